What follows belongs to an exercise in optimizing a design on an open flow for small area, a short achievable clock period and few clock cycles per item; a production flow would make more cautious choices. In this exercise RTL edits were held to simulation tests only and were not proved equivalent to the original. Runs are listed by start time; runs that overlapped did not see each other's results, and the first one shown may already differ from the original design. Not every run is shown, and edits may drop behaviour that the tests do not exercise.

[flow/run.sh]
#!/bin/bash
# synth_recipe.tcl (not shown) runs the flow's synth.tcl, then flattens the netlist and writes it again
# the make line also repeats each setting of config.mk as NAME=value (left out here)
make -C /OpenROAD-flow-scripts/flow DESIGN_CONFIG=/design/flow/config.mk WORK_HOME=/design/flow/orfs CLKGATE_MAP_FILE= SYNTH_SCRIPT=/design/flow/synth_recipe.tcl finish
[flow/config.mk]
export PLATFORM = sky130hd
export DESIGN_NAME = catmull_rom_closed_curve_point
export DESIGN_NICKNAME = catmull_rom_closed_curve_point
export VERILOG_FILES = /design/flow/design.v
export SDC_FILE = /design/flow/constraint.sdc
export NUM_CORES = 4
export LEC_CHECK = 0
export CAP_MARGIN = 20
export CORE_MARGIN = 2
export CORE_UTILIZATION = 40
export PLACE_DENSITY = 0.6
export SLEW_MARGIN = 20
[flow/constraint.sdc]
create_clock -name core_clock -period 9.0 [get_ports {i_clk}]
set_input_delay 1.8000 -clock core_clock [delete_from_list [all_inputs] [get_ports {i_clk}]]
set_output_delay 1.8000 -clock core_clock [all_outputs]
set_load 0.01 [all_outputs]
[flow/design.v]
`default_nettype none
package ccrcp_pkg;
    localparam int COORD_BITS  = 16;
    localparam int STEP_BITS   = 10;
    localparam int IDX_BITS    = 3;
    localparam int RING_POINTS = 8;
    localparam int STEPS_RESET = 200;
    localparam int FRAC_BITS   = 16;
    localparam int PAY_BITS    = 52;
endpackage
`default_nettype wire
`default_nettype none
module ccrcp_ring (
    input  wire logic         i_clk,
    input  wire logic         i_rst_n,
    input  wire logic         i_wr_en,
    input  wire logic [2:0]   i_wr_idx,
    input  wire logic [47:0]  i_wr_pt,
    input  wire logic [2:0]   i_seg,
    output logic [47:0]       o_p0,
    output logic [47:0]       o_p1,
    output logic [47:0]       o_p2,
    output logic [47:0]       o_p3
);
    logic [47:0] r_pt [8];
    logic [7:0]  r_vld;
    always_ff @(posedge i_clk) begin
        if (!i_rst_n) begin
            r_vld <= '0;
        end else if (i_wr_en) begin
            r_vld[i_wr_idx] <= 1'b1;
        end
    end
    always_ff @(posedge i_clk) begin
        for (int i = 0; i < 8; i++) begin
            if (i_wr_en && (i_wr_idx == 3'(i))) begin
                r_pt[i] <= i_wr_pt;
            end
        end
    end
    always_comb begin
        logic [2:0] a;
        o_p0 = '0;
        o_p1 = '0;
        o_p2 = '0;
        o_p3 = '0;
        for (int i = 0; i < 8; i++) begin
            a = 3'(i);
            if (r_vld[i] && (a == i_seg - 3'd1)) o_p0 = o_p0 | r_pt[i];
            if (r_vld[i] && (a == i_seg))        o_p1 = o_p1 | r_pt[i];
            if (r_vld[i] && (a == i_seg + 3'd1)) o_p2 = o_p2 | r_pt[i];
            if (r_vld[i] && (a == i_seg + 3'd2)) o_p3 = o_p3 | r_pt[i];
        end
    end
endmodule
`default_nettype wire
`default_nettype none
module ccrcp_div_step #(
    parameter int HI = 15,
    parameter int LO = 12
) (
    input  wire logic [9:0]  i_r,
    input  wire logic [9:0]  i_n,
    input  wire logic [11:0] i_n3,
    input  wire logic [15:0] i_q,
    output logic [9:0]       o_r,
    output logic [15:0]      o_q
);
    always_comb begin
        logic [11:0] t;
        logic [12:0] d1, d2, d3;
        logic [9:0]  r;
        r   = i_r;
        o_q = i_q;
        for (int i = HI; i > LO; i -= 2) begin
            t  = {r, (i <= 8) ? i_n[i+1] : 1'b0, (i - 1 <= 8) ? i_n[i] : 1'b0};
            d1 = {1'b0, t} - {3'b000, i_n};
            d2 = {1'b0, t} - {2'b00, i_n, 1'b0};
            d3 = {1'b0, t} - {1'b0, i_n3};
            if (!d3[12]) begin
                o_q[i -: 2] = 2'd3;
                r = d3[9:0];
            end else if (!d2[12]) begin
                o_q[i -: 2] = 2'd2;
                r = d2[9:0];
            end else if (!d1[12]) begin
                o_q[i -: 2] = 2'd1;
                r = d1[9:0];
            end else begin
                o_q[i -: 2] = 2'd0;
                r = t[9:0];
            end
        end
        o_r = r;
    end
endmodule
`default_nettype wire
`default_nettype none
module ccrcp_coef (
    input  wire logic signed [15:0] i_p0,
    input  wire logic signed [15:0] i_p1,
    input  wire logic signed [15:0] i_p2,
    input  wire logic signed [15:0] i_p3,
    output logic signed [16:0]      o_c1,
    output logic signed [19:0]      o_c2,
    output logic signed [18:0]      o_c3
);
    wire c1_0 = i_p2[0] ^ ~i_p0[0];
    wire c1_1 = i_p2[0] & ~i_p0[0];
    wire c1_2 = i_p2[1] ^ ~i_p0[1];
    wire c1_3 = i_p2[1] & ~i_p0[1];
    wire c1_4 = i_p2[2] ^ ~i_p0[2];
    wire c1_5 = i_p2[2] & ~i_p0[2];
    wire c1_6 = i_p2[3] ^ ~i_p0[3];
    wire c1_7 = i_p2[3] & ~i_p0[3];
    wire c1_8 = i_p2[4] ^ ~i_p0[4];
    wire c1_9 = i_p2[4] & ~i_p0[4];
    wire c1_10 = i_p2[5] ^ ~i_p0[5];
    wire c1_11 = i_p2[5] & ~i_p0[5];
    wire c1_12 = i_p2[6] ^ ~i_p0[6];
    wire c1_13 = i_p2[6] & ~i_p0[6];
    wire c1_14 = i_p2[7] ^ ~i_p0[7];
    wire c1_15 = i_p2[7] & ~i_p0[7];
    wire c1_16 = i_p2[8] ^ ~i_p0[8];
    wire c1_17 = i_p2[8] & ~i_p0[8];
    wire c1_18 = i_p2[9] ^ ~i_p0[9];
    wire c1_19 = i_p2[9] & ~i_p0[9];
    wire c1_20 = i_p2[10] ^ ~i_p0[10];
    wire c1_21 = i_p2[10] & ~i_p0[10];
    wire c1_22 = i_p2[11] ^ ~i_p0[11];
    wire c1_23 = i_p2[11] & ~i_p0[11];
    wire c1_24 = i_p2[12] ^ ~i_p0[12];
    wire c1_25 = i_p2[12] & ~i_p0[12];
    wire c1_26 = i_p2[13] ^ ~i_p0[13];
    wire c1_27 = i_p2[13] & ~i_p0[13];
    wire c1_28 = i_p2[14] ^ ~i_p0[14];
    wire c1_29 = i_p2[14] & ~i_p0[14];
    wire c1_30 = ~i_p2[15] ^ i_p0[15];
    wire c1_31 = ~i_p2[15] & i_p0[15];
    wire [16:0] c1_a = {1'b1, c1_29, c1_27, c1_25, c1_23, c1_21, c1_19, c1_17, c1_15, c1_13, c1_11, c1_9, c1_7, c1_5, c1_3, c1_1, 1'b1};
    wire [16:0] c1_b = {c1_31, c1_30, c1_28, c1_26, c1_24, c1_22, c1_20, c1_18, c1_16, c1_14, c1_12, c1_10, c1_8, c1_6, c1_4, c1_2, c1_0};
    assign o_c1 = c1_a + c1_b;
    wire c2_0 = i_p0[1] ^ i_p2[0] ^ ~i_p1[0];
    wire c2_1 = (i_p0[1] & i_p2[0]) | (i_p0[1] & ~i_p1[0]) | (i_p2[0] & ~i_p1[0]);
    wire c2_2 = i_p0[2] ^ i_p2[1] ^ ~i_p1[1];
    wire c2_3 = (i_p0[2] & i_p2[1]) | (i_p0[2] & ~i_p1[1]) | (i_p2[1] & ~i_p1[1]);
    wire c2_4 = i_p0[3] ^ i_p2[2] ^ ~i_p1[2];
    wire c2_5 = (i_p0[3] & i_p2[2]) | (i_p0[3] & ~i_p1[2]) | (i_p2[2] & ~i_p1[2]);
    wire c2_6 = i_p0[4] ^ i_p2[3] ^ ~i_p1[3];
    wire c2_7 = (i_p0[4] & i_p2[3]) | (i_p0[4] & ~i_p1[3]) | (i_p2[3] & ~i_p1[3]);
    wire c2_8 = i_p0[5] ^ i_p2[4] ^ ~i_p1[4];
    wire c2_9 = (i_p0[5] & i_p2[4]) | (i_p0[5] & ~i_p1[4]) | (i_p2[4] & ~i_p1[4]);
    wire c2_10 = i_p0[6] ^ i_p2[5] ^ ~i_p1[5];
    wire c2_11 = (i_p0[6] & i_p2[5]) | (i_p0[6] & ~i_p1[5]) | (i_p2[5] & ~i_p1[5]);
    wire c2_12 = i_p0[7] ^ i_p2[6] ^ ~i_p1[6];
    wire c2_13 = (i_p0[7] & i_p2[6]) | (i_p0[7] & ~i_p1[6]) | (i_p2[6] & ~i_p1[6]);
    wire c2_14 = i_p0[8] ^ i_p2[7] ^ ~i_p1[7];
    wire c2_15 = (i_p0[8] & i_p2[7]) | (i_p0[8] & ~i_p1[7]) | (i_p2[7] & ~i_p1[7]);
    wire c2_16 = i_p0[9] ^ i_p2[8] ^ ~i_p1[8];
    wire c2_17 = (i_p0[9] & i_p2[8]) | (i_p0[9] & ~i_p1[8]) | (i_p2[8] & ~i_p1[8]);
    wire c2_18 = i_p0[10] ^ i_p2[9] ^ ~i_p1[9];
    wire c2_19 = (i_p0[10] & i_p2[9]) | (i_p0[10] & ~i_p1[9]) | (i_p2[9] & ~i_p1[9]);
    wire c2_20 = i_p0[11] ^ i_p2[10] ^ ~i_p1[10];
    wire c2_21 = (i_p0[11] & i_p2[10]) | (i_p0[11] & ~i_p1[10]) | (i_p2[10] & ~i_p1[10]);
    wire c2_22 = i_p0[12] ^ i_p2[11] ^ ~i_p1[11];
    wire c2_23 = (i_p0[12] & i_p2[11]) | (i_p0[12] & ~i_p1[11]) | (i_p2[11] & ~i_p1[11]);
    wire c2_24 = i_p0[13] ^ i_p2[12] ^ ~i_p1[12];
    wire c2_25 = (i_p0[13] & i_p2[12]) | (i_p0[13] & ~i_p1[12]) | (i_p2[12] & ~i_p1[12]);
    wire c2_26 = i_p0[14] ^ i_p2[13] ^ ~i_p1[13];
    wire c2_27 = (i_p0[14] & i_p2[13]) | (i_p0[14] & ~i_p1[13]) | (i_p2[13] & ~i_p1[13]);
    wire c2_28 = i_p0[0] ^ ~i_p1[1];
    wire c2_29 = i_p0[0] & ~i_p1[1];
    wire c2_30 = ~i_p1[2] ^ ~i_p3[2] ^ 1'b1;
    wire c2_31 = (~i_p1[2] & ~i_p3[2]) | (~i_p1[2] & 1'b1) | (~i_p3[2] & 1'b1);
    wire c2_32 = ~i_p1[3] ^ ~i_p3[3] ^ c2_1;
    wire c2_33 = (~i_p1[3] & ~i_p3[3]) | (~i_p1[3] & c2_1) | (~i_p3[3] & c2_1);
    wire c2_34 = ~i_p1[4] ^ ~i_p3[4] ^ c2_3;
    wire c2_35 = (~i_p1[4] & ~i_p3[4]) | (~i_p1[4] & c2_3) | (~i_p3[4] & c2_3);
    wire c2_36 = ~i_p1[5] ^ ~i_p3[5] ^ c2_5;
    wire c2_37 = (~i_p1[5] & ~i_p3[5]) | (~i_p1[5] & c2_5) | (~i_p3[5] & c2_5);
    wire c2_38 = ~i_p1[6] ^ ~i_p3[6] ^ c2_7;
    wire c2_39 = (~i_p1[6] & ~i_p3[6]) | (~i_p1[6] & c2_7) | (~i_p3[6] & c2_7);
    wire c2_40 = ~i_p1[7] ^ ~i_p3[7] ^ c2_9;
    wire c2_41 = (~i_p1[7] & ~i_p3[7]) | (~i_p1[7] & c2_9) | (~i_p3[7] & c2_9);
    wire c2_42 = ~i_p1[8] ^ ~i_p3[8] ^ c2_11;
    wire c2_43 = (~i_p1[8] & ~i_p3[8]) | (~i_p1[8] & c2_11) | (~i_p3[8] & c2_11);
    wire c2_44 = ~i_p1[9] ^ ~i_p3[9] ^ c2_13;
    wire c2_45 = (~i_p1[9] & ~i_p3[9]) | (~i_p1[9] & c2_13) | (~i_p3[9] & c2_13);
    wire c2_46 = ~i_p1[10] ^ ~i_p3[10] ^ c2_15;
    wire c2_47 = (~i_p1[10] & ~i_p3[10]) | (~i_p1[10] & c2_15) | (~i_p3[10] & c2_15);
    wire c2_48 = ~i_p1[11] ^ ~i_p3[11] ^ c2_17;
    wire c2_49 = (~i_p1[11] & ~i_p3[11]) | (~i_p1[11] & c2_17) | (~i_p3[11] & c2_17);
    wire c2_50 = ~i_p1[12] ^ ~i_p3[12] ^ c2_19;
    wire c2_51 = (~i_p1[12] & ~i_p3[12]) | (~i_p1[12] & c2_19) | (~i_p3[12] & c2_19);
    wire c2_52 = ~i_p1[13] ^ ~i_p3[13] ^ c2_21;
    wire c2_53 = (~i_p1[13] & ~i_p3[13]) | (~i_p1[13] & c2_21) | (~i_p3[13] & c2_21);
    wire c2_54 = ~i_p1[14] ^ ~i_p3[14] ^ c2_23;
    wire c2_55 = (~i_p1[14] & ~i_p3[14]) | (~i_p1[14] & c2_23) | (~i_p3[14] & c2_23);
    wire c2_56 = i_p1[15] ^ i_p3[15] ^ c2_25;
    wire c2_57 = (i_p1[15] & i_p3[15]) | (i_p1[15] & c2_25) | (i_p3[15] & c2_25);
    wire c2_58 = ~i_p0[15] ^ i_p2[14] ^ ~i_p1[14];
    wire c2_59 = (~i_p0[15] & i_p2[14]) | (~i_p0[15] & ~i_p1[14]) | (i_p2[14] & ~i_p1[14]);
    wire c2_60 = ~i_p2[15] ^ i_p1[15];
    wire c2_61 = ~i_p2[15] & i_p1[15];
    wire c2_62 = ~i_p3[1] ^ 1'b1;
    wire c2_63 = ~i_p3[1] & 1'b1;
    wire c2_64 = c2_0 ^ c2_29 ^ c2_30;
    wire c2_65 = (c2_0 & c2_29) | (c2_0 & c2_30) | (c2_29 & c2_30);
    wire c2_66 = c2_2 ^ c2_31 ^ c2_32;
    wire c2_67 = (c2_2 & c2_31) | (c2_2 & c2_32) | (c2_31 & c2_32);
    wire c2_68 = c2_4 ^ c2_33 ^ c2_34;
    wire c2_69 = (c2_4 & c2_33) | (c2_4 & c2_34) | (c2_33 & c2_34);
    wire c2_70 = c2_6 ^ c2_35 ^ c2_36;
    wire c2_71 = (c2_6 & c2_35) | (c2_6 & c2_36) | (c2_35 & c2_36);
    wire c2_72 = c2_8 ^ c2_37 ^ c2_38;
    wire c2_73 = (c2_8 & c2_37) | (c2_8 & c2_38) | (c2_37 & c2_38);
    wire c2_74 = c2_10 ^ c2_39 ^ c2_40;
    wire c2_75 = (c2_10 & c2_39) | (c2_10 & c2_40) | (c2_39 & c2_40);
    wire c2_76 = c2_12 ^ c2_41 ^ c2_42;
    wire c2_77 = (c2_12 & c2_41) | (c2_12 & c2_42) | (c2_41 & c2_42);
    wire c2_78 = c2_14 ^ c2_43 ^ c2_44;
    wire c2_79 = (c2_14 & c2_43) | (c2_14 & c2_44) | (c2_43 & c2_44);
    wire c2_80 = c2_16 ^ c2_45 ^ c2_46;
    wire c2_81 = (c2_16 & c2_45) | (c2_16 & c2_46) | (c2_45 & c2_46);
    wire c2_82 = c2_18 ^ c2_47 ^ c2_48;
    wire c2_83 = (c2_18 & c2_47) | (c2_18 & c2_48) | (c2_47 & c2_48);
    wire c2_84 = c2_20 ^ c2_49 ^ c2_50;
    wire c2_85 = (c2_20 & c2_49) | (c2_20 & c2_50) | (c2_49 & c2_50);
    wire c2_86 = c2_22 ^ c2_51 ^ c2_52;
    wire c2_87 = (c2_22 & c2_51) | (c2_22 & c2_52) | (c2_51 & c2_52);
    wire c2_88 = c2_24 ^ c2_53 ^ c2_54;
    wire c2_89 = (c2_24 & c2_53) | (c2_24 & c2_54) | (c2_53 & c2_54);
    wire c2_90 = c2_26 ^ c2_55 ^ c2_56;
    wire c2_91 = (c2_26 & c2_55) | (c2_26 & c2_56) | (c2_55 & c2_56);
    wire c2_92 = c2_27 ^ c2_57 ^ c2_58;
    wire c2_93 = (c2_27 & c2_57) | (c2_27 & c2_58) | (c2_57 & c2_58);
    wire c2_94 = 1'b1 ^ c2_59 ^ c2_60;
    wire c2_95 = (1'b1 & c2_59) | (1'b1 & c2_60) | (c2_59 & c2_60);
    wire [19:0] c2_a = {1'b1, c2_61, c2_93, c2_91, c2_89, c2_87, c2_85, c2_83, c2_81, c2_79, c2_77, c2_75, c2_73, c2_71, c2_69, c2_67, c2_65, c2_63, c2_28, ~i_p1[0]};
    wire [19:0] c2_b = {1'b0, c2_95, c2_94, c2_92, c2_90, c2_88, c2_86, c2_84, c2_82, c2_80, c2_78, c2_76, c2_74, c2_72, c2_70, c2_68, c2_66, c2_64, c2_62, ~i_p3[0]};
    assign o_c2 = c2_a + c2_b;
    wire c3_0 = i_p3[2] ^ ~i_p0[2];
    wire c3_1 = i_p3[2] & ~i_p0[2];
    wire c3_2 = i_p3[3] ^ ~i_p0[3];
    wire c3_3 = i_p3[3] & ~i_p0[3];
    wire c3_4 = i_p3[4] ^ ~i_p0[4];
    wire c3_5 = i_p3[4] & ~i_p0[4];
    wire c3_6 = i_p3[5] ^ ~i_p0[5];
    wire c3_7 = i_p3[5] & ~i_p0[5];
    wire c3_8 = i_p3[6] ^ ~i_p0[6];
    wire c3_9 = i_p3[6] & ~i_p0[6];
    wire c3_10 = i_p3[7] ^ ~i_p0[7];
    wire c3_11 = i_p3[7] & ~i_p0[7];
    wire c3_12 = i_p3[8] ^ ~i_p0[8];
    wire c3_13 = i_p3[8] & ~i_p0[8];
    wire c3_14 = i_p3[9] ^ ~i_p0[9];
    wire c3_15 = i_p3[9] & ~i_p0[9];
    wire c3_16 = i_p3[10] ^ ~i_p0[10];
    wire c3_17 = i_p3[10] & ~i_p0[10];
    wire c3_18 = i_p3[11] ^ ~i_p0[11];
    wire c3_19 = i_p3[11] & ~i_p0[11];
    wire c3_20 = i_p3[12] ^ ~i_p0[12];
    wire c3_21 = i_p3[12] & ~i_p0[12];
    wire c3_22 = i_p3[13] ^ ~i_p0[13];
    wire c3_23 = i_p3[13] & ~i_p0[13];
    wire c3_24 = i_p3[14] ^ ~i_p0[14];
    wire c3_25 = i_p3[14] & ~i_p0[14];
    wire c3_26 = ~i_p3[15] ^ i_p0[15];
    wire c3_27 = ~i_p3[15] & i_p0[15];
    wire c3_28 = i_p3[1] ^ ~i_p0[1] ^ i_p1[0];
    wire c3_29 = (i_p3[1] & ~i_p0[1]) | (i_p3[1] & i_p1[0]) | (~i_p0[1] & i_p1[0]);
    wire c3_30 = i_p1[1] ^ i_p1[2] ^ ~i_p2[1];
    wire c3_31 = (i_p1[1] & i_p1[2]) | (i_p1[1] & ~i_p2[1]) | (i_p1[2] & ~i_p2[1]);
    wire c3_32 = ~i_p2[2] ^ 1'b1;
    wire c3_33 = ~i_p2[2] & 1'b1;
    wire c3_34 = i_p1[2] ^ i_p1[3] ^ ~i_p2[2];
    wire c3_35 = (i_p1[2] & i_p1[3]) | (i_p1[2] & ~i_p2[2]) | (i_p1[3] & ~i_p2[2]);
    wire c3_36 = ~i_p2[3] ^ c3_1 ^ c3_2;
    wire c3_37 = (~i_p2[3] & c3_1) | (~i_p2[3] & c3_2) | (c3_1 & c3_2);
    wire c3_38 = i_p1[3] ^ i_p1[4] ^ ~i_p2[3];
    wire c3_39 = (i_p1[3] & i_p1[4]) | (i_p1[3] & ~i_p2[3]) | (i_p1[4] & ~i_p2[3]);
    wire c3_40 = ~i_p2[4] ^ c3_3 ^ c3_4;
    wire c3_41 = (~i_p2[4] & c3_3) | (~i_p2[4] & c3_4) | (c3_3 & c3_4);
    wire c3_42 = i_p1[4] ^ i_p1[5] ^ ~i_p2[4];
    wire c3_43 = (i_p1[4] & i_p1[5]) | (i_p1[4] & ~i_p2[4]) | (i_p1[5] & ~i_p2[4]);
    wire c3_44 = ~i_p2[5] ^ c3_5 ^ c3_6;
    wire c3_45 = (~i_p2[5] & c3_5) | (~i_p2[5] & c3_6) | (c3_5 & c3_6);
    wire c3_46 = i_p1[5] ^ i_p1[6] ^ ~i_p2[5];
    wire c3_47 = (i_p1[5] & i_p1[6]) | (i_p1[5] & ~i_p2[5]) | (i_p1[6] & ~i_p2[5]);
    wire c3_48 = ~i_p2[6] ^ c3_7 ^ c3_8;
    wire c3_49 = (~i_p2[6] & c3_7) | (~i_p2[6] & c3_8) | (c3_7 & c3_8);
    wire c3_50 = i_p1[6] ^ i_p1[7] ^ ~i_p2[6];
    wire c3_51 = (i_p1[6] & i_p1[7]) | (i_p1[6] & ~i_p2[6]) | (i_p1[7] & ~i_p2[6]);
    wire c3_52 = ~i_p2[7] ^ c3_9 ^ c3_10;
    wire c3_53 = (~i_p2[7] & c3_9) | (~i_p2[7] & c3_10) | (c3_9 & c3_10);
    wire c3_54 = i_p1[7] ^ i_p1[8] ^ ~i_p2[7];
    wire c3_55 = (i_p1[7] & i_p1[8]) | (i_p1[7] & ~i_p2[7]) | (i_p1[8] & ~i_p2[7]);
    wire c3_56 = ~i_p2[8] ^ c3_11 ^ c3_12;
    wire c3_57 = (~i_p2[8] & c3_11) | (~i_p2[8] & c3_12) | (c3_11 & c3_12);
    wire c3_58 = i_p1[8] ^ i_p1[9] ^ ~i_p2[8];
    wire c3_59 = (i_p1[8] & i_p1[9]) | (i_p1[8] & ~i_p2[8]) | (i_p1[9] & ~i_p2[8]);
    wire c3_60 = ~i_p2[9] ^ c3_13 ^ c3_14;
    wire c3_61 = (~i_p2[9] & c3_13) | (~i_p2[9] & c3_14) | (c3_13 & c3_14);
    wire c3_62 = i_p1[9] ^ i_p1[10] ^ ~i_p2[9];
    wire c3_63 = (i_p1[9] & i_p1[10]) | (i_p1[9] & ~i_p2[9]) | (i_p1[10] & ~i_p2[9]);
    wire c3_64 = ~i_p2[10] ^ c3_15 ^ c3_16;
    wire c3_65 = (~i_p2[10] & c3_15) | (~i_p2[10] & c3_16) | (c3_15 & c3_16);
    wire c3_66 = i_p1[10] ^ i_p1[11] ^ ~i_p2[10];
    wire c3_67 = (i_p1[10] & i_p1[11]) | (i_p1[10] & ~i_p2[10]) | (i_p1[11] & ~i_p2[10]);
    wire c3_68 = ~i_p2[11] ^ c3_17 ^ c3_18;
    wire c3_69 = (~i_p2[11] & c3_17) | (~i_p2[11] & c3_18) | (c3_17 & c3_18);
    wire c3_70 = i_p1[11] ^ i_p1[12] ^ ~i_p2[11];
    wire c3_71 = (i_p1[11] & i_p1[12]) | (i_p1[11] & ~i_p2[11]) | (i_p1[12] & ~i_p2[11]);
    wire c3_72 = ~i_p2[12] ^ c3_19 ^ c3_20;
    wire c3_73 = (~i_p2[12] & c3_19) | (~i_p2[12] & c3_20) | (c3_19 & c3_20);
    wire c3_74 = i_p1[12] ^ i_p1[13] ^ ~i_p2[12];
    wire c3_75 = (i_p1[12] & i_p1[13]) | (i_p1[12] & ~i_p2[12]) | (i_p1[13] & ~i_p2[12]);
    wire c3_76 = ~i_p2[13] ^ c3_21 ^ c3_22;
    wire c3_77 = (~i_p2[13] & c3_21) | (~i_p2[13] & c3_22) | (c3_21 & c3_22);
    wire c3_78 = i_p1[13] ^ i_p1[14] ^ ~i_p2[13];
    wire c3_79 = (i_p1[13] & i_p1[14]) | (i_p1[13] & ~i_p2[13]) | (i_p1[14] & ~i_p2[13]);
    wire c3_80 = ~i_p2[14] ^ c3_23 ^ c3_24;
    wire c3_81 = (~i_p2[14] & c3_23) | (~i_p2[14] & c3_24) | (c3_23 & c3_24);
    wire c3_82 = i_p1[14] ^ ~i_p1[15] ^ ~i_p2[14];
    wire c3_83 = (i_p1[14] & ~i_p1[15]) | (i_p1[14] & ~i_p2[14]) | (~i_p1[15] & ~i_p2[14]);
    wire c3_84 = i_p2[15] ^ c3_25 ^ c3_26;
    wire c3_85 = (i_p2[15] & c3_25) | (i_p2[15] & c3_26) | (c3_25 & c3_26);
    wire c3_86 = ~i_p1[15] ^ i_p2[15];
    wire c3_87 = ~i_p1[15] & i_p2[15];
    wire c3_88 = i_p3[0] ^ ~i_p0[0];
    wire c3_89 = i_p3[0] & ~i_p0[0];
    wire c3_90 = i_p1[1] ^ ~i_p2[0] ^ ~i_p2[1];
    wire c3_91 = (i_p1[1] & ~i_p2[0]) | (i_p1[1] & ~i_p2[1]) | (~i_p2[0] & ~i_p2[1]);
    wire c3_92 = c3_0 ^ c3_29 ^ c3_30;
    wire c3_93 = (c3_0 & c3_29) | (c3_0 & c3_30) | (c3_29 & c3_30);
    wire c3_94 = c3_31 ^ c3_33 ^ c3_34;
    wire c3_95 = (c3_31 & c3_33) | (c3_31 & c3_34) | (c3_33 & c3_34);
    wire c3_96 = c3_35 ^ c3_37 ^ c3_38;
    wire c3_97 = (c3_35 & c3_37) | (c3_35 & c3_38) | (c3_37 & c3_38);
    wire c3_98 = c3_39 ^ c3_41 ^ c3_42;
    wire c3_99 = (c3_39 & c3_41) | (c3_39 & c3_42) | (c3_41 & c3_42);
    wire c3_100 = c3_43 ^ c3_45 ^ c3_46;
    wire c3_101 = (c3_43 & c3_45) | (c3_43 & c3_46) | (c3_45 & c3_46);
    wire c3_102 = c3_47 ^ c3_49 ^ c3_50;
    wire c3_103 = (c3_47 & c3_49) | (c3_47 & c3_50) | (c3_49 & c3_50);
    wire c3_104 = c3_51 ^ c3_53 ^ c3_54;
    wire c3_105 = (c3_51 & c3_53) | (c3_51 & c3_54) | (c3_53 & c3_54);
    wire c3_106 = c3_55 ^ c3_57 ^ c3_58;
    wire c3_107 = (c3_55 & c3_57) | (c3_55 & c3_58) | (c3_57 & c3_58);
    wire c3_108 = c3_59 ^ c3_61 ^ c3_62;
    wire c3_109 = (c3_59 & c3_61) | (c3_59 & c3_62) | (c3_61 & c3_62);
    wire c3_110 = c3_63 ^ c3_65 ^ c3_66;
    wire c3_111 = (c3_63 & c3_65) | (c3_63 & c3_66) | (c3_65 & c3_66);
    wire c3_112 = c3_67 ^ c3_69 ^ c3_70;
    wire c3_113 = (c3_67 & c3_69) | (c3_67 & c3_70) | (c3_69 & c3_70);
    wire c3_114 = c3_71 ^ c3_73 ^ c3_74;
    wire c3_115 = (c3_71 & c3_73) | (c3_71 & c3_74) | (c3_73 & c3_74);
    wire c3_116 = c3_75 ^ c3_77 ^ c3_78;
    wire c3_117 = (c3_75 & c3_77) | (c3_75 & c3_78) | (c3_77 & c3_78);
    wire c3_118 = c3_79 ^ c3_81 ^ c3_82;
    wire c3_119 = (c3_79 & c3_81) | (c3_79 & c3_82) | (c3_81 & c3_82);
    wire c3_120 = c3_27 ^ c3_83 ^ c3_85;
    wire c3_121 = (c3_27 & c3_83) | (c3_27 & c3_85) | (c3_83 & c3_85);
    wire c3_122 = i_p1[0] ^ ~i_p2[0];
    wire c3_123 = i_p1[0] & ~i_p2[0];
    wire c3_124 = c3_28 ^ c3_89 ^ c3_90;
    wire c3_125 = (c3_28 & c3_89) | (c3_28 & c3_90) | (c3_89 & c3_90);
    wire c3_126 = c3_32 ^ c3_91 ^ c3_92;
    wire c3_127 = (c3_32 & c3_91) | (c3_32 & c3_92) | (c3_91 & c3_92);
    wire c3_128 = c3_36 ^ c3_93 ^ c3_94;
    wire c3_129 = (c3_36 & c3_93) | (c3_36 & c3_94) | (c3_93 & c3_94);
    wire c3_130 = c3_40 ^ c3_95 ^ c3_96;
    wire c3_131 = (c3_40 & c3_95) | (c3_40 & c3_96) | (c3_95 & c3_96);
    wire c3_132 = c3_44 ^ c3_97 ^ c3_98;
    wire c3_133 = (c3_44 & c3_97) | (c3_44 & c3_98) | (c3_97 & c3_98);
    wire c3_134 = c3_48 ^ c3_99 ^ c3_100;
    wire c3_135 = (c3_48 & c3_99) | (c3_48 & c3_100) | (c3_99 & c3_100);
    wire c3_136 = c3_52 ^ c3_101 ^ c3_102;
    wire c3_137 = (c3_52 & c3_101) | (c3_52 & c3_102) | (c3_101 & c3_102);
    wire c3_138 = c3_56 ^ c3_103 ^ c3_104;
    wire c3_139 = (c3_56 & c3_103) | (c3_56 & c3_104) | (c3_103 & c3_104);
    wire c3_140 = c3_60 ^ c3_105 ^ c3_106;
    wire c3_141 = (c3_60 & c3_105) | (c3_60 & c3_106) | (c3_105 & c3_106);
    wire c3_142 = c3_64 ^ c3_107 ^ c3_108;
    wire c3_143 = (c3_64 & c3_107) | (c3_64 & c3_108) | (c3_107 & c3_108);
    wire c3_144 = c3_68 ^ c3_109 ^ c3_110;
    wire c3_145 = (c3_68 & c3_109) | (c3_68 & c3_110) | (c3_109 & c3_110);
    wire c3_146 = c3_72 ^ c3_111 ^ c3_112;
    wire c3_147 = (c3_72 & c3_111) | (c3_72 & c3_112) | (c3_111 & c3_112);
    wire c3_148 = c3_76 ^ c3_113 ^ c3_114;
    wire c3_149 = (c3_76 & c3_113) | (c3_76 & c3_114) | (c3_113 & c3_114);
    wire c3_150 = c3_80 ^ c3_115 ^ c3_116;
    wire c3_151 = (c3_80 & c3_115) | (c3_80 & c3_116) | (c3_115 & c3_116);
    wire c3_152 = c3_84 ^ c3_117 ^ c3_118;
    wire c3_153 = (c3_84 & c3_117) | (c3_84 & c3_118) | (c3_117 & c3_118);
    wire c3_154 = c3_86 ^ c3_119 ^ c3_120;
    wire c3_155 = (c3_86 & c3_119) | (c3_86 & c3_120) | (c3_119 & c3_120);
    wire c3_156 = c3_87 ^ c3_121;
    wire c3_157 = c3_87 & c3_121;
    wire [18:0] c3_a = {1'b1, c3_155, c3_153, c3_151, c3_149, c3_147, c3_145, c3_143, c3_141, c3_139, c3_137, c3_135, c3_133, c3_131, c3_129, c3_127, c3_125, c3_123, c3_88};
    wire [18:0] c3_b = {c3_157, c3_156, c3_154, c3_152, c3_150, c3_148, c3_146, c3_144, c3_142, c3_140, c3_138, c3_136, c3_134, c3_132, c3_130, c3_128, c3_126, c3_124, c3_122};
    assign o_c3 = c3_a + c3_b;
endmodule
module ccrcp_booth_enc (
    input  wire logic [15:0] i_u,
    output logic [26:0]      o_d
);
    always_comb begin
        logic [18:0] x;
        x = {2'b00, i_u, 1'b0};
        for (int i = 0; i < 9; i++) begin
            o_d[3*i]     = x[2*i+1] ^ x[2*i];
            o_d[3*i + 1] = (x[2*i+2] & ~x[2*i+1] & ~x[2*i]) | (~x[2*i+2] & x[2*i+1] & x[2*i]);
            o_d[3*i + 2] = x[2*i+2];
        end
    end
endmodule
module ccrcp_blend (
    input  wire logic [26:0]        i_d1,
    input  wire logic [26:0]        i_d2,
    input  wire logic [26:0]        i_d3,
    input  wire logic signed [15:0] i_p1,
    input  wire logic signed [16:0] i_c1,
    input  wire logic signed [19:0] i_c2,
    input  wire logic signed [18:0] i_c3,
    output logic [19:0]             o_ha,
    output logic [19:0]             o_hb,
    output logic                    o_c
);
    wire [17:0] e1 = {i_c1[16], i_c1};
    wire [20:0] e2 = {i_c2[19], i_c2};
    wire [19:0] e3 = {i_c3[18], i_c3};
    wire        p1n = ~i_p1[15];
    wire t_0 = (i_d1[0] & e1[0]) ^ i_d1[2];
    wire t_1 = ((i_d1[0] & e1[1]) | (i_d1[1] & e1[0])) ^ i_d1[2];
    wire t_2 = ((i_d1[0] & e1[2]) | (i_d1[1] & e1[1])) ^ i_d1[2];
    wire t_3 = ((i_d1[0] & e1[3]) | (i_d1[1] & e1[2])) ^ i_d1[2];
    wire t_4 = ((i_d1[0] & e1[4]) | (i_d1[1] & e1[3])) ^ i_d1[2];
    wire t_5 = ((i_d1[0] & e1[5]) | (i_d1[1] & e1[4])) ^ i_d1[2];
    wire t_6 = ((i_d1[0] & e1[6]) | (i_d1[1] & e1[5])) ^ i_d1[2];
    wire t_7 = ((i_d1[0] & e1[7]) | (i_d1[1] & e1[6])) ^ i_d1[2];
    wire t_8 = ((i_d1[0] & e1[8]) | (i_d1[1] & e1[7])) ^ i_d1[2];
    wire t_9 = ((i_d1[0] & e1[9]) | (i_d1[1] & e1[8])) ^ i_d1[2];
    wire t_10 = ((i_d1[0] & e1[10]) | (i_d1[1] & e1[9])) ^ i_d1[2];
    wire t_11 = ((i_d1[0] & e1[11]) | (i_d1[1] & e1[10])) ^ i_d1[2];
    wire t_12 = ((i_d1[0] & e1[12]) | (i_d1[1] & e1[11])) ^ i_d1[2];
    wire t_13 = ((i_d1[0] & e1[13]) | (i_d1[1] & e1[12])) ^ i_d1[2];
    wire t_14 = ((i_d1[0] & e1[14]) | (i_d1[1] & e1[13])) ^ i_d1[2];
    wire t_15 = ((i_d1[0] & e1[15]) | (i_d1[1] & e1[14])) ^ i_d1[2];
    wire t_16 = ((i_d1[0] & e1[16]) | (i_d1[1] & e1[15])) ^ i_d1[2];
    wire t_17 = ((i_d1[0] & e1[17]) | (i_d1[1] & e1[16])) ^ i_d1[2];
    wire t_18 = ~t_17;
    wire t_19 = (i_d1[3] & e1[0]) ^ i_d1[5];
    wire t_20 = ((i_d1[3] & e1[1]) | (i_d1[4] & e1[0])) ^ i_d1[5];
    wire t_21 = ((i_d1[3] & e1[2]) | (i_d1[4] & e1[1])) ^ i_d1[5];
    wire t_22 = ((i_d1[3] & e1[3]) | (i_d1[4] & e1[2])) ^ i_d1[5];
    wire t_23 = ((i_d1[3] & e1[4]) | (i_d1[4] & e1[3])) ^ i_d1[5];
    wire t_24 = ((i_d1[3] & e1[5]) | (i_d1[4] & e1[4])) ^ i_d1[5];
    wire t_25 = ((i_d1[3] & e1[6]) | (i_d1[4] & e1[5])) ^ i_d1[5];
    wire t_26 = ((i_d1[3] & e1[7]) | (i_d1[4] & e1[6])) ^ i_d1[5];
    wire t_27 = ((i_d1[3] & e1[8]) | (i_d1[4] & e1[7])) ^ i_d1[5];
    wire t_28 = ((i_d1[3] & e1[9]) | (i_d1[4] & e1[8])) ^ i_d1[5];
    wire t_29 = ((i_d1[3] & e1[10]) | (i_d1[4] & e1[9])) ^ i_d1[5];
    wire t_30 = ((i_d1[3] & e1[11]) | (i_d1[4] & e1[10])) ^ i_d1[5];
    wire t_31 = ((i_d1[3] & e1[12]) | (i_d1[4] & e1[11])) ^ i_d1[5];
    wire t_32 = ((i_d1[3] & e1[13]) | (i_d1[4] & e1[12])) ^ i_d1[5];
    wire t_33 = ((i_d1[3] & e1[14]) | (i_d1[4] & e1[13])) ^ i_d1[5];
    wire t_34 = ((i_d1[3] & e1[15]) | (i_d1[4] & e1[14])) ^ i_d1[5];
    wire t_35 = ((i_d1[3] & e1[16]) | (i_d1[4] & e1[15])) ^ i_d1[5];
    wire t_36 = ((i_d1[3] & e1[17]) | (i_d1[4] & e1[16])) ^ i_d1[5];
    wire t_37 = ~t_36;
    wire t_38 = (i_d1[6] & e1[0]) ^ i_d1[8];
    wire t_39 = ((i_d1[6] & e1[1]) | (i_d1[7] & e1[0])) ^ i_d1[8];
    wire t_40 = ((i_d1[6] & e1[2]) | (i_d1[7] & e1[1])) ^ i_d1[8];
    wire t_41 = ((i_d1[6] & e1[3]) | (i_d1[7] & e1[2])) ^ i_d1[8];
    wire t_42 = ((i_d1[6] & e1[4]) | (i_d1[7] & e1[3])) ^ i_d1[8];
    wire t_43 = ((i_d1[6] & e1[5]) | (i_d1[7] & e1[4])) ^ i_d1[8];
    wire t_44 = ((i_d1[6] & e1[6]) | (i_d1[7] & e1[5])) ^ i_d1[8];
    wire t_45 = ((i_d1[6] & e1[7]) | (i_d1[7] & e1[6])) ^ i_d1[8];
    wire t_46 = ((i_d1[6] & e1[8]) | (i_d1[7] & e1[7])) ^ i_d1[8];
    wire t_47 = ((i_d1[6] & e1[9]) | (i_d1[7] & e1[8])) ^ i_d1[8];
    wire t_48 = ((i_d1[6] & e1[10]) | (i_d1[7] & e1[9])) ^ i_d1[8];
    wire t_49 = ((i_d1[6] & e1[11]) | (i_d1[7] & e1[10])) ^ i_d1[8];
    wire t_50 = ((i_d1[6] & e1[12]) | (i_d1[7] & e1[11])) ^ i_d1[8];
    wire t_51 = ((i_d1[6] & e1[13]) | (i_d1[7] & e1[12])) ^ i_d1[8];
    wire t_52 = ((i_d1[6] & e1[14]) | (i_d1[7] & e1[13])) ^ i_d1[8];
    wire t_53 = ((i_d1[6] & e1[15]) | (i_d1[7] & e1[14])) ^ i_d1[8];
    wire t_54 = ((i_d1[6] & e1[16]) | (i_d1[7] & e1[15])) ^ i_d1[8];
    wire t_55 = ((i_d1[6] & e1[17]) | (i_d1[7] & e1[16])) ^ i_d1[8];
    wire t_56 = ~t_55;
    wire t_57 = (i_d1[9] & e1[0]) ^ i_d1[11];
    wire t_58 = ((i_d1[9] & e1[1]) | (i_d1[10] & e1[0])) ^ i_d1[11];
    wire t_59 = ((i_d1[9] & e1[2]) | (i_d1[10] & e1[1])) ^ i_d1[11];
    wire t_60 = ((i_d1[9] & e1[3]) | (i_d1[10] & e1[2])) ^ i_d1[11];
    wire t_61 = ((i_d1[9] & e1[4]) | (i_d1[10] & e1[3])) ^ i_d1[11];
    wire t_62 = ((i_d1[9] & e1[5]) | (i_d1[10] & e1[4])) ^ i_d1[11];
    wire t_63 = ((i_d1[9] & e1[6]) | (i_d1[10] & e1[5])) ^ i_d1[11];
    wire t_64 = ((i_d1[9] & e1[7]) | (i_d1[10] & e1[6])) ^ i_d1[11];
    wire t_65 = ((i_d1[9] & e1[8]) | (i_d1[10] & e1[7])) ^ i_d1[11];
    wire t_66 = ((i_d1[9] & e1[9]) | (i_d1[10] & e1[8])) ^ i_d1[11];
    wire t_67 = ((i_d1[9] & e1[10]) | (i_d1[10] & e1[9])) ^ i_d1[11];
    wire t_68 = ((i_d1[9] & e1[11]) | (i_d1[10] & e1[10])) ^ i_d1[11];
    wire t_69 = ((i_d1[9] & e1[12]) | (i_d1[10] & e1[11])) ^ i_d1[11];
    wire t_70 = ((i_d1[9] & e1[13]) | (i_d1[10] & e1[12])) ^ i_d1[11];
    wire t_71 = ((i_d1[9] & e1[14]) | (i_d1[10] & e1[13])) ^ i_d1[11];
    wire t_72 = ((i_d1[9] & e1[15]) | (i_d1[10] & e1[14])) ^ i_d1[11];
    wire t_73 = ((i_d1[9] & e1[16]) | (i_d1[10] & e1[15])) ^ i_d1[11];
    wire t_74 = ((i_d1[9] & e1[17]) | (i_d1[10] & e1[16])) ^ i_d1[11];
    wire t_75 = ~t_74;
    wire t_76 = (i_d1[12] & e1[0]) ^ i_d1[14];
    wire t_77 = ((i_d1[12] & e1[1]) | (i_d1[13] & e1[0])) ^ i_d1[14];
    wire t_78 = ((i_d1[12] & e1[2]) | (i_d1[13] & e1[1])) ^ i_d1[14];
    wire t_79 = ((i_d1[12] & e1[3]) | (i_d1[13] & e1[2])) ^ i_d1[14];
    wire t_80 = ((i_d1[12] & e1[4]) | (i_d1[13] & e1[3])) ^ i_d1[14];
    wire t_81 = ((i_d1[12] & e1[5]) | (i_d1[13] & e1[4])) ^ i_d1[14];
    wire t_82 = ((i_d1[12] & e1[6]) | (i_d1[13] & e1[5])) ^ i_d1[14];
    wire t_83 = ((i_d1[12] & e1[7]) | (i_d1[13] & e1[6])) ^ i_d1[14];
    wire t_84 = ((i_d1[12] & e1[8]) | (i_d1[13] & e1[7])) ^ i_d1[14];
    wire t_85 = ((i_d1[12] & e1[9]) | (i_d1[13] & e1[8])) ^ i_d1[14];
    wire t_86 = ((i_d1[12] & e1[10]) | (i_d1[13] & e1[9])) ^ i_d1[14];
    wire t_87 = ((i_d1[12] & e1[11]) | (i_d1[13] & e1[10])) ^ i_d1[14];
    wire t_88 = ((i_d1[12] & e1[12]) | (i_d1[13] & e1[11])) ^ i_d1[14];
    wire t_89 = ((i_d1[12] & e1[13]) | (i_d1[13] & e1[12])) ^ i_d1[14];
    wire t_90 = ((i_d1[12] & e1[14]) | (i_d1[13] & e1[13])) ^ i_d1[14];
    wire t_91 = ((i_d1[12] & e1[15]) | (i_d1[13] & e1[14])) ^ i_d1[14];
    wire t_92 = ((i_d1[12] & e1[16]) | (i_d1[13] & e1[15])) ^ i_d1[14];
    wire t_93 = ((i_d1[12] & e1[17]) | (i_d1[13] & e1[16])) ^ i_d1[14];
    wire t_94 = ~t_93;
    wire t_95 = (i_d1[15] & e1[0]) ^ i_d1[17];
    wire t_96 = ((i_d1[15] & e1[1]) | (i_d1[16] & e1[0])) ^ i_d1[17];
    wire t_97 = ((i_d1[15] & e1[2]) | (i_d1[16] & e1[1])) ^ i_d1[17];
    wire t_98 = ((i_d1[15] & e1[3]) | (i_d1[16] & e1[2])) ^ i_d1[17];
    wire t_99 = ((i_d1[15] & e1[4]) | (i_d1[16] & e1[3])) ^ i_d1[17];
    wire t_100 = ((i_d1[15] & e1[5]) | (i_d1[16] & e1[4])) ^ i_d1[17];
    wire t_101 = ((i_d1[15] & e1[6]) | (i_d1[16] & e1[5])) ^ i_d1[17];
    wire t_102 = ((i_d1[15] & e1[7]) | (i_d1[16] & e1[6])) ^ i_d1[17];
    wire t_103 = ((i_d1[15] & e1[8]) | (i_d1[16] & e1[7])) ^ i_d1[17];
    wire t_104 = ((i_d1[15] & e1[9]) | (i_d1[16] & e1[8])) ^ i_d1[17];
    wire t_105 = ((i_d1[15] & e1[10]) | (i_d1[16] & e1[9])) ^ i_d1[17];
    wire t_106 = ((i_d1[15] & e1[11]) | (i_d1[16] & e1[10])) ^ i_d1[17];
    wire t_107 = ((i_d1[15] & e1[12]) | (i_d1[16] & e1[11])) ^ i_d1[17];
    wire t_108 = ((i_d1[15] & e1[13]) | (i_d1[16] & e1[12])) ^ i_d1[17];
    wire t_109 = ((i_d1[15] & e1[14]) | (i_d1[16] & e1[13])) ^ i_d1[17];
    wire t_110 = ((i_d1[15] & e1[15]) | (i_d1[16] & e1[14])) ^ i_d1[17];
    wire t_111 = ((i_d1[15] & e1[16]) | (i_d1[16] & e1[15])) ^ i_d1[17];
    wire t_112 = ((i_d1[15] & e1[17]) | (i_d1[16] & e1[16])) ^ i_d1[17];
    wire t_113 = ~t_112;
    wire t_114 = (i_d1[18] & e1[0]) ^ i_d1[20];
    wire t_115 = ((i_d1[18] & e1[1]) | (i_d1[19] & e1[0])) ^ i_d1[20];
    wire t_116 = ((i_d1[18] & e1[2]) | (i_d1[19] & e1[1])) ^ i_d1[20];
    wire t_117 = ((i_d1[18] & e1[3]) | (i_d1[19] & e1[2])) ^ i_d1[20];
    wire t_118 = ((i_d1[18] & e1[4]) | (i_d1[19] & e1[3])) ^ i_d1[20];
    wire t_119 = ((i_d1[18] & e1[5]) | (i_d1[19] & e1[4])) ^ i_d1[20];
    wire t_120 = ((i_d1[18] & e1[6]) | (i_d1[19] & e1[5])) ^ i_d1[20];
    wire t_121 = ((i_d1[18] & e1[7]) | (i_d1[19] & e1[6])) ^ i_d1[20];
    wire t_122 = ((i_d1[18] & e1[8]) | (i_d1[19] & e1[7])) ^ i_d1[20];
    wire t_123 = ((i_d1[18] & e1[9]) | (i_d1[19] & e1[8])) ^ i_d1[20];
    wire t_124 = ((i_d1[18] & e1[10]) | (i_d1[19] & e1[9])) ^ i_d1[20];
    wire t_125 = ((i_d1[18] & e1[11]) | (i_d1[19] & e1[10])) ^ i_d1[20];
    wire t_126 = ((i_d1[18] & e1[12]) | (i_d1[19] & e1[11])) ^ i_d1[20];
    wire t_127 = ((i_d1[18] & e1[13]) | (i_d1[19] & e1[12])) ^ i_d1[20];
    wire t_128 = ((i_d1[18] & e1[14]) | (i_d1[19] & e1[13])) ^ i_d1[20];
    wire t_129 = ((i_d1[18] & e1[15]) | (i_d1[19] & e1[14])) ^ i_d1[20];
    wire t_130 = ((i_d1[18] & e1[16]) | (i_d1[19] & e1[15])) ^ i_d1[20];
    wire t_131 = ((i_d1[18] & e1[17]) | (i_d1[19] & e1[16])) ^ i_d1[20];
    wire t_132 = ~t_131;
    wire t_133 = (i_d1[21] & e1[0]) ^ i_d1[23];
    wire t_134 = ((i_d1[21] & e1[1]) | (i_d1[22] & e1[0])) ^ i_d1[23];
    wire t_135 = ((i_d1[21] & e1[2]) | (i_d1[22] & e1[1])) ^ i_d1[23];
    wire t_136 = ((i_d1[21] & e1[3]) | (i_d1[22] & e1[2])) ^ i_d1[23];
    wire t_137 = ((i_d1[21] & e1[4]) | (i_d1[22] & e1[3])) ^ i_d1[23];
    wire t_138 = ((i_d1[21] & e1[5]) | (i_d1[22] & e1[4])) ^ i_d1[23];
    wire t_139 = ((i_d1[21] & e1[6]) | (i_d1[22] & e1[5])) ^ i_d1[23];
    wire t_140 = ((i_d1[21] & e1[7]) | (i_d1[22] & e1[6])) ^ i_d1[23];
    wire t_141 = ((i_d1[21] & e1[8]) | (i_d1[22] & e1[7])) ^ i_d1[23];
    wire t_142 = ((i_d1[21] & e1[9]) | (i_d1[22] & e1[8])) ^ i_d1[23];
    wire t_143 = ((i_d1[21] & e1[10]) | (i_d1[22] & e1[9])) ^ i_d1[23];
    wire t_144 = ((i_d1[21] & e1[11]) | (i_d1[22] & e1[10])) ^ i_d1[23];
    wire t_145 = ((i_d1[21] & e1[12]) | (i_d1[22] & e1[11])) ^ i_d1[23];
    wire t_146 = ((i_d1[21] & e1[13]) | (i_d1[22] & e1[12])) ^ i_d1[23];
    wire t_147 = ((i_d1[21] & e1[14]) | (i_d1[22] & e1[13])) ^ i_d1[23];
    wire t_148 = ((i_d1[21] & e1[15]) | (i_d1[22] & e1[14])) ^ i_d1[23];
    wire t_149 = ((i_d1[21] & e1[16]) | (i_d1[22] & e1[15])) ^ i_d1[23];
    wire t_150 = ((i_d1[21] & e1[17]) | (i_d1[22] & e1[16])) ^ i_d1[23];
    wire t_151 = ~t_150;
    wire t_152 = (i_d1[24] & e1[0]);
    wire t_153 = (i_d1[24] & e1[1]);
    wire t_154 = (i_d1[24] & e1[2]);
    wire t_155 = (i_d1[24] & e1[3]);
    wire t_156 = (i_d1[24] & e1[4]);
    wire t_157 = (i_d1[24] & e1[5]);
    wire t_158 = (i_d1[24] & e1[6]);
    wire t_159 = (i_d1[24] & e1[7]);
    wire t_160 = (i_d1[24] & e1[8]);
    wire t_161 = (i_d1[24] & e1[9]);
    wire t_162 = (i_d1[24] & e1[10]);
    wire t_163 = (i_d1[24] & e1[11]);
    wire t_164 = (i_d1[24] & e1[12]);
    wire t_165 = (i_d1[24] & e1[13]);
    wire t_166 = (i_d1[24] & e1[14]);
    wire t_167 = (i_d1[24] & e1[15]);
    wire t_168 = (i_d1[24] & e1[16]);
    wire t_169 = (i_d1[24] & e1[17]);
    wire t_170 = ~t_169;
    wire t_171 = (i_d2[0] & e2[0]) ^ i_d2[2];
    wire t_172 = ((i_d2[0] & e2[1]) | (i_d2[1] & e2[0])) ^ i_d2[2];
    wire t_173 = ((i_d2[0] & e2[2]) | (i_d2[1] & e2[1])) ^ i_d2[2];
    wire t_174 = ((i_d2[0] & e2[3]) | (i_d2[1] & e2[2])) ^ i_d2[2];
    wire t_175 = ((i_d2[0] & e2[4]) | (i_d2[1] & e2[3])) ^ i_d2[2];
    wire t_176 = ((i_d2[0] & e2[5]) | (i_d2[1] & e2[4])) ^ i_d2[2];
    wire t_177 = ((i_d2[0] & e2[6]) | (i_d2[1] & e2[5])) ^ i_d2[2];
    wire t_178 = ((i_d2[0] & e2[7]) | (i_d2[1] & e2[6])) ^ i_d2[2];
    wire t_179 = ((i_d2[0] & e2[8]) | (i_d2[1] & e2[7])) ^ i_d2[2];
    wire t_180 = ((i_d2[0] & e2[9]) | (i_d2[1] & e2[8])) ^ i_d2[2];
    wire t_181 = ((i_d2[0] & e2[10]) | (i_d2[1] & e2[9])) ^ i_d2[2];
    wire t_182 = ((i_d2[0] & e2[11]) | (i_d2[1] & e2[10])) ^ i_d2[2];
    wire t_183 = ((i_d2[0] & e2[12]) | (i_d2[1] & e2[11])) ^ i_d2[2];
    wire t_184 = ((i_d2[0] & e2[13]) | (i_d2[1] & e2[12])) ^ i_d2[2];
    wire t_185 = ((i_d2[0] & e2[14]) | (i_d2[1] & e2[13])) ^ i_d2[2];
    wire t_186 = ((i_d2[0] & e2[15]) | (i_d2[1] & e2[14])) ^ i_d2[2];
    wire t_187 = ((i_d2[0] & e2[16]) | (i_d2[1] & e2[15])) ^ i_d2[2];
    wire t_188 = ((i_d2[0] & e2[17]) | (i_d2[1] & e2[16])) ^ i_d2[2];
    wire t_189 = ((i_d2[0] & e2[18]) | (i_d2[1] & e2[17])) ^ i_d2[2];
    wire t_190 = ((i_d2[0] & e2[19]) | (i_d2[1] & e2[18])) ^ i_d2[2];
    wire t_191 = ((i_d2[0] & e2[20]) | (i_d2[1] & e2[19])) ^ i_d2[2];
    wire t_192 = ~t_191;
    wire t_193 = (i_d2[3] & e2[0]) ^ i_d2[5];
    wire t_194 = ((i_d2[3] & e2[1]) | (i_d2[4] & e2[0])) ^ i_d2[5];
    wire t_195 = ((i_d2[3] & e2[2]) | (i_d2[4] & e2[1])) ^ i_d2[5];
    wire t_196 = ((i_d2[3] & e2[3]) | (i_d2[4] & e2[2])) ^ i_d2[5];
    wire t_197 = ((i_d2[3] & e2[4]) | (i_d2[4] & e2[3])) ^ i_d2[5];
    wire t_198 = ((i_d2[3] & e2[5]) | (i_d2[4] & e2[4])) ^ i_d2[5];
    wire t_199 = ((i_d2[3] & e2[6]) | (i_d2[4] & e2[5])) ^ i_d2[5];
    wire t_200 = ((i_d2[3] & e2[7]) | (i_d2[4] & e2[6])) ^ i_d2[5];
    wire t_201 = ((i_d2[3] & e2[8]) | (i_d2[4] & e2[7])) ^ i_d2[5];
    wire t_202 = ((i_d2[3] & e2[9]) | (i_d2[4] & e2[8])) ^ i_d2[5];
    wire t_203 = ((i_d2[3] & e2[10]) | (i_d2[4] & e2[9])) ^ i_d2[5];
    wire t_204 = ((i_d2[3] & e2[11]) | (i_d2[4] & e2[10])) ^ i_d2[5];
    wire t_205 = ((i_d2[3] & e2[12]) | (i_d2[4] & e2[11])) ^ i_d2[5];
    wire t_206 = ((i_d2[3] & e2[13]) | (i_d2[4] & e2[12])) ^ i_d2[5];
    wire t_207 = ((i_d2[3] & e2[14]) | (i_d2[4] & e2[13])) ^ i_d2[5];
    wire t_208 = ((i_d2[3] & e2[15]) | (i_d2[4] & e2[14])) ^ i_d2[5];
    wire t_209 = ((i_d2[3] & e2[16]) | (i_d2[4] & e2[15])) ^ i_d2[5];
    wire t_210 = ((i_d2[3] & e2[17]) | (i_d2[4] & e2[16])) ^ i_d2[5];
    wire t_211 = ((i_d2[3] & e2[18]) | (i_d2[4] & e2[17])) ^ i_d2[5];
    wire t_212 = ((i_d2[3] & e2[19]) | (i_d2[4] & e2[18])) ^ i_d2[5];
    wire t_213 = ((i_d2[3] & e2[20]) | (i_d2[4] & e2[19])) ^ i_d2[5];
    wire t_214 = ~t_213;
    wire t_215 = (i_d2[6] & e2[0]) ^ i_d2[8];
    wire t_216 = ((i_d2[6] & e2[1]) | (i_d2[7] & e2[0])) ^ i_d2[8];
    wire t_217 = ((i_d2[6] & e2[2]) | (i_d2[7] & e2[1])) ^ i_d2[8];
    wire t_218 = ((i_d2[6] & e2[3]) | (i_d2[7] & e2[2])) ^ i_d2[8];
    wire t_219 = ((i_d2[6] & e2[4]) | (i_d2[7] & e2[3])) ^ i_d2[8];
    wire t_220 = ((i_d2[6] & e2[5]) | (i_d2[7] & e2[4])) ^ i_d2[8];
    wire t_221 = ((i_d2[6] & e2[6]) | (i_d2[7] & e2[5])) ^ i_d2[8];
    wire t_222 = ((i_d2[6] & e2[7]) | (i_d2[7] & e2[6])) ^ i_d2[8];
    wire t_223 = ((i_d2[6] & e2[8]) | (i_d2[7] & e2[7])) ^ i_d2[8];
    wire t_224 = ((i_d2[6] & e2[9]) | (i_d2[7] & e2[8])) ^ i_d2[8];
    wire t_225 = ((i_d2[6] & e2[10]) | (i_d2[7] & e2[9])) ^ i_d2[8];
    wire t_226 = ((i_d2[6] & e2[11]) | (i_d2[7] & e2[10])) ^ i_d2[8];
    wire t_227 = ((i_d2[6] & e2[12]) | (i_d2[7] & e2[11])) ^ i_d2[8];
    wire t_228 = ((i_d2[6] & e2[13]) | (i_d2[7] & e2[12])) ^ i_d2[8];
    wire t_229 = ((i_d2[6] & e2[14]) | (i_d2[7] & e2[13])) ^ i_d2[8];
    wire t_230 = ((i_d2[6] & e2[15]) | (i_d2[7] & e2[14])) ^ i_d2[8];
    wire t_231 = ((i_d2[6] & e2[16]) | (i_d2[7] & e2[15])) ^ i_d2[8];
    wire t_232 = ((i_d2[6] & e2[17]) | (i_d2[7] & e2[16])) ^ i_d2[8];
    wire t_233 = ((i_d2[6] & e2[18]) | (i_d2[7] & e2[17])) ^ i_d2[8];
    wire t_234 = ((i_d2[6] & e2[19]) | (i_d2[7] & e2[18])) ^ i_d2[8];
    wire t_235 = ((i_d2[6] & e2[20]) | (i_d2[7] & e2[19])) ^ i_d2[8];
    wire t_236 = ~t_235;
    wire t_237 = (i_d2[9] & e2[0]) ^ i_d2[11];
    wire t_238 = ((i_d2[9] & e2[1]) | (i_d2[10] & e2[0])) ^ i_d2[11];
    wire t_239 = ((i_d2[9] & e2[2]) | (i_d2[10] & e2[1])) ^ i_d2[11];
    wire t_240 = ((i_d2[9] & e2[3]) | (i_d2[10] & e2[2])) ^ i_d2[11];
    wire t_241 = ((i_d2[9] & e2[4]) | (i_d2[10] & e2[3])) ^ i_d2[11];
    wire t_242 = ((i_d2[9] & e2[5]) | (i_d2[10] & e2[4])) ^ i_d2[11];
    wire t_243 = ((i_d2[9] & e2[6]) | (i_d2[10] & e2[5])) ^ i_d2[11];
    wire t_244 = ((i_d2[9] & e2[7]) | (i_d2[10] & e2[6])) ^ i_d2[11];
    wire t_245 = ((i_d2[9] & e2[8]) | (i_d2[10] & e2[7])) ^ i_d2[11];
    wire t_246 = ((i_d2[9] & e2[9]) | (i_d2[10] & e2[8])) ^ i_d2[11];
    wire t_247 = ((i_d2[9] & e2[10]) | (i_d2[10] & e2[9])) ^ i_d2[11];
    wire t_248 = ((i_d2[9] & e2[11]) | (i_d2[10] & e2[10])) ^ i_d2[11];
    wire t_249 = ((i_d2[9] & e2[12]) | (i_d2[10] & e2[11])) ^ i_d2[11];
    wire t_250 = ((i_d2[9] & e2[13]) | (i_d2[10] & e2[12])) ^ i_d2[11];
    wire t_251 = ((i_d2[9] & e2[14]) | (i_d2[10] & e2[13])) ^ i_d2[11];
    wire t_252 = ((i_d2[9] & e2[15]) | (i_d2[10] & e2[14])) ^ i_d2[11];
    wire t_253 = ((i_d2[9] & e2[16]) | (i_d2[10] & e2[15])) ^ i_d2[11];
    wire t_254 = ((i_d2[9] & e2[17]) | (i_d2[10] & e2[16])) ^ i_d2[11];
    wire t_255 = ((i_d2[9] & e2[18]) | (i_d2[10] & e2[17])) ^ i_d2[11];
    wire t_256 = ((i_d2[9] & e2[19]) | (i_d2[10] & e2[18])) ^ i_d2[11];
    wire t_257 = ((i_d2[9] & e2[20]) | (i_d2[10] & e2[19])) ^ i_d2[11];
    wire t_258 = ~t_257;
    wire t_259 = (i_d2[12] & e2[0]) ^ i_d2[14];
    wire t_260 = ((i_d2[12] & e2[1]) | (i_d2[13] & e2[0])) ^ i_d2[14];
    wire t_261 = ((i_d2[12] & e2[2]) | (i_d2[13] & e2[1])) ^ i_d2[14];
    wire t_262 = ((i_d2[12] & e2[3]) | (i_d2[13] & e2[2])) ^ i_d2[14];
    wire t_263 = ((i_d2[12] & e2[4]) | (i_d2[13] & e2[3])) ^ i_d2[14];
    wire t_264 = ((i_d2[12] & e2[5]) | (i_d2[13] & e2[4])) ^ i_d2[14];
    wire t_265 = ((i_d2[12] & e2[6]) | (i_d2[13] & e2[5])) ^ i_d2[14];
    wire t_266 = ((i_d2[12] & e2[7]) | (i_d2[13] & e2[6])) ^ i_d2[14];
    wire t_267 = ((i_d2[12] & e2[8]) | (i_d2[13] & e2[7])) ^ i_d2[14];
    wire t_268 = ((i_d2[12] & e2[9]) | (i_d2[13] & e2[8])) ^ i_d2[14];
    wire t_269 = ((i_d2[12] & e2[10]) | (i_d2[13] & e2[9])) ^ i_d2[14];
    wire t_270 = ((i_d2[12] & e2[11]) | (i_d2[13] & e2[10])) ^ i_d2[14];
    wire t_271 = ((i_d2[12] & e2[12]) | (i_d2[13] & e2[11])) ^ i_d2[14];
    wire t_272 = ((i_d2[12] & e2[13]) | (i_d2[13] & e2[12])) ^ i_d2[14];
    wire t_273 = ((i_d2[12] & e2[14]) | (i_d2[13] & e2[13])) ^ i_d2[14];
    wire t_274 = ((i_d2[12] & e2[15]) | (i_d2[13] & e2[14])) ^ i_d2[14];
    wire t_275 = ((i_d2[12] & e2[16]) | (i_d2[13] & e2[15])) ^ i_d2[14];
    wire t_276 = ((i_d2[12] & e2[17]) | (i_d2[13] & e2[16])) ^ i_d2[14];
    wire t_277 = ((i_d2[12] & e2[18]) | (i_d2[13] & e2[17])) ^ i_d2[14];
    wire t_278 = ((i_d2[12] & e2[19]) | (i_d2[13] & e2[18])) ^ i_d2[14];
    wire t_279 = ((i_d2[12] & e2[20]) | (i_d2[13] & e2[19])) ^ i_d2[14];
    wire t_280 = ~t_279;
    wire t_281 = (i_d2[15] & e2[0]) ^ i_d2[17];
    wire t_282 = ((i_d2[15] & e2[1]) | (i_d2[16] & e2[0])) ^ i_d2[17];
    wire t_283 = ((i_d2[15] & e2[2]) | (i_d2[16] & e2[1])) ^ i_d2[17];
    wire t_284 = ((i_d2[15] & e2[3]) | (i_d2[16] & e2[2])) ^ i_d2[17];
    wire t_285 = ((i_d2[15] & e2[4]) | (i_d2[16] & e2[3])) ^ i_d2[17];
    wire t_286 = ((i_d2[15] & e2[5]) | (i_d2[16] & e2[4])) ^ i_d2[17];
    wire t_287 = ((i_d2[15] & e2[6]) | (i_d2[16] & e2[5])) ^ i_d2[17];
    wire t_288 = ((i_d2[15] & e2[7]) | (i_d2[16] & e2[6])) ^ i_d2[17];
    wire t_289 = ((i_d2[15] & e2[8]) | (i_d2[16] & e2[7])) ^ i_d2[17];
    wire t_290 = ((i_d2[15] & e2[9]) | (i_d2[16] & e2[8])) ^ i_d2[17];
    wire t_291 = ((i_d2[15] & e2[10]) | (i_d2[16] & e2[9])) ^ i_d2[17];
    wire t_292 = ((i_d2[15] & e2[11]) | (i_d2[16] & e2[10])) ^ i_d2[17];
    wire t_293 = ((i_d2[15] & e2[12]) | (i_d2[16] & e2[11])) ^ i_d2[17];
    wire t_294 = ((i_d2[15] & e2[13]) | (i_d2[16] & e2[12])) ^ i_d2[17];
    wire t_295 = ((i_d2[15] & e2[14]) | (i_d2[16] & e2[13])) ^ i_d2[17];
    wire t_296 = ((i_d2[15] & e2[15]) | (i_d2[16] & e2[14])) ^ i_d2[17];
    wire t_297 = ((i_d2[15] & e2[16]) | (i_d2[16] & e2[15])) ^ i_d2[17];
    wire t_298 = ((i_d2[15] & e2[17]) | (i_d2[16] & e2[16])) ^ i_d2[17];
    wire t_299 = ((i_d2[15] & e2[18]) | (i_d2[16] & e2[17])) ^ i_d2[17];
    wire t_300 = ((i_d2[15] & e2[19]) | (i_d2[16] & e2[18])) ^ i_d2[17];
    wire t_301 = ((i_d2[15] & e2[20]) | (i_d2[16] & e2[19])) ^ i_d2[17];
    wire t_302 = ~t_301;
    wire t_303 = (i_d2[18] & e2[0]) ^ i_d2[20];
    wire t_304 = ((i_d2[18] & e2[1]) | (i_d2[19] & e2[0])) ^ i_d2[20];
    wire t_305 = ((i_d2[18] & e2[2]) | (i_d2[19] & e2[1])) ^ i_d2[20];
    wire t_306 = ((i_d2[18] & e2[3]) | (i_d2[19] & e2[2])) ^ i_d2[20];
    wire t_307 = ((i_d2[18] & e2[4]) | (i_d2[19] & e2[3])) ^ i_d2[20];
    wire t_308 = ((i_d2[18] & e2[5]) | (i_d2[19] & e2[4])) ^ i_d2[20];
    wire t_309 = ((i_d2[18] & e2[6]) | (i_d2[19] & e2[5])) ^ i_d2[20];
    wire t_310 = ((i_d2[18] & e2[7]) | (i_d2[19] & e2[6])) ^ i_d2[20];
    wire t_311 = ((i_d2[18] & e2[8]) | (i_d2[19] & e2[7])) ^ i_d2[20];
    wire t_312 = ((i_d2[18] & e2[9]) | (i_d2[19] & e2[8])) ^ i_d2[20];
    wire t_313 = ((i_d2[18] & e2[10]) | (i_d2[19] & e2[9])) ^ i_d2[20];
    wire t_314 = ((i_d2[18] & e2[11]) | (i_d2[19] & e2[10])) ^ i_d2[20];
    wire t_315 = ((i_d2[18] & e2[12]) | (i_d2[19] & e2[11])) ^ i_d2[20];
    wire t_316 = ((i_d2[18] & e2[13]) | (i_d2[19] & e2[12])) ^ i_d2[20];
    wire t_317 = ((i_d2[18] & e2[14]) | (i_d2[19] & e2[13])) ^ i_d2[20];
    wire t_318 = ((i_d2[18] & e2[15]) | (i_d2[19] & e2[14])) ^ i_d2[20];
    wire t_319 = ((i_d2[18] & e2[16]) | (i_d2[19] & e2[15])) ^ i_d2[20];
    wire t_320 = ((i_d2[18] & e2[17]) | (i_d2[19] & e2[16])) ^ i_d2[20];
    wire t_321 = ((i_d2[18] & e2[18]) | (i_d2[19] & e2[17])) ^ i_d2[20];
    wire t_322 = ((i_d2[18] & e2[19]) | (i_d2[19] & e2[18])) ^ i_d2[20];
    wire t_323 = ((i_d2[18] & e2[20]) | (i_d2[19] & e2[19])) ^ i_d2[20];
    wire t_324 = ~t_323;
    wire t_325 = (i_d2[21] & e2[0]) ^ i_d2[23];
    wire t_326 = ((i_d2[21] & e2[1]) | (i_d2[22] & e2[0])) ^ i_d2[23];
    wire t_327 = ((i_d2[21] & e2[2]) | (i_d2[22] & e2[1])) ^ i_d2[23];
    wire t_328 = ((i_d2[21] & e2[3]) | (i_d2[22] & e2[2])) ^ i_d2[23];
    wire t_329 = ((i_d2[21] & e2[4]) | (i_d2[22] & e2[3])) ^ i_d2[23];
    wire t_330 = ((i_d2[21] & e2[5]) | (i_d2[22] & e2[4])) ^ i_d2[23];
    wire t_331 = ((i_d2[21] & e2[6]) | (i_d2[22] & e2[5])) ^ i_d2[23];
    wire t_332 = ((i_d2[21] & e2[7]) | (i_d2[22] & e2[6])) ^ i_d2[23];
    wire t_333 = ((i_d2[21] & e2[8]) | (i_d2[22] & e2[7])) ^ i_d2[23];
    wire t_334 = ((i_d2[21] & e2[9]) | (i_d2[22] & e2[8])) ^ i_d2[23];
    wire t_335 = ((i_d2[21] & e2[10]) | (i_d2[22] & e2[9])) ^ i_d2[23];
    wire t_336 = ((i_d2[21] & e2[11]) | (i_d2[22] & e2[10])) ^ i_d2[23];
    wire t_337 = ((i_d2[21] & e2[12]) | (i_d2[22] & e2[11])) ^ i_d2[23];
    wire t_338 = ((i_d2[21] & e2[13]) | (i_d2[22] & e2[12])) ^ i_d2[23];
    wire t_339 = ((i_d2[21] & e2[14]) | (i_d2[22] & e2[13])) ^ i_d2[23];
    wire t_340 = ((i_d2[21] & e2[15]) | (i_d2[22] & e2[14])) ^ i_d2[23];
    wire t_341 = ((i_d2[21] & e2[16]) | (i_d2[22] & e2[15])) ^ i_d2[23];
    wire t_342 = ((i_d2[21] & e2[17]) | (i_d2[22] & e2[16])) ^ i_d2[23];
    wire t_343 = ((i_d2[21] & e2[18]) | (i_d2[22] & e2[17])) ^ i_d2[23];
    wire t_344 = ((i_d2[21] & e2[19]) | (i_d2[22] & e2[18])) ^ i_d2[23];
    wire t_345 = ((i_d2[21] & e2[20]) | (i_d2[22] & e2[19])) ^ i_d2[23];
    wire t_346 = ~t_345;
    wire t_347 = (i_d2[24] & e2[0]);
    wire t_348 = (i_d2[24] & e2[1]);
    wire t_349 = (i_d2[24] & e2[2]);
    wire t_350 = (i_d2[24] & e2[3]);
    wire t_351 = (i_d2[24] & e2[4]);
    wire t_352 = (i_d2[24] & e2[5]);
    wire t_353 = (i_d2[24] & e2[6]);
    wire t_354 = (i_d2[24] & e2[7]);
    wire t_355 = (i_d2[24] & e2[8]);
    wire t_356 = (i_d2[24] & e2[9]);
    wire t_357 = (i_d2[24] & e2[10]);
    wire t_358 = (i_d2[24] & e2[11]);
    wire t_359 = (i_d2[24] & e2[12]);
    wire t_360 = (i_d2[24] & e2[13]);
    wire t_361 = (i_d2[24] & e2[14]);
    wire t_362 = (i_d2[24] & e2[15]);
    wire t_363 = (i_d2[24] & e2[16]);
    wire t_364 = (i_d2[24] & e2[17]);
    wire t_365 = (i_d2[24] & e2[18]);
    wire t_366 = (i_d2[24] & e2[19]);
    wire t_367 = (i_d2[24] & e2[20]);
    wire t_368 = ~t_367;
    wire t_369 = (i_d3[0] & e3[0]) ^ i_d3[2];
    wire t_370 = ((i_d3[0] & e3[1]) | (i_d3[1] & e3[0])) ^ i_d3[2];
    wire t_371 = ((i_d3[0] & e3[2]) | (i_d3[1] & e3[1])) ^ i_d3[2];
    wire t_372 = ((i_d3[0] & e3[3]) | (i_d3[1] & e3[2])) ^ i_d3[2];
    wire t_373 = ((i_d3[0] & e3[4]) | (i_d3[1] & e3[3])) ^ i_d3[2];
    wire t_374 = ((i_d3[0] & e3[5]) | (i_d3[1] & e3[4])) ^ i_d3[2];
    wire t_375 = ((i_d3[0] & e3[6]) | (i_d3[1] & e3[5])) ^ i_d3[2];
    wire t_376 = ((i_d3[0] & e3[7]) | (i_d3[1] & e3[6])) ^ i_d3[2];
    wire t_377 = ((i_d3[0] & e3[8]) | (i_d3[1] & e3[7])) ^ i_d3[2];
    wire t_378 = ((i_d3[0] & e3[9]) | (i_d3[1] & e3[8])) ^ i_d3[2];
    wire t_379 = ((i_d3[0] & e3[10]) | (i_d3[1] & e3[9])) ^ i_d3[2];
    wire t_380 = ((i_d3[0] & e3[11]) | (i_d3[1] & e3[10])) ^ i_d3[2];
    wire t_381 = ((i_d3[0] & e3[12]) | (i_d3[1] & e3[11])) ^ i_d3[2];
    wire t_382 = ((i_d3[0] & e3[13]) | (i_d3[1] & e3[12])) ^ i_d3[2];
    wire t_383 = ((i_d3[0] & e3[14]) | (i_d3[1] & e3[13])) ^ i_d3[2];
    wire t_384 = ((i_d3[0] & e3[15]) | (i_d3[1] & e3[14])) ^ i_d3[2];
    wire t_385 = ((i_d3[0] & e3[16]) | (i_d3[1] & e3[15])) ^ i_d3[2];
    wire t_386 = ((i_d3[0] & e3[17]) | (i_d3[1] & e3[16])) ^ i_d3[2];
    wire t_387 = ((i_d3[0] & e3[18]) | (i_d3[1] & e3[17])) ^ i_d3[2];
    wire t_388 = ((i_d3[0] & e3[19]) | (i_d3[1] & e3[18])) ^ i_d3[2];
    wire t_389 = ~t_388;
    wire t_390 = (i_d3[3] & e3[0]) ^ i_d3[5];
    wire t_391 = ((i_d3[3] & e3[1]) | (i_d3[4] & e3[0])) ^ i_d3[5];
    wire t_392 = ((i_d3[3] & e3[2]) | (i_d3[4] & e3[1])) ^ i_d3[5];
    wire t_393 = ((i_d3[3] & e3[3]) | (i_d3[4] & e3[2])) ^ i_d3[5];
    wire t_394 = ((i_d3[3] & e3[4]) | (i_d3[4] & e3[3])) ^ i_d3[5];
    wire t_395 = ((i_d3[3] & e3[5]) | (i_d3[4] & e3[4])) ^ i_d3[5];
    wire t_396 = ((i_d3[3] & e3[6]) | (i_d3[4] & e3[5])) ^ i_d3[5];
    wire t_397 = ((i_d3[3] & e3[7]) | (i_d3[4] & e3[6])) ^ i_d3[5];
    wire t_398 = ((i_d3[3] & e3[8]) | (i_d3[4] & e3[7])) ^ i_d3[5];
    wire t_399 = ((i_d3[3] & e3[9]) | (i_d3[4] & e3[8])) ^ i_d3[5];
    wire t_400 = ((i_d3[3] & e3[10]) | (i_d3[4] & e3[9])) ^ i_d3[5];
    wire t_401 = ((i_d3[3] & e3[11]) | (i_d3[4] & e3[10])) ^ i_d3[5];
    wire t_402 = ((i_d3[3] & e3[12]) | (i_d3[4] & e3[11])) ^ i_d3[5];
    wire t_403 = ((i_d3[3] & e3[13]) | (i_d3[4] & e3[12])) ^ i_d3[5];
    wire t_404 = ((i_d3[3] & e3[14]) | (i_d3[4] & e3[13])) ^ i_d3[5];
    wire t_405 = ((i_d3[3] & e3[15]) | (i_d3[4] & e3[14])) ^ i_d3[5];
    wire t_406 = ((i_d3[3] & e3[16]) | (i_d3[4] & e3[15])) ^ i_d3[5];
    wire t_407 = ((i_d3[3] & e3[17]) | (i_d3[4] & e3[16])) ^ i_d3[5];
    wire t_408 = ((i_d3[3] & e3[18]) | (i_d3[4] & e3[17])) ^ i_d3[5];
    wire t_409 = ((i_d3[3] & e3[19]) | (i_d3[4] & e3[18])) ^ i_d3[5];
    wire t_410 = ~t_409;
    wire t_411 = (i_d3[6] & e3[0]) ^ i_d3[8];
    wire t_412 = ((i_d3[6] & e3[1]) | (i_d3[7] & e3[0])) ^ i_d3[8];
    wire t_413 = ((i_d3[6] & e3[2]) | (i_d3[7] & e3[1])) ^ i_d3[8];
    wire t_414 = ((i_d3[6] & e3[3]) | (i_d3[7] & e3[2])) ^ i_d3[8];
    wire t_415 = ((i_d3[6] & e3[4]) | (i_d3[7] & e3[3])) ^ i_d3[8];
    wire t_416 = ((i_d3[6] & e3[5]) | (i_d3[7] & e3[4])) ^ i_d3[8];
    wire t_417 = ((i_d3[6] & e3[6]) | (i_d3[7] & e3[5])) ^ i_d3[8];
    wire t_418 = ((i_d3[6] & e3[7]) | (i_d3[7] & e3[6])) ^ i_d3[8];
    wire t_419 = ((i_d3[6] & e3[8]) | (i_d3[7] & e3[7])) ^ i_d3[8];
    wire t_420 = ((i_d3[6] & e3[9]) | (i_d3[7] & e3[8])) ^ i_d3[8];
    wire t_421 = ((i_d3[6] & e3[10]) | (i_d3[7] & e3[9])) ^ i_d3[8];
    wire t_422 = ((i_d3[6] & e3[11]) | (i_d3[7] & e3[10])) ^ i_d3[8];
    wire t_423 = ((i_d3[6] & e3[12]) | (i_d3[7] & e3[11])) ^ i_d3[8];
    wire t_424 = ((i_d3[6] & e3[13]) | (i_d3[7] & e3[12])) ^ i_d3[8];
    wire t_425 = ((i_d3[6] & e3[14]) | (i_d3[7] & e3[13])) ^ i_d3[8];
    wire t_426 = ((i_d3[6] & e3[15]) | (i_d3[7] & e3[14])) ^ i_d3[8];
    wire t_427 = ((i_d3[6] & e3[16]) | (i_d3[7] & e3[15])) ^ i_d3[8];
    wire t_428 = ((i_d3[6] & e3[17]) | (i_d3[7] & e3[16])) ^ i_d3[8];
    wire t_429 = ((i_d3[6] & e3[18]) | (i_d3[7] & e3[17])) ^ i_d3[8];
    wire t_430 = ((i_d3[6] & e3[19]) | (i_d3[7] & e3[18])) ^ i_d3[8];
    wire t_431 = ~t_430;
    wire t_432 = (i_d3[9] & e3[0]) ^ i_d3[11];
    wire t_433 = ((i_d3[9] & e3[1]) | (i_d3[10] & e3[0])) ^ i_d3[11];
    wire t_434 = ((i_d3[9] & e3[2]) | (i_d3[10] & e3[1])) ^ i_d3[11];
    wire t_435 = ((i_d3[9] & e3[3]) | (i_d3[10] & e3[2])) ^ i_d3[11];
    wire t_436 = ((i_d3[9] & e3[4]) | (i_d3[10] & e3[3])) ^ i_d3[11];
    wire t_437 = ((i_d3[9] & e3[5]) | (i_d3[10] & e3[4])) ^ i_d3[11];
    wire t_438 = ((i_d3[9] & e3[6]) | (i_d3[10] & e3[5])) ^ i_d3[11];
    wire t_439 = ((i_d3[9] & e3[7]) | (i_d3[10] & e3[6])) ^ i_d3[11];
    wire t_440 = ((i_d3[9] & e3[8]) | (i_d3[10] & e3[7])) ^ i_d3[11];
    wire t_441 = ((i_d3[9] & e3[9]) | (i_d3[10] & e3[8])) ^ i_d3[11];
    wire t_442 = ((i_d3[9] & e3[10]) | (i_d3[10] & e3[9])) ^ i_d3[11];
    wire t_443 = ((i_d3[9] & e3[11]) | (i_d3[10] & e3[10])) ^ i_d3[11];
    wire t_444 = ((i_d3[9] & e3[12]) | (i_d3[10] & e3[11])) ^ i_d3[11];
    wire t_445 = ((i_d3[9] & e3[13]) | (i_d3[10] & e3[12])) ^ i_d3[11];
    wire t_446 = ((i_d3[9] & e3[14]) | (i_d3[10] & e3[13])) ^ i_d3[11];
    wire t_447 = ((i_d3[9] & e3[15]) | (i_d3[10] & e3[14])) ^ i_d3[11];
    wire t_448 = ((i_d3[9] & e3[16]) | (i_d3[10] & e3[15])) ^ i_d3[11];
    wire t_449 = ((i_d3[9] & e3[17]) | (i_d3[10] & e3[16])) ^ i_d3[11];
    wire t_450 = ((i_d3[9] & e3[18]) | (i_d3[10] & e3[17])) ^ i_d3[11];
    wire t_451 = ((i_d3[9] & e3[19]) | (i_d3[10] & e3[18])) ^ i_d3[11];
    wire t_452 = ~t_451;
    wire t_453 = (i_d3[12] & e3[0]) ^ i_d3[14];
    wire t_454 = ((i_d3[12] & e3[1]) | (i_d3[13] & e3[0])) ^ i_d3[14];
    wire t_455 = ((i_d3[12] & e3[2]) | (i_d3[13] & e3[1])) ^ i_d3[14];
    wire t_456 = ((i_d3[12] & e3[3]) | (i_d3[13] & e3[2])) ^ i_d3[14];
    wire t_457 = ((i_d3[12] & e3[4]) | (i_d3[13] & e3[3])) ^ i_d3[14];
    wire t_458 = ((i_d3[12] & e3[5]) | (i_d3[13] & e3[4])) ^ i_d3[14];
    wire t_459 = ((i_d3[12] & e3[6]) | (i_d3[13] & e3[5])) ^ i_d3[14];
    wire t_460 = ((i_d3[12] & e3[7]) | (i_d3[13] & e3[6])) ^ i_d3[14];
    wire t_461 = ((i_d3[12] & e3[8]) | (i_d3[13] & e3[7])) ^ i_d3[14];
    wire t_462 = ((i_d3[12] & e3[9]) | (i_d3[13] & e3[8])) ^ i_d3[14];
    wire t_463 = ((i_d3[12] & e3[10]) | (i_d3[13] & e3[9])) ^ i_d3[14];
    wire t_464 = ((i_d3[12] & e3[11]) | (i_d3[13] & e3[10])) ^ i_d3[14];
    wire t_465 = ((i_d3[12] & e3[12]) | (i_d3[13] & e3[11])) ^ i_d3[14];
    wire t_466 = ((i_d3[12] & e3[13]) | (i_d3[13] & e3[12])) ^ i_d3[14];
    wire t_467 = ((i_d3[12] & e3[14]) | (i_d3[13] & e3[13])) ^ i_d3[14];
    wire t_468 = ((i_d3[12] & e3[15]) | (i_d3[13] & e3[14])) ^ i_d3[14];
    wire t_469 = ((i_d3[12] & e3[16]) | (i_d3[13] & e3[15])) ^ i_d3[14];
    wire t_470 = ((i_d3[12] & e3[17]) | (i_d3[13] & e3[16])) ^ i_d3[14];
    wire t_471 = ((i_d3[12] & e3[18]) | (i_d3[13] & e3[17])) ^ i_d3[14];
    wire t_472 = ((i_d3[12] & e3[19]) | (i_d3[13] & e3[18])) ^ i_d3[14];
    wire t_473 = ~t_472;
    wire t_474 = (i_d3[15] & e3[0]) ^ i_d3[17];
    wire t_475 = ((i_d3[15] & e3[1]) | (i_d3[16] & e3[0])) ^ i_d3[17];
    wire t_476 = ((i_d3[15] & e3[2]) | (i_d3[16] & e3[1])) ^ i_d3[17];
    wire t_477 = ((i_d3[15] & e3[3]) | (i_d3[16] & e3[2])) ^ i_d3[17];
    wire t_478 = ((i_d3[15] & e3[4]) | (i_d3[16] & e3[3])) ^ i_d3[17];
    wire t_479 = ((i_d3[15] & e3[5]) | (i_d3[16] & e3[4])) ^ i_d3[17];
    wire t_480 = ((i_d3[15] & e3[6]) | (i_d3[16] & e3[5])) ^ i_d3[17];
    wire t_481 = ((i_d3[15] & e3[7]) | (i_d3[16] & e3[6])) ^ i_d3[17];
    wire t_482 = ((i_d3[15] & e3[8]) | (i_d3[16] & e3[7])) ^ i_d3[17];
    wire t_483 = ((i_d3[15] & e3[9]) | (i_d3[16] & e3[8])) ^ i_d3[17];
    wire t_484 = ((i_d3[15] & e3[10]) | (i_d3[16] & e3[9])) ^ i_d3[17];
    wire t_485 = ((i_d3[15] & e3[11]) | (i_d3[16] & e3[10])) ^ i_d3[17];
    wire t_486 = ((i_d3[15] & e3[12]) | (i_d3[16] & e3[11])) ^ i_d3[17];
    wire t_487 = ((i_d3[15] & e3[13]) | (i_d3[16] & e3[12])) ^ i_d3[17];
    wire t_488 = ((i_d3[15] & e3[14]) | (i_d3[16] & e3[13])) ^ i_d3[17];
    wire t_489 = ((i_d3[15] & e3[15]) | (i_d3[16] & e3[14])) ^ i_d3[17];
    wire t_490 = ((i_d3[15] & e3[16]) | (i_d3[16] & e3[15])) ^ i_d3[17];
    wire t_491 = ((i_d3[15] & e3[17]) | (i_d3[16] & e3[16])) ^ i_d3[17];
    wire t_492 = ((i_d3[15] & e3[18]) | (i_d3[16] & e3[17])) ^ i_d3[17];
    wire t_493 = ((i_d3[15] & e3[19]) | (i_d3[16] & e3[18])) ^ i_d3[17];
    wire t_494 = ~t_493;
    wire t_495 = (i_d3[18] & e3[0]) ^ i_d3[20];
    wire t_496 = ((i_d3[18] & e3[1]) | (i_d3[19] & e3[0])) ^ i_d3[20];
    wire t_497 = ((i_d3[18] & e3[2]) | (i_d3[19] & e3[1])) ^ i_d3[20];
    wire t_498 = ((i_d3[18] & e3[3]) | (i_d3[19] & e3[2])) ^ i_d3[20];
    wire t_499 = ((i_d3[18] & e3[4]) | (i_d3[19] & e3[3])) ^ i_d3[20];
    wire t_500 = ((i_d3[18] & e3[5]) | (i_d3[19] & e3[4])) ^ i_d3[20];
    wire t_501 = ((i_d3[18] & e3[6]) | (i_d3[19] & e3[5])) ^ i_d3[20];
    wire t_502 = ((i_d3[18] & e3[7]) | (i_d3[19] & e3[6])) ^ i_d3[20];
    wire t_503 = ((i_d3[18] & e3[8]) | (i_d3[19] & e3[7])) ^ i_d3[20];
    wire t_504 = ((i_d3[18] & e3[9]) | (i_d3[19] & e3[8])) ^ i_d3[20];
    wire t_505 = ((i_d3[18] & e3[10]) | (i_d3[19] & e3[9])) ^ i_d3[20];
    wire t_506 = ((i_d3[18] & e3[11]) | (i_d3[19] & e3[10])) ^ i_d3[20];
    wire t_507 = ((i_d3[18] & e3[12]) | (i_d3[19] & e3[11])) ^ i_d3[20];
    wire t_508 = ((i_d3[18] & e3[13]) | (i_d3[19] & e3[12])) ^ i_d3[20];
    wire t_509 = ((i_d3[18] & e3[14]) | (i_d3[19] & e3[13])) ^ i_d3[20];
    wire t_510 = ((i_d3[18] & e3[15]) | (i_d3[19] & e3[14])) ^ i_d3[20];
    wire t_511 = ((i_d3[18] & e3[16]) | (i_d3[19] & e3[15])) ^ i_d3[20];
    wire t_512 = ((i_d3[18] & e3[17]) | (i_d3[19] & e3[16])) ^ i_d3[20];
    wire t_513 = ((i_d3[18] & e3[18]) | (i_d3[19] & e3[17])) ^ i_d3[20];
    wire t_514 = ((i_d3[18] & e3[19]) | (i_d3[19] & e3[18])) ^ i_d3[20];
    wire t_515 = ~t_514;
    wire t_516 = (i_d3[21] & e3[0]) ^ i_d3[23];
    wire t_517 = ((i_d3[21] & e3[1]) | (i_d3[22] & e3[0])) ^ i_d3[23];
    wire t_518 = ((i_d3[21] & e3[2]) | (i_d3[22] & e3[1])) ^ i_d3[23];
    wire t_519 = ((i_d3[21] & e3[3]) | (i_d3[22] & e3[2])) ^ i_d3[23];
    wire t_520 = ((i_d3[21] & e3[4]) | (i_d3[22] & e3[3])) ^ i_d3[23];
    wire t_521 = ((i_d3[21] & e3[5]) | (i_d3[22] & e3[4])) ^ i_d3[23];
    wire t_522 = ((i_d3[21] & e3[6]) | (i_d3[22] & e3[5])) ^ i_d3[23];
    wire t_523 = ((i_d3[21] & e3[7]) | (i_d3[22] & e3[6])) ^ i_d3[23];
    wire t_524 = ((i_d3[21] & e3[8]) | (i_d3[22] & e3[7])) ^ i_d3[23];
    wire t_525 = ((i_d3[21] & e3[9]) | (i_d3[22] & e3[8])) ^ i_d3[23];
    wire t_526 = ((i_d3[21] & e3[10]) | (i_d3[22] & e3[9])) ^ i_d3[23];
    wire t_527 = ((i_d3[21] & e3[11]) | (i_d3[22] & e3[10])) ^ i_d3[23];
    wire t_528 = ((i_d3[21] & e3[12]) | (i_d3[22] & e3[11])) ^ i_d3[23];
    wire t_529 = ((i_d3[21] & e3[13]) | (i_d3[22] & e3[12])) ^ i_d3[23];
    wire t_530 = ((i_d3[21] & e3[14]) | (i_d3[22] & e3[13])) ^ i_d3[23];
    wire t_531 = ((i_d3[21] & e3[15]) | (i_d3[22] & e3[14])) ^ i_d3[23];
    wire t_532 = ((i_d3[21] & e3[16]) | (i_d3[22] & e3[15])) ^ i_d3[23];
    wire t_533 = ((i_d3[21] & e3[17]) | (i_d3[22] & e3[16])) ^ i_d3[23];
    wire t_534 = ((i_d3[21] & e3[18]) | (i_d3[22] & e3[17])) ^ i_d3[23];
    wire t_535 = ((i_d3[21] & e3[19]) | (i_d3[22] & e3[18])) ^ i_d3[23];
    wire t_536 = ~t_535;
    wire t_537 = (i_d3[24] & e3[0]);
    wire t_538 = (i_d3[24] & e3[1]);
    wire t_539 = (i_d3[24] & e3[2]);
    wire t_540 = (i_d3[24] & e3[3]);
    wire t_541 = (i_d3[24] & e3[4]);
    wire t_542 = (i_d3[24] & e3[5]);
    wire t_543 = (i_d3[24] & e3[6]);
    wire t_544 = (i_d3[24] & e3[7]);
    wire t_545 = (i_d3[24] & e3[8]);
    wire t_546 = (i_d3[24] & e3[9]);
    wire t_547 = (i_d3[24] & e3[10]);
    wire t_548 = (i_d3[24] & e3[11]);
    wire t_549 = (i_d3[24] & e3[12]);
    wire t_550 = (i_d3[24] & e3[13]);
    wire t_551 = (i_d3[24] & e3[14]);
    wire t_552 = (i_d3[24] & e3[15]);
    wire t_553 = (i_d3[24] & e3[16]);
    wire t_554 = (i_d3[24] & e3[17]);
    wire t_555 = (i_d3[24] & e3[18]);
    wire t_556 = (i_d3[24] & e3[19]);
    wire t_557 = ~t_556;
    wire t_558 = i_p1[0] ^ t_18;
    wire t_559 = i_p1[0] & t_18;
    wire t_560 = i_p1[1] ^ t_35;
    wire t_561 = i_p1[1] & t_35;
    wire t_562 = i_p1[2] ^ t_37;
    wire t_563 = i_p1[2] & t_37;
    wire t_564 = t_10 ^ t_27 ^ t_44;
    wire t_565 = (t_10 & t_27) | (t_10 & t_44) | (t_27 & t_44);
    wire t_566 = t_12 ^ t_29 ^ t_46;
    wire t_567 = (t_12 & t_29) | (t_12 & t_46) | (t_29 & t_46);
    wire t_568 = t_63 ^ t_80 ^ t_97;
    wire t_569 = (t_63 & t_80) | (t_63 & t_97) | (t_80 & t_97);
    wire t_570 = t_114 ^ i_d1[20];
    wire t_571 = t_114 & i_d1[20];
    wire t_572 = t_13 ^ t_30 ^ t_47;
    wire t_573 = (t_13 & t_30) | (t_13 & t_47) | (t_30 & t_47);
    wire t_574 = t_64 ^ t_81 ^ t_98;
    wire t_575 = (t_64 & t_81) | (t_64 & t_98) | (t_81 & t_98);
    wire t_576 = t_115 ^ t_184;
    wire t_577 = t_115 & t_184;
    wire t_578 = t_14 ^ t_31 ^ t_48;
    wire t_579 = (t_14 & t_31) | (t_14 & t_48) | (t_31 & t_48);
    wire t_580 = t_65 ^ t_82 ^ t_99;
    wire t_581 = (t_65 & t_82) | (t_65 & t_99) | (t_82 & t_99);
    wire t_582 = t_116 ^ t_133 ^ i_d1[23];
    wire t_583 = (t_116 & t_133) | (t_116 & i_d1[23]) | (t_133 & i_d1[23]);
    wire t_584 = t_185 ^ t_205 ^ t_225;
    wire t_585 = (t_185 & t_205) | (t_185 & t_225) | (t_205 & t_225);
    wire t_586 = t_245 ^ t_265 ^ t_285;
    wire t_587 = (t_245 & t_265) | (t_245 & t_285) | (t_265 & t_285);
    wire t_588 = t_305 ^ t_325;
    wire t_589 = t_305 & t_325;
    wire t_590 = t_15 ^ t_32 ^ t_49;
    wire t_591 = (t_15 & t_32) | (t_15 & t_49) | (t_32 & t_49);
    wire t_592 = t_66 ^ t_83 ^ t_100;
    wire t_593 = (t_66 & t_83) | (t_66 & t_100) | (t_83 & t_100);
    wire t_594 = t_117 ^ t_134 ^ t_186;
    wire t_595 = (t_117 & t_134) | (t_117 & t_186) | (t_134 & t_186);
    wire t_596 = t_206 ^ t_226 ^ t_246;
    wire t_597 = (t_206 & t_226) | (t_206 & t_246) | (t_226 & t_246);
    wire t_598 = t_266 ^ t_286 ^ t_306;
    wire t_599 = (t_266 & t_286) | (t_266 & t_306) | (t_286 & t_306);
    wire t_600 = t_326 ^ t_384;
    wire t_601 = t_326 & t_384;
    wire t_602 = t_16 ^ t_33 ^ t_50;
    wire t_603 = (t_16 & t_33) | (t_16 & t_50) | (t_33 & t_50);
    wire t_604 = t_67 ^ t_84 ^ t_101;
    wire t_605 = (t_67 & t_84) | (t_67 & t_101) | (t_84 & t_101);
    wire t_606 = t_118 ^ t_135 ^ t_152;
    wire t_607 = (t_118 & t_135) | (t_118 & t_152) | (t_135 & t_152);
    wire t_608 = t_187 ^ t_207 ^ t_227;
    wire t_609 = (t_187 & t_207) | (t_187 & t_227) | (t_207 & t_227);
    wire t_610 = t_247 ^ t_267 ^ t_287;
    wire t_611 = (t_247 & t_267) | (t_247 & t_287) | (t_267 & t_287);
    wire t_612 = t_307 ^ t_327 ^ t_347;
    wire t_613 = (t_307 & t_327) | (t_307 & t_347) | (t_327 & t_347);
    wire t_614 = t_385 ^ t_404 ^ t_423;
    wire t_615 = (t_385 & t_404) | (t_385 & t_423) | (t_404 & t_423);
    wire t_616 = t_442 ^ t_461;
    wire t_617 = t_442 & t_461;
    wire t_618 = t_34 ^ t_51 ^ t_68;
    wire t_619 = (t_34 & t_51) | (t_34 & t_68) | (t_51 & t_68);
    wire t_620 = t_85 ^ t_102 ^ t_119;
    wire t_621 = (t_85 & t_102) | (t_85 & t_119) | (t_102 & t_119);
    wire t_622 = t_136 ^ t_153 ^ t_188;
    wire t_623 = (t_136 & t_153) | (t_136 & t_188) | (t_153 & t_188);
    wire t_624 = t_208 ^ t_228 ^ t_248;
    wire t_625 = (t_208 & t_228) | (t_208 & t_248) | (t_228 & t_248);
    wire t_626 = t_268 ^ t_288 ^ t_308;
    wire t_627 = (t_268 & t_288) | (t_268 & t_308) | (t_288 & t_308);
    wire t_628 = t_328 ^ t_348 ^ t_386;
    wire t_629 = (t_328 & t_348) | (t_328 & t_386) | (t_348 & t_386);
    wire t_630 = t_405 ^ t_424 ^ t_443;
    wire t_631 = (t_405 & t_424) | (t_405 & t_443) | (t_424 & t_443);
    wire t_632 = t_462 ^ t_481 ^ t_500;
    wire t_633 = (t_462 & t_481) | (t_462 & t_500) | (t_481 & t_500);
    wire t_634 = t_519 ^ t_538;
    wire t_635 = t_519 & t_538;
    wire t_636 = t_52 ^ t_69 ^ t_86;
    wire t_637 = (t_52 & t_69) | (t_52 & t_86) | (t_69 & t_86);
    wire t_638 = t_103 ^ t_120 ^ t_137;
    wire t_639 = (t_103 & t_120) | (t_103 & t_137) | (t_120 & t_137);
    wire t_640 = t_154 ^ t_189 ^ t_209;
    wire t_641 = (t_154 & t_189) | (t_154 & t_209) | (t_189 & t_209);
    wire t_642 = t_229 ^ t_249 ^ t_269;
    wire t_643 = (t_229 & t_249) | (t_229 & t_269) | (t_249 & t_269);
    wire t_644 = t_289 ^ t_309 ^ t_329;
    wire t_645 = (t_289 & t_309) | (t_289 & t_329) | (t_309 & t_329);
    wire t_646 = t_349 ^ t_387 ^ t_406;
    wire t_647 = (t_349 & t_387) | (t_349 & t_406) | (t_387 & t_406);
    wire t_648 = t_425 ^ t_444 ^ t_463;
    wire t_649 = (t_425 & t_444) | (t_425 & t_463) | (t_444 & t_463);
    wire t_650 = t_482 ^ t_501 ^ t_520;
    wire t_651 = (t_482 & t_501) | (t_482 & t_520) | (t_501 & t_520);
    wire t_652 = t_539 ^ 1'b1 ^ t_559;
    wire t_653 = (t_539 & 1'b1) | (t_539 & t_559) | (1'b1 & t_559);
    wire t_654 = t_53 ^ t_70 ^ t_87;
    wire t_655 = (t_53 & t_70) | (t_53 & t_87) | (t_70 & t_87);
    wire t_656 = t_104 ^ t_121 ^ t_138;
    wire t_657 = (t_104 & t_121) | (t_104 & t_138) | (t_121 & t_138);
    wire t_658 = t_155 ^ t_190 ^ t_210;
    wire t_659 = (t_155 & t_190) | (t_155 & t_210) | (t_190 & t_210);
    wire t_660 = t_230 ^ t_250 ^ t_270;
    wire t_661 = (t_230 & t_250) | (t_230 & t_270) | (t_250 & t_270);
    wire t_662 = t_290 ^ t_310 ^ t_330;
    wire t_663 = (t_290 & t_310) | (t_290 & t_330) | (t_310 & t_330);
    wire t_664 = t_350 ^ t_389 ^ t_407;
    wire t_665 = (t_350 & t_389) | (t_350 & t_407) | (t_389 & t_407);
    wire t_666 = t_426 ^ t_445 ^ t_464;
    wire t_667 = (t_426 & t_445) | (t_426 & t_464) | (t_445 & t_464);
    wire t_668 = t_483 ^ t_502 ^ t_521;
    wire t_669 = (t_483 & t_502) | (t_483 & t_521) | (t_502 & t_521);
    wire t_670 = t_540 ^ 1'b1 ^ t_561;
    wire t_671 = (t_540 & 1'b1) | (t_540 & t_561) | (1'b1 & t_561);
    wire t_672 = i_p1[3] ^ t_54 ^ t_71;
    wire t_673 = (i_p1[3] & t_54) | (i_p1[3] & t_71) | (t_54 & t_71);
    wire t_674 = t_88 ^ t_105 ^ t_122;
    wire t_675 = (t_88 & t_105) | (t_88 & t_122) | (t_105 & t_122);
    wire t_676 = t_139 ^ t_156 ^ t_192;
    wire t_677 = (t_139 & t_156) | (t_139 & t_192) | (t_156 & t_192);
    wire t_678 = t_211 ^ t_231 ^ t_251;
    wire t_679 = (t_211 & t_231) | (t_211 & t_251) | (t_231 & t_251);
    wire t_680 = t_271 ^ t_291 ^ t_311;
    wire t_681 = (t_271 & t_291) | (t_271 & t_311) | (t_291 & t_311);
    wire t_682 = t_331 ^ t_351 ^ t_408;
    wire t_683 = (t_331 & t_351) | (t_331 & t_408) | (t_351 & t_408);
    wire t_684 = t_427 ^ t_446 ^ t_465;
    wire t_685 = (t_427 & t_446) | (t_427 & t_465) | (t_446 & t_465);
    wire t_686 = t_484 ^ t_503 ^ t_522;
    wire t_687 = (t_484 & t_503) | (t_484 & t_522) | (t_503 & t_522);
    wire t_688 = t_541 ^ 1'b1;
    wire t_689 = t_541 & 1'b1;
    wire t_690 = i_p1[4] ^ t_56 ^ t_72;
    wire t_691 = (i_p1[4] & t_56) | (i_p1[4] & t_72) | (t_56 & t_72);
    wire t_692 = t_89 ^ t_106 ^ t_123;
    wire t_693 = (t_89 & t_106) | (t_89 & t_123) | (t_106 & t_123);
    wire t_694 = t_140 ^ t_157 ^ t_212;
    wire t_695 = (t_140 & t_157) | (t_140 & t_212) | (t_157 & t_212);
    wire t_696 = t_232 ^ t_252 ^ t_272;
    wire t_697 = (t_232 & t_252) | (t_232 & t_272) | (t_252 & t_272);
    wire t_698 = t_292 ^ t_312 ^ t_332;
    wire t_699 = (t_292 & t_312) | (t_292 & t_332) | (t_312 & t_332);
    wire t_700 = t_352 ^ t_410 ^ t_428;
    wire t_701 = (t_352 & t_410) | (t_352 & t_428) | (t_410 & t_428);
    wire t_702 = t_447 ^ t_466 ^ t_485;
    wire t_703 = (t_447 & t_466) | (t_447 & t_485) | (t_466 & t_485);
    wire t_704 = i_p1[5] ^ t_73 ^ t_90;
    wire t_705 = (i_p1[5] & t_73) | (i_p1[5] & t_90) | (t_73 & t_90);
    wire t_706 = t_107 ^ t_124 ^ t_141;
    wire t_707 = (t_107 & t_124) | (t_107 & t_141) | (t_124 & t_141);
    wire t_708 = t_158 ^ t_214 ^ t_233;
    wire t_709 = (t_158 & t_214) | (t_158 & t_233) | (t_214 & t_233);
    wire t_710 = t_253 ^ t_273 ^ t_293;
    wire t_711 = (t_253 & t_273) | (t_253 & t_293) | (t_273 & t_293);
    wire t_712 = t_313 ^ t_333 ^ t_353;
    wire t_713 = (t_313 & t_333) | (t_313 & t_353) | (t_333 & t_353);
    wire t_714 = t_429 ^ t_448;
    wire t_715 = t_429 & t_448;
    wire t_716 = i_p1[6] ^ t_75 ^ t_91;
    wire t_717 = (i_p1[6] & t_75) | (i_p1[6] & t_91) | (t_75 & t_91);
    wire t_718 = t_108 ^ t_125 ^ t_142;
    wire t_719 = (t_108 & t_125) | (t_108 & t_142) | (t_125 & t_142);
    wire t_720 = t_159 ^ t_234 ^ t_254;
    wire t_721 = (t_159 & t_234) | (t_159 & t_254) | (t_234 & t_254);
    wire t_722 = t_274 ^ t_294 ^ t_314;
    wire t_723 = (t_274 & t_294) | (t_274 & t_314) | (t_294 & t_314);
    wire t_724 = i_p1[7] ^ t_92 ^ t_109;
    wire t_725 = (i_p1[7] & t_92) | (i_p1[7] & t_109) | (t_92 & t_109);
    wire t_726 = t_126 ^ t_143 ^ t_160;
    wire t_727 = (t_126 & t_143) | (t_126 & t_160) | (t_143 & t_160);
    wire t_728 = t_236 ^ t_255;
    wire t_729 = t_236 & t_255;
    wire t_730 = i_p1[8] ^ t_94 ^ t_110;
    wire t_731 = (i_p1[8] & t_94) | (i_p1[8] & t_110) | (t_94 & t_110);
    wire t_732 = t_6 ^ t_23 ^ t_40;
    wire t_733 = (t_6 & t_23) | (t_6 & t_40) | (t_23 & t_40);
    wire t_734 = t_8 ^ t_25 ^ t_42;
    wire t_735 = (t_8 & t_25) | (t_8 & t_42) | (t_25 & t_42);
    wire t_736 = t_59 ^ t_76 ^ i_d1[14];
    wire t_737 = (t_59 & t_76) | (t_59 & i_d1[14]) | (t_76 & i_d1[14]);
    wire t_738 = t_179 ^ t_199;
    wire t_739 = t_179 & t_199;
    wire t_740 = t_9 ^ t_26 ^ t_43;
    wire t_741 = (t_9 & t_26) | (t_9 & t_43) | (t_26 & t_43);
    wire t_742 = t_60 ^ t_77 ^ t_180;
    wire t_743 = (t_60 & t_77) | (t_60 & t_180) | (t_77 & t_180);
    wire t_744 = t_200 ^ t_220;
    wire t_745 = t_200 & t_220;
    wire t_746 = t_61 ^ t_78 ^ t_95;
    wire t_747 = (t_61 & t_78) | (t_61 & t_95) | (t_78 & t_95);
    wire t_748 = i_d1[17] ^ t_181 ^ t_201;
    wire t_749 = (i_d1[17] & t_181) | (i_d1[17] & t_201) | (t_181 & t_201);
    wire t_750 = t_221 ^ t_241 ^ t_261;
    wire t_751 = (t_221 & t_241) | (t_221 & t_261) | (t_241 & t_261);
    wire t_752 = t_281 ^ i_d2[17] ^ t_379;
    wire t_753 = (t_281 & i_d2[17]) | (t_281 & t_379) | (i_d2[17] & t_379);
    wire t_754 = t_398 ^ t_417;
    wire t_755 = t_398 & t_417;
    wire t_756 = t_11 ^ t_28 ^ t_45;
    wire t_757 = (t_11 & t_28) | (t_11 & t_45) | (t_28 & t_45);
    wire t_758 = t_62 ^ t_79 ^ t_96;
    wire t_759 = (t_62 & t_79) | (t_62 & t_96) | (t_79 & t_96);
    wire t_760 = t_182 ^ t_202 ^ t_222;
    wire t_761 = (t_182 & t_202) | (t_182 & t_222) | (t_202 & t_222);
    wire t_762 = t_242 ^ t_262 ^ t_282;
    wire t_763 = (t_242 & t_262) | (t_242 & t_282) | (t_262 & t_282);
    wire t_764 = t_380 ^ t_399 ^ t_418;
    wire t_765 = (t_380 & t_399) | (t_380 & t_418) | (t_399 & t_418);
    wire t_766 = t_437 ^ t_456;
    wire t_767 = t_437 & t_456;
    wire t_768 = t_183 ^ t_203 ^ t_223;
    wire t_769 = (t_183 & t_203) | (t_183 & t_223) | (t_203 & t_223);
    wire t_770 = t_243 ^ t_263 ^ t_283;
    wire t_771 = (t_243 & t_263) | (t_243 & t_283) | (t_263 & t_283);
    wire t_772 = t_303 ^ i_d2[20] ^ t_381;
    wire t_773 = (t_303 & i_d2[20]) | (t_303 & t_381) | (i_d2[20] & t_381);
    wire t_774 = t_400 ^ t_419 ^ t_438;
    wire t_775 = (t_400 & t_419) | (t_400 & t_438) | (t_419 & t_438);
    wire t_776 = t_457 ^ t_476 ^ t_495;
    wire t_777 = (t_457 & t_476) | (t_457 & t_495) | (t_476 & t_495);
    wire t_778 = i_d3[20] ^ t_566 ^ t_568;
    wire t_779 = (i_d3[20] & t_566) | (i_d3[20] & t_568) | (t_566 & t_568);
    wire t_780 = t_204 ^ t_224 ^ t_244;
    wire t_781 = (t_204 & t_224) | (t_204 & t_244) | (t_224 & t_244);
    wire t_782 = t_264 ^ t_284 ^ t_304;
    wire t_783 = (t_264 & t_284) | (t_264 & t_304) | (t_284 & t_304);
    wire t_784 = t_382 ^ t_401 ^ t_420;
    wire t_785 = (t_382 & t_401) | (t_382 & t_420) | (t_401 & t_420);
    wire t_786 = t_439 ^ t_458 ^ t_477;
    wire t_787 = (t_439 & t_458) | (t_439 & t_477) | (t_458 & t_477);
    wire t_788 = t_496 ^ t_567 ^ t_569;
    wire t_789 = (t_496 & t_567) | (t_496 & t_569) | (t_567 & t_569);
    wire t_790 = t_571 ^ t_572 ^ t_574;
    wire t_791 = (t_571 & t_572) | (t_571 & t_574) | (t_572 & t_574);
    wire t_792 = i_d2[23] ^ t_383 ^ t_402;
    wire t_793 = (i_d2[23] & t_383) | (i_d2[23] & t_402) | (t_383 & t_402);
    wire t_794 = t_421 ^ t_440 ^ t_459;
    wire t_795 = (t_421 & t_440) | (t_421 & t_459) | (t_440 & t_459);
    wire t_796 = t_478 ^ t_497 ^ t_516;
    wire t_797 = (t_478 & t_497) | (t_478 & t_516) | (t_497 & t_516);
    wire t_798 = i_d3[23] ^ t_573 ^ t_575;
    wire t_799 = (i_d3[23] & t_573) | (i_d3[23] & t_575) | (t_573 & t_575);
    wire t_800 = t_577 ^ t_578 ^ t_580;
    wire t_801 = (t_577 & t_578) | (t_577 & t_580) | (t_578 & t_580);
    wire t_802 = t_582 ^ t_584 ^ t_586;
    wire t_803 = (t_582 & t_584) | (t_582 & t_586) | (t_584 & t_586);
    wire t_804 = t_403 ^ t_422 ^ t_441;
    wire t_805 = (t_403 & t_422) | (t_403 & t_441) | (t_422 & t_441);
    wire t_806 = t_460 ^ t_479 ^ t_498;
    wire t_807 = (t_460 & t_479) | (t_460 & t_498) | (t_479 & t_498);
    wire t_808 = t_517 ^ t_579 ^ t_581;
    wire t_809 = (t_517 & t_579) | (t_517 & t_581) | (t_579 & t_581);
    wire t_810 = t_583 ^ t_585 ^ t_587;
    wire t_811 = (t_583 & t_585) | (t_583 & t_587) | (t_585 & t_587);
    wire t_812 = t_589 ^ t_590 ^ t_592;
    wire t_813 = (t_589 & t_590) | (t_589 & t_592) | (t_590 & t_592);
    wire t_814 = t_594 ^ t_596 ^ t_598;
    wire t_815 = (t_594 & t_596) | (t_594 & t_598) | (t_596 & t_598);
    wire t_816 = t_480 ^ t_499 ^ t_518;
    wire t_817 = (t_480 & t_499) | (t_480 & t_518) | (t_499 & t_518);
    wire t_818 = t_537 ^ 1'b1 ^ t_591;
    wire t_819 = (t_537 & 1'b1) | (t_537 & t_591) | (1'b1 & t_591);
    wire t_820 = t_593 ^ t_595 ^ t_597;
    wire t_821 = (t_593 & t_595) | (t_593 & t_597) | (t_595 & t_597);
    wire t_822 = t_599 ^ t_601 ^ t_602;
    wire t_823 = (t_599 & t_601) | (t_599 & t_602) | (t_601 & t_602);
    wire t_824 = t_604 ^ t_606 ^ t_608;
    wire t_825 = (t_604 & t_606) | (t_604 & t_608) | (t_606 & t_608);
    wire t_826 = t_610 ^ t_612 ^ t_614;
    wire t_827 = (t_610 & t_612) | (t_610 & t_614) | (t_612 & t_614);
    wire t_828 = 1'b1 ^ t_558 ^ t_603;
    wire t_829 = (1'b1 & t_558) | (1'b1 & t_603) | (t_558 & t_603);
    wire t_830 = t_605 ^ t_607 ^ t_609;
    wire t_831 = (t_605 & t_607) | (t_605 & t_609) | (t_607 & t_609);
    wire t_832 = t_611 ^ t_613 ^ t_615;
    wire t_833 = (t_611 & t_613) | (t_611 & t_615) | (t_613 & t_615);
    wire t_834 = t_617 ^ t_618 ^ t_620;
    wire t_835 = (t_617 & t_618) | (t_617 & t_620) | (t_618 & t_620);
    wire t_836 = t_622 ^ t_624 ^ t_626;
    wire t_837 = (t_622 & t_624) | (t_622 & t_626) | (t_624 & t_626);
    wire t_838 = t_628 ^ t_630 ^ t_632;
    wire t_839 = (t_628 & t_630) | (t_628 & t_632) | (t_630 & t_632);
    wire t_840 = t_560 ^ t_619 ^ t_621;
    wire t_841 = (t_560 & t_619) | (t_560 & t_621) | (t_619 & t_621);
    wire t_842 = t_623 ^ t_625 ^ t_627;
    wire t_843 = (t_623 & t_625) | (t_623 & t_627) | (t_625 & t_627);
    wire t_844 = t_629 ^ t_631 ^ t_633;
    wire t_845 = (t_629 & t_631) | (t_629 & t_633) | (t_631 & t_633);
    wire t_846 = t_635 ^ t_636 ^ t_638;
    wire t_847 = (t_635 & t_636) | (t_635 & t_638) | (t_636 & t_638);
    wire t_848 = t_640 ^ t_642 ^ t_644;
    wire t_849 = (t_640 & t_642) | (t_640 & t_644) | (t_642 & t_644);
    wire t_850 = t_646 ^ t_648 ^ t_650;
    wire t_851 = (t_646 & t_648) | (t_646 & t_650) | (t_648 & t_650);
    wire t_852 = t_562 ^ t_637 ^ t_639;
    wire t_853 = (t_562 & t_637) | (t_562 & t_639) | (t_637 & t_639);
    wire t_854 = t_641 ^ t_643 ^ t_645;
    wire t_855 = (t_641 & t_643) | (t_641 & t_645) | (t_643 & t_645);
    wire t_856 = t_647 ^ t_649 ^ t_651;
    wire t_857 = (t_647 & t_649) | (t_647 & t_651) | (t_649 & t_651);
    wire t_858 = t_653 ^ t_654 ^ t_656;
    wire t_859 = (t_653 & t_654) | (t_653 & t_656) | (t_654 & t_656);
    wire t_860 = t_658 ^ t_660 ^ t_662;
    wire t_861 = (t_658 & t_660) | (t_658 & t_662) | (t_660 & t_662);
    wire t_862 = t_664 ^ t_666 ^ t_668;
    wire t_863 = (t_664 & t_666) | (t_664 & t_668) | (t_666 & t_668);
    wire t_864 = t_563 ^ t_655 ^ t_657;
    wire t_865 = (t_563 & t_655) | (t_563 & t_657) | (t_655 & t_657);
    wire t_866 = t_659 ^ t_661 ^ t_663;
    wire t_867 = (t_659 & t_661) | (t_659 & t_663) | (t_661 & t_663);
    wire t_868 = t_665 ^ t_667 ^ t_669;
    wire t_869 = (t_665 & t_667) | (t_665 & t_669) | (t_667 & t_669);
    wire t_870 = t_671 ^ t_672 ^ t_674;
    wire t_871 = (t_671 & t_672) | (t_671 & t_674) | (t_672 & t_674);
    wire t_872 = t_676 ^ t_678 ^ t_680;
    wire t_873 = (t_676 & t_678) | (t_676 & t_680) | (t_678 & t_680);
    wire t_874 = t_682 ^ t_684 ^ t_686;
    wire t_875 = (t_682 & t_684) | (t_682 & t_686) | (t_684 & t_686);
    wire t_876 = t_504 ^ t_523 ^ t_542;
    wire t_877 = (t_504 & t_523) | (t_504 & t_542) | (t_523 & t_542);
    wire t_878 = t_673 ^ t_675 ^ t_677;
    wire t_879 = (t_673 & t_675) | (t_673 & t_677) | (t_675 & t_677);
    wire t_880 = t_679 ^ t_681 ^ t_683;
    wire t_881 = (t_679 & t_681) | (t_679 & t_683) | (t_681 & t_683);
    wire t_882 = t_685 ^ t_687 ^ t_689;
    wire t_883 = (t_685 & t_687) | (t_685 & t_689) | (t_687 & t_689);
    wire t_884 = t_690 ^ t_692 ^ t_694;
    wire t_885 = (t_690 & t_692) | (t_690 & t_694) | (t_692 & t_694);
    wire t_886 = t_696 ^ t_698 ^ t_700;
    wire t_887 = (t_696 & t_698) | (t_696 & t_700) | (t_698 & t_700);
    wire t_888 = t_467 ^ t_486 ^ t_505;
    wire t_889 = (t_467 & t_486) | (t_467 & t_505) | (t_486 & t_505);
    wire t_890 = t_524 ^ t_543 ^ 1'b1;
    wire t_891 = (t_524 & t_543) | (t_524 & 1'b1) | (t_543 & 1'b1);
    wire t_892 = t_691 ^ t_693 ^ t_695;
    wire t_893 = (t_691 & t_693) | (t_691 & t_695) | (t_693 & t_695);
    wire t_894 = t_697 ^ t_699 ^ t_701;
    wire t_895 = (t_697 & t_699) | (t_697 & t_701) | (t_699 & t_701);
    wire t_896 = t_703 ^ t_704 ^ t_706;
    wire t_897 = (t_703 & t_704) | (t_703 & t_706) | (t_704 & t_706);
    wire t_898 = t_708 ^ t_710 ^ t_712;
    wire t_899 = (t_708 & t_710) | (t_708 & t_712) | (t_710 & t_712);
    wire t_900 = t_334 ^ t_354 ^ t_431;
    wire t_901 = (t_334 & t_354) | (t_334 & t_431) | (t_354 & t_431);
    wire t_902 = t_449 ^ t_468 ^ t_487;
    wire t_903 = (t_449 & t_468) | (t_449 & t_487) | (t_468 & t_487);
    wire t_904 = t_506 ^ t_525 ^ t_544;
    wire t_905 = (t_506 & t_525) | (t_506 & t_544) | (t_525 & t_544);
    wire t_906 = t_705 ^ t_707 ^ t_709;
    wire t_907 = (t_705 & t_707) | (t_705 & t_709) | (t_707 & t_709);
    wire t_908 = t_711 ^ t_713 ^ t_715;
    wire t_909 = (t_711 & t_713) | (t_711 & t_715) | (t_713 & t_715);
    wire t_910 = t_716 ^ t_718 ^ t_720;
    wire t_911 = (t_716 & t_718) | (t_716 & t_720) | (t_718 & t_720);
    wire t_912 = t_275 ^ t_295 ^ t_315;
    wire t_913 = (t_275 & t_295) | (t_275 & t_315) | (t_295 & t_315);
    wire t_914 = t_335 ^ t_355 ^ t_450;
    wire t_915 = (t_335 & t_355) | (t_335 & t_450) | (t_355 & t_450);
    wire t_916 = t_469 ^ t_488 ^ t_507;
    wire t_917 = (t_469 & t_488) | (t_469 & t_507) | (t_488 & t_507);
    wire t_918 = t_526 ^ t_545 ^ 1'b1;
    wire t_919 = (t_526 & t_545) | (t_526 & 1'b1) | (t_545 & 1'b1);
    wire t_920 = t_717 ^ t_719 ^ t_721;
    wire t_921 = (t_717 & t_719) | (t_717 & t_721) | (t_719 & t_721);
    wire t_922 = t_723 ^ t_724 ^ t_726;
    wire t_923 = (t_723 & t_724) | (t_723 & t_726) | (t_724 & t_726);
    wire t_924 = t_127 ^ t_144 ^ t_161;
    wire t_925 = (t_127 & t_144) | (t_127 & t_161) | (t_144 & t_161);
    wire t_926 = t_256 ^ t_276 ^ t_296;
    wire t_927 = (t_256 & t_276) | (t_256 & t_296) | (t_276 & t_296);
    wire t_928 = t_316 ^ t_336 ^ t_356;
    wire t_929 = (t_316 & t_336) | (t_316 & t_356) | (t_336 & t_356);
    wire t_930 = t_452 ^ t_470 ^ t_489;
    wire t_931 = (t_452 & t_470) | (t_452 & t_489) | (t_470 & t_489);
    wire t_932 = t_508 ^ t_527 ^ t_546;
    wire t_933 = (t_508 & t_527) | (t_508 & t_546) | (t_527 & t_546);
    wire t_934 = t_725 ^ t_727 ^ t_729;
    wire t_935 = (t_725 & t_727) | (t_725 & t_729) | (t_727 & t_729);
    wire t_936 = i_p1[9] ^ t_111 ^ t_128;
    wire t_937 = (i_p1[9] & t_111) | (i_p1[9] & t_128) | (t_111 & t_128);
    wire t_938 = t_145 ^ t_162 ^ t_258;
    wire t_939 = (t_145 & t_162) | (t_145 & t_258) | (t_162 & t_258);
    wire t_940 = t_277 ^ t_297 ^ t_317;
    wire t_941 = (t_277 & t_297) | (t_277 & t_317) | (t_297 & t_317);
    wire t_942 = t_337 ^ t_357 ^ t_471;
    wire t_943 = (t_337 & t_357) | (t_337 & t_471) | (t_357 & t_471);
    wire t_944 = t_490 ^ t_509 ^ t_528;
    wire t_945 = (t_490 & t_509) | (t_490 & t_528) | (t_509 & t_528);
    wire t_946 = t_547 ^ 1'b1;
    wire t_947 = t_547 & 1'b1;
    wire t_948 = i_p1[10] ^ t_113 ^ t_129;
    wire t_949 = (i_p1[10] & t_113) | (i_p1[10] & t_129) | (t_113 & t_129);
    wire t_950 = t_146 ^ t_163 ^ t_278;
    wire t_951 = (t_146 & t_163) | (t_146 & t_278) | (t_163 & t_278);
    wire t_952 = t_298 ^ t_318 ^ t_338;
    wire t_953 = (t_298 & t_318) | (t_298 & t_338) | (t_318 & t_338);
    wire t_954 = t_358 ^ t_473 ^ t_491;
    wire t_955 = (t_358 & t_473) | (t_358 & t_491) | (t_473 & t_491);
    wire t_956 = i_p1[11] ^ t_130 ^ t_147;
    wire t_957 = (i_p1[11] & t_130) | (i_p1[11] & t_147) | (t_130 & t_147);
    wire t_958 = t_164 ^ t_280 ^ t_299;
    wire t_959 = (t_164 & t_280) | (t_164 & t_299) | (t_280 & t_299);
    wire t_960 = t_319 ^ t_339;
    wire t_961 = t_319 & t_339;
    wire t_962 = i_p1[12] ^ t_132 ^ t_148;
    wire t_963 = (i_p1[12] & t_132) | (i_p1[12] & t_148) | (t_132 & t_148);
    wire t_964 = t_4 ^ t_21 ^ t_38;
    wire t_965 = (t_4 & t_21) | (t_4 & t_38) | (t_21 & t_38);
    wire t_966 = i_d1[8] ^ t_175;
    wire t_967 = i_d1[8] & t_175;
    wire t_968 = t_5 ^ t_22 ^ t_39;
    wire t_969 = (t_5 & t_22) | (t_5 & t_39) | (t_22 & t_39);
    wire t_970 = t_57 ^ i_d1[11] ^ t_177;
    wire t_971 = (t_57 & i_d1[11]) | (t_57 & t_177) | (i_d1[11] & t_177);
    wire t_972 = t_197 ^ t_217 ^ t_237;
    wire t_973 = (t_197 & t_217) | (t_197 & t_237) | (t_217 & t_237);
    wire t_974 = i_d2[11] ^ t_375;
    wire t_975 = i_d2[11] & t_375;
    wire t_976 = t_7 ^ t_24 ^ t_41;
    wire t_977 = (t_7 & t_24) | (t_7 & t_41) | (t_24 & t_41);
    wire t_978 = t_58 ^ t_178 ^ t_198;
    wire t_979 = (t_58 & t_178) | (t_58 & t_198) | (t_178 & t_198);
    wire t_980 = t_218 ^ t_238 ^ t_376;
    wire t_981 = (t_218 & t_238) | (t_218 & t_376) | (t_238 & t_376);
    wire t_982 = t_395 ^ t_414;
    wire t_983 = t_395 & t_414;
    wire t_984 = t_219 ^ t_239 ^ t_259;
    wire t_985 = (t_219 & t_239) | (t_219 & t_259) | (t_239 & t_259);
    wire t_986 = i_d2[14] ^ t_377 ^ t_396;
    wire t_987 = (i_d2[14] & t_377) | (i_d2[14] & t_396) | (t_377 & t_396);
    wire t_988 = t_415 ^ t_434 ^ t_453;
    wire t_989 = (t_415 & t_434) | (t_415 & t_453) | (t_434 & t_453);
    wire t_990 = i_d3[14] ^ t_734 ^ t_736;
    wire t_991 = (i_d3[14] & t_734) | (i_d3[14] & t_736) | (t_734 & t_736);
    wire t_992 = t_240 ^ t_260 ^ t_378;
    wire t_993 = (t_240 & t_260) | (t_240 & t_378) | (t_260 & t_378);
    wire t_994 = t_397 ^ t_416 ^ t_435;
    wire t_995 = (t_397 & t_416) | (t_397 & t_435) | (t_416 & t_435);
    wire t_996 = t_454 ^ t_735 ^ t_737;
    wire t_997 = (t_454 & t_735) | (t_454 & t_737) | (t_735 & t_737);
    wire t_998 = t_739 ^ t_740 ^ t_742;
    wire t_999 = (t_739 & t_740) | (t_739 & t_742) | (t_740 & t_742);
    wire t_1000 = t_436 ^ t_455 ^ t_474;
    wire t_1001 = (t_436 & t_455) | (t_436 & t_474) | (t_455 & t_474);
    wire t_1002 = i_d3[17] ^ t_564 ^ t_741;
    wire t_1003 = (i_d3[17] & t_564) | (i_d3[17] & t_741) | (t_564 & t_741);
    wire t_1004 = t_743 ^ t_745 ^ t_746;
    wire t_1005 = (t_743 & t_745) | (t_743 & t_746) | (t_745 & t_746);
    wire t_1006 = t_748 ^ t_750 ^ t_752;
    wire t_1007 = (t_748 & t_750) | (t_748 & t_752) | (t_750 & t_752);
    wire t_1008 = t_475 ^ t_565 ^ t_747;
    wire t_1009 = (t_475 & t_565) | (t_475 & t_747) | (t_565 & t_747);
    wire t_1010 = t_749 ^ t_751 ^ t_753;
    wire t_1011 = (t_749 & t_751) | (t_749 & t_753) | (t_751 & t_753);
    wire t_1012 = t_755 ^ t_756 ^ t_758;
    wire t_1013 = (t_755 & t_756) | (t_755 & t_758) | (t_756 & t_758);
    wire t_1014 = t_760 ^ t_762 ^ t_764;
    wire t_1015 = (t_760 & t_762) | (t_760 & t_764) | (t_762 & t_764);
    wire t_1016 = t_570 ^ t_757 ^ t_759;
    wire t_1017 = (t_570 & t_757) | (t_570 & t_759) | (t_757 & t_759);
    wire t_1018 = t_761 ^ t_763 ^ t_765;
    wire t_1019 = (t_761 & t_763) | (t_761 & t_765) | (t_763 & t_765);
    wire t_1020 = t_767 ^ t_768 ^ t_770;
    wire t_1021 = (t_767 & t_768) | (t_767 & t_770) | (t_768 & t_770);
    wire t_1022 = t_772 ^ t_774 ^ t_776;
    wire t_1023 = (t_772 & t_774) | (t_772 & t_776) | (t_774 & t_776);
    wire t_1024 = t_576 ^ t_769 ^ t_771;
    wire t_1025 = (t_576 & t_769) | (t_576 & t_771) | (t_769 & t_771);
    wire t_1026 = t_773 ^ t_775 ^ t_777;
    wire t_1027 = (t_773 & t_775) | (t_773 & t_777) | (t_775 & t_777);
    wire t_1028 = t_779 ^ t_780 ^ t_782;
    wire t_1029 = (t_779 & t_780) | (t_779 & t_782) | (t_780 & t_782);
    wire t_1030 = t_784 ^ t_786 ^ t_788;
    wire t_1031 = (t_784 & t_786) | (t_784 & t_788) | (t_786 & t_788);
    wire t_1032 = t_588 ^ t_781 ^ t_783;
    wire t_1033 = (t_588 & t_781) | (t_588 & t_783) | (t_781 & t_783);
    wire t_1034 = t_785 ^ t_787 ^ t_789;
    wire t_1035 = (t_785 & t_787) | (t_785 & t_789) | (t_787 & t_789);
    wire t_1036 = t_791 ^ t_792 ^ t_794;
    wire t_1037 = (t_791 & t_792) | (t_791 & t_794) | (t_792 & t_794);
    wire t_1038 = t_796 ^ t_798 ^ t_800;
    wire t_1039 = (t_796 & t_798) | (t_796 & t_800) | (t_798 & t_800);
    wire t_1040 = t_600 ^ t_793 ^ t_795;
    wire t_1041 = (t_600 & t_793) | (t_600 & t_795) | (t_793 & t_795);
    wire t_1042 = t_797 ^ t_799 ^ t_801;
    wire t_1043 = (t_797 & t_799) | (t_797 & t_801) | (t_799 & t_801);
    wire t_1044 = t_803 ^ t_804 ^ t_806;
    wire t_1045 = (t_803 & t_804) | (t_803 & t_806) | (t_804 & t_806);
    wire t_1046 = t_808 ^ t_810 ^ t_812;
    wire t_1047 = (t_808 & t_810) | (t_808 & t_812) | (t_810 & t_812);
    wire t_1048 = t_616 ^ t_805 ^ t_807;
    wire t_1049 = (t_616 & t_805) | (t_616 & t_807) | (t_805 & t_807);
    wire t_1050 = t_809 ^ t_811 ^ t_813;
    wire t_1051 = (t_809 & t_811) | (t_809 & t_813) | (t_811 & t_813);
    wire t_1052 = t_815 ^ t_816 ^ t_818;
    wire t_1053 = (t_815 & t_816) | (t_815 & t_818) | (t_816 & t_818);
    wire t_1054 = t_820 ^ t_822 ^ t_824;
    wire t_1055 = (t_820 & t_822) | (t_820 & t_824) | (t_822 & t_824);
    wire t_1056 = t_634 ^ t_817 ^ t_819;
    wire t_1057 = (t_634 & t_817) | (t_634 & t_819) | (t_817 & t_819);
    wire t_1058 = t_821 ^ t_823 ^ t_825;
    wire t_1059 = (t_821 & t_823) | (t_821 & t_825) | (t_823 & t_825);
    wire t_1060 = t_827 ^ t_828 ^ t_830;
    wire t_1061 = (t_827 & t_828) | (t_827 & t_830) | (t_828 & t_830);
    wire t_1062 = t_832 ^ t_834 ^ t_836;
    wire t_1063 = (t_832 & t_834) | (t_832 & t_836) | (t_834 & t_836);
    wire t_1064 = t_652 ^ t_829 ^ t_831;
    wire t_1065 = (t_652 & t_829) | (t_652 & t_831) | (t_829 & t_831);
    wire t_1066 = t_833 ^ t_835 ^ t_837;
    wire t_1067 = (t_833 & t_835) | (t_833 & t_837) | (t_835 & t_837);
    wire t_1068 = t_839 ^ t_840 ^ t_842;
    wire t_1069 = (t_839 & t_840) | (t_839 & t_842) | (t_840 & t_842);
    wire t_1070 = t_844 ^ t_846 ^ t_848;
    wire t_1071 = (t_844 & t_846) | (t_844 & t_848) | (t_846 & t_848);
    wire t_1072 = t_670 ^ t_841 ^ t_843;
    wire t_1073 = (t_670 & t_841) | (t_670 & t_843) | (t_841 & t_843);
    wire t_1074 = t_845 ^ t_847 ^ t_849;
    wire t_1075 = (t_845 & t_847) | (t_845 & t_849) | (t_847 & t_849);
    wire t_1076 = t_851 ^ t_852 ^ t_854;
    wire t_1077 = (t_851 & t_852) | (t_851 & t_854) | (t_852 & t_854);
    wire t_1078 = t_856 ^ t_858 ^ t_860;
    wire t_1079 = (t_856 & t_858) | (t_856 & t_860) | (t_858 & t_860);
    wire t_1080 = t_688 ^ t_853 ^ t_855;
    wire t_1081 = (t_688 & t_853) | (t_688 & t_855) | (t_853 & t_855);
    wire t_1082 = t_857 ^ t_859 ^ t_861;
    wire t_1083 = (t_857 & t_859) | (t_857 & t_861) | (t_859 & t_861);
    wire t_1084 = t_863 ^ t_864 ^ t_866;
    wire t_1085 = (t_863 & t_864) | (t_863 & t_866) | (t_864 & t_866);
    wire t_1086 = t_868 ^ t_870 ^ t_872;
    wire t_1087 = (t_868 & t_870) | (t_868 & t_872) | (t_870 & t_872);
    wire t_1088 = t_702 ^ t_865 ^ t_867;
    wire t_1089 = (t_702 & t_865) | (t_702 & t_867) | (t_865 & t_867);
    wire t_1090 = t_869 ^ t_871 ^ t_873;
    wire t_1091 = (t_869 & t_871) | (t_869 & t_873) | (t_871 & t_873);
    wire t_1092 = t_875 ^ t_876 ^ t_878;
    wire t_1093 = (t_875 & t_876) | (t_875 & t_878) | (t_876 & t_878);
    wire t_1094 = t_880 ^ t_882 ^ t_884;
    wire t_1095 = (t_880 & t_882) | (t_880 & t_884) | (t_882 & t_884);
    wire t_1096 = t_714 ^ t_877 ^ t_879;
    wire t_1097 = (t_714 & t_877) | (t_714 & t_879) | (t_877 & t_879);
    wire t_1098 = t_881 ^ t_883 ^ t_885;
    wire t_1099 = (t_881 & t_883) | (t_881 & t_885) | (t_883 & t_885);
    wire t_1100 = t_887 ^ t_888 ^ t_890;
    wire t_1101 = (t_887 & t_888) | (t_887 & t_890) | (t_888 & t_890);
    wire t_1102 = t_892 ^ t_894 ^ t_896;
    wire t_1103 = (t_892 & t_894) | (t_892 & t_896) | (t_894 & t_896);
    wire t_1104 = t_722 ^ t_889 ^ t_891;
    wire t_1105 = (t_722 & t_889) | (t_722 & t_891) | (t_889 & t_891);
    wire t_1106 = t_893 ^ t_895 ^ t_897;
    wire t_1107 = (t_893 & t_895) | (t_893 & t_897) | (t_895 & t_897);
    wire t_1108 = t_899 ^ t_900 ^ t_902;
    wire t_1109 = (t_899 & t_900) | (t_899 & t_902) | (t_900 & t_902);
    wire t_1110 = t_904 ^ t_906 ^ t_908;
    wire t_1111 = (t_904 & t_906) | (t_904 & t_908) | (t_906 & t_908);
    wire t_1112 = t_728 ^ t_901 ^ t_903;
    wire t_1113 = (t_728 & t_901) | (t_728 & t_903) | (t_901 & t_903);
    wire t_1114 = t_905 ^ t_907 ^ t_909;
    wire t_1115 = (t_905 & t_907) | (t_905 & t_909) | (t_907 & t_909);
    wire t_1116 = t_911 ^ t_912 ^ t_914;
    wire t_1117 = (t_911 & t_912) | (t_911 & t_914) | (t_912 & t_914);
    wire t_1118 = t_916 ^ t_918 ^ t_920;
    wire t_1119 = (t_916 & t_918) | (t_916 & t_920) | (t_918 & t_920);
    wire t_1120 = t_730 ^ t_913 ^ t_915;
    wire t_1121 = (t_730 & t_913) | (t_730 & t_915) | (t_913 & t_915);
    wire t_1122 = t_917 ^ t_919 ^ t_921;
    wire t_1123 = (t_917 & t_919) | (t_917 & t_921) | (t_919 & t_921);
    wire t_1124 = t_923 ^ t_924 ^ t_926;
    wire t_1125 = (t_923 & t_924) | (t_923 & t_926) | (t_924 & t_926);
    wire t_1126 = t_928 ^ t_930 ^ t_932;
    wire t_1127 = (t_928 & t_930) | (t_928 & t_932) | (t_930 & t_932);
    wire t_1128 = t_731 ^ t_925 ^ t_927;
    wire t_1129 = (t_731 & t_925) | (t_731 & t_927) | (t_925 & t_927);
    wire t_1130 = t_929 ^ t_931 ^ t_933;
    wire t_1131 = (t_929 & t_931) | (t_929 & t_933) | (t_931 & t_933);
    wire t_1132 = t_935 ^ t_936 ^ t_938;
    wire t_1133 = (t_935 & t_936) | (t_935 & t_938) | (t_936 & t_938);
    wire t_1134 = t_940 ^ t_942 ^ t_944;
    wire t_1135 = (t_940 & t_942) | (t_940 & t_944) | (t_942 & t_944);
    wire t_1136 = t_510 ^ t_529 ^ t_548;
    wire t_1137 = (t_510 & t_529) | (t_510 & t_548) | (t_529 & t_548);
    wire t_1138 = t_937 ^ t_939 ^ t_941;
    wire t_1139 = (t_937 & t_939) | (t_937 & t_941) | (t_939 & t_941);
    wire t_1140 = t_943 ^ t_945 ^ t_947;
    wire t_1141 = (t_943 & t_945) | (t_943 & t_947) | (t_945 & t_947);
    wire t_1142 = t_948 ^ t_950 ^ t_952;
    wire t_1143 = (t_948 & t_950) | (t_948 & t_952) | (t_950 & t_952);
    wire t_1144 = t_359 ^ t_492 ^ t_511;
    wire t_1145 = (t_359 & t_492) | (t_359 & t_511) | (t_492 & t_511);
    wire t_1146 = t_530 ^ t_549 ^ 1'b1;
    wire t_1147 = (t_530 & t_549) | (t_530 & 1'b1) | (t_549 & 1'b1);
    wire t_1148 = t_949 ^ t_951 ^ t_953;
    wire t_1149 = (t_949 & t_951) | (t_949 & t_953) | (t_951 & t_953);
    wire t_1150 = t_955 ^ t_956 ^ t_958;
    wire t_1151 = (t_955 & t_956) | (t_955 & t_958) | (t_956 & t_958);
    wire t_1152 = t_165 ^ t_300 ^ t_320;
    wire t_1153 = (t_165 & t_300) | (t_165 & t_320) | (t_300 & t_320);
    wire t_1154 = t_340 ^ t_360 ^ t_494;
    wire t_1155 = (t_340 & t_360) | (t_340 & t_494) | (t_360 & t_494);
    wire t_1156 = t_512 ^ t_531 ^ t_550;
    wire t_1157 = (t_512 & t_531) | (t_512 & t_550) | (t_531 & t_550);
    wire t_1158 = t_957 ^ t_959 ^ t_961;
    wire t_1159 = (t_957 & t_959) | (t_957 & t_961) | (t_959 & t_961);
    wire t_1160 = i_p1[13] ^ t_149 ^ t_166;
    wire t_1161 = (i_p1[13] & t_149) | (i_p1[13] & t_166) | (t_149 & t_166);
    wire t_1162 = t_302 ^ t_321 ^ t_341;
    wire t_1163 = (t_302 & t_321) | (t_302 & t_341) | (t_321 & t_341);
    wire t_1164 = t_361 ^ t_513 ^ t_532;
    wire t_1165 = (t_361 & t_513) | (t_361 & t_532) | (t_513 & t_532);
    wire t_1166 = t_551 ^ 1'b1;
    wire t_1167 = t_551 & 1'b1;
    wire t_1168 = i_p1[14] ^ t_151 ^ t_167;
    wire t_1169 = (i_p1[14] & t_151) | (i_p1[14] & t_167) | (t_151 & t_167);
    wire t_1170 = t_322 ^ t_342 ^ t_362;
    wire t_1171 = (t_322 & t_342) | (t_322 & t_362) | (t_342 & t_362);
    wire t_1172 = t_2 ^ t_19 ^ i_d1[5];
    wire t_1173 = (t_2 & t_19) | (t_2 & i_d1[5]) | (t_19 & i_d1[5]);
    wire t_1174 = t_173 ^ t_193;
    wire t_1175 = t_173 & t_193;
    wire t_1176 = t_3 ^ t_20 ^ t_174;
    wire t_1177 = (t_3 & t_20) | (t_3 & t_174) | (t_20 & t_174);
    wire t_1178 = t_195 ^ t_215 ^ i_d2[8];
    wire t_1179 = (t_195 & t_215) | (t_195 & i_d2[8]) | (t_215 & i_d2[8]);
    wire t_1180 = t_373 ^ t_392 ^ t_411;
    wire t_1181 = (t_373 & t_392) | (t_373 & t_411) | (t_392 & t_411);
    wire t_1182 = t_176 ^ t_196 ^ t_216;
    wire t_1183 = (t_176 & t_196) | (t_176 & t_216) | (t_196 & t_216);
    wire t_1184 = t_374 ^ t_393 ^ t_412;
    wire t_1185 = (t_374 & t_393) | (t_374 & t_412) | (t_393 & t_412);
    wire t_1186 = t_965 ^ t_967;
    wire t_1187 = t_965 & t_967;
    wire t_1188 = t_394 ^ t_413 ^ t_432;
    wire t_1189 = (t_394 & t_413) | (t_394 & t_432) | (t_413 & t_432);
    wire t_1190 = i_d3[11] ^ t_732 ^ t_969;
    wire t_1191 = (i_d3[11] & t_732) | (i_d3[11] & t_969) | (t_732 & t_969);
    wire t_1192 = t_970 ^ t_972 ^ t_974;
    wire t_1193 = (t_970 & t_972) | (t_970 & t_974) | (t_972 & t_974);
    wire t_1194 = t_433 ^ t_733 ^ t_971;
    wire t_1195 = (t_433 & t_733) | (t_433 & t_971) | (t_733 & t_971);
    wire t_1196 = t_973 ^ t_975 ^ t_976;
    wire t_1197 = (t_973 & t_975) | (t_973 & t_976) | (t_975 & t_976);
    wire t_1198 = t_978 ^ t_980 ^ t_982;
    wire t_1199 = (t_978 & t_980) | (t_978 & t_982) | (t_980 & t_982);
    wire t_1200 = t_738 ^ t_977 ^ t_979;
    wire t_1201 = (t_738 & t_977) | (t_738 & t_979) | (t_977 & t_979);
    wire t_1202 = t_981 ^ t_983 ^ t_984;
    wire t_1203 = (t_981 & t_983) | (t_981 & t_984) | (t_983 & t_984);
    wire t_1204 = t_986 ^ t_988 ^ t_990;
    wire t_1205 = (t_986 & t_988) | (t_986 & t_990) | (t_988 & t_990);
    wire t_1206 = t_744 ^ t_985 ^ t_987;
    wire t_1207 = (t_744 & t_985) | (t_744 & t_987) | (t_985 & t_987);
    wire t_1208 = t_989 ^ t_991 ^ t_992;
    wire t_1209 = (t_989 & t_991) | (t_989 & t_992) | (t_991 & t_992);
    wire t_1210 = t_994 ^ t_996 ^ t_998;
    wire t_1211 = (t_994 & t_996) | (t_994 & t_998) | (t_996 & t_998);
    wire t_1212 = t_754 ^ t_993 ^ t_995;
    wire t_1213 = (t_754 & t_993) | (t_754 & t_995) | (t_993 & t_995);
    wire t_1214 = t_997 ^ t_999 ^ t_1000;
    wire t_1215 = (t_997 & t_999) | (t_997 & t_1000) | (t_999 & t_1000);
    wire t_1216 = t_1002 ^ t_1004 ^ t_1006;
    wire t_1217 = (t_1002 & t_1004) | (t_1002 & t_1006) | (t_1004 & t_1006);
    wire t_1218 = t_766 ^ t_1001 ^ t_1003;
    wire t_1219 = (t_766 & t_1001) | (t_766 & t_1003) | (t_1001 & t_1003);
    wire t_1220 = t_1005 ^ t_1007 ^ t_1008;
    wire t_1221 = (t_1005 & t_1007) | (t_1005 & t_1008) | (t_1007 & t_1008);
    wire t_1222 = t_1010 ^ t_1012 ^ t_1014;
    wire t_1223 = (t_1010 & t_1012) | (t_1010 & t_1014) | (t_1012 & t_1014);
    wire t_1224 = t_778 ^ t_1009 ^ t_1011;
    wire t_1225 = (t_778 & t_1009) | (t_778 & t_1011) | (t_1009 & t_1011);
    wire t_1226 = t_1013 ^ t_1015 ^ t_1016;
    wire t_1227 = (t_1013 & t_1015) | (t_1013 & t_1016) | (t_1015 & t_1016);
    wire t_1228 = t_1018 ^ t_1020 ^ t_1022;
    wire t_1229 = (t_1018 & t_1020) | (t_1018 & t_1022) | (t_1020 & t_1022);
    wire t_1230 = t_790 ^ t_1017 ^ t_1019;
    wire t_1231 = (t_790 & t_1017) | (t_790 & t_1019) | (t_1017 & t_1019);
    wire t_1232 = t_1021 ^ t_1023 ^ t_1024;
    wire t_1233 = (t_1021 & t_1023) | (t_1021 & t_1024) | (t_1023 & t_1024);
    wire t_1234 = t_1026 ^ t_1028 ^ t_1030;
    wire t_1235 = (t_1026 & t_1028) | (t_1026 & t_1030) | (t_1028 & t_1030);
    wire t_1236 = t_802 ^ t_1025 ^ t_1027;
    wire t_1237 = (t_802 & t_1025) | (t_802 & t_1027) | (t_1025 & t_1027);
    wire t_1238 = t_1029 ^ t_1031 ^ t_1032;
    wire t_1239 = (t_1029 & t_1031) | (t_1029 & t_1032) | (t_1031 & t_1032);
    wire t_1240 = t_1034 ^ t_1036 ^ t_1038;
    wire t_1241 = (t_1034 & t_1036) | (t_1034 & t_1038) | (t_1036 & t_1038);
    wire t_1242 = t_814 ^ t_1033 ^ t_1035;
    wire t_1243 = (t_814 & t_1033) | (t_814 & t_1035) | (t_1033 & t_1035);
    wire t_1244 = t_1037 ^ t_1039 ^ t_1040;
    wire t_1245 = (t_1037 & t_1039) | (t_1037 & t_1040) | (t_1039 & t_1040);
    wire t_1246 = t_1042 ^ t_1044 ^ t_1046;
    wire t_1247 = (t_1042 & t_1044) | (t_1042 & t_1046) | (t_1044 & t_1046);
    wire t_1248 = t_826 ^ t_1041 ^ t_1043;
    wire t_1249 = (t_826 & t_1041) | (t_826 & t_1043) | (t_1041 & t_1043);
    wire t_1250 = t_1045 ^ t_1047 ^ t_1048;
    wire t_1251 = (t_1045 & t_1047) | (t_1045 & t_1048) | (t_1047 & t_1048);
    wire t_1252 = t_1050 ^ t_1052 ^ t_1054;
    wire t_1253 = (t_1050 & t_1052) | (t_1050 & t_1054) | (t_1052 & t_1054);
    wire t_1254 = t_838 ^ t_1049 ^ t_1051;
    wire t_1255 = (t_838 & t_1049) | (t_838 & t_1051) | (t_1049 & t_1051);
    wire t_1256 = t_1053 ^ t_1055 ^ t_1056;
    wire t_1257 = (t_1053 & t_1055) | (t_1053 & t_1056) | (t_1055 & t_1056);
    wire t_1258 = t_1058 ^ t_1060 ^ t_1062;
    wire t_1259 = (t_1058 & t_1060) | (t_1058 & t_1062) | (t_1060 & t_1062);
    wire t_1260 = t_850 ^ t_1057 ^ t_1059;
    wire t_1261 = (t_850 & t_1057) | (t_850 & t_1059) | (t_1057 & t_1059);
    wire t_1262 = t_1061 ^ t_1063 ^ t_1064;
    wire t_1263 = (t_1061 & t_1063) | (t_1061 & t_1064) | (t_1063 & t_1064);
    wire t_1264 = t_1066 ^ t_1068 ^ t_1070;
    wire t_1265 = (t_1066 & t_1068) | (t_1066 & t_1070) | (t_1068 & t_1070);
    wire t_1266 = t_862 ^ t_1065 ^ t_1067;
    wire t_1267 = (t_862 & t_1065) | (t_862 & t_1067) | (t_1065 & t_1067);
    wire t_1268 = t_1069 ^ t_1071 ^ t_1072;
    wire t_1269 = (t_1069 & t_1071) | (t_1069 & t_1072) | (t_1071 & t_1072);
    wire t_1270 = t_1074 ^ t_1076 ^ t_1078;
    wire t_1271 = (t_1074 & t_1076) | (t_1074 & t_1078) | (t_1076 & t_1078);
    wire t_1272 = t_874 ^ t_1073 ^ t_1075;
    wire t_1273 = (t_874 & t_1073) | (t_874 & t_1075) | (t_1073 & t_1075);
    wire t_1274 = t_1077 ^ t_1079 ^ t_1080;
    wire t_1275 = (t_1077 & t_1079) | (t_1077 & t_1080) | (t_1079 & t_1080);
    wire t_1276 = t_1082 ^ t_1084 ^ t_1086;
    wire t_1277 = (t_1082 & t_1084) | (t_1082 & t_1086) | (t_1084 & t_1086);
    wire t_1278 = t_886 ^ t_1081 ^ t_1083;
    wire t_1279 = (t_886 & t_1081) | (t_886 & t_1083) | (t_1081 & t_1083);
    wire t_1280 = t_1085 ^ t_1087 ^ t_1088;
    wire t_1281 = (t_1085 & t_1087) | (t_1085 & t_1088) | (t_1087 & t_1088);
    wire t_1282 = t_1090 ^ t_1092 ^ t_1094;
    wire t_1283 = (t_1090 & t_1092) | (t_1090 & t_1094) | (t_1092 & t_1094);
    wire t_1284 = t_898 ^ t_1089 ^ t_1091;
    wire t_1285 = (t_898 & t_1089) | (t_898 & t_1091) | (t_1089 & t_1091);
    wire t_1286 = t_1093 ^ t_1095 ^ t_1096;
    wire t_1287 = (t_1093 & t_1095) | (t_1093 & t_1096) | (t_1095 & t_1096);
    wire t_1288 = t_1098 ^ t_1100 ^ t_1102;
    wire t_1289 = (t_1098 & t_1100) | (t_1098 & t_1102) | (t_1100 & t_1102);
    wire t_1290 = t_910 ^ t_1097 ^ t_1099;
    wire t_1291 = (t_910 & t_1097) | (t_910 & t_1099) | (t_1097 & t_1099);
    wire t_1292 = t_1101 ^ t_1103 ^ t_1104;
    wire t_1293 = (t_1101 & t_1103) | (t_1101 & t_1104) | (t_1103 & t_1104);
    wire t_1294 = t_1106 ^ t_1108 ^ t_1110;
    wire t_1295 = (t_1106 & t_1108) | (t_1106 & t_1110) | (t_1108 & t_1110);
    wire t_1296 = t_922 ^ t_1105 ^ t_1107;
    wire t_1297 = (t_922 & t_1105) | (t_922 & t_1107) | (t_1105 & t_1107);
    wire t_1298 = t_1109 ^ t_1111 ^ t_1112;
    wire t_1299 = (t_1109 & t_1111) | (t_1109 & t_1112) | (t_1111 & t_1112);
    wire t_1300 = t_1114 ^ t_1116 ^ t_1118;
    wire t_1301 = (t_1114 & t_1116) | (t_1114 & t_1118) | (t_1116 & t_1118);
    wire t_1302 = t_934 ^ t_1113 ^ t_1115;
    wire t_1303 = (t_934 & t_1113) | (t_934 & t_1115) | (t_1113 & t_1115);
    wire t_1304 = t_1117 ^ t_1119 ^ t_1120;
    wire t_1305 = (t_1117 & t_1119) | (t_1117 & t_1120) | (t_1119 & t_1120);
    wire t_1306 = t_1122 ^ t_1124 ^ t_1126;
    wire t_1307 = (t_1122 & t_1124) | (t_1122 & t_1126) | (t_1124 & t_1126);
    wire t_1308 = t_946 ^ t_1121 ^ t_1123;
    wire t_1309 = (t_946 & t_1121) | (t_946 & t_1123) | (t_1121 & t_1123);
    wire t_1310 = t_1125 ^ t_1127 ^ t_1128;
    wire t_1311 = (t_1125 & t_1127) | (t_1125 & t_1128) | (t_1127 & t_1128);
    wire t_1312 = t_1130 ^ t_1132 ^ t_1134;
    wire t_1313 = (t_1130 & t_1132) | (t_1130 & t_1134) | (t_1132 & t_1134);
    wire t_1314 = t_954 ^ t_1129 ^ t_1131;
    wire t_1315 = (t_954 & t_1129) | (t_954 & t_1131) | (t_1129 & t_1131);
    wire t_1316 = t_1133 ^ t_1135 ^ t_1136;
    wire t_1317 = (t_1133 & t_1135) | (t_1133 & t_1136) | (t_1135 & t_1136);
    wire t_1318 = t_1138 ^ t_1140 ^ t_1142;
    wire t_1319 = (t_1138 & t_1140) | (t_1138 & t_1142) | (t_1140 & t_1142);
    wire t_1320 = t_960 ^ t_1137 ^ t_1139;
    wire t_1321 = (t_960 & t_1137) | (t_960 & t_1139) | (t_1137 & t_1139);
    wire t_1322 = t_1141 ^ t_1143 ^ t_1144;
    wire t_1323 = (t_1141 & t_1143) | (t_1141 & t_1144) | (t_1143 & t_1144);
    wire t_1324 = t_1146 ^ t_1148 ^ t_1150;
    wire t_1325 = (t_1146 & t_1148) | (t_1146 & t_1150) | (t_1148 & t_1150);
    wire t_1326 = t_962 ^ t_1145 ^ t_1147;
    wire t_1327 = (t_962 & t_1145) | (t_962 & t_1147) | (t_1145 & t_1147);
    wire t_1328 = t_1149 ^ t_1151 ^ t_1152;
    wire t_1329 = (t_1149 & t_1151) | (t_1149 & t_1152) | (t_1151 & t_1152);
    wire t_1330 = t_1154 ^ t_1156 ^ t_1158;
    wire t_1331 = (t_1154 & t_1156) | (t_1154 & t_1158) | (t_1156 & t_1158);
    wire t_1332 = t_963 ^ t_1153 ^ t_1155;
    wire t_1333 = (t_963 & t_1153) | (t_963 & t_1155) | (t_1153 & t_1155);
    wire t_1334 = t_1157 ^ t_1159 ^ t_1160;
    wire t_1335 = (t_1157 & t_1159) | (t_1157 & t_1160) | (t_1159 & t_1160);
    wire t_1336 = t_1162 ^ t_1164 ^ t_1166;
    wire t_1337 = (t_1162 & t_1164) | (t_1162 & t_1166) | (t_1164 & t_1166);
    wire t_1338 = t_515 ^ t_533 ^ t_552;
    wire t_1339 = (t_515 & t_533) | (t_515 & t_552) | (t_533 & t_552);
    wire t_1340 = t_1161 ^ t_1163 ^ t_1165;
    wire t_1341 = (t_1161 & t_1163) | (t_1161 & t_1165) | (t_1163 & t_1165);
    wire t_1342 = t_1167 ^ t_1168 ^ t_1170;
    wire t_1343 = (t_1167 & t_1168) | (t_1167 & t_1170) | (t_1168 & t_1170);
    wire t_1344 = p1n ^ t_168 ^ t_324;
    wire t_1345 = (p1n & t_168) | (p1n & t_324) | (t_168 & t_324);
    wire t_1346 = t_343 ^ t_363 ^ t_534;
    wire t_1347 = (t_343 & t_363) | (t_343 & t_534) | (t_363 & t_534);
    wire t_1348 = t_553 ^ t_1169 ^ t_1171;
    wire t_1349 = (t_553 & t_1169) | (t_553 & t_1171) | (t_1169 & t_1171);
    wire t_1350 = t_170 ^ t_344 ^ t_364;
    wire t_1351 = (t_170 & t_344) | (t_170 & t_364) | (t_344 & t_364);
    wire t_1352 = t_0 ^ i_d1[2] ^ t_171;
    wire t_1353 = (t_0 & i_d1[2]) | (t_0 & t_171) | (i_d1[2] & t_171);
    wire t_1354 = i_d2[5] ^ t_371 ^ t_390;
    wire t_1355 = (i_d2[5] & t_371) | (i_d2[5] & t_390) | (t_371 & t_390);
    wire t_1356 = t_194 ^ t_372 ^ t_391;
    wire t_1357 = (t_194 & t_372) | (t_194 & t_391) | (t_372 & t_391);
    wire t_1358 = t_1173 ^ t_1175;
    wire t_1359 = t_1173 & t_1175;
    wire t_1360 = i_d3[8] ^ t_964 ^ t_966;
    wire t_1361 = (i_d3[8] & t_964) | (i_d3[8] & t_966) | (t_964 & t_966);
    wire t_1362 = t_1177 ^ t_1178 ^ t_1180;
    wire t_1363 = (t_1177 & t_1178) | (t_1177 & t_1180) | (t_1178 & t_1180);
    wire t_1364 = t_968 ^ t_1179 ^ t_1181;
    wire t_1365 = (t_968 & t_1179) | (t_968 & t_1181) | (t_1179 & t_1181);
    wire t_1366 = t_1182 ^ t_1184 ^ t_1186;
    wire t_1367 = (t_1182 & t_1184) | (t_1182 & t_1186) | (t_1184 & t_1186);
    wire t_1368 = t_1183 ^ t_1185 ^ t_1187;
    wire t_1369 = (t_1183 & t_1185) | (t_1183 & t_1187) | (t_1185 & t_1187);
    wire t_1370 = t_1188 ^ t_1190 ^ t_1192;
    wire t_1371 = (t_1188 & t_1190) | (t_1188 & t_1192) | (t_1190 & t_1192);
    wire t_1372 = t_1189 ^ t_1191 ^ t_1193;
    wire t_1373 = (t_1189 & t_1191) | (t_1189 & t_1193) | (t_1191 & t_1193);
    wire t_1374 = t_1194 ^ t_1196 ^ t_1198;
    wire t_1375 = (t_1194 & t_1196) | (t_1194 & t_1198) | (t_1196 & t_1198);
    wire t_1376 = t_1195 ^ t_1197 ^ t_1199;
    wire t_1377 = (t_1195 & t_1197) | (t_1195 & t_1199) | (t_1197 & t_1199);
    wire t_1378 = t_1200 ^ t_1202 ^ t_1204;
    wire t_1379 = (t_1200 & t_1202) | (t_1200 & t_1204) | (t_1202 & t_1204);
    wire t_1380 = t_1201 ^ t_1203 ^ t_1205;
    wire t_1381 = (t_1201 & t_1203) | (t_1201 & t_1205) | (t_1203 & t_1205);
    wire t_1382 = t_1206 ^ t_1208 ^ t_1210;
    wire t_1383 = (t_1206 & t_1208) | (t_1206 & t_1210) | (t_1208 & t_1210);
    wire t_1384 = t_1207 ^ t_1209 ^ t_1211;
    wire t_1385 = (t_1207 & t_1209) | (t_1207 & t_1211) | (t_1209 & t_1211);
    wire t_1386 = t_1212 ^ t_1214 ^ t_1216;
    wire t_1387 = (t_1212 & t_1214) | (t_1212 & t_1216) | (t_1214 & t_1216);
    wire t_1388 = t_1213 ^ t_1215 ^ t_1217;
    wire t_1389 = (t_1213 & t_1215) | (t_1213 & t_1217) | (t_1215 & t_1217);
    wire t_1390 = t_1218 ^ t_1220 ^ t_1222;
    wire t_1391 = (t_1218 & t_1220) | (t_1218 & t_1222) | (t_1220 & t_1222);
    wire t_1392 = t_1219 ^ t_1221 ^ t_1223;
    wire t_1393 = (t_1219 & t_1221) | (t_1219 & t_1223) | (t_1221 & t_1223);
    wire t_1394 = t_1224 ^ t_1226 ^ t_1228;
    wire t_1395 = (t_1224 & t_1226) | (t_1224 & t_1228) | (t_1226 & t_1228);
    wire t_1396 = t_1225 ^ t_1227 ^ t_1229;
    wire t_1397 = (t_1225 & t_1227) | (t_1225 & t_1229) | (t_1227 & t_1229);
    wire t_1398 = t_1230 ^ t_1232 ^ t_1234;
    wire t_1399 = (t_1230 & t_1232) | (t_1230 & t_1234) | (t_1232 & t_1234);
    wire t_1400 = t_1231 ^ t_1233 ^ t_1235;
    wire t_1401 = (t_1231 & t_1233) | (t_1231 & t_1235) | (t_1233 & t_1235);
    wire t_1402 = t_1236 ^ t_1238 ^ t_1240;
    wire t_1403 = (t_1236 & t_1238) | (t_1236 & t_1240) | (t_1238 & t_1240);
    wire t_1404 = t_1237 ^ t_1239 ^ t_1241;
    wire t_1405 = (t_1237 & t_1239) | (t_1237 & t_1241) | (t_1239 & t_1241);
    wire t_1406 = t_1242 ^ t_1244 ^ t_1246;
    wire t_1407 = (t_1242 & t_1244) | (t_1242 & t_1246) | (t_1244 & t_1246);
    wire t_1408 = t_1243 ^ t_1245 ^ t_1247;
    wire t_1409 = (t_1243 & t_1245) | (t_1243 & t_1247) | (t_1245 & t_1247);
    wire t_1410 = t_1248 ^ t_1250 ^ t_1252;
    wire t_1411 = (t_1248 & t_1250) | (t_1248 & t_1252) | (t_1250 & t_1252);
    wire t_1412 = t_1249 ^ t_1251 ^ t_1253;
    wire t_1413 = (t_1249 & t_1251) | (t_1249 & t_1253) | (t_1251 & t_1253);
    wire t_1414 = t_1254 ^ t_1256 ^ t_1258;
    wire t_1415 = (t_1254 & t_1256) | (t_1254 & t_1258) | (t_1256 & t_1258);
    wire t_1416 = t_1255 ^ t_1257 ^ t_1259;
    wire t_1417 = (t_1255 & t_1257) | (t_1255 & t_1259) | (t_1257 & t_1259);
    wire t_1418 = t_1260 ^ t_1262 ^ t_1264;
    wire t_1419 = (t_1260 & t_1262) | (t_1260 & t_1264) | (t_1262 & t_1264);
    wire t_1420 = t_1261 ^ t_1263 ^ t_1265;
    wire t_1421 = (t_1261 & t_1263) | (t_1261 & t_1265) | (t_1263 & t_1265);
    wire t_1422 = t_1266 ^ t_1268 ^ t_1270;
    wire t_1423 = (t_1266 & t_1268) | (t_1266 & t_1270) | (t_1268 & t_1270);
    wire t_1424 = t_1267 ^ t_1269 ^ t_1271;
    wire t_1425 = (t_1267 & t_1269) | (t_1267 & t_1271) | (t_1269 & t_1271);
    wire t_1426 = t_1272 ^ t_1274 ^ t_1276;
    wire t_1427 = (t_1272 & t_1274) | (t_1272 & t_1276) | (t_1274 & t_1276);
    wire t_1428 = t_1273 ^ t_1275 ^ t_1277;
    wire t_1429 = (t_1273 & t_1275) | (t_1273 & t_1277) | (t_1275 & t_1277);
    wire t_1430 = t_1278 ^ t_1280 ^ t_1282;
    wire t_1431 = (t_1278 & t_1280) | (t_1278 & t_1282) | (t_1280 & t_1282);
    wire t_1432 = t_1279 ^ t_1281 ^ t_1283;
    wire t_1433 = (t_1279 & t_1281) | (t_1279 & t_1283) | (t_1281 & t_1283);
    wire t_1434 = t_1284 ^ t_1286 ^ t_1288;
    wire t_1435 = (t_1284 & t_1286) | (t_1284 & t_1288) | (t_1286 & t_1288);
    wire t_1436 = t_1285 ^ t_1287 ^ t_1289;
    wire t_1437 = (t_1285 & t_1287) | (t_1285 & t_1289) | (t_1287 & t_1289);
    wire t_1438 = t_1290 ^ t_1292 ^ t_1294;
    wire t_1439 = (t_1290 & t_1292) | (t_1290 & t_1294) | (t_1292 & t_1294);
    wire t_1440 = t_1291 ^ t_1293 ^ t_1295;
    wire t_1441 = (t_1291 & t_1293) | (t_1291 & t_1295) | (t_1293 & t_1295);
    wire t_1442 = t_1296 ^ t_1298 ^ t_1300;
    wire t_1443 = (t_1296 & t_1298) | (t_1296 & t_1300) | (t_1298 & t_1300);
    wire t_1444 = t_1297 ^ t_1299 ^ t_1301;
    wire t_1445 = (t_1297 & t_1299) | (t_1297 & t_1301) | (t_1299 & t_1301);
    wire t_1446 = t_1302 ^ t_1304 ^ t_1306;
    wire t_1447 = (t_1302 & t_1304) | (t_1302 & t_1306) | (t_1304 & t_1306);
    wire t_1448 = t_1303 ^ t_1305 ^ t_1307;
    wire t_1449 = (t_1303 & t_1305) | (t_1303 & t_1307) | (t_1305 & t_1307);
    wire t_1450 = t_1308 ^ t_1310 ^ t_1312;
    wire t_1451 = (t_1308 & t_1310) | (t_1308 & t_1312) | (t_1310 & t_1312);
    wire t_1452 = t_1309 ^ t_1311 ^ t_1313;
    wire t_1453 = (t_1309 & t_1311) | (t_1309 & t_1313) | (t_1311 & t_1313);
    wire t_1454 = t_1314 ^ t_1316 ^ t_1318;
    wire t_1455 = (t_1314 & t_1316) | (t_1314 & t_1318) | (t_1316 & t_1318);
    wire t_1456 = t_1315 ^ t_1317 ^ t_1319;
    wire t_1457 = (t_1315 & t_1317) | (t_1315 & t_1319) | (t_1317 & t_1319);
    wire t_1458 = t_1320 ^ t_1322 ^ t_1324;
    wire t_1459 = (t_1320 & t_1322) | (t_1320 & t_1324) | (t_1322 & t_1324);
    wire t_1460 = t_1321 ^ t_1323 ^ t_1325;
    wire t_1461 = (t_1321 & t_1323) | (t_1321 & t_1325) | (t_1323 & t_1325);
    wire t_1462 = t_1326 ^ t_1328 ^ t_1330;
    wire t_1463 = (t_1326 & t_1328) | (t_1326 & t_1330) | (t_1328 & t_1330);
    wire t_1464 = t_1327 ^ t_1329 ^ t_1331;
    wire t_1465 = (t_1327 & t_1329) | (t_1327 & t_1331) | (t_1329 & t_1331);
    wire t_1466 = t_1332 ^ t_1334 ^ t_1336;
    wire t_1467 = (t_1332 & t_1334) | (t_1332 & t_1336) | (t_1334 & t_1336);
    wire t_1468 = t_1333 ^ t_1335 ^ t_1337;
    wire t_1469 = (t_1333 & t_1335) | (t_1333 & t_1337) | (t_1335 & t_1337);
    wire t_1470 = t_1338 ^ t_1340 ^ t_1342;
    wire t_1471 = (t_1338 & t_1340) | (t_1338 & t_1342) | (t_1340 & t_1342);
    wire t_1472 = t_1339 ^ t_1341 ^ t_1343;
    wire t_1473 = (t_1339 & t_1341) | (t_1339 & t_1343) | (t_1341 & t_1343);
    wire t_1474 = t_1344 ^ t_1346 ^ t_1348;
    wire t_1475 = (t_1344 & t_1346) | (t_1344 & t_1348) | (t_1346 & t_1348);
    wire t_1476 = t_536 ^ t_554 ^ t_1345;
    wire t_1477 = (t_536 & t_554) | (t_536 & t_1345) | (t_554 & t_1345);
    wire t_1478 = t_1347 ^ t_1349 ^ t_1350;
    wire t_1479 = (t_1347 & t_1349) | (t_1347 & t_1350) | (t_1349 & t_1350);
    wire t_1480 = t_346 ^ t_365 ^ t_555;
    wire t_1481 = (t_346 & t_365) | (t_346 & t_555) | (t_365 & t_555);
    wire t_1482 = 1'b1 ^ t_1351;
    wire t_1483 = 1'b1 & t_1351;
    wire t_1484 = t_366 ^ t_557;
    wire t_1485 = t_366 & t_557;
    wire t_1486 = i_d2[2] ^ t_369;
    wire t_1487 = i_d2[2] & t_369;
    wire t_1488 = t_1 ^ t_172 ^ t_370;
    wire t_1489 = (t_1 & t_172) | (t_1 & t_370) | (t_172 & t_370);
    wire t_1490 = i_d3[5] ^ t_1172 ^ t_1174;
    wire t_1491 = (i_d3[5] & t_1172) | (i_d3[5] & t_1174) | (t_1172 & t_1174);
    wire t_1492 = t_1176 ^ t_1355 ^ t_1356;
    wire t_1493 = (t_1176 & t_1355) | (t_1176 & t_1356) | (t_1355 & t_1356);
    wire t_1494 = t_1357 ^ t_1359 ^ t_1360;
    wire t_1495 = (t_1357 & t_1359) | (t_1357 & t_1360) | (t_1359 & t_1360);
    wire t_1496 = t_1361 ^ t_1363 ^ t_1364;
    wire t_1497 = (t_1361 & t_1363) | (t_1361 & t_1364) | (t_1363 & t_1364);
    wire t_1498 = t_1365 ^ t_1367 ^ t_1368;
    wire t_1499 = (t_1365 & t_1367) | (t_1365 & t_1368) | (t_1367 & t_1368);
    wire t_1500 = t_1369 ^ t_1371 ^ t_1372;
    wire t_1501 = (t_1369 & t_1371) | (t_1369 & t_1372) | (t_1371 & t_1372);
    wire t_1502 = t_1373 ^ t_1375 ^ t_1376;
    wire t_1503 = (t_1373 & t_1375) | (t_1373 & t_1376) | (t_1375 & t_1376);
    wire t_1504 = t_1377 ^ t_1379 ^ t_1380;
    wire t_1505 = (t_1377 & t_1379) | (t_1377 & t_1380) | (t_1379 & t_1380);
    wire t_1506 = t_1381 ^ t_1383 ^ t_1384;
    wire t_1507 = (t_1381 & t_1383) | (t_1381 & t_1384) | (t_1383 & t_1384);
    wire t_1508 = t_1385 ^ t_1387 ^ t_1388;
    wire t_1509 = (t_1385 & t_1387) | (t_1385 & t_1388) | (t_1387 & t_1388);
    wire t_1510 = t_1389 ^ t_1391 ^ t_1392;
    wire t_1511 = (t_1389 & t_1391) | (t_1389 & t_1392) | (t_1391 & t_1392);
    wire t_1512 = t_1393 ^ t_1395 ^ t_1396;
    wire t_1513 = (t_1393 & t_1395) | (t_1393 & t_1396) | (t_1395 & t_1396);
    wire t_1514 = t_1397 ^ t_1399 ^ t_1400;
    wire t_1515 = (t_1397 & t_1399) | (t_1397 & t_1400) | (t_1399 & t_1400);
    wire t_1516 = t_1401 ^ t_1403 ^ t_1404;
    wire t_1517 = (t_1401 & t_1403) | (t_1401 & t_1404) | (t_1403 & t_1404);
    wire t_1518 = t_1405 ^ t_1407 ^ t_1408;
    wire t_1519 = (t_1405 & t_1407) | (t_1405 & t_1408) | (t_1407 & t_1408);
    wire t_1520 = t_1409 ^ t_1411 ^ t_1412;
    wire t_1521 = (t_1409 & t_1411) | (t_1409 & t_1412) | (t_1411 & t_1412);
    wire t_1522 = t_1413 ^ t_1415 ^ t_1416;
    wire t_1523 = (t_1413 & t_1415) | (t_1413 & t_1416) | (t_1415 & t_1416);
    wire t_1524 = t_1417 ^ t_1419 ^ t_1420;
    wire t_1525 = (t_1417 & t_1419) | (t_1417 & t_1420) | (t_1419 & t_1420);
    wire t_1526 = t_1421 ^ t_1423 ^ t_1424;
    wire t_1527 = (t_1421 & t_1423) | (t_1421 & t_1424) | (t_1423 & t_1424);
    wire t_1528 = t_1425 ^ t_1427 ^ t_1428;
    wire t_1529 = (t_1425 & t_1427) | (t_1425 & t_1428) | (t_1427 & t_1428);
    wire t_1530 = t_1429 ^ t_1431 ^ t_1432;
    wire t_1531 = (t_1429 & t_1431) | (t_1429 & t_1432) | (t_1431 & t_1432);
    wire t_1532 = t_1433 ^ t_1435 ^ t_1436;
    wire t_1533 = (t_1433 & t_1435) | (t_1433 & t_1436) | (t_1435 & t_1436);
    wire t_1534 = t_1437 ^ t_1439 ^ t_1440;
    wire t_1535 = (t_1437 & t_1439) | (t_1437 & t_1440) | (t_1439 & t_1440);
    wire t_1536 = t_1441 ^ t_1443 ^ t_1444;
    wire t_1537 = (t_1441 & t_1443) | (t_1441 & t_1444) | (t_1443 & t_1444);
    wire t_1538 = t_1445 ^ t_1447 ^ t_1448;
    wire t_1539 = (t_1445 & t_1447) | (t_1445 & t_1448) | (t_1447 & t_1448);
    wire t_1540 = t_1449 ^ t_1451 ^ t_1452;
    wire t_1541 = (t_1449 & t_1451) | (t_1449 & t_1452) | (t_1451 & t_1452);
    wire t_1542 = t_1453 ^ t_1455 ^ t_1456;
    wire t_1543 = (t_1453 & t_1455) | (t_1453 & t_1456) | (t_1455 & t_1456);
    wire t_1544 = t_1457 ^ t_1459 ^ t_1460;
    wire t_1545 = (t_1457 & t_1459) | (t_1457 & t_1460) | (t_1459 & t_1460);
    wire t_1546 = t_1461 ^ t_1463 ^ t_1464;
    wire t_1547 = (t_1461 & t_1463) | (t_1461 & t_1464) | (t_1463 & t_1464);
    wire t_1548 = t_1465 ^ t_1467 ^ t_1468;
    wire t_1549 = (t_1465 & t_1467) | (t_1465 & t_1468) | (t_1467 & t_1468);
    wire t_1550 = t_1469 ^ t_1471 ^ t_1472;
    wire t_1551 = (t_1469 & t_1471) | (t_1469 & t_1472) | (t_1471 & t_1472);
    wire t_1552 = t_1473 ^ t_1475 ^ t_1476;
    wire t_1553 = (t_1473 & t_1475) | (t_1473 & t_1476) | (t_1475 & t_1476);
    wire t_1554 = t_1477 ^ t_1479 ^ t_1480;
    wire t_1555 = (t_1477 & t_1479) | (t_1477 & t_1480) | (t_1479 & t_1480);
    wire t_1556 = 1'b1 ^ t_1481 ^ t_1483;
    wire t_1557 = (1'b1 & t_1481) | (1'b1 & t_1483) | (t_1481 & t_1483);
    wire t_1558 = t_368 ^ 1'b1;
    wire t_1559 = t_368 & 1'b1;
    wire t_1560 = i_d3[2] ^ t_1352;
    wire t_1561 = i_d3[2] & t_1352;
    wire t_1562 = t_1353 ^ t_1487 ^ t_1488;
    wire t_1563 = (t_1353 & t_1487) | (t_1353 & t_1488) | (t_1487 & t_1488);
    wire t_1564 = t_1354 ^ t_1489 ^ t_1490;
    wire t_1565 = (t_1354 & t_1489) | (t_1354 & t_1490) | (t_1489 & t_1490);
    wire t_1566 = t_1358 ^ t_1491 ^ t_1492;
    wire t_1567 = (t_1358 & t_1491) | (t_1358 & t_1492) | (t_1491 & t_1492);
    wire t_1568 = t_1362 ^ t_1493 ^ t_1494;
    wire t_1569 = (t_1362 & t_1493) | (t_1362 & t_1494) | (t_1493 & t_1494);
    wire t_1570 = t_1366 ^ t_1495 ^ t_1496;
    wire t_1571 = (t_1366 & t_1495) | (t_1366 & t_1496) | (t_1495 & t_1496);
    wire t_1572 = t_1370 ^ t_1497 ^ t_1498;
    wire t_1573 = (t_1370 & t_1497) | (t_1370 & t_1498) | (t_1497 & t_1498);
    wire t_1574 = t_1374 ^ t_1499 ^ t_1500;
    wire t_1575 = (t_1374 & t_1499) | (t_1374 & t_1500) | (t_1499 & t_1500);
    wire t_1576 = t_1378 ^ t_1501 ^ t_1502;
    wire t_1577 = (t_1378 & t_1501) | (t_1378 & t_1502) | (t_1501 & t_1502);
    wire t_1578 = t_1382 ^ t_1503 ^ t_1504;
    wire t_1579 = (t_1382 & t_1503) | (t_1382 & t_1504) | (t_1503 & t_1504);
    wire t_1580 = t_1386 ^ t_1505 ^ t_1506;
    wire t_1581 = (t_1386 & t_1505) | (t_1386 & t_1506) | (t_1505 & t_1506);
    wire t_1582 = t_1390 ^ t_1507 ^ t_1508;
    wire t_1583 = (t_1390 & t_1507) | (t_1390 & t_1508) | (t_1507 & t_1508);
    wire t_1584 = t_1394 ^ t_1509 ^ t_1510;
    wire t_1585 = (t_1394 & t_1509) | (t_1394 & t_1510) | (t_1509 & t_1510);
    wire t_1586 = t_1398 ^ t_1511 ^ t_1512;
    wire t_1587 = (t_1398 & t_1511) | (t_1398 & t_1512) | (t_1511 & t_1512);
    wire t_1588 = t_1402 ^ t_1513 ^ t_1514;
    wire t_1589 = (t_1402 & t_1513) | (t_1402 & t_1514) | (t_1513 & t_1514);
    wire t_1590 = t_1406 ^ t_1515 ^ t_1516;
    wire t_1591 = (t_1406 & t_1515) | (t_1406 & t_1516) | (t_1515 & t_1516);
    wire t_1592 = t_1410 ^ t_1517 ^ t_1518;
    wire t_1593 = (t_1410 & t_1517) | (t_1410 & t_1518) | (t_1517 & t_1518);
    wire t_1594 = t_1414 ^ t_1519 ^ t_1520;
    wire t_1595 = (t_1414 & t_1519) | (t_1414 & t_1520) | (t_1519 & t_1520);
    wire t_1596 = t_1418 ^ t_1521 ^ t_1522;
    wire t_1597 = (t_1418 & t_1521) | (t_1418 & t_1522) | (t_1521 & t_1522);
    wire t_1598 = t_1422 ^ t_1523 ^ t_1524;
    wire t_1599 = (t_1422 & t_1523) | (t_1422 & t_1524) | (t_1523 & t_1524);
    wire t_1600 = t_1426 ^ t_1525 ^ t_1526;
    wire t_1601 = (t_1426 & t_1525) | (t_1426 & t_1526) | (t_1525 & t_1526);
    wire t_1602 = t_1430 ^ t_1527 ^ t_1528;
    wire t_1603 = (t_1430 & t_1527) | (t_1430 & t_1528) | (t_1527 & t_1528);
    wire t_1604 = t_1434 ^ t_1529 ^ t_1530;
    wire t_1605 = (t_1434 & t_1529) | (t_1434 & t_1530) | (t_1529 & t_1530);
    wire t_1606 = t_1438 ^ t_1531 ^ t_1532;
    wire t_1607 = (t_1438 & t_1531) | (t_1438 & t_1532) | (t_1531 & t_1532);
    wire t_1608 = t_1442 ^ t_1533 ^ t_1534;
    wire t_1609 = (t_1442 & t_1533) | (t_1442 & t_1534) | (t_1533 & t_1534);
    wire t_1610 = t_1446 ^ t_1535 ^ t_1536;
    wire t_1611 = (t_1446 & t_1535) | (t_1446 & t_1536) | (t_1535 & t_1536);
    wire t_1612 = t_1450 ^ t_1537 ^ t_1538;
    wire t_1613 = (t_1450 & t_1537) | (t_1450 & t_1538) | (t_1537 & t_1538);
    wire t_1614 = t_1454 ^ t_1539 ^ t_1540;
    wire t_1615 = (t_1454 & t_1539) | (t_1454 & t_1540) | (t_1539 & t_1540);
    wire t_1616 = t_1458 ^ t_1541 ^ t_1542;
    wire t_1617 = (t_1458 & t_1541) | (t_1458 & t_1542) | (t_1541 & t_1542);
    wire t_1618 = t_1462 ^ t_1543 ^ t_1544;
    wire t_1619 = (t_1462 & t_1543) | (t_1462 & t_1544) | (t_1543 & t_1544);
    wire t_1620 = t_1466 ^ t_1545 ^ t_1546;
    wire t_1621 = (t_1466 & t_1545) | (t_1466 & t_1546) | (t_1545 & t_1546);
    wire t_1622 = t_1470 ^ t_1547 ^ t_1548;
    wire t_1623 = (t_1470 & t_1547) | (t_1470 & t_1548) | (t_1547 & t_1548);
    wire t_1624 = t_1474 ^ t_1549 ^ t_1550;
    wire t_1625 = (t_1474 & t_1549) | (t_1474 & t_1550) | (t_1549 & t_1550);
    wire t_1626 = t_1478 ^ t_1551 ^ t_1552;
    wire t_1627 = (t_1478 & t_1551) | (t_1478 & t_1552) | (t_1551 & t_1552);
    wire t_1628 = t_1482 ^ t_1553 ^ t_1554;
    wire t_1629 = (t_1482 & t_1553) | (t_1482 & t_1554) | (t_1553 & t_1554);
    wire t_1630 = t_1484 ^ t_1555 ^ t_1556;
    wire t_1631 = (t_1484 & t_1555) | (t_1484 & t_1556) | (t_1555 & t_1556);
    wire t_1632 = t_1485 ^ t_1557 ^ t_1558;
    wire t_1633 = (t_1485 & t_1557) | (t_1485 & t_1558) | (t_1557 & t_1558);
    wire [17:0] t_lo = {1'b0, {t_1591, t_1589, t_1587, t_1585, t_1583, t_1581, t_1579, t_1577, t_1575, t_1573, t_1571, t_1569, t_1567, t_1565, t_1563, t_1561, t_1486}} + {1'b0, {t_1592, t_1590, t_1588, t_1586, t_1584, t_1582, t_1580, t_1578, t_1576, t_1574, t_1572, t_1570, t_1568, t_1566, t_1564, t_1562, t_1560}};
    assign o_c  = t_lo[17];
    assign o_ha = {t_1631, t_1629, t_1627, t_1625, t_1623, t_1621, t_1619, t_1617, t_1615, t_1613, t_1611, t_1609, t_1607, t_1605, t_1603, t_1601, t_1599, t_1597, t_1595, t_1593};
    assign o_hb = {t_1632, t_1630, t_1628, t_1626, t_1624, t_1622, t_1620, t_1618, t_1616, t_1614, t_1612, t_1610, t_1608, t_1606, t_1604, t_1602, t_1600, t_1598, t_1596, t_1594};
endmodule
module ccrcp_bmul (
    input  wire logic [15:0] i_a,
    input  wire logic [26:0] i_d,
    output logic [15:0]      o_p
);
    wire [17:0] e = {2'b00, i_a};
    logic [31:0] acc;
    wire t_0 = (i_d[0] & e[0]) ^ i_d[2];
    wire t_1 = ((i_d[0] & e[1]) | (i_d[1] & e[0])) ^ i_d[2];
    wire t_2 = ((i_d[0] & e[2]) | (i_d[1] & e[1])) ^ i_d[2];
    wire t_3 = ((i_d[0] & e[3]) | (i_d[1] & e[2])) ^ i_d[2];
    wire t_4 = ((i_d[0] & e[4]) | (i_d[1] & e[3])) ^ i_d[2];
    wire t_5 = ((i_d[0] & e[5]) | (i_d[1] & e[4])) ^ i_d[2];
    wire t_6 = ((i_d[0] & e[6]) | (i_d[1] & e[5])) ^ i_d[2];
    wire t_7 = ((i_d[0] & e[7]) | (i_d[1] & e[6])) ^ i_d[2];
    wire t_8 = ((i_d[0] & e[8]) | (i_d[1] & e[7])) ^ i_d[2];
    wire t_9 = ((i_d[0] & e[9]) | (i_d[1] & e[8])) ^ i_d[2];
    wire t_10 = ((i_d[0] & e[10]) | (i_d[1] & e[9])) ^ i_d[2];
    wire t_11 = ((i_d[0] & e[11]) | (i_d[1] & e[10])) ^ i_d[2];
    wire t_12 = ((i_d[0] & e[12]) | (i_d[1] & e[11])) ^ i_d[2];
    wire t_13 = ((i_d[0] & e[13]) | (i_d[1] & e[12])) ^ i_d[2];
    wire t_14 = ((i_d[0] & e[14]) | (i_d[1] & e[13])) ^ i_d[2];
    wire t_15 = ((i_d[0] & e[15]) | (i_d[1] & e[14])) ^ i_d[2];
    wire t_16 = ((i_d[0] & e[16]) | (i_d[1] & e[15])) ^ i_d[2];
    wire t_17 = ((i_d[0] & e[17]) | (i_d[1] & e[16])) ^ i_d[2];
    wire t_18 = ~t_17;
    wire t_19 = (i_d[3] & e[0]) ^ i_d[5];
    wire t_20 = ((i_d[3] & e[1]) | (i_d[4] & e[0])) ^ i_d[5];
    wire t_21 = ((i_d[3] & e[2]) | (i_d[4] & e[1])) ^ i_d[5];
    wire t_22 = ((i_d[3] & e[3]) | (i_d[4] & e[2])) ^ i_d[5];
    wire t_23 = ((i_d[3] & e[4]) | (i_d[4] & e[3])) ^ i_d[5];
    wire t_24 = ((i_d[3] & e[5]) | (i_d[4] & e[4])) ^ i_d[5];
    wire t_25 = ((i_d[3] & e[6]) | (i_d[4] & e[5])) ^ i_d[5];
    wire t_26 = ((i_d[3] & e[7]) | (i_d[4] & e[6])) ^ i_d[5];
    wire t_27 = ((i_d[3] & e[8]) | (i_d[4] & e[7])) ^ i_d[5];
    wire t_28 = ((i_d[3] & e[9]) | (i_d[4] & e[8])) ^ i_d[5];
    wire t_29 = ((i_d[3] & e[10]) | (i_d[4] & e[9])) ^ i_d[5];
    wire t_30 = ((i_d[3] & e[11]) | (i_d[4] & e[10])) ^ i_d[5];
    wire t_31 = ((i_d[3] & e[12]) | (i_d[4] & e[11])) ^ i_d[5];
    wire t_32 = ((i_d[3] & e[13]) | (i_d[4] & e[12])) ^ i_d[5];
    wire t_33 = ((i_d[3] & e[14]) | (i_d[4] & e[13])) ^ i_d[5];
    wire t_34 = ((i_d[3] & e[15]) | (i_d[4] & e[14])) ^ i_d[5];
    wire t_35 = ((i_d[3] & e[16]) | (i_d[4] & e[15])) ^ i_d[5];
    wire t_36 = ((i_d[3] & e[17]) | (i_d[4] & e[16])) ^ i_d[5];
    wire t_37 = ~t_36;
    wire t_38 = (i_d[6] & e[0]) ^ i_d[8];
    wire t_39 = ((i_d[6] & e[1]) | (i_d[7] & e[0])) ^ i_d[8];
    wire t_40 = ((i_d[6] & e[2]) | (i_d[7] & e[1])) ^ i_d[8];
    wire t_41 = ((i_d[6] & e[3]) | (i_d[7] & e[2])) ^ i_d[8];
    wire t_42 = ((i_d[6] & e[4]) | (i_d[7] & e[3])) ^ i_d[8];
    wire t_43 = ((i_d[6] & e[5]) | (i_d[7] & e[4])) ^ i_d[8];
    wire t_44 = ((i_d[6] & e[6]) | (i_d[7] & e[5])) ^ i_d[8];
    wire t_45 = ((i_d[6] & e[7]) | (i_d[7] & e[6])) ^ i_d[8];
    wire t_46 = ((i_d[6] & e[8]) | (i_d[7] & e[7])) ^ i_d[8];
    wire t_47 = ((i_d[6] & e[9]) | (i_d[7] & e[8])) ^ i_d[8];
    wire t_48 = ((i_d[6] & e[10]) | (i_d[7] & e[9])) ^ i_d[8];
    wire t_49 = ((i_d[6] & e[11]) | (i_d[7] & e[10])) ^ i_d[8];
    wire t_50 = ((i_d[6] & e[12]) | (i_d[7] & e[11])) ^ i_d[8];
    wire t_51 = ((i_d[6] & e[13]) | (i_d[7] & e[12])) ^ i_d[8];
    wire t_52 = ((i_d[6] & e[14]) | (i_d[7] & e[13])) ^ i_d[8];
    wire t_53 = ((i_d[6] & e[15]) | (i_d[7] & e[14])) ^ i_d[8];
    wire t_54 = ((i_d[6] & e[16]) | (i_d[7] & e[15])) ^ i_d[8];
    wire t_55 = ((i_d[6] & e[17]) | (i_d[7] & e[16])) ^ i_d[8];
    wire t_56 = ~t_55;
    wire t_57 = (i_d[9] & e[0]) ^ i_d[11];
    wire t_58 = ((i_d[9] & e[1]) | (i_d[10] & e[0])) ^ i_d[11];
    wire t_59 = ((i_d[9] & e[2]) | (i_d[10] & e[1])) ^ i_d[11];
    wire t_60 = ((i_d[9] & e[3]) | (i_d[10] & e[2])) ^ i_d[11];
    wire t_61 = ((i_d[9] & e[4]) | (i_d[10] & e[3])) ^ i_d[11];
    wire t_62 = ((i_d[9] & e[5]) | (i_d[10] & e[4])) ^ i_d[11];
    wire t_63 = ((i_d[9] & e[6]) | (i_d[10] & e[5])) ^ i_d[11];
    wire t_64 = ((i_d[9] & e[7]) | (i_d[10] & e[6])) ^ i_d[11];
    wire t_65 = ((i_d[9] & e[8]) | (i_d[10] & e[7])) ^ i_d[11];
    wire t_66 = ((i_d[9] & e[9]) | (i_d[10] & e[8])) ^ i_d[11];
    wire t_67 = ((i_d[9] & e[10]) | (i_d[10] & e[9])) ^ i_d[11];
    wire t_68 = ((i_d[9] & e[11]) | (i_d[10] & e[10])) ^ i_d[11];
    wire t_69 = ((i_d[9] & e[12]) | (i_d[10] & e[11])) ^ i_d[11];
    wire t_70 = ((i_d[9] & e[13]) | (i_d[10] & e[12])) ^ i_d[11];
    wire t_71 = ((i_d[9] & e[14]) | (i_d[10] & e[13])) ^ i_d[11];
    wire t_72 = ((i_d[9] & e[15]) | (i_d[10] & e[14])) ^ i_d[11];
    wire t_73 = ((i_d[9] & e[16]) | (i_d[10] & e[15])) ^ i_d[11];
    wire t_74 = ((i_d[9] & e[17]) | (i_d[10] & e[16])) ^ i_d[11];
    wire t_75 = ~t_74;
    wire t_76 = (i_d[12] & e[0]) ^ i_d[14];
    wire t_77 = ((i_d[12] & e[1]) | (i_d[13] & e[0])) ^ i_d[14];
    wire t_78 = ((i_d[12] & e[2]) | (i_d[13] & e[1])) ^ i_d[14];
    wire t_79 = ((i_d[12] & e[3]) | (i_d[13] & e[2])) ^ i_d[14];
    wire t_80 = ((i_d[12] & e[4]) | (i_d[13] & e[3])) ^ i_d[14];
    wire t_81 = ((i_d[12] & e[5]) | (i_d[13] & e[4])) ^ i_d[14];
    wire t_82 = ((i_d[12] & e[6]) | (i_d[13] & e[5])) ^ i_d[14];
    wire t_83 = ((i_d[12] & e[7]) | (i_d[13] & e[6])) ^ i_d[14];
    wire t_84 = ((i_d[12] & e[8]) | (i_d[13] & e[7])) ^ i_d[14];
    wire t_85 = ((i_d[12] & e[9]) | (i_d[13] & e[8])) ^ i_d[14];
    wire t_86 = ((i_d[12] & e[10]) | (i_d[13] & e[9])) ^ i_d[14];
    wire t_87 = ((i_d[12] & e[11]) | (i_d[13] & e[10])) ^ i_d[14];
    wire t_88 = ((i_d[12] & e[12]) | (i_d[13] & e[11])) ^ i_d[14];
    wire t_89 = ((i_d[12] & e[13]) | (i_d[13] & e[12])) ^ i_d[14];
    wire t_90 = ((i_d[12] & e[14]) | (i_d[13] & e[13])) ^ i_d[14];
    wire t_91 = ((i_d[12] & e[15]) | (i_d[13] & e[14])) ^ i_d[14];
    wire t_92 = ((i_d[12] & e[16]) | (i_d[13] & e[15])) ^ i_d[14];
    wire t_93 = ((i_d[12] & e[17]) | (i_d[13] & e[16])) ^ i_d[14];
    wire t_94 = ~t_93;
    wire t_95 = (i_d[15] & e[0]) ^ i_d[17];
    wire t_96 = ((i_d[15] & e[1]) | (i_d[16] & e[0])) ^ i_d[17];
    wire t_97 = ((i_d[15] & e[2]) | (i_d[16] & e[1])) ^ i_d[17];
    wire t_98 = ((i_d[15] & e[3]) | (i_d[16] & e[2])) ^ i_d[17];
    wire t_99 = ((i_d[15] & e[4]) | (i_d[16] & e[3])) ^ i_d[17];
    wire t_100 = ((i_d[15] & e[5]) | (i_d[16] & e[4])) ^ i_d[17];
    wire t_101 = ((i_d[15] & e[6]) | (i_d[16] & e[5])) ^ i_d[17];
    wire t_102 = ((i_d[15] & e[7]) | (i_d[16] & e[6])) ^ i_d[17];
    wire t_103 = ((i_d[15] & e[8]) | (i_d[16] & e[7])) ^ i_d[17];
    wire t_104 = ((i_d[15] & e[9]) | (i_d[16] & e[8])) ^ i_d[17];
    wire t_105 = ((i_d[15] & e[10]) | (i_d[16] & e[9])) ^ i_d[17];
    wire t_106 = ((i_d[15] & e[11]) | (i_d[16] & e[10])) ^ i_d[17];
    wire t_107 = ((i_d[15] & e[12]) | (i_d[16] & e[11])) ^ i_d[17];
    wire t_108 = ((i_d[15] & e[13]) | (i_d[16] & e[12])) ^ i_d[17];
    wire t_109 = ((i_d[15] & e[14]) | (i_d[16] & e[13])) ^ i_d[17];
    wire t_110 = ((i_d[15] & e[15]) | (i_d[16] & e[14])) ^ i_d[17];
    wire t_111 = ((i_d[15] & e[16]) | (i_d[16] & e[15])) ^ i_d[17];
    wire t_112 = ((i_d[15] & e[17]) | (i_d[16] & e[16])) ^ i_d[17];
    wire t_113 = ~t_112;
    wire t_114 = (i_d[18] & e[0]) ^ i_d[20];
    wire t_115 = ((i_d[18] & e[1]) | (i_d[19] & e[0])) ^ i_d[20];
    wire t_116 = ((i_d[18] & e[2]) | (i_d[19] & e[1])) ^ i_d[20];
    wire t_117 = ((i_d[18] & e[3]) | (i_d[19] & e[2])) ^ i_d[20];
    wire t_118 = ((i_d[18] & e[4]) | (i_d[19] & e[3])) ^ i_d[20];
    wire t_119 = ((i_d[18] & e[5]) | (i_d[19] & e[4])) ^ i_d[20];
    wire t_120 = ((i_d[18] & e[6]) | (i_d[19] & e[5])) ^ i_d[20];
    wire t_121 = ((i_d[18] & e[7]) | (i_d[19] & e[6])) ^ i_d[20];
    wire t_122 = ((i_d[18] & e[8]) | (i_d[19] & e[7])) ^ i_d[20];
    wire t_123 = ((i_d[18] & e[9]) | (i_d[19] & e[8])) ^ i_d[20];
    wire t_124 = ((i_d[18] & e[10]) | (i_d[19] & e[9])) ^ i_d[20];
    wire t_125 = ((i_d[18] & e[11]) | (i_d[19] & e[10])) ^ i_d[20];
    wire t_126 = ((i_d[18] & e[12]) | (i_d[19] & e[11])) ^ i_d[20];
    wire t_127 = ((i_d[18] & e[13]) | (i_d[19] & e[12])) ^ i_d[20];
    wire t_128 = ((i_d[18] & e[14]) | (i_d[19] & e[13])) ^ i_d[20];
    wire t_129 = ((i_d[18] & e[15]) | (i_d[19] & e[14])) ^ i_d[20];
    wire t_130 = ((i_d[18] & e[16]) | (i_d[19] & e[15])) ^ i_d[20];
    wire t_131 = ((i_d[18] & e[17]) | (i_d[19] & e[16])) ^ i_d[20];
    wire t_132 = ~t_131;
    wire t_133 = (i_d[21] & e[0]) ^ i_d[23];
    wire t_134 = ((i_d[21] & e[1]) | (i_d[22] & e[0])) ^ i_d[23];
    wire t_135 = ((i_d[21] & e[2]) | (i_d[22] & e[1])) ^ i_d[23];
    wire t_136 = ((i_d[21] & e[3]) | (i_d[22] & e[2])) ^ i_d[23];
    wire t_137 = ((i_d[21] & e[4]) | (i_d[22] & e[3])) ^ i_d[23];
    wire t_138 = ((i_d[21] & e[5]) | (i_d[22] & e[4])) ^ i_d[23];
    wire t_139 = ((i_d[21] & e[6]) | (i_d[22] & e[5])) ^ i_d[23];
    wire t_140 = ((i_d[21] & e[7]) | (i_d[22] & e[6])) ^ i_d[23];
    wire t_141 = ((i_d[21] & e[8]) | (i_d[22] & e[7])) ^ i_d[23];
    wire t_142 = ((i_d[21] & e[9]) | (i_d[22] & e[8])) ^ i_d[23];
    wire t_143 = ((i_d[21] & e[10]) | (i_d[22] & e[9])) ^ i_d[23];
    wire t_144 = ((i_d[21] & e[11]) | (i_d[22] & e[10])) ^ i_d[23];
    wire t_145 = ((i_d[21] & e[12]) | (i_d[22] & e[11])) ^ i_d[23];
    wire t_146 = ((i_d[21] & e[13]) | (i_d[22] & e[12])) ^ i_d[23];
    wire t_147 = ((i_d[21] & e[14]) | (i_d[22] & e[13])) ^ i_d[23];
    wire t_148 = ((i_d[21] & e[15]) | (i_d[22] & e[14])) ^ i_d[23];
    wire t_149 = ((i_d[21] & e[16]) | (i_d[22] & e[15])) ^ i_d[23];
    wire t_150 = ((i_d[21] & e[17]) | (i_d[22] & e[16])) ^ i_d[23];
    wire t_151 = ~t_150;
    wire t_152 = (i_d[24] & e[0]);
    wire t_153 = (i_d[24] & e[1]);
    wire t_154 = (i_d[24] & e[2]);
    wire t_155 = (i_d[24] & e[3]);
    wire t_156 = (i_d[24] & e[4]);
    wire t_157 = (i_d[24] & e[5]);
    wire t_158 = (i_d[24] & e[6]);
    wire t_159 = (i_d[24] & e[7]);
    wire t_160 = (i_d[24] & e[8]);
    wire t_161 = (i_d[24] & e[9]);
    wire t_162 = (i_d[24] & e[10]);
    wire t_163 = (i_d[24] & e[11]);
    wire t_164 = (i_d[24] & e[12]);
    wire t_165 = (i_d[24] & e[13]);
    wire t_166 = (i_d[24] & e[14]);
    wire t_167 = (i_d[24] & e[15]);
    wire t_168 = (i_d[24] & e[16]);
    wire t_169 = (i_d[24] & e[17]);
    wire t_170 = ~t_169;
    wire t_171 = t_18 ^ t_34;
    wire t_172 = t_18 & t_34;
    wire t_173 = t_35 ^ t_52;
    wire t_174 = t_35 & t_52;
    wire t_175 = t_10 ^ t_27;
    wire t_176 = t_10 & t_27;
    wire t_177 = t_11 ^ t_28;
    wire t_178 = t_11 & t_28;
    wire t_179 = t_12 ^ t_29 ^ t_46;
    wire t_180 = (t_12 & t_29) | (t_12 & t_46) | (t_29 & t_46);
    wire t_181 = t_63 ^ t_80;
    wire t_182 = t_63 & t_80;
    wire t_183 = t_13 ^ t_30 ^ t_47;
    wire t_184 = (t_13 & t_30) | (t_13 & t_47) | (t_30 & t_47);
    wire t_185 = t_64 ^ t_81;
    wire t_186 = t_64 & t_81;
    wire t_187 = t_14 ^ t_31 ^ t_48;
    wire t_188 = (t_14 & t_31) | (t_14 & t_48) | (t_31 & t_48);
    wire t_189 = t_65 ^ t_82 ^ t_99;
    wire t_190 = (t_65 & t_82) | (t_65 & t_99) | (t_82 & t_99);
    wire t_191 = t_116 ^ t_133;
    wire t_192 = t_116 & t_133;
    wire t_193 = t_15 ^ t_32 ^ t_49;
    wire t_194 = (t_15 & t_32) | (t_15 & t_49) | (t_32 & t_49);
    wire t_195 = t_66 ^ t_83 ^ t_100;
    wire t_196 = (t_66 & t_83) | (t_66 & t_100) | (t_83 & t_100);
    wire t_197 = t_117 ^ t_134 ^ 1'b1;
    wire t_198 = (t_117 & t_134) | (t_117 & 1'b1) | (t_134 & 1'b1);
    wire t_199 = t_16 ^ t_33 ^ t_50;
    wire t_200 = (t_16 & t_33) | (t_16 & t_50) | (t_33 & t_50);
    wire t_201 = t_67 ^ t_84 ^ t_101;
    wire t_202 = (t_67 & t_84) | (t_67 & t_101) | (t_84 & t_101);
    wire t_203 = t_118 ^ t_135 ^ t_152;
    wire t_204 = (t_118 & t_135) | (t_118 & t_152) | (t_135 & t_152);
    wire t_205 = t_51 ^ t_68 ^ t_85;
    wire t_206 = (t_51 & t_68) | (t_51 & t_85) | (t_68 & t_85);
    wire t_207 = t_102 ^ t_119 ^ t_136;
    wire t_208 = (t_102 & t_119) | (t_102 & t_136) | (t_119 & t_136);
    wire t_209 = t_153 ^ 1'b1 ^ t_171;
    wire t_210 = (t_153 & 1'b1) | (t_153 & t_171) | (1'b1 & t_171);
    wire t_211 = t_69 ^ t_86 ^ t_103;
    wire t_212 = (t_69 & t_86) | (t_69 & t_103) | (t_86 & t_103);
    wire t_213 = t_120 ^ t_137 ^ t_154;
    wire t_214 = (t_120 & t_137) | (t_120 & t_154) | (t_137 & t_154);
    wire t_215 = 1'b1 ^ t_172 ^ t_173;
    wire t_216 = (1'b1 & t_172) | (1'b1 & t_173) | (t_172 & t_173);
    wire t_217 = t_37 ^ t_53 ^ t_70;
    wire t_218 = (t_37 & t_53) | (t_37 & t_70) | (t_53 & t_70);
    wire t_219 = t_87 ^ t_104 ^ t_121;
    wire t_220 = (t_87 & t_104) | (t_87 & t_121) | (t_104 & t_121);
    wire t_221 = t_138 ^ t_155 ^ t_174;
    wire t_222 = (t_138 & t_155) | (t_138 & t_174) | (t_155 & t_174);
    wire t_223 = t_54 ^ t_71 ^ t_88;
    wire t_224 = (t_54 & t_71) | (t_54 & t_88) | (t_71 & t_88);
    wire t_225 = t_105 ^ t_122 ^ t_139;
    wire t_226 = (t_105 & t_122) | (t_105 & t_139) | (t_122 & t_139);
    wire t_227 = t_156 ^ 1'b1;
    wire t_228 = t_156 & 1'b1;
    wire t_229 = t_56 ^ t_72 ^ t_89;
    wire t_230 = (t_56 & t_72) | (t_56 & t_89) | (t_72 & t_89);
    wire t_231 = t_106 ^ t_123 ^ t_140;
    wire t_232 = (t_106 & t_123) | (t_106 & t_140) | (t_123 & t_140);
    wire t_233 = t_73 ^ t_90 ^ t_107;
    wire t_234 = (t_73 & t_90) | (t_73 & t_107) | (t_90 & t_107);
    wire t_235 = t_124 ^ t_141;
    wire t_236 = t_124 & t_141;
    wire t_237 = t_75 ^ t_91 ^ t_108;
    wire t_238 = (t_75 & t_91) | (t_75 & t_108) | (t_91 & t_108);
    wire t_239 = t_92 ^ t_109;
    wire t_240 = t_92 & t_109;
    wire t_241 = t_6 ^ t_23;
    wire t_242 = t_6 & t_23;
    wire t_243 = t_7 ^ t_24;
    wire t_244 = t_7 & t_24;
    wire t_245 = t_8 ^ t_25 ^ t_42;
    wire t_246 = (t_8 & t_25) | (t_8 & t_42) | (t_25 & t_42);
    wire t_247 = t_59 ^ t_76;
    wire t_248 = t_59 & t_76;
    wire t_249 = t_9 ^ t_26 ^ t_43;
    wire t_250 = (t_9 & t_26) | (t_9 & t_43) | (t_26 & t_43);
    wire t_251 = t_60 ^ t_77;
    wire t_252 = t_60 & t_77;
    wire t_253 = t_44 ^ t_61 ^ t_78;
    wire t_254 = (t_44 & t_61) | (t_44 & t_78) | (t_61 & t_78);
    wire t_255 = t_95 ^ i_d[17] ^ t_175;
    wire t_256 = (t_95 & i_d[17]) | (t_95 & t_175) | (i_d[17] & t_175);
    wire t_257 = t_45 ^ t_62 ^ t_79;
    wire t_258 = (t_45 & t_62) | (t_45 & t_79) | (t_62 & t_79);
    wire t_259 = t_96 ^ t_176 ^ t_177;
    wire t_260 = (t_96 & t_176) | (t_96 & t_177) | (t_176 & t_177);
    wire t_261 = t_97 ^ t_114 ^ i_d[20];
    wire t_262 = (t_97 & t_114) | (t_97 & i_d[20]) | (t_114 & i_d[20]);
    wire t_263 = t_178 ^ t_179 ^ t_181;
    wire t_264 = (t_178 & t_179) | (t_178 & t_181) | (t_179 & t_181);
    wire t_265 = t_98 ^ t_115 ^ t_180;
    wire t_266 = (t_98 & t_115) | (t_98 & t_180) | (t_115 & t_180);
    wire t_267 = t_182 ^ t_183 ^ t_185;
    wire t_268 = (t_182 & t_183) | (t_182 & t_185) | (t_183 & t_185);
    wire t_269 = i_d[23] ^ t_184 ^ t_186;
    wire t_270 = (i_d[23] & t_184) | (i_d[23] & t_186) | (t_184 & t_186);
    wire t_271 = t_187 ^ t_189 ^ t_191;
    wire t_272 = (t_187 & t_189) | (t_187 & t_191) | (t_189 & t_191);
    wire t_273 = t_188 ^ t_190 ^ t_192;
    wire t_274 = (t_188 & t_190) | (t_188 & t_192) | (t_190 & t_192);
    wire t_275 = t_193 ^ t_195 ^ t_197;
    wire t_276 = (t_193 & t_195) | (t_193 & t_197) | (t_195 & t_197);
    wire t_277 = t_194 ^ t_196 ^ t_198;
    wire t_278 = (t_194 & t_196) | (t_194 & t_198) | (t_196 & t_198);
    wire t_279 = t_199 ^ t_201 ^ t_203;
    wire t_280 = (t_199 & t_201) | (t_199 & t_203) | (t_201 & t_203);
    wire t_281 = t_200 ^ t_202 ^ t_204;
    wire t_282 = (t_200 & t_202) | (t_200 & t_204) | (t_202 & t_204);
    wire t_283 = t_205 ^ t_207 ^ t_209;
    wire t_284 = (t_205 & t_207) | (t_205 & t_209) | (t_207 & t_209);
    wire t_285 = t_206 ^ t_208 ^ t_210;
    wire t_286 = (t_206 & t_208) | (t_206 & t_210) | (t_208 & t_210);
    wire t_287 = t_211 ^ t_213 ^ t_215;
    wire t_288 = (t_211 & t_213) | (t_211 & t_215) | (t_213 & t_215);
    wire t_289 = t_212 ^ t_214 ^ t_216;
    wire t_290 = (t_212 & t_214) | (t_212 & t_216) | (t_214 & t_216);
    wire t_291 = t_217 ^ t_219 ^ t_221;
    wire t_292 = (t_217 & t_219) | (t_217 & t_221) | (t_219 & t_221);
    wire t_293 = t_218 ^ t_220 ^ t_222;
    wire t_294 = (t_218 & t_220) | (t_218 & t_222) | (t_220 & t_222);
    wire t_295 = t_223 ^ t_225 ^ t_227;
    wire t_296 = (t_223 & t_225) | (t_223 & t_227) | (t_225 & t_227);
    wire t_297 = t_157 ^ t_224 ^ t_226;
    wire t_298 = (t_157 & t_224) | (t_157 & t_226) | (t_224 & t_226);
    wire t_299 = t_228 ^ t_229 ^ t_231;
    wire t_300 = (t_228 & t_229) | (t_228 & t_231) | (t_229 & t_231);
    wire t_301 = t_158 ^ 1'b1 ^ t_230;
    wire t_302 = (t_158 & 1'b1) | (t_158 & t_230) | (1'b1 & t_230);
    wire t_303 = t_232 ^ t_233 ^ t_235;
    wire t_304 = (t_232 & t_233) | (t_232 & t_235) | (t_233 & t_235);
    wire t_305 = t_125 ^ t_142 ^ t_159;
    wire t_306 = (t_125 & t_142) | (t_125 & t_159) | (t_142 & t_159);
    wire t_307 = t_234 ^ t_236 ^ t_237;
    wire t_308 = (t_234 & t_236) | (t_234 & t_237) | (t_236 & t_237);
    wire t_309 = t_126 ^ t_143 ^ t_160;
    wire t_310 = (t_126 & t_143) | (t_126 & t_160) | (t_143 & t_160);
    wire t_311 = 1'b1 ^ t_238 ^ t_239;
    wire t_312 = (1'b1 & t_238) | (1'b1 & t_239) | (t_238 & t_239);
    wire t_313 = t_94 ^ t_110 ^ t_127;
    wire t_314 = (t_94 & t_110) | (t_94 & t_127) | (t_110 & t_127);
    wire t_315 = t_144 ^ t_161 ^ t_240;
    wire t_316 = (t_144 & t_161) | (t_144 & t_240) | (t_161 & t_240);
    wire t_317 = t_111 ^ t_128 ^ t_145;
    wire t_318 = (t_111 & t_128) | (t_111 & t_145) | (t_128 & t_145);
    wire t_319 = t_162 ^ 1'b1;
    wire t_320 = t_162 & 1'b1;
    wire t_321 = t_113 ^ t_129 ^ t_146;
    wire t_322 = (t_113 & t_129) | (t_113 & t_146) | (t_129 & t_146);
    wire t_323 = t_130 ^ t_147;
    wire t_324 = t_130 & t_147;
    wire t_325 = t_4 ^ t_21;
    wire t_326 = t_4 & t_21;
    wire t_327 = t_5 ^ t_22;
    wire t_328 = t_5 & t_22;
    wire t_329 = t_40 ^ t_57 ^ i_d[11];
    wire t_330 = (t_40 & t_57) | (t_40 & i_d[11]) | (t_57 & i_d[11]);
    wire t_331 = t_41 ^ t_58 ^ t_242;
    wire t_332 = (t_41 & t_58) | (t_41 & t_242) | (t_58 & t_242);
    wire t_333 = i_d[14] ^ t_244 ^ t_245;
    wire t_334 = (i_d[14] & t_244) | (i_d[14] & t_245) | (t_244 & t_245);
    wire t_335 = t_246 ^ t_248 ^ t_249;
    wire t_336 = (t_246 & t_248) | (t_246 & t_249) | (t_248 & t_249);
    wire t_337 = t_250 ^ t_252 ^ t_253;
    wire t_338 = (t_250 & t_252) | (t_250 & t_253) | (t_252 & t_253);
    wire t_339 = t_254 ^ t_256 ^ t_257;
    wire t_340 = (t_254 & t_256) | (t_254 & t_257) | (t_256 & t_257);
    wire t_341 = t_258 ^ t_260 ^ t_261;
    wire t_342 = (t_258 & t_260) | (t_258 & t_261) | (t_260 & t_261);
    wire t_343 = t_262 ^ t_264 ^ t_265;
    wire t_344 = (t_262 & t_264) | (t_262 & t_265) | (t_264 & t_265);
    wire t_345 = t_266 ^ t_268 ^ t_269;
    wire t_346 = (t_266 & t_268) | (t_266 & t_269) | (t_268 & t_269);
    wire t_347 = t_270 ^ t_272 ^ t_273;
    wire t_348 = (t_270 & t_272) | (t_270 & t_273) | (t_272 & t_273);
    wire t_349 = t_274 ^ t_276 ^ t_277;
    wire t_350 = (t_274 & t_276) | (t_274 & t_277) | (t_276 & t_277);
    wire t_351 = t_278 ^ t_280 ^ t_281;
    wire t_352 = (t_278 & t_280) | (t_278 & t_281) | (t_280 & t_281);
    wire t_353 = t_282 ^ t_284 ^ t_285;
    wire t_354 = (t_282 & t_284) | (t_282 & t_285) | (t_284 & t_285);
    wire t_355 = t_286 ^ t_288 ^ t_289;
    wire t_356 = (t_286 & t_288) | (t_286 & t_289) | (t_288 & t_289);
    wire t_357 = t_290 ^ t_292 ^ t_293;
    wire t_358 = (t_290 & t_292) | (t_290 & t_293) | (t_292 & t_293);
    wire t_359 = t_294 ^ t_296 ^ t_297;
    wire t_360 = (t_294 & t_296) | (t_294 & t_297) | (t_296 & t_297);
    wire t_361 = t_298 ^ t_300 ^ t_301;
    wire t_362 = (t_298 & t_300) | (t_298 & t_301) | (t_300 & t_301);
    wire t_363 = t_302 ^ t_304 ^ t_305;
    wire t_364 = (t_302 & t_304) | (t_302 & t_305) | (t_304 & t_305);
    wire t_365 = t_306 ^ t_308 ^ t_309;
    wire t_366 = (t_306 & t_308) | (t_306 & t_309) | (t_308 & t_309);
    wire t_367 = t_310 ^ t_312 ^ t_313;
    wire t_368 = (t_310 & t_312) | (t_310 & t_313) | (t_312 & t_313);
    wire t_369 = t_314 ^ t_316 ^ t_317;
    wire t_370 = (t_314 & t_316) | (t_314 & t_317) | (t_316 & t_317);
    wire t_371 = t_163 ^ t_318 ^ t_320;
    wire t_372 = (t_163 & t_318) | (t_163 & t_320) | (t_318 & t_320);
    wire t_373 = t_164 ^ 1'b1 ^ t_322;
    wire t_374 = (t_164 & 1'b1) | (t_164 & t_322) | (1'b1 & t_322);
    wire t_375 = t_132 ^ t_148 ^ t_165;
    wire t_376 = (t_132 & t_148) | (t_132 & t_165) | (t_148 & t_165);
    wire t_377 = t_149 ^ t_166;
    wire t_378 = t_149 & t_166;
    wire t_379 = t_2 ^ t_19;
    wire t_380 = t_2 & t_19;
    wire t_381 = t_3 ^ t_20;
    wire t_382 = t_3 & t_20;
    wire t_383 = t_38 ^ i_d[8] ^ t_325;
    wire t_384 = (t_38 & i_d[8]) | (t_38 & t_325) | (i_d[8] & t_325);
    wire t_385 = t_39 ^ t_326 ^ t_327;
    wire t_386 = (t_39 & t_326) | (t_39 & t_327) | (t_326 & t_327);
    wire t_387 = t_241 ^ t_328 ^ t_329;
    wire t_388 = (t_241 & t_328) | (t_241 & t_329) | (t_328 & t_329);
    wire t_389 = t_243 ^ t_330 ^ t_331;
    wire t_390 = (t_243 & t_330) | (t_243 & t_331) | (t_330 & t_331);
    wire t_391 = t_247 ^ t_332 ^ t_333;
    wire t_392 = (t_247 & t_332) | (t_247 & t_333) | (t_332 & t_333);
    wire t_393 = t_251 ^ t_334 ^ t_335;
    wire t_394 = (t_251 & t_334) | (t_251 & t_335) | (t_334 & t_335);
    wire t_395 = t_255 ^ t_336 ^ t_337;
    wire t_396 = (t_255 & t_336) | (t_255 & t_337) | (t_336 & t_337);
    wire t_397 = t_259 ^ t_338 ^ t_339;
    wire t_398 = (t_259 & t_338) | (t_259 & t_339) | (t_338 & t_339);
    wire t_399 = t_263 ^ t_340 ^ t_341;
    wire t_400 = (t_263 & t_340) | (t_263 & t_341) | (t_340 & t_341);
    wire t_401 = t_267 ^ t_342 ^ t_343;
    wire t_402 = (t_267 & t_342) | (t_267 & t_343) | (t_342 & t_343);
    wire t_403 = t_271 ^ t_344 ^ t_345;
    wire t_404 = (t_271 & t_344) | (t_271 & t_345) | (t_344 & t_345);
    wire t_405 = t_275 ^ t_346 ^ t_347;
    wire t_406 = (t_275 & t_346) | (t_275 & t_347) | (t_346 & t_347);
    wire t_407 = t_279 ^ t_348 ^ t_349;
    wire t_408 = (t_279 & t_348) | (t_279 & t_349) | (t_348 & t_349);
    wire t_409 = t_283 ^ t_350 ^ t_351;
    wire t_410 = (t_283 & t_350) | (t_283 & t_351) | (t_350 & t_351);
    wire t_411 = t_287 ^ t_352 ^ t_353;
    wire t_412 = (t_287 & t_352) | (t_287 & t_353) | (t_352 & t_353);
    wire t_413 = t_291 ^ t_354 ^ t_355;
    wire t_414 = (t_291 & t_354) | (t_291 & t_355) | (t_354 & t_355);
    wire t_415 = t_295 ^ t_356 ^ t_357;
    wire t_416 = (t_295 & t_356) | (t_295 & t_357) | (t_356 & t_357);
    wire t_417 = t_299 ^ t_358 ^ t_359;
    wire t_418 = (t_299 & t_358) | (t_299 & t_359) | (t_358 & t_359);
    wire t_419 = t_303 ^ t_360 ^ t_361;
    wire t_420 = (t_303 & t_360) | (t_303 & t_361) | (t_360 & t_361);
    wire t_421 = t_307 ^ t_362 ^ t_363;
    wire t_422 = (t_307 & t_362) | (t_307 & t_363) | (t_362 & t_363);
    wire t_423 = t_311 ^ t_364 ^ t_365;
    wire t_424 = (t_311 & t_364) | (t_311 & t_365) | (t_364 & t_365);
    wire t_425 = t_315 ^ t_366 ^ t_367;
    wire t_426 = (t_315 & t_366) | (t_315 & t_367) | (t_366 & t_367);
    wire t_427 = t_319 ^ t_368 ^ t_369;
    wire t_428 = (t_319 & t_368) | (t_319 & t_369) | (t_368 & t_369);
    wire t_429 = t_321 ^ t_370 ^ t_371;
    wire t_430 = (t_321 & t_370) | (t_321 & t_371) | (t_370 & t_371);
    wire t_431 = t_323 ^ t_372 ^ t_373;
    wire t_432 = (t_323 & t_372) | (t_323 & t_373) | (t_372 & t_373);
    wire t_433 = t_324 ^ t_374 ^ t_375;
    wire t_434 = (t_324 & t_374) | (t_324 & t_375) | (t_374 & t_375);
    wire t_435 = 1'b1 ^ t_376 ^ t_377;
    wire t_436 = (1'b1 & t_376) | (1'b1 & t_377) | (t_376 & t_377);
    wire t_437 = t_151 ^ t_167 ^ t_378;
    wire t_438 = (t_151 & t_167) | (t_151 & t_378) | (t_167 & t_378);
    wire [31:0] t_a = {t_436, t_434, t_432, t_430, t_428, t_426, t_424, t_422, t_420, t_418, t_416, t_414, t_412, t_410, t_408, t_406, t_404, t_402, t_400, t_398, t_396, t_394, t_392, t_390, t_388, t_386, t_384, t_382, t_380, i_d[5], t_1, t_0};
    wire [31:0] t_b = {t_437, t_435, t_433, t_431, t_429, t_427, t_425, t_423, t_421, t_419, t_417, t_415, t_413, t_411, t_409, t_407, t_405, t_403, t_401, t_399, t_397, t_395, t_393, t_391, t_389, t_387, t_385, t_383, t_381, t_379, 1'b0, i_d[2]};
    assign acc = t_a + t_b;
    assign o_p = acc[31:16];
endmodule
module ccrcp_sqr (
    input  wire logic [15:0] i_u,
    output logic [15:0]      o_p
);
    logic [31:0] acc;
    wire t_0 = i_u[0] & i_u[1];
    wire t_1 = i_u[0] & i_u[2];
    wire t_2 = i_u[0] & i_u[3];
    wire t_3 = i_u[0] & i_u[4];
    wire t_4 = i_u[0] & i_u[5];
    wire t_5 = i_u[0] & i_u[6];
    wire t_6 = i_u[0] & i_u[7];
    wire t_7 = i_u[0] & i_u[8];
    wire t_8 = i_u[0] & i_u[9];
    wire t_9 = i_u[0] & i_u[10];
    wire t_10 = i_u[0] & i_u[11];
    wire t_11 = i_u[0] & i_u[12];
    wire t_12 = i_u[0] & i_u[13];
    wire t_13 = i_u[0] & i_u[14];
    wire t_14 = i_u[0] & i_u[15];
    wire t_15 = i_u[1] & i_u[2];
    wire t_16 = i_u[1] & i_u[3];
    wire t_17 = i_u[1] & i_u[4];
    wire t_18 = i_u[1] & i_u[5];
    wire t_19 = i_u[1] & i_u[6];
    wire t_20 = i_u[1] & i_u[7];
    wire t_21 = i_u[1] & i_u[8];
    wire t_22 = i_u[1] & i_u[9];
    wire t_23 = i_u[1] & i_u[10];
    wire t_24 = i_u[1] & i_u[11];
    wire t_25 = i_u[1] & i_u[12];
    wire t_26 = i_u[1] & i_u[13];
    wire t_27 = i_u[1] & i_u[14];
    wire t_28 = i_u[1] & i_u[15];
    wire t_29 = i_u[2] & i_u[3];
    wire t_30 = i_u[2] & i_u[4];
    wire t_31 = i_u[2] & i_u[5];
    wire t_32 = i_u[2] & i_u[6];
    wire t_33 = i_u[2] & i_u[7];
    wire t_34 = i_u[2] & i_u[8];
    wire t_35 = i_u[2] & i_u[9];
    wire t_36 = i_u[2] & i_u[10];
    wire t_37 = i_u[2] & i_u[11];
    wire t_38 = i_u[2] & i_u[12];
    wire t_39 = i_u[2] & i_u[13];
    wire t_40 = i_u[2] & i_u[14];
    wire t_41 = i_u[2] & i_u[15];
    wire t_42 = i_u[3] & i_u[4];
    wire t_43 = i_u[3] & i_u[5];
    wire t_44 = i_u[3] & i_u[6];
    wire t_45 = i_u[3] & i_u[7];
    wire t_46 = i_u[3] & i_u[8];
    wire t_47 = i_u[3] & i_u[9];
    wire t_48 = i_u[3] & i_u[10];
    wire t_49 = i_u[3] & i_u[11];
    wire t_50 = i_u[3] & i_u[12];
    wire t_51 = i_u[3] & i_u[13];
    wire t_52 = i_u[3] & i_u[14];
    wire t_53 = i_u[3] & i_u[15];
    wire t_54 = i_u[4] & i_u[5];
    wire t_55 = i_u[4] & i_u[6];
    wire t_56 = i_u[4] & i_u[7];
    wire t_57 = i_u[4] & i_u[8];
    wire t_58 = i_u[4] & i_u[9];
    wire t_59 = i_u[4] & i_u[10];
    wire t_60 = i_u[4] & i_u[11];
    wire t_61 = i_u[4] & i_u[12];
    wire t_62 = i_u[4] & i_u[13];
    wire t_63 = i_u[4] & i_u[14];
    wire t_64 = i_u[4] & i_u[15];
    wire t_65 = i_u[5] & i_u[6];
    wire t_66 = i_u[5] & i_u[7];
    wire t_67 = i_u[5] & i_u[8];
    wire t_68 = i_u[5] & i_u[9];
    wire t_69 = i_u[5] & i_u[10];
    wire t_70 = i_u[5] & i_u[11];
    wire t_71 = i_u[5] & i_u[12];
    wire t_72 = i_u[5] & i_u[13];
    wire t_73 = i_u[5] & i_u[14];
    wire t_74 = i_u[5] & i_u[15];
    wire t_75 = i_u[6] & i_u[7];
    wire t_76 = i_u[6] & i_u[8];
    wire t_77 = i_u[6] & i_u[9];
    wire t_78 = i_u[6] & i_u[10];
    wire t_79 = i_u[6] & i_u[11];
    wire t_80 = i_u[6] & i_u[12];
    wire t_81 = i_u[6] & i_u[13];
    wire t_82 = i_u[6] & i_u[14];
    wire t_83 = i_u[6] & i_u[15];
    wire t_84 = i_u[7] & i_u[8];
    wire t_85 = i_u[7] & i_u[9];
    wire t_86 = i_u[7] & i_u[10];
    wire t_87 = i_u[7] & i_u[11];
    wire t_88 = i_u[7] & i_u[12];
    wire t_89 = i_u[7] & i_u[13];
    wire t_90 = i_u[7] & i_u[14];
    wire t_91 = i_u[7] & i_u[15];
    wire t_92 = i_u[8] & i_u[9];
    wire t_93 = i_u[8] & i_u[10];
    wire t_94 = i_u[8] & i_u[11];
    wire t_95 = i_u[8] & i_u[12];
    wire t_96 = i_u[8] & i_u[13];
    wire t_97 = i_u[8] & i_u[14];
    wire t_98 = i_u[8] & i_u[15];
    wire t_99 = i_u[9] & i_u[10];
    wire t_100 = i_u[9] & i_u[11];
    wire t_101 = i_u[9] & i_u[12];
    wire t_102 = i_u[9] & i_u[13];
    wire t_103 = i_u[9] & i_u[14];
    wire t_104 = i_u[9] & i_u[15];
    wire t_105 = i_u[10] & i_u[11];
    wire t_106 = i_u[10] & i_u[12];
    wire t_107 = i_u[10] & i_u[13];
    wire t_108 = i_u[10] & i_u[14];
    wire t_109 = i_u[10] & i_u[15];
    wire t_110 = i_u[11] & i_u[12];
    wire t_111 = i_u[11] & i_u[13];
    wire t_112 = i_u[11] & i_u[14];
    wire t_113 = i_u[11] & i_u[15];
    wire t_114 = i_u[12] & i_u[13];
    wire t_115 = i_u[12] & i_u[14];
    wire t_116 = i_u[12] & i_u[15];
    wire t_117 = i_u[13] & i_u[14];
    wire t_118 = i_u[13] & i_u[15];
    wire t_119 = i_u[14] & i_u[15];
    wire t_120 = t_10 ^ t_23;
    wire t_121 = t_10 & t_23;
    wire t_122 = t_11 ^ t_24;
    wire t_123 = t_11 & t_24;
    wire t_124 = t_12 ^ t_25 ^ t_37;
    wire t_125 = (t_12 & t_25) | (t_12 & t_37) | (t_25 & t_37);
    wire t_126 = t_48 ^ t_58;
    wire t_127 = t_48 & t_58;
    wire t_128 = t_13 ^ t_26 ^ t_38;
    wire t_129 = (t_13 & t_26) | (t_13 & t_38) | (t_26 & t_38);
    wire t_130 = t_49 ^ t_59 ^ t_68;
    wire t_131 = (t_49 & t_59) | (t_49 & t_68) | (t_59 & t_68);
    wire t_132 = t_14 ^ t_27 ^ t_39;
    wire t_133 = (t_14 & t_27) | (t_14 & t_39) | (t_27 & t_39);
    wire t_134 = t_50 ^ t_60 ^ t_69;
    wire t_135 = (t_50 & t_60) | (t_50 & t_69) | (t_60 & t_69);
    wire t_136 = t_77 ^ t_84;
    wire t_137 = t_77 & t_84;
    wire t_138 = t_28 ^ t_40 ^ t_51;
    wire t_139 = (t_28 & t_40) | (t_28 & t_51) | (t_40 & t_51);
    wire t_140 = t_61 ^ t_70 ^ t_78;
    wire t_141 = (t_61 & t_70) | (t_61 & t_78) | (t_70 & t_78);
    wire t_142 = t_41 ^ t_52 ^ t_62;
    wire t_143 = (t_41 & t_52) | (t_41 & t_62) | (t_52 & t_62);
    wire t_144 = t_71 ^ t_79 ^ t_86;
    wire t_145 = (t_71 & t_79) | (t_71 & t_86) | (t_79 & t_86);
    wire t_146 = t_53 ^ t_63 ^ t_72;
    wire t_147 = (t_53 & t_63) | (t_53 & t_72) | (t_63 & t_72);
    wire t_148 = t_64 ^ t_73 ^ t_81;
    wire t_149 = (t_64 & t_73) | (t_64 & t_81) | (t_73 & t_81);
    wire t_150 = t_6 ^ t_19;
    wire t_151 = t_6 & t_19;
    wire t_152 = t_7 ^ t_20;
    wire t_153 = t_7 & t_20;
    wire t_154 = t_8 ^ t_21 ^ t_33;
    wire t_155 = (t_8 & t_21) | (t_8 & t_33) | (t_21 & t_33);
    wire t_156 = t_44 ^ t_54;
    wire t_157 = t_44 & t_54;
    wire t_158 = t_9 ^ t_22 ^ t_34;
    wire t_159 = (t_9 & t_22) | (t_9 & t_34) | (t_22 & t_34);
    wire t_160 = t_45 ^ t_55;
    wire t_161 = t_45 & t_55;
    wire t_162 = t_35 ^ t_46 ^ t_56;
    wire t_163 = (t_35 & t_46) | (t_35 & t_56) | (t_46 & t_56);
    wire t_164 = t_65 ^ i_u[6] ^ t_120;
    wire t_165 = (t_65 & i_u[6]) | (t_65 & t_120) | (i_u[6] & t_120);
    wire t_166 = t_36 ^ t_47 ^ t_57;
    wire t_167 = (t_36 & t_47) | (t_36 & t_57) | (t_47 & t_57);
    wire t_168 = t_66 ^ t_121 ^ t_122;
    wire t_169 = (t_66 & t_121) | (t_66 & t_122) | (t_121 & t_122);
    wire t_170 = t_67 ^ t_75 ^ i_u[7];
    wire t_171 = (t_67 & t_75) | (t_67 & i_u[7]) | (t_75 & i_u[7]);
    wire t_172 = t_123 ^ t_124 ^ t_126;
    wire t_173 = (t_123 & t_124) | (t_123 & t_126) | (t_124 & t_126);
    wire t_174 = t_76 ^ 1'b1 ^ t_125;
    wire t_175 = (t_76 & 1'b1) | (t_76 & t_125) | (1'b1 & t_125);
    wire t_176 = t_127 ^ t_128 ^ t_130;
    wire t_177 = (t_127 & t_128) | (t_127 & t_130) | (t_128 & t_130);
    wire t_178 = i_u[8] ^ t_129 ^ t_131;
    wire t_179 = (i_u[8] & t_129) | (i_u[8] & t_131) | (t_129 & t_131);
    wire t_180 = t_132 ^ t_134 ^ t_136;
    wire t_181 = (t_132 & t_134) | (t_132 & t_136) | (t_134 & t_136);
    wire t_182 = t_85 ^ t_133 ^ t_135;
    wire t_183 = (t_85 & t_133) | (t_85 & t_135) | (t_133 & t_135);
    wire t_184 = t_137 ^ t_138 ^ t_140;
    wire t_185 = (t_137 & t_138) | (t_137 & t_140) | (t_138 & t_140);
    wire t_186 = t_92 ^ i_u[9] ^ t_139;
    wire t_187 = (t_92 & i_u[9]) | (t_92 & t_139) | (i_u[9] & t_139);
    wire t_188 = t_141 ^ t_142 ^ t_144;
    wire t_189 = (t_141 & t_142) | (t_141 & t_144) | (t_142 & t_144);
    wire t_190 = t_80 ^ t_87 ^ t_93;
    wire t_191 = (t_80 & t_87) | (t_80 & t_93) | (t_87 & t_93);
    wire t_192 = t_143 ^ t_145 ^ t_146;
    wire t_193 = (t_143 & t_145) | (t_143 & t_146) | (t_145 & t_146);
    wire t_194 = t_88 ^ t_94 ^ t_99;
    wire t_195 = (t_88 & t_94) | (t_88 & t_99) | (t_94 & t_99);
    wire t_196 = i_u[10] ^ t_147 ^ t_148;
    wire t_197 = (i_u[10] & t_147) | (i_u[10] & t_148) | (t_147 & t_148);
    wire t_198 = t_74 ^ t_82 ^ t_89;
    wire t_199 = (t_74 & t_82) | (t_74 & t_89) | (t_82 & t_89);
    wire t_200 = t_95 ^ t_100 ^ t_149;
    wire t_201 = (t_95 & t_100) | (t_95 & t_149) | (t_100 & t_149);
    wire t_202 = t_83 ^ t_90 ^ t_96;
    wire t_203 = (t_83 & t_90) | (t_83 & t_96) | (t_90 & t_96);
    wire t_204 = t_101 ^ t_105 ^ i_u[11];
    wire t_205 = (t_101 & t_105) | (t_101 & i_u[11]) | (t_105 & i_u[11]);
    wire t_206 = t_91 ^ t_97 ^ t_102;
    wire t_207 = (t_91 & t_97) | (t_91 & t_102) | (t_97 & t_102);
    wire t_208 = t_98 ^ t_103 ^ t_107;
    wire t_209 = (t_98 & t_103) | (t_98 & t_107) | (t_103 & t_107);
    wire t_210 = t_4 ^ t_17;
    wire t_211 = t_4 & t_17;
    wire t_212 = t_5 ^ t_18;
    wire t_213 = t_5 & t_18;
    wire t_214 = t_31 ^ t_42 ^ i_u[4];
    wire t_215 = (t_31 & t_42) | (t_31 & i_u[4]) | (t_42 & i_u[4]);
    wire t_216 = t_32 ^ t_43 ^ t_151;
    wire t_217 = (t_32 & t_43) | (t_32 & t_151) | (t_43 & t_151);
    wire t_218 = i_u[5] ^ t_153 ^ t_154;
    wire t_219 = (i_u[5] & t_153) | (i_u[5] & t_154) | (t_153 & t_154);
    wire t_220 = t_155 ^ t_157 ^ t_158;
    wire t_221 = (t_155 & t_157) | (t_155 & t_158) | (t_157 & t_158);
    wire t_222 = t_159 ^ t_161 ^ t_162;
    wire t_223 = (t_159 & t_161) | (t_159 & t_162) | (t_161 & t_162);
    wire t_224 = t_163 ^ t_165 ^ t_166;
    wire t_225 = (t_163 & t_165) | (t_163 & t_166) | (t_165 & t_166);
    wire t_226 = t_167 ^ t_169 ^ t_170;
    wire t_227 = (t_167 & t_169) | (t_167 & t_170) | (t_169 & t_170);
    wire t_228 = t_171 ^ t_173 ^ t_174;
    wire t_229 = (t_171 & t_173) | (t_171 & t_174) | (t_173 & t_174);
    wire t_230 = t_175 ^ t_177 ^ t_178;
    wire t_231 = (t_175 & t_177) | (t_175 & t_178) | (t_177 & t_178);
    wire t_232 = t_179 ^ t_181 ^ t_182;
    wire t_233 = (t_179 & t_181) | (t_179 & t_182) | (t_181 & t_182);
    wire t_234 = t_183 ^ t_185 ^ t_186;
    wire t_235 = (t_183 & t_185) | (t_183 & t_186) | (t_185 & t_186);
    wire t_236 = t_187 ^ t_189 ^ t_190;
    wire t_237 = (t_187 & t_189) | (t_187 & t_190) | (t_189 & t_190);
    wire t_238 = t_191 ^ t_193 ^ t_194;
    wire t_239 = (t_191 & t_193) | (t_191 & t_194) | (t_193 & t_194);
    wire t_240 = t_195 ^ t_197 ^ t_198;
    wire t_241 = (t_195 & t_197) | (t_195 & t_198) | (t_197 & t_198);
    wire t_242 = t_199 ^ t_201 ^ t_202;
    wire t_243 = (t_199 & t_201) | (t_199 & t_202) | (t_201 & t_202);
    wire t_244 = t_106 ^ t_203 ^ t_205;
    wire t_245 = (t_106 & t_203) | (t_106 & t_205) | (t_203 & t_205);
    wire t_246 = t_110 ^ i_u[12] ^ t_207;
    wire t_247 = (t_110 & i_u[12]) | (t_110 & t_207) | (i_u[12] & t_207);
    wire t_248 = t_104 ^ t_108 ^ t_111;
    wire t_249 = (t_104 & t_108) | (t_104 & t_111) | (t_108 & t_111);
    wire t_250 = t_109 ^ t_112 ^ t_114;
    wire t_251 = (t_109 & t_112) | (t_109 & t_114) | (t_112 & t_114);
    wire t_252 = t_2 ^ t_15;
    wire t_253 = t_2 & t_15;
    wire t_254 = t_3 ^ t_16;
    wire t_255 = t_3 & t_16;
    wire t_256 = t_29 ^ i_u[3] ^ t_210;
    wire t_257 = (t_29 & i_u[3]) | (t_29 & t_210) | (i_u[3] & t_210);
    wire t_258 = t_30 ^ t_211 ^ t_212;
    wire t_259 = (t_30 & t_211) | (t_30 & t_212) | (t_211 & t_212);
    wire t_260 = t_150 ^ t_213 ^ t_214;
    wire t_261 = (t_150 & t_213) | (t_150 & t_214) | (t_213 & t_214);
    wire t_262 = t_152 ^ t_215 ^ t_216;
    wire t_263 = (t_152 & t_215) | (t_152 & t_216) | (t_215 & t_216);
    wire t_264 = t_156 ^ t_217 ^ t_218;
    wire t_265 = (t_156 & t_217) | (t_156 & t_218) | (t_217 & t_218);
    wire t_266 = t_160 ^ t_219 ^ t_220;
    wire t_267 = (t_160 & t_219) | (t_160 & t_220) | (t_219 & t_220);
    wire t_268 = t_164 ^ t_221 ^ t_222;
    wire t_269 = (t_164 & t_221) | (t_164 & t_222) | (t_221 & t_222);
    wire t_270 = t_168 ^ t_223 ^ t_224;
    wire t_271 = (t_168 & t_223) | (t_168 & t_224) | (t_223 & t_224);
    wire t_272 = t_172 ^ t_225 ^ t_226;
    wire t_273 = (t_172 & t_225) | (t_172 & t_226) | (t_225 & t_226);
    wire t_274 = t_176 ^ t_227 ^ t_228;
    wire t_275 = (t_176 & t_227) | (t_176 & t_228) | (t_227 & t_228);
    wire t_276 = t_180 ^ t_229 ^ t_230;
    wire t_277 = (t_180 & t_229) | (t_180 & t_230) | (t_229 & t_230);
    wire t_278 = t_184 ^ t_231 ^ t_232;
    wire t_279 = (t_184 & t_231) | (t_184 & t_232) | (t_231 & t_232);
    wire t_280 = t_188 ^ t_233 ^ t_234;
    wire t_281 = (t_188 & t_233) | (t_188 & t_234) | (t_233 & t_234);
    wire t_282 = t_192 ^ t_235 ^ t_236;
    wire t_283 = (t_192 & t_235) | (t_192 & t_236) | (t_235 & t_236);
    wire t_284 = t_196 ^ t_237 ^ t_238;
    wire t_285 = (t_196 & t_237) | (t_196 & t_238) | (t_237 & t_238);
    wire t_286 = t_200 ^ t_239 ^ t_240;
    wire t_287 = (t_200 & t_239) | (t_200 & t_240) | (t_239 & t_240);
    wire t_288 = t_204 ^ t_241 ^ t_242;
    wire t_289 = (t_204 & t_241) | (t_204 & t_242) | (t_241 & t_242);
    wire t_290 = t_206 ^ t_243 ^ t_244;
    wire t_291 = (t_206 & t_243) | (t_206 & t_244) | (t_243 & t_244);
    wire t_292 = t_208 ^ t_245 ^ t_246;
    wire t_293 = (t_208 & t_245) | (t_208 & t_246) | (t_245 & t_246);
    wire t_294 = t_209 ^ t_247 ^ t_248;
    wire t_295 = (t_209 & t_247) | (t_209 & t_248) | (t_247 & t_248);
    wire t_296 = i_u[13] ^ t_249 ^ t_250;
    wire t_297 = (i_u[13] & t_249) | (i_u[13] & t_250) | (t_249 & t_250);
    wire t_298 = t_113 ^ t_115 ^ t_251;
    wire t_299 = (t_113 & t_115) | (t_113 & t_251) | (t_115 & t_251);
    wire t_300 = t_116 ^ t_117 ^ i_u[14];
    wire t_301 = (t_116 & t_117) | (t_116 & i_u[14]) | (t_117 & i_u[14]);
    wire [31:0] t_a = {1'b0, t_119, t_118, t_299, t_297, t_295, t_293, t_291, t_289, t_287, t_285, t_283, t_281, t_279, t_277, t_275, t_273, t_271, t_269, t_267, t_265, t_263, t_261, t_259, t_257, t_255, t_253, i_u[2], t_1, t_0, 1'b0, i_u[0]};
    wire [31:0] t_b = {1'b0, i_u[15], t_301, t_300, t_298, t_296, t_294, t_292, t_290, t_288, t_286, t_284, t_282, t_280, t_278, t_276, t_274, t_272, t_270, t_268, t_266, t_264, t_262, t_260, t_258, t_256, t_254, t_252, 1'b0, i_u[1], 1'b0, 1'b0};
    assign acc = t_a + t_b;
    assign o_p = acc[31:16];
endmodule
module ccrcp_fin (
    input  wire logic [19:0] i_ha,
    input  wire logic [19:0] i_hb,
    input  wire logic        i_c,
    output logic [15:0]      o_c
);
    logic [19:0] q;
    assign q = i_ha + i_hb + 20'(i_c);
    always_comb begin
        if (q[19:15] == 5'b00000 || q[19:15] == 5'b11111) begin
            o_c = q[15:0];
        end else if (q[19]) begin
            o_c = 16'h8000;
        end else begin
            o_c = 16'h7fff;
        end
    end
endmodule
`default_nettype wire
`default_nettype none
module catmull_rom_closed_curve_point (
    input  wire logic          i_clk,
    input  wire logic          i_rst_n,
    input  wire logic          i_in_valid,
    output logic               o_in_stall,
    input  wire logic [64:0]   i_in_data,
    output logic               o_out_valid,
    input  wire logic          i_out_stall,
    output logic [48:0]        o_out_data,
    input  wire logic          i_cfg_wr_en,
    input  wire logic [9:0]    i_cfg_wr_data
);
    localparam int PB = ccrcp_pkg::PAY_BITS;
    logic [9:0]  r_steps;
    logic        r_adv;
    always_ff @(posedge i_clk) begin
        if (!i_rst_n) begin
            r_steps <= 10'(ccrcp_pkg::STEPS_RESET);
        end else if (i_cfg_wr_en) begin
            r_steps <= i_cfg_wr_data;
        end
    end
    assign o_in_stall = ~r_adv;
    logic          a_cmd_in;
    logic [PB-1:0] a_pay_in;
    always_comb begin
        logic [9:0] n_eff;
        logic [9:0] k;
        logic       se;
        n_eff    = (r_steps == '0) ? 10'd1 : r_steps;
        k        = i_in_data[9:0];
        se       = (k >= n_eff);
        a_cmd_in = i_in_data[64];
        if (a_cmd_in) begin
            a_pay_in        = '0;
            a_pay_in[9:0]   = se ? 10'd0 : k;
            a_pay_in[19:10] = n_eff;
            a_pay_in[38:36] = i_in_data[12:10] + {2'b00, se};
            a_pay_in[39]    = se;
            a_pay_in[51:40] = {2'b00, n_eff} + {1'b0, n_eff, 1'b0};
        end else begin
            a_pay_in = PB'(i_in_data[63:13]);
        end
    end
    logic          a_v, a_cmd;
    logic [PB-1:0] a_pay;
    always_ff @(posedge i_clk) begin
        if (!i_rst_n) begin
            a_v <= 1'b0;
        end else if (r_adv) begin
            a_v <= i_in_valid;
        end
    end
    always_ff @(posedge i_clk) begin
        if (r_adv) begin
            a_cmd <= a_cmd_in;
            a_pay <= a_pay_in;
        end
    end
    localparam int ND = 4;
    logic          d_v   [ND+1];
    logic          d_cmd [ND+1];
    logic [PB-1:0] d_pay [ND+1];
    assign d_v[0]   = a_v;
    assign d_cmd[0] = a_cmd;
    assign d_pay[0] = a_pay;
    for (genvar g = 0; g < ND; g++) begin : g_div
        logic [9:0]    r_o;
        logic [15:0]   q_o;
        logic [PB-1:0] nxt;
        ccrcp_div_step #(
            .HI (15 - 4 * g),
            .LO (12 - 4 * g)
        ) u_step (
            .i_r (d_pay[g][9:0]),
            .i_n (d_pay[g][19:10]),
            .i_n3 (d_pay[g][51:40]),
            .i_q (d_pay[g][35:20]),
            .o_r (r_o),
            .o_q (q_o)
        );
        always_comb begin
            nxt = d_pay[g];
            if (d_cmd[g]) begin
                nxt[9:0]   = r_o;
                nxt[35:20] = q_o;
            end
        end
        logic          s_v, s_cmd;
        logic [PB-1:0] s_pay;
        always_ff @(posedge i_clk) begin
            if (!i_rst_n) begin
                s_v <= 1'b0;
            end else if (r_adv) begin
                s_v <= d_v[g];
            end
        end
        always_ff @(posedge i_clk) begin
            if (r_adv) begin
                s_cmd <= d_cmd[g];
                s_pay <= nxt;
            end
        end
        assign d_v[g+1]   = s_v;
        assign d_cmd[g+1] = s_cmd;
        assign d_pay[g+1] = s_pay;
    end
    logic [PB-1:0] p1_in;
    logic [15:0]   sq_u2;
    ccrcp_sqr u_sqr (.i_u (d_pay[ND][35:20]), .o_p (sq_u2));
    always_comb begin
        p1_in = d_pay[ND];
        if (d_cmd[ND]) begin
            p1_in        = '0;
            p1_in[15:0]  = d_pay[ND][35:20];
            p1_in[31:16] = sq_u2;
            p1_in[35:32] = d_pay[ND][39:36];
        end
    end
    logic          p1_v, p1_cmd;
    logic [PB-1:0] p1_pay;
    always_ff @(posedge i_clk) begin
        if (!i_rst_n) begin
            p1_v <= 1'b0;
        end else if (r_adv) begin
            p1_v <= d_v[ND];
        end
    end
    always_ff @(posedge i_clk) begin
        if (r_adv) begin
            p1_cmd <= d_cmd[ND];
            p1_pay <= p1_in;
        end
    end
    logic        ring_we;
    logic [47:0] tp0, tp1, tp2, tp3;
    assign ring_we = r_adv && p1_v && !p1_cmd;
    ccrcp_ring u_ring (
        .i_clk    (i_clk),
        .i_rst_n  (i_rst_n),
        .i_wr_en  (ring_we),
        .i_wr_idx (p1_pay[50:48]),
        .i_wr_pt  (p1_pay[47:0]),
        .i_seg    (p1_pay[34:32]),
        .o_p0     (tp0),
        .o_p1     (tp1),
        .o_p2     (tp2),
        .o_p3     (tp3)
    );
    logic signed [16:0] c1_in [3];
    logic signed [19:0] c2_in [3];
    logic signed [18:0] c3_in [3];
    for (genvar c = 0; c < 3; c++) begin : g_coef
        ccrcp_coef u_coef (
            .i_p0 (tp0[47-16*c -: 16]),
            .i_p1 (tp1[47-16*c -: 16]),
            .i_p2 (tp2[47-16*c -: 16]),
            .i_p3 (tp3[47-16*c -: 16]),
            .o_c1 (c1_in[c]),
            .o_c2 (c2_in[c]),
            .o_c3 (c3_in[c])
        );
    end
    logic [15:0] u3_in;
    logic [26:0] p2_du, p2_du2, p2_du3;
    ccrcp_booth_enc u_enc1 (.i_u (p1_pay[15:0]),  .o_d (p2_du));
    ccrcp_booth_enc u_enc2 (.i_u (p1_pay[31:16]), .o_d (p2_du2));
    ccrcp_bmul u_cube (.i_a (p1_pay[31:16]), .i_d (p2_du), .o_p (u3_in));
    ccrcp_booth_enc u_enc3 (.i_u (u3_in), .o_d (p2_du3));
    logic               b_v, b_se;
    logic [26:0]        b_d1, b_d2, b_d3;
    logic signed [15:0] b_p1 [3];
    logic signed [16:0] b_c1 [3];
    logic signed [19:0] b_c2 [3];
    logic signed [18:0] b_c3 [3];
    always_ff @(posedge i_clk) begin
        if (!i_rst_n) begin
            b_v <= 1'b0;
        end else if (r_adv) begin
            b_v <= p1_v && p1_cmd;
        end
    end
    always_ff @(posedge i_clk) begin
        if (r_adv) begin
            b_se <= p1_pay[35];
            b_d1 <= p2_du;
            b_d2 <= p2_du2;
            b_d3 <= p2_du3;
            for (int c = 0; c < 3; c++) begin
                b_p1[c] <= tp1[47-16*c -: 16];
                b_c1[c] <= c1_in[c];
                b_c2[c] <= c2_in[c];
                b_c3[c] <= c3_in[c];
            end
        end
    end
    logic [19:0]        ha_in [3];
    logic [19:0]        hb_in [3];
    logic               hc_in [3];
    for (genvar c = 0; c < 3; c++) begin : g_blend
        ccrcp_blend u_blend (
            .i_d1 (b_d1),
            .i_d2 (b_d2),
            .i_d3 (b_d3),
            .i_p1 (b_p1[c]),
            .i_c1 (b_c1[c]),
            .i_c2 (b_c2[c]),
            .i_c3 (b_c3[c]),
            .o_ha (ha_in[c]),
            .o_hb (hb_in[c]),
            .o_c  (hc_in[c])
        );
    end
    logic               q_v, q_se;
    logic [19:0]        q_ha [3];
    logic [19:0]        q_hb [3];
    logic               q_c  [3];
    always_ff @(posedge i_clk) begin
        if (!i_rst_n) begin
            q_v <= 1'b0;
        end else if (r_adv) begin
            q_v <= b_v;
        end
    end
    always_ff @(posedge i_clk) begin
        if (r_adv) begin
            q_se <= b_se;
            for (int c = 0; c < 3; c++) begin
                q_ha[c] <= ha_in[c];
                q_hb[c] <= hb_in[c];
                q_c[c]  <= hc_in[c];
            end
        end
    end
    logic [48:0] res;
    for (genvar c = 0; c < 3; c++) begin : g_sat
        ccrcp_fin u_fin (
            .i_ha (q_ha[c]),
            .i_hb (q_hb[c]),
            .i_c  (q_c[c]),
            .o_c  (res[48-16*c -: 16])
        );
    end
    assign res[0] = q_se;
    logic        r_out_v, r_sk_v;
    logic [48:0] r_out, r_sk;
    logic        arrive, take;
    assign arrive = r_adv && q_v;
    assign take   = r_out_v && !i_out_stall;
    always_ff @(posedge i_clk) begin
        if (!i_rst_n) begin
            r_out_v <= 1'b0;
            r_sk_v  <= 1'b0;
            r_adv   <= 1'b1;
        end else begin
            if (r_sk_v) begin
                if (take) begin
                    r_sk_v <= 1'b0;
                    r_adv  <= 1'b1;
                end
            end else if (!r_out_v || take) begin
                r_out_v <= arrive;
            end else if (arrive) begin
                r_sk_v <= 1'b1;
                r_adv  <= 1'b0;
            end
        end
    end
    always_ff @(posedge i_clk) begin
        if (r_sk_v) begin
            if (take) begin
                r_out <= r_sk;
            end
        end else if (!r_out_v || take) begin
            if (arrive) begin
                r_out <= res;
            end
        end else if (arrive) begin
            r_sk <= res;
        end
    end
    assign o_out_valid = r_out_v;
    assign o_out_data  = r_out;
endmodule
`default_nettype wire
==> results of run 1 <==
cells in the final DEF, fill, tap and decap left out, drive strengths merged, types with 129 or more instances in the layout:
| cell type | instances |
|---|---|
| a21oi | 454 |
| a22oi | 1953 |
| and2 | 232 |
| buf | 457 |
| clkbuf | 178 |
| clkdlybuf4s50 | 129 |
| edfxtp | 1211 |
| fa | 1982 |
| ha | 853 |
| inv | 2589 |
| nand2 | 612 |
| nor2 | 467 |
| nor2b | 134 |
| o21ai | 396 |
| xnor2 | 808 |
| xor2 | 998 |
kinds of logic (layout without fill, tap and decap cells):
| kind of cell | after synthesis | in the layout |
|---|---|---|
| buffers and inverters | 3814 | 3451 |
| AO/OA/AOI/OAI | 3659 | 3659 |
| adder cells (fa/ha/maj) | 2837 | 2837 |
| AND/OR/NAND/NOR | 2069 | 2069 |
| XOR/XNOR | 1806 | 1806 |
| flip-flops | 1240 | 1240 |
| multiplexers | 180 | 180 |
| other | 0 | 6 |
worst max-delay path: cells and delay by family (launching register included):
kind,cells,cell delay [ns]
simple gates,3,1.35
flops,1,0.73
buf+inv,2,0.81
fa+ha+maj,4,1.78
xor+xnor,3,0.43
compound gates,9,2.08
cell type report:
type,count,area [sq um]
sequential,1240,36950
fill,37108,219900
timing repair buffer,586,5374
clock buffer,178,4178
clock inverter,108,1096
inverter,2579,9683
tap,5197,6502
multi-input combinational,10551,104500
antenna,6,15.01
layer usage:
metal  GRT usage  part of all wire
met1      0.3642              0.39
met2      0.4253              0.43
met3     0.07767              0.12
met4      0.1371             0.059
met5           0          0.000059
state kept, by name (all words and copies together) (netlist names), 51 cells and up:
| name | count |
|---|---|
| a_pay | 52 |
| b_c1 | 51 |
| b_c2 | 60 |
| b_c3 | 57 |
| d_pay | 51 |
| g_div.s_pay | 156 |
| p1_pay | 51 |
| q_ha | 60 |
| q_hb | 60 |
| u_ring.r_pt | 384 |
through the flow:
stage / util / hold slack (ns) / std cells / instance area [sq um] / setup slack, ns
after floorplan: - / 0.4003 / 15605 / 155700 / 0.5037
after global placement: 0.4197 / 0.4013 / 20147 / 162900 / 1.528
after detailed placement: 0.4198 / 0.4045 / 20149 / 163000 / 1.712
after CTS: 0.4334 / 0.4148 / 20435 / 168300 / 1.678
after global routing: 0.4336 / 0.4181 / 20441 / 168300 / 1.070
final: 0.4336 / 0.4128 / 20445 / 168300 / 1.483
worst min path at each step:
stage                     cells after the start                           end                    startpoint  slack (ns)
after global routing                          0  g_div[2].s_pay[32]$_DFFE_PP_  g_div[1].s_pay[32]$_DFFE_PP_        0.42
after global placement                        0        d_pay[4][27]$_DFFE_PP_  g_div[2].s_pay[27]$_DFFE_PP_        0.40
after floorplan                               0        d_pay[4][24]$_DFFE_PP_  g_div[2].s_pay[24]$_DFFE_PP_        0.40
after detailed placement                      0        d_pay[4][38]$_DFFE_PP_  g_div[2].s_pay[38]$_DFFE_PP_        0.40
after CTS                                     0  g_div[0].s_pay[39]$_DFFE_PP_           a_pay[39]$_DFFE_PP_        0.41
final                                         0        d_pay[4][33]$_DFFE_PP_  g_div[2].s_pay[33]$_DFFE_PP_        0.41
==> metrics.md, run 1 <==
| Metric | Value |
|---|---|
| Slowest cell on crit path | `and3b_2` |
| Vias in the first global route | `about 120k` |
| Total CTS buffers | `163` |
| Distinct cells, synth | `105` |
| Vias per cell | `slightly below 6` |
| Die area | `approximately 0.39 sq mm` |
| Max Buffers Root-to-Sink | `4` |
| Rows | `229` |
| Synth top area cells | `fa_1, edfxtp_1, a22oi_1` |
| Core Area | `0.3882 sq mm` |
| CP max FO | `26` |
| Clock Skew | `0.09741 ns` |
| PortBufs | `130` |
| Post-CTS sizing | `0` |
| Worst Setup SP | `p1_pay[34]$_DFFE_PP_` |
| Largest family of logic cells by synthesized area | `adder cells` |
| First-pass GRT wire length | `823.9 mm` |
| Routed wire length | `555.7 mm` |
| CTS tree | `done` |
| Routed len/inst | `~27 um` |
| Slew Viols, Final | `0` |
| DRC viols | `0` |
| Htree depth | `4` |
| Initial DRC Count | `16890` |
| Post-synth EDFFs | `1211` |
| Root Buffer | `clkbuf_16` |
| End of the critical path | `b_c3[1][16]$_DFFE_PP_` |
| Largest net degree at the start of global routing | `approximately 120` |
| Worst R2R End | `b_c3[1][16]$_DFFE_PP_` |
| # IOs | `about 130` |
| Adder-cell area share of the yosys netlist | `0.3235` |
| Cells after Synth | `around 16000` |
| Reg2reg path depth | `21` |
| Tmin final | `7.517 ns` |
| Clk pin slew, worst setup/hold paths | `0.06 ns` |
| Worst Setup Start Kind | `flip-flop` |
| Post-synthesis simple-gate area fraction | `0.06666` |
| Fraction of layout cells with a size suffix above 1 | `0.05964` |
| Largest area contributor in the netlist | `fa_1` |
| Cell Chain, Critical Path | `inv_1 -> ha_1 -> and3b_2 -> buf_4 -> a22oi_1 -> nand4_1 -> fa_1 -> xor2_1 -> xnor2_1 -> fa_1 -> ha_1 -> a21oi_1 -> o21bai_1 -> a21oi_1 -> o21ai_0 -> a41oi_1 -> a211oi_1 -> o21a_1 -> o21ai_0 -> nor2b_1 -> xnor2_1` |
| Worst Max-Slew Pin Slew | `1.213 ns` |
| Clk latency of the worst-skew pair | `around 0.93 ns` |
| Reg-to-reg startpoint | `p1_pay[34]$_DFFE_PP_` |
| Synth top area share | `0.2548` |
| Mux contribution to synthesized area | `0.01233` |
| MaxCap Viol Count | `0` |
| GR Overflow Total | `0` |
| GRT Total Usage | `0.2791` |
| Hold bufs inserted after CTS | `0` |
| Yosys warns | `35` |
| Synth Flop Type | `edfxtp_1` |
| Clock Sinks | `1240` |
| Syn-to-layout area delta | `8.125%` |
| Register bit total from synthesis | `1240` |
| Die Width | `627.9 um` |
| RePlAce Congestion | `0.9442` |
| Antenna-violating nets left | `0` |
| Sequential area share after synthesis | `0.2373` |
| Tcrit/Tclk final | `0.8353` |
| Post-synthesis xor/xnor area fraction | `0.1016` |
| CP Class | `flip-flop to flip-flop` |
| Initial antenna violation count | `11` |
| Fmax achieved | `~130 MHz` |
| Setup crit end kind | `flip-flop` |
| Synth Net Count | `18520` |
| Fraction of registers with async set or reset after synthesis | `0` |
| Status | `no timing/DRC/antenna violations` |
| CP Data Required Time | `9.61 ns` |
| Slew headroom | `0.1913` |
| Hpwl dp | `403.8 mm` |
| Mean Syn Cell Area | `9.977 sq um` |
| Initial Util | `0.4010` |
| Worst path max stage delay | `0.88 ns` |
| CP arrival | `about 8.1 ns` |
| Compound-gate portion of the synthesized area | `0.1666` |
| Setup TNS Final | `0 ns` |
| RSZ-0062 raised after global routing | `false` |
| Cell Area, Synth | `between 0.15 and 0.2 sq mm` |
| Synth cell count leaders | `inv_1, fa_1, a22oi_1` |
| Number of failing hold endpoints at the final stage | `0` |
| Count leader, synth | `inv_1` |
| FF-to-FF setup slack | `1.48 ns` |
| Vias | `121430` |
| Die Height | `about 630 um` |
| Final net count | `18036` |
| Final setup vio count | `0` |
| Worst min path class | `flip-flop to flip-flop` |
| Post-CTS Setup Bufs | `0` |
| Pre-antenna DRT Iters | `11` |
Testbench counts, summed over its fixed seeds: cycles 2,695, items 2,267.
Power of run 1 is not shown: default switching activity piles up to over one toggle a cycle in this logic, so the estimate is an artifact.
==> run 2: changes to the inputs <==
--- a/flow/design.v
+++ b/flow/design.v
@@ -17,5 +17,6 @@
     input  wire logic [2:0]   i_wr_idx,
     input  wire logic [47:0]  i_wr_pt,
-    input  wire logic [2:0]   i_seg,
+    input  wire logic [31:0]  i_sel,
+    output logic [7:0]        o_vld,
     output logic [47:0]       o_p0,
     output logic [47:0]       o_p1,
@@ -39,6 +40,6 @@
         end
     end
+    assign o_vld = r_vld;
     always_comb begin
-        logic [2:0] a;
         o_p0 = '0;
         o_p1 = '0;
@@ -46,9 +47,8 @@
         o_p3 = '0;
         for (int i = 0; i < 8; i++) begin
-            a = 3'(i);
-            if (r_vld[i] && (a == i_seg - 3'd1)) o_p0 = o_p0 | r_pt[i];
-            if (r_vld[i] && (a == i_seg))        o_p1 = o_p1 | r_pt[i];
-            if (r_vld[i] && (a == i_seg + 3'd1)) o_p2 = o_p2 | r_pt[i];
-            if (r_vld[i] && (a == i_seg + 3'd2)) o_p3 = o_p3 | r_pt[i];
+            if (i_sel[i])      o_p0 = o_p0 | r_pt[i];
+            if (i_sel[8 + i])  o_p1 = o_p1 | r_pt[i];
+            if (i_sel[16 + i]) o_p2 = o_p2 | r_pt[i];
+            if (i_sel[24 + i]) o_p3 = o_p3 | r_pt[i];
         end
     end
@@ -92,4 +92,10 @@
             end
         end
+        if (((HI - LO) % 2) == 0) begin
+            t  = {1'b0, r, (LO <= 8) ? i_n[LO+1] : 1'b0};
+            d1 = {1'b0, t} - {3'b000, i_n};
+            o_q[LO] = ~d1[12];
+            r = d1[12] ? t[9:0] : d1[9:0];
+        end
         o_r = r;
     end
@@ -424,7 +430,6 @@
     input  wire logic signed [19:0] i_c2,
     input  wire logic signed [18:0] i_c3,
-    output logic [19:0]             o_ha,
-    output logic [19:0]             o_hb,
-    output logic                    o_c
+    output logic [36:0]             o_a,
+    output logic [36:0]             o_b
 );
     wire [17:0] e1 = {i_c1[16], i_c1};
@@ -2066,16 +2071,15 @@
     wire t_1632 = t_1485 ^ t_1557 ^ t_1558;
     wire t_1633 = (t_1485 & t_1557) | (t_1485 & t_1558) | (t_1557 & t_1558);
-    wire [17:0] t_lo = {1'b0, {t_1591, t_1589, t_1587, t_1585, t_1583, t_1581, t_1579, t_1577, t_1575, t_1573, t_1571, t_1569, t_1567, t_1565, t_1563, t_1561, t_1486}} + {1'b0, {t_1592, t_1590, t_1588, t_1586, t_1584, t_1582, t_1580, t_1578, t_1576, t_1574, t_1572, t_1570, t_1568, t_1566, t_1564, t_1562, t_1560}};
-    assign o_c  = t_lo[17];
-    assign o_ha = {t_1631, t_1629, t_1627, t_1625, t_1623, t_1621, t_1619, t_1617, t_1615, t_1613, t_1611, t_1609, t_1607, t_1605, t_1603, t_1601, t_1599, t_1597, t_1595, t_1593};
-    assign o_hb = {t_1632, t_1630, t_1628, t_1626, t_1624, t_1622, t_1620, t_1618, t_1616, t_1614, t_1612, t_1610, t_1608, t_1606, t_1604, t_1602, t_1600, t_1598, t_1596, t_1594};
+    assign o_a = {t_1631, t_1629, t_1627, t_1625, t_1623, t_1621, t_1619, t_1617, t_1615, t_1613, t_1611, t_1609, t_1607, t_1605, t_1603, t_1601, t_1599, t_1597, t_1595, t_1593, t_1591, t_1589, t_1587, t_1585, t_1583, t_1581, t_1579, t_1577, t_1575, t_1573, t_1571, t_1569, t_1567, t_1565, t_1563, t_1561, t_1486};
+    assign o_b = {t_1632, t_1630, t_1628, t_1626, t_1624, t_1622, t_1620, t_1618, t_1616, t_1614, t_1612, t_1610, t_1608, t_1606, t_1604, t_1602, t_1600, t_1598, t_1596, t_1594, t_1592, t_1590, t_1588, t_1586, t_1584, t_1582, t_1580, t_1578, t_1576, t_1574, t_1572, t_1570, t_1568, t_1566, t_1564, t_1562, t_1560};
 endmodule
 module ccrcp_bmul (
     input  wire logic [15:0] i_a,
     input  wire logic [26:0] i_d,
-    output logic [15:0]      o_p
+    output logic [15:0]      o_ha,
+    output logic [15:0]      o_hb,
+    output logic             o_c
 );
     wire [17:0] e = {2'b00, i_a};
-    logic [31:0] acc;
     wire t_0 = (i_d[0] & e[0]) ^ i_d[2];
     wire t_1 = ((i_d[0] & e[1]) | (i_d[1] & e[0])) ^ i_d[2];
@@ -2517,14 +2521,15 @@
     wire t_437 = t_151 ^ t_167 ^ t_378;
     wire t_438 = (t_151 & t_167) | (t_151 & t_378) | (t_167 & t_378);
-    wire [31:0] t_a = {t_436, t_434, t_432, t_430, t_428, t_426, t_424, t_422, t_420, t_418, t_416, t_414, t_412, t_410, t_408, t_406, t_404, t_402, t_400, t_398, t_396, t_394, t_392, t_390, t_388, t_386, t_384, t_382, t_380, i_d[5], t_1, t_0};
-    wire [31:0] t_b = {t_437, t_435, t_433, t_431, t_429, t_427, t_425, t_423, t_421, t_419, t_417, t_415, t_413, t_411, t_409, t_407, t_405, t_403, t_401, t_399, t_397, t_395, t_393, t_391, t_389, t_387, t_385, t_383, t_381, t_379, 1'b0, i_d[2]};
-    assign acc = t_a + t_b;
-    assign o_p = acc[31:16];
+    wire [16:0] t_lo = {1'b0, {t_404, t_402, t_400, t_398, t_396, t_394, t_392, t_390, t_388, t_386, t_384, t_382, t_380, i_d[5], t_1, t_0}} + {1'b0, {t_405, t_403, t_401, t_399, t_397, t_395, t_393, t_391, t_389, t_387, t_385, t_383, t_381, t_379, 1'b0, i_d[2]}};
+    assign o_c  = t_lo[16];
+    assign o_ha = {t_436, t_434, t_432, t_430, t_428, t_426, t_424, t_422, t_420, t_418, t_416, t_414, t_412, t_410, t_408, t_406};
+    assign o_hb = {t_437, t_435, t_433, t_431, t_429, t_427, t_425, t_423, t_421, t_419, t_417, t_415, t_413, t_411, t_409, t_407};
 endmodule
 module ccrcp_sqr (
     input  wire logic [15:0] i_u,
-    output logic [15:0]      o_p
+    output logic [15:0]      o_ha,
+    output logic [15:0]      o_hb,
+    output logic             o_c
 );
-    logic [31:0] acc;
     wire t_0 = i_u[0] & i_u[1];
     wire t_1 = i_u[0] & i_u[2];
@@ -2829,17 +2834,18 @@
     wire t_300 = t_116 ^ t_117 ^ i_u[14];
     wire t_301 = (t_116 & t_117) | (t_116 & i_u[14]) | (t_117 & i_u[14]);
-    wire [31:0] t_a = {1'b0, t_119, t_118, t_299, t_297, t_295, t_293, t_291, t_289, t_287, t_285, t_283, t_281, t_279, t_277, t_275, t_273, t_271, t_269, t_267, t_265, t_263, t_261, t_259, t_257, t_255, t_253, i_u[2], t_1, t_0, 1'b0, i_u[0]};
-    wire [31:0] t_b = {1'b0, i_u[15], t_301, t_300, t_298, t_296, t_294, t_292, t_290, t_288, t_286, t_284, t_282, t_280, t_278, t_276, t_274, t_272, t_270, t_268, t_266, t_264, t_262, t_260, t_258, t_256, t_254, t_252, 1'b0, i_u[1], 1'b0, 1'b0};
-    assign acc = t_a + t_b;
-    assign o_p = acc[31:16];
+    wire [16:0] t_lo = {1'b0, {t_273, t_271, t_269, t_267, t_265, t_263, t_261, t_259, t_257, t_255, t_253, i_u[2], t_1, t_0, 1'b0, i_u[0]}} + {1'b0, {t_274, t_272, t_270, t_268, t_266, t_264, t_262, t_260, t_258, t_256, t_254, t_252, 1'b0, i_u[1], 1'b0, 1'b0}};
+    assign o_c  = t_lo[16];
+    assign o_ha = {1'b0, t_119, t_118, t_299, t_297, t_295, t_293, t_291, t_289, t_287, t_285, t_283, t_281, t_279, t_277, t_275};
+    assign o_hb = {1'b0, i_u[15], t_301, t_300, t_298, t_296, t_294, t_292, t_290, t_288, t_286, t_284, t_282, t_280, t_278, t_276};
 endmodule
 module ccrcp_fin (
-    input  wire logic [19:0] i_ha,
-    input  wire logic [19:0] i_hb,
-    input  wire logic        i_c,
+    input  wire logic [36:0] i_a,
+    input  wire logic [36:0] i_b,
     output logic [15:0]      o_c
 );
+    logic [36:0] acc;
     logic [19:0] q;
-    assign q = i_ha + i_hb + 20'(i_c);
+    assign acc = i_a + i_b;
+    assign q   = acc[36:17];
     always_comb begin
         if (q[19:15] == 5'b00000 || q[19:15] == 5'b11111) begin
@@ -2867,11 +2873,20 @@
 );
     localparam int PB = ccrcp_pkg::PAY_BITS;
-    logic [9:0]  r_steps;
+    localparam int WB = 51;      
     logic        r_adv;
+    logic [9:0]  r_n;
+    logic [11:0] r_n3;
     always_ff @(posedge i_clk) begin
         if (!i_rst_n) begin
-            r_steps <= 10'(ccrcp_pkg::STEPS_RESET);
+            r_n  <= 10'(ccrcp_pkg::STEPS_RESET);
+            r_n3 <= 12'(3 * ccrcp_pkg::STEPS_RESET);
         end else if (i_cfg_wr_en) begin
-            r_steps <= i_cfg_wr_data;
+            if (i_cfg_wr_data == '0) begin
+                r_n  <= 10'd1;
+                r_n3 <= 12'd3;
+            end else begin
+                r_n  <= i_cfg_wr_data;
+                r_n3 <= {2'b00, i_cfg_wr_data} + {1'b0, i_cfg_wr_data, 1'b0};
+            end
         end
     end
@@ -2880,18 +2895,16 @@
     logic [PB-1:0] a_pay_in;
     always_comb begin
-        logic [9:0] n_eff;
         logic [9:0] k;
         logic       se;
-        n_eff    = (r_steps == '0) ? 10'd1 : r_steps;
         k        = i_in_data[9:0];
-        se       = (k >= n_eff);
+        se       = (k >= r_n);
         a_cmd_in = i_in_data[64];
         if (a_cmd_in) begin
             a_pay_in        = '0;
             a_pay_in[9:0]   = se ? 10'd0 : k;
-            a_pay_in[19:10] = n_eff;
+            a_pay_in[19:10] = r_n;
             a_pay_in[38:36] = i_in_data[12:10] + {2'b00, se};
             a_pay_in[39]    = se;
-            a_pay_in[51:40] = {2'b00, n_eff} + {1'b0, n_eff, 1'b0};
+            a_pay_in[51:40] = r_n3;
         end else begin
             a_pay_in = PB'(i_in_data[63:13]);
@@ -2913,5 +2926,5 @@
         end
     end
-    localparam int ND = 4;
+    localparam int ND = 6;
     logic          d_v   [ND+1];
     logic          d_cmd [ND+1];
@@ -2925,13 +2938,13 @@
         logic [PB-1:0] nxt;
         ccrcp_div_step #(
-            .HI (15 - 4 * g),
-            .LO (12 - 4 * g)
+            .HI ((g < 4) ? 15 - 3 * g : 11 - 2 * g),
+            .LO ((g < 4) ? 13 - 3 * g : 10 - 2 * g)
         ) u_step (
-            .i_r (d_pay[g][9:0]),
-            .i_n (d_pay[g][19:10]),
+            .i_r  (d_pay[g][9:0]),
+            .i_n  (d_pay[g][19:10]),
             .i_n3 (d_pay[g][51:40]),
-            .i_q (d_pay[g][35:20]),
-            .o_r (r_o),
-            .o_q (q_o)
+            .i_q  (d_pay[g][35:20]),
+            .o_r  (r_o),
+            .o_q  (q_o)
         );
         always_comb begin
@@ -2961,41 +2974,119 @@
         assign d_pay[g+1] = s_pay;
     end
-    logic [PB-1:0] p1_in;
-    logic [15:0]   sq_u2;
-    ccrcp_sqr u_sqr (.i_u (d_pay[ND][35:20]), .o_p (sq_u2));
+    localparam int Q1B = 53;
+    logic [15:0]    sq_a, sq_b;
+    logic           sq_c;
+    logic [Q1B-1:0] q1_in;
+    ccrcp_sqr u_sqr (
+        .i_u  (d_pay[ND][35:20]),
+        .o_ha (sq_a),
+        .o_hb (sq_b),
+        .o_c  (sq_c)
+    );
     always_comb begin
-        p1_in = d_pay[ND];
+        q1_in = Q1B'(d_pay[ND][WB-1:0]);
         if (d_cmd[ND]) begin
-            p1_in        = '0;
-            p1_in[15:0]  = d_pay[ND][35:20];
-            p1_in[31:16] = sq_u2;
-            p1_in[35:32] = d_pay[ND][39:36];
+            q1_in = {d_pay[ND][39:36], sq_c, sq_b, sq_a, d_pay[ND][35:20]};
+        end
+    end
+    logic           q1_v, q1_cmd;
+    logic [Q1B-1:0] q1_pay;
+    always_ff @(posedge i_clk) begin
+        if (!i_rst_n) begin
+            q1_v <= 1'b0;
+        end else if (r_adv) begin
+            q1_v <= d_v[ND];
+        end
+    end
+    always_ff @(posedge i_clk) begin
+        if (r_adv) begin
+            q1_cmd <= d_cmd[ND];
+            q1_pay <= q1_in;
+        end
+    end
+    logic [WB-1:0] q2_in;
+    always_comb begin
+        q2_in = q1_pay[WB-1:0];
+        if (q1_cmd) begin
+            q2_in        = '0;
+            q2_in[15:0]  = q1_pay[15:0];
+            q2_in[31:16] = q1_pay[31:16] + q1_pay[47:32] + 16'(q1_pay[48]);
+            q2_in[35:32] = q1_pay[52:49];
         end
     end
-    logic          p1_v, p1_cmd;
-    logic [PB-1:0] p1_pay;
+    logic          q2_v, q2_cmd;
+    logic [WB-1:0] q2_pay;
     always_ff @(posedge i_clk) begin
         if (!i_rst_n) begin
-            p1_v <= 1'b0;
+            q2_v <= 1'b0;
         end else if (r_adv) begin
-            p1_v <= d_v[ND];
+            q2_v <= q1_v;
         end
     end
     always_ff @(posedge i_clk) begin
         if (r_adv) begin
-            p1_cmd <= d_cmd[ND];
-            p1_pay <= p1_in;
+            q2_cmd <= q1_cmd;
+            q2_pay <= q2_in;
         end
     end
+    localparam int C1B = 98;
     logic        ring_we;
+    logic [7:0]  ring_vld;
+    logic [7:0]  vld_fwd;
+    logic [31:0] tap_sel;
+    assign ring_we = r_adv && c1_v && !c1_cmd;
+    always_comb begin
+        logic [7:0] oh;
+        oh      = 8'(1) << q2_pay[34:32];
+        vld_fwd = ring_vld | (ring_we ? 8'(1) << c1_pay[50:48] : 8'h00);
+        for (int i = 0; i < 8; i++) begin
+            tap_sel[i]      = oh[(i + 1) % 8] & vld_fwd[i];
+            tap_sel[8 + i]  = oh[i]           & vld_fwd[i];
+            tap_sel[16 + i] = oh[(i + 7) % 8] & vld_fwd[i];
+            tap_sel[24 + i] = oh[(i + 6) % 8] & vld_fwd[i];
+        end
+    end
+    logic [26:0]    du;
+    logic [15:0]    cu_a, cu_b;
+    logic           cu_c;
+    logic [C1B-1:0] c1_in;
+    ccrcp_booth_enc u_enc0 (.i_u (q2_pay[15:0]), .o_d (du));
+    ccrcp_bmul u_cube (
+        .i_a  (q2_pay[31:16]),
+        .i_d  (du),
+        .o_ha (cu_a),
+        .o_hb (cu_b),
+        .o_c  (cu_c)
+    );
+    always_comb begin
+        c1_in = C1B'(q2_pay);
+        if (q2_cmd) begin
+            c1_in = {q2_pay[35], tap_sel, cu_c, cu_b, cu_a, q2_pay[31:0]};
+        end
+    end
+    logic           c1_v, c1_cmd;
+    logic [C1B-1:0] c1_pay;
+    always_ff @(posedge i_clk) begin
+        if (!i_rst_n) begin
+            c1_v <= 1'b0;
+        end else if (r_adv) begin
+            c1_v <= q2_v;
+        end
+    end
+    always_ff @(posedge i_clk) begin
+        if (r_adv) begin
+            c1_cmd <= q2_cmd;
+            c1_pay <= c1_in;
+        end
+    end
     logic [47:0] tp0, tp1, tp2, tp3;
-    assign ring_we = r_adv && p1_v && !p1_cmd;
     ccrcp_ring u_ring (
         .i_clk    (i_clk),
         .i_rst_n  (i_rst_n),
         .i_wr_en  (ring_we),
-        .i_wr_idx (p1_pay[50:48]),
-        .i_wr_pt  (p1_pay[47:0]),
-        .i_seg    (p1_pay[34:32]),
+        .i_wr_idx (c1_pay[50:48]),
+        .i_wr_pt  (c1_pay[47:0]),
+        .i_sel    (c1_pay[96:65]),
+        .o_vld    (ring_vld),
         .o_p0     (tp0),
         .o_p1     (tp1),
@@ -3003,7 +3094,7 @@
         .o_p3     (tp3)
     );
-    logic signed [16:0] c1_in [3];
-    logic signed [19:0] c2_in [3];
-    logic signed [18:0] c3_in [3];
+    logic signed [16:0] c1_c [3];
+    logic signed [19:0] c2_c [3];
+    logic signed [18:0] c3_c [3];
     for (genvar c = 0; c < 3; c++) begin : g_coef
         ccrcp_coef u_coef (
@@ -3012,15 +3103,15 @@
             .i_p2 (tp2[47-16*c -: 16]),
             .i_p3 (tp3[47-16*c -: 16]),
-            .o_c1 (c1_in[c]),
-            .o_c2 (c2_in[c]),
-            .o_c3 (c3_in[c])
+            .o_c1 (c1_c[c]),
+            .o_c2 (c2_c[c]),
+            .o_c3 (c3_c[c])
         );
     end
-    logic [15:0] u3_in;
-    logic [26:0] p2_du, p2_du2, p2_du3;
-    ccrcp_booth_enc u_enc1 (.i_u (p1_pay[15:0]),  .o_d (p2_du));
-    ccrcp_booth_enc u_enc2 (.i_u (p1_pay[31:16]), .o_d (p2_du2));
-    ccrcp_bmul u_cube (.i_a (p1_pay[31:16]), .i_d (p2_du), .o_p (u3_in));
-    ccrcp_booth_enc u_enc3 (.i_u (u3_in), .o_d (p2_du3));
+    logic [15:0] u3;
+    logic [26:0] d1, d2, d3;
+    assign u3 = c1_pay[47:32] + c1_pay[63:48] + 16'(c1_pay[64]);
+    ccrcp_booth_enc u_enc1 (.i_u (c1_pay[15:0]),  .o_d (d1));
+    ccrcp_booth_enc u_enc2 (.i_u (c1_pay[31:16]), .o_d (d2));
+    ccrcp_booth_enc u_enc3 (.i_u (u3),            .o_d (d3));
     logic               b_v, b_se;
     logic [26:0]        b_d1, b_d2, b_d3;
@@ -3033,24 +3124,23 @@
             b_v <= 1'b0;
         end else if (r_adv) begin
-            b_v <= p1_v && p1_cmd;
+            b_v <= c1_v && c1_cmd;
         end
     end
     always_ff @(posedge i_clk) begin
         if (r_adv) begin
-            b_se <= p1_pay[35];
-            b_d1 <= p2_du;
-            b_d2 <= p2_du2;
-            b_d3 <= p2_du3;
+            b_se <= c1_pay[97];
+            b_d1 <= d1;
+            b_d2 <= d2;
+            b_d3 <= d3;
             for (int c = 0; c < 3; c++) begin
                 b_p1[c] <= tp1[47-16*c -: 16];
-                b_c1[c] <= c1_in[c];
-                b_c2[c] <= c2_in[c];
-                b_c3[c] <= c3_in[c];
+                b_c1[c] <= c1_c[c];
+                b_c2[c] <= c2_c[c];
+                b_c3[c] <= c3_c[c];
             end
         end
     end
-    logic [19:0]        ha_in [3];
-    logic [19:0]        hb_in [3];
-    logic               hc_in [3];
+    logic [36:0] ra_in [3];
+    logic [36:0] rb_in [3];
     for (genvar c = 0; c < 3; c++) begin : g_blend
         ccrcp_blend u_blend (
@@ -3062,13 +3152,11 @@
             .i_c2 (b_c2[c]),
             .i_c3 (b_c3[c]),
-            .o_ha (ha_in[c]),
-            .o_hb (hb_in[c]),
-            .o_c  (hc_in[c])
+            .o_a  (ra_in[c]),
+            .o_b  (rb_in[c])
         );
     end
-    logic               q_v, q_se;
-    logic [19:0]        q_ha [3];
-    logic [19:0]        q_hb [3];
-    logic               q_c  [3];
+    logic        q_v, q_se;
+    logic [36:0] q_ra [3];
+    logic [36:0] q_rb [3];
     always_ff @(posedge i_clk) begin
         if (!i_rst_n) begin
@@ -3082,17 +3170,15 @@
             q_se <= b_se;
             for (int c = 0; c < 3; c++) begin
-                q_ha[c] <= ha_in[c];
-                q_hb[c] <= hb_in[c];
-                q_c[c]  <= hc_in[c];
+                q_ra[c] <= ra_in[c];
+                q_rb[c] <= rb_in[c];
             end
         end
     end
     logic [48:0] res;
-    for (genvar c = 0; c < 3; c++) begin : g_sat
+    for (genvar c = 0; c < 3; c++) begin : g_fin
         ccrcp_fin u_fin (
-            .i_ha (q_ha[c]),
-            .i_hb (q_hb[c]),
-            .i_c  (q_c[c]),
-            .o_c  (res[48-16*c -: 16])
+            .i_a (q_ra[c]),
+            .i_b (q_rb[c]),
+            .o_c (res[48-16*c -: 16])
         );
     end
--- a/flow/config.mk
+++ b/flow/config.mk
@@ -8,5 +8,5 @@
 export CAP_MARGIN = 20
 export CORE_MARGIN = 2
-export CORE_UTILIZATION = 40
-export PLACE_DENSITY = 0.6
+export CORE_UTILIZATION = 30
+export PLACE_DENSITY = 0.45
 export SLEW_MARGIN = 20
==> metrics.md, run 2 <==
| Metric | Value |
|---|---|
| Status | `no timing/DRC/antenna violations` |
| Top Registers | `u_ring.r_pt: 384 flops, g_div.s_pay: 260 flops` |
| Met2 WL | `287.4 mm` |
| Pre-antenna DRT Iters | `8` |
| Post-synth EDFFs | `1569` |
| # IOs | `131` |
| CP arrival | `7.02 ns` |
| Hpwl dp | `440.5 mm` |
| Routed len/inst | `roughly 27 um` |
| Slew Viols, Final | `0` |
| Clk latency of the worst-skew pair | `0.99 ns` |
| Tcrit/Tclk final | `0.7125` |
| CP Class | `flip-flop to flip-flop` |
| Synth Flop Type | `edfxtp_1` |
| Slowest cell on crit path | `edfxtp_1` |
| Vias in the first global route | `128759` |
| Fraction of registers with async set or reset after synthesis | `0` |
| Area of placed instances | `0.1777 sq mm` |
| Tmin final | `between 6 and 7 ns` |
| Antenna-violating nets left | `0` |
| Initial antenna violation count | `13` |
| Hold bufs inserted after CTS | `0` |
| Max reg flops | `384` |
| Yosys warns | `34` |
| DRC viols | `0` |
| Synth top area cells | `edfxtp_1, fa_1, a22oi_1` |
| Number of failing hold endpoints at the final stage | `0` |
| Fmax achieved | `155.9 MHz` |
| Compound-gate portion of the synthesized area | `0.1591` |
| Worst R2R End | `b_c3[2][17]$_DFFE_PP_` |
| GRT Total Usage | `0.2170` |
| MaxCap Viol Count | `0` |
| Core Area | `0.5598 sq mm` |
| Commonest non-fill, non-tap cells in the layout | `inv_1, a22oi_1, fa_1` |
| Design area | `0.1849 sq mm` |
| Fraction of layout cells with a size suffix above 1 | `0.05911` |
| Post-CTS Setup Bufs | `0` |
| Hold path depth | `0` |
| WL met3 | `51.51 mm` |
| CP max FO | `16` |
| Total CTS buffers | `207` |
| Initial Util | `0.3005` |
| Slew headroom | `0.1754` |
| Worst Setup Start Kind | `flip-flop` |
| Mux contribution to synthesized area | `0.01323` |
| Rows | `approximately 280` |
| Htree depth | `4` |
| Synth Net Count | `around 19000` |
| Clk pin slew, worst setup/hold paths | `0.06 ns` |
| Endpoint, Worst Hold | `g_div[4].s_pay[32]$_DFFE_PP_` |
| Cells after Synth | `16192` |
| CTS tree | `done` |
| Synth cell count leaders | `inv_1, a22oi_1, fa_1` |
| Hold_sp | `g_div[3].s_pay[32]$_DFFE_PP_` |
| Routed wire length | `between 600 and 700 mm` |
| Register with the most flip-flops | `u_ring.r_pt` |
| Register bit total from synthesis | `1613` |
| Largest area contributor in the netlist | `edfxtp_1` |
| Worst min path class | `flip-flop to flip-flop` |
| Top layer reached by signal wires | `met5` |
| Clock Sinks | `1613` |
| Die Height | `752.8 um` |
| Post-synthesis simple-gate area fraction | `0.06185` |
| Post-place setup slack | `about 2.6 ns` |
| PortBufs | `130` |
| Post-synthesis xor/xnor area fraction | `0.09361` |
| Worst Setup SP | `c1_pay[86]$_SDFFCE_PN0P_` |
| Met1 WL | `263.1 mm` |
| Cell Chain, Critical Path | `buf_4 -> a22oi_1 -> and4_1 -> inv_1 -> fa_1 -> inv_1 -> fa_1 -> fa_1 -> ha_1 -> a21oi_1 -> o21bai_1 -> a21oi_1 -> o21ai_1 -> a211oi_1 -> nor2_1 -> o41a_1 -> a41o_1 -> o41ai_1 -> xnor2_1` |
| Worst Max-Slew Pin Slew | `1.237 ns` |
| Adder-cell area share of the yosys netlist | `0.3011` |
| Reg2reg path depth | `19` |
| RePlAce Congestion | `0.8544` |
| Distinct cells, synth | `94` |
| Most common cell after layout, fill and taps aside | `inv_1` |
| Count leader, synth | `inv_1` |
| Die area | `approximately 0.57 sq mm` |
| CP most frequent cell | `fa_1` |
| Die Width | `approximately 750 um` |
| Worst path max stage delay | `0.75 ns` |
| GR Overflow Total | `0` |
| Initial DRC Count | `around 14000` |
| First-pass GRT wire length | `919.0 mm` |
| Vias | `124524` |
| Clock Skew | `0.1319 ns` |
| RSZ-0062 raised after global routing | `false` |
| Largest net degree at the start of global routing | `around 160` |
| Syn-to-layout area delta | `9.889%` |
| Util after Layout | `0.3302` |
| Root Buffer | `clkbuf_16` |
| Sequential area share after synthesis | `0.2853` |
| Final net count | `18556` |
| Cell Area, Synth | `between 0.15 and 0.2 sq mm` |
| Synth top area share | `0.2801` |
| Mean Syn Cell Area | `around 10 sq um` |
| Setup crit end kind | `flip-flop` |
| FF-to-FF setup slack | `2.59 ns` |
| Setup TNS Final | `0 ns` |
| Post-CTS sizing | `0` |
| Vias per cell | `5.340` |
| Final setup margin | `2.587 ns` |
| Final setup vio count | `0` |
| Reg-to-reg startpoint | `c1_pay[86]$_SDFFCE_PN0P_` |
| CP Data Required Time | `9.61 ns` |
| Largest family of logic cells by synthesized area | `adder cells` |
| Max Buffers Root-to-Sink | `4` |
-- run 2: logic make-up after synthesis --
logic type      count (synthesis)
buf+inv                      3833
compound gates               3807
fa+ha+maj                    2872
simple gates                 2063
xor+xnor                     1798
flops                        1613
mux                           206
-- run 2: critical path: cells and delay by family (launching register included) --
family | cells | cell delay (ns)
AOI/OAI and AO/OA | 9 | 2.26
xor gates and xnor gates | 1 | 0.11
adders and majority gates | 4 | 1.83
buffers and inverters | 3 | 0.59
DFF | 1 | 0.75
and+or+nand+nor | 2 | 0.49
-- run 2: area by class of cell --
cell class                      instances  area [sq um]
Antenna cell                            6         15.01
Clock buffer                          231          5270
Clock inverter                        149          1778
Fill cell                           56944        375000
Inverter                             2579          9681
Multi-Input combinational cell      10746        105900
Sequential cell                      1613         48000
Tap cell                             7479          9358
Timing Repair Buffer                  516          4817
-- run 2: per-layer routing --
layer  vias to the layer above  track usage
met5                         -    0.0005051
met4                         8      0.07757
met3                      1339      0.04257
met2                      5867       0.3507
met1                     63124       0.2890
li1                      54186            -
-- run 2: worst max path at each step --
stage,endpoint,slack (ns),cells after the start
2_1_floorplan,o_in_stall,-0.87,2
3_3_place_gp,b_c2[0][17]$_DFFE_PP_,2.71,19
3_5_place_dp,b_c2[0][17]$_DFFE_PP_,2.57,19
4_1_cts,b_c2[0][17]$_DFFE_PP_,2.59,19
5_1_grt,g_div[2].s_pay[1]$_DFFE_PP_,2.15,27
6_report,b_c3[2][17]$_DFFE_PP_,2.59,19
-- run 2: per-stage QoR --
| stage | cells | hold WS (ns) |
|---|---|---|
| after floorplan | 16192 | 0.4003 |
| after global placement | 22930 | 0.4008 |
| after detailed placement | 22931 | 0.4045 |
| after CTS | 23311 | 0.4125 |
| after global routing | 23315 | 0.4212 |
| final | 23319 | 0.4159 |
Testbench counts for the RTL of run 2, summed over its fixed seeds: cycles 2,727, items 2,267.
Power of run 2 is left out for the same reason.
--- run 3: outline of the changes from run 2 ---
flow/design.v: 3226 -> 3193 lines; modules unchanged: 6
  ccrcp_pk: new, 6 lines
  ccrcp_blend: edited, 1652 -> 1635 lines, shown in part
  ccrcp_sqr: edited, 313 -> 312 lines
  catmull_rom_closed_curve_point: edited, 364 -> 343 lines
==> module ccrcp_pk as of run 3 <==
module ccrcp_pk (
    input  wire logic [15:0] i_p1,
    output logic [19:0]      o_pk
);
    assign o_pk = {4'b0000, ~i_p1[15], i_p1[14:0]} + 20'd928431;
endmodule
==> module ccrcp_blend as of run 3, first 34 of 1635 lines <==
module ccrcp_blend (
    input  wire logic [26:0]        i_d1,
    input  wire logic [26:0]        i_d2,
    input  wire logic [26:0]        i_d3,
    input  wire logic [19:0]        i_pk,
    input  wire logic signed [16:0] i_c1,
    input  wire logic signed [19:0] i_c2,
    input  wire logic signed [18:0] i_c3,
    output logic [36:0]             o_a,
    output logic [36:0]             o_b
);
    wire [17:0] e1 = {i_c1[16], i_c1};
    wire [20:0] e2 = {i_c2[19], i_c2};
    wire [19:0] e3 = {i_c3[18], i_c3};
    wire t_0 = (i_d1[0] & e1[0]) ^ i_d1[2];
    wire t_1 = ((i_d1[0] & e1[1]) | (i_d1[1] & e1[0])) ^ i_d1[2];
    wire t_2 = ((i_d1[0] & e1[2]) | (i_d1[1] & e1[1])) ^ i_d1[2];
    wire t_3 = ((i_d1[0] & e1[3]) | (i_d1[1] & e1[2])) ^ i_d1[2];
    wire t_4 = ((i_d1[0] & e1[4]) | (i_d1[1] & e1[3])) ^ i_d1[2];
    wire t_5 = ((i_d1[0] & e1[5]) | (i_d1[1] & e1[4])) ^ i_d1[2];
    wire t_6 = ((i_d1[0] & e1[6]) | (i_d1[1] & e1[5])) ^ i_d1[2];
    wire t_7 = ((i_d1[0] & e1[7]) | (i_d1[1] & e1[6])) ^ i_d1[2];
    wire t_8 = ((i_d1[0] & e1[8]) | (i_d1[1] & e1[7])) ^ i_d1[2];
    wire t_9 = ((i_d1[0] & e1[9]) | (i_d1[1] & e1[8])) ^ i_d1[2];
    wire t_10 = ((i_d1[0] & e1[10]) | (i_d1[1] & e1[9])) ^ i_d1[2];
    wire t_11 = ((i_d1[0] & e1[11]) | (i_d1[1] & e1[10])) ^ i_d1[2];
    wire t_12 = ((i_d1[0] & e1[12]) | (i_d1[1] & e1[11])) ^ i_d1[2];
    wire t_13 = ((i_d1[0] & e1[13]) | (i_d1[1] & e1[12])) ^ i_d1[2];
    wire t_14 = ((i_d1[0] & e1[14]) | (i_d1[1] & e1[13])) ^ i_d1[2];
    wire t_15 = ((i_d1[0] & e1[15]) | (i_d1[1] & e1[14])) ^ i_d1[2];
    wire t_16 = ((i_d1[0] & e1[16]) | (i_d1[1] & e1[15])) ^ i_d1[2];
    wire t_17 = ((i_d1[0] & e1[17]) | (i_d1[1] & e1[16])) ^ i_d1[2];
    wire t_18 = ~t_17;
    wire t_19 = (i_d1[3] & e1[0]) ^ i_d1[5];
==> module ccrcp_sqr, changes in run 3 <==
@@ -1,8 +1,7 @@
 module ccrcp_sqr (
     input  wire logic [15:0] i_u,
-    output logic [15:0]      o_ha,
-    output logic [15:0]      o_hb,
-    output logic             o_c
+    output logic [15:0]      o_p
 );
+    logic [31:0] acc;
     wire t_0 = i_u[0] & i_u[1];
     wire t_1 = i_u[0] & i_u[2];
@@ -307,7 +306,7 @@
     wire t_300 = t_116 ^ t_117 ^ i_u[14];
     wire t_301 = (t_116 & t_117) | (t_116 & i_u[14]) | (t_117 & i_u[14]);
-    wire [16:0] t_lo = {1'b0, {t_273, t_271, t_269, t_267, t_265, t_263, t_261, t_259, t_257, t_255, t_253, i_u[2], t_1, t_0, 1'b0, i_u[0]}} + {1'b0, {t_274, t_272, t_270, t_268, t_266, t_264, t_262, t_260, t_258, t_256, t_254, t_252, 1'b0, i_u[1], 1'b0, 1'b0}};
-    assign o_c  = t_lo[16];
-    assign o_ha = {1'b0, t_119, t_118, t_299, t_297, t_295, t_293, t_291, t_289, t_287, t_285, t_283, t_281, t_279, t_277, t_275};
-    assign o_hb = {1'b0, i_u[15], t_301, t_300, t_298, t_296, t_294, t_292, t_290, t_288, t_286, t_284, t_282, t_280, t_278, t_276};
+    wire [31:0] t_a = {1'b0, t_119, t_118, t_299, t_297, t_295, t_293, t_291, t_289, t_287, t_285, t_283, t_281, t_279, t_277, t_275, t_273, t_271, t_269, t_267, t_265, t_263, t_261, t_259, t_257, t_255, t_253, i_u[2], t_1, t_0, 1'b0, i_u[0]};
+    wire [31:0] t_b = {1'b0, i_u[15], t_301, t_300, t_298, t_296, t_294, t_292, t_290, t_288, t_286, t_284, t_282, t_280, t_278, t_276, t_274, t_272, t_270, t_268, t_266, t_264, t_262, t_260, t_258, t_256, t_254, t_252, 1'b0, i_u[1], 1'b0, 1'b0};
+    assign acc = t_a + t_b;
+    assign o_p = acc[31:16];
 endmodule
==> module catmull_rom_closed_curve_point, changes in run 3 <==
@@ -113,43 +113,17 @@
         assign d_pay[g+1] = s_pay;
     end
-    localparam int Q1B = 53;
-    logic [15:0]    sq_a, sq_b;
-    logic           sq_c;
-    logic [Q1B-1:0] q1_in;
+    logic [15:0]   sq_u2;
+    logic [WB-1:0] q2_in;
     ccrcp_sqr u_sqr (
-        .i_u  (d_pay[ND][35:20]),
-        .o_ha (sq_a),
-        .o_hb (sq_b),
-        .o_c  (sq_c)
+        .i_u (d_pay[ND][35:20]),
+        .o_p (sq_u2)
     );
     always_comb begin
-        q1_in = Q1B'(d_pay[ND][WB-1:0]);
+        q2_in = d_pay[ND][WB-1:0];
         if (d_cmd[ND]) begin
-            q1_in = {d_pay[ND][39:36], sq_c, sq_b, sq_a, d_pay[ND][35:20]};
-        end
-    end
-    logic           q1_v, q1_cmd;
-    logic [Q1B-1:0] q1_pay;
-    always_ff @(posedge i_clk) begin
-        if (!i_rst_n) begin
-            q1_v <= 1'b0;
-        end else if (r_adv) begin
-            q1_v <= d_v[ND];
-        end
-    end
-    always_ff @(posedge i_clk) begin
-        if (r_adv) begin
-            q1_cmd <= d_cmd[ND];
-            q1_pay <= q1_in;
-        end
-    end
-    logic [WB-1:0] q2_in;
-    always_comb begin
-        q2_in = q1_pay[WB-1:0];
-        if (q1_cmd) begin
             q2_in        = '0;
-            q2_in[15:0]  = q1_pay[15:0];
-            q2_in[31:16] = q1_pay[31:16] + q1_pay[47:32] + 16'(q1_pay[48]);
-            q2_in[35:32] = q1_pay[52:49];
+            q2_in[15:0]  = d_pay[ND][35:20];
+            q2_in[31:16] = sq_u2;
+            q2_in[35:32] = d_pay[ND][39:36];
         end
     end
@@ -160,10 +134,10 @@
             q2_v <= 1'b0;
         end else if (r_adv) begin
-            q2_v <= q1_v;
+            q2_v <= d_v[ND];
         end
     end
     always_ff @(posedge i_clk) begin
         if (r_adv) begin
-            q2_cmd <= q1_cmd;
+            q2_cmd <= d_cmd[ND];
             q2_pay <= q2_in;
         end
@@ -246,4 +220,8 @@
             .o_c3 (c3_c[c])
         );
+        ccrcp_pk u_pk (
+            .i_p1 (tp1[47-16*c -: 16]),
+            .o_pk (pk_c[c])
+        );
     end
     logic [15:0] u3;
@@ -255,5 +233,6 @@
     logic               b_v, b_se;
     logic [26:0]        b_d1, b_d2, b_d3;
-    logic signed [15:0] b_p1 [3];
+    logic [19:0]        b_pk [3];
+    logic [19:0]        pk_c [3];
     logic signed [16:0] b_c1 [3];
     logic signed [19:0] b_c2 [3];
@@ -273,5 +252,5 @@
             b_d3 <= d3;
             for (int c = 0; c < 3; c++) begin
-                b_p1[c] <= tp1[47-16*c -: 16];
+                b_pk[c] <= pk_c[c];
                 b_c1[c] <= c1_c[c];
                 b_c2[c] <= c2_c[c];
@@ -287,5 +266,5 @@
             .i_d2 (b_d2),
             .i_d3 (b_d3),
-            .i_p1 (b_p1[c]),
+            .i_pk (b_pk[c]),
             .i_c1 (b_c1[c]),
             .i_c2 (b_c2[c]),
==> metrics.md, run 3 <==
| Metric | Value |
|---|---|
| Status | `no timing/DRC/antenna violations` |
| Sequential area share after synthesis | `0.2762` |
| Worst Max-Slew Pin Slew | `1.284 ns` |
| Max reg flops | `approximately 380` |
| Antenna-violating nets left | `0` |
| Design area | `between 0.15 and 0.2 sq mm` |
| Setup crit end kind | `flip-flop` |
| Post-synthesis xor/xnor area fraction | `0.09708` |
| Most common cell after layout, fill and taps aside | `inv_1` |
| Area of placed instances | `0.1778 sq mm` |
| Tcrit/Tclk final | `0.7134` |
| Largest area contributor in the netlist | `edfxtp_1` |
| Register bit total from synthesis | `1561` |
| PortBufs | `130` |
| Tmin final | `around 6.4 ns` |
| Mux contribution to synthesized area | `0.01319` |
| Die area | `roughly 0.57 sq mm` |
| RePlAce Congestion | `0.8743` |
| Post-synthesis simple-gate area fraction | `0.06467` |
| # IOs | `131` |
| Vias | `126133` |
| Clock Sinks | `1561` |
| Cell Area, Synth | `between 0.15 and 0.2 sq mm` |
| Cell Chain, Critical Path | `buf_4 -> a22oi_1 -> and4_1 -> fa_1 -> inv_1 -> fa_1 -> fa_1 -> ha_1 -> a21oi_1 -> o21ai_0 -> o41ai_1 -> o211a_1 -> a2111oi_0 -> o21a_1 -> o21ai_0 -> nor2b_1 -> xnor2_1` |
| Post-CTS sizing | `0` |
| Slowest cell on crit path | `edfxtp_1` |
| Vias in the first global route | `130213` |
| Syn-to-layout area delta | `9.785%` |
| Top Registers | `u_ring.r_pt: 384 flops, g_div.s_pay: 260 flops` |
| Largest net degree at the start of global routing | `about 180` |
| CTS tree | `done` |
| Register with the most flip-flops | `u_ring.r_pt` |
| GRT Total Usage | `0.2176` |
| Htree depth | `4` |
| Routed wire length | `around 630 mm` |
| Hpwl dp | `444.8 mm` |
| Rows | `274` |
| Vias per cell | `5.370` |
| Post-synth EDFFs | `1518` |
| First-pass GRT wire length | `918.9 mm` |
| Slew headroom | `0.1437` |
| Fraction of layout cells with a size suffix above 1 | `0.05940` |
| Hold bufs inserted after CTS | `0` |
| CP max FO | `25` |
| Compound-gate portion of the synthesized area | `0.1593` |
| Final setup margin | `2.579 ns` |
| Worst min path class | `flip-flop to flip-flop` |
| Clk pin slew, worst setup/hold paths | `0.06 ns` |
| MaxCap Viol Count | `0` |
| Post-CTS Setup Bufs | `0` |
| CP Data Required Time | `9.67 ns` |
| Initial antenna violation count | `13` |
| Slew Viols, Final | `0` |
| Adder-cell area share of the yosys netlist | `0.3042` |
| Distinct cells, synth | `roughly 110` |
| Commonest non-fill, non-tap cells in the layout | `inv_1, a22oi_1, fa_1` |
| Fraction of registers with async set or reset after synthesis | `0` |
| Worst path max stage delay | `1.00 ns` |
| Clock Skew | `around 0.092 ns` |
| RSZ-0062 raised after global routing | `false` |
| Total CTS buffers | `~200` |
| Initial DRC Count | `about 14000` |
| Number of failing hold endpoints at the final stage | `0` |
| Synth top area share | `0.2711` |
| Post-place setup slack | `2.713 ns` |
| GR Overflow Total | `0` |
| CP Class | `flip-flop to flip-flop` |
| Die Height | `752.7 um` |
| Max Buffers Root-to-Sink | `4` |
| Largest family of logic cells by synthesized area | `adder cells` |
| Cells after Synth | `16329` |
| DRC viols | `0` |
| Clk latency of the worst-skew pair | `1.01 ns` |
| Fmax achieved | `155.7 MHz` |
| Synth top area cells | `edfxtp_1, fa_1, a22oi_1` |
| Synth Net Count | `just under 20000` |
| CP arrival | `7.09 ns` |
| CP most frequent cell | `fa_1` |
| Final net count | `approximately 19000` |
| Mean Syn Cell Area | `10.30 sq um` |
| Routed len/inst | `26.87 um` |
| Synth Flop Type | `edfxtp_1` |
| Core Area | `0.5574 sq mm` |
| Root Buffer | `clkbuf_16` |
| Worst Setup Start Kind | `flip-flop` |
| Count leader, synth | `inv_1` |
| Die Width | `752.7 um` |
| Yosys warns | `35` |
| Final setup vio count | `0` |
| Synth cell count leaders | `inv_1, a22oi_1, fa_1` |
| Fill cell count | `57130` |
| Initial Util | `0.3017` |
| Pre-antenna DRT Iters | `8` |
[run 3: cell types whose count changed in the layout (fill, tap and decap cells not counted), moves of 45 or more]
cell	previous run	this run
edfxtp_1	1569	1518
xor2_1	1022	967
ha_1	833	896
buf_4	336	381
xnor2_1	774	895
nor2_1	475	522
[run 3: cell type report]
class	count	area, sq um	area share
Multi-Input combinational cell	10959	107400	0.5819
Sequential cell	1561	46450	0.2516
Inverter	2572	9654	0.05229
Tap cell	7452	9324	0.05050
Clock buffer	231	5089	0.02756
Timing Repair Buffer	553	4982	0.02699
Clock inverter	134	1620	0.008776
Antenna cell	28	70.07	0.0003795
[run 3: layer usage]
layer / routed length (um) / global-route usage / vias up
met2: 287300 / 0.3483 / 6350
met5: 13 / 0 / -
li1: - / - / 54727
met3: 52630 / 0.04023 / 1380
met4: 28820 / 0.08583 / 2
met1: 262400 / 0.2910 / 63674
[run 3: cells by family after synthesis]
logic type      after synthesis
flops                      1561
compound gates             3806
simple gates               2165
buf+inv                    3809
fa+ha+maj                  2917
mux                         207
xor+xnor                   1864
[run 3: final timing paths]
path	from	end	slack, ns	depth (start not counted)
min	g_div[4].s_pay[37]$_DFFE_PP_	d_pay[6][37]$_DFFE_PP_	0.40	0
max	c1_pay[89]$_SDFFCE_PN0P_	b_c3[2][15]$_DFFE_PP_	2.58	17
max reg2reg	c1_pay[89]$_SDFFCE_PN0P_	b_c3[2][15]$_DFFE_PP_	2.58	17
min reg2reg	g_div[4].s_pay[37]$_DFFE_PP_	d_pay[6][37]$_DFFE_PP_	0.40	0
[run 3: metrics by stage]
step                  util  setup TNS [ns]  hold WS, ns  std cells
finish              0.3312               0       0.4049      23490
global route        0.3312               0       0.4023      23483
CTS                 0.3311               0       0.4016      23462
detailed placement  0.3190               0       0.4045      23097
global placement    0.3189               0       0.4011      23094
floorplan                -          -8.403       0.4003      16329
[run 3: worst max-delay path: cells and delay by family (launching register included)]
family	cells	cell delay, ns
AOI/OAI and AO/OA	8	2.18
xor gates and xnor gates	1	0.07
adders and majority gates	4	1.69
buffers and inverters	2	0.71
DFF	1	1.00
and+or+nand+nor	2	0.50
Testbench counts for the RTL of run 3, summed over its fixed seeds: cycles 2,719, items 2,267.
Power of run 3 is left out for the same reason.
==> run 4: changes to the inputs <==
--- a/flow/config.mk
+++ b/flow/config.mk
@@ -10,3 +10,4 @@
 export CORE_UTILIZATION = 30
 export PLACE_DENSITY = 0.45
+export SETUP_SLACK_MARGIN = 3.0
 export SLEW_MARGIN = 20
==> metrics.md, run 4 <==
| Metric | Value |
|---|---|
| Slew Viols, Final | `0` |
| Synth top area cells | `edfxtp_1, fa_1, a22oi_1` |
| Mean Syn Cell Area | `10.30 sq um` |
| PortBufs | `130` |
| Final net count | `18857` |
| CP arrival | `~6.6 ns` |
| Area of placed instances | `0.1777 sq mm` |
| Most Crowded Layer GR | `met2` |
| Register with the most flip-flops | `u_ring.r_pt` |
| Status | `no timing/DRC/antenna violations` |
| Synth cell count leaders | `inv_1, a22oi_1, fa_1` |
| CP most frequent cell | `fa_1` |
| Vias in the first global route | `~130k` |
| Number of failing hold endpoints at the final stage | `0` |
| Tmin final | `5.925 ns` |
| Met2 Use GR | `0.3509` |
| Post-synth EDFFs | `1518` |
| Worst Max-Slew Pin Slew | `about 1.2 ns` |
| RSZ-0062 raised after global routing | `true` |
| GRT Total Usage | `0.2184` |
| Hpwl dp | `roughly 440 mm` |
| Rows | `274` |
| Root Buffer | `clkbuf_16` |
| FF-to-FF setup slack | `3.08 ns` |
| RePlAce Congestion | `0.9009` |
| MaxCap Viol Count | `0` |
| DRC viols | `0` |
| Final setup margin | `just over 3 ns` |
| Final setup vio count | `0` |
| GR Util met3 | `0.04022` |
| Initial DRC Count | `14190` |
| Pre-antenna DRT Iters | `7` |
| Synth top area share | `0.2711` |
| Clock Skew | `0.08936 ns` |
| Htree depth | `4` |
| Hold path depth | `0` |
| Die Width | `between 700 and 800 um` |
| Clock Sinks | `1561` |
| Worst Setup Start Kind | `flip-flop` |
| First-pass GRT wire length | `924.6 mm` |
| Initial Util | `0.3017` |
| Core Area | `around 0.56 sq mm` |
| Worst Setup SP | `b_d2[10]$_DFFE_PP_` |
| Setup crit end kind | `flip-flop` |
| Yosys warns | `35` |
| Post-place setup slack | `2.481 ns` |
| Die area | `0.5666 sq mm` |
| Commonest non-fill, non-tap cells in the layout | `inv_1, a22oi_1, fa_1` |
| Worst path max stage delay | `0.62 ns` |
| Tcrit/Tclk final | `0.6583` |
| Cell Area, Synth | `0.1682 sq mm` |
| Synth Net Count | `19274` |
| CP Data Required Time | `9.69 ns` |
| Worst min path class | `flip-flop to flip-flop` |
| Most common cell after layout, fill and taps aside | `inv_1` |
| Routed wire length | `632.0 mm` |
| Register bit total from synthesis | `1561` |
| Vias | `roughly 130k` |
| Max Buffers Root-to-Sink | `4` |
| CTS tree | `done` |
| Non-Filler Instances | `23563` |
| Fraction of layout cells with a size suffix above 1 | `0.06480` |
| CP Class | `flip-flop to flip-flop` |
| Initial antenna violation count | `15` |
| Clk pin slew, worst setup/hold paths | `0.06 ns` |
| CP delay by family, top | `adder cells` |
| Endpoint, Worst Hold | `d_pay[6][29]$_DFFE_PP_` |
| Worst Path Buf+Inv | `3` |
| Clk latency of the worst-skew pair | `1.00 ns` |
| Largest net degree at the start of global routing | `160` |
| Fraction of registers with async set or reset after synthesis | `0` |
| Die Height | `752.7 um` |
| Hold bufs inserted after CTS | `0` |
| Distinct cells, synth | `between 100 and 150` |
| Vias per cell | `around 5.4` |
| Max reg flops | `384` |
| Reg-to-reg startpoint | `b_d2[10]$_DFFE_PP_` |
| Sequential area share after synthesis | `0.2762` |
| # IOs | `131` |
| Top Registers | `u_ring.r_pt: 384 flops, g_div.s_pay: 260 flops` |
| Antenna-violating nets left | `0` |
| GR Overflow Total | `0` |
| Synth Flop Type | `edfxtp_1` |
| Largest area contributor in the netlist | `edfxtp_1` |
| Syn-to-layout area delta | `10.37%` |
| Cell Chain, Critical Path | `buf_6 -> buf_4 -> a22oi_1 -> xor2_1 -> fa_1 -> fa_1 -> fa_1 -> fa_1 -> fa_1 -> fa_1 -> inv_1 -> fa_1` |
| Slew headroom | `0.1769` |
| Setup TNS Final | `0 ns` |
| Fmax achieved | `168.8 MHz` |
| Worst R2R End | `q_rb[0][20]$_DFFE_PP_` |
| M1 GR Usage | `0.2896` |
| Routed len/inst | `approximately 27 um` |
| Fill cell count | `56760` |
| Reg2reg path depth | `12` |
| Total CTS buffers | `201` |
| Cells after Synth | `16329` |
| Design area | `0.1856 sq mm` |
| Slowest cell on crit path | `fa_1` |
| Hold_sp | `g_div[4].s_pay[29]$_DFFE_PP_` |
| # placed instances | `23058` |
| CP max FO | `36` |
| Count leader, synth | `inv_1` |
run 4: area by class of cell:
cell class / count / area [sq um] / share of cell area
tap: 7452 / 9324 / 0.05023
clock buffer: 252 / 5345 / 0.02880
timing repair buffer: 617 / 5739 / 0.03092
sequential: 1561 / 46450 / 0.2503
antenna: 30 / 75.07 / 0.0004045
multi-input combinational: 10959 / 107600 / 0.5798
inverter: 2572 / 9654 / 0.05201
clock inverter: 120 / 1408 / 0.007584
run 4: worst register-to-register path, stage by stage (launching register included):
cell      delay [ns]
edfxtp_1        0.34
buf_6           0.53
buf_4           0.60
a22oi_1         0.22
xor2_1          0.19
fa_1            0.60
fa_1            0.45
fa_1            0.62
fa_1            0.50
fa_1            0.51
fa_1            0.54
inv_1           0.05
fa_1            0.46
run 4: layer usage:
metal	part of all wire	routed length, um
met5	0.000019	12
met4	0.049	30720
met3	0.081	51150
met1	0.42	262900
met2	0.45	287200
run 4: repair_timing:
action | 4_1_cts | 5_1_grt
setup endpoints to repair | 56 | 89
pin swaps | 2 | 8
resized for setup | 16 | 47
setup buffers | 49 | 52
run 4: per-stage QoR:
stage                     hold WS [ns]    util
after CTS                       0.4155  0.3317
final                           0.4129  0.3330
after global placement          0.4002  0.3187
after floorplan                 0.4003       -
after global routing            0.4167  0.3329
after detailed placement        0.4045  0.3188
run 4: worst max path at each step:
stage | end | slack [ns] | depth (start not counted)
after CTS | b_c3[0][17]$_DFFE_PP_ | 2.98 | 17
after detailed placement | b_c3[1][18]$_DFFE_PP_ | 2.48 | 18
final | q_rb[0][20]$_DFFE_PP_ | 3.08 | 12
after global placement | b_c3[0][17]$_DFFE_PP_ | 2.48 | 18
after global routing | b_c3[1][18]$_DFFE_PP_ | 2.97 | 19
after floorplan | o_in_stall | -0.48 | 2
run 4: kinds of logic (layout without fill, tap and decap cells):
group	count (synthesis)	in the layout	synth area share
simple gates	2165	2165	0.06467
xor+xnor	1864	1864	0.09708
compound gates	3806	3806	0.1593
flops	1561	1561	0.2762
other cells	0	30	0
fa+ha+maj	2917	2917	0.3042
buf+inv	3809	3561	0.08545
mux	207	207	0.01319
Power of run 4 is left out for the same reason.
==> run 5: changes to the inputs <==
--- a/flow/config.mk
+++ b/flow/config.mk
@@ -8,6 +8,5 @@
 export CAP_MARGIN = 20
 export CORE_MARGIN = 2
-export CORE_UTILIZATION = 30
-export PLACE_DENSITY = 0.45
-export SETUP_SLACK_MARGIN = 3.0
+export CORE_UTILIZATION = 40
+export PLACE_DENSITY = 0.55
 export SLEW_MARGIN = 20
==> metrics.md, run 5 <==
| Metric | Value |
|---|---|
| Clock Sinks | `between 1500 and 2000` |
| Rows | `238` |
| Met2 WL | `about 260 mm` |
| Clk pin slew, worst setup/hold paths | `0.07 ns` |
| FF-to-FF setup slack | `between 2 and 2.5 ns` |
| Core Area | `0.4193 sq mm` |
| Setup crit end kind | `flip-flop` |
| Cell Area, Synth | `0.1682 sq mm` |
| Final setup margin | `approximately 2.5 ns` |
| Cell Chain, Critical Path | `buf_4 -> a22oi_1 -> nand4_1 -> fa_1 -> fa_1 -> fa_1 -> ha_1 -> a21o_1 -> a21oi_1 -> o21ai_0 -> o41ai_1 -> o21ai_0 -> o41a_1 -> nand4_1 -> and4b_1 -> o2bb2ai_1 -> xor2_1` |
| CP most frequent cell | `fa_1` |
| GR Overflow Total | `0` |
| Vias in the first global route | `129239` |
| Fraction of layout cells with a size suffix above 1 | `0.05470` |
| Post-CTS sizing | `0` |
| CP arrival | `7.30 ns` |
| Worst Setup Start Kind | `flip-flop` |
| Total CTS buffers | `190` |
| Worst Max-Slew Pin Slew | `around 1.3 ns` |
| Initial Util | `0.4011` |
| Endpoint, Worst Hold | `g_div[1].s_pay[24]$_DFFE_PP_` |
| Tmin final | `about 6.5 ns` |
| Top layer reached by signal wires | `met5` |
| Die Width | `652.4 um` |
| CTS tree | `done` |
| Fill cell count | `40052` |
| Pre-antenna DRT Iters | `10` |
| Most common cell after layout, fill and taps aside | `inv_1` |
| MaxCap Viol Count | `0` |
| CP delay by family, top | `compound AO/OA/AOI/OAI gates` |
| Clk latency of the worst-skew pair | `1.01 ns` |
| Slowest cell on crit path | `edfxtp_1` |
| CP Class | `flip-flop to flip-flop` |
| RePlAce Congestion | `0.9115` |
| RSZ-0062 raised after global routing | `false` |
| Top Registers | `u_ring.r_pt: 384 flops, g_div.s_pay: 260 flops` |
| Vias per cell | `5.898` |
| Hold bufs inserted after CTS | `0` |
| Clock Skew | `0.1415 ns` |
| Commonest non-fill, non-tap cells in the layout | `inv_1, a22oi_1, fa_1` |
| Slew headroom | `0.1337` |
| Sequential area share after synthesis | `0.2762` |
| Max reg flops | `384` |
| CP max FO | `17` |
| Synth cell count leaders | `inv_1, a22oi_1, fa_1` |
| Reg2reg path depth | `17` |
| Die Height | `652.4 um` |
| Util after Layout | `0.4334` |
| Number of failing hold endpoints at the final stage | `0` |
| Final net count | `18732` |
| Synth top area cells | `edfxtp_1, fa_1, a22oi_1` |
| # IOs | `roughly 130` |
| Vias | `126720` |
| Syn-to-layout area delta | `8.057%` |
| Antenna-violating nets left | `0` |
| Routed len/inst | `27.35 um` |
| Tcrit/Tclk final | `0.7268` |
| Cells after Synth | `16329` |
| Hold path depth | `0` |
| Register bit total from synthesis | `~1600` |
| DRC viols | `0` |
| Die area | `approximately 0.43 sq mm` |
| Worst min path class | `flip-flop to flip-flop` |
| Hold_sp | `g_div[0].s_pay[24]$_DFFE_PP_` |
| Max Buffers Root-to-Sink | `4` |
| Largest area contributor in the netlist | `edfxtp_1` |
| CP Data Required Time | `approximately 9.8 ns` |
| Synth Net Count | `19274` |
| Yosys warns | `35` |
| Worst Path Buf+Inv | `1` |
| Design area | `0.1817 sq mm` |
| Root Buffer | `clkbuf_16` |
| Post-CTS Setup Bufs | `0` |
| Final setup vio count | `0` |
| Routed wire length | `587.6 mm` |
| Mean Syn Cell Area | `10.30 sq um` |
| Initial antenna violation count | `11` |
| Fmax achieved | `152.9 MHz` |
| Hpwl dp | `405.9 mm` |
| First-pass GRT wire length | `867.9 mm` |
| PortBufs | `130` |
| Htree depth | `4` |
| Met1 WL | `231.0 mm` |
| Synth Flop Type | `edfxtp_1` |
| Worst R2R End | `b_c3[1][18]$_DFFE_PP_` |
| Area of placed instances | `0.1752 sq mm` |
| Levels on crit path | `17` |
| GRT Total Usage | `0.2724` |
| Count leader, synth | `inv_1` |
| WL met3 | `59.69 mm` |
| Slew Viols, Final | `0` |
| Status | `no timing/DRC/antenna violations` |
| Initial DRC Count | `16512` |
| Distinct cells, synth | `106` |
| Post-place setup slack | `around 2.6 ns` |
| Fraction of registers with async set or reset after synthesis | `0` |
| Worst path max stage delay | `1.06 ns` |
| Reg-to-reg startpoint | `c1_pay[80]$_SDFFCE_PN0P_` |
| Synth top area share | `0.2711` |
| Largest net degree at the start of global routing | `173` |
| Register with the most flip-flops | `u_ring.r_pt` |
| Post-synth EDFFs | `1518` |
| Hold WS | `0.3659 ns` |
-- run 5: cell types whose count changed in the layout (fill, tap and decap cells not counted), sizes merged --
cell,delta
clkinv,-1
clkinvlp,+1
diode,-8
inv,-5
buf,-113
bufinv,-2
clkbuf,-19
-- run 5: how the worst max path moves through the flow --
stage                             startpoint                     to  slack (ns)
finish              c1_pay[80]$_SDFFCE_PN0P_  b_c3[1][18]$_DFFE_PP_        2.46
global route        c1_pay[73]$_SDFFCE_PN0P_  b_c2[1][18]$_DFFE_PP_        2.25
CTS                 c1_pay[80]$_SDFFCE_PN0P_  b_c3[1][18]$_DFFE_PP_        2.59
detailed placement  c1_pay[80]$_SDFFCE_PN0P_  b_c3[1][18]$_DFFE_PP_        2.55
global placement    c1_pay[80]$_SDFFCE_PN0P_  b_c3[1][18]$_DFFE_PP_        2.59
floorplan                 r_adv$_SDFFE_PN1P_             o_in_stall       -0.48
-- run 5: kinds of logic (layout without fill, tap and decap cells) --
| family | after synthesis | count (layout) | share of synthesized area |
|---|---|---|---|
| buffers and inverters | 3809 | 3422 | 0.08545 |
| AO/OA/AOI/OAI | 3806 | 3806 | 0.1593 |
| adder cells (fa/ha/maj) | 2917 | 2917 | 0.3042 |
| AND/OR/NAND/NOR | 2165 | 2165 | 0.06467 |
| XOR/XNOR | 1864 | 1864 | 0.09708 |
| flip-flops | 1561 | 1561 | 0.2762 |
| multiplexers | 207 | 207 | 0.01319 |
| other | 0 | 22 | 0 |
-- run 5: layout make-up --
type,count,area [sq um],area share
multi-input combinational,10959,107400,0.5912
sequential,1561,46450,0.2556
inverter,2572,9654,0.05313
tap,5520,6907,0.03801
clock buffer,234,5046,0.02777
timing repair buffer,503,4902,0.02698
clock inverter,113,1277,0.007030
antenna,22,55.05,0.0003030
-- run 5: layer usage --
metal  track usage  vias up
met3       0.06272     1827
met5             0        -
met4        0.1363        6
met1        0.3557    62779
met2        0.4244     7517
li1              -    54591
-- run 5: worst register-to-register path, cell delays in order, from the launching register on --
cell and delay [ns]:
edfxtp_1 1.06, buf_4 0.47, a22oi_1 0.16, nand4_1 0.28
fa_1 0.50, fa_1 0.52, fa_1 0.50, ha_1 0.33
a21o_1 0.17, a21oi_1 0.24, o21ai_0 0.17, o41ai_1 0.63
o21ai_0 0.36, o41a_1 0.42, nand4_1 0.10, and4b_1 0.23
o2bb2ai_1 0.15, xor2_1 0.09
-- run 5: stage by stage --
stage	instances	TNS (ns)
2_1_floorplan	16329	-8.403
3_5_place_dp	21109	0
5_1_grt	21480	0
6_report	21484	0
4_1_cts	21456	0
3_3_place_gp	21106	0
Power of run 5 is left out for the same reason.
==> run 6: changes to the inputs <==
--- a/flow/config.mk
+++ b/flow/config.mk
@@ -8,5 +8,6 @@
 export CAP_MARGIN = 20
 export CORE_MARGIN = 2
-export CORE_UTILIZATION = 40
-export PLACE_DENSITY = 0.55
+export CORE_UTILIZATION = 35
+export PLACE_DENSITY = 0.5
+export SETUP_SLACK_MARGIN = 3.3
 export SLEW_MARGIN = 20
==> metrics.md, run 6 <==
| Metric | Value |
|---|---|
| Fraction of registers with async set or reset after synthesis | `0` |
| Count leader, synth | `inv_1` |
| Routed wire length | `a little over 600 mm` |
| Design area | `0.1848 sq mm` |
| Number of failing hold endpoints at the final stage | `0` |
| Setup TNS Final | `0 ns` |
| PortBufs | `130` |
| CP Data Required Time | `9.65 ns` |
| Synth top area cells | `edfxtp_1, fa_1, a22oi_1` |
| Vias per cell | `around 5.6` |
| Worst min path class | `flip-flop to flip-flop` |
| Clock Skew | `approximately 0.076 ns` |
| Worst Setup Start Kind | `flip-flop` |
| CTS tree | `done` |
| Root Buffer | `clkbuf_16` |
| Die Width | `about 700 um` |
| Slowest cell on crit path | `fa_1` |
| Worst Path Buf+Inv | `4` |
| Reg-to-reg startpoint | `b_d1[16]$_DFFE_PP_` |
| Pre-antenna DRT Iters | `10` |
| Top Registers | `u_ring.r_pt: 384 flops, g_div.s_pay: 260 flops` |
| First-pass GRT wire length | `between 800 and 900 mm` |
| Register bit total from synthesis | `1561` |
| Die area | `about 0.49 sq mm` |
| CP delay by family, top | `adder cells` |
| Clk latency of the worst-skew pair | `roughly 0.96 ns` |
| Htree depth | `4` |
| Largest area contributor in the netlist | `edfxtp_1` |
| Largest net degree at the start of global routing | `133` |
| Most common cell after layout, fill and taps aside | `inv_1` |
| Area of placed instances | `0.1764 sq mm` |
| Sequential area share after synthesis | `0.2762` |
| Vias | `127255` |
| RePlAce Congestion | `0.8972` |
| Hold bufs inserted after CTS | `0` |
| Clock Sinks | `1561` |
| Fmax achieved | `178.6 MHz` |
| Cell Chain, Critical Path | `buf_4 -> a22oi_1 -> xor2_1 -> fa_1 -> inv_1 -> fa_1 -> inv_1 -> fa_1 -> fa_1 -> fa_1 -> fa_1 -> inv_1 -> fa_1` |
| Worst Setup SP | `b_d1[16]$_DFFE_PP_` |
| Distinct cells, synth | `106` |
| Cells after Synth | `between 15000 and 20000` |
| Synth cell count leaders | `inv_1, a22oi_1, fa_1` |
| Hold_sp | `a_pay[37]$_DFFE_PP_` |
| # IOs | `approximately 130` |
| Cell Area, Synth | `0.1682 sq mm` |
| Syn-to-layout area delta | `9.892%` |
| GRT Total Usage | `0.2457` |
| Clk pin slew, worst setup/hold paths | `0.06 ns` |
| Setup crit end kind | `flip-flop` |
| Routed len/inst | `27.06 um` |
| Initial antenna violation count | `15` |
| Tmin final | `~5.6 ns` |
| Status | `no timing/DRC/antenna violations` |
| # placed instances | `22011` |
| Core Area | `0.4786 sq mm` |
| Slew Viols, Final | `0` |
| RSZ-0062 raised after global routing | `true` |
| Non-Filler Instances | `between 20000 and 25000` |
| Tcrit/Tclk final | `0.6222` |
| Register with the most flip-flops | `u_ring.r_pt` |
| Initial Util | `0.3514` |
| Synth top area share | `0.2711` |
| Initial DRC Count | `roughly 15000` |
| CP Class | `flip-flop to flip-flop` |
| Vias in the first global route | `129419` |
| Worst path max stage delay | `between 0.5 and 0.6 ns` |
| Synth Flop Type | `edfxtp_1` |
| Worst Max-Slew Pin Slew | `1.191 ns` |
| GR Overflow Total | `0` |
| Mean Syn Cell Area | `10.30 sq um` |
| DRC viols | `0` |
| CP max FO | `40` |
| Max Buffers Root-to-Sink | `4` |
| Die Height | `697.2 um` |
| Total CTS buffers | `between 150 and 200` |
| Hpwl dp | `423.2 mm` |
| Fraction of layout cells with a size suffix above 1 | `0.07024` |
| Rows | `254` |
| Yosys warns | `35` |
| Post-synth EDFFs | `1518` |
| Max reg flops | `384` |
| MaxCap Viol Count | `0` |
| Final net count | `between 15000 and 20000` |
| Synth Net Count | `19274` |
| Antenna-violating nets left | `0` |
| Commonest non-fill, non-tap cells in the layout | `inv_1, a22oi_1, fa_1` |
| CP arrival | `6.24 ns` |
| Slew headroom | `0.2059` |
| Final setup vio count | `0` |
| CP most frequent cell | `fa_1` |
[run 6: layout make-up]
type / instances / area [sq um]
inverter: 2572 / 9664
antenna: 7 / 17.52
clock buffer: 231 / 5087
timing repair buffer: 681 / 6578
multi-input combinational: 10959 / 107700
clock inverter: 127 / 1269
tap: 6400 / 8008
fill: 47334 / 293800
sequential: 1561 / 46450
[run 6: worst paths after layout]
kind,slack [ns],depth (start not counted),to
min,0.39,0,g_div[0].s_pay[37]$_DFFE_PP_
min reg2reg,0.39,0,g_div[0].s_pay[37]$_DFFE_PP_
max reg2reg,3.40,13,q_rb[0][15]$_DFFE_PP_
max,3.40,13,q_rb[0][15]$_DFFE_PP_
[run 6: cell families (layout without fill, tap and decap cells)]
kind of cell | count (synthesis) | in the layout | share of synthesized area
multiplexers | 207 | 207 | 0.01319
other | 0 | 7 | 0
flip-flops | 1561 | 1561 | 0.2762
buffers and inverters | 3809 | 3611 | 0.08545
XOR/XNOR | 1864 | 1864 | 0.09708
AO/OA/AOI/OAI | 3806 | 3806 | 0.1593
AND/OR/NAND/NOR | 2165 | 2165 | 0.06467
adder cells (fa/ha/maj) | 2917 | 2917 | 0.3042
[run 6: stage by stage]
stage	setup slack, ns	hold WS, ns	utilization
2_1_floorplan	-0.4769	0.4003	-
6_report	3.401	0.3871	0.3861
5_1_grt	3.202	0.4026	0.3861
3_3_place_gp	2.523	0.4003	0.3686
4_1_cts	3.220	0.3910	0.3835
3_5_place_dp	2.513	0.4045	0.3686
[run 6: timing repair]
| item | 4_1_cts | 5_1_grt |
|---|---|---|
| pin swaps | 11 | 23 |
| resized for setup | 51 | 118 |
| setup endpoints to repair | 130 | 116 |
| gates cloned | 0 | 2 |
| setup buffers | 72 | 84 |
[run 6: layer usage]
layer	GRT usage	up-vias	part of all wire
met4	0.1104	6	0.054
met3	0.05020	1650	0.092
li1	-	54977	-
met2	0.3889	6949	0.45
met5	0	-	0.000067
met1	0.3248	63673	0.40
Power of run 6 is left out for the same reason.
==> run 7: changes to the inputs <==
--- a/flow/config.mk
+++ b/flow/config.mk
@@ -8,6 +8,6 @@
 export CAP_MARGIN = 20
 export CORE_MARGIN = 2
-export CORE_UTILIZATION = 35
-export PLACE_DENSITY = 0.5
-export SETUP_SLACK_MARGIN = 3.3
+export CORE_UTILIZATION = 30
+export PLACE_DENSITY = 0.45
+export SETUP_SLACK_MARGIN = 3.6
 export SLEW_MARGIN = 20
==> metrics.md, run 7 <==
| Metric | Value |
|---|---|
| Max reg flops | `384` |
| DRC viols | `0` |
| Total CTS buffers | `201` |
| Compound-gate portion of the synthesized area | `0.1593` |
| Worst min path class | `flip-flop to flip-flop` |
| Synth top area share | `0.2711` |
| Die area | `0.5666 sq mm` |
| Syn-to-layout area delta | `14.07%` |
| Slew headroom | `0.1484` |
| First-pass GRT wire length | `935.4 mm` |
| Synth top area cells | `edfxtp_1, fa_1, a22oi_1` |
| Vias in the first global route | `roughly 130k` |
| CP delay by family, top | `adder cells` |
| Initial Util | `0.3017` |
| Register bit total from synthesis | `about 1600` |
| Cells after Synth | `16329` |
| RSZ-0062 raised after global routing | `true` |
| Die Width | `752.7 um` |
| Sequential area share after synthesis | `0.2762` |
| PortBufs | `130` |
| Largest area contributor in the netlist | `edfxtp_1` |
| CP Class | `flip-flop to flip-flop` |
| GR Overflow Total | `0` |
| Slew Viols, Final | `0` |
| Mux contribution to synthesized area | `0.01319` |
| MaxCap Viol Count | `0` |
| Clk latency of the worst-skew pair | `1.00 ns` |
| Worst Max-Slew Pin Slew | `1.277 ns` |
| Number of failing hold endpoints at the final stage | `0` |
| Die Height | `752.7 um` |
| Area of placed instances | `0.1777 sq mm` |
| Root Buffer | `clkbuf_16` |
| Cell Area, Synth | `0.1682 sq mm` |
| CP max FO | `53` |
| Largest net degree at the start of global routing | `between 150 and 200` |
| Post-synthesis simple-gate area fraction | `0.06467` |
| Antenna-violating nets left | `0` |
| CP most frequent cell | `fa_1` |
| Worst Setup Start Kind | `flip-flop` |
| Pre-antenna DRT Iters | `10` |
| Register with the most flip-flops | `u_ring.r_pt` |
| Most common cell after layout, fill and taps aside | `inv_1` |
| Commonest non-fill, non-tap cells in the layout | `inv_1, a22oi_1, fa_1` |
| Hold bufs inserted after CTS | `0` |
| Clock Sinks | `1561` |
| Largest family of logic cells by synthesized area | `adder cells` |
| Hold WS | `0.4143 ns` |
| Post-synth EDFFs | `1518` |
| CP arrival | `6.11 ns` |
| Design area | `0.1918 sq mm` |
| Rows | `274` |
| Yosys warns | `35` |
| Worst Path Buf+Inv | `2` |
| Distinct cells, synth | `approximately 110` |
| Initial antenna violation count | `19` |
| Tmin final | `5.423 ns` |
| Max Buffers Root-to-Sink | `4` |
| Synth Flop Type | `edfxtp_1` |
| Final net count | `19263` |
| Routed len/inst | `27.28 um` |
| Count leader, synth | `inv_1` |
| Clock Skew | `0.09402 ns` |
| RePlAce Congestion | `0.9009` |
| Setup crit end kind | `flip-flop` |
| Mean Syn Cell Area | `10.30 sq um` |
| Routed wire length | `653.9 mm` |
| GRT Total Usage | `0.2213` |
| # placed instances | `23058` |
| Initial DRC Count | `14657` |
| Top Registers | `u_ring.r_pt: 384 flops, g_div.s_pay: 260 flops` |
| Cell Chain, Critical Path | `clkbuf_16 -> xor2_1 -> fa_1 -> fa_1 -> fa_1 -> fa_1 -> fa_1 -> fa_1 -> inv_1 -> fa_1` |
| Synth Net Count | `19274` |
| Core Area | `about 0.56 sq mm` |
| Vias per cell | `5.375` |
| Fraction of layout cells with a size suffix above 1 | `0.1018` |
| Fraction of registers with async set or reset after synthesis | `0` |
| Worst path max stage delay | `0.68 ns` |
| Adder-cell area share of the yosys netlist | `0.3042` |
| Vias | `between 100k and 150k` |
| Tcrit/Tclk final | `0.6025` |
| Htree depth | `4` |
| Clk pin slew, worst setup/hold paths | `0.06 ns` |
| Slowest cell on crit path | `fa_1` |
| # IOs | `between 100 and 150` |
| Post-synthesis xor/xnor area fraction | `0.09708` |
| CP Data Required Time | `9.68 ns` |
| Synth cell count leaders | `inv_1, a22oi_1, fa_1` |
| Non-Filler Instances | `23967` |
| Final setup vio count | `0` |
| Fmax achieved | `~180 MHz` |
| Util after Layout | `0.3441` |
| Hpwl dp | `439.6 mm` |
| Status | `no timing/DRC/antenna violations` |
| CTS tree | `done` |
==> run 7: cell types whose count changed in the layout (fill, tap and decap cells not counted), sizes merged <==
cell and change:
bufinv +8, inv -9, clkinvlp -3, clkbuf +42, bufbuf +7, clkinv -2, buf +313, diode +21
==> run 7: logic make-up after synthesis <==
| kind of cell | count (synthesis) |
|---|---|
| buf+inv | 3809 |
| compound gates | 3806 |
| fa+ha+maj | 2917 |
| simple gates | 2165 |
| xor+xnor | 1864 |
| flops | 1561 |
| mux | 207 |
==> run 7: through the flow <==
stage	setup TNS, ns	worst slack [ns]
final	0	3.577
after global routing	0	3.479
after CTS	0	3.498
after detailed placement	0	2.481
after global placement	0	2.483
after floorplan	-8.563	-0.4769
==> run 7: worst paths after layout <==
check                                    start                      to  slack (ns)  depth (start not counted)
hold reg to reg   g_div[4].s_pay[29]$_DFFE_PP_  d_pay[6][29]$_DFFE_PP_        0.41                          0
hold / removal    g_div[4].s_pay[29]$_DFFE_PP_  d_pay[6][29]$_DFFE_PP_        0.41                          0
setup / recovery            b_d1[23]$_DFFE_PP_   q_rb[0][21]$_DFFE_PP_        3.58                         10
setup reg to reg            b_d1[23]$_DFFE_PP_   q_rb[0][21]$_DFFE_PP_        3.58                         10
==> run 7: layout make-up <==
type,instances,area [sq um]
Antenna cell,28,70.07
Inverter,2572,9692
Timing Repair Buffer,1022,10700
Sequential cell,1561,46450
Timing Repair inverter,1,5.005
Multi-Input combinational cell,10959,108800
Clock buffer,252,5345
Tap cell,7452,9324
Fill cell,56445,365600
Clock inverter,120,1408
==> run 7: routing by layer <==
metal	vias to the layer above	track usage	wire, um
li1	55711	-	-
met1	65024	0.2927	266100
met2	6511	0.3555	296100
met3	1582	0.04120	56830
met4	0	0.09278	34810
met5	-	0	0
==> run 7: what timing repair did <==
| action | CTS | global route |
|---|---|---|
| setup buffers | 276 | 202 |
| pin swaps | 57 | 146 |
| resized for setup | 207 | 412 |
| endpoints found under the setup margin | 214 | 142 |
| cloned | 7 | 23 |
Power of run 7 is left out for the same reason.

==> static timing again, ports no longer ideal <==
The results above use ideal ports. As a check the final layouts listed here were re-extracted and re-timed, cells and wires unchanged.
Step 1 assumes that a clkbuf_16 drives the clock port and a buf_2 every other input.
Step 2 adds t to the input delays and takes it off the output delays; t is the mean of the earliest and latest rising clock arrival at the registers after step 1. Input paths then give back, and output paths get back, about the clock's delay inside the block.
a / b / c = ideal / step 1 / step 2; a / b = the first two.
run	t, ns	setup slack, ns	worst setup path after step 2	pins driven straight from the clock port
run 1	0.988	1.483 / 1.483 / 1.483	register to register	1
run 2	1.046	2.587 / 2.587 / 2.587	register to register	1
run 3	1.087	2.579 / 2.579 / 2.579	register to register	1
run 4	1.078	3.075 / 3.075 / 3.075	register to register	1
run 5	1.062	2.459 / 2.459 / 2.459	register to register	1
run 6	1.042	3.401 / 3.401 / 3.401	register to register	1
run 7	1.074	3.577 / 3.577 / 3.577	register to register	1
After both steps setup and hold are still met in every run listed.
